Background: an optimization exercise with open tools, aiming at small area, a short achievable clock period and few clock cycles. Do not read the settings as production practice.
At most, simulation tests tie the RTL to the original design; equivalence was not proved.
Order is by start time. A run may have started before the one above it ended, and the first run may already hold edits.
Not every run is shown, and edits may drop behaviour that the tests do not exercise.
Only the layout flow was run in runs 5, 7 to 9, 13, 14, 16 to 19 and 21; the RTL was not checked for function there.

[design.v]
package prts_pkg;
    localparam int ID_W        = 16;
    localparam int REP_W       = 16;
    localparam int IN_PERIOD_W = 24;
    localparam int MAX_RESULTS = 16;
    localparam int FIRE_CNT_W  = $clog2(MAX_RESULTS + 1);
    localparam int CMD_W       = 2 + REP_W + ID_W;
    localparam logic [1:0] MODE_ADD_PER = 2'd0;
    localparam logic [1:0] MODE_ADD_REP = 2'd1;
    localparam logic [1:0] MODE_CANCEL  = 2'd2;
    localparam logic [1:0] MODE_TICK    = 2'd3;
    localparam logic [2:0] KIND_ADDED     = 3'd0;
    localparam logic [2:0] KIND_FULL      = 3'd1;
    localparam logic [2:0] KIND_CANCELLED = 3'd2;
    localparam logic [2:0] KIND_UNKNOWN   = 3'd3;
    localparam logic [2:0] KIND_FIRED     = 3'd4;
    typedef struct packed {
        logic [1:0]       mode;
        logic [REP_W-1:0] reps;
        logic [ID_W-1:0]  cancel_id;
    } t_cmd;
    typedef struct packed {
        logic [2:0]      kind;
        logic [ID_W-1:0] id;
        logic            last;
    } t_res;
endpackage
module prts_front #(
    parameter int PERIOD_BITS = 24
) (
    input  logic                              i_clk,
    input  logic                              i_rst_n,
    input  logic                              start,
    output logic                              busy,
    input  logic [1:0]                        i_mode,
    input  logic [prts_pkg::IN_PERIOD_W-1:0]  i_period_ms,
    input  logic [prts_pkg::REP_W-1:0]        i_repeat_count,
    input  logic [prts_pkg::ID_W-1:0]         i_cancel_id,
    output logic                              o_q_valid,
    output prts_pkg::t_cmd                    o_q_cmd,
    output logic [PERIOD_BITS-1:0]            o_q_per,
    input  logic                              i_q_pop
);
    localparam logic [63:0] PER_LIMIT = (64'd1 << PERIOD_BITS) - 64'd1;
    logic [63:0]            per_ext;
    logic [63:0]            per_sat;
    logic [PERIOD_BITS-1:0] per_c;
    prts_pkg::t_cmd                   cmd_c;
    logic                   push;
    logic [prts_pkg::CMD_W-1:0] r_q_cmd [2];
    logic [PERIOD_BITS-1:0] r_q_per [2];
    logic                   r_wp;
    logic                   r_rp;
    logic [1:0]             r_cnt;
    logic                   n_wp;
    logic                   n_rp;
    logic [1:0]             n_cnt;
    always_comb begin
        per_ext = {{(64 - prts_pkg::IN_PERIOD_W){1'b0}}, i_period_ms};
        per_sat = (per_ext > PER_LIMIT) ? PER_LIMIT : per_ext;
        per_c   = per_sat[PERIOD_BITS-1:0];
        cmd_c.mode      = i_mode;
        cmd_c.reps      = (i_mode == prts_pkg::MODE_ADD_REP) ? i_repeat_count : '0;
        cmd_c.cancel_id = (i_mode == prts_pkg::MODE_CANCEL) ? i_cancel_id : '0;
    end
    assign busy = (r_cnt == 2'd2);
    assign push = start && !busy;
    always_comb begin
        n_wp  = r_wp;
        n_rp  = r_rp;
        n_cnt = r_cnt;
        if (push) begin
            n_wp = ~r_wp;
        end
        if (i_q_pop) begin
            n_rp = ~r_rp;
        end
        unique case ({push, i_q_pop})
            2'b10:   n_cnt = r_cnt + 2'd1;
            2'b01:   n_cnt = r_cnt - 2'd1;
            default: n_cnt = r_cnt;
        endcase
    end
    always_ff @(posedge i_clk) begin
        if (!i_rst_n) begin
            r_wp  <= 1'b0;
            r_rp  <= 1'b0;
            r_cnt <= 2'd0;
        end else begin
            r_wp  <= n_wp;
            r_rp  <= n_rp;
            r_cnt <= n_cnt;
        end
    end
    always_ff @(posedge i_clk) begin
        if (push) begin
            r_q_cmd[r_wp] <= cmd_c;
            r_q_per[r_wp] <= (i_mode == prts_pkg::MODE_ADD_PER || i_mode == prts_pkg::MODE_ADD_REP) ? per_c : '0;
        end
    end
    assign o_q_valid = (r_cnt != 2'd0);
    assign o_q_cmd   = r_q_cmd[r_rp];
    assign o_q_per   = r_q_per[r_rp];
endmodule
module prts_back #(
    parameter int NUM_SLOTS   = 16,
    parameter int PERIOD_BITS = 24
) (
    input  logic                   i_clk,
    input  logic                   i_rst_n,
    input  logic                   i_q_valid,
    input  prts_pkg::t_cmd         i_q_cmd,
    input  logic [PERIOD_BITS-1:0] i_q_per,
    output logic                   o_q_pop,
    output logic                   o_res_valid,
    output prts_pkg::t_res         o_res
);
    localparam int           SW        = $clog2(NUM_SLOTS);
    localparam logic [SW-1:0] LAST_SLOT = SW'(NUM_SLOTS - 1);
    localparam logic [1:0] ST_IDLE  = 2'd0;
    localparam logic [1:0] ST_SCAN  = 2'd1;
    localparam logic [1:0] ST_DRAIN = 2'd2;
    localparam logic [1:0] ST_FLUSH = 2'd3;
    typedef struct packed {
        logic                   periodic;
        logic [prts_pkg::ID_W-1:0]        ident;
        logic [PERIOD_BITS-1:0] period;
        logic [PERIOD_BITS-1:0] countdown;
        logic [prts_pkg::REP_W-1:0]       reps;
    } t_entry;
    localparam int EW = 1 + prts_pkg::ID_W + 2 * PERIOD_BITS + prts_pkg::REP_W;
    logic [EW-1:0] mem [NUM_SLOTS];
    logic [1:0]             r_state,      n_state;
    logic [SW-1:0]          r_idx,        n_idx;
    logic                   r_p_valid,    n_p_valid;
    logic [SW-1:0]          r_p_idx,      n_p_idx;
    logic [NUM_SLOTS-1:0]   r_active,     n_active;
    prts_pkg::t_cmd                   r_cmd,        n_cmd;
    logic [PERIOD_BITS-1:0] r_per,        n_per;
    logic [prts_pkg::ID_W-1:0]        r_next_id,    n_next_id;
    logic [prts_pkg::FIRE_CNT_W-1:0]  r_fired,      n_fired;
    logic                   r_pend_valid, n_pend_valid;
    logic [prts_pkg::ID_W-1:0]        r_pend_id,    n_pend_id;
    logic                   r_out_valid,  n_out_valid;
    prts_pkg::t_res                   r_out,        n_out;
    t_entry                 r_rd;
    logic                   mem_we;
    t_entry                 mem_wdata;
    logic                   cur_active;
    logic [PERIOD_BITS-1:0] cd_dec;
    logic                   is_add;
    always_comb begin
        n_state      = r_state;
        n_idx        = r_idx;
        n_p_valid    = r_p_valid;
        n_p_idx      = r_p_idx;
        n_active     = r_active;
        n_cmd        = r_cmd;
        n_per        = r_per;
        n_next_id    = r_next_id;
        n_fired      = r_fired;
        n_pend_valid = r_pend_valid;
        n_pend_id    = r_pend_id;
        n_out_valid  = 1'b0;
        n_out        = r_out;
        o_q_pop      = 1'b0;
        mem_we       = 1'b0;
        mem_wdata    = r_rd;
        cur_active   = r_active[r_p_idx];
        cd_dec       = (r_rd.countdown != '0) ? (r_rd.countdown - 1'b1) : '0;
        is_add       = (r_cmd.mode == prts_pkg::MODE_ADD_PER) || (r_cmd.mode == prts_pkg::MODE_ADD_REP);
        unique case (r_state)
            ST_IDLE: begin
                if (i_q_valid) begin
                    o_q_pop      = 1'b1;
                    n_cmd        = i_q_cmd;
                    n_per        = i_q_per;
                    n_idx        = '0;
                    n_fired      = '0;
                    n_pend_valid = 1'b0;
                    n_state      = ST_SCAN;
                end
            end
            ST_SCAN: begin
                n_p_valid = 1'b1;
                n_p_idx   = r_idx;
                n_idx     = r_idx + 1'b1;
                if (r_idx == LAST_SLOT) begin
                    n_state = ST_DRAIN;
                end
            end
            ST_DRAIN: begin
                n_p_valid = 1'b0;
                n_state   = ST_FLUSH;
            end
            ST_FLUSH: begin
                n_state = ST_IDLE;
                if (is_add) begin
                    n_out_valid = 1'b1;
                    n_out       = {prts_pkg::KIND_FULL, {prts_pkg::ID_W{1'b0}}, 1'b1};
                end else if (r_cmd.mode == prts_pkg::MODE_CANCEL) begin
                    n_out_valid = 1'b1;
                    n_out       = {prts_pkg::KIND_UNKNOWN, r_cmd.cancel_id, 1'b1};
                end else if (r_pend_valid) begin
                    n_out_valid = 1'b1;
                    n_out       = {prts_pkg::KIND_FIRED, r_pend_id, 1'b1};
                end
            end
            default: n_state = ST_IDLE;
        endcase
        if (r_p_valid) begin
            unique case (r_cmd.mode)
                prts_pkg::MODE_ADD_PER, prts_pkg::MODE_ADD_REP: begin
                    if (!cur_active) begin
                        n_active[r_p_idx]   = 1'b1;
                        mem_we              = 1'b1;
                        mem_wdata.periodic  = (r_cmd.mode == prts_pkg::MODE_ADD_PER);
                        mem_wdata.ident     = r_next_id;
                        mem_wdata.period    = r_per;
                        mem_wdata.countdown = '0;
                        mem_wdata.reps      = (r_cmd.mode == prts_pkg::MODE_ADD_PER) ? '0 : r_cmd.reps;
                        n_out_valid         = 1'b1;
                        n_out       = {prts_pkg::KIND_ADDED, r_next_id, 1'b1};
                        n_next_id   = r_next_id + 1'b1;
                        n_p_valid   = 1'b0;
                        n_state     = ST_IDLE;
                    end
                end
                prts_pkg::MODE_CANCEL: begin
                    if (cur_active && r_rd.ident == r_cmd.cancel_id) begin
                        n_active[r_p_idx] = 1'b0;
                        n_out_valid       = 1'b1;
                        n_out     = {prts_pkg::KIND_CANCELLED, r_cmd.cancel_id, 1'b1};
                        n_p_valid = 1'b0;
                        n_state   = ST_IDLE;
                    end
                end
                prts_pkg::MODE_TICK: begin
                    if (cur_active) begin
                        mem_we              = 1'b1;
                        mem_wdata.countdown = cd_dec;
                        if (cd_dec == '0 && r_fired != prts_pkg::FIRE_CNT_W'(prts_pkg::MAX_RESULTS)) begin
                            if (r_pend_valid) begin
                                n_out_valid = 1'b1;
                                n_out = {prts_pkg::KIND_FIRED, r_pend_id, 1'b0};
                            end
                            n_pend_valid = 1'b1;
                            n_pend_id    = r_rd.ident;
                            n_fired      = r_fired + 1'b1;
                            if (r_rd.periodic) begin
                                mem_wdata.countdown = r_rd.period;
                            end else if (r_rd.reps != '0) begin
                                mem_wdata.reps      = r_rd.reps - 1'b1;
                                mem_wdata.countdown = r_rd.period;
                            end else begin
                                n_active[r_p_idx] = 1'b0;
                            end
                        end
                    end
                end
                default: n_state = n_state;
            endcase
        end
    end
    always_ff @(posedge i_clk) begin
        if (!i_rst_n) begin
            r_state      <= ST_IDLE;
            r_idx        <= '0;
            r_p_valid    <= 1'b0;
            r_active     <= '0;
            r_next_id    <= '0;
            r_fired      <= '0;
            r_pend_valid <= 1'b0;
            r_out_valid  <= 1'b0;
        end else begin
            r_state      <= n_state;
            r_idx        <= n_idx;
            r_p_valid    <= n_p_valid;
            r_active     <= n_active;
            r_next_id    <= n_next_id;
            r_fired      <= n_fired;
            r_pend_valid <= n_pend_valid;
            r_out_valid  <= n_out_valid;
        end
    end
    always_ff @(posedge i_clk) begin
        r_p_idx   <= n_p_idx;
        r_cmd     <= n_cmd;
        r_per     <= n_per;
        r_pend_id <= n_pend_id;
        r_out     <= n_out;
    end
    always_ff @(posedge i_clk) begin
        if (mem_we) begin
            mem[r_p_idx] <= mem_wdata;
        end
        r_rd <= mem[r_idx];
    end
    assign o_res_valid = r_out_valid;
    assign o_res       = r_out;
endmodule
module periodic_repeat_timer_scheduler #(
    parameter int NUM_SLOTS   = 16,
    parameter int PERIOD_BITS = 24
) (
    input  logic                              i_clk,
    input  logic                              i_rst_n,
    input  logic                              start,
    output logic                              busy,
    input  logic [1:0]                        i_mode,
    input  logic [prts_pkg::IN_PERIOD_W-1:0]  i_period_ms,
    input  logic [prts_pkg::REP_W-1:0]        i_repeat_count,
    input  logic [prts_pkg::ID_W-1:0]         i_cancel_id,
    output logic                              o_valid,
    output logic [2:0]                        o_kind,
    output logic [prts_pkg::ID_W-1:0]         o_result_id,
    output logic                              o_last
);
    logic                   q_valid;
    prts_pkg::t_cmd                   q_cmd;
    logic [PERIOD_BITS-1:0] q_per;
    logic                   q_pop;
    prts_pkg::t_res                   res;
    prts_front #(
        .PERIOD_BITS (PERIOD_BITS)
    ) u_front (
        .i_clk          (i_clk),
        .i_rst_n        (i_rst_n),
        .start          (start),
        .busy           (busy),
        .i_mode         (i_mode),
        .i_period_ms    (i_period_ms),
        .i_repeat_count (i_repeat_count),
        .i_cancel_id    (i_cancel_id),
        .o_q_valid      (q_valid),
        .o_q_cmd        (q_cmd),
        .o_q_per        (q_per),
        .i_q_pop        (q_pop)
    );
    prts_back #(
        .NUM_SLOTS   (NUM_SLOTS),
        .PERIOD_BITS (PERIOD_BITS)
    ) u_back (
        .i_clk       (i_clk),
        .i_rst_n     (i_rst_n),
        .i_q_valid   (q_valid),
        .i_q_cmd     (q_cmd),
        .i_q_per     (q_per),
        .o_q_pop     (q_pop),
        .o_res_valid (o_valid),
        .o_res       (res)
    );
    assign o_kind      = res.kind;
    assign o_result_id = res.id;
    assign o_last      = res.last;
endmodule
[run.sh]
#!/bin/bash
# synth_recipe.tcl (not shown) runs the flow's synth.tcl, then flattens the netlist and writes it again
# the make line also repeats each setting of config.mk as NAME=value (left out here)
make -C /OpenROAD-flow-scripts/flow DESIGN_CONFIG=/design/flow/config.mk WORK_HOME=/design/flow/orfs CLKGATE_MAP_FILE= SYNTH_SCRIPT=/design/flow/synth_recipe.tcl finish
[config.mk]
export PLATFORM = sky130hd
export DESIGN_NAME = periodic_repeat_timer_scheduler
export DESIGN_NICKNAME = periodic_repeat_timer_scheduler
export VERILOG_FILES = /design/flow/design.v
export SDC_FILE = /design/flow/constraint.sdc
export NUM_CORES = 4
export LEC_CHECK = 0
export CAP_MARGIN = 20
export CORE_MARGIN = 2
export CORE_UTILIZATION = 40
export SLEW_MARGIN = 20
[constraint.sdc]
create_clock -name core_clock -period 7.5 [get_ports {i_clk}]
set_input_delay 1.5000 -clock core_clock [delete_from_list [all_inputs] [get_ports {i_clk}]]
set_output_delay 1.5000 -clock core_clock [all_outputs]
set_load 0.01 [all_outputs]
==> results of run 1 <==
==> flip-flops by register name (all words and copies together), names as in the netlist, named ones only <==
signal	flops
u_back.r_rd	81
u_back.r_out	20
u_front.r_q_per	48
u_back.r_pend_valid	1
u_back.r_idx	4
u_back.r_p_idx	4
u_back.r_cmd	34
u_back.r_fired	5
u_front.r_q_cmd	68
u_back.r_out_valid	1
u_back.r_pend_id	16
u_back.r_next_id	16
u_front.r_cnt	2
u_back.r_per	24
u_back.mem	1296
u_back.r_p_valid	1
u_front.r_wp	1
u_front.r_rp	1
u_back.r_state	2
==> final cells by class <==
cell class / count / area (µm²)
inverter: 29 / 109
tap: 2072 / 2590
sequential: 1641 / 47800
timing repair buffer: 161 / 1640
fill: 13200 / 85400
multi-input combinational: 1408 / 15600
clock inverter: 77 / 847
clock buffer: 229 / 4580
==> layer usage <==
metal,vias up,share of wire [%],routed length (µm),global-route usage (%)
met5,-,0,0,0
met4,0,2.0,3020,4.75
met3,190,5.6,8570,3.02
met2,1053,49,75000,30.5
met1,17000,43,65100,25.9
li1,13700,-,-,-
==> layout by cell type (no fill, tap or decap), types with 21 or more instances in the layout <==
master | synthesis | final
edfxtp_1 | 1490 | 1490
mux4_2 | 410 | 410
nand2_1 | 212 | 211
clkbuf_16 | 0 | 169
dfxtp_1 | 151 | 146
clkdlybuf4s50_1 | 0 | 81
nor2_1 | 89 | 76
nand3_1 | 64 | 64
mux2_2 | 60 | 60
buf_4 | 2 | 58
o21ai_0 | 53 | 53
a21oi_1 | 53 | 52
clkbuf_1 | 130 | 47
and2_1 | 38 | 38
xor2_1 | 35 | 35
a21o_1 | 29 | 29
nor3_1 | 33 | 28
nand4_1 | 28 | 28
nor2b_1 | 29 | 28
inv_1 | 26 | 26
clkinv_1 | 3 | 26
clkinv_2 | 0 | 23
a31oi_1 | 21 | 21
==> cells by family (layout without fill, tap and decap cells) <==
group	count (synthesis)	in the layout	share of synthesized area [%]
buffers and inverters	198	496	1.20
xor gates and xnor gates	45	45	0.616
and+or+nand+nor	589	589	4.55
muxes	478	478	15.6
adders and majority gates	19	19	0.372
DFF	1641	1641	74.7
AOI/OAI and AO/OA	277	277	2.95
==> metrics by stage <==
stage	hold slack [ns]	cells	util (%)
global placement	0.477	5305	42.7
CTS	0.494	5614	46.1
finish	0.491	5617	46.1
floorplan	0.406	3247	-
detailed placement	0.482	5308	42.7
global route	0.505	5617	46.1
==> worst paths after layout <==
path                                 from                      endpoint  slack, ns  cells after the start
max           u_back.r_p_idx[2]$_DFFE_PN_   u_back.mem[8][62]$_DFFE_PP_       2.25                      8
min          u_back.r_fired[4]$_SDFF_PN0_  u_back.r_fired[4]$_SDFF_PN0_       0.49                      2
max reg2reg   u_back.r_p_idx[2]$_DFFE_PN_   u_back.mem[8][62]$_DFFE_PP_       2.25                      8
min reg2reg  u_back.r_fired[4]$_SDFF_PN0_  u_back.r_fired[4]$_SDFF_PN0_       0.49                      2
==> tightest hold or removal path: stages, from the launching register on <==
cell and delay [ns]:
dfxtp_1 0.33, nand2_1 0.05, o21ai_0 0.06
==> summary.txt, run 1 <==
Cell variety after synth -> 80
First-pass GRT wire length -> 223000 µm
Worst-margin pin slew -> 1.07 ns
Sequential share of the synthesized area -> 74.7%
Unrepaired setup endpoints after global routing -> no
Placement-stage worst setup slack -> 2.29 ns
Detailed-router iteration count before antenna repair -> 6
CP Class -> flip-flop to flip-flop
CP top delay family -> simple AND/OR/NAND/NOR gates
Max-Cap Viols -> 0
Root buf cell -> clkbuf_16
Total CTS buffers -> 162
Area post-placement -> 67700 µm²
Startpoint Class -> flip-flop
Final-stage net count -> 3483
Design area -> 73200 µm²
Prevailing post-synth register cell -> edfxtp_1
Global placer's final weighted congestion -> 0.877
Synthesized instance count -> 3247
Pin count of the biggest net entering global routing -> 106
Area share of the largest cell type after synthesis -> 70.0%
Data required time of the critical path -> 7.94 ns
Final WS setup -> 2.25 ns
Number of antenna repair diodes -> 0
Maximum fanout along the worst path -> 42
Global route overflow -> 0
Fraction of registers with async set/reset -> 0%
Arrival @ worst endpoint -> 5.70 ns
Count of endpoints failing hold in the final timing report -> 0
Worst setup EP type -> flip-flop
EDFF count, synth -> 1490
Overall global routing resource usage -> 18.6%
Area enclosed by the die boundary -> 163000 µm²
Drt total wl -> 152000 µm
Drt drc -> 0
Via count of the routed design -> 31900
Critical-path top delay cell -> nor2_4
Average via count per standard cell -> 5.68
DIE WIDTH -> 404 µm
Total Neg Setup Slack -> 0 ns
Top area cells in the synthesized netlist -> edfxtp_1 (70%), mux4_2 (14%), dfxtp_1 (4.7%)
CTS tree -> done
Min-Delay Path Class -> flip-flop to flip-flop
Post-route ant nets -> 0
Quantity of gates resized following cts -> 0
Achievable Freq -> 190 MHz
Most frequent cell on the critical path -> nand2_1
Ys Warns -> 2
Max-slew violation count -> 0
FP Rows -> 146
Floorplan die height -> 404 µm
Hold buffer count at cts -> 0
Via count of the first global-routing pass -> 32500
Final-report setup violation count -> 0
Average cell area after synthesis -> 19.7 µm²
Commonest cells in the synthesized netlist -> edfxtp_1 (1490), mux4_2 (410), nand2_1 (212)
Post-DP HPWL -> 87300 µm
Maximum level of the CTS H-tree -> 4
Relative slew slack -> 28.5%
Layout Area Growth over Synthesis -> 14.4%
Summed instance area of the synthesized netlist -> 64000 µm²
Most frequent cell after synthesis -> edfxtp_1
I/O pin count -> 83
Number of buffers inserted by port buffering -> 82
Number of antenna violations at the first check in global routing -> 0
Initial standard-cell utilization of the core -> 40.3%
Drt first-iter violations -> 3552
Number of storage elements in the synthesis netlist -> 1641
Average wire length per cell after detail routing -> 27.0 µm
Std-Cell Core Area -> 159000 µm²
Post-CTS setup-driven buffer insertion count -> 0
Result of the run -> no timing/DRC/antenna violations
Clk slew on worst S/H paths -> 0.06 ns
Share of the cycle needed by the critical path after routing -> 70.1%
Fraction of layout instances using a drive strength above 1 -> 23.4%
Crit-path cells -> clkinv_1 > mux4_2 > and2_1 > nand2_1 > nand2_1 > nand2_1 > nor2_4 > buf_12
Synthesized Nets -> 3327
Final period demand of the worst path -> 5.25 ns
Largest incremental delay on the critical path -> 0.89 ns
Maximum root-to-sink buffer count -> 3
Source-to-sink clock delay at the later pin of the worst-skew pair -> 0.80 ns
Max Clock Skew -> 0.0257 ns
Crit path buf inv count -> 2
Sink count of the clock tree -> 1641
Largest area contributor in the netlist -> edfxtp_1
Testbench counts, summed over its fixed seeds: cycles 249,871.
Power of run 1 is not shown: the default activity estimate is doubtful for this run.
==> run 2, diff against run 1 <==
==> design.v (replaced) <==
package prts_pkg;
    localparam int ID_W        = 16;
    localparam int REP_W       = 16;
    localparam int IN_PERIOD_W = 24;
    localparam int MAX_RESULTS = 16;
    localparam int FIRE_CNT_W  = $clog2(MAX_RESULTS + 1);
    localparam int CMD_W       = 2 + REP_W + ID_W;
    localparam logic [1:0] MODE_ADD_PER = 2'd0;
    localparam logic [1:0] MODE_ADD_REP = 2'd1;
    localparam logic [1:0] MODE_CANCEL  = 2'd2;
    localparam logic [1:0] MODE_TICK    = 2'd3;
    localparam logic [2:0] KIND_ADDED     = 3'd0;
    localparam logic [2:0] KIND_FULL      = 3'd1;
    localparam logic [2:0] KIND_CANCELLED = 3'd2;
    localparam logic [2:0] KIND_UNKNOWN   = 3'd3;
    localparam logic [2:0] KIND_FIRED     = 3'd4;
    typedef struct packed {
        logic [1:0]       mode;
        logic [REP_W-1:0] reps;
        logic [ID_W-1:0]  cancel_id;
    } t_cmd;
    typedef struct packed {
        logic [2:0]      kind;
        logic [ID_W-1:0] id;
        logic            last;
    } t_res;
endpackage
module prts_front #(
    parameter int PERIOD_BITS = 24
) (
    input  logic                              i_clk,
    input  logic                              i_rst_n,
    input  logic                              start,
    input  logic [1:0]                        i_mode,
    input  logic [prts_pkg::IN_PERIOD_W-1:0]  i_period_ms,
    input  logic [prts_pkg::REP_W-1:0]        i_repeat_count,
    input  logic [prts_pkg::ID_W-1:0]         i_cancel_id,
    input  logic                              i_hold,
    output logic                              o_h_valid,
    output logic [1:0]                        o_h_mode,
    output logic [PERIOD_BITS-1:0]            o_h_arg,
    output logic [prts_pkg::REP_W-1:0]        o_h_reps
);
    logic [PERIOD_BITS-1:0] arg_c;
    always_comb begin
        if (i_mode == prts_pkg::MODE_CANCEL) begin
            arg_c = PERIOD_BITS'(i_cancel_id);
        end else begin
            arg_c = i_period_ms[PERIOD_BITS-1:0];
        end
    end
    always_ff @(posedge i_clk) begin
        if (!i_rst_n) begin
            o_h_valid <= 1'b0;
        end else if (!i_hold) begin
            o_h_valid <= start;
        end
    end
    always_ff @(posedge i_clk) begin
        if (!i_hold) begin
            o_h_mode <= i_mode;
            o_h_arg  <= arg_c;
            o_h_reps <= i_repeat_count;
        end
    end
endmodule
module prts_back #(
    parameter int NUM_SLOTS   = 16,
    parameter int PERIOD_BITS = 24
) (
    input  logic                       i_clk,
    input  logic                       i_rst_n,
    input  logic                       i_h_valid,
    input  logic [1:0]                 i_h_mode,
    input  logic [PERIOD_BITS-1:0]     i_h_arg,
    input  logic [prts_pkg::REP_W-1:0] i_h_reps,
    output logic                       o_hold,
    output logic                       o_valid,
    output logic [2:0]                 o_kind,
    output logic [prts_pkg::ID_W-1:0]  o_id,
    output logic                       o_last
);
    localparam int NS = NUM_SLOTS;
    localparam int PB = PERIOD_BITS;
    localparam int IW = prts_pkg::ID_W;
    localparam int RW = prts_pkg::REP_W;
    logic [NS-1:0]    r_active;
    logic [NS-1:0]    r_periodic;
    logic [NS-1:0]    r_new;         
    logic [IW-1:0]    r_ident  [NS];
    logic [PB-1:0]    r_period [NS];
    logic [PB-1:0]    r_cd     [NS];
    logic [RW-1:0]    r_reps   [NS];
    logic [IW-1:0]    r_next_id;
    logic [NS-1:0]    r_fire;        
    logic             r_multi;       
    logic             r_res_valid;
    logic [2:0]       r_res_kind;
    logic [IW-1:0]    r_res_id;
    logic             exec;
    logic             do_tick;
    logic             do_add;
    logic             do_cancel;
    assign exec      = i_h_valid && !r_multi;
    assign do_tick   = exec && (i_h_mode == prts_pkg::MODE_TICK);
    assign do_add    = exec && (i_h_mode == prts_pkg::MODE_ADD_PER || i_h_mode == prts_pkg::MODE_ADD_REP);
    assign do_cancel = exec && (i_h_mode == prts_pkg::MODE_CANCEL);
    assign o_hold    = i_h_valid && r_multi;
    logic [NS-1:0]    fire;
    logic [NS-1:0]    rep_zero;
    logic [NS-1:0]    match;
    logic [NS-1:0]    add_sel;
    logic [NS-1:0]    can_sel;
    logic [NS-1:0]    free_v;
    always_comb begin
        for (int s = 0; s < NS; s++) begin
            fire[s]     = r_active[s] && (r_new[s] || (r_cd[s][PB-1:1] == '0));
            rep_zero[s] = (r_reps[s] == '0);
            match[s]    = r_active[s] && (r_ident[s] == i_h_arg[IW-1:0]);
        end
        free_v = ~r_active;
        add_sel = free_v & (~free_v + 1'b1);
        can_sel = match & (~match + 1'b1);
    end
    for (genvar s = 0; s < NS; s++) begin : g_slot
        always_ff @(posedge i_clk) begin
            if (!i_rst_n) begin
                r_active[s] <= 1'b0;
            end else if (do_add && add_sel[s]) begin
                r_active[s] <= 1'b1;
            end else if (do_cancel && can_sel[s]) begin
                r_active[s] <= 1'b0;
            end else if (do_tick && fire[s] && !r_periodic[s] && rep_zero[s]) begin
                r_active[s] <= 1'b0;
            end
        end
        always_ff @(posedge i_clk) begin
            if (do_add && add_sel[s]) begin
                r_periodic[s] <= (i_h_mode == prts_pkg::MODE_ADD_PER);
                r_ident[s]    <= r_next_id;
                r_period[s]   <= i_h_arg;
            end
            if (do_add && add_sel[s]) begin
                r_new[s] <= 1'b1;
            end else if (do_tick) begin
                r_new[s] <= 1'b0;
            end
            if (do_tick) begin
                r_cd[s] <= fire[s] ? r_period[s] : (r_cd[s] - 1'b1);
            end
            if (do_add && add_sel[s]) begin
                r_reps[s] <= i_h_reps;
            end else if (do_tick && fire[s]) begin
                r_reps[s] <= r_reps[s] - 1'b1;
            end
        end
    end
    logic [NS-1:0]    f_low;
    logic [NS-1:0]    f_rest;
    logic [IW-1:0]    f_id;
    logic [NS-1:0]    fire_n;
    always_comb begin
        f_low  = r_fire & (~r_fire + 1'b1);
        f_rest = r_fire & ~f_low;
        f_id   = '0;
        for (int s = 0; s < NS; s++) begin
            f_id = f_id | ({IW{f_low[s]}} & r_ident[s]);
        end
        fire_n = do_tick ? fire : f_rest;
    end
    always_ff @(posedge i_clk) begin
        if (!i_rst_n) begin
            r_fire      <= '0;
            r_multi     <= 1'b0;
            r_next_id   <= '0;
            r_res_valid <= 1'b0;
            o_valid     <= 1'b0;
        end else begin
            r_fire      <= fire_n;
            r_multi     <= ((fire_n & (fire_n - 1'b1)) != '0);
            if (do_add && free_v != '0) begin
                r_next_id <= r_next_id + 1'b1;
            end
            r_res_valid <= do_add || do_cancel;
            o_valid     <= (r_fire != '0) || r_res_valid;
        end
    end
    always_ff @(posedge i_clk) begin
        if (do_add) begin
            if (free_v != '0) begin
                r_res_kind <= prts_pkg::KIND_ADDED;
                r_res_id   <= r_next_id;
            end else begin
                r_res_kind <= prts_pkg::KIND_FULL;
                r_res_id   <= '0;
            end
        end else begin
            r_res_kind <= (match != '0) ? prts_pkg::KIND_CANCELLED : prts_pkg::KIND_UNKNOWN;
            r_res_id   <= i_h_arg[IW-1:0];
        end
        if (r_fire != '0) begin
            o_kind <= prts_pkg::KIND_FIRED;
            o_id   <= f_id;
            o_last <= (f_rest == '0);
        end else begin
            o_kind <= r_res_kind;
            o_id   <= r_res_id;
            o_last <= 1'b1;
        end
    end
endmodule
module periodic_repeat_timer_scheduler #(
    parameter int NUM_SLOTS   = 16,
    parameter int PERIOD_BITS = 24
) (
    input  logic                              i_clk,
    input  logic                              i_rst_n,
    input  logic                              start,
    output logic                              busy,
    input  logic [1:0]                        i_mode,
    input  logic [prts_pkg::IN_PERIOD_W-1:0]  i_period_ms,
    input  logic [prts_pkg::REP_W-1:0]        i_repeat_count,
    input  logic [prts_pkg::ID_W-1:0]         i_cancel_id,
    output logic                              o_valid,
    output logic [2:0]                        o_kind,
    output logic [prts_pkg::ID_W-1:0]         o_result_id,
    output logic                              o_last
);
    logic                   h_valid;
    logic [1:0]             h_mode;
    logic [PERIOD_BITS-1:0] h_arg;
    logic [prts_pkg::REP_W-1:0] h_reps;
    logic                   hold;
    prts_front #(
        .PERIOD_BITS (PERIOD_BITS)
    ) u_front (
        .i_clk          (i_clk),
        .i_rst_n        (i_rst_n),
        .start          (start),
        .i_mode         (i_mode),
        .i_period_ms    (i_period_ms),
        .i_repeat_count (i_repeat_count),
        .i_cancel_id    (i_cancel_id),
        .i_hold         (hold),
        .o_h_valid      (h_valid),
        .o_h_mode       (h_mode),
        .o_h_arg        (h_arg),
        .o_h_reps       (h_reps)
    );
    prts_back #(
        .NUM_SLOTS   (NUM_SLOTS),
        .PERIOD_BITS (PERIOD_BITS)
    ) u_back (
        .i_clk       (i_clk),
        .i_rst_n     (i_rst_n),
        .i_h_valid   (h_valid),
        .i_h_mode    (h_mode),
        .i_h_arg     (h_arg),
        .i_h_reps    (h_reps),
        .o_hold      (hold),
        .o_valid     (o_valid),
        .o_kind      (o_kind),
        .o_id        (o_result_id),
        .o_last      (o_last)
    );
    assign busy = hold;
endmodule
==> run 2 against run 1 <==
Still clean. Die area rose by 4.3%. Area after synthesis grew 4.4%. Synthesized cell count is 74% higher. Wire length increased by 24%. Cell count increased by 43%. Clock skew increased by 0.0084 ns. Sequential share of layout area is 9.2 points lower. Core utilization is 0.58 points lower. Maximum frequency rose by 28%. Worst setup slack improved by 1.2 ns. Critical path type unchanged.
==> summary.txt, run 2 <==
Result of the run -> no timing/DRC/antenna violations
Multi-input gate area in the final layout -> 23200 µm²
Leading cell type in the layout, fill and taps excluded -> edfxtp_1
Quantity of gates resized following cts -> 0
Final-report setup violation count -> 0
Average cell area after synthesis -> 11.8 µm²
Global route overflow -> 0
CTS tree -> done
Commonest cells in the synthesized netlist -> edfxtp_1 (1338), nand2_1 (641), nor2_1 (576)
Post-CTS setup-driven buffer insertion count -> 0
Number of antenna violations at the first check in global routing -> 11
Share of the cycle needed by the critical path after routing -> 54.7%
Summed instance area of the synthesized netlist -> 66700 µm²
Hold buffer count at cts -> 0
Cell variety after synth -> 82
Ys Warns -> 6
Sink count of the clock tree -> 1444
R2R Path End -> u_back.r_reps[4][8]$_DFFE_PP_
Final period demand of the worst path -> 4.10 ns
Sequential Area -> 42300 µm²
Post-DP HPWL -> 117000 µm
Via count of the first global-routing pass -> 43100
Initial standard-cell utilization of the core -> 40.4%
Drt first-iter violations -> 5228
Unrepaired setup endpoints after global routing -> no
Area share of the largest cell type after synthesis -> 60.2%
Average wire length per cell after detail routing -> 23.3 µm
Maximum root-to-sink buffer count -> 3
Synthesized instance count -> 5638
Start of the worst register-to-register path -> u_front.o_h_valid$_SDFFE_PN0N_
Area enclosed by the die boundary -> 170000 µm²
Max-slew violation count -> 0
Startpoint Class -> flip-flop
Largest area contributor in the netlist -> edfxtp_1
Worst-margin pin slew -> 1.17 ns
Clk slew on worst S/H paths -> 0.06 ns
Worst setup EP type -> flip-flop
Number of buffers inserted by port buffering -> 82
Overall global routing resource usage -> 21.8%
Min-Delay Path Class -> flip-flop to flip-flop
Number of storage elements in the synthesis netlist -> 1444
Count of endpoints failing hold in the final timing report -> 0
Post-route ant nets -> 0
First-pass GRT wire length -> 277000 µm
Sequential share of the synthesized area -> 63.4%
Worst-case hold path end point -> u_back.r_new[2]$_SDFFE_PP1P_
Filler instances -> 14900
Achievable Freq -> 244 MHz
Via count of the routed design -> 45000
Floorplan die height -> 412 µm
Root buf cell -> clkbuf_16
Arrival @ worst endpoint -> 4.61 ns
Core Util, Final -> 45.6%
Reg-to-reg setup timing slack -> 3.40 ns
Drt total wl -> 188000 µm
Biggest registers after layout -> u_back.r_cd (384), u_back.r_period (384)
Most frequent cell after synthesis -> edfxtp_1
Max Clock Skew -> 0.0341 ns
Layout Area Growth over Synthesis -> 12.9%
Source-to-sink clock delay at the later pin of the worst-skew pair -> 0.80 ns
Drt drc -> 0
Fraction of layout instances using a drive strength above 1 -> 7.53%
Top area cells in the synthesized netlist -> edfxtp_1 (60%), xnor2_1 (6.4%), xor2_1 (4.2%)
Std-Cell Core Area -> 165000 µm²
Hold wc startpoint -> u_back.r_new[2]$_SDFFE_PP1P_
Relative slew slack -> 21.7%
Max-Cap Viols -> 0
FF-to-FF path depth -> 10
Data required time of the critical path -> 8.01 ns
Total CTS buffers -> 156
Fraction of registers with async set/reset -> 0%
I/O pin count -> 83
FP Rows -> 149
Detailed-router iteration count before antenna repair -> 6
CP Class -> flip-flop to flip-flop
Average via count per standard cell -> 5.59
Total Neg Setup Slack -> 0 ns
Pin count of the biggest net entering global routing -> 175
Maximum level of the CTS H-tree -> 4
Global placer's final weighted congestion -> 0.867
Final-stage net count -> 5833
Min-Delay Path Depth -> 2
DIE WIDTH -> 412 µm
Prevailing post-synth register cell -> edfxtp_1
Synthesized Nets -> 5732
Maximum fanout along the worst path -> 41
EDFF count, synth -> 1338
Most frequent cells in the layout -> edfxtp_1 (1338), nand2_1 (640), nor2_1 (572)
## run 2: cell count changes in the layout (fill, tap and decap cells not counted), sizes merged, moves of 259 or more
cell / before / now
nand2: 214 / 642
a21oi: 54 / 313
xor2: 35 / 317
nor2: 90 / 576
o21ai: 55 / 359
mux4: 410 / 0
xnor2: 10 / 485
## run 2: layer usage
layer / share of wire [%] / global-route usage, % / routed length, µm
met5: 0.0064 / 0 / 12
met4: 3.1 / 7.28 / 5870
met3: 8.0 / 3.87 / 14900
met2: 45 / 33.7 / 84400
met1: 44 / 30.9 / 82500
## run 2: metrics by stage
step	instances	area (µm²)	worst slack (ns)	hold WS [ns]
floorplan	5638	66700	2.07	0.413
global placement	7767	70400	3.18	0.436
detailed placement	7768	70400	3.40	0.441
CTS	8047	75300	3.38	0.450
global route	8050	75300	3.09	0.475
finish	8052	75300	3.40	0.451
## run 2: cells by family (layout without fill, tap and decap cells)
group	count (synthesis)	after routing	share of synthesized area (%)
multiplexers	21	21	0.349
flip-flops	1444	1444	63.4
other	0	3	0
buffers and inverters	359	581	2.11
AO/OA/AOI/OAI	954	954	8.50
XOR/XNOR	802	802	10.5
adder cells (fa/ha/maj)	38	38	0.694
AND/OR/NAND/NOR	2020	2020	14.4
## run 2: area by class of cell
cell class,count,share of cell area [%]
Sequential cell,1444,56.1
Clock inverter,84,1.05
Timing Repair Buffer,207,2.39
Multi-Input combinational cell,3835,30.8
Clock buffer,195,5.45
Antenna cell,3,0.00996
Tap cell,2189,3.64
Inverter,95,0.483
## run 2: worst max-delay path by stage
stage / startpoint / endpoint / cells past startpoint
2_1_floorplan: u_front.o_h_valid$_SDFFE_PN0N_ / u_back.r_reps[1][0]$_DFFE_PP_ / 8
3_3_place_gp: i_rst_n / u_back.r_active[12]$_SDFFE_PN0P_ / 3
3_5_place_dp: u_front.o_h_valid$_SDFFE_PN0N_ / u_back.r_reps[4][13]$_DFFE_PP_ / 10
4_1_cts: u_front.o_h_valid$_SDFFE_PN0N_ / u_back.r_reps[4][8]$_DFFE_PP_ / 10
5_1_grt: u_front.o_h_valid$_SDFFE_PN0N_ / u_back.r_reps[4][8]$_DFFE_PP_ / 10
6_report: u_front.o_h_valid$_SDFFE_PN0N_ / u_back.r_reps[4][8]$_DFFE_PP_ / 10
## run 2: worst max-delay path, cell delays in order, from the launching register on
cell and delay, ns:
dfxtp_1 0.34, nor2b_1 0.24, nor2b_1 0.34, inv_1 0.53, or2_2 0.59, inv_1 0.10
nand2_1 0.05, or2_2 0.41, inv_2 0.51, buf_4 0.53, o21ai_0 0.17
Testbench counts for the RTL of run 2, summed over its fixed seeds: cycles 32,247.
Power of run 2 is not shown: the default activity estimate is doubtful for this run.
==> run 3, diff against run 2 <==
--- a/config.mk
+++ b/config.mk
@@ -5,6 +5,7 @@
 export SDC_FILE = /design/flow/constraint.sdc
 export NUM_CORES = 4
 export LEC_CHECK = 0
+export ABC_CLOCK_PERIOD_IN_PS = 3000
 export CAP_MARGIN = 20
 export CORE_MARGIN = 2
 export CORE_UTILIZATION = 40
==> run 3 against run 2 <==
Still clean. Hold slack is the same. Area after synthesis unchanged. Maximum frequency unchanged. Critical path type unchanged. Highest routed layer unchanged.
==> summary.txt, run 3 <==
Result of the run -> no timing/DRC/antenna violations
Min-Delay Path Class -> flip-flop to flip-flop
Total CTS buffers -> 156
Post-CTS setup-driven buffer insertion count -> 0
Post-DP HPWL -> 117000 µm
Summed instance area of the synthesized netlist -> 66700 µm²
Total Neg Setup Slack -> 0 ns
Reg-to-reg setup timing slack -> 3.40 ns
Drt drc -> 0
CTS tree -> done
Maximum fanout along the worst path -> 41
Worst-margin pin slew -> 1.17 ns
Startpoint Class -> flip-flop
Fraction of layout instances using a drive strength above 1 -> 7.53%
Average wire length per cell after detail routing -> 23.3 µm
Most frequent cells in the layout -> edfxtp_1 (1338), nand2_1 (640), nor2_1 (572)
Multi-input gate area in the final layout -> 23200 µm²
Via count of the first global-routing pass -> 43100
Commonest cells in the synthesized netlist -> edfxtp_1 (1338), nand2_1 (641), nor2_1 (576)
Hold buffer count at cts -> 0
Overall global routing resource usage -> 21.8%
Maximum level of the CTS H-tree -> 4
Floorplan die height -> 412 µm
Count of endpoints failing hold in the final timing report -> 0
Post-route ant nets -> 0
Area share of the largest cell type after synthesis -> 60.2%
Maximum root-to-sink buffer count -> 3
Area enclosed by the die boundary -> 170000 µm²
Initial standard-cell utilization of the core -> 40.4%
Largest area contributor in the netlist -> edfxtp_1
Quantity of gates resized following cts -> 0
Data required time of the critical path -> 8.01 ns
Clk slew on worst S/H paths -> 0.06 ns
Max-slew violation count -> 0
Root buf cell -> clkbuf_16
Final-stage net count -> 5833
Sequential Area -> 42300 µm²
Largest incremental delay on the critical path -> 0.59 ns
Prevailing post-synth register cell -> edfxtp_1
Ys Warns -> 6
DIE WIDTH -> 412 µm
Average via count per standard cell -> 5.59
Layout Area Growth over Synthesis -> 12.9%
First-pass GRT wire length -> 277000 µm
Source-to-sink clock delay at the later pin of the worst-skew pair -> 0.80 ns
Global route overflow -> 0
Detailed-router iteration count before antenna repair -> 6
Filler instances -> 14900
Via count of the routed design -> 45000
I/O pin count -> 83
Fin cells -> 8052
Biggest registers after layout -> u_back.r_cd (384), u_back.r_period (384)
Crit-path cells -> nor2b_1 > nor2b_1 > inv_1 > or2_2 > inv_1 > nand2_1 > or2_2 > inv_2 > buf_4 > o21ai_0
Leading cell type in the layout, fill and taps excluded -> edfxtp_1
Average cell area after synthesis -> 11.8 µm²
Max-Cap Viols -> 0
Final-report setup violation count -> 0
Critical-path top delay cell -> or2_2
Synthesized instance count -> 5638
Arrival @ worst endpoint -> 4.61 ns
Cell variety after synth -> 82
Max Clock Skew -> 0.0341 ns
Relative slew slack -> 21.7%
Achievable Freq -> 244 MHz
Share of the cycle needed by the critical path after routing -> 54.7%
Fraction of registers with async set/reset -> 0%
Final period demand of the worst path -> 4.10 ns
Number of buffers inserted by port buffering -> 82
Unrepaired setup endpoints after global routing -> no
Synthesized Nets -> 5732
Worst setup EP type -> flip-flop
Drt total wl -> 188000 µm
Top area cells in the synthesized netlist -> edfxtp_1 (60%), xnor2_1 (6.4%), xor2_1 (4.2%)
Most frequent cell after synthesis -> edfxtp_1
Sink count of the clock tree -> 1444
FP Rows -> 149
Drt first-iter violations -> 5228
Number of antenna violations at the first check in global routing -> 11
Number of storage elements in the synthesis netlist -> 1444
EDFF count, synth -> 1338
CP Class -> flip-flop to flip-flop
Global placer's final weighted congestion -> 0.867
Pin count of the biggest net entering global routing -> 175
Sequential share of the synthesized area -> 63.4%
Placed cell count -> 7768
Std-Cell Core Area -> 165000 µm²
run 3: cell counts after synthesis:
Identical to the previous run, type by type.
run 3: final cells by class:
| type | instances | share of cell area [%] |
|---|---|---|
| clock inverters | 84 | 1.05 |
| multi-input cells | 3835 | 30.8 |
| inverters | 95 | 0.483 |
| diodes | 3 | 0.00996 |
| repair buffers | 207 | 2.39 |
| clock buffers | 195 | 5.45 |
| well taps | 2189 | 3.64 |
| flip-flops and latches | 1444 | 56.1 |
run 3: worst paths after layout:
| kind | startpoint | end | depth (start not counted) |
|---|---|---|---|
| setup / recovery | u_front.o_h_valid$_SDFFE_PN0N_ | u_back.r_reps[4][8]$_DFFE_PP_ | 10 |
| hold / removal | u_back.r_new[2]$_SDFFE_PP1P_ | u_back.r_new[2]$_SDFFE_PP1P_ | 2 |
| setup reg to reg | u_front.o_h_valid$_SDFFE_PN0N_ | u_back.r_reps[4][8]$_DFFE_PP_ | 10 |
| hold reg to reg | u_back.r_new[2]$_SDFFE_PP1P_ | u_back.r_new[2]$_SDFFE_PP1P_ | 2 |
run 3: routing by layer:
layer | track usage, % | part of all wire, % | routed length, µm | vias up
met4 | 7.28 | 3.1 | 5870 | 2
met5 | 0 | 0.0064 | 12 | -
met3 | 3.87 | 8.0 | 14900 | 319
li1 | - | - | - | 20800
met2 | 33.7 | 45 | 84400 | 1635
met1 | 30.9 | 44 | 82500 | 22200
run 3: cells by family after synthesis:
| kind of cell | Yosys count | synth area share [%] |
|---|---|---|
| adder cells (fa/ha/maj) | 38 | 0.694 |
| AND/OR/NAND/NOR | 2020 | 14.4 |
| XOR/XNOR | 802 | 10.5 |
| multiplexers | 21 | 0.349 |
| AO/OA/AOI/OAI | 954 | 8.50 |
| flip-flops | 1444 | 63.4 |
| buffers and inverters | 359 | 2.11 |
run 3: per-stage QoR:
step / util [%] / hold slack [ns] / setup WS [ns] / instance area [µm²]
global placement: 42.5 / 0.436 / 3.18 / 70400
floorplan: - / 0.413 / 2.07 / 66700
finish: 45.6 / 0.451 / 3.40 / 75300
CTS: 45.5 / 0.450 / 3.38 / 75300
detailed placement: 42.6 / 0.441 / 3.40 / 70400
global route: 45.6 / 0.475 / 3.09 / 75300
run 3: critical path: cells and delay by family, from the launching register on:
kind	cells	cell delay, ns
buffers and inverters	4	1.67
and+or+nand+nor	5	1.63
DFF	1	0.34
AOI/OAI and AO/OA	1	0.17
Power of run 3 is not shown: the default activity estimate is doubtful for this run.
==> run 4, diff against run 3 <==
--- a/config.mk
+++ b/config.mk
@@ -9,4 +9,5 @@
 export CAP_MARGIN = 20
 export CORE_MARGIN = 2
 export CORE_UTILIZATION = 40
+export SETUP_SLACK_MARGIN = 4.5
 export SLEW_MARGIN = 20
==> run 4 against run 3 <==
Still clean on timing, DRC and antenna. Die area unchanged. Core utilization increased by 0.80 points. Synthesized cell count unchanged. Flip-flop and latch count unchanged. Design area increased by 1.8%. Hold slack got worse by 0.00060 ns. Critical path type unchanged. Highest routed layer unchanged.
==> summary.txt, run 4 <==
Overall global routing resource usage -> 22.4%
Hold buffer count at cts -> 0
Sink count of the clock tree -> 1444
Area enclosed by the die boundary -> 170000 µm²
Via count of the routed design -> 45700
Hold wc startpoint -> u_front.o_h_arg[5]$_DFFE_PN_
Max-slew violation count -> 0
Initial standard-cell utilization of the core -> 40.4%
Number of buffers inserted by port buffering -> 82
Max-Cap Viols -> 0
Drt first-iter violations -> 5290
CTS tree -> done
Share of the cycle needed by the critical path after routing -> 40.1%
Synthesized Nets -> 5732
Count of endpoints failing hold in the final timing report -> 0
Pin count of the biggest net entering global routing -> 95
Min-Delay Path Class -> flip-flop to flip-flop
Min-Delay Path Depth -> 0
Ys Warns -> 6
Final-report setup violation count -> 0
Top area cells in the synthesized netlist -> edfxtp_1 (60%), xnor2_1 (6.4%), xor2_1 (4.2%)
Commonest cells in the synthesized netlist -> edfxtp_1 (1338), nand2_1 (641), nor2_1 (576)
Filler instances -> 14800
Cell variety after synth -> 82
Critical-path top delay cell -> a221o_1
EDFF count, synth -> 1338
Final-stage net count -> 5858
Maximum fanout along the worst path -> 28
Maximum level of the CTS H-tree -> 4
Via count of the first global-routing pass -> 43800
Achievable Freq -> 332 MHz
Global route overflow -> 0
FF-to-FF path depth -> 7
Startpoint Class -> flip-flop
Most frequent cell after synthesis -> edfxtp_1
Total Neg Setup Slack -> 0 ns
Arrival @ worst endpoint -> 3.68 ns
Average cell area after synthesis -> 11.8 µm²
Global placer's final weighted congestion -> 0.892
Data required time of the critical path -> 8.17 ns
Sequential share of the synthesized area -> 63.4%
Root buf cell -> clkbuf_16
Synthesized instance count -> 5638
Area share of the largest cell type after synthesis -> 60.2%
Summed instance area of the synthesized netlist -> 66700 µm²
Fraction of layout instances using a drive strength above 1 -> 9.72%
First-pass GRT wire length -> 284000 µm
Average wire length per cell after detail routing -> 24.1 µm
DIE WIDTH -> 412 µm
Reg-to-reg setup timing slack -> 4.49 ns
Worst setup EP type -> flip-flop
Unrepaired setup endpoints after global routing -> yes
Post-route ant nets -> 0
Largest area contributor in the netlist -> edfxtp_1
Maximum root-to-sink buffer count -> 3
Detailed-router iteration count before antenna repair -> 6
Max Clock Skew -> 0.0333 ns
Prevailing post-synth register cell -> edfxtp_1
CP top delay family -> compound AO/OA/AOI/OAI gates
FP Rows -> 149
Post-DP HPWL -> 117000 µm
Number of storage elements in the synthesis netlist -> 1444
Final period demand of the worst path -> 3.01 ns
I/O pin count -> 83
Crit-path cells -> buf_4 > nor4_1 > and2_1 > a221o_1 > a221oi_1 > nand4_1 > o22a_1
Clk slew on worst S/H paths -> 0.06 ns
Crit path buf inv count -> 1
CP Class -> flip-flop to flip-flop
Average via count per standard cell -> 5.66
Total CTS buffers -> 154
Floorplan die height -> 412 µm
Worst-case hold path end point -> u_back.r_period[0][5]$_DFFE_PP_
Biggest registers after layout -> u_back.r_cd (384), u_back.r_period (384)
Crit path from -> u_back.r_fire[1]$_SDFF_PN0_
Relative slew slack -> 21.2%
Start of the worst register-to-register path -> u_back.r_fire[1]$_SDFF_PN0_
Worst-margin pin slew -> 1.18 ns
Drt total wl -> 195000 µm
Result of the run -> no timing/DRC/antenna violations
Fraction of registers with async set/reset -> 0%
Number of antenna violations at the first check in global routing -> 17
R2R Path End -> u_back.o_id[9]$_DFF_P_
Layout Area Growth over Synthesis -> 14.9%
Most frequent cells in the layout -> edfxtp_1 (1338), nand2_1 (629), nor2_1 (571)
Leading cell type in the layout, fill and taps excluded -> edfxtp_1
Std-Cell Core Area -> 165000 µm²
Largest incremental delay on the critical path -> 0.52 ns
Drt drc -> 0
Source-to-sink clock delay at the later pin of the worst-skew pair -> 0.81 ns
[run 4: cell counts after synthesis]
Identical to the previous run, type by type.
[run 4: worst reg2reg max path, cell delays in order, from the launching register on]
cell	delay [ns]
dfxtp_1	0.31
buf_4	0.36
nor4_1	0.15
and2_1	0.46
a221o_1	0.53
a221oi_1	0.52
nand4_1	0.27
o22a_1	0.28
[run 4: worst max path at each step]
stage	end	slack (ns)	depth (start not counted)
final	u_back.o_id[9]$_DFF_P_	4.49	7
after global routing	u_back.r_reps[4][5]$_DFFE_PP_	4.45	7
after CTS	u_back.r_ident[13][5]$_DFFE_PP_	4.46	6
after detailed placement	u_back.r_reps[6][15]$_DFFE_PP_	3.47	8
after global placement	u_back.r_multi$_SDFF_PN0_	3.39	9
after floorplan	u_back.r_reps[0][0]$_DFFE_PP_	4.50	7
[run 4: what timing repair did]
action                                  in CTS  in global routing
endpoints found under the setup margin    1177                625
setup buffers                               18                  9
gates resized for setup                    147                 77
gates cloned                                10                  4
pin swaps                                   10                 10
[run 4: metrics by stage]
stage	cells	hold slack (ns)	util, %	instance area (µm²)	setup slack, ns
final	8073	0.450	46.4	76700	4.49
after global routing	8072	0.487	46.4	76700	4.45
after CTS	8058	0.452	46.1	76100	4.46
after detailed placement	7755	0.439	42.6	70400	3.47
after global placement	7753	0.432	42.5	70300	3.39
after floorplan	5638	0.413	-	66800	4.50
[run 4: logic make-up (layout without fill, tap and decap cells)]
group | count (synthesis) | count (layout) | share of synthesized area, %
AOI/OAI and AO/OA | 954 | 957 | 8.50
xor gates and xnor gates | 802 | 802 | 10.5
adders and majority gates | 38 | 38 | 0.694
buffers and inverters | 359 | 598 | 2.11
DFF | 1444 | 1444 | 63.4
muxes | 21 | 21 | 0.349
other | 0 | 1 | 0
and+or+nand+nor | 2020 | 2023 | 14.4
[run 4: layout make-up]
cell class	count	area (µm²)	share of cell area, %
sequential	1444	42300	55.2
multi-input combinational	3841	23900	31.1
clock buffer	188	4100	5.35
tap	2189	2740	3.57
timing repair buffer	223	2320	3.03
clock inverter	87	876	1.14
inverter	95	413	0.539
timing repair inverter	5	38.8	0.0506
antenna	1	2.50	0.00326
[run 4: routing by layer]
metal,up-vias,GRT usage [%],part of all wire (%)
met3,369,3.56,8.3
met2,1891,36.0,47
met4,2,8.32,3.7
met5,-,0,0.0067
li1,20900,-,-
met1,22600,30.6,42
Power of run 4 is not shown: the default activity estimate is doubtful for this run.
==> run 5, diff against run 4 <==
--- a/design.v
+++ b/design.v
@@ -35,32 +35,51 @@
     input  logic [prts_pkg::IN_PERIOD_W-1:0]  i_period_ms,
     input  logic [prts_pkg::REP_W-1:0]        i_repeat_count,
     input  logic [prts_pkg::ID_W-1:0]         i_cancel_id,
-    input  logic                              i_hold,
-    output logic                              o_h_valid,
-    output logic [1:0]                        o_h_mode,
+    input  logic                              i_multi_n,      
+    output logic                              o_busy,
+    output logic                              o_h_tick,
+    output logic                              o_h_add,
+    output logic                              o_h_cancel,
+    output logic                              o_h_per_mode,
+    output logic                              o_h_every,
     output logic [PERIOD_BITS-1:0]            o_h_arg,
     output logic [prts_pkg::REP_W-1:0]        o_h_reps
 );
     logic [PERIOD_BITS-1:0] arg_c;
+    logic                   valid_n;
+    logic                   per_small;
     always_comb begin
+        per_small = (i_period_ms[PERIOD_BITS-1:1] == '0);
         if (i_mode == prts_pkg::MODE_CANCEL) begin
             arg_c = PERIOD_BITS'(i_cancel_id);
-        end else begin
-            arg_c = i_period_ms[PERIOD_BITS-1:0];
-        end
-    end
+        end else if (per_small) begin
+            arg_c = '0;
+        end else begin
+            arg_c = i_period_ms[PERIOD_BITS-1:0] - 1'b1;
+        end
+    end
+    assign valid_n = o_busy || start;
     always_ff @(posedge i_clk) begin
         if (!i_rst_n) begin
-            o_h_valid <= 1'b0;
-        end else if (!i_hold) begin
-            o_h_valid <= start;
+            o_h_tick   <= 1'b0;
+            o_h_add    <= 1'b0;
+            o_h_cancel <= 1'b0;
+            o_busy     <= 1'b0;
+        end else begin
+            if (!o_busy) begin
+                o_h_tick   <= start && (i_mode == prts_pkg::MODE_TICK);
+                o_h_add    <= start && (i_mode == prts_pkg::MODE_ADD_PER || i_mode == prts_pkg::MODE_ADD_REP);
+                o_h_cancel <= start && (i_mode == prts_pkg::MODE_CANCEL);
+            end
+            o_busy <= valid_n && i_multi_n;
         end
     end
     always_ff @(posedge i_clk) begin
-        if (!i_hold) begin
-            o_h_mode <= i_mode;
-            o_h_arg  <= arg_c;
-            o_h_reps <= i_repeat_count;
+        if (!o_busy) begin
+            o_h_per_mode <= (i_mode == prts_pkg::MODE_ADD_PER);
+            o_h_every    <= per_small;
+            o_h_arg      <= arg_c;
+            o_h_reps     <= i_repeat_count;
         end
     end
 endmodule
@@ -70,11 +89,14 @@
 ) (
     input  logic                       i_clk,
     input  logic                       i_rst_n,
-    input  logic                       i_h_valid,
-    input  logic [1:0]                 i_h_mode,
+    input  logic                       i_h_tick,
+    input  logic                       i_h_add,
+    input  logic                       i_h_cancel,
+    input  logic                       i_h_per_mode,
+    input  logic                       i_h_every,
     input  logic [PERIOD_BITS-1:0]     i_h_arg,
     input  logic [prts_pkg::REP_W-1:0] i_h_reps,
-    output logic                       o_hold,
+    output logic                       o_multi_n,
     output logic                       o_valid,
     output logic [2:0]                 o_kind,
     output logic [prts_pkg::ID_W-1:0]  o_id,
@@ -87,25 +109,44 @@
     logic [NS-1:0]    r_active;
     logic [NS-1:0]    r_periodic;
     logic [NS-1:0]    r_new;         
+    logic [NS-1:0]    r_every;       
     logic [IW-1:0]    r_ident  [NS];
-    logic [PB-1:0]    r_period [NS];
-    logic [PB-1:0]    r_cd     [NS];
+    logic [PB-1:0]    r_pm1    [NS];  
+    logic [PB-1:0]    r_due    [NS];
     logic [RW-1:0]    r_reps   [NS];
+    logic [PB-1:0]    r_t;
     logic [IW-1:0]    r_next_id;
     logic [NS-1:0]    r_fire;        
+    logic [NS-1:0]    r_sel;         
     logic             r_multi;       
     logic             r_res_valid;
     logic [2:0]       r_res_kind;
     logic [IW-1:0]    r_res_id;
-    logic             exec;
     logic             do_tick;
     logic             do_add;
     logic             do_cancel;
-    assign exec      = i_h_valid && !r_multi;
-    assign do_tick   = exec && (i_h_mode == prts_pkg::MODE_TICK);
-    assign do_add    = exec && (i_h_mode == prts_pkg::MODE_ADD_PER || i_h_mode == prts_pkg::MODE_ADD_REP);
-    assign do_cancel = exec && (i_h_mode == prts_pkg::MODE_CANCEL);
-    assign o_hold    = i_h_valid && r_multi;
+    assign do_tick   = i_h_tick && !r_multi;
+    assign do_add    = i_h_add && !r_multi;
+    assign do_cancel = i_h_cancel && !r_multi;
+    logic [IW-1:0]    e_id;
+    logic [PB-1:0]    e_pm1;
+    logic [RW-1:0]    e_reps;
+    logic [PB-1:0]    e_due;
+    logic [RW-1:0]    e_reps_dec;
+    logic             e_rep_one;
+    always_comb begin
+        e_id   = '0;
+        e_pm1  = '0;
+        e_reps = '0;
+        for (int s = 0; s < NS; s++) begin
+            e_id   = e_id   | ({IW{r_sel[s]}} & r_ident[s]);
+            e_pm1  = e_pm1  | ({PB{r_sel[s]}} & r_pm1[s]);
+            e_reps = e_reps | ({RW{r_sel[s]}} & r_reps[s]);
+        end
+        e_due      = r_t + e_pm1;
+        e_reps_dec = e_reps - 1'b1;
+        e_rep_one  = (e_reps == RW'(1));
+    end
     logic [NS-1:0]    fire;
     logic [NS-1:0]    rep_zero;
     logic [NS-1:0]    match;
@@ -114,11 +155,11 @@
     logic [NS-1:0]    free_v;
     always_comb begin
         for (int s = 0; s < NS; s++) begin
-            fire[s]     = r_active[s] && (r_new[s] || (r_cd[s][PB-1:1] == '0));
-            rep_zero[s] = (r_reps[s] == '0);
+            fire[s]     = r_active[s] && (r_new[s] || (r_sel[s] ? r_every[s] : (r_due[s] == r_t)));
+            rep_zero[s] = r_sel[s] ? e_rep_one : (r_reps[s] == '0);
             match[s]    = r_active[s] && (r_ident[s] == i_h_arg[IW-1:0]);
         end
-        free_v = ~r_active;
+        free_v  = ~r_active;
         add_sel = free_v & (~free_v + 1'b1);
         can_sel = match & (~match + 1'b1);
     end
@@ -136,50 +177,53 @@
         end
         always_ff @(posedge i_clk) begin
             if (do_add && add_sel[s]) begin
-                r_periodic[s] <= (i_h_mode == prts_pkg::MODE_ADD_PER);
+                r_periodic[s] <= i_h_per_mode;
+                r_every[s]    <= i_h_every;
                 r_ident[s]    <= r_next_id;
-                r_period[s]   <= i_h_arg;
+                r_pm1[s]      <= i_h_arg;
             end
             if (do_add && add_sel[s]) begin
                 r_new[s] <= 1'b1;
             end else if (do_tick) begin
                 r_new[s] <= 1'b0;
             end
-            if (do_tick) begin
-                r_cd[s] <= fire[s] ? r_period[s] : (r_cd[s] - 1'b1);
+            if (r_sel[s]) begin
+                r_due[s] <= e_due;
             end
             if (do_add && add_sel[s]) begin
                 r_reps[s] <= i_h_reps;
-            end else if (do_tick && fire[s]) begin
-                r_reps[s] <= r_reps[s] - 1'b1;
-            end
-        end
-    end
-    logic [NS-1:0]    f_low;
+            end else if (r_sel[s]) begin
+                r_reps[s] <= e_reps_dec;
+            end
+        end
+    end
     logic [NS-1:0]    f_rest;
-    logic [IW-1:0]    f_id;
     logic [NS-1:0]    fire_n;
+    logic             multi_n;
     always_comb begin
-        f_low  = r_fire & (~r_fire + 1'b1);
-        f_rest = r_fire & ~f_low;
-        f_id   = '0;
-        for (int s = 0; s < NS; s++) begin
-            f_id = f_id | ({IW{f_low[s]}} & r_ident[s]);
-        end
-        fire_n = do_tick ? fire : f_rest;
-    end
+        f_rest  = r_fire & ~r_sel;
+        fire_n  = do_tick ? fire : f_rest;
+        multi_n = ((fire_n & (fire_n - 1'b1)) != '0);
+    end
+    assign o_multi_n = multi_n;
     always_ff @(posedge i_clk) begin
         if (!i_rst_n) begin
             r_fire      <= '0;
+            r_sel       <= '0;
             r_multi     <= 1'b0;
             r_next_id   <= '0;
+            r_t         <= '0;
             r_res_valid <= 1'b0;
             o_valid     <= 1'b0;
         end else begin
             r_fire      <= fire_n;
-            r_multi     <= ((fire_n & (fire_n - 1'b1)) != '0);
+            r_sel       <= fire_n & (~fire_n + 1'b1);
+            r_multi     <= multi_n;
             if (do_add && free_v != '0) begin
                 r_next_id <= r_next_id + 1'b1;
+            end
+            if (do_tick) begin
+                r_t <= r_t + 1'b1;
             end
             r_res_valid <= do_add || do_cancel;
             o_valid     <= (r_fire != '0) || r_res_valid;
@@ -200,7 +244,7 @@
         end
         if (r_fire != '0) begin
             o_kind <= prts_pkg::KIND_FIRED;
-            o_id   <= f_id;
+            o_id   <= e_id;
             o_last <= (f_rest == '0);
         end else begin
             o_kind <= r_res_kind;
@@ -226,11 +270,14 @@
     output logic [prts_pkg::ID_W-1:0]         o_result_id,
     output logic                              o_last
 );
-    logic                   h_valid;
-    logic [1:0]             h_mode;
+    logic                   h_tick;
+    logic                   h_add;
+    logic                   h_cancel;
+    logic                   h_per_mode;
+    logic                   h_every;
     logic [PERIOD_BITS-1:0] h_arg;
     logic [prts_pkg::REP_W-1:0] h_reps;
-    logic                   hold;
+    logic                   multi_n;
     prts_front #(
         .PERIOD_BITS (PERIOD_BITS)
     ) u_front (
@@ -241,9 +288,13 @@
         .i_period_ms    (i_period_ms),
         .i_repeat_count (i_repeat_count),
         .i_cancel_id    (i_cancel_id),
-        .i_hold         (hold),
-        .o_h_valid      (h_valid),
-        .o_h_mode       (h_mode),
+        .i_multi_n      (multi_n),
+        .o_busy         (busy),
+        .o_h_tick       (h_tick),
+        .o_h_add        (h_add),
+        .o_h_cancel     (h_cancel),
+        .o_h_per_mode   (h_per_mode),
+        .o_h_every      (h_every),
         .o_h_arg        (h_arg),
         .o_h_reps       (h_reps)
     );
@@ -253,15 +304,17 @@
     ) u_back (
         .i_clk       (i_clk),
         .i_rst_n     (i_rst_n),
-        .i_h_valid   (h_valid),
-        .i_h_mode    (h_mode),
+        .i_h_tick    (h_tick),
+        .i_h_add     (h_add),
+        .i_h_cancel  (h_cancel),
+        .i_h_per_mode(h_per_mode),
+        .i_h_every   (h_every),
         .i_h_arg     (h_arg),
         .i_h_reps    (h_reps),
-        .o_hold      (hold),
+        .o_multi_n   (multi_n),
         .o_valid     (o_valid),
         .o_kind      (o_kind),
         .o_id        (o_result_id),
         .o_last      (o_last)
     );
-    assign busy = hold;
 endmodule
--- a/config.mk
+++ b/config.mk
@@ -5,9 +5,8 @@
 export SDC_FILE = /design/flow/constraint.sdc
 export NUM_CORES = 4
 export LEC_CHECK = 0
-export ABC_CLOCK_PERIOD_IN_PS = 3000
 export CAP_MARGIN = 20
 export CORE_MARGIN = 2
 export CORE_UTILIZATION = 40
-export SETUP_SLACK_MARGIN = 4.5
+export SETUP_SLACK_MARGIN = 4.7
 export SLEW_MARGIN = 20
==> run 5 against run 4 <==
Still clean. Hold slack got worse by 0.030 ns. Design area increased by 6.4%. Clock skew increased by 0.012 ns. Register-to-register slack got worse by 0.92 ns. Critical endpoint is now u_back.r_due[9][23]$_DFFE_PP_.
==> summary.txt, run 5 <==
Source-to-sink clock delay at the later pin of the worst-skew pair -> 0.84 ns
Global route overflow -> 0
Final period demand of the worst path -> 3.93 ns
Maximum fanout along the worst path -> 47
Area enclosed by the die boundary -> 165000 µm²
Drt total wl -> 252000 µm
Prevailing post-synth register cell -> edfxtp_1
Most frequent cell after synthesis -> edfxtp_1
Number of antenna violations at the first check in global routing -> 14
Leading cell type in the layout, fill and taps excluded -> edfxtp_1
Max-slew violation count -> 0
Data required time of the critical path -> 8.06 ns
Post-DP HPWL -> 135000 µm
Average cell area after synthesis -> 14.1 µm²
Total Neg Setup Slack -> 0 ns
Overall global routing resource usage -> 29.3%
Relative slew slack -> 15.7%
Min-Delay Path Class -> flip-flop to flip-flop
Via count of the first global-routing pass -> 43700
DIE WIDTH -> 407 µm
Startpoint Class -> flip-flop
Unrepaired setup endpoints after global routing -> yes
Worst setup EP type -> flip-flop
Maximum level of the CTS H-tree -> 4
Sink count of the clock tree -> 1502
Filler instances -> 13200
Commonest cells in the synthesized netlist -> edfxtp_1 (1354), xor2_1 (397), xnor2_1 (325)
Start of the worst register-to-register path -> u_back.r_sel[4]$_SDFF_PN0_
FP Rows -> 147
CTS tree -> done
Root buf cell -> clkbuf_16
Area share of the largest cell type after synthesis -> 62.7%
Initial standard-cell utilization of the core -> 40.3%
Share of the cycle needed by the critical path after routing -> 52.5%
Clk slew on worst S/H paths -> 0.06 ns
Worst-case hold path end point -> u_back.o_kind[1]$_SDFF_PN0_
Biggest registers after layout -> u_back.r_due (384), u_back.r_pm1 (384)
Std-Cell Core Area -> 161000 µm²
Achievable Freq -> 254 MHz
Drt drc -> 0
First-pass GRT wire length -> 339000 µm
Average via count per standard cell -> 6.33
Sequential share of the synthesized area -> 67.3%
R2R Path End -> u_back.r_due[9][23]$_DFFE_PP_
Layout Area Growth over Synthesis -> 25.8%
Global placer's final weighted congestion -> 0.999
Count of endpoints failing hold in the final timing report -> 0
Ys Warns -> 6
Via count of the routed design -> 46500
Max-Cap Viols -> 0
Final-stage net count -> 5146
EDFF count, synth -> 1354
Average wire length per cell after detail routing -> 34.2 µm
Largest area contributor in the netlist -> edfxtp_1
FF-to-FF path depth -> 13
Pin count of the biggest net entering global routing -> 57
Detailed-router iteration count before antenna repair -> 9
Cell variety after synth -> 78
Crit path from -> u_back.r_sel[4]$_SDFF_PN0_
Result of the run -> no timing/DRC/antenna violations
Number of storage elements in the synthesis netlist -> 1502
Post-route ant nets -> 0
CP Class -> flip-flop to flip-flop
Drt first-iter violations -> 8144
Reg-to-reg setup timing slack -> 3.57 ns
Fraction of layout instances using a drive strength above 1 -> 24.7%
Synthesized instance count -> 4611
Worst-margin pin slew -> 1.25 ns
Total CTS buffers -> 160
Number of buffers inserted by port buffering -> 82
Most frequent cells in the layout -> edfxtp_1 (1354), xor2_1 (388), xnor2_1 (301)
Max Clock Skew -> 0.0454 ns
Summed instance area of the synthesized netlist -> 64900 µm²
Hold wc startpoint -> u_back.r_res_kind[1]$_DFF_P_
Top area cells in the synthesized netlist -> edfxtp_1 (63%), xor2_1 (5.4%), dfxtp_1 (4.6%)
Arrival @ worst endpoint -> 4.49 ns
I/O pin count -> 83
Final-report setup violation count -> 0
Synthesized Nets -> 4701
Maximum root-to-sink buffer count -> 3
Floorplan die height -> 407 µm
Min-Delay Path Depth -> 2
Fraction of registers with async set/reset -> 0%
## run 5: cell count changes after synthesis, sizes merged, moves of 72 or more
cell,change
a21oi,-264
a221oi,+159
a22o,+160
a22oi,+72
buf,+86
nand2,-356
nor2,-466
nor3,-117
o21ai,-124
xnor2,-160
xor2,+80
## run 5: area by class of cell
class / count / area (µm²) / share of cell area (%)
well taps: 2160 / 2700 / 3.31
inverters: 31 / 123 / 0.150
diodes: 5 / 12.5 / 0.0153
clock buffers: 221 / 4500 / 5.51
clock inverters: 77 / 912 / 1.12
repair buffers: 592 / 7270 / 8.91
flip-flops and latches: 1502 / 43700 / 53.6
multi-input cells: 2769 / 22300 / 27.4
## run 5: critical path, stage by stage, from the launching register on
cell and delay, ns:
dfxtp_4 0.43, buf_12 0.23, a22o_1 0.27, a221oi_1 0.23, nand4_1 0.38, ha_2 0.34
a21o_1 0.17, a21o_1 0.20, a21oi_2 0.17, o21ai_2 0.08, a311o_2 0.36, o31ai_4 0.35
xnor2_4 0.14, clkbuf_16 0.20
## run 5: kinds of logic after synthesis
logic type               count (synthesis)  share of synthesized area (%)
multiplexers                            81                           1.40
AO/OA/AOI/OAI                          874                           9.81
flip-flops                            1502                           67.3
AND/OR/NAND/NOR                       1057                           8.67
adder cells (fa/ha/maj)                 30                          0.586
buffers and inverters                  345                           2.53
XOR/XNOR                               722                           9.75
## run 5: how the worst max path moves through the flow
stage | to | slack, ns | cells after the start
4_1_cts | u_back.r_due[13][23]$_DFFE_PP_ | 3.73 | 16
3_3_place_gp | u_back.r_sel[15]$_SDFF_PN0_ | 2.59 | 11
5_1_grt | u_back.r_due[6][22]$_DFFE_PP_ | 3.46 | 16
6_report | u_back.r_due[9][23]$_DFFE_PP_ | 3.57 | 13
2_1_floorplan | u_back.r_due[0][23]$_DFFE_PP_ | 3.62 | 18
3_5_place_dp | u_back.r_sel[15]$_SDFF_PN0_ | 2.56 | 11
## run 5: routing by layer
metal	GRT usage, %	up-vias	wire length (µm)
li1	-	18700	-
met4	13.6	4	15100
met2	44.5	3854	110000
met3	7.34	817	33300
met5	0	-	35
met1	39.4	23200	93100
## run 5: what timing repair did
item | CTS | global route
endpoints found under the setup margin | 1201 | 806
setup buffers | 238 | 106
resized for setup | 590 | 270
cloned | 28 | 17
hold buffers | 0 | 0
pin swaps | 111 | 102
## run 5: metrics by stage
| step | setup WS (ns) | instances | hold WS (ns) | area (µm²) | util [%] |
|---|---|---|---|---|---|
| 2_1_floorplan | 3.62 | 4611 | 0.394 | 65900 | - |
| 3_3_place_gp | 2.59 | 6664 | 0.410 | 68600 | 42.7 |
| 3_5_place_dp | 2.56 | 6664 | 0.413 | 68600 | 42.7 |
| 4_1_cts | 3.73 | 7228 | 0.422 | 79400 | 49.4 |
| 5_1_grt | 3.46 | 7353 | 0.440 | 81600 | 50.7 |
| 6_report | 3.57 | 7357 | 0.421 | 81600 | 50.8 |
Power of run 5 is not shown: the default activity estimate is doubtful for this run.
==> run 6, diff against run 5 <==
--- a/design.v
+++ b/design.v
@@ -41,21 +41,16 @@
     output logic                              o_h_add,
     output logic                              o_h_cancel,
     output logic                              o_h_per_mode,
-    output logic                              o_h_every,
     output logic [PERIOD_BITS-1:0]            o_h_arg,
     output logic [prts_pkg::REP_W-1:0]        o_h_reps
 );
     logic [PERIOD_BITS-1:0] arg_c;
     logic                   valid_n;
-    logic                   per_small;
     always_comb begin
-        per_small = (i_period_ms[PERIOD_BITS-1:1] == '0);
         if (i_mode == prts_pkg::MODE_CANCEL) begin
             arg_c = PERIOD_BITS'(i_cancel_id);
-        end else if (per_small) begin
-            arg_c = '0;
         end else begin
-            arg_c = i_period_ms[PERIOD_BITS-1:0] - 1'b1;
+            arg_c = i_period_ms[PERIOD_BITS-1:0];
         end
     end
     assign valid_n = o_busy || start;
@@ -77,7 +72,6 @@
     always_ff @(posedge i_clk) begin
         if (!o_busy) begin
             o_h_per_mode <= (i_mode == prts_pkg::MODE_ADD_PER);
-            o_h_every    <= per_small;
             o_h_arg      <= arg_c;
             o_h_reps     <= i_repeat_count;
         end
@@ -93,7 +87,6 @@
     input  logic                       i_h_add,
     input  logic                       i_h_cancel,
     input  logic                       i_h_per_mode,
-    input  logic                       i_h_every,
     input  logic [PERIOD_BITS-1:0]     i_h_arg,
     input  logic [prts_pkg::REP_W-1:0] i_h_reps,
     output logic                       o_multi_n,
@@ -109,15 +102,12 @@
     logic [NS-1:0]    r_active;
     logic [NS-1:0]    r_periodic;
     logic [NS-1:0]    r_new;         
-    logic [NS-1:0]    r_every;       
     logic [IW-1:0]    r_ident  [NS];
-    logic [PB-1:0]    r_pm1    [NS];  
-    logic [PB-1:0]    r_due    [NS];
+    logic [PB-1:0]    r_period [NS];
+    logic [PB-1:0]    r_cd     [NS];
     logic [RW-1:0]    r_reps   [NS];
-    logic [PB-1:0]    r_t;
     logic [IW-1:0]    r_next_id;
     logic [NS-1:0]    r_fire;        
-    logic [NS-1:0]    r_sel;         
     logic             r_multi;       
     logic             r_res_valid;
     logic [2:0]       r_res_kind;
@@ -128,25 +118,6 @@
     assign do_tick   = i_h_tick && !r_multi;
     assign do_add    = i_h_add && !r_multi;
     assign do_cancel = i_h_cancel && !r_multi;
-    logic [IW-1:0]    e_id;
-    logic [PB-1:0]    e_pm1;
-    logic [RW-1:0]    e_reps;
-    logic [PB-1:0]    e_due;
-    logic [RW-1:0]    e_reps_dec;
-    logic             e_rep_one;
-    always_comb begin
-        e_id   = '0;
-        e_pm1  = '0;
-        e_reps = '0;
-        for (int s = 0; s < NS; s++) begin
-            e_id   = e_id   | ({IW{r_sel[s]}} & r_ident[s]);
-            e_pm1  = e_pm1  | ({PB{r_sel[s]}} & r_pm1[s]);
-            e_reps = e_reps | ({RW{r_sel[s]}} & r_reps[s]);
-        end
-        e_due      = r_t + e_pm1;
-        e_reps_dec = e_reps - 1'b1;
-        e_rep_one  = (e_reps == RW'(1));
-    end
     logic [NS-1:0]    fire;
     logic [NS-1:0]    rep_zero;
     logic [NS-1:0]    match;
@@ -155,11 +126,11 @@
     logic [NS-1:0]    free_v;
     always_comb begin
         for (int s = 0; s < NS; s++) begin
-            fire[s]     = r_active[s] && (r_new[s] || (r_sel[s] ? r_every[s] : (r_due[s] == r_t)));
-            rep_zero[s] = r_sel[s] ? e_rep_one : (r_reps[s] == '0);
+            fire[s]     = r_active[s] && (r_new[s] || (r_cd[s][PB-1:1] == '0));
+            rep_zero[s] = (r_reps[s] == '0);
             match[s]    = r_active[s] && (r_ident[s] == i_h_arg[IW-1:0]);
         end
-        free_v  = ~r_active;
+        free_v = ~r_active;
         add_sel = free_v & (~free_v + 1'b1);
         can_sel = match & (~match + 1'b1);
     end
@@ -178,53 +149,53 @@
         always_ff @(posedge i_clk) begin
             if (do_add && add_sel[s]) begin
                 r_periodic[s] <= i_h_per_mode;
-                r_every[s]    <= i_h_every;
                 r_ident[s]    <= r_next_id;
-                r_pm1[s]      <= i_h_arg;
+                r_period[s]   <= i_h_arg;
             end
             if (do_add && add_sel[s]) begin
                 r_new[s] <= 1'b1;
             end else if (do_tick) begin
                 r_new[s] <= 1'b0;
             end
-            if (r_sel[s]) begin
-                r_due[s] <= e_due;
+            if (do_tick) begin
+                r_cd[s] <= fire[s] ? r_period[s] : (r_cd[s] - 1'b1);
             end
             if (do_add && add_sel[s]) begin
                 r_reps[s] <= i_h_reps;
-            end else if (r_sel[s]) begin
-                r_reps[s] <= e_reps_dec;
+            end else if (do_tick && fire[s]) begin
+                r_reps[s] <= r_reps[s] - 1'b1;
             end
         end
     end
+    logic [NS-1:0]    f_low;
     logic [NS-1:0]    f_rest;
+    logic [IW-1:0]    f_id;
     logic [NS-1:0]    fire_n;
     logic             multi_n;
     always_comb begin
-        f_rest  = r_fire & ~r_sel;
-        fire_n  = do_tick ? fire : f_rest;
+        f_low  = r_fire & (~r_fire + 1'b1);
+        f_rest = r_fire & ~f_low;
+        f_id   = '0;
+        for (int s = 0; s < NS; s++) begin
+            f_id = f_id | ({IW{f_low[s]}} & r_ident[s]);
+        end
+        fire_n = do_tick ? fire : f_rest;
         multi_n = ((fire_n & (fire_n - 1'b1)) != '0);
     end
     assign o_multi_n = multi_n;
     always_ff @(posedge i_clk) begin
         if (!i_rst_n) begin
             r_fire      <= '0;
-            r_sel       <= '0;
             r_multi     <= 1'b0;
             r_next_id   <= '0;
-            r_t         <= '0;
             r_res_valid <= 1'b0;
             o_valid     <= 1'b0;
         end else begin
             r_fire      <= fire_n;
-            r_sel       <= fire_n & (~fire_n + 1'b1);
             r_multi     <= multi_n;
             if (do_add && free_v != '0) begin
                 r_next_id <= r_next_id + 1'b1;
             end
-            if (do_tick) begin
-                r_t <= r_t + 1'b1;
-            end
             r_res_valid <= do_add || do_cancel;
             o_valid     <= (r_fire != '0) || r_res_valid;
         end
@@ -244,7 +215,7 @@
         end
         if (r_fire != '0) begin
             o_kind <= prts_pkg::KIND_FIRED;
-            o_id   <= e_id;
+            o_id   <= f_id;
             o_last <= (f_rest == '0);
         end else begin
             o_kind <= r_res_kind;
@@ -274,7 +245,6 @@
     logic                   h_add;
     logic                   h_cancel;
     logic                   h_per_mode;
-    logic                   h_every;
     logic [PERIOD_BITS-1:0] h_arg;
     logic [prts_pkg::REP_W-1:0] h_reps;
     logic                   multi_n;
@@ -294,7 +264,6 @@
         .o_h_add        (h_add),
         .o_h_cancel     (h_cancel),
         .o_h_per_mode   (h_per_mode),
-        .o_h_every      (h_every),
         .o_h_arg        (h_arg),
         .o_h_reps       (h_reps)
     );
@@ -308,7 +277,6 @@
         .i_h_add     (h_add),
         .i_h_cancel  (h_cancel),
         .i_h_per_mode(h_per_mode),
-        .i_h_every   (h_every),
         .i_h_arg     (h_arg),
         .i_h_reps    (h_reps),
         .o_multi_n   (multi_n),
==> run 6 against run 5 <==
Count of clock-buffer cells in the layout fell by 18. Die area rose by 2.9%. Synthesized cell count rose by 24%. Critical path type unchanged. Cell count rose by 12%. Non-clock buffer count fell by 289.
==> summary.txt, run 6 <==
Number of antenna violations at the first check in global routing -> 13
Std-Cell Core Area -> 165000 µm²
Max Clock Skew -> 0.0329 ns
Final-report setup violation count -> 0
Met2 wire length -> 89400 µm
Post-DP HPWL -> 119000 µm
Cell variety after synth -> 77
Maximum fanout along the worst path -> 16
Filler instances -> 14600
R2R Path End -> u_back.r_reps[4][6]$_DFFE_PP_
Initial standard-cell utilization of the core -> 40.4%
Average via count per standard cell -> 5.64
Average wire length per cell after detail routing -> 23.9 µm
Average cell area after synthesis -> 11.7 µm²
Via count of the first global-routing pass -> 43900
Reg-to-reg setup timing slack -> 4.67 ns
Design area -> 78300 µm²
I/O pin count -> 83
Worst-margin pin slew -> 1.21 ns
First-pass GRT wire length -> 285000 µm
Leading cell type in the layout, fill and taps excluded -> edfxtp_1
Floorplan die height -> 413 µm
FF-to-FF path depth -> 7
Count of endpoints failing hold in the final timing report -> 0
Biggest registers after layout -> u_back.r_cd (384), u_back.r_period (384)
Layout Area Growth over Synthesis -> 17.4%
Total CTS buffers -> 159
Number of buffers inserted by port buffering -> 82
Sink count of the clock tree -> 1446
Start of the worst register-to-register path -> u_back.r_cd[4][14]$_DFFE_PP_
Placement-stage worst setup slack -> 3.51 ns
Largest area contributor in the netlist -> edfxtp_1
Final-stage net count -> 6014
Via count of the routed design -> 46500
Area enclosed by the die boundary -> 170000 µm²
Worst setup EP type -> flip-flop
Drt drc -> 0
Total Neg Setup Slack -> 0 ns
Top area cells in the synthesized netlist -> edfxtp_1 (60%), xnor2_1 (6.6%), xor2_1 (3.9%)
Multi-input gate area in the final layout -> 24500 µm²
Area share of the largest cell type after synthesis -> 60.1%
Sequential share of the synthesized area -> 63.4%
Maximum level of the CTS H-tree -> 4
Min-Delay Path Class -> flip-flop to flip-flop
Met1 Wirelength -> 85200 µm
Maximum root-to-sink buffer count -> 3
Post-route ant nets -> 0
Commonest cells in the synthesized netlist -> edfxtp_1 (1337), nand2_1 (684), nor2_1 (521)
Synthesized instance count -> 5710
FP Rows -> 149
Prevailing post-synth register cell -> edfxtp_1
Max-slew violation count -> 0
Worst-case hold path end point -> u_back.o_kind[1]$_SDFF_PN0_
Result of the run -> no timing/DRC/antenna violations
Achievable Freq -> 353 MHz
Relative slew slack -> 19.4%
Share of the cycle needed by the critical path after routing -> 37.7%
CTS tree -> done
CP Class -> flip-flop to flip-flop
Min-Delay Path Depth -> 2
Arrival @ worst endpoint -> 3.31 ns
Drt total wl -> 197000 µm
Ys Warns -> 6
Routed wl met3 -> 16000 µm
DIE WIDTH -> 413 µm
Fraction of registers with async set/reset -> 0%
Data required time of the critical path -> 7.98 ns
Startpoint Class -> flip-flop
Source-to-sink clock delay at the later pin of the worst-skew pair -> 0.82 ns
Synthesized Nets -> 5804
Area post-placement -> 70500 µm²
Root buf cell -> clkbuf_16
Number of storage elements in the synthesis netlist -> 1446
Unrepaired setup endpoints after global routing -> yes
Global route overflow -> 0
Max-Cap Viols -> 0
Clk slew on worst S/H paths -> 0.06 ns
Hold buffer count at cts -> 0
Detailed-router iteration count before antenna repair -> 6
Final WS setup -> 4.67 ns
Highest metal layer used by the detailed router -> met4
Fraction of layout instances using a drive strength above 1 -> 12.6%
Sequential Area -> 42400 µm²
EDFF count, synth -> 1337
Overall global routing resource usage -> 22.5%
Summed instance area of the synthesized netlist -> 66800 µm²
Drt first-iter violations -> 5457
Final period demand of the worst path -> 2.83 ns
Pin count of the biggest net entering global routing -> 161
Most frequent cell after synthesis -> edfxtp_1
Hold wc startpoint -> u_back.r_res_kind[1]$_DFF_P_
Global placer's final weighted congestion -> 0.876
Most frequent cells in the layout -> edfxtp_1 (1337), nand2_1 (665), nor2_1 (516)
Core Util, Final -> 47.4%
-- run 6: cell count changes after synthesis, sizes merged, moves of 152 or more --
cell   change
nand2    +398
nor3     +152
nor2     +411
a21oi    +220
o21ai    +232
a22o     -159
xnor2    +179
-- run 6: worst max path at each step --
| stage | to | slack (ns) | startpoint |
|---|---|---|---|
| 5_1_grt | u_back.r_reps[4][6]$_DFFE_PP_ | 4.59 | u_back.r_cd[4][14]$_DFFE_PP_ |
| 2_1_floorplan | u_back.r_reps[4][0]$_DFFE_PP_ | 4.70 | u_back.r_multi$_SDFF_PN0_ |
| 3_5_place_dp | u_back.r_reps[12][2]$_DFFE_PP_ | 3.51 | u_back.r_cd[12][12]$_DFFE_PP_ |
| 6_report | u_back.r_reps[4][6]$_DFFE_PP_ | 4.67 | u_back.r_cd[4][14]$_DFFE_PP_ |
| 4_1_cts | busy | 4.63 | u_front.o_busy$_SDFF_PN0_ |
| 3_3_place_gp | u_back.r_multi$_SDFF_PN0_ | 3.17 | u_back.r_cd[7][8]$_DFFE_PP_ |
-- run 6: logic make-up after synthesis --
logic type	count (synthesis)	synth area share, %
buffers and inverters	369	2.08
adders and majority gates	38	0.694
muxes	36	0.572
and+or+nand+nor	2024	14.2
AOI/OAI and AO/OA	995	8.55
xor gates and xnor gates	802	10.5
DFF	1446	63.4
-- run 6: metrics by stage --
step | hold slack, ns | cells
detailed placement | 0.412 | 7836
floorplan | 0.394 | 5710
CTS | 0.430 | 8181
global route | 0.452 | 8243
finish | 0.427 | 8245
global placement | 0.412 | 7833
-- run 6: final cells by class --
type | count | share of cell area [%]
inverters | 101 | 0.562
multi-input cells | 3905 | 31.3
diodes | 2 | 0.00639
clock buffers | 203 | 5.48
flip-flops and latches | 1446 | 54.1
repair buffers | 303 | 3.89
repair inverters | 4 | 0.0399
well taps | 2189 | 3.50
clock inverters | 92 | 1.18
-- run 6: critical path, stage by stage (launching register included) --
cell,delay [ns]
edfxtp_1,0.39
or3_4,0.42
or4_4,0.49
o41ai_4,0.44
clkbuf_16,0.24
buf_4,0.16
nand2_1,0.09
nand2_4,0.24
-- run 6: metal layers --
metal | GRT usage (%) | vias up
met2 | 35.3 | 1931
li1 | - | 21200
met3 | 3.67 | 345
met5 | 0 | -
met4 | 7.70 | 0
met1 | 31.7 | 23000
-- run 6: timing repair --
action	in CTS	in global routing
endpoints found under the hold margin	0	0
gates resized for setup	319	144
endpoints found under the setup margin	1451	616
setup buffers	34	55
gates cloned	16	7
pin swaps	22	31
Testbench counts for the RTL of run 6, summed over its fixed seeds: cycles 32,247.
Power of run 6 is not shown: the default activity estimate is doubtful for this run.
==> run 7, diff against run 6 <==
--- a/design.v
+++ b/design.v
@@ -28,54 +28,33 @@
 module prts_front #(
     parameter int PERIOD_BITS = 24
 ) (
-    input  logic                              i_clk,
-    input  logic                              i_rst_n,
     input  logic                              start,
     input  logic [1:0]                        i_mode,
     input  logic [prts_pkg::IN_PERIOD_W-1:0]  i_period_ms,
     input  logic [prts_pkg::REP_W-1:0]        i_repeat_count,
     input  logic [prts_pkg::ID_W-1:0]         i_cancel_id,
-    input  logic                              i_multi_n,      
+    input  logic                              i_multi,        
     output logic                              o_busy,
     output logic                              o_h_tick,
     output logic                              o_h_add,
     output logic                              o_h_cancel,
     output logic                              o_h_per_mode,
-    output logic [PERIOD_BITS-1:0]            o_h_arg,
+    output logic                              o_h_every,
+    output logic [PERIOD_BITS-1:0]            o_h_per,
+    output logic [prts_pkg::ID_W-1:0]         o_h_cid,
     output logic [prts_pkg::REP_W-1:0]        o_h_reps
 );
-    logic [PERIOD_BITS-1:0] arg_c;
-    logic                   valid_n;
-    always_comb begin
-        if (i_mode == prts_pkg::MODE_CANCEL) begin
-            arg_c = PERIOD_BITS'(i_cancel_id);
-        end else begin
-            arg_c = i_period_ms[PERIOD_BITS-1:0];
-        end
-    end
-    assign valid_n = o_busy || start;
-    always_ff @(posedge i_clk) begin
-        if (!i_rst_n) begin
-            o_h_tick   <= 1'b0;
-            o_h_add    <= 1'b0;
-            o_h_cancel <= 1'b0;
-            o_busy     <= 1'b0;
-        end else begin
-            if (!o_busy) begin
-                o_h_tick   <= start && (i_mode == prts_pkg::MODE_TICK);
-                o_h_add    <= start && (i_mode == prts_pkg::MODE_ADD_PER || i_mode == prts_pkg::MODE_ADD_REP);
-                o_h_cancel <= start && (i_mode == prts_pkg::MODE_CANCEL);
-            end
-            o_busy <= valid_n && i_multi_n;
-        end
-    end
-    always_ff @(posedge i_clk) begin
-        if (!o_busy) begin
-            o_h_per_mode <= (i_mode == prts_pkg::MODE_ADD_PER);
-            o_h_arg      <= arg_c;
-            o_h_reps     <= i_repeat_count;
-        end
-    end
+    logic per_small;
+    assign per_small = (i_period_ms[PERIOD_BITS-1:1] == '0);
+    assign o_h_per   = i_period_ms[PERIOD_BITS-1:0];
+    assign o_busy       = i_multi;
+    assign o_h_tick     = start && !i_multi && (i_mode == prts_pkg::MODE_TICK);
+    assign o_h_add      = start && !i_multi && (i_mode == prts_pkg::MODE_ADD_PER || i_mode == prts_pkg::MODE_ADD_REP);
+    assign o_h_cancel   = start && !i_multi && (i_mode == prts_pkg::MODE_CANCEL);
+    assign o_h_per_mode = (i_mode == prts_pkg::MODE_ADD_PER);
+    assign o_h_every    = per_small;
+    assign o_h_reps     = i_repeat_count;
+    assign o_h_cid      = i_cancel_id;
 endmodule
 module prts_back #(
     parameter int NUM_SLOTS   = 16,
@@ -87,9 +66,11 @@
     input  logic                       i_h_add,
     input  logic                       i_h_cancel,
     input  logic                       i_h_per_mode,
-    input  logic [PERIOD_BITS-1:0]     i_h_arg,
+    input  logic                       i_h_every,
+    input  logic [PERIOD_BITS-1:0]     i_h_per,
+    input  logic [prts_pkg::ID_W-1:0]  i_h_cid,
     input  logic [prts_pkg::REP_W-1:0] i_h_reps,
-    output logic                       o_multi_n,
+    output logic                       o_multi,
     output logic                       o_valid,
     output logic [2:0]                 o_kind,
     output logic [prts_pkg::ID_W-1:0]  o_id,
@@ -101,13 +82,15 @@
     localparam int RW = prts_pkg::REP_W;
     logic [NS-1:0]    r_active;
     logic [NS-1:0]    r_periodic;
-    logic [NS-1:0]    r_new;         
+    logic [NS-1:0]    r_every;       
+    logic [NS-1:0]    r_due;         
     logic [IW-1:0]    r_ident  [NS];
     logic [PB-1:0]    r_period [NS];
     logic [PB-1:0]    r_cd     [NS];
     logic [RW-1:0]    r_reps   [NS];
     logic [IW-1:0]    r_next_id;
     logic [NS-1:0]    r_fire;        
+    logic [NS-1:0]    r_sel;         
     logic             r_multi;       
     logic             r_res_valid;
     logic [2:0]       r_res_kind;
@@ -115,22 +98,25 @@
     logic             do_tick;
     logic             do_add;
     logic             do_cancel;
-    assign do_tick   = i_h_tick && !r_multi;
-    assign do_add    = i_h_add && !r_multi;
-    assign do_cancel = i_h_cancel && !r_multi;
+    assign do_tick   = i_h_tick;
+    assign do_add    = i_h_add;
+    assign do_cancel = i_h_cancel;
+    assign o_multi   = r_multi;
     logic [NS-1:0]    fire;
     logic [NS-1:0]    rep_zero;
+    logic [NS-1:0]    cd_two;
     logic [NS-1:0]    match;
     logic [NS-1:0]    add_sel;
     logic [NS-1:0]    can_sel;
     logic [NS-1:0]    free_v;
     always_comb begin
         for (int s = 0; s < NS; s++) begin
-            fire[s]     = r_active[s] && (r_new[s] || (r_cd[s][PB-1:1] == '0));
+            fire[s]     = r_active[s] && r_due[s];
             rep_zero[s] = (r_reps[s] == '0);
-            match[s]    = r_active[s] && (r_ident[s] == i_h_arg[IW-1:0]);
-        end
-        free_v = ~r_active;
+            cd_two[s]   = (r_cd[s] == PB'(2));
+            match[s]    = r_active[s] && (r_ident[s] == i_h_cid);
+        end
+        free_v  = ~r_active;
         add_sel = free_v & (~free_v + 1'b1);
         can_sel = match & (~match + 1'b1);
     end
@@ -149,13 +135,14 @@
         always_ff @(posedge i_clk) begin
             if (do_add && add_sel[s]) begin
                 r_periodic[s] <= i_h_per_mode;
+                r_every[s]    <= i_h_every;
                 r_ident[s]    <= r_next_id;
-                r_period[s]   <= i_h_arg;
+                r_period[s]   <= i_h_per;
             end
             if (do_add && add_sel[s]) begin
-                r_new[s] <= 1'b1;
+                r_due[s] <= 1'b1;
             end else if (do_tick) begin
-                r_new[s] <= 1'b0;
+                r_due[s] <= fire[s] ? r_every[s] : cd_two[s];
             end
             if (do_tick) begin
                 r_cd[s] <= fire[s] ? r_period[s] : (r_cd[s] - 1'b1);
@@ -167,31 +154,30 @@
             end
         end
     end
-    logic [NS-1:0]    f_low;
     logic [NS-1:0]    f_rest;
     logic [IW-1:0]    f_id;
     logic [NS-1:0]    fire_n;
     logic             multi_n;
     always_comb begin
-        f_low  = r_fire & (~r_fire + 1'b1);
-        f_rest = r_fire & ~f_low;
+        f_rest = r_fire & ~r_sel;
         f_id   = '0;
         for (int s = 0; s < NS; s++) begin
-            f_id = f_id | ({IW{f_low[s]}} & r_ident[s]);
-        end
-        fire_n = do_tick ? fire : f_rest;
+            f_id = f_id | ({IW{r_sel[s]}} & r_ident[s]);
+        end
+        fire_n  = do_tick ? fire : f_rest;
         multi_n = ((fire_n & (fire_n - 1'b1)) != '0);
     end
-    assign o_multi_n = multi_n;
     always_ff @(posedge i_clk) begin
         if (!i_rst_n) begin
             r_fire      <= '0;
+            r_sel       <= '0;
             r_multi     <= 1'b0;
             r_next_id   <= '0;
             r_res_valid <= 1'b0;
             o_valid     <= 1'b0;
         end else begin
             r_fire      <= fire_n;
+            r_sel       <= fire_n & (~fire_n + 1'b1);
             r_multi     <= multi_n;
             if (do_add && free_v != '0) begin
                 r_next_id <= r_next_id + 1'b1;
@@ -211,7 +197,7 @@
             end
         end else begin
             r_res_kind <= (match != '0) ? prts_pkg::KIND_CANCELLED : prts_pkg::KIND_UNKNOWN;
-            r_res_id   <= i_h_arg[IW-1:0];
+            r_res_id   <= i_h_cid;
         end
         if (r_fire != '0) begin
             o_kind <= prts_pkg::KIND_FIRED;
@@ -245,26 +231,28 @@
     logic                   h_add;
     logic                   h_cancel;
     logic                   h_per_mode;
-    logic [PERIOD_BITS-1:0] h_arg;
+    logic                   h_every;
+    logic [PERIOD_BITS-1:0] h_per;
+    logic [prts_pkg::ID_W-1:0] h_cid;
     logic [prts_pkg::REP_W-1:0] h_reps;
-    logic                   multi_n;
+    logic                   multi;
     prts_front #(
         .PERIOD_BITS (PERIOD_BITS)
     ) u_front (
-        .i_clk          (i_clk),
-        .i_rst_n        (i_rst_n),
         .start          (start),
         .i_mode         (i_mode),
         .i_period_ms    (i_period_ms),
         .i_repeat_count (i_repeat_count),
         .i_cancel_id    (i_cancel_id),
-        .i_multi_n      (multi_n),
+        .i_multi        (multi),
         .o_busy         (busy),
         .o_h_tick       (h_tick),
         .o_h_add        (h_add),
         .o_h_cancel     (h_cancel),
         .o_h_per_mode   (h_per_mode),
-        .o_h_arg        (h_arg),
+        .o_h_every      (h_every),
+        .o_h_per        (h_per),
+        .o_h_cid        (h_cid),
         .o_h_reps       (h_reps)
     );
     prts_back #(
@@ -277,9 +265,11 @@
         .i_h_add     (h_add),
         .i_h_cancel  (h_cancel),
         .i_h_per_mode(h_per_mode),
-        .i_h_arg     (h_arg),
+        .i_h_every   (h_every),
+        .i_h_per     (h_per),
+        .i_h_cid     (h_cid),
         .i_h_reps    (h_reps),
-        .o_multi_n   (multi_n),
+        .o_multi     (multi),
         .o_valid     (o_valid),
         .o_kind      (o_kind),
         .o_id        (o_result_id),
==> run 7 against run 6 <==
Register-to-register slack worse by 0.02 ns. Critical path depth rose by 7. Core utilization increased by 1.8 points. Die area barely moved. First-iteration DRC count grew 27%. Highest routed layer unchanged. Via count increased by 6.2%. Maximum frequency decreased by 9.6%. Wire length up 12%. Synthesized cell count increased by 0.14%. Clock skew grew 0.0014 ns. Sequential share of layout area decreased by 2.7 points. Design area is 3.9% higher.
==> summary.txt, run 7 <==
EDFF count, synth -> 1312
Achievable Freq -> 320 MHz
Unrepaired setup endpoints after global routing -> yes
Summed instance area of the synthesized netlist -> 66800 µm²
Via count of the routed design -> 49400
Area enclosed by the die boundary -> 170000 µm²
Post-route ant nets -> 0
Cell variety after synth -> 76
Share of the cycle needed by the critical path after routing -> 41.7%
Prevailing post-synth register cell -> edfxtp_1
Total Neg Setup Slack -> 0 ns
Largest area contributor in the netlist -> edfxtp_1
Number of antenna violations at the first check in global routing -> 11
Maximum level of the CTS H-tree -> 4
Average wire length per cell after detail routing -> 26.4 µm
Most frequent cells in the layout -> edfxtp_1 (1312), nand2_1 (742), o21ai_0 (503)
DIE WIDTH -> 413 µm
Global placer's final weighted congestion -> 1.01
Root buf cell -> clkbuf_16
Drt total wl -> 222000 µm
Number of buffers inserted by port buffering -> 82
Source-to-sink clock delay at the later pin of the worst-skew pair -> 0.81 ns
Synthesized Nets -> 5828
Total CTS buffers -> 153
Data required time of the critical path -> 8.00 ns
Fraction of layout instances using a drive strength above 1 -> 15.7%
CP Class -> input pin to flip-flop
Area share of the largest cell type after synthesis -> 59.0%
Initial standard-cell utilization of the core -> 40.4%
Overall global routing resource usage -> 25.1%
Final WS setup -> 4.37 ns
Number of storage elements in the synthesis netlist -> 1432
Layout Area Growth over Synthesis -> 21.8%
Detailed-router iteration count before antenna repair -> 6
Leading cell type in the layout, fill and taps excluded -> edfxtp_1
Via count of the first global-routing pass -> 46200
Clk slew on worst S/H paths -> 0.06 ns
Commonest cells in the synthesized netlist -> edfxtp_1 (1312), nand2_1 (770), o21ai_0 (533)
Hold buffer count at cts -> 0
Final-stage net count -> 6190
Std-Cell Core Area -> 165000 µm²
CTS tree -> done
Relative slew slack -> 15.1%
Synthesized instance count -> 5718
Maximum root-to-sink buffer count -> 3
I/O pin count -> 83
Reg-to-reg setup timing slack -> 4.65 ns
Result of the run -> no timing/DRC/antenna violations
Maximum fanout along the worst path -> 7
Arrival @ worst endpoint -> 3.63 ns
First-pass GRT wire length -> 314000 µm
Drt first-iter violations -> 6955
Sink count of the clock tree -> 1432
Average via count per standard cell -> 5.88
Min-Delay Path Class -> flip-flop to flip-flop
Sequential share of the synthesized area -> 62.6%
Worst setup EP type -> flip-flop
FP Rows -> 149
Top area cells in the synthesized netlist -> edfxtp_1 (59%), xnor2_1 (6.3%), nand2_1 (4.3%)
Worst-margin pin slew -> 1.27 ns
Final period demand of the worst path -> 3.13 ns
Max-Cap Viols -> 0
Average cell area after synthesis -> 11.7 µm²
Floorplan die height -> 413 µm
Fraction of registers with async set/reset -> 0%
Drt drc -> 0
Startpoint Class -> input pin
Global route overflow -> 0
Count of endpoints failing hold in the final timing report -> 0
Pin count of the biggest net entering global routing -> 78
Ys Warns -> 5
Max-slew violation count -> 0
Final-report setup violation count -> 0
Post-DP HPWL -> 125000 µm
Most frequent cell after synthesis -> edfxtp_1
Placement-stage worst setup slack -> 2.00 ns
Max Clock Skew -> 0.0343 ns
Biggest registers after layout -> u_back.r_cd (384), u_back.r_period (384)
## run 7: cell count changes after synthesis, sizes merged, moves of 26 or more
cell,change
nand4,+44
o21ai,+86
or3,-37
buf,+60
clkbuf,-54
nor2,-128
a21oi,-129
xor2,+26
nand2,+86
## run 7: cells by family after synthesis
logic type	synth area share [%]
AND/OR/NAND/NOR	15.2
multiplexers	0.0300
adder cells (fa/ha/maj)	0.933
XOR/XNOR	10.6
AO/OA/AOI/OAI	8.39
flip-flops	62.6
buffers and inverters	2.27
## run 7: layout make-up
cell class	instances	area (µm²)
fill	14300	84000
multi-input combinational	3918	25400
inverter	102	591
sequential	1432	41800
timing repair buffer	448	5390
antenna	1	2.50
timing repair inverter	25	392
tap	2189	2740
clock buffer	202	4190
clock inverter	83	877
## run 7: critical path, stage by stage
cell and delay (ns):
buf_6 0.07, nor2b_4 0.13, and2b_4 0.21, inv_8 0.05, or3_4 0.35, nor3_4 0.20
buf_4 0.14, nand2_2 0.05, or3_4 0.38, clkinvlp_4 0.10, buf_12 0.13, buf_8 0.11
buf_6 0.10, buf_16 0.11
## run 7: path summary, 6_finish.rpt
path                                                      start                                end  cells past startpoint
worst max register to register  u_back.r_active[6]$_SDFFE_PN0P_          u_back.r_multi$_SDFF_PN0_                     11
worst min-delay path               u_back.r_res_kind[1]$_DFF_P_        u_back.o_kind[1]$_SDFF_PN0_                      2
worst min register to register     u_back.r_res_kind[1]$_DFF_P_        u_back.o_kind[1]$_SDFF_PN0_                      2
worst max-delay path                                      start  u_back.r_period[15][17]$_DFFE_PP_                     14
## run 7: what timing repair did
action / in CTS / in global routing
endpoints found under the hold margin: 0 / 0
endpoints found under the setup margin: 1621 / 802
gates resized for setup: 578 / 219
setup buffers: 137 / 50
cloned: 58 / 21
pin swaps: 73 / 80
## run 7: stage by stage
stage	area, µm²	hold slack (ns)	instances	utilization (%)
CTS	79600	0.398	8328	48.1
global route	81400	0.428	8399	49.2
global placement	70400	0.406	7846	42.5
finish	81400	0.413	8400	49.2
detailed placement	70400	0.408	7848	42.6
floorplan	67100	0.394	5718	-
## run 7: routing by layer
metal / wire length [µm] / vias to the layer above / GRT usage, %
li1: - / 21700 / -
met1: 90100 / 24300 / 35.2
met2: 96100 / 2854 / 37.5
met3: 25000 / 558 / 5.62
met4: 10500 / 0 / 10.3
met5: 0 / - / 0
Power of run 7 is not shown: the default activity estimate is doubtful for this run.
==> run 8, diff against run 7 <==
--- a/config.mk
+++ b/config.mk
@@ -8,5 +8,7 @@
 export CAP_MARGIN = 20
 export CORE_MARGIN = 2
 export CORE_UTILIZATION = 40
+export CTS_BUF_LIST = sky130_fd_sc_hd__clkbuf_8
+export CTS_CLUSTER_SIZE = 30
 export SETUP_SLACK_MARGIN = 4.7
 export SLEW_MARGIN = 20
==> run 8 against run 7 <==
Maximum frequency up 2.4%. Register-to-register slack improved by 0.07 ns. Hold slack better by 0.0098 ns. Synthesized cell count unchanged. Critical path depth decreased by 13. Highest routed layer is now met5.
==> summary.txt, run 8 <==
Number of storage elements in the synthesis netlist -> 1432
Worst setup path end -> busy
Floorplan die height -> 413 µm
Fraction of layout instances using a drive strength above 1 -> 14.8%
Result of the run -> no timing/DRC/antenna violations
Most frequent cells in the layout -> edfxtp_1 (1312), nand2_1 (744), o21ai_0 (512)
Crit path from -> u_back.r_multi$_SDFF_PN0_
Std-Cell Core Area -> 165000 µm²
Drt total wl -> 215000 µm
Crit-path cells -> buf_6
Synthesized Nets -> 5828
Maximum level of the CTS H-tree -> 4
Design area -> 79100 µm²
Critical-path top delay cell -> dfxtp_4
Drt drc -> 0
Sink count of the clock tree -> 1432
DIE WIDTH -> 413 µm
Source-to-sink clock delay at the later pin of the worst-skew pair -> 1.00 ns
Multi-input gate area in the final layout -> 24800 µm²
Number of buffers inserted by port buffering -> 82
EDFF count, synth -> 1312
Fraction of registers with async set/reset -> 0%
Max-Cap Viols -> 0
Area post-placement -> 70400 µm²
Final-stage net count -> 6198
Global placer's final weighted congestion -> 1.01
Total Neg Setup Slack -> 0 ns
CP Class -> flip-flop to output pin
FF-to-FF path depth -> 8
Count of endpoints failing hold in the final timing report -> 0
FP Rows -> 149
Worst setup EP type -> output pin
Layout Area Growth over Synthesis -> 18.4%
CTS tree -> done
Via count of the routed design -> 48800
Achievable Freq -> 327 MHz
Synthesized instance count -> 5718
Max Clock Skew -> 0.0584 ns
Average cell area after synthesis -> 11.7 µm²
Crit path buf inv count -> 1
Ys Warns -> 5
Filler instances -> 14800
Start of the worst register-to-register path -> u_back.r_active[10]$_SDFFE_PN0P_
Most frequent cell after synthesis -> edfxtp_1
Average via count per standard cell -> 5.75
Post-DP HPWL -> 125000 µm
I/O pin count -> 83
Reg-to-reg setup timing slack -> 4.72 ns
Area enclosed by the die boundary -> 170000 µm²
Total CTS buffers -> 232
Pin count of the biggest net entering global routing -> 78
Initial standard-cell utilization of the core -> 40.4%
Hold wc startpoint -> u_back.r_res_kind[1]$_DFF_P_
Post-route ant nets -> 0
R2R Path End -> u_back.r_reps[14][15]$_DFFE_PP_
Startpoint Class -> flip-flop
Number of antenna violations at the first check in global routing -> 16
Global route overflow -> 0
Stages on the worst setup path -> 1
First-pass GRT wire length -> 309000 µm
Root buf cell -> clkbuf_8
Sequential share of the synthesized area -> 62.6%
Largest area contributor in the netlist -> edfxtp_1
Unrepaired setup endpoints after global routing -> yes
Average wire length per cell after detail routing -> 25.4 µm
Summed instance area of the synthesized netlist -> 66800 µm²
Max-slew violation count -> 0
Maximum root-to-sink buffer count -> 3
Via count of the first global-routing pass -> 46300
Area share of the largest cell type after synthesis -> 59.0%
Drt first-iter violations -> 6536
Data required time of the critical path -> 6.00 ns
Maximum fanout along the worst path -> 3
Commonest cells in the synthesized netlist -> edfxtp_1 (1312), nand2_1 (770), o21ai_0 (533)
Min-Delay Path Class -> flip-flop to flip-flop
Leading cell type in the layout, fill and taps excluded -> edfxtp_1
Detailed-router iteration count before antenna repair -> 6
Share of the cycle needed by the critical path after routing -> 40.7%
Prevailing post-synth register cell -> edfxtp_1
Overall global routing resource usage -> 24.6%
Final-report setup violation count -> 0
Largest incremental delay on the critical path -> 0.45 ns
Relative slew slack -> 19.0%
Clk slew on worst S/H paths -> 0.06 ns
Arrival @ worst endpoint -> 1.56 ns
Cell variety after synth -> 76
Final period demand of the worst path -> 3.06 ns
Worst-margin pin slew -> 1.21 ns
Biggest registers after layout -> u_back.r_cd (384), u_back.r_period (384)
Sequential Area -> 41800 µm²
Top area cells in the synthesized netlist -> edfxtp_1 (59%), xnor2_1 (6.3%), nand2_1 (4.3%)
CP top delay family -> flip-flops
run 8: layout make-up:
cell class,instances,share of cell area (%)
antenna,7,0.0222
clock buffer,249,4.33
clock inverter,187,1.41
inverter,102,0.690
multi-input combinational,3913,31.4
sequential,1432,52.9
tap,2189,3.46
timing repair buffer,394,5.57
timing repair inverter,13,0.241
run 8: through the flow:
step                      util (%)  hold slack (ns)  worst slack, ns  std cells
after global placement        42.5            0.406             2.06       7846
after CTS                     46.9            0.418             4.38       8416
after detailed placement      42.6            0.408             2.00       7848
final                         47.8            0.422             4.44       8486
after floorplan                  -            0.394             3.55       5718
after global routing          47.8            0.449             4.38       8482
run 8: what timing repair did:
action / 4_1_cts / 5_1_grt
setup endpoints to repair: 1565 / 598
resized for setup: 383 / 216
setup buffers: 102 / 51
hold buffers: 0 / 0
gates cloned: 30 / 12
pin swaps: 31 / 66
run 8: worst min-delay path by stage:
stage,endpoint,slack (ns),cells past startpoint
2_1_floorplan,u_back.o_kind[0]$_SDFF_PN0_,0.39,2
3_3_place_gp,u_back.o_kind[1]$_SDFF_PN0_,0.41,2
3_5_place_dp,u_back.o_kind[1]$_SDFF_PN0_,0.41,2
4_1_cts,u_back.o_kind[1]$_SDFF_PN0_,0.42,2
5_1_grt,u_back.o_kind[1]$_SDFF_PN0_,0.45,2
6_report,u_back.o_kind[1]$_SDFF_PN0_,0.42,2
run 8: kinds of logic (layout without fill, tap and decap cells):
kind of cell | after synthesis | after routing | synth area share, %
XOR/XNOR | 806 | 806 | 10.6
buffers and inverters | 376 | 945 | 2.27
other | 0 | 7 | 0
AO/OA/AOI/OAI | 963 | 964 | 8.39
AND/OR/NAND/NOR | 2089 | 2091 | 15.2
multiplexers | 2 | 2 | 0.0300
adder cells (fa/ha/maj) | 50 | 50 | 0.933
flip-flops | 1432 | 1432 | 62.6
run 8: metal layers:
layer / track usage, % / wire, µm / vias to the layer above
met5: 0 / 13 / -
met4: 9.90 / 8530 / 2
met3: 5.74 / 23900 / 533
met2: 36.7 / 94100 / 2665
met1: 34.5 / 88800 / 23900
li1: - / - / 21700
run 8: worst min-delay path, cell delays in order (launching register included):
cell and delay (ns):
dfxtp_1 0.29, inv_1 0.04, nor2_1 0.04
Power of run 8 is not shown: the default activity estimate is doubtful for this run.
==> run 9, diff against run 8 <==
--- a/design.v
+++ b/design.v
@@ -28,33 +28,58 @@
 module prts_front #(
     parameter int PERIOD_BITS = 24
 ) (
+    input  logic                              i_clk,
+    input  logic                              i_rst_n,
     input  logic                              start,
     input  logic [1:0]                        i_mode,
     input  logic [prts_pkg::IN_PERIOD_W-1:0]  i_period_ms,
     input  logic [prts_pkg::REP_W-1:0]        i_repeat_count,
     input  logic [prts_pkg::ID_W-1:0]         i_cancel_id,
-    input  logic                              i_multi,        
+    input  logic                              i_multi_n,      
     output logic                              o_busy,
     output logic                              o_h_tick,
     output logic                              o_h_add,
     output logic                              o_h_cancel,
     output logic                              o_h_per_mode,
     output logic                              o_h_every,
-    output logic [PERIOD_BITS-1:0]            o_h_per,
-    output logic [prts_pkg::ID_W-1:0]         o_h_cid,
+    output logic [PERIOD_BITS-1:0]            o_h_arg,
     output logic [prts_pkg::REP_W-1:0]        o_h_reps
 );
-    logic per_small;
+    logic [PERIOD_BITS-1:0] arg_c;
+    logic                   valid_n;
+    logic                   per_small;
     assign per_small = (i_period_ms[PERIOD_BITS-1:1] == '0);
-    assign o_h_per   = i_period_ms[PERIOD_BITS-1:0];
-    assign o_busy       = i_multi;
-    assign o_h_tick     = start && !i_multi && (i_mode == prts_pkg::MODE_TICK);
-    assign o_h_add      = start && !i_multi && (i_mode == prts_pkg::MODE_ADD_PER || i_mode == prts_pkg::MODE_ADD_REP);
-    assign o_h_cancel   = start && !i_multi && (i_mode == prts_pkg::MODE_CANCEL);
-    assign o_h_per_mode = (i_mode == prts_pkg::MODE_ADD_PER);
-    assign o_h_every    = per_small;
-    assign o_h_reps     = i_repeat_count;
-    assign o_h_cid      = i_cancel_id;
+    always_comb begin
+        if (i_mode == prts_pkg::MODE_CANCEL) begin
+            arg_c = PERIOD_BITS'(i_cancel_id);
+        end else begin
+            arg_c = i_period_ms[PERIOD_BITS-1:0];
+        end
+    end
+    assign valid_n = o_busy || start;
+    always_ff @(posedge i_clk) begin
+        if (!i_rst_n) begin
+            o_h_tick   <= 1'b0;
+            o_h_add    <= 1'b0;
+            o_h_cancel <= 1'b0;
+            o_busy     <= 1'b0;
+        end else begin
+            if (!o_busy) begin
+                o_h_tick   <= start && (i_mode == prts_pkg::MODE_TICK);
+                o_h_add    <= start && (i_mode == prts_pkg::MODE_ADD_PER || i_mode == prts_pkg::MODE_ADD_REP);
+                o_h_cancel <= start && (i_mode == prts_pkg::MODE_CANCEL);
+            end
+            o_busy <= valid_n && i_multi_n;
+        end
+    end
+    always_ff @(posedge i_clk) begin
+        if (!o_busy) begin
+            o_h_per_mode <= (i_mode == prts_pkg::MODE_ADD_PER);
+            o_h_every    <= per_small;
+            o_h_arg      <= arg_c;
+            o_h_reps     <= i_repeat_count;
+        end
+    end
 endmodule
 module prts_back #(
     parameter int NUM_SLOTS   = 16,
@@ -70,7 +95,7 @@
     input  logic [PERIOD_BITS-1:0]     i_h_per,
     input  logic [prts_pkg::ID_W-1:0]  i_h_cid,
     input  logic [prts_pkg::REP_W-1:0] i_h_reps,
-    output logic                       o_multi,
+    output logic                       o_multi_n,
     output logic                       o_valid,
     output logic [2:0]                 o_kind,
     output logic [prts_pkg::ID_W-1:0]  o_id,
@@ -98,10 +123,10 @@
     logic             do_tick;
     logic             do_add;
     logic             do_cancel;
-    assign do_tick   = i_h_tick;
-    assign do_add    = i_h_add;
-    assign do_cancel = i_h_cancel;
-    assign o_multi   = r_multi;
+    assign do_tick   = i_h_tick && !r_multi;
+    assign do_add    = i_h_add && !r_multi;
+    assign do_cancel = i_h_cancel && !r_multi;
+    assign o_multi_n = multi_n;
     logic [NS-1:0]    fire;
     logic [NS-1:0]    rep_zero;
     logic [NS-1:0]    cd_two;
@@ -232,27 +257,27 @@
     logic                   h_cancel;
     logic                   h_per_mode;
     logic                   h_every;
-    logic [PERIOD_BITS-1:0] h_per;
-    logic [prts_pkg::ID_W-1:0] h_cid;
+    logic [PERIOD_BITS-1:0] h_arg;
     logic [prts_pkg::REP_W-1:0] h_reps;
-    logic                   multi;
+    logic                   multi_n;
     prts_front #(
         .PERIOD_BITS (PERIOD_BITS)
     ) u_front (
+        .i_clk          (i_clk),
+        .i_rst_n        (i_rst_n),
         .start          (start),
         .i_mode         (i_mode),
         .i_period_ms    (i_period_ms),
         .i_repeat_count (i_repeat_count),
         .i_cancel_id    (i_cancel_id),
-        .i_multi        (multi),
+        .i_multi_n      (multi_n),
         .o_busy         (busy),
         .o_h_tick       (h_tick),
         .o_h_add        (h_add),
         .o_h_cancel     (h_cancel),
         .o_h_per_mode   (h_per_mode),
         .o_h_every      (h_every),
-        .o_h_per        (h_per),
-        .o_h_cid        (h_cid),
+        .o_h_arg        (h_arg),
         .o_h_reps       (h_reps)
     );
     prts_back #(
@@ -266,10 +291,10 @@
         .i_h_cancel  (h_cancel),
         .i_h_per_mode(h_per_mode),
         .i_h_every   (h_every),
-        .i_h_per     (h_per),
-        .i_h_cid     (h_cid),
+        .i_h_per     (h_arg),
+        .i_h_cid     (h_arg[prts_pkg::ID_W-1:0]),
         .i_h_reps    (h_reps),
-        .o_multi     (multi),
+        .o_multi_n   (multi_n),
         .o_valid     (o_valid),
         .o_kind      (o_kind),
         .o_id        (o_result_id),
--- a/config.mk
+++ b/config.mk
@@ -8,7 +8,5 @@
 export CAP_MARGIN = 20
 export CORE_MARGIN = 2
 export CORE_UTILIZATION = 40
-export CTS_BUF_LIST = sky130_fd_sc_hd__clkbuf_8
-export CTS_CLUSTER_SIZE = 30
 export SETUP_SLACK_MARGIN = 4.7
 export SLEW_MARGIN = 20
==> run 9 against run 8 <==
Area after synthesis grew 2.1%. Maximum frequency grew 8.5%. Die area grew 2.1%. Core utilization shrank 1.5 points. Hold slack gained 0.057 ns. Non-clock buffer count shrank 124. Critical path depth grew 8. First-iteration DRC count shrank 9.3%. Sequential share of layout area grew 2.2 points. Highest routed layer unchanged. Critical endpoint is now u_back.r_active[14]$_SDFFE_PN0P_.
==> summary.txt, run 9 <==
Achievable Freq -> 355 MHz
Fraction of registers with async set/reset -> 0%
Global placer's final weighted congestion -> 1.01
Root buf cell -> clkbuf_16
Average via count per standard cell -> 5.77
Max-slew violation count -> 0
Pin count of the biggest net entering global routing -> 148
EDFF count, synth -> 1354
Final-stage net count -> 5994
Top area cells in the synthesized netlist -> edfxtp_1 (60%), xnor2_1 (5.5%), xor2_1 (4.8%)
Initial standard-cell utilization of the core -> 40.3%
Area enclosed by the die boundary -> 174000 µm²
Unrepaired setup endpoints after global routing -> yes
Leading cell type in the layout, fill and taps excluded -> edfxtp_1
Number of storage elements in the synthesis netlist -> 1478
Total CTS buffers -> 158
DIE WIDTH -> 417 µm
Layout Area Growth over Synthesis -> 14.9%
Average wire length per cell after detail routing -> 26.1 µm
Source-to-sink clock delay at the later pin of the worst-skew pair -> 0.81 ns
CP Class -> flip-flop to flip-flop
Maximum root-to-sink buffer count -> 3
Synthesized instance count -> 5724
Hold buffer count at cts -> 0
Largest area contributor in the netlist -> edfxtp_1
Drt drc -> 0
Share of the cycle needed by the critical path after routing -> 37.5%
Number of antenna violations at the first check in global routing -> 13
Ys Warns -> 6
Max-Cap Viols -> 0
Worst setup EP type -> flip-flop
Global route overflow -> 0
Sink count of the clock tree -> 1478
Most frequent cell after synthesis -> edfxtp_1
Std-Cell Core Area -> 169000 µm²
Detailed-router iteration count before antenna repair -> 6
Via count of the routed design -> 47600
Relative slew slack -> 14.6%
Reg-to-reg setup timing slack -> 4.68 ns
Prevailing post-synth register cell -> edfxtp_1
Count of endpoints failing hold in the final timing report -> 0
Worst-margin pin slew -> 1.28 ns
Number of buffers inserted by port buffering -> 82
Post-route ant nets -> 0
Total Neg Setup Slack -> 0 ns
Average cell area after synthesis -> 11.9 µm²
Sequential share of the synthesized area -> 63.3%
Result of the run -> no timing/DRC/antenna violations
Clk slew on worst S/H paths -> 0.07 ns
Floorplan die height -> 417 µm
Max Clock Skew -> 0.0581 ns
Commonest cells in the synthesized netlist -> edfxtp_1 (1354), nand2_1 (786), o21ai_0 (513)
Maximum fanout along the worst path -> 33
Min-Delay Path Class -> flip-flop to flip-flop
I/O pin count -> 83
Data required time of the critical path -> 8.22 ns
Area share of the largest cell type after synthesis -> 59.6%
Summed instance area of the synthesized netlist -> 68200 µm²
Drt total wl -> 215000 µm
FP Rows -> 151
Drt first-iter violations -> 5926
Overall global routing resource usage -> 24.1%
Most frequent cells in the layout -> edfxtp_1 (1354), nand2_1 (776), o21ai_0 (504)
Via count of the first global-routing pass -> 45400
Maximum level of the CTS H-tree -> 4
CTS tree -> done
Startpoint Class -> flip-flop
First-pass GRT wire length -> 308000 µm
Arrival @ worst endpoint -> 3.54 ns
Synthesized Nets -> 5834
Final-report setup violation count -> 0
Filler instances -> 15400
Fraction of layout instances using a drive strength above 1 -> 10.6%
Post-DP HPWL -> 131000 µm
Cell variety after synth -> 80
Final period demand of the worst path -> 2.82 ns
Biggest registers after layout -> u_back.r_cd (384), u_back.r_period (384)
==> run 9: changes by cell type after synthesis, sizes merged, moves of 24 or more <==
cell,delta
a21oi,-24
edfxtp,+42
nand4,-26
xnor2,-57
xor2,+47
==> run 9: repair_timing <==
action	CTS	global route
setup endpoints to repair	699	327
hold endpoints to repair	0	0
gates cloned	11	7
pin swaps	9	13
resized for setup	216	67
setup buffers	16	33
==> run 9: per-layer routing <==
layer / up-vias / GRT usage [%] / wire length, µm
met2: 2383 / 37.1 / 95200
li1: 21300 / - / -
met4: 4 / 12.6 / 12900
met3: 588 / 4.65 / 20100
met1: 23300 / 32.3 / 86800
met5: - / 0 / 24
==> run 9: layout make-up <==
type / count / area (µm²) / share of cell area [%]
flip-flops and latches: 1478 / 43200 / 55.1
diodes: 2 / 5.00 / 0.00639
repair buffers: 270 / 2760 / 3.52
multi-input cells: 3876 / 24000 / 30.6
clock buffers: 210 / 4330 / 5.53
inverters: 95 / 415 / 0.530
well taps: 2218 / 2780 / 3.54
clock inverters: 86 / 925 / 1.18
repair inverters: 5 / 41.3 / 0.0527
==> run 9: worst max-delay path: stages, from the launching register on <==
cell and delay, ns:
edfxtp_1 0.34, clkbuf_8 0.50, xor2_1 0.23, nor3_1 0.33, nand4_1 0.27, o22ai_1 0.29, nor3_1 0.08, buf_4 0.20
and4_1 0.23, a211oi_1 0.20
==> run 9: final timing paths <==
check,startpoint,depth (start not counted),to
setup / recovery,u_front.o_h_arg[1]$_DFFE_PN_,9,u_back.r_active[14]$_SDFFE_PN0P_
hold / removal,u_back.r_res_valid$_SDFF_PN0_,2,u_back.o_valid$_SDFF_PN0_
setup reg to reg,u_front.o_h_arg[1]$_DFFE_PN_,9,u_back.r_active[14]$_SDFFE_PN0P_
hold reg to reg,u_back.r_res_valid$_SDFF_PN0_,2,u_back.o_valid$_SDFF_PN0_
==> run 9: per-stage QoR <==
stage / utilization [%] / cell area (µm²) / setup slack (ns) / hold WS [ns] / std cells
4_1_cts: 45.9 / 77700 / 4.63 / 0.472 / 8198
2_1_floorplan: - / 68300 / 4.71 / 0.394 / 5724
3_3_place_gp: 42.3 / 71700 / 3.70 / 0.458 / 7874
5_1_grt: 46.3 / 78400 / 4.65 / 0.490 / 8239
6_report: 46.3 / 78400 / 4.68 / 0.479 / 8240
3_5_place_dp: 42.3 / 71700 / 3.70 / 0.471 / 7875
==> run 9: logic make-up after synthesis <==
logic type | synth area share, %
muxes | 0.459
xor gates and xnor gates | 10.2
DFF | 63.3
AOI/OAI and AO/OA | 8.29
and+or+nand+nor | 14.6
buffers and inverters | 2.28
adders and majority gates | 0.928
Power of run 9 is not shown: the default activity estimate is doubtful for this run.
==> run 10, diff against run 9 <==
==> design.v: back to that of run 6 <==
--- a/config.mk
+++ b/config.mk
@@ -7,6 +7,7 @@
 export LEC_CHECK = 0
 export CAP_MARGIN = 20
 export CORE_MARGIN = 2
-export CORE_UTILIZATION = 40
+export CORE_UTILIZATION = 60
+export CTS_BUF_LIST = sky130_fd_sc_hd__clkbuf_8
 export SETUP_SLACK_MARGIN = 4.7
 export SLEW_MARGIN = 20
==> run 10 against run 9 <==
Worst setup slack got worse by 0.23 ns. Count of clock-buffer cells in the layout increased by 38. Maximum frequency decreased by 7.7%. Wire length decreased by 9.7%. Critical path depth decreased by 6. Via count decreased by 1.0%.
==> summary.txt, run 10 <==
Sequential share of the synthesized area -> 63.4%
Highest metal layer used by the detailed router -> met5
Total Neg Setup Slack -> 0 ns
Ys Warns -> 6
Worst-margin pin slew -> 1.23 ns
Share of the cycle needed by the critical path after routing -> 40.7%
Min-Delay Path Depth -> 2
FP Rows -> 122
Maximum level of the CTS H-tree -> 4
Achievable Freq -> 328 MHz
Overall global routing resource usage -> 33.5%
Summed instance area of the synthesized netlist -> 66800 µm²
Final WS setup -> 4.45 ns
Total CTS buffers -> 231
Layout Area Growth over Synthesis -> 14.7%
Arrival @ worst endpoint -> 3.71 ns
Average wire length per cell after detail routing -> 25.3 µm
Drt first-iter violations -> 6013
Area post-placement -> 69500 µm²
Leading cell type in the layout, fill and taps excluded -> edfxtp_1
EDFF count, synth -> 1337
Count of endpoints failing hold in the final timing report -> 0
Min-Delay Path Class -> flip-flop to flip-flop
Max-slew violation count -> 0
Global placer's final weighted congestion -> 0.914
Routed wl met3 -> 18500 µm
Number of storage elements in the synthesis netlist -> 1446
Maximum fanout along the worst path -> 13
Most frequent cells in the layout -> edfxtp_1 (1337), nand2_1 (666), nor2_1 (515)
Reg-to-reg setup timing slack -> 4.56 ns
Result of the run -> no timing/DRC/antenna violations
Post-route ant nets -> 0
Startpoint Class -> input pin
First-pass GRT wire length -> 281000 µm
Detailed-router iteration count before antenna repair -> 6
Largest area contributor in the netlist -> edfxtp_1
Std-Cell Core Area -> 111000 µm²
Via count of the first global-routing pass -> 44500
Unrepaired setup endpoints after global routing -> yes
Post-DP HPWL -> 117000 µm
Initial standard-cell utilization of the core -> 60.4%
Via count of the routed design -> 47100
Met1 Wirelength -> 78900 µm
Commonest cells in the synthesized netlist -> edfxtp_1 (1337), nand2_1 (684), nor2_1 (521)
Top area cells in the synthesized netlist -> edfxtp_1 (60%), xnor2_1 (6.6%), xor2_1 (3.9%)
FF-to-FF path depth -> 10
Relative slew slack -> 17.6%
Data required time of the critical path -> 8.16 ns
Biggest registers after layout -> u_back.r_cd (384), u_back.r_period (384)
Number of antenna violations at the first check in global routing -> 11
Max-Cap Viols -> 0
Final-report setup violation count -> 0
Number of buffers inserted by port buffering -> 82
DIE WIDTH -> 338 µm
Sink count of the clock tree -> 1446
Cell variety after synth -> 77
Clk slew on worst S/H paths -> 0.06 ns
Fraction of registers with async set/reset -> 0%
Worst-case hold slack -> 0.414 ns
Source-to-sink clock delay at the later pin of the worst-skew pair -> 0.93 ns
Fraction of layout instances using a drive strength above 1 -> 13.0%
Worst setup EP type -> flip-flop
Met2 wire length -> 89200 µm
Placement-stage worst setup slack -> 3.51 ns
Prevailing post-synth register cell -> edfxtp_1
Floorplan die height -> 338 µm
Area share of the largest cell type after synthesis -> 60.1%
Average via count per standard cell -> 6.14
Design area -> 76600 µm²
Most frequent cell after synthesis -> edfxtp_1
Synthesized Nets -> 5804
CP Class -> input pin to flip-flop
Max Clock Skew -> 0.0436 ns
Drt total wl -> 194000 µm
Drt drc -> 0
Synthesized instance count -> 5710
Area enclosed by the die boundary -> 114000 µm²
Pin count of the biggest net entering global routing -> 171
CTS tree -> done
Final-stage net count -> 6075
Average cell area after synthesis -> 11.7 µm²
Maximum root-to-sink buffer count -> 3
I/O pin count -> 83
Root buf cell -> clkbuf_8
Global route overflow -> 0
Final period demand of the worst path -> 3.05 ns
-- run 10: changes by cell type after synthesis, moves of 20 or more --
cell      previous run  this run
a21oi_1            116       269
xor2_1             371       298
nand2b_1            45        25
xnor2_1            425       504
buf_2               50         4
nor2_1             375       521
a22oi_1             83        63
o21ai_0            513       463
a22o_1              39        17
or3_1               59        84
nand2_1            786       684
clkbuf_1           199       248
-- run 10: routing by layer --
| metal | global-route usage (%) | up-vias |
|---|---|---|
| met2 | 52.7 | 2315 |
| met5 | 0 | - |
| li1 | - | 21400 |
| met1 | 47.0 | 22900 |
| met4 | 12.6 | 2 |
| met3 | 5.64 | 441 |
-- run 10: cell type report --
class,instances,area (µm²)
Antenna cell,7,17.5
Fill cell,8257,34000
Clock buffer,248,3410
Timing Repair Buffer,296,3210
Inverter,101,419
Multi-Input combinational cell,3902,24400
Tap cell,1488,1860
Clock inverter,172,878
Sequential cell,1446,42400
Timing Repair inverter,3,22.5
-- run 10: worst max-delay path, cell delays in order --
cell	delay [ns]
clkdlybuf4s50_1	0.89
nor2b_4	0.86
mux2_2	0.44
-- run 10: cell families after synthesis --
logic type      Yosys count  synth area share, %
compound gates          995                 8.55
xor+xnor                802                 10.5
fa+ha+maj                38                0.694
buf+inv                 369                 2.08
flops                  1446                 63.4
mux                      36                0.572
simple gates           2024                 14.2
-- run 10: path summary, 6_finish.rpt --
| check | start | endpoint |
|---|---|---|
| worst max register to register | u_back.r_multi$_SDFF_PN0_ | u_back.r_multi$_SDFF_PN0_ |
| worst min register to register | u_back.r_res_kind[1]$_DFF_P_ | u_back.o_kind[1]$_SDFF_PN0_ |
| worst max-delay path | i_mode[1] | u_front.o_h_arg[13]$_DFFE_PN_ |
| worst min-delay path | u_back.r_res_kind[1]$_DFF_P_ | u_back.o_kind[1]$_SDFF_PN0_ |
-- run 10: stage by stage --
stage               util (%)  std cells
floorplan                  -       5710
global placement        62.9       7129
detailed placement      62.9       7131
CTS                     68.1       7601
global route            69.3       7660
finish                  69.3       7663
-- run 10: timing repair --
action | CTS | global route
resized for setup | 293 | 156
endpoints found under the setup margin | 1386 | 651
setup buffers | 37 | 46
hold buffers | 0 | 0
pin swaps | 21 | 31
cloned | 13 | 9
Testbench counts for the RTL of run 10, summed over its fixed seeds: cycles 32,247.
Power of run 10 is not shown: the default activity estimate is doubtful for this run.
==> run 11, diff against run 10 <==
==> flow/run.sh (new file) <==
#!/bin/bash
# The standard layout, with clock tree synthesis told to use clkbuf_8 buffers and no dummy
# loads. The make output (every tool's log is also under orfs/logs/) goes to standard_flow.log.
set -uo pipefail
bash standard.sh \
  "CTS_ARGS=-sink_clustering_enable -repair_clock_nets -dont_use_dummy_load -buf_list sky130_fd_sc_hd__clkbuf_8" \
  finish > standard_flow.log 2>&1
==> standard.sh (new file) <==
#!/bin/bash
# synth_recipe.tcl (not shown) runs the flow's synth.tcl, then flattens the netlist and writes it again
# the make line also repeats each setting of config.mk as NAME=value (left out here)
make -C /OpenROAD-flow-scripts/flow DESIGN_CONFIG=/design/flow/config.mk WORK_HOME=/design/flow/orfs CLKGATE_MAP_FILE= SYNTH_SCRIPT=/design/flow/synth_recipe.tcl "${@:-finish}"
--- a/config.mk
+++ b/config.mk
@@ -7,7 +7,6 @@
 export LEC_CHECK = 0
 export CAP_MARGIN = 20
 export CORE_MARGIN = 2
-export CORE_UTILIZATION = 60
-export CTS_BUF_LIST = sky130_fd_sc_hd__clkbuf_8
+export CORE_UTILIZATION = 40
 export SETUP_SLACK_MARGIN = 4.7
 export SLEW_MARGIN = 20
removed: run.sh
==> run 11 against run 10 <==
Register-to-register slack improved by 0.08 ns. Worst setup slack better by 0.068 ns. Still clean. Critical path depth is 2 lower. Critical endpoint is now busy. Synthesized cell count unchanged. Largest cell class unchanged. Area after synthesis unchanged. Design area fell by 0.58%.
==> summary.txt, run 11 <==
Largest area contributor in the netlist -> edfxtp_1
Sequential share of the synthesized area -> 63.4%
Floorplan die height -> 413 µm
Relative slew slack -> 17.9%
Layout Area Growth over Synthesis -> 14.0%
Number of storage elements in the synthesis netlist -> 1446
Crit-path cells -> buf_6
CTS tree -> done
Share of the cycle needed by the critical path after routing -> 39.7%
Combinational family with the most area after synthesis -> simple AND/OR/NAND/NOR gates
Global route overflow -> 0
Source-to-sink clock delay at the later pin of the worst-skew pair -> 0.99 ns
Global placer's final weighted congestion -> 0.876
Root buf cell -> clkbuf_8
Area enclosed by the die boundary -> 170000 µm²
Met1 Wirelength -> 84700 µm
Achievable Freq -> 335 MHz
Crit path buf inv count -> 1
Min-Delay Path Class -> flip-flop to flip-flop
Detailed-router iteration count before antenna repair -> 6
Maximum root-to-sink buffer count -> 3
Unrepaired setup endpoints after global routing -> yes
Commonest cells in the synthesized netlist -> edfxtp_1 (1337), nand2_1 (684), nor2_1 (521)
Synthesized Nets -> 5804
Fraction of registers with async set/reset -> 0%
Post-DP HPWL -> 119000 µm
Post-route ant nets -> 0
CP top delay family -> flip-flops
Hold buffer count at cts -> 0
Area share of the largest cell type after synthesis -> 60.1%
Worst-margin pin slew -> 1.23 ns
DIE WIDTH -> 413 µm
Maximum level of the CTS H-tree -> 4
Area share of fa/ha/maj cells after synthesis -> 0.693%
Biggest registers after layout -> u_back.r_cd (384), u_back.r_period (384)
Number of buffers inserted by port buffering -> 82
First-pass GRT wire length -> 286000 µm
Via count of the first global-routing pass -> 44500
Drt total wl -> 196000 µm
Total Neg Setup Slack -> 0 ns
Drt drc -> 0
Average cell area after synthesis -> 11.7 µm²
Design area -> 76100 µm²
Count of endpoints failing hold in the final timing report -> 0
Summed instance area of the synthesized netlist -> 66800 µm²
Synthesized instance count -> 5710
Total CTS buffers -> 239
Startpoint Class -> flip-flop
Average wire length per cell after detail routing -> 24.0 µm
Drt first-iter violations -> 5218
Max Clock Skew -> 0.138 ns
Area post-placement -> 70500 µm²
Ys Warns -> 6
FP Rows -> 149
Core Util, Final -> 46.0%
I/O pin count -> 83
Fraction of layout instances using a drive strength above 1 -> 12.4%
Routed wl met3 -> 15500 µm
Simple-gate share of the synthesized area -> 14.2%
Final-report setup violation count -> 0
EDFF count, synth -> 1337
Arrival @ worst endpoint -> 1.48 ns
Std-Cell Core Area -> 165000 µm²
Complex-gate fraction of the synthesized area -> 8.55%
Most frequent cells in the layout -> edfxtp_1 (1337), nand2_1 (667), nor2_1 (514)
Worst-case hold slack -> 0.415 ns
Filler instances -> 14900
Clk slew on worst S/H paths -> 0.06 ns
Met2 wire length -> 89400 µm
Initial standard-cell utilization of the core -> 40.4%
Critical-path top delay cell -> dfxtp_4
Largest incremental delay on the critical path -> 0.40 ns
Via count of the routed design -> 46300
Data required time of the critical path -> 6.00 ns
Prevailing post-synth register cell -> edfxtp_1
Maximum fanout along the worst path -> 2
Max-slew violation count -> 0
Highest metal layer used by the detailed router -> met4
Cell variety after synth -> 77
Final period demand of the worst path -> 2.98 ns
Result of the run -> no timing/DRC/antenna violations
Most frequent cell after synthesis -> edfxtp_1
Mux cell area share after synthesis -> 0.572%
Top area cells in the synthesized netlist -> edfxtp_1 (60%), xnor2_1 (6.6%), xor2_1 (3.9%)
Final-stage net count -> 6060
Pin count of the biggest net entering global routing -> 161
Max-Cap Viols -> 0
Leading cell type in the layout, fill and taps excluded -> edfxtp_1
Average via count per standard cell -> 5.67
Xor/xnor cell area share of the yosys netlist -> 10.5%
Number of antenna violations at the first check in global routing -> 18
Overall global routing resource usage -> 22.5%
Sink count of the clock tree -> 1446
CP Class -> flip-flop to output pin
Worst setup EP type -> output pin
[run 11: changes by cell type in the layout (fill, tap and decap cells not counted), sizes merged, moves of 3 or more]
cell,before,now
buf,225,201
bufbuf,3,6
bufinv,6,0
clkbuf,256,242
clkinv,69,5
clkinvlp,9,4
diode,7,3
inv,192,96
[run 11: routing by layer]
layer | vias up | global-route usage (%)
met1 | 22800 | 31.6
met2 | 1919 | 35.4
li1 | 21100 | -
met4 | 0 | 7.76
met3 | 381 | 3.76
met5 | - | 0
[run 11: path summary, 6_finish.rpt]
kind                                                        end                          from  slack [ns]  depth (start not counted)
worst max register to register  u_back.r_active[3]$_SDFFE_PN0P_   u_back.r_cd[3][5]$_DFFE_PP_        4.64                          9
worst max-delay path                                       busy     u_front.o_busy$_SDFF_PN0_        4.52                          1
worst min-delay path                u_back.o_kind[1]$_SDFF_PN0_  u_back.r_res_kind[1]$_DFF_P_        0.41                          2
worst min register to register      u_back.o_kind[1]$_SDFF_PN0_  u_back.r_res_kind[1]$_DFF_P_        0.41                          2
[run 11: worst reg2reg max path, stage by stage, from the launching register on]
cell,delay [ns]
edfxtp_1,0.42
or4_4,0.57
or3_4,0.41
o31ai_4,0.32
buf_12,0.18
buf_4,0.12
nand2_2,0.11
o21ai_2,0.31
a21oi_1,0.09
o21a_1,0.18
[run 11: repair_timing]
| item | in CTS | in global routing |
|---|---|---|
| endpoints found under the hold margin | 0 | 0 |
| resized for setup | 314 | 147 |
| pin swaps | 19 | 20 |
| setup endpoints to repair | 1418 | 481 |
| setup buffers | 31 | 27 |
| gates cloned | 19 | 1 |
[run 11: through the flow]
stage          cells  setup WS, ns
2_1_floorplan   5710          4.70
3_3_place_gp    7833          3.17
3_5_place_dp    7836          3.51
4_1_cts         8125          4.46
5_1_grt         8154          4.48
6_report        8156          4.52
[run 11: kinds of logic (layout without fill, tap and decap cells)]
group | count (synthesis) | count (layout)
flip-flops | 1446 | 1446
AO/OA/AOI/OAI | 995 | 1002
XOR/XNOR | 802 | 802
multiplexers | 36 | 36
buffers and inverters | 369 | 614
other | 0 | 3
AND/OR/NAND/NOR | 2024 | 2026
adder cells (fa/ha/maj) | 38 | 38
[run 11: cell type report]
cell class | count | area, µm² | share of cell area (%)
Tap cell | 2189 | 2740 | 3.60
Timing Repair Buffer | 270 | 2780 | 3.65
Clock buffer | 239 | 3290 | 4.32
Timing Repair inverter | 4 | 31.3 | 0.0411
Antenna cell | 3 | 7.51 | 0.00986
Inverter | 101 | 445 | 0.585
Sequential cell | 1446 | 42400 | 55.7
Multi-Input combinational cell | 3904 | 24400 | 32.1
Power of run 11 is not shown: the default activity estimate is doubtful for this run.
==> run 12, diff against run 11 <==
==> run.sh (new file) <==
#!/bin/bash
# synth_recipe.tcl (not shown) runs the flow's synth.tcl, then flattens the netlist and writes it again
# the make line also repeats each setting of config.mk as NAME=value (left out here)
make -C /OpenROAD-flow-scripts/flow DESIGN_CONFIG=/design/flow/config.mk WORK_HOME=/design/flow/orfs CLKGATE_MAP_FILE= SYNTH_SCRIPT=/design/flow/synth_recipe.tcl finish
--- a/config.mk
+++ b/config.mk
@@ -8,5 +8,7 @@
 export CAP_MARGIN = 20
 export CORE_MARGIN = 2
 export CORE_UTILIZATION = 40
+export CTS_CLUSTER_DIAMETER = 60
+export CTS_CLUSTER_SIZE = 25
 export SETUP_SLACK_MARGIN = 4.7
 export SLEW_MARGIN = 20
removed: flow/run.sh
removed: standard.sh
==> run 12 against run 11 <==
Still clean. Synthesized cell count stayed put. Die area did not move. Clock skew decreased by 0.083 ns. Global-route usage fell by 0.22 points. Non-clock buffer count increased by 6. Flip-flop and latch count stayed put. Count of clock-buffer cells in the layout fell by 113. Core utilization rose by 0.71 points. Critical path depth grew 8. Area after synthesis unchanged. Via count fell by 0.27%. Design area up 1.5%. Critical path type is now flip-flop to flip-flop. Critical endpoint is now u_front.o_busy$_SDFF_PN0_.
==> summary.txt, run 12 <==
Maximum root-to-sink buffer count -> 3
Final period demand of the worst path -> 2.84 ns
Overall global routing resource usage -> 22.3%
Detailed-router iteration count before antenna repair -> 5
Placement-stage worst setup slack -> 3.51 ns
Multi-input gate area in the final layout -> 24400 µm²
Largest area contributor in the netlist -> edfxtp_1
Post-DP HPWL -> 119000 µm
Via count of the first global-routing pass -> 43500
Max-Cap Viols -> 0
Mux cell area share after synthesis -> 0.572%
Source-to-sink clock delay at the later pin of the worst-skew pair -> 0.80 ns
Min-Delay Path Class -> flip-flop to flip-flop
Pin count of the biggest net entering global routing -> 161
Share of the cycle needed by the critical path after routing -> 37.9%
Average via count per standard cell -> 5.66
Top area cells in the synthesized netlist -> edfxtp_1 (60%), xnor2_1 (6.6%), xor2_1 (3.9%)
Min-Delay Path Depth -> 2
Fraction of registers with async set/reset -> 0%
Most frequent cells in the layout -> edfxtp_1 (1337), nand2_1 (666), nor2_1 (513)
Final-stage net count -> 5949
Achievable Freq -> 352 MHz
Sequential Area -> 42400 µm²
Number of buffers inserted by port buffering -> 82
Relative slew slack -> 21.0%
EDFF count, synth -> 1337
First-pass GRT wire length -> 284000 µm
Total CTS buffers -> 121
Max-slew violation count -> 0
Hold wc startpoint -> u_back.r_res_kind[1]$_DFF_P_
Worst-case hold path end point -> u_back.o_kind[1]$_SDFF_PN0_
Summed instance area of the synthesized netlist -> 66800 µm²
Area enclosed by the die boundary -> 170000 µm²
Drt first-iter violations -> 5429
Reg-to-reg setup timing slack -> 4.66 ns
Count of endpoints failing hold in the final timing report -> 0
CP Class -> flip-flop to flip-flop
Arrival @ worst endpoint -> 3.56 ns
Clk slew on worst S/H paths -> 0.09 ns
Final-report setup violation count -> 0
Sequential share of the synthesized area -> 63.4%
Max Clock Skew -> 0.0546 ns
Total Neg Setup Slack -> 0 ns
FP Rows -> 149
Fraction of layout instances using a drive strength above 1 -> 12.1%
Result of the run -> no timing/DRC/antenna violations
Floorplan die height -> 413 µm
Via count of the routed design -> 46100
Post-route ant nets -> 0
CTS tree -> done
Biggest registers after layout -> u_back.r_cd (384), u_back.r_period (384)
Initial standard-cell utilization of the core -> 40.4%
R2R Path End -> u_front.o_busy$_SDFF_PN0_
Number of antenna violations at the first check in global routing -> 13
Commonest cells in the synthesized netlist -> edfxtp_1 (1337), nand2_1 (684), nor2_1 (521)
Synthesized Nets -> 5804
Root buf cell -> clkbuf_16
I/O pin count -> 83
Global route overflow -> 0
Combinational family with the most area after synthesis -> simple AND/OR/NAND/NOR gates
Leading cell type in the layout, fill and taps excluded -> edfxtp_1
Xor/xnor cell area share of the yosys netlist -> 10.5%
Average wire length per cell after detail routing -> 23.9 µm
Synthesized instance count -> 5710
Layout Area Growth over Synthesis -> 15.8%
Number of storage elements in the synthesis netlist -> 1446
Average cell area after synthesis -> 11.7 µm²
FF-to-FF path depth -> 9
Filler instances -> 14800
Unrepaired setup endpoints after global routing -> yes
Prevailing post-synth register cell -> edfxtp_1
Startpoint Class -> flip-flop
Worst setup EP type -> flip-flop
Start of the worst register-to-register path -> u_back.r_cd[3][4]$_DFFE_PP_
Maximum fanout along the worst path -> 4
Worst-margin pin slew -> 1.18 ns
Data required time of the critical path -> 8.21 ns
Std-Cell Core Area -> 165000 µm²
Maximum level of the CTS H-tree -> 3
Drt total wl -> 195000 µm
Most frequent cell after synthesis -> edfxtp_1
Drt drc -> 0
Sink count of the clock tree -> 1446
Area share of fa/ha/maj cells after synthesis -> 0.693%
Global placer's final weighted congestion -> 0.876
DIE WIDTH -> 413 µm
Complex-gate fraction of the synthesized area -> 8.55%
Final WS setup -> 4.66 ns
Ys Warns -> 6
Area share of the largest cell type after synthesis -> 60.1%
Cell variety after synth -> 77
Simple-gate share of the synthesized area -> 14.2%
-- run 12: cell count changes in the layout (fill, tap and decap cells not counted), moves of 8 or more --
cell / previous run / this run
dfxtp_1: 84 / 92
clkbuf_8: 242 / 1
clkinvlp_4: 4 / 12
inv_12: 0 / 10
clkinv_8: 2 / 23
clkbuf_16: 0 / 123
buf_2: 11 / 20
dfxtp_2: 20 / 12
inv_6: 4 / 26
inv_8: 0 / 16
-- run 12: worst max-delay path by stage --
stage	startpoint	end	slack [ns]	depth (start not counted)
floorplan	u_back.r_multi$_SDFF_PN0_	u_back.r_reps[4][0]$_DFFE_PP_	4.70	7
global placement	u_back.r_cd[7][8]$_DFFE_PP_	u_back.r_multi$_SDFF_PN0_	3.17	9
detailed placement	u_back.r_cd[12][12]$_DFFE_PP_	u_back.r_reps[12][2]$_DFFE_PP_	3.51	6
CTS	u_back.r_active[6]$_SDFFE_PN0P_	u_back.r_reps[8][8]$_DFFE_PP_	4.56	7
global route	u_back.r_cd[0][21]$_DFFE_PP_	u_front.o_busy$_SDFF_PN0_	4.60	9
finish	u_back.r_cd[3][4]$_DFFE_PP_	u_front.o_busy$_SDFF_PN0_	4.66	9
-- run 12: critical path, cell delays in order, from the launching register on --
cell and delay, ns:
edfxtp_1 0.43, or4_4 0.57, or3_4 0.42, o31ai_4 0.33, buf_12 0.18, a21oi_4 0.07, maj3_2 0.32, a22oi_2 0.23
a2111oi_4 0.06, a31oi_1 0.15
-- run 12: cells by family (layout without fill, tap and decap cells) --
family	Yosys count	in the layout
other cells	0	4
mux	36	36
simple gates	2024	2028
compound gates	995	1001
fa+ha+maj	38	38
flops	1446	1446
xor+xnor	802	802
buf+inv	369	612
-- run 12: cell type report --
type | count | share of cell area, %
diodes | 4 | 0.0130
clock buffers | 126 | 3.97
clock inverters | 105 | 1.84
inverters | 101 | 0.576
multi-input cells | 3905 | 31.6
flip-flops and latches | 1446 | 54.8
well taps | 2189 | 3.54
repair buffers | 276 | 3.59
repair inverters | 4 | 0.0405
-- run 12: metal layers --
metal | GRT usage, % | routed length (µm) | up-vias
met4 | 6.63 | 6430 | 0
met1 | 31.9 | 84600 | 22900
met5 | 0 | 0 | -
li1 | - | - | 21100
met2 | 35.3 | 88900 | 1811
met3 | 3.14 | 14900 | 322
-- run 12: repair_timing --
| item | CTS | global route |
|---|---|---|
| cloned | 18 | 4 |
| hold endpoints to repair | 0 | 0 |
| setup buffers | 28 | 35 |
| setup endpoints to repair | 1454 | 709 |
| pin swaps | 19 | 29 |
| resized for setup | 291 | 152 |
| hold buffers | 0 | 0 |
-- run 12: through the flow --
step           util (%)  hold WS [ns]  area (µm²)  cells
6_report           46.7         0.434       77300   8156
5_1_grt            46.7         0.465       77300   8152
4_1_cts            46.1         0.440       76300   8113
3_5_place_dp       42.6         0.412       70500   7836
3_3_place_gp       42.6         0.412       70400   7833
2_1_floorplan         -         0.394       66900   5710
Power of run 12 is not shown: the default activity estimate is doubtful for this run.
==> run 13, diff against run 12 <==
--- a/design.v
+++ b/design.v
@@ -35,6 +35,7 @@
     input  logic [prts_pkg::IN_PERIOD_W-1:0]  i_period_ms,
     input  logic [prts_pkg::REP_W-1:0]        i_repeat_count,
     input  logic [prts_pkg::ID_W-1:0]         i_cancel_id,
+    input  logic                              i_multi,        
     input  logic                              i_multi_n,      
     output logic                              o_busy,
     output logic                              o_h_tick,
@@ -53,7 +54,11 @@
             arg_c = i_period_ms[PERIOD_BITS-1:0];
         end
     end
-    assign valid_n = o_busy || start;
+    logic h_valid;
+    logic hold;
+    assign h_valid = o_h_tick || o_h_add || o_h_cancel;
+    assign hold    = h_valid && i_multi;
+    assign valid_n = hold || start;
     always_ff @(posedge i_clk) begin
         if (!i_rst_n) begin
             o_h_tick   <= 1'b0;
@@ -61,7 +66,7 @@
             o_h_cancel <= 1'b0;
             o_busy     <= 1'b0;
         end else begin
-            if (!o_busy) begin
+            if (!hold) begin
                 o_h_tick   <= start && (i_mode == prts_pkg::MODE_TICK);
                 o_h_add    <= start && (i_mode == prts_pkg::MODE_ADD_PER || i_mode == prts_pkg::MODE_ADD_REP);
                 o_h_cancel <= start && (i_mode == prts_pkg::MODE_CANCEL);
@@ -70,7 +75,7 @@
         end
     end
     always_ff @(posedge i_clk) begin
-        if (!o_busy) begin
+        if (!hold) begin
             o_h_per_mode <= (i_mode == prts_pkg::MODE_ADD_PER);
             o_h_arg      <= arg_c;
             o_h_reps     <= i_repeat_count;
@@ -89,6 +94,7 @@
     input  logic                       i_h_per_mode,
     input  logic [PERIOD_BITS-1:0]     i_h_arg,
     input  logic [prts_pkg::REP_W-1:0] i_h_reps,
+    output logic                       o_multi,
     output logic                       o_multi_n,
     output logic                       o_valid,
     output logic [2:0]                 o_kind,
@@ -183,6 +189,7 @@
         multi_n = ((fire_n & (fire_n - 1'b1)) != '0);
     end
     assign o_multi_n = multi_n;
+    assign o_multi   = r_multi;
     always_ff @(posedge i_clk) begin
         if (!i_rst_n) begin
             r_fire      <= '0;
@@ -247,6 +254,7 @@
     logic                   h_per_mode;
     logic [PERIOD_BITS-1:0] h_arg;
     logic [prts_pkg::REP_W-1:0] h_reps;
+    logic                   multi;
     logic                   multi_n;
     prts_front #(
         .PERIOD_BITS (PERIOD_BITS)
@@ -258,6 +266,7 @@
         .i_period_ms    (i_period_ms),
         .i_repeat_count (i_repeat_count),
         .i_cancel_id    (i_cancel_id),
+        .i_multi        (multi),
         .i_multi_n      (multi_n),
         .o_busy         (busy),
         .o_h_tick       (h_tick),
@@ -279,6 +288,7 @@
         .i_h_per_mode(h_per_mode),
         .i_h_arg     (h_arg),
         .i_h_reps    (h_reps),
+        .o_multi     (multi),
         .o_multi_n   (multi_n),
         .o_valid     (o_valid),
         .o_kind      (o_kind),
--- a/config.mk
+++ b/config.mk
@@ -8,7 +8,5 @@
 export CAP_MARGIN = 20
 export CORE_MARGIN = 2
 export CORE_UTILIZATION = 40
-export CTS_CLUSTER_DIAMETER = 60
-export CTS_CLUSTER_SIZE = 25
 export SETUP_SLACK_MARGIN = 4.7
 export SLEW_MARGIN = 20
==> run 13 against run 12 <==
Still clean. Worst setup slack worse by 0.17 ns. Hold slack better by 0.010 ns. Global-route usage up 0.71 points. Count of clock-buffer cells in the layout rose by 69. Sequential share of layout area is 0.85 points lower. Critical path type unchanged.
==> summary.txt, run 13 <==
Result of the run -> no timing/DRC/antenna violations
Layout Area Growth over Synthesis -> 18.1%
Via count of the first global-routing pass -> 44200
Min-Delay Path Class -> flip-flop to flip-flop
Cell variety after synth -> 72
Global placer's final weighted congestion -> 0.917
Number of buffers inserted by port buffering -> 82
Multi-input gate area in the final layout -> 24400 µm²
EDFF count, synth -> 1337
Filler instances -> 14600
Commonest cells in the synthesized netlist -> edfxtp_1 (1337), nand2_1 (669), nor2_1 (524)
Biggest registers after layout -> u_back.r_cd (384), u_back.r_period (384)
Sink count of the clock tree -> 1446
Unrepaired setup endpoints after global routing -> yes
Via count of the routed design -> 46500
Global route overflow -> 0
Global-route layer with the greatest usage -> met2
Drt first-iter violations -> 5497
Drt drc -> 0
Total CTS buffers -> 151
Detailed-router iteration count before antenna repair -> 7
Final-report setup violation count -> 0
Floorplan die height -> 412 µm
CTS tree -> done
GR Layer Usage met2 -> 36.6%
Synthesized Nets -> 5730
Startpoint Class -> flip-flop
Arrival @ worst endpoint -> 3.72 ns
Drt total wl -> 201000 µm
Final period demand of the worst path -> 3.01 ns
Count of endpoints failing hold in the final timing report -> 0
Total Neg Setup Slack -> 0 ns
Start of the worst register-to-register path -> u_back.r_cd[0][8]$_DFFE_PP_
Reg-to-reg setup timing slack -> 4.49 ns
Number of storage elements in the synthesis netlist -> 1446
Largest area contributor in the netlist -> edfxtp_1
First-pass GRT wire length -> 289000 µm
Prevailing post-synth register cell -> edfxtp_1
Std-Cell Core Area -> 165000 µm²
Ys Warns -> 6
I/O pin count -> 83
FF-to-FF path depth -> 10
Maximum level of the CTS H-tree -> 4
Max-slew violation count -> 0
Share of the cycle needed by the critical path after routing -> 40.2%
Synthesized instance count -> 5636
Maximum fanout along the worst path -> 4
Met1 Resource Use GR -> 31.3%
DIE WIDTH -> 412 µm
Sequential Area -> 42400 µm²
Fraction of layout instances using a drive strength above 1 -> 13.1%
Data required time of the critical path -> 8.20 ns
Most frequent cell after synthesis -> edfxtp_1
Clk slew on worst S/H paths -> 0.06 ns
Final-stage net count -> 5965
Achievable Freq -> 332 MHz
Root buf cell -> clkbuf_16
Most frequent cells in the layout -> edfxtp_1 (1337), nand2_1 (652), nor2_1 (507)
Area share of the largest cell type after synthesis -> 60.4%
Relative slew slack -> 18.9%
Pin count of the biggest net entering global routing -> 82
CP Class -> flip-flop to flip-flop
Worst-case hold path end point -> u_back.r_new[13]$_SDFFE_PP1P_
Overall global routing resource usage -> 23.0%
FP Rows -> 149
Average wire length per cell after detail routing -> 24.5 µm
Max Clock Skew -> 0.0329 ns
Max-Cap Viols -> 0
Post-DP HPWL -> 118000 µm
R2R Path End -> u_back.r_multi$_SDFF_PN0_
Average cell area after synthesis -> 11.8 µm²
Sequential share of the synthesized area -> 63.7%
Hold wc startpoint -> u_back.r_new[13]$_SDFFE_PP1P_
Maximum root-to-sink buffer count -> 3
Initial standard-cell utilization of the core -> 40.3%
Post-route ant nets -> 0
Number of antenna violations at the first check in global routing -> 11
Summed instance area of the synthesized netlist -> 66500 µm²
Worst setup EP type -> flip-flop
Average via count per standard cell -> 5.68
Area enclosed by the die boundary -> 170000 µm²
Source-to-sink clock delay at the later pin of the worst-skew pair -> 0.81 ns
Min-Delay Path Depth -> 2
Met3 demand-to-capacity share in global routing -> 4.09%
Worst-margin pin slew -> 1.22 ns
Fraction of registers with async set/reset -> 0%
Leading cell type in the layout, fill and taps excluded -> edfxtp_1
Top area cells in the synthesized netlist -> edfxtp_1 (60%), xnor2_1 (6.5%), xor2_1 (4.0%)
-- run 13: cell types whose count changed after synthesis, sizes merged, moves of 8 or more --
cell    change
a221oi     +23
o22ai      -14
nand2      -15
nor2b      +11
xnor2      -14
a31oi       -9
or4        +11
clkbuf     -18
a22oi      -14
nor3       -18
buf         +8
nand3      -20
o21ai      -36
-- run 13: final cells by class --
| type | instances | area share (%) |
|---|---|---|
| flip-flops and latches | 1446 | 54.0 |
| multi-input cells | 3844 | 31.1 |
| clock buffers | 195 | 5.27 |
| repair buffers | 312 | 4.31 |
| well taps | 2189 | 3.49 |
| clock inverters | 85 | 1.10 |
| inverters | 106 | 0.647 |
| repair inverters | 10 | 0.104 |
| diodes | 4 | 0.0127 |
-- run 13: worst max path at each step --
stage | slack, ns | endpoint | depth (start not counted) | from
2_1_floorplan | 4.52 | u_back.r_ident[4][0]$_DFFE_PP_ | 6 | u_front.o_h_add$_SDFFE_PN0N_
3_3_place_gp | 3.47 | u_back.r_cd[4][11]$_DFFE_PP_ | 4 | u_back.r_multi$_SDFF_PN0_
3_5_place_dp | 3.40 | u_back.r_cd[4][11]$_DFFE_PP_ | 4 | u_back.r_multi$_SDFF_PN0_
4_1_cts | 4.45 | u_back.r_multi$_SDFF_PN0_ | 10 | u_back.r_cd[0][5]$_DFFE_PP_
5_1_grt | 4.37 | u_front.o_busy$_SDFF_PN0_ | 11 | u_back.r_cd[0][10]$_DFFE_PP_
6_report | 4.49 | u_back.r_multi$_SDFF_PN0_ | 10 | u_back.r_cd[0][8]$_DFFE_PP_
-- run 13: cells by family (layout without fill, tap and decap cells) --
family                     count (synthesis)  in the layout  synth area share [%]
and+or+nand+nor                         1992           2004                  14.1
DFF                                     1446           1446                  63.7
AOI/OAI and AO/OA                        965            971                  8.47
xor gates and xnor gates                 795            795                  10.5
buffers and inverters                    364            708                  2.07
adders and majority gates                 39             39                 0.711
muxes                                     35             35                 0.559
other                                      0              4                     0
-- run 13: what timing repair did --
item	4_1_cts	5_1_grt
setup endpoints to repair	1568	569
setup buffers	76	28
pin swaps	45	41
resized for setup	311	159
hold buffers	0	0
gates cloned	33	10
-- run 13: layer usage --
metal,part of all wire [%],vias to the layer above
met3,8.5,396
met1,41,23100
met5,0,-
met2,46,1995
met4,4.1,0
li1,-,21100
-- run 13: metrics by stage --
stage               std cells  hold WS [ns]  util, %  cell area (µm²)  worst slack, ns
floorplan                5636         0.406        -            66800             4.52
global placement         7756         0.430     42.5            70200             3.47
detailed placement       7758         0.434     42.6            70200             3.40
CTS                      8147         0.445     46.9            77300             4.45
global route             8187         0.467     47.6            78500             4.37
finish                   8191         0.445     47.6            78500             4.49
-- run 13: critical path: stages, from the launching register on --
cell	delay, ns
edfxtp_1	0.44
or4_4	0.52
or4b_4	0.58
o41ai_4	0.23
buf_6	0.15
buf_8	0.12
o31a_1	0.20
nor3_1	0.10
o31ai_2	0.33
a2111oi_2	0.12
a31oi_1	0.14
Power of run 13 is not shown: the default activity estimate is doubtful for this run.
==> run 14, diff against run 13 <==
--- a/config.mk
+++ b/config.mk
@@ -8,5 +8,7 @@
 export CAP_MARGIN = 20
 export CORE_MARGIN = 2
 export CORE_UTILIZATION = 40
+export CTS_CLUSTER_DIAMETER = 60
+export CTS_CLUSTER_SIZE = 25
 export SETUP_SLACK_MARGIN = 4.7
 export SLEW_MARGIN = 20
==> run 14 against run 13 <==
Still clean on timing, DRC and antenna. Core utilization shrank 0.68 points. Via count shrank 0.78%. Count of clock-buffer cells in the layout shrank 75. Flip-flop and latch count is the same. Clock skew grew 0.0014 ns. Critical endpoint is now u_front.o_busy$_SDFF_PN0_. Largest cell class unchanged.
==> summary.txt, run 14 <==
Layout Area Growth over Synthesis -> 16.4%
Summed instance area of the synthesized netlist -> 66500 µm²
Worst-margin pin slew -> 1.23 ns
Share of the cycle needed by the critical path after routing -> 41.2%
Sink count of the clock tree -> 1446
Fraction of layout instances using a drive strength above 1 -> 12.9%
Biggest registers after layout -> u_back.r_cd (384), u_back.r_period (384)
Data required time of the critical path -> 8.19 ns
Relative slew slack -> 18.0%
Root buf cell -> clkbuf_16
Crit-path cells -> or4_4 > or4b_4 > o41ai_4 > buf_6 > buf_8 > o31a_1 > nor3_2 > o31ai_2 > a2111oi_2 > a31oi_1
Global route overflow -> 0
Commonest cells in the synthesized netlist -> edfxtp_1 (1337), nand2_1 (669), nor2_1 (524)
Overall global routing resource usage -> 22.6%
Average cell area after synthesis -> 11.8 µm²
Post-DP HPWL -> 118000 µm
Mux cell area share after synthesis -> 0.559%
Average via count per standard cell -> 5.69
Number of antenna violations at the first check in global routing -> 6
Std-Cell Core Area -> 165000 µm²
Most frequent cells in the layout -> edfxtp_1 (1337), nand2_1 (648), nor2_1 (506)
Area enclosed by the die boundary -> 170000 µm²
Simple-gate share of the synthesized area -> 14.1%
Crit path buf inv count -> 2
Leading cell type in the layout, fill and taps excluded -> edfxtp_1
Final-report setup violation count -> 0
CP Class -> flip-flop to flip-flop
Area share of fa/ha/maj cells after synthesis -> 0.711%
Number of storage elements in the synthesis netlist -> 1446
Post-route ant nets -> 0
Filler instances -> 14700
Top area cells in the synthesized netlist -> edfxtp_1 (60%), xnor2_1 (6.5%), xor2_1 (4.0%)
Drt drc -> 0
Drt first-iter violations -> 5318
First-pass GRT wire length -> 286000 µm
Startpoint Class -> flip-flop
Final period demand of the worst path -> 3.09 ns
Max-slew violation count -> 0
Worst setup EP type -> flip-flop
Most frequent cell after synthesis -> edfxtp_1
Fraction of registers with async set/reset -> 0%
Achievable Freq -> 323 MHz
Largest area contributor in the netlist -> edfxtp_1
Max Clock Skew -> 0.0343 ns
Via count of the routed design -> 46200
FP Rows -> 149
Detailed-router iteration count before antenna repair -> 6
Drt total wl -> 199000 µm
Count of endpoints failing hold in the final timing report -> 0
Area share of the largest cell type after synthesis -> 60.4%
Total CTS buffers -> 114
CP top delay family -> simple AND/OR/NAND/NOR gates
Min-Delay Path Class -> flip-flop to flip-flop
Maximum level of the CTS H-tree -> 3
Number of antenna repair diodes -> 0
I/O pin count -> 83
Placed cell count -> 7758
Unrepaired setup endpoints after global routing -> yes
Synthesized Nets -> 5730
Ys Warns -> 6
Hold buffer count at cts -> 0
Sequential share of the synthesized area -> 63.7%
Clk slew on worst S/H paths -> 0.09 ns
Synthesized instance count -> 5636
Pin count of the biggest net entering global routing -> 82
Placement-stage worst setup slack -> 3.40 ns
Via count of the first global-routing pass -> 43600
Average wire length per cell after detail routing -> 24.5 µm
Largest incremental delay on the critical path -> 0.58 ns
Xor/xnor cell area share of the yosys netlist -> 10.5%
Maximum root-to-sink buffer count -> 3
Final-stage net count -> 5926
Complex-gate fraction of the synthesized area -> 8.47%
Arrival @ worst endpoint -> 3.78 ns
CTS tree -> done
Max-Cap Viols -> 0
Final WS setup -> 4.41 ns
Source-to-sink clock delay at the later pin of the worst-skew pair -> 0.77 ns
Maximum fanout along the worst path -> 3
Total Neg Setup Slack -> 0 ns
EDFF count, synth -> 1337
Critical-path top delay cell -> or4b_4
Result of the run -> no timing/DRC/antenna violations
Combinational family with the most area after synthesis -> simple AND/OR/NAND/NOR gates
Initial standard-cell utilization of the core -> 40.3%
DIE WIDTH -> 412 µm
Global placer's final weighted congestion -> 0.917
Prevailing post-synth register cell -> edfxtp_1
Fin cells -> 8121
Floorplan die height -> 412 µm
Cell variety after synth -> 72
Number of buffers inserted by port buffering -> 82
## run 14: cell counts after synthesis
Identical to the previous run, type by type.
## run 14: cell families (layout without fill, tap and decap cells)
kind of cell	count (synthesis)	count (layout)
AND/OR/NAND/NOR	1992	2007
multiplexers	35	35
flip-flops	1446	1446
adder cells (fa/ha/maj)	39	39
XOR/XNOR	795	795
buffers and inverters	364	639
AO/OA/AOI/OAI	965	971
## run 14: worst paths after layout
path | end | slack [ns] | cells past startpoint | startpoint
max | u_front.o_busy$_SDFF_PN0_ | 4.41 | 10 | u_back.r_cd[0][7]$_DFFE_PP_
min | u_back.r_new[5]$_SDFFE_PP1P_ | 0.45 | 2 | u_back.r_new[5]$_SDFFE_PP1P_
min reg2reg | u_back.r_new[5]$_SDFFE_PP1P_ | 0.45 | 2 | u_back.r_new[5]$_SDFFE_PP1P_
max reg2reg | u_front.o_busy$_SDFF_PN0_ | 4.41 | 10 | u_back.r_cd[0][7]$_DFFE_PP_
## run 14: through the flow
step | utilization, % | cell area, µm² | hold slack (ns)
floorplan | - | 66800 | 0.406
global route | 46.9 | 77400 | 0.471
global placement | 42.5 | 70200 | 0.430
CTS | 46.1 | 76000 | 0.447
finish | 46.9 | 77400 | 0.446
detailed placement | 42.6 | 70200 | 0.434
## run 14: tightest hold or removal path, delay by kind of cell, from the launching register on
family	cells	cell delay [ns]
simple gates	2	0.09
flops	1	0.32
## run 14: routing by layer
metal  wire length, µm  track usage [%]  vias up
met5                 0                0        -
met4              8550             8.96        0
met3             16500             3.13      387
met1             82000             31.1    22900
li1                  -                -    21000
met2             91800             36.2     1933
## run 14: area by class of cell
cell class              count  area, µm²  share of cell area, %
flip-flops and latches   1446      42400                   54.7
multi-input cells        3847      24400                   31.5
repair buffers            308       3240                   4.19
clock buffers             120       2910                   3.75
well taps                2189       2740                   3.54
clock inverters            96       1140                   1.48
inverters                 106        518                  0.669
repair inverters            9       76.3                 0.0986
## run 14: repair_timing
item / CTS / global route
gates resized for setup: 287 / 184
endpoints found under the setup margin: 1572 / 677
setup buffers: 53 / 52
cloned: 29 / 12
pin swaps: 39 / 43
Power of run 14 is not shown: the default activity estimate is doubtful for this run.
==> run 15, diff against run 14 <==
--- a/design.v
+++ b/design.v
@@ -42,11 +42,14 @@
     output logic                              o_h_add,
     output logic                              o_h_cancel,
     output logic                              o_h_per_mode,
+    output logic                              o_h_every,
     output logic [PERIOD_BITS-1:0]            o_h_arg,
     output logic [prts_pkg::REP_W-1:0]        o_h_reps
 );
     logic [PERIOD_BITS-1:0] arg_c;
     logic                   valid_n;
+    logic                   per_small;
+    assign per_small = (i_period_ms[PERIOD_BITS-1:1] == '0);
     always_comb begin
         if (i_mode == prts_pkg::MODE_CANCEL) begin
             arg_c = PERIOD_BITS'(i_cancel_id);
@@ -77,6 +80,7 @@
     always_ff @(posedge i_clk) begin
         if (!hold) begin
             o_h_per_mode <= (i_mode == prts_pkg::MODE_ADD_PER);
+            o_h_every    <= per_small;
             o_h_arg      <= arg_c;
             o_h_reps     <= i_repeat_count;
         end
@@ -92,7 +96,9 @@
     input  logic                       i_h_add,
     input  logic                       i_h_cancel,
     input  logic                       i_h_per_mode,
-    input  logic [PERIOD_BITS-1:0]     i_h_arg,
+    input  logic                       i_h_every,
+    input  logic [PERIOD_BITS-1:0]     i_h_per,
+    input  logic [prts_pkg::ID_W-1:0]  i_h_cid,
     input  logic [prts_pkg::REP_W-1:0] i_h_reps,
     output logic                       o_multi,
     output logic                       o_multi_n,
@@ -107,13 +113,15 @@
     localparam int RW = prts_pkg::REP_W;
     logic [NS-1:0]    r_active;
     logic [NS-1:0]    r_periodic;
-    logic [NS-1:0]    r_new;         
+    logic [NS-1:0]    r_every;       
+    logic [NS-1:0]    r_due;         
     logic [IW-1:0]    r_ident  [NS];
     logic [PB-1:0]    r_period [NS];
     logic [PB-1:0]    r_cd     [NS];
     logic [RW-1:0]    r_reps   [NS];
     logic [IW-1:0]    r_next_id;
     logic [NS-1:0]    r_fire;        
+    logic [NS-1:0]    r_sel;         
     logic             r_multi;       
     logic             r_res_valid;
     logic [2:0]       r_res_kind;
@@ -124,19 +132,23 @@
     assign do_tick   = i_h_tick && !r_multi;
     assign do_add    = i_h_add && !r_multi;
     assign do_cancel = i_h_cancel && !r_multi;
+    assign o_multi_n = multi_n;
+    assign o_multi   = r_multi;
     logic [NS-1:0]    fire;
     logic [NS-1:0]    rep_zero;
+    logic [NS-1:0]    cd_two;
     logic [NS-1:0]    match;
     logic [NS-1:0]    add_sel;
     logic [NS-1:0]    can_sel;
     logic [NS-1:0]    free_v;
     always_comb begin
         for (int s = 0; s < NS; s++) begin
-            fire[s]     = r_active[s] && (r_new[s] || (r_cd[s][PB-1:1] == '0));
+            fire[s]     = r_active[s] && r_due[s];
             rep_zero[s] = (r_reps[s] == '0);
-            match[s]    = r_active[s] && (r_ident[s] == i_h_arg[IW-1:0]);
+            cd_two[s]   = (r_cd[s] == PB'(2));
+            match[s]    = r_active[s] && (r_ident[s] == i_h_cid);
         end
-        free_v = ~r_active;
+        free_v  = ~r_active;
         add_sel = free_v & (~free_v + 1'b1);
         can_sel = match & (~match + 1'b1);
     end
@@ -155,13 +167,14 @@
         always_ff @(posedge i_clk) begin
             if (do_add && add_sel[s]) begin
                 r_periodic[s] <= i_h_per_mode;
+                r_every[s]    <= i_h_every;
                 r_ident[s]    <= r_next_id;
-                r_period[s]   <= i_h_arg;
+                r_period[s]   <= i_h_per;
             end
             if (do_add && add_sel[s]) begin
-                r_new[s] <= 1'b1;
+                r_due[s] <= 1'b1;
             end else if (do_tick) begin
-                r_new[s] <= 1'b0;
+                r_due[s] <= fire[s] ? r_every[s] : cd_two[s];
             end
             if (do_tick) begin
                 r_cd[s] <= fire[s] ? r_period[s] : (r_cd[s] - 1'b1);
@@ -173,32 +186,30 @@
             end
         end
     end
-    logic [NS-1:0]    f_low;
     logic [NS-1:0]    f_rest;
     logic [IW-1:0]    f_id;
     logic [NS-1:0]    fire_n;
     logic             multi_n;
     always_comb begin
-        f_low  = r_fire & (~r_fire + 1'b1);
-        f_rest = r_fire & ~f_low;
+        f_rest = r_fire & ~r_sel;
         f_id   = '0;
         for (int s = 0; s < NS; s++) begin
-            f_id = f_id | ({IW{f_low[s]}} & r_ident[s]);
+            f_id = f_id | ({IW{r_sel[s]}} & r_ident[s]);
         end
-        fire_n = do_tick ? fire : f_rest;
+        fire_n  = do_tick ? fire : f_rest;
         multi_n = ((fire_n & (fire_n - 1'b1)) != '0);
     end
-    assign o_multi_n = multi_n;
-    assign o_multi   = r_multi;
     always_ff @(posedge i_clk) begin
         if (!i_rst_n) begin
             r_fire      <= '0;
+            r_sel       <= '0;
             r_multi     <= 1'b0;
             r_next_id   <= '0;
             r_res_valid <= 1'b0;
             o_valid     <= 1'b0;
         end else begin
             r_fire      <= fire_n;
+            r_sel       <= fire_n & (~fire_n + 1'b1);
             r_multi     <= multi_n;
             if (do_add && free_v != '0) begin
                 r_next_id <= r_next_id + 1'b1;
@@ -218,7 +229,7 @@
             end
         end else begin
             r_res_kind <= (match != '0) ? prts_pkg::KIND_CANCELLED : prts_pkg::KIND_UNKNOWN;
-            r_res_id   <= i_h_arg[IW-1:0];
+            r_res_id   <= i_h_cid;
         end
         if (r_fire != '0) begin
             o_kind <= prts_pkg::KIND_FIRED;
@@ -252,6 +263,7 @@
     logic                   h_add;
     logic                   h_cancel;
     logic                   h_per_mode;
+    logic                   h_every;
     logic [PERIOD_BITS-1:0] h_arg;
     logic [prts_pkg::REP_W-1:0] h_reps;
     logic                   multi;
@@ -273,6 +285,7 @@
         .o_h_add        (h_add),
         .o_h_cancel     (h_cancel),
         .o_h_per_mode   (h_per_mode),
+        .o_h_every      (h_every),
         .o_h_arg        (h_arg),
         .o_h_reps       (h_reps)
     );
@@ -286,7 +299,9 @@
         .i_h_add     (h_add),
         .i_h_cancel  (h_cancel),
         .i_h_per_mode(h_per_mode),
-        .i_h_arg     (h_arg),
+        .i_h_every   (h_every),
+        .i_h_per     (h_arg),
+        .i_h_cid     (h_arg[prts_pkg::ID_W-1:0]),
         .i_h_reps    (h_reps),
         .o_multi     (multi),
         .o_multi_n   (multi_n),
==> run 15 against run 14 <==
Synthesized cell count increased by 2.2%. Count of clock-buffer cells in the layout increased by 7. Worst setup slack improved by 0.29 ns. Sequential share of layout area increased by 1.3 points. First-iteration DRC count increased by 11%. Highest routed layer is now met5. Design area decreased by 0.51%. Core utilization decreased by 1.4 points. Global-route usage increased by 0.59 points. Via count increased by 1.0%. Critical path depth decreased by 9.
==> summary.txt, run 15 <==
Result of the run -> no timing/DRC/antenna violations
CP Class -> flip-flop to output pin
Maximum fanout along the worst path -> 1
Leading cell type in the layout, fill and taps excluded -> edfxtp_1
Number of storage elements in the synthesis netlist -> 1478
Total CTS buffers -> 116
Commonest cells in the synthesized netlist -> edfxtp_1 (1354), nand2_1 (765), o21ai_0 (527)
Count of endpoints failing hold in the final timing report -> 0
FP Rows -> 151
Initial standard-cell utilization of the core -> 40.3%
Crit-path cells -> buf_6
Global placer's final weighted congestion -> 1.01
Drt first-iter violations -> 5927
Unrepaired setup endpoints after global routing -> yes
Synthesized instance count -> 5759
Final-report setup violation count -> 0
Maximum root-to-sink buffer count -> 3
Post-DP HPWL -> 129000 µm
Min-Delay Path Depth -> 2
Core Util, Final -> 45.5%
Pin count of the biggest net entering global routing -> 143
CTS tree -> done
Summed instance area of the synthesized netlist -> 68200 µm²
Startpoint Class -> flip-flop
Source-to-sink clock delay at the later pin of the worst-skew pair -> 0.82 ns
Relative slew slack -> 13.8%
Post-route ant nets -> 0
Ys Warns -> 6
Final-stage net count -> 5934
Share of the cycle needed by the critical path after routing -> 37.4%
Top area cells in the synthesized netlist -> edfxtp_1 (60%), xor2_1 (5.3%), xnor2_1 (5.0%)
Design area -> 77000 µm²
Area post-placement -> 71800 µm²
Clk slew on worst S/H paths -> 0.09 ns
Average via count per standard cell -> 5.73
Max-slew violation count -> 0
Prevailing post-synth register cell -> edfxtp_1
Worst-margin pin slew -> 1.29 ns
Number of buffers inserted by port buffering -> 82
Maximum level of the CTS H-tree -> 3
Multi-input gate area in the final layout -> 24200 µm²
Achievable Freq -> 357 MHz
Sink count of the clock tree -> 1478
Most frequent cell after synthesis -> edfxtp_1
Sequential share of the synthesized area -> 63.3%
Largest incremental delay on the critical path -> 0.37 ns
Most frequent cells in the layout -> edfxtp_1 (1354), nand2_1 (758), o21ai_0 (519)
Fraction of layout instances using a drive strength above 1 -> 9.23%
Area enclosed by the die boundary -> 174000 µm²
Arrival @ worst endpoint -> 1.30 ns
Largest area contributor in the netlist -> edfxtp_1
Detailed-router iteration count before antenna repair -> 8
Average cell area after synthesis -> 11.8 µm²
Critical-path top delay cell -> dfxtp_4
Via count of the first global-routing pass -> 44700
Via count of the routed design -> 46600
Drt total wl -> 207000 µm
Min-Delay Path Class -> flip-flop to flip-flop
First-pass GRT wire length -> 299000 µm
Global route overflow -> 0
Worst setup EP type -> output pin
CP top delay family -> flip-flops
Stages on the worst setup path -> 1
Max-Cap Viols -> 0
Number of antenna violations at the first check in global routing -> 16
Biggest registers after layout -> u_back.r_cd (384), u_back.r_period (384)
I/O pin count -> 83
Final period demand of the worst path -> 2.80 ns
Data required time of the critical path -> 6.00 ns
DIE WIDTH -> 417 µm
Synthesized Nets -> 5869
Total Neg Setup Slack -> 0 ns
Root buf cell -> clkbuf_16
Cell variety after synth -> 72
Area share of the largest cell type after synthesis -> 59.6%
Std-Cell Core Area -> 169000 µm²
Sequential Area -> 43200 µm²
Fraction of registers with async set/reset -> 0%
FF-to-FF path depth -> 6
Filler instances -> 15300
Drt drc -> 0
EDFF count, synth -> 1354
Max Clock Skew -> 0.0663 ns
Floorplan die height -> 417 µm
Layout Area Growth over Synthesis -> 13.0%
Overall global routing resource usage -> 23.2%
Crit path buf inv count -> 1
Hold buffer count at cts -> 0
Average wire length per cell after detail routing -> 25.4 µm
## run 15: cell count changes in the layout (fill, tap and decap cells not counted), moves of 21 or more
| cell | change |
|---|---|
| nand2b_1 | +29 |
| nand2_1 | +110 |
| xnor2_1 | -101 |
| nand3b_1 | +31 |
| o21ai_0 | +110 |
| nor2_1 | -131 |
| buf_4 | -55 |
| a22o_1 | +21 |
| nor4_1 | +28 |
| nor3_1 | +40 |
| a22oi_1 | +36 |
| xor2_1 | +105 |
| a21oi_1 | -120 |
## run 15: final cells by class
cell class	count	share of cell area (%)
inverter	96	0.547
timing repair inverter	1	0.00812
clock inverter	94	1.53
antenna	3	0.00975
sequential	1478	56.1
multi-input combinational	3913	31.4
tap	2218	3.60
clock buffer	127	4.00
timing repair buffer	218	2.83
## run 15: stage by stage
| stage | hold WS [ns] | instances | setup slack (ns) |
|---|---|---|---|
| after detailed placement | 0.464 | 7901 | 3.45 |
| after global routing | 0.508 | 8145 | 4.64 |
| after global placement | 0.465 | 7900 | 3.57 |
| after CTS | 0.483 | 8140 | 4.64 |
| after floorplan | 0.394 | 5759 | 4.65 |
| final | 0.478 | 8148 | 4.70 |
## run 15: path summary, 6_finish.rpt
check | endpoint | startpoint | slack [ns]
max | o_result_id[12] | u_back.o_id[12]$_DFF_P_ | 4.70
min | u_back.o_id[14]$_DFF_P_ | u_back.r_res_id[14]$_DFF_P_ | 0.48
max reg2reg | u_back.r_period[14][13]$_DFFE_PP_ | u_back.r_active[6]$_SDFFE_PN0P_ | 4.72
min reg2reg | u_back.o_id[14]$_DFF_P_ | u_back.r_res_id[14]$_DFF_P_ | 0.48
## run 15: what timing repair did
action,4_1_cts,5_1_grt
gates cloned,5,1
gates resized for setup,208,74
endpoints found under the setup margin,982,296
setup buffers,13,4
pin swaps,4,3
## run 15: logic make-up after synthesis
| kind of cell | after synthesis | share of synthesized area [%] |
|---|---|---|
| AOI/OAI and AO/OA | 949 | 8.15 |
| xor gates and xnor gates | 799 | 10.3 |
| adders and majority gates | 49 | 0.899 |
| buffers and inverters | 369 | 2.14 |
| DFF | 1478 | 63.3 |
| muxes | 30 | 0.479 |
| and+or+nand+nor | 2085 | 14.8 |
## run 15: metal layers
layer | vias up | wire length, µm | share of wire, % | track usage (%)
li1 | 21100 | - | - | -
met5 | - | 27 | 0.013 | 0
met1 | 22900 | 83400 | 40 | 30.6
met4 | 4 | 10200 | 4.9 | 10.5
met3 | 503 | 17300 | 8.4 | 3.96
met2 | 2125 | 96000 | 46 | 37.6
Testbench counts for the RTL of run 15, summed over its fixed seeds: cycles 32,247.
Power of run 15 is not shown: the default activity estimate is doubtful for this run.
==> run 16, diff against run 15 <==
--- a/design.v
+++ b/design.v
@@ -38,6 +38,7 @@
     input  logic                              i_multi,        
     input  logic                              i_multi_n,      
     output logic                              o_busy,
+    output logic                              o_take,         
     output logic                              o_h_tick,
     output logic                              o_h_add,
     output logic                              o_h_cancel,
@@ -62,6 +63,7 @@
     assign h_valid = o_h_tick || o_h_add || o_h_cancel;
     assign hold    = h_valid && i_multi;
     assign valid_n = hold || start;
+    assign o_take  = !hold;
     always_ff @(posedge i_clk) begin
         if (!i_rst_n) begin
             o_h_tick   <= 1'b0;
@@ -99,6 +101,8 @@
     input  logic                       i_h_every,
     input  logic [PERIOD_BITS-1:0]     i_h_per,
     input  logic [prts_pkg::ID_W-1:0]  i_h_cid,
+    input  logic                       i_take,
+    input  logic [prts_pkg::ID_W-1:0]  i_cancel_id,
     input  logic [prts_pkg::REP_W-1:0] i_h_reps,
     output logic                       o_multi,
     output logic                       o_multi_n,
@@ -120,6 +124,7 @@
     logic [PB-1:0]    r_cd     [NS];
     logic [RW-1:0]    r_reps   [NS];
     logic [IW-1:0]    r_next_id;
+    logic [NS-1:0]    r_cmatch;      
     logic [NS-1:0]    r_fire;        
     logic [NS-1:0]    r_sel;         
     logic             r_multi;       
@@ -146,7 +151,7 @@
             fire[s]     = r_active[s] && r_due[s];
             rep_zero[s] = (r_reps[s] == '0);
             cd_two[s]   = (r_cd[s] == PB'(2));
-            match[s]    = r_active[s] && (r_ident[s] == i_h_cid);
+            match[s]    = r_active[s] && r_cmatch[s];
         end
         free_v  = ~r_active;
         add_sel = free_v & (~free_v + 1'b1);
@@ -154,6 +159,15 @@
     end
     for (genvar s = 0; s < NS; s++) begin : g_slot
         always_ff @(posedge i_clk) begin
+            if (i_take) begin
+                if (do_add && add_sel[s]) begin
+                    r_cmatch[s] <= (r_next_id == i_cancel_id);
+                end else begin
+                    r_cmatch[s] <= (r_ident[s] == i_cancel_id);
+                end
+            end
+        end
+        always_ff @(posedge i_clk) begin
             if (!i_rst_n) begin
                 r_active[s] <= 1'b0;
             end else if (do_add && add_sel[s]) begin
@@ -267,6 +281,7 @@
     logic [PERIOD_BITS-1:0] h_arg;
     logic [prts_pkg::REP_W-1:0] h_reps;
     logic                   multi;
+    logic                   take;
     logic                   multi_n;
     prts_front #(
         .PERIOD_BITS (PERIOD_BITS)
@@ -281,6 +296,7 @@
         .i_multi        (multi),
         .i_multi_n      (multi_n),
         .o_busy         (busy),
+        .o_take         (take),
         .o_h_tick       (h_tick),
         .o_h_add        (h_add),
         .o_h_cancel     (h_cancel),
@@ -302,6 +318,8 @@
         .i_h_every   (h_every),
         .i_h_per     (h_arg),
         .i_h_cid     (h_arg[prts_pkg::ID_W-1:0]),
+        .i_take      (take),
+        .i_cancel_id (i_cancel_id),
         .i_h_reps    (h_reps),
         .o_multi     (multi),
         .o_multi_n   (multi_n),
==> flow/run.sh (new file) <==
#!/bin/bash
# The standard layout, with clock tree synthesis told to cluster up to 25 sinks within 60 um
# per leaf buffer and to add no dummy loads. The make output goes to standard_flow.log; each
# tool's own log is also under orfs/logs/.
set -uo pipefail
bash standard.sh \
  "CTS_ARGS=-sink_clustering_enable -repair_clock_nets -dont_use_dummy_load -sink_clustering_size 25 -sink_clustering_max_diameter 60" \
  finish > standard_flow.log 2>&1
==> standard.sh (new file) <==
#!/bin/bash
# synth_recipe.tcl (not shown) runs the flow's synth.tcl, then flattens the netlist and writes it again
# the make line also repeats each setting of config.mk as NAME=value (left out here)
make -C /OpenROAD-flow-scripts/flow DESIGN_CONFIG=/design/flow/config.mk WORK_HOME=/design/flow/orfs CLKGATE_MAP_FILE= SYNTH_SCRIPT=/design/flow/synth_recipe.tcl "${@:-finish}"
--- a/config.mk
+++ b/config.mk
@@ -8,7 +8,5 @@
 export CAP_MARGIN = 20
 export CORE_MARGIN = 2
 export CORE_UTILIZATION = 40
-export CTS_CLUSTER_DIAMETER = 60
-export CTS_CLUSTER_SIZE = 25
 export SETUP_SLACK_MARGIN = 4.7
 export SLEW_MARGIN = 20
removed: run.sh
==> run 16 against run 15 <==
Die area rose by 0.26%. Still clean. Count of clock-buffer cells in the layout shrank 15. Sequential share of layout area up 0.24 points. Register-to-register slack worse by 0.15 ns. Critical path depth rose by 10. Design area is 0.63% higher. Largest cell class unchanged. Non-clock buffer count is 142 higher. Area after synthesis increased by 0.27%. Wire length rose by 3.2%. Hold slack worse by 0.044 ns. Maximum frequency down 4.4%. Critical endpoint is now u_back.r_period[15][20]$_DFFE_PP_.
==> summary.txt, run 16 <==
Result of the run -> no timing/DRC/antenna violations
Number of buffers inserted by port buffering -> 82
Global placer's final weighted congestion -> 1.01
Filler instances -> 15400
Worst setup EP type -> flip-flop
Worst-margin pin slew -> 1.27 ns
Sequential share of the synthesized area -> 63.8%
Final-report setup violation count -> 0
Root buf cell -> clkbuf_16
Average cell area after synthesis -> 11.9 µm²
Share of the cycle needed by the critical path after routing -> 39.1%
Floorplan die height -> 417 µm
Clk slew on worst S/H paths -> 0.08 ns
Initial standard-cell utilization of the core -> 40.3%
Max Clock Skew -> 0.0809 ns
Max-Cap Viols -> 0
Multi-input gate area in the final layout -> 24000 µm²
Post-route ant nets -> 0
Average via count per standard cell -> 5.77
Drt first-iter violations -> 6217
Sequential Area -> 43700 µm²
Final-stage net count -> 6065
Count of endpoints failing hold in the final timing report -> 0
CP Class -> flip-flop to flip-flop
Placement-stage worst setup slack -> 3.12 ns
DIE WIDTH -> 417 µm
Relative slew slack -> 15.2%
Min-Delay Path Class -> flip-flop to flip-flop
Cell variety after synth -> 64
Most frequent cell after synthesis -> edfxtp_1
Fraction of layout instances using a drive strength above 1 -> 10.2%
Synthesized instance count -> 5750
Final period demand of the worst path -> 2.93 ns
Maximum fanout along the worst path -> 8
Area enclosed by the die boundary -> 174000 µm²
Post-DP HPWL -> 127000 µm
Critical-path top delay cell -> or4_4
I/O pin count -> 83
Most frequent cells in the layout -> edfxtp_1 (1370), nand2_1 (789), xnor2_1 (546)
Biggest registers after layout -> u_back.r_cd (384), u_back.r_period (384)
Total Neg Setup Slack -> 0 ns
Largest area contributor in the netlist -> edfxtp_1
Drt total wl -> 214000 µm
Data required time of the critical path -> 7.95 ns
Final WS setup -> 4.57 ns
Hold buffer count at cts -> 0
CP top delay family -> simple AND/OR/NAND/NOR gates
FP Rows -> 151
EDFF count, synth -> 1370
Crit-path cells -> and2b_4 > clkinvlp_4 > or4_4 > nor2_4 > nand3_2 > or3_4 > buf_12 > clkinvlp_4 > buf_12 > buf_6 > buf_12
Overall global routing resource usage -> 23.4%
Via count of the first global-routing pass -> 43600
Largest incremental delay on the critical path -> 0.57 ns
Arrival @ worst endpoint -> 3.38 ns
Number of antenna violations at the first check in global routing -> 11
Prevailing post-synth register cell -> edfxtp_1
Achievable Freq -> 341 MHz
Average wire length per cell after detail routing -> 26.1 µm
Via count of the routed design -> 47200
Most frequent cell on the critical path -> buf_12
Commonest cells in the synthesized netlist -> edfxtp_1 (1370), nand2_1 (804), xnor2_1 (550)
Fin cells -> 8172
Startpoint Class -> flip-flop
Maximum level of the CTS H-tree -> 3
Detailed-router iteration count before antenna repair -> 6
CTS tree -> done
Layout Area Growth over Synthesis -> 13.4%
Unrepaired setup endpoints after global routing -> yes
Max-slew violation count -> 0
Fraction of registers with async set/reset -> 0%
Synthesized Nets -> 5860
Number of storage elements in the synthesis netlist -> 1494
Summed instance area of the synthesized netlist -> 68400 µm²
Area share of the largest cell type after synthesis -> 60.2%
Global route overflow -> 0
Leading cell type in the layout, fill and taps excluded -> edfxtp_1
Crit path buf inv count -> 6
Maximum root-to-sink buffer count -> 3
Total CTS buffers -> 112
Core Util, Final -> 45.7%
Std-Cell Core Area -> 170000 µm²
Sink count of the clock tree -> 1494
First-pass GRT wire length -> 299000 µm
Top area cells in the synthesized netlist -> edfxtp_1 (60%), xnor2_1 (7.0%), nand2_1 (4.4%)
Pin count of the biggest net entering global routing -> 79
Placed cell count -> 7905
Ys Warns -> 6
Drt drc -> 0
Source-to-sink clock delay at the later pin of the worst-skew pair -> 0.76 ns
[run 16: worst paths after layout]
path                                start                                end  slack (ns)  depth (start not counted)
max             u_back.r_multi$_SDFF_PN0_  u_back.r_period[15][20]$_DFFE_PP_        4.57                         11
max reg2reg     u_back.r_multi$_SDFF_PN0_  u_back.r_period[15][20]$_DFFE_PP_        4.57                         11
min reg2reg  u_back.r_res_kind[1]$_DFF_P_        u_back.o_kind[1]$_SDFF_PN0_        0.43                          2
min          u_back.r_res_kind[1]$_DFF_P_        u_back.o_kind[1]$_SDFF_PN0_        0.43                          2
[run 16: logic make-up (layout without fill, tap and decap cells)]
family | after synthesis | in the layout | synth area share, %
other | 0 | 1 | 0
and+or+nand+nor | 2059 | 2061 | 14.4
buffers and inverters | 367 | 568 | 2.06
xor gates and xnor gates | 799 | 799 | 10.2
muxes | 21 | 21 | 0.340
DFF | 1494 | 1494 | 63.8
adders and majority gates | 50 | 50 | 0.911
AOI/OAI and AO/OA | 960 | 960 | 8.25
[run 16: tightest hold or removal path, delay by kind of cell (launching register included)]
kind	cells	cell delay [ns]
flip-flops	1	0.31
buffers and inverters	1	0.04
AND/OR/NAND/NOR	1	0.03
[run 16: what timing repair did]
action,in CTS,in global routing
resized for setup,232,124
hold endpoints to repair,0,0
pin swaps,8,12
endpoints found under the setup margin,1263,566
setup buffers,39,86
cloned,14,14
[run 16: final cells by class]
type	instances	area share [%]
flip-flops and latches	1494	56.3
multi-input cells	3891	30.9
repair buffers	360	4.92
clock buffers	112	3.62
well taps	2218	3.58
inverters	89	0.563
repair inverters	7	0.0678
diodes	1	0.00323
[run 16: layer usage]
layer  track usage, %  vias up  share of wire (%)
met3             5.72      414                 12
li1                 -    21200                  -
met1             33.0    23200                 41
met5                0        -              0.035
met4             7.36        2                3.7
met2             35.4     2359                 43
[run 16: metrics by stage]
stage	cell area [µm²]	hold slack [ns]
floorplan	68600	0.394
global placement	72000	0.406
detailed placement	72000	0.403
CTS	75900	0.409
global route	77500	0.435
finish	77500	0.434
Power of run 16 is not shown: the default activity estimate is doubtful for this run.
==> run 17, diff against run 16 <==
==> run.sh (new file) <==
#!/bin/bash
# synth_recipe.tcl (not shown) runs the flow's synth.tcl, then flattens the netlist and writes it again
# the make line also repeats each setting of config.mk as NAME=value (left out here)
make -C /OpenROAD-flow-scripts/flow DESIGN_CONFIG=/design/flow/config.mk WORK_HOME=/design/flow/orfs CLKGATE_MAP_FILE= SYNTH_SCRIPT=/design/flow/synth_recipe.tcl finish
--- a/config.mk
+++ b/config.mk
@@ -8,5 +8,7 @@
 export CAP_MARGIN = 20
 export CORE_MARGIN = 2
 export CORE_UTILIZATION = 40
+export CTS_CLUSTER_DIAMETER = 60
+export CTS_CLUSTER_SIZE = 25
 export SETUP_SLACK_MARGIN = 4.7
 export SLEW_MARGIN = 20
removed: flow/run.sh
removed: standard.sh
==> run 17 against run 16 <==
Core utilization is 0.56 points higher. Non-clock buffer count is 51 lower. Register-to-register slack hardly changed. Maximum frequency is 0.31% higher. Count of clock-buffer cells in the layout is 7 higher. Wire length is 0.13% higher. Hold slack better by 0.0022 ns. Area after synthesis stayed put. Cell count is 0.69% higher. Die area stayed put. Critical path depth stayed put. Sequential share of layout area is 0.68 points lower. Highest routed layer is now met4.
==> summary.txt, run 17 <==
Result of the run -> no timing/DRC/antenna violations
Via count of the routed design -> 47400
Fraction of layout instances using a drive strength above 1 -> 10.9%
Data required time of the critical path -> 8.00 ns
Arrival @ worst endpoint -> 3.43 ns
FP Rows -> 151
Area enclosed by the die boundary -> 174000 µm²
Most frequent cells in the layout -> edfxtp_1 (1370), nand2_1 (791), xnor2_1 (547)
EDFF count, synth -> 1370
Average cell area after synthesis -> 11.9 µm²
Drt total wl -> 214000 µm
Maximum level of the CTS H-tree -> 3
I/O pin count -> 83
Biggest registers after layout -> u_back.r_cd (384), u_back.r_period (384)
Area share of fa/ha/maj cells after synthesis -> 0.911%
Complex-gate fraction of the synthesized area -> 8.25%
Reg-to-reg setup timing slack -> 4.58 ns
Combinational family with the most area after synthesis -> simple AND/OR/NAND/NOR gates
Crit-path cells -> and2b_4 > clkinvlp_4 > or4_4 > nor2_4 > nand3_2 > or3_4 > buf_12 > clkinvlp_4 > buf_12 > buf_12 > buf_16
Min-Delay Path Class -> flip-flop to flip-flop
Startpoint Class -> flip-flop
Post-DP HPWL -> 127000 µm
Sink count of the clock tree -> 1494
Met2 wire length -> 93200 µm
Xor/xnor cell area share of the yosys netlist -> 10.2%
Synthesized Nets -> 5860
Final period demand of the worst path -> 2.92 ns
Clk slew on worst S/H paths -> 0.09 ns
Sequential share of the synthesized area -> 63.8%
Average wire length per cell after detail routing -> 26.0 µm
Global route overflow -> 0
Mux cell area share after synthesis -> 0.340%
Source-to-sink clock delay at the later pin of the worst-skew pair -> 0.79 ns
Leading cell type in the layout, fill and taps excluded -> edfxtp_1
Max Clock Skew -> 0.0502 ns
Most frequent cell on the critical path -> buf_12
Pin count of the biggest net entering global routing -> 79
CTS tree -> done
Global placer's final weighted congestion -> 1.01
Sequential Area -> 43700 µm²
Ys Warns -> 6
Highest metal layer used by the detailed router -> met4
Detailed-router iteration count before antenna repair -> 6
Share of the cycle needed by the critical path after routing -> 39.0%
Fraction of registers with async set/reset -> 0%
Final-report setup violation count -> 0
Drt drc -> 0
Total Neg Setup Slack -> 0 ns
Overall global routing resource usage -> 23.4%
Average via count per standard cell -> 5.76
DIE WIDTH -> 417 µm
R2R Path End -> u_back.r_period[15][17]$_DFFE_PP_
Number of buffers inserted by port buffering -> 82
Fin cells -> 8228
Prevailing post-synth register cell -> edfxtp_1
Post-route ant nets -> 0
Count of endpoints failing hold in the final timing report -> 0
Largest area contributor in the netlist -> edfxtp_1
Number of storage elements in the synthesis netlist -> 1494
Max-Cap Viols -> 0
Achievable Freq -> 342 MHz
Largest incremental delay on the critical path -> 0.56 ns
Hold buffer count at cts -> 0
Maximum fanout along the worst path -> 7
Std-Cell Core Area -> 170000 µm²
Worst-margin pin slew -> 1.20 ns
Multi-input gate area in the final layout -> 24000 µm²
Floorplan die height -> 417 µm
Placement-stage worst setup slack -> 3.12 ns
Final-stage net count -> 6016
Met1 Wirelength -> 90300 µm
CP Class -> flip-flop to flip-flop
Commonest cells in the synthesized netlist -> edfxtp_1 (1370), nand2_1 (804), xnor2_1 (550)
FF-to-FF path depth -> 11
Min-Delay Path Depth -> 2
Unrepaired setup endpoints after global routing -> yes
Most frequent cell after synthesis -> edfxtp_1
Hold wc startpoint -> u_back.r_res_kind[1]$_DFF_P_
Cell variety after synth -> 64
Max-slew violation count -> 0
Initial standard-cell utilization of the core -> 40.3%
Placed cell count -> 7905
Worst-case hold path end point -> u_back.o_kind[1]$_SDFF_PN0_
Number of antenna violations at the first check in global routing -> 14
Maximum root-to-sink buffer count -> 3
Total CTS buffers -> 112
Top area cells in the synthesized netlist -> edfxtp_1 (60%), xnor2_1 (7.0%), nand2_1 (4.4%)
Worst setup EP type -> flip-flop
First-pass GRT wire length -> 300000 µm
Worst-case hold slack -> 0.436 ns
Root buf cell -> clkbuf_16
Via count of the first global-routing pass -> 43600
Final WS setup -> 4.58 ns
Relative slew slack -> 19.7%
Filler instances -> 15300
Simple-gate share of the synthesized area -> 14.4%
Routed wl met3 -> 22400 µm
Drt first-iter violations -> 6405
Critical-path top delay cell -> or4_4
Synthesized instance count -> 5750
Area share of the largest cell type after synthesis -> 60.2%
Layout Area Growth over Synthesis -> 14.7%
Summed instance area of the synthesized netlist -> 68400 µm²
Start of the worst register-to-register path -> u_back.r_multi$_SDFF_PN0_
==> run 17: cell types whose count changed in the layout (fill, tap and decap cells not counted), sizes merged, moves of 4 or more <==
cell and change:
clkbuf +5, inv +42, clkinv +41, buf -47
diode +4, bufinv +5, clkinvlp +7
==> run 17: metrics by stage <==
| stage | utilization (%) | instance area [µm²] |
|---|---|---|
| after floorplan | - | 68600 |
| after global routing | 46.2 | 78400 |
| after CTS | 45.4 | 77100 |
| after global placement | 42.4 | 72000 |
| final | 46.2 | 78400 |
| after detailed placement | 42.4 | 72000 |
==> run 17: worst max-delay path: cells and delay by family, from the launching register on <==
family        cells  cell delay, ns
simple gates      5            1.43
buf+inv           6            0.85
flops             1            0.36
==> run 17: final cells by class <==
cell class	instances	area share, %
Timing Repair inverter	8	0.0750
Timing Repair Buffer	309	4.29
Antenna cell	5	0.0160
Sequential cell	1494	55.6
Inverter	89	0.577
Clock buffer	119	3.70
Tap cell	2218	3.54
Clock inverter	94	1.62
Multi-Input combinational cell	3892	30.5
==> run 17: worst max-delay path by stage <==
stage / from / end
floorplan: u_back.r_active[2]$_SDFFE_PN0P_ / u_back.r_reps[15][0]$_DFFE_PP_
global placement: i_cancel_id[2] / u_back.r_cmatch[14]$_DFFE_PN_
detailed placement: i_cancel_id[2] / u_back.r_cmatch[11]$_DFFE_PN_
CTS: u_back.r_active[2]$_SDFFE_PN0P_ / u_back.r_reps[8][12]$_DFFE_PP_
global route: u_back.r_multi$_SDFF_PN0_ / u_back.r_period[15][14]$_DFFE_PP_
finish: u_back.r_multi$_SDFF_PN0_ / u_back.r_period[15][17]$_DFFE_PP_
==> run 17: cells by family after synthesis <==
group / count (synthesis)
compound gates: 960
xor+xnor: 799
fa+ha+maj: 50
buf+inv: 367
flops: 1494
mux: 21
simple gates: 2059
==> run 17: timing repair <==
item,CTS,global route
cloned,15,16
pin swaps,6,11
gates resized for setup,228,129
setup buffers,26,48
endpoints found under the setup margin,1271,578
endpoints found under the hold margin,0,0
==> run 17: per-layer routing <==
layer	GRT usage, %	up-vias
met4	7.95	0
met1	33.5	23300
li1	-	21300
met2	35.3	2418
met3	4.95	403
met5	0	-
Power of run 17 is not shown: the default activity estimate is doubtful for this run.
==> run 18, diff against run 17 <==
--- a/design.v
+++ b/design.v
@@ -39,6 +39,9 @@
     input  logic                              i_multi_n,      
     output logic                              o_busy,
     output logic                              o_take,         
+    output logic                              o_do_tick,      
+    output logic                              o_do_add,       
+    output logic                              o_do_cancel,
     output logic                              o_h_tick,
     output logic                              o_h_add,
     output logic                              o_h_cancel,
@@ -64,19 +67,37 @@
     assign hold    = h_valid && i_multi;
     assign valid_n = hold || start;
     assign o_take  = !hold;
+    logic tick_n;
+    logic add_n;
+    logic cancel_n;
+    always_comb begin
+        if (hold) begin
+            tick_n   = o_h_tick;
+            add_n    = o_h_add;
+            cancel_n = o_h_cancel;
+        end else begin
+            tick_n   = start && (i_mode == prts_pkg::MODE_TICK);
+            add_n    = start && (i_mode == prts_pkg::MODE_ADD_PER || i_mode == prts_pkg::MODE_ADD_REP);
+            cancel_n = start && (i_mode == prts_pkg::MODE_CANCEL);
+        end
+    end
     always_ff @(posedge i_clk) begin
         if (!i_rst_n) begin
-            o_h_tick   <= 1'b0;
-            o_h_add    <= 1'b0;
-            o_h_cancel <= 1'b0;
-            o_busy     <= 1'b0;
+            o_h_tick    <= 1'b0;
+            o_h_add     <= 1'b0;
+            o_h_cancel  <= 1'b0;
+            o_do_tick   <= 1'b0;
+            o_do_add    <= 1'b0;
+            o_do_cancel <= 1'b0;
+            o_busy      <= 1'b0;
         end else begin
-            if (!hold) begin
-                o_h_tick   <= start && (i_mode == prts_pkg::MODE_TICK);
-                o_h_add    <= start && (i_mode == prts_pkg::MODE_ADD_PER || i_mode == prts_pkg::MODE_ADD_REP);
-                o_h_cancel <= start && (i_mode == prts_pkg::MODE_CANCEL);
-            end
-            o_busy <= valid_n && i_multi_n;
+            o_h_tick    <= tick_n;
+            o_h_add     <= add_n;
+            o_h_cancel  <= cancel_n;
+            o_do_tick   <= tick_n && !i_multi_n;
+            o_do_add    <= add_n && !i_multi_n;
+            o_do_cancel <= cancel_n && !i_multi_n;
+            o_busy      <= valid_n && i_multi_n;
         end
     end
     always_ff @(posedge i_clk) begin
@@ -94,9 +115,9 @@
 ) (
     input  logic                       i_clk,
     input  logic                       i_rst_n,
-    input  logic                       i_h_tick,
-    input  logic                       i_h_add,
-    input  logic                       i_h_cancel,
+    input  logic                       i_do_tick,
+    input  logic                       i_do_add,
+    input  logic                       i_do_cancel,
     input  logic                       i_h_per_mode,
     input  logic                       i_h_every,
     input  logic [PERIOD_BITS-1:0]     i_h_per,
@@ -125,6 +146,8 @@
     logic [RW-1:0]    r_reps   [NS];
     logic [IW-1:0]    r_next_id;
     logic [NS-1:0]    r_cmatch;      
+    logic [NS-1:0]    r_add_sel;     
+    logic             r_any_free;
     logic [NS-1:0]    r_fire;        
     logic [NS-1:0]    r_sel;         
     logic             r_multi;       
@@ -134,9 +157,9 @@
     logic             do_tick;
     logic             do_add;
     logic             do_cancel;
-    assign do_tick   = i_h_tick && !r_multi;
-    assign do_add    = i_h_add && !r_multi;
-    assign do_cancel = i_h_cancel && !r_multi;
+    assign do_tick   = i_do_tick;
+    assign do_add    = i_do_add;
+    assign do_cancel = i_do_cancel;
     assign o_multi_n = multi_n;
     assign o_multi   = r_multi;
     logic [NS-1:0]    fire;
@@ -145,7 +168,8 @@
     logic [NS-1:0]    match;
     logic [NS-1:0]    add_sel;
     logic [NS-1:0]    can_sel;
-    logic [NS-1:0]    free_v;
+    logic [NS-1:0]    active_n;
+    logic [NS-1:0]    free_n;
     always_comb begin
         for (int s = 0; s < NS; s++) begin
             fire[s]     = r_active[s] && r_due[s];
@@ -153,9 +177,31 @@
             cd_two[s]   = (r_cd[s] == PB'(2));
             match[s]    = r_active[s] && r_cmatch[s];
         end
-        free_v  = ~r_active;
-        add_sel = free_v & (~free_v + 1'b1);
+        add_sel = r_add_sel;
         can_sel = match & (~match + 1'b1);
+        for (int s = 0; s < NS; s++) begin
+            if (do_add && add_sel[s]) begin
+                active_n[s] = 1'b1;
+            end else if (do_cancel && can_sel[s]) begin
+                active_n[s] = 1'b0;
+            end else if (do_tick && fire[s] && !r_periodic[s] && rep_zero[s]) begin
+                active_n[s] = 1'b0;
+            end else begin
+                active_n[s] = r_active[s];
+            end
+        end
+        free_n = ~active_n;
+    end
+    always_ff @(posedge i_clk) begin
+        if (!i_rst_n) begin
+            r_active   <= '0;
+            r_add_sel  <= NS'(1);
+            r_any_free <= 1'b1;
+        end else begin
+            r_active   <= active_n;
+            r_add_sel  <= free_n & (~free_n + 1'b1);
+            r_any_free <= (free_n != '0);
+        end
     end
     for (genvar s = 0; s < NS; s++) begin : g_slot
         always_ff @(posedge i_clk) begin
@@ -168,17 +214,6 @@
             end
         end
         always_ff @(posedge i_clk) begin
-            if (!i_rst_n) begin
-                r_active[s] <= 1'b0;
-            end else if (do_add && add_sel[s]) begin
-                r_active[s] <= 1'b1;
-            end else if (do_cancel && can_sel[s]) begin
-                r_active[s] <= 1'b0;
-            end else if (do_tick && fire[s] && !r_periodic[s] && rep_zero[s]) begin
-                r_active[s] <= 1'b0;
-            end
-        end
-        always_ff @(posedge i_clk) begin
             if (do_add && add_sel[s]) begin
                 r_periodic[s] <= i_h_per_mode;
                 r_every[s]    <= i_h_every;
@@ -225,7 +260,7 @@
             r_fire      <= fire_n;
             r_sel       <= fire_n & (~fire_n + 1'b1);
             r_multi     <= multi_n;
-            if (do_add && free_v != '0) begin
+            if (do_add && r_any_free) begin
                 r_next_id <= r_next_id + 1'b1;
             end
             r_res_valid <= do_add || do_cancel;
@@ -234,7 +269,7 @@
     end
     always_ff @(posedge i_clk) begin
         if (do_add) begin
-            if (free_v != '0) begin
+            if (r_any_free) begin
                 r_res_kind <= prts_pkg::KIND_ADDED;
                 r_res_id   <= r_next_id;
             end else begin
@@ -273,6 +308,9 @@
     output logic [prts_pkg::ID_W-1:0]         o_result_id,
     output logic                              o_last
 );
+    logic                   do_tick;
+    logic                   do_add;
+    logic                   do_cancel;
     logic                   h_tick;
     logic                   h_add;
     logic                   h_cancel;
@@ -297,6 +335,9 @@
         .i_multi_n      (multi_n),
         .o_busy         (busy),
         .o_take         (take),
+        .o_do_tick      (do_tick),
+        .o_do_add       (do_add),
+        .o_do_cancel    (do_cancel),
         .o_h_tick       (h_tick),
         .o_h_add        (h_add),
         .o_h_cancel     (h_cancel),
@@ -311,9 +352,9 @@
     ) u_back (
         .i_clk       (i_clk),
         .i_rst_n     (i_rst_n),
-        .i_h_tick    (h_tick),
-        .i_h_add     (h_add),
-        .i_h_cancel  (h_cancel),
+        .i_do_tick   (do_tick),
+        .i_do_add    (do_add),
+        .i_do_cancel (do_cancel),
         .i_h_per_mode(h_per_mode),
         .i_h_every   (h_every),
         .i_h_per     (h_arg),
==> run 18 against run 17 <==
Hold slack improved by 0.033 ns. Worst setup slack improved by 0.15 ns. First-iteration DRC count fell by 5.8%. Via count fell by 0.36%. Clock skew rose by 0.0095 ns. Critical path depth fell by 4. Register-to-register slack improved by 0.18 ns.
==> summary.txt, run 18 <==
Result of the run -> no timing/DRC/antenna violations
Synthesized instance count -> 5815
Most frequent cells in the layout -> edfxtp_1 (1370), nand2_1 (654), xnor2_1 (610)
Critical-path top delay cell -> nor4_1
Overall global routing resource usage -> 23.1%
Area share of the largest cell type after synthesis -> 59.4%
Post-route ant nets -> 0
Max-slew violation count -> 0
Crit path buf inv count -> 2
Sink count of the clock tree -> 1514
Total CTS buffers -> 120
CTS tree -> done
Max Clock Skew -> 0.0596 ns
Startpoint Class -> input pin
Global placer's final weighted congestion -> 0.961
Met1 Wirelength -> 89000 µm
Pin count of the biggest net entering global routing -> 136
Drt first-iter violations -> 6035
Biggest registers after layout -> u_back.r_cd (384), u_back.r_period (384)
Average via count per standard cell -> 5.68
Routed wl met3 -> 18100 µm
Post-DP HPWL -> 127000 µm
Final-report setup violation count -> 0
Sequential Area -> 44000 µm²
Area enclosed by the die boundary -> 176000 µm²
Final-stage net count -> 6022
Total Neg Setup Slack -> 0 ns
Maximum root-to-sink buffer count -> 3
Max-Cap Viols -> 0
Source-to-sink clock delay at the later pin of the worst-skew pair -> 0.79 ns
Highest metal layer used by the detailed router -> met5
Count of endpoints failing hold in the final timing report -> 0
Worst setup EP type -> flip-flop
Largest area contributor in the netlist -> edfxtp_1
Root buf cell -> clkbuf_16
Drt total wl -> 208000 µm
Share of the cycle needed by the critical path after routing -> 37.0%
Fraction of layout instances using a drive strength above 1 -> 9.24%
First-pass GRT wire length -> 300000 µm
Maximum fanout along the worst path -> 18
Via count of the routed design -> 47300
Filler instances -> 15500
Global route overflow -> 0
Commonest cells in the synthesized netlist -> edfxtp_1 (1370), nand2_1 (664), xnor2_1 (610)
Sequential share of the synthesized area -> 63.6%
Clk slew on worst S/H paths -> 0.07 ns
FP Rows -> 152
Min-Delay Path Class -> flip-flop to flip-flop
Number of antenna violations at the first check in global routing -> 14
Final period demand of the worst path -> 2.78 ns
Average cell area after synthesis -> 11.9 µm²
Layout Area Growth over Synthesis -> 12.8%
Relative slew slack -> 19.3%
Leading cell type in the layout, fill and taps excluded -> edfxtp_1
CP top delay family -> buffers and inverters
Ys Warns -> 6
Data required time of the critical path -> 8.08 ns
Synthesized Nets -> 5939
Top area cells in the synthesized netlist -> edfxtp_1 (59%), xnor2_1 (7.7%), dfxtp_1 (4.2%)
Largest incremental delay on the critical path -> 0.48 ns
Initial standard-cell utilization of the core -> 40.3%
Cell variety after synth -> 85
Unrepaired setup endpoints after global routing -> yes
I/O pin count -> 83
Average wire length per cell after detail routing -> 25.0 µm
Detailed-router iteration count before antenna repair -> 6
Std-Cell Core Area -> 172000 µm²
Most frequent cell after synthesis -> edfxtp_1
Crit-path cells -> clkdlybuf4s50_1 > buf_4 > xnor2_1 > nand4_1 > nor4_1 > nand2_1 > o21ai_0
Floorplan die height -> 420 µm
EDFF count, synth -> 1370
DIE WIDTH -> 420 µm
Drt drc -> 0
Summed instance area of the synthesized netlist -> 69200 µm²
Multi-input gate area in the final layout -> 24200 µm²
CP Class -> input pin to flip-flop
Number of buffers inserted by port buffering -> 82
Arrival @ worst endpoint -> 3.36 ns
Reg-to-reg setup timing slack -> 4.76 ns
Met2 wire length -> 94800 µm
Number of storage elements in the synthesis netlist -> 1514
Worst-margin pin slew -> 1.21 ns
Prevailing post-synth register cell -> edfxtp_1
Achievable Freq -> 360 MHz
Maximum level of the CTS H-tree -> 3
Via count of the first global-routing pass -> 44600
Fraction of registers with async set/reset -> 0%
-- run 18: cell types whose count changed after synthesis, moves of 30 or more --
cell / before / now
xor2_1: 249 / 198
a21oi_1: 139 / 254
nor3_1: 156 / 187
xnor2_1: 550 / 610
nor2b_1: 50 / 20
nand3_1: 63 / 101
nor2_1: 430 / 502
o21ai_0: 518 / 439
nand2_1: 804 / 664
-- run 18: final cells by class --
class / count / area share [%]
multi-input cells: 3916 / 31.0
clock inverters: 98 / 1.56
clock buffers: 131 / 4.01
well taps: 2310 / 3.70
flip-flops and latches: 1514 / 56.4
diodes: 5 / 0.0160
inverters: 115 / 0.577
repair buffers: 231 / 2.73
-- run 18: path summary, 6_finish.rpt --
| path | start | to | cells past startpoint |
|---|---|---|---|
| hold reg to reg | u_back.r_res_kind[1]$_DFF_P_ | u_back.o_kind[1]$_SDFF_PN0_ | 2 |
| setup / recovery | i_cancel_id[12] | u_back.r_cmatch[0]$_DFFE_PN_ | 7 |
| hold / removal | u_back.r_res_kind[1]$_DFF_P_ | u_back.o_kind[1]$_SDFF_PN0_ | 2 |
| setup reg to reg | u_back.r_active[0]$_SDFF_PN0_ | u_back.r_add_sel[11]$_SDFF_PN0_ | 7 |
-- run 18: layer usage --
layer	up-vias	track usage, %
met1	23500	32.6
li1	21400	-
met5	-	0
met3	343	4.16
met4	2	6.82
met2	1936	36.5
-- run 18: worst reg2reg max path, cell delays in order, from the launching register on --
cell and delay, ns:
dfxtp_1 0.63, and2_1 0.20, o21ai_0 0.25, a22oi_2 0.46, and4bb_2 0.33, nand4_4 0.16
or3b_4 0.45, nor3b_2 0.18
-- run 18: cells by family (layout without fill, tap and decap cells) --
kind of cell,count (synthesis),count (layout),share of synthesized area (%)
flip-flops,1514,1514,63.6
multiplexers,16,16,0.260
XOR/XNOR,808,808,10.2
buffers and inverters,386,575,2.15
AO/OA/AOI/OAI,989,989,8.45
other,0,5,0
AND/OR/NAND/NOR,2039,2040,14.2
adder cells (fa/ha/maj),63,63,1.14
-- run 18: through the flow --
stage	instances	cell area [µm²]	hold WS (ns)	utilization, %	setup slack (ns)
2_1_floorplan	5815	69400	0.394	-	2.70
3_3_place_gp	8068	73000	0.458	42.5	3.10
3_5_place_dp	8068	73000	0.463	42.5	3.08
4_1_cts	8306	77700	0.470	45.2	4.67
5_1_grt	8315	78000	0.465	45.4	4.68
6_report	8320	78100	0.469	45.5	4.72
-- run 18: repair_timing --
action                                  4_1_cts  5_1_grt
cloned                                        4        3
endpoints found under the setup margin      318       63
pin swaps                                     2        6
endpoints found under the hold margin         0        0
gates resized for setup                     146       55
setup buffers                                 5        6
hold buffers                                  0        0
Power of run 18 is not shown: the default activity estimate is doubtful for this run.
==> run 19, diff against run 18 <==
==> flow/run.sh (new file) <==
#!/bin/bash
# The standard layout, with clock tree synthesis told to cluster up to 25 sinks within 60 um
# per leaf buffer and to add no dummy loads. The make output goes to standard_flow.log; each
# tool's own log is also under orfs/logs/.
set -uo pipefail
bash standard.sh \
  "CTS_ARGS=-sink_clustering_enable -repair_clock_nets -dont_use_dummy_load -sink_clustering_size 25 -sink_clustering_max_diameter 60" \
  finish > standard_flow.log 2>&1
==> standard.sh (new file) <==
#!/bin/bash
# synth_recipe.tcl (not shown) runs the flow's synth.tcl, then flattens the netlist and writes it again
# the make line also repeats each setting of config.mk as NAME=value (left out here)
make -C /OpenROAD-flow-scripts/flow DESIGN_CONFIG=/design/flow/config.mk WORK_HOME=/design/flow/orfs CLKGATE_MAP_FILE= SYNTH_SCRIPT=/design/flow/synth_recipe.tcl "${@:-finish}"
--- a/config.mk
+++ b/config.mk
@@ -8,7 +8,6 @@
 export CAP_MARGIN = 20
 export CORE_MARGIN = 2
 export CORE_UTILIZATION = 40
-export CTS_CLUSTER_DIAMETER = 60
-export CTS_CLUSTER_SIZE = 25
 export SETUP_SLACK_MARGIN = 4.7
 export SLEW_MARGIN = 20
+export TNS_END_PERCENT = 0
removed: run.sh
==> run 19 against run 18 <==
Maximum frequency fell by 5.5%. Core utilization fell by 0.98 points. Die area did not move. Flip-flop and latch count did not move. Sequential share of layout area rose by 1.2 points. Still clean on timing, DRC and antenna. Worst setup slack got worse by 0.16 ns. Clock skew rose by 0.018 ns. Register-to-register slack got worse by 0.15 ns. Hold slack got worse by 0.023 ns. Largest cell class unchanged. Critical path depth did not move. Design area fell by 2.1%.
==> summary.txt, run 19 <==
Relative slew slack -> 20.7%
Pin count of the biggest net entering global routing -> 129
Via count of the routed design -> 46700
Final-stage net count -> 6023
Prevailing post-synth register cell -> edfxtp_1
Average cell area after synthesis -> 11.9 µm²
Largest incremental delay on the critical path -> 0.65 ns
Clk slew on worst S/H paths -> 0.10 ns
Maximum root-to-sink buffer count -> 3
Final-report setup violation count -> 0
Critical-path top delay cell -> nor4_1
Worst-margin pin slew -> 1.19 ns
Area enclosed by the die boundary -> 176000 µm²
Count of endpoints failing hold in the final timing report -> 0
Post-DP HPWL -> 130000 µm
Result of the run -> no timing/DRC/antenna violations
Leading cell type in the layout, fill and taps excluded -> edfxtp_1
Average wire length per cell after detail routing -> 25.6 µm
Start of the worst register-to-register path -> u_back.r_reps[9][10]$_DFFE_PP_
R2R Path End -> u_back.r_add_sel[11]$_SDFF_PN0_
Share of the cycle needed by the critical path after routing -> 39.2%
Min-Delay Path Class -> flip-flop to flip-flop
CP Class -> input pin to flip-flop
Max-slew violation count -> 0
Crit path buf inv count -> 2
Worst-case hold path end point -> u_back.o_valid$_SDFF_PN0_
Floorplan die height -> 420 µm
I/O pin count -> 83
Root buf cell -> clkbuf_16
Maximum fanout along the worst path -> 18
Biggest registers after layout -> u_back.r_cd (384), u_back.r_period (384)
Total CTS buffers -> 121
Min-Delay Path Depth -> 2
Data required time of the critical path -> 8.10 ns
EDFF count, synth -> 1370
Maximum level of the CTS H-tree -> 3
Cell variety after synth -> 85
DIE WIDTH -> 420 µm
Crit-path cells -> clkdlybuf4s50_1 > buf_4 > xnor2_1 > nand4_1 > nor4_1 > nand2_1 > o21ai_0
Global route overflow -> 0
First-pass GRT wire length -> 300000 µm
Reg-to-reg setup timing slack -> 4.61 ns
Number of storage elements in the synthesis netlist -> 1514
Complex-gate fraction of the synthesized area -> 8.45%
Max Clock Skew -> 0.0780 ns
Unrepaired setup endpoints after global routing -> yes
Std-Cell Core Area -> 172000 µm²
Via count of the first global-routing pass -> 43700
Arrival @ worst endpoint -> 3.54 ns
Worst setup EP type -> flip-flop
Placed cell count -> 8070
Sink count of the clock tree -> 1514
Commonest cells in the synthesized netlist -> edfxtp_1 (1370), nand2_1 (664), xnor2_1 (610)
Achievable Freq -> 340 MHz
Synthesized Nets -> 5939
Overall global routing resource usage -> 23.3%
CP top delay family -> simple AND/OR/NAND/NOR gates
Drt drc -> 0
Number of buffers inserted by port buffering -> 82
Max-Cap Viols -> 0
Most frequent cell after synthesis -> edfxtp_1
Drt total wl -> 210000 µm
Total Neg Setup Slack -> 0 ns
CTS tree -> done
Hold buffer count at cts -> 0
FP Rows -> 152
Final period demand of the worst path -> 2.94 ns
Fraction of layout instances using a drive strength above 1 -> 6.75%
Fraction of registers with async set/reset -> 0%
Source-to-sink clock delay at the later pin of the worst-skew pair -> 0.79 ns
Top area cells in the synthesized netlist -> edfxtp_1 (59%), xnor2_1 (7.7%), dfxtp_1 (4.2%)
Fin cells -> 8213
Detailed-router iteration count before antenna repair -> 5
FF-to-FF path depth -> 6
Initial standard-cell utilization of the core -> 40.3%
Largest area contributor in the netlist -> edfxtp_1
Area share of fa/ha/maj cells after synthesis -> 1.14%
Xor/xnor cell area share of the yosys netlist -> 10.2%
Synthesized instance count -> 5815
Most frequent cells in the layout -> edfxtp_1 (1370), nand2_1 (658), xnor2_1 (610)
Sequential share of the synthesized area -> 63.6%
Area share of the largest cell type after synthesis -> 59.4%
Mux cell area share after synthesis -> 0.260%
Hold wc startpoint -> u_back.r_res_valid$_SDFF_PN0_
Global placer's final weighted congestion -> 0.973
Layout Area Growth over Synthesis -> 10.4%
Ys Warns -> 6
Post-route ant nets -> 0
Combinational family with the most area after synthesis -> simple AND/OR/NAND/NOR gates
Worst-case hold slack -> 0.446 ns
Drt first-iter violations -> 5922
Simple-gate share of the synthesized area -> 14.2%
Number of antenna violations at the first check in global routing -> 16
Startpoint Class -> input pin
Average via count per standard cell -> 5.68
Summed instance area of the synthesized netlist -> 69200 µm²
[run 19: layout make-up]
cell class                 instances  area, µm²
timing repair buffer             231       2060
sequential                      1514      44000
inverter                         115        448
clock buffer                     121       3030
timing repair inverter             1       8.76
fill                           15700      95400
antenna                            6       15.0
tap                             2310       2890
multi-input combinational       3915      23900
[run 19: kinds of logic (layout without fill, tap and decap cells)]
group | Yosys count | after routing
AOI/OAI and AO/OA | 989 | 989
xor gates and xnor gates | 808 | 808
adders and majority gates | 63 | 63
buffers and inverters | 386 | 468
DFF | 1514 | 1514
muxes | 16 | 16
other | 0 | 6
and+or+nand+nor | 2039 | 2039
[run 19: worst max-delay path by stage]
stage                                         from                             end  cells past startpoint
detailed placement                  i_cancel_id[5]   u_back.r_cmatch[10]$_DFFE_PN_                      6
global placement                    i_cancel_id[5]    u_back.r_cmatch[0]$_DFFE_PN_                      6
global route        u_back.r_reps[15][0]$_DFFE_PP_  u_back.r_active[15]$_SDFF_PN0_                      9
CTS                      u_front.o_busy$_SDFF_PN0_                            busy                      1
floorplan             u_front.o_do_tick$_SDFF_PN0_       u_front.o_busy$_SDFF_PN0_                      9
finish                             i_cancel_id[13]   u_back.r_cmatch[10]$_DFFE_PN_                      7
[run 19: layer usage]
layer  track usage [%]  part of all wire, %
met4              8.03                  3.9
met2              35.6                   44
met1              33.1                   43
met3              4.34                  8.9
met5                 0                0.026
[run 19: timing repair]
item                       CTS  global route
gates resized for setup     47            45
pin swaps                    1             3
setup endpoints to repair  592           228
gates cloned                 0             5
setup buffers                4             7
[run 19: through the flow]
step                utilization [%]  setup WS [ns]  instance area [µm²]
global placement               42.5           3.18                72900
global route                   44.5           4.51                76400
detailed placement             42.5           3.10                72900
floorplan                         -           2.63                69200
CTS                            44.3           4.42                76100
finish                         44.5           4.56                76400
[run 19: worst register-to-register path, cell delays in order (launching register included)]
cell and delay (ns):
edfxtp_1 0.42, or4_1 0.61, or4_1 0.49, nor4bb_2 0.62, o21ai_0 0.29, or3b_4 0.33, nor3b_1 0.05
Power of run 19 is not shown: the default activity estimate is doubtful for this run.
==> run 20, diff against run 19 <==
==> design.v: back to that of run 15 <==
--- a/config.mk
+++ b/config.mk
@@ -10,4 +10,3 @@
 export CORE_UTILIZATION = 40
 export SETUP_SLACK_MARGIN = 4.7
 export SLEW_MARGIN = 20
-export TNS_END_PERCENT = 0
==> run 20 against run 19 <==
Still clean on timing, DRC and antenna. Maximum frequency grew 5.5%. Largest cell class unchanged. Count of clock-buffer cells in the layout shrank 5. Synthesized cell count shrank 0.96%. Cell count shrank 2.1%. Area after synthesis shrank 1.5%. Worst setup slack gained 0.15 ns. Non-clock buffer count shrank 13.
==> summary.txt, run 20 <==
Result of the run -> no timing/DRC/antenna violations
Synthesized Nets -> 5869
Prevailing post-synth register cell -> edfxtp_1
Post-DP HPWL -> 129000 µm
Drt total wl -> 206000 µm
Number of antenna violations at the first check in global routing -> 15
Achievable Freq -> 359 MHz
Clk slew on worst S/H paths -> 0.07 ns
Floorplan die height -> 417 µm
Layout Area Growth over Synthesis -> 11.0%
Number of buffers inserted by port buffering -> 82
Average wire length per cell after detail routing -> 25.6 µm
Cell variety after synth -> 72
Total Neg Setup Slack -> 0 ns
Count of endpoints failing hold in the final timing report -> 0
Fraction of layout instances using a drive strength above 1 -> 7.66%
CP Class -> flip-flop to flip-flop
Maximum level of the CTS H-tree -> 3
Leading cell type in the layout, fill and taps excluded -> edfxtp_1
Via count of the routed design -> 46400
Top area cells in the synthesized netlist -> edfxtp_1 (60%), xor2_1 (5.3%), xnor2_1 (5.0%)
Drt drc -> 0
Min-Delay Path Class -> flip-flop to flip-flop
Worst-margin pin slew -> 1.31 ns
Post-route ant nets -> 0
Root buf cell -> clkbuf_16
Std-Cell Core Area -> 169000 µm²
Commonest cells in the synthesized netlist -> edfxtp_1 (1354), nand2_1 (765), o21ai_0 (527)
Source-to-sink clock delay at the later pin of the worst-skew pair -> 0.80 ns
Initial standard-cell utilization of the core -> 40.3%
Startpoint Class -> flip-flop
First-pass GRT wire length -> 298000 µm
Detailed-router iteration count before antenna repair -> 6
Global route overflow -> 0
Overall global routing resource usage -> 23.2%
Final WS setup -> 4.71 ns
Final-stage net count -> 5933
Maximum fanout along the worst path -> 17
Synthesized instance count -> 5759
DIE WIDTH -> 417 µm
Sink count of the clock tree -> 1478
Area share of the largest cell type after synthesis -> 59.6%
Max-Cap Viols -> 0
Area enclosed by the die boundary -> 174000 µm²
FP Rows -> 151
Average via count per standard cell -> 5.77
Max-slew violation count -> 0
Largest area contributor in the netlist -> edfxtp_1
Share of the cycle needed by the critical path after routing -> 37.1%
Average cell area after synthesis -> 11.8 µm²
Biggest registers after layout -> u_back.r_cd (384), u_back.r_period (384)
Maximum root-to-sink buffer count -> 3
I/O pin count -> 83
Most frequent cell after synthesis -> edfxtp_1
Sequential share of the synthesized area -> 63.3%
Unrepaired setup endpoints after global routing -> yes
Final-report setup violation count -> 0
Ys Warns -> 6
Final period demand of the worst path -> 2.79 ns
Global placer's final weighted congestion -> 1.01
Arrival @ worst endpoint -> 3.46 ns
Max Clock Skew -> 0.107 ns
Worst setup EP type -> flip-flop
Summed instance area of the synthesized netlist -> 68200 µm²
Via count of the first global-routing pass -> 44500
EDFF count, synth -> 1354
Pin count of the biggest net entering global routing -> 108
Total CTS buffers -> 116
CTS tree -> done
Fraction of registers with async set/reset -> 0%
Relative slew slack -> 12.6%
Most frequent cells in the layout -> edfxtp_1 (1354), nand2_1 (758), o21ai_0 (519)
Number of storage elements in the synthesis netlist -> 1478
Drt first-iter violations -> 5540
Data required time of the critical path -> 8.18 ns
Placement-stage worst setup slack -> 3.45 ns
-- run 20: cell types whose count changed in the layout (fill, tap and decap cells not counted), moves of 40 or more --
cell	delta
buf_4	-40
nor2_1	-127
a21oi_1	-109
nand4_1	-47
xnor2_1	-221
dfxtp_1	-40
o21ai_0	+81
xor2_1	+212
nand2_1	+100
-- run 20: kinds of logic (layout without fill, tap and decap cells) --
family	after synthesis	in the layout	synth area share, %
fa+ha+maj	49	49	0.899
buf+inv	369	430	2.14
mux	30	30	0.479
xor+xnor	799	799	10.3
simple gates	2085	2086	14.8
flops	1478	1478	63.3
compound gates	949	949	8.15
other cells	0	2	0
-- run 20: final cells by class --
cell class / instances / area [µm²]
antenna: 2 / 5.00
inverter: 96 / 437
fill: 15400 / 93600
timing repair buffer: 218 / 2230
clock buffer: 116 / 2900
sequential: 1478 / 43200
multi-input combinational: 3913 / 24200
tap: 2218 / 2780
-- run 20: stage by stage --
stage	hold WS (ns)	instances	area (µm²)	utilization [%]
6_report	0.474	8041	75700	44.7
5_1_grt	0.492	8039	75700	44.7
4_1_cts	0.480	8033	75300	44.5
3_5_place_dp	0.464	7901	71800	42.4
3_3_place_gp	0.465	7900	71800	42.4
2_1_floorplan	0.394	5759	68300	-
-- run 20: timing repair --
action,4_1_cts,5_1_grt
resized for setup,205,80
setup buffers,11,6
gates cloned,5,0
pin swaps,4,4
hold buffers,0,0
endpoints found under the setup margin,983,286
-- run 20: worst paths after layout --
path	start	endpoint	slack [ns]	cells past startpoint
worst max-delay path	u_front.o_h_arg[15]$_DFFE_PN_	u_back.r_active[14]$_SDFFE_PN0P_	4.71	9
worst min-delay path	u_back.r_period[0][10]$_DFFE_PP_	u_back.r_cd[0][10]$_DFFE_PP_	0.47	2
worst max register to register	u_front.o_h_arg[15]$_DFFE_PN_	u_back.r_active[14]$_SDFFE_PN0P_	4.71	9
worst min register to register	u_back.r_period[0][10]$_DFFE_PP_	u_back.r_cd[0][10]$_DFFE_PP_	0.47	2
-- run 20: per-layer routing --
metal	share of wire, %	GRT usage, %	up-vias
met2	47	37.4	2086
li1	-	-	21000
met5	0.030	0	-
met4	4.7	10.6	6
met3	8.0	3.65	482
met1	41	30.7	22900
-- run 20: critical path: stages, from the launching register on --
cell and delay (ns):
edfxtp_1 0.41, buf_12 0.16, buf_4 0.26, xor2_1 0.24
nor4_1 0.33, nand3_1 0.13, or4b_2 0.71, nand4_1 0.17
nand3b_1 0.13, o311a_1 0.17
Testbench counts for the RTL of run 20, summed over its fixed seeds: cycles 32,247.
Power of run 20 is not shown: the default activity estimate is doubtful for this run.
==> run 21, diff against run 20 <==
==> design.v: back to that of run 18 <==
--- a/config.mk
+++ b/config.mk
@@ -7,6 +7,8 @@
 export LEC_CHECK = 0
 export CAP_MARGIN = 20
 export CORE_MARGIN = 2
-export CORE_UTILIZATION = 40
+export CORE_UTILIZATION = 65
+export PLACE_DENSITY = 0.75
 export SETUP_SLACK_MARGIN = 4.7
 export SLEW_MARGIN = 20
+export TNS_END_PERCENT = 0
==> run 21 against run 20 <==
Wire length down 6.5%. Still clean. Cell count down 9.8%. Core utilization up 26 points. Clock skew up 0.00054 ns. Register-to-register slack worse by 0.29 ns. Die area down 37%. Global-route usage up 12 points. Sequential share of layout area up 1.9 points.
==> summary.txt, run 21 <==
Start of the worst register-to-register path -> u_back.r_reps[9][10]$_DFFE_PP_
Relative slew slack -> 17.6%
Leading cell type in the layout, fill and taps excluded -> edfxtp_1
Post-DP HPWL -> 121000 µm
Drt first-iter violations -> 6338
Max Clock Skew -> 0.107 ns
Worst-margin pin slew -> 1.23 ns
Crit path buf inv count -> 1
Post-route ant nets -> 0
Min-Delay Path Class -> flip-flop to flip-flop
Combinational family with the most area after synthesis -> simple AND/OR/NAND/NOR gates
Synthesized instance count -> 5815
Final period demand of the worst path -> 3.16 ns
Mux cell area share after synthesis -> 0.260%
Maximum root-to-sink buffer count -> 3
Fraction of layout instances using a drive strength above 1 -> 5.83%
Number of antenna violations at the first check in global routing -> 16
Share of the cycle needed by the critical path after routing -> 42.1%
Cell variety after synth -> 85
Worst-case hold slack -> 0.434 ns
Maximum level of the CTS H-tree -> 3
CP top delay family -> buffers and inverters
Result of the run -> no timing/DRC/antenna violations
Clk slew on worst S/H paths -> 0.10 ns
Final-stage net count -> 5990
Hold wc startpoint -> u_back.r_res_kind[1]$_DFF_P_
Layout Area Growth over Synthesis -> 7.89%
Commonest cells in the synthesized netlist -> edfxtp_1 (1370), nand2_1 (664), xnor2_1 (610)
Global route overflow -> 0
Top area cells in the synthesized netlist -> edfxtp_1 (59%), xnor2_1 (7.7%), dfxtp_1 (4.2%)
Overall global routing resource usage -> 35.1%
Drt drc -> 0
Largest incremental delay on the critical path -> 0.57 ns
Global placer's final weighted congestion -> 0.979
Area post-placement -> 71700 µm²
Simple-gate share of the synthesized area -> 14.2%
Most frequent cell after synthesis -> edfxtp_1
Root buf cell -> clkbuf_16
Hold buffer count at cts -> 0
First-pass GRT wire length -> 282000 µm
Achievable Freq -> 317 MHz
Initial standard-cell utilization of the core -> 65.7%
DIE WIDTH -> 330 µm
Most frequent cells in the layout -> edfxtp_1 (1370), nand2_1 (660), xnor2_1 (610)
Total CTS buffers -> 111
Worst setup EP type -> output pin
Maximum fanout along the worst path -> 1
Sink count of the clock tree -> 1514
Final-report setup violation count -> 0
Prevailing post-synth register cell -> edfxtp_1
Biggest registers after layout -> u_back.r_cd (384), u_back.r_period (384)
Total Neg Setup Slack -> 0 ns
Startpoint Class -> flip-flop
Crit-path cells -> clkdlybuf4s50_1
I/O pin count -> 83
Via count of the first global-routing pass -> 45400
R2R Path End -> u_back.r_add_sel[10]$_SDFF_PN0_
FF-to-FF path depth -> 6
Design area -> 74700 µm²
Average cell area after synthesis -> 11.9 µm²
Number of buffers inserted by port buffering -> 82
Xor/xnor cell area share of the yosys netlist -> 10.2%
Drt total wl -> 193000 µm
Detailed-router iteration count before antenna repair -> 6
Area enclosed by the die boundary -> 109000 µm²
Area share of fa/ha/maj cells after synthesis -> 1.14%
Max-Cap Viols -> 0
Complex-gate fraction of the synthesized area -> 8.45%
Summed instance area of the synthesized netlist -> 69200 µm²
Reg-to-reg setup timing slack -> 4.42 ns
Fraction of registers with async set/reset -> 0%
Ys Warns -> 6
Source-to-sink clock delay at the later pin of the worst-skew pair -> 0.75 ns
EDFF count, synth -> 1370
Min-Delay Path Depth -> 2
Synthesized Nets -> 5939
Via count of the routed design -> 47600
Data required time of the critical path -> 6.00 ns
Area share of the largest cell type after synthesis -> 59.4%
Critical-path top delay cell -> clkdlybuf4s50_1
Average wire length per cell after detail routing -> 26.6 µm
Largest area contributor in the netlist -> edfxtp_1
Filler instances -> 7376
Floorplan die height -> 330 µm
CP Class -> flip-flop to output pin
Std-Cell Core Area -> 105000 µm²
Sequential share of the synthesized area -> 63.6%
Average via count per standard cell -> 6.56
CTS tree -> done
Pin count of the biggest net entering global routing -> 163
FP Rows -> 119
Worst-case hold path end point -> u_back.o_kind[1]$_SDFF_PN0_
Number of storage elements in the synthesis netlist -> 1514
Unrepaired setup endpoints after global routing -> yes
Count of endpoints failing hold in the final timing report -> 0
Max-slew violation count -> 0
Arrival @ worst endpoint -> 1.66 ns
==> run 21: cell count changes in the layout (fill, tap and decap cells not counted), sizes merged, moves of 40 or more <==
cell	change
xor2	-212
nand4	+49
xnor2	+221
nor3	-40
nand2	-101
nor2	+115
a21oi	+108
o21ai	-82
==> run 21: metal layers <==
layer | GRT usage, % | share of wire [%] | vias to the layer above | wire length (µm)
met4 | 15.4 | 5.0 | 12 | 9720
met1 | 48.2 | 38 | 23100 | 73900
met5 | 0 | 0.042 | - | 80
li1 | - | - | 21200 | -
met3 | 7.32 | 11 | 562 | 21200
met2 | 54.8 | 46 | 2733 | 87800
==> run 21: what timing repair did <==
action	4_1_cts	5_1_grt
cloned	0	0
pin swaps	1	0
endpoints found under the setup margin	336	429
setup buffers	1	1
resized for setup	1	35
==> run 21: logic make-up after synthesis <==
logic type | count (synthesis)
xor gates and xnor gates | 808
DFF | 1514
and+or+nand+nor | 2039
buffers and inverters | 386
adders and majority gates | 63
AOI/OAI and AO/OA | 989
muxes | 16
==> run 21: per-stage QoR <==
stage | worst slack [ns] | util (%) | std cells
2_1_floorplan | 2.63 | - | 5815
3_3_place_gp | 3.01 | 68.0 | 7139
3_5_place_dp | 2.96 | 68.0 | 7140
4_1_cts | 4.02 | 70.7 | 7252
5_1_grt | 4.32 | 70.8 | 7255
6_report | 4.34 | 70.8 | 7256
==> run 21: area by class of cell <==
| cell class | count | area [µm²] | area share (%) |
|---|---|---|---|
| timing repair buffer | 209 | 1880 | 2.52 |
| antenna | 1 | 2.50 | 0.00335 |
| sequential | 1514 | 44000 | 59.0 |
| multi-input combinational | 3915 | 23800 | 31.9 |
| inverter | 115 | 437 | 0.585 |
| tap | 1391 | 1740 | 2.33 |
| clock buffer | 111 | 2780 | 3.72 |
==> run 21: worst max path at each step <==
stage	slack, ns	startpoint	cells after the start	end
floorplan	2.63	u_front.o_do_tick$_SDFF_PN0_	9	u_front.o_busy$_SDFF_PN0_
global placement	3.01	i_rst_n	8	u_back.r_add_sel[11]$_SDFF_PN0_
detailed placement	2.96	i_rst_n	8	u_back.r_add_sel[11]$_SDFF_PN0_
CTS	4.02	u_front.o_do_tick$_SDFF_PN0_	8	u_front.o_busy$_SDFF_PN0_
global route	4.32	u_back.r_reps[15][0]$_DFFE_PP_	9	u_back.r_active[15]$_SDFF_PN0_
finish	4.34	u_back.o_valid$_SDFF_PN0_	1	o_valid
Power of run 21 is not shown: the default activity estimate is doubtful for this run.
==> run 22, diff against run 21 <==
==> design.v: back to that of run 15 <==
==> flow/run.sh (replaced) <==
#!/bin/bash
# The standard layout, with clock tree synthesis told to cluster up to 16 sinks within 40 um
# per leaf buffer and to add no dummy loads. The make output goes to standard_flow.log; each
# tool's own log is also under orfs/logs/.
set -uo pipefail
bash standard.sh \
  "CTS_ARGS=-sink_clustering_enable -repair_clock_nets -dont_use_dummy_load -sink_clustering_size 16 -sink_clustering_max_diameter 40" \
  finish > standard_flow.log 2>&1
--- a/config.mk
+++ b/config.mk
@@ -7,8 +7,6 @@
 export LEC_CHECK = 0
 export CAP_MARGIN = 20
 export CORE_MARGIN = 2
-export CORE_UTILIZATION = 65
-export PLACE_DENSITY = 0.75
+export CORE_UTILIZATION = 40
 export SETUP_SLACK_MARGIN = 4.7
 export SLEW_MARGIN = 20
-export TNS_END_PERCENT = 0
==> run 22 against run 21 <==
Critical endpoint is now o_result_id[12]. Still clean on timing, DRC and antenna. Design area increased by 4.4%. Count of clock-buffer cells in the layout increased by 94. Maximum frequency increased by 12%. Core utilization decreased by 25 points. Synthesized cell count decreased by 0.96%. Highest routed layer unchanged. Register-to-register slack improved by 0.29 ns. Largest cell class unchanged. Hold slack improved by 0.018 ns. Area after synthesis decreased by 1.5%. Non-clock buffer count increased by 12.
==> summary.txt, run 22 <==
Maximum fanout along the worst path -> 1
Average wire length per cell after detail routing -> 25.6 µm
Worst setup EP type -> output pin
Sequential share of the synthesized area -> 63.3%
Count of endpoints failing hold in the final timing report -> 0
Average cell area after synthesis -> 11.8 µm²
CTS tree -> done
Prevailing post-synth register cell -> edfxtp_1
Share of the cycle needed by the critical path after routing -> 37.6%
Total Neg Setup Slack -> 0 ns
Summed instance area of the synthesized netlist -> 68200 µm²
Floorplan die height -> 417 µm
Max Clock Skew -> 0.0838 ns
Std-Cell Core Area -> 169000 µm²
CP Class -> flip-flop to output pin
Detailed-router iteration count before antenna repair -> 6
FF-to-FF path depth -> 6
Worst-case hold slack -> 0.452 ns
Crit path buf inv count -> 1
Result of the run -> no timing/DRC/antenna violations
Hold buffer count at cts -> 0
Data required time of the critical path -> 6.00 ns
DIE WIDTH -> 417 µm
Total CTS buffers -> 205
I/O pin count -> 83
Max-slew violation count -> 0
Top area cells in the synthesized netlist -> edfxtp_1 (60%), xor2_1 (5.3%), xnor2_1 (5.0%)
Synthesized instance count -> 5759
FP Rows -> 151
Cell variety after synth -> 72
Min-Delay Path Depth -> 2
Initial standard-cell utilization of the core -> 40.3%
Arrival @ worst endpoint -> 1.32 ns
Startpoint Class -> flip-flop
Fraction of layout instances using a drive strength above 1 -> 9.20%
Final period demand of the worst path -> 2.82 ns
Relative slew slack -> 13.3%
Worst-margin pin slew -> 1.30 ns
Max-Cap Viols -> 0
Global route overflow -> 0
Number of buffers inserted by port buffering -> 82
Sink count of the clock tree -> 1478
Maximum root-to-sink buffer count -> 3
Number of antenna violations at the first check in global routing -> 15
Multi-input gate area in the final layout -> 24200 µm²
Min-Delay Path Class -> flip-flop to flip-flop
Number of storage elements in the synthesis netlist -> 1478
Biggest registers after layout -> u_back.r_cd (384), u_back.r_period (384)
Synthesized Nets -> 5869
Drt first-iter violations -> 5582
Pin count of the biggest net entering global routing -> 108
Crit-path cells -> buf_6
Largest incremental delay on the critical path -> 0.36 ns
Commonest cells in the synthesized netlist -> edfxtp_1 (1354), nand2_1 (765), o21ai_0 (527)
Leading cell type in the layout, fill and taps excluded -> edfxtp_1
Final-stage net count -> 6026
Sequential Area -> 43200 µm²
Area share of the largest cell type after synthesis -> 59.6%
Drt total wl -> 208000 µm
CP top delay family -> flip-flops
Source-to-sink clock delay at the later pin of the worst-skew pair -> 0.83 ns
Layout Area Growth over Synthesis -> 14.4%
Most frequent cells in the layout -> edfxtp_1 (1354), nand2_1 (757), o21ai_0 (518)
Global placer's final weighted congestion -> 1.01
Root buf cell -> clkbuf_16
Unrepaired setup endpoints after global routing -> yes
Maximum level of the CTS H-tree -> 4
Post-DP HPWL -> 129000 µm
Clk slew on worst S/H paths -> 0.06 ns
Via count of the routed design -> 47000
Stages on the worst setup path -> 1
Largest area contributor in the netlist -> edfxtp_1
Post-route ant nets -> 0
Overall global routing resource usage -> 23.4%
Achievable Freq -> 355 MHz
Critical-path top delay cell -> dfxtp_4
Area enclosed by the die boundary -> 174000 µm²
Final-report setup violation count -> 0
Filler instances -> 15200
Average via count per standard cell -> 5.78
First-pass GRT wire length -> 301000 µm
Drt drc -> 0
Most frequent cell after synthesis -> edfxtp_1
Fraction of registers with async set/reset -> 0%
Ys Warns -> 6
EDFF count, synth -> 1354
Via count of the first global-routing pass -> 45300
-- run 22: worst paths after layout --
path | from | endpoint | slack [ns]
setup / recovery | u_back.o_id[12]$_DFF_P_ | o_result_id[12] | 4.68
hold / removal | u_back.r_res_id[14]$_DFF_P_ | u_back.o_id[14]$_DFF_P_ | 0.45
setup reg to reg | u_back.r_active[6]$_SDFFE_PN0P_ | u_back.r_period[12][16]$_DFFE_PP_ | 4.71
hold reg to reg | u_back.r_res_id[14]$_DFF_P_ | u_back.o_id[14]$_DFF_P_ | 0.45
-- run 22: metrics by stage --
step | std cells | utilization (%) | setup WS [ns] | area (µm²)
finish | 8134 | 46.1 | 4.68 | 78000
global route | 8132 | 46.1 | 4.64 | 78000
CTS | 8119 | 45.7 | 4.48 | 77400
detailed placement | 7901 | 42.4 | 3.45 | 71800
global placement | 7900 | 42.4 | 3.57 | 71800
floorplan | 5759 | - | 4.65 | 68300
-- run 22: logic make-up (layout without fill, tap and decap cells) --
group	count (synthesis)	after routing	synth area share, %
AND/OR/NAND/NOR	2085	2086	14.8
flip-flops	1478	1478	63.3
AO/OA/AOI/OAI	949	949	8.15
XOR/XNOR	799	799	10.3
buffers and inverters	369	523	2.14
adder cells (fa/ha/maj)	49	49	0.899
multiplexers	30	30	0.479
other	0	2	0
-- run 22: timing repair --
action,CTS,global route
pin swaps,3,4
setup buffers,10,10
resized for setup,197,103
endpoints found under the setup margin,981,337
gates cloned,3,3
-- run 22: per-layer routing --
layer | part of all wire (%) | vias to the layer above | global-route usage (%)
met4 | 5.4 | 4 | 11.6
met1 | 40 | 23100 | 30.6
met2 | 46 | 2184 | 37.4
li1 | - | 21200 | -
met5 | 0.011 | - | 0
met3 | 8.1 | 591 | 4.38
-- run 22: layout make-up --
class | instances | share of cell area [%]
antenna | 2 | 0.00642
clock buffer | 205 | 6.58
inverter | 96 | 0.544
multi-input combinational | 3913 | 31.0
sequential | 1478 | 55.4
tap | 2218 | 3.56
timing repair buffer | 221 | 2.87
timing repair inverter | 1 | 0.0112
Testbench counts for the RTL of run 22, summed over its fixed seeds: cycles 32,247.
Power of run 22 is not shown: the default activity estimate is doubtful for this run.
==> run 23, diff against run 22 <==
==> flow/run.sh (replaced) <==
#!/bin/bash
# The standard layout, with clock tree synthesis told to cluster up to 28 sinks within 60 um
# per leaf buffer and to add no dummy loads. The make output goes to standard_flow.log; each
# tool's own log is also under orfs/logs/.
set -uo pipefail
bash standard.sh \
  "CTS_ARGS=-sink_clustering_enable -repair_clock_nets -dont_use_dummy_load -sink_clustering_size 28 -sink_clustering_max_diameter 60" \
  finish > standard_flow.log 2>&1
==> run 23 against run 22 <==
Register-to-register slack is essentially flat. Maximum frequency grew 1.2%. Global-route usage shrank 0.25 points. Wire length shrank 0.96%. Critical path type is now flip-flop to flip-flop.
==> summary.txt, run 23 <==
Complex-gate fraction of the synthesized area -> 8.15%
Number of storage elements in the synthesis netlist -> 1478
Fraction of registers with async set/reset -> 0%
Stages on the worst setup path -> 9
Leading cell type in the layout, fill and taps excluded -> edfxtp_1
Hold wc startpoint -> u_back.r_period[0][10]$_DFFE_PP_
Worst setup EP type -> flip-flop
Filler instances -> 15400
Most frequent cells in the layout -> edfxtp_1 (1354), nand2_1 (758), o21ai_0 (519)
Start of the worst register-to-register path -> u_front.o_h_arg[15]$_DFFE_PN_
Achievable Freq -> 359 MHz
Relative slew slack -> 12.6%
Crit path from -> u_front.o_h_arg[15]$_DFFE_PN_
Top area cells in the synthesized netlist -> edfxtp_1 (60%), xor2_1 (5.3%), xnor2_1 (5.0%)
Worst-margin pin slew -> 1.31 ns
Unrepaired setup endpoints after global routing -> yes
Mux cell area share after synthesis -> 0.479%
Final WS setup -> 4.71 ns
Worst-case hold slack -> 0.474 ns
Root buf cell -> clkbuf_16
Clk slew on worst S/H paths -> 0.07 ns
Max-Cap Viols -> 0
Std-Cell Core Area -> 169000 µm²
Synthesized Nets -> 5869
Source-to-sink clock delay at the later pin of the worst-skew pair -> 0.80 ns
Most frequent cell after synthesis -> edfxtp_1
Ys Warns -> 6
Maximum root-to-sink buffer count -> 3
Floorplan die height -> 417 µm
Startpoint Class -> flip-flop
Max Clock Skew -> 0.107 ns
Final-report setup violation count -> 0
Sequential Area -> 43200 µm²
Drt drc -> 0
Number of buffers inserted by port buffering -> 82
Crit path buf inv count -> 2
Initial standard-cell utilization of the core -> 40.3%
Summed instance area of the synthesized netlist -> 68200 µm²
Placed cell count -> 7901
Pin count of the biggest net entering global routing -> 108
Via count of the routed design -> 46400
Sink count of the clock tree -> 1478
Prevailing post-synth register cell -> edfxtp_1
Drt total wl -> 206000 µm
EDFF count, synth -> 1354
Largest area contributor in the netlist -> edfxtp_1
First-pass GRT wire length -> 298000 µm
Max-slew violation count -> 0
Cell variety after synth -> 72
Area share of the largest cell type after synthesis -> 59.6%
Average via count per standard cell -> 5.77
Multi-input gate area in the final layout -> 24200 µm²
Drt first-iter violations -> 5540
Xor/xnor cell area share of the yosys netlist -> 10.3%
Area share of fa/ha/maj cells after synthesis -> 0.899%
Maximum fanout along the worst path -> 17
CP top delay family -> simple AND/OR/NAND/NOR gates
Synthesized instance count -> 5759
Data required time of the critical path -> 8.18 ns
Global route overflow -> 0
Largest incremental delay on the critical path -> 0.71 ns
Total Neg Setup Slack -> 0 ns
Via count of the first global-routing pass -> 44500
Average cell area after synthesis -> 11.8 µm²
Simple-gate share of the synthesized area -> 14.8%
Placement-stage worst setup slack -> 3.45 ns
FP Rows -> 151
Layout Area Growth over Synthesis -> 11.0%
Fraction of layout instances using a drive strength above 1 -> 7.66%
Fin cells -> 8041
Count of endpoints failing hold in the final timing report -> 0
Number of antenna violations at the first check in global routing -> 15
Biggest registers after layout -> u_back.r_cd (384), u_back.r_period (384)
Area enclosed by the die boundary -> 174000 µm²
Min-Delay Path Depth -> 2
Global placer's final weighted congestion -> 1.01
Result of the run -> no timing/DRC/antenna violations
Average wire length per cell after detail routing -> 25.6 µm
Total CTS buffers -> 116
Arrival @ worst endpoint -> 3.46 ns
Sequential share of the synthesized area -> 63.3%
Maximum level of the CTS H-tree -> 3
Final-stage net count -> 5933
Min-Delay Path Class -> flip-flop to flip-flop
CTS tree -> done
Crit-path cells -> buf_12 > buf_4 > xor2_1 > nor4_1 > nand3_1 > or4b_2 > nand4_1 > nand3b_1 > o311a_1
Post-DP HPWL -> 129000 µm
FF-to-FF path depth -> 9
Commonest cells in the synthesized netlist -> edfxtp_1 (1354), nand2_1 (765), o21ai_0 (527)
CP Class -> flip-flop to flip-flop
DIE WIDTH -> 417 µm
Combinational family with the most area after synthesis -> simple AND/OR/NAND/NOR gates
Critical-path top delay cell -> or4b_2
Share of the cycle needed by the critical path after routing -> 37.1%
Final period demand of the worst path -> 2.79 ns
Post-route ant nets -> 0
I/O pin count -> 83
Detailed-router iteration count before antenna repair -> 6
Overall global routing resource usage -> 23.2%
## run 23: cell count changes in the layout (fill, tap and decap cells not counted), sizes merged
cell           change
clkdlybuf4s15      +3
buf                -6
clkbuf            -91
bufbuf             +2
clkinv             +1
inv                -2
## run 23: worst paths after layout
| kind | endpoint | slack, ns |
|---|---|---|
| max | u_back.r_active[14]$_SDFFE_PN0P_ | 4.71 |
| min | u_back.r_cd[0][10]$_DFFE_PP_ | 0.47 |
| max reg2reg | u_back.r_active[14]$_SDFFE_PN0P_ | 4.71 |
| min reg2reg | u_back.r_cd[0][10]$_DFFE_PP_ | 0.47 |
## run 23: cell type report
| type | count | share of cell area [%] |
|---|---|---|
| Multi-Input combinational cell | 3913 | 31.9 |
| Antenna cell | 2 | 0.00661 |
| Tap cell | 2218 | 3.67 |
| Sequential cell | 1478 | 57.0 |
| Clock buffer | 116 | 3.83 |
| Inverter | 96 | 0.577 |
| Timing Repair Buffer | 218 | 2.95 |
## run 23: what timing repair did
action | in CTS | in global routing
pin swaps | 4 | 4
endpoints found under the setup margin | 983 | 286
gates resized for setup | 205 | 80
endpoints found under the hold margin | 0 | 0
hold buffers | 0 | 0
gates cloned | 5 | 0
setup buffers | 11 | 6
## run 23: layer usage
layer	routed length (µm)	vias up	global-route usage, %
li1	-	21000	-
met1	83800	22900	30.7
met2	96000	2086	37.4
met3	16500	482	3.65
met4	9740	6	10.6
met5	62	-	0
## run 23: worst reg2reg max path, cell delays in order, from the launching register on
cell and delay, ns:
edfxtp_1 0.41, buf_12 0.16, buf_4 0.27, xor2_1 0.26
nor4_1 0.33, nand3_1 0.13, or4b_2 0.71, nand4_1 0.17
nand3b_1 0.13, o311a_1 0.17
## run 23: metrics by stage
| stage | utilization [%] | cell area (µm²) |
|---|---|---|
| after floorplan | - | 68300 |
| after global placement | 42.4 | 71800 |
| after detailed placement | 42.4 | 71800 |
| after CTS | 44.5 | 75300 |
| after global routing | 44.7 | 75700 |
| final | 44.7 | 75700 |
## run 23: cell families after synthesis
logic type / Yosys count
compound gates: 949
mux: 30
fa+ha+maj: 49
buf+inv: 369
xor+xnor: 799
flops: 1478
simple gates: 2085
Power of run 23 is not shown: the default activity estimate is doubtful for this run.
==> run 24, diff against run 23 <==
==> flow/run.sh (replaced) <==
#!/bin/bash
# The standard layout, with clock tree synthesis told to cluster up to 30 sinks within 70 um
# per leaf buffer and to add no dummy loads. The make output goes to standard_flow.log; each
# tool's own log is also under orfs/logs/.
set -uo pipefail
bash standard.sh \
  "CTS_ARGS=-sink_clustering_enable -repair_clock_nets -dont_use_dummy_load -sink_clustering_size 30 -sink_clustering_max_diameter 70" \
  finish > standard_flow.log 2>&1
==> run 24 against run 23 <==
Count of clock-buffer cells in the layout down 16. Wire length down 0.17%. Clock skew down 0.022 ns. Register-to-register slack about the same. Maximum frequency about the same. Global-route usage down 0.052 points. Area after synthesis unchanged. Flip-flop and latch count unchanged. Non-clock buffer count up 1. Critical path type unchanged.
==> summary.txt, run 24 <==
Via count of the first global-routing pass -> 44400
Synthesized Nets -> 5869
Layout Area Growth over Synthesis -> 10.4%
CTS tree -> done
I/O pin count -> 83
Final-stage net count -> 5918
Start of the worst register-to-register path -> u_front.o_h_arg[0]$_DFFE_PN_
Critical-path top delay cell -> xnor2_1
Number of buffers inserted by port buffering -> 82
Summed instance area of the synthesized netlist -> 68200 µm²
Number of storage elements in the synthesis netlist -> 1478
Area share of the largest cell type after synthesis -> 59.6%
Pin count of the biggest net entering global routing -> 143
Most frequent cell on the critical path -> buf_4
Biggest registers after layout -> u_back.r_cd (384), u_back.r_period (384)
Worst-margin pin slew -> 1.31 ns
Average via count per standard cell -> 5.76
Commonest cells in the synthesized netlist -> edfxtp_1 (1354), nand2_1 (765), o21ai_0 (527)
DIE WIDTH -> 417 µm
Via count of the routed design -> 46300
Total CTS buffers -> 100
Maximum root-to-sink buffer count -> 3
Area enclosed by the die boundary -> 174000 µm²
Number of antenna violations at the first check in global routing -> 15
Crit path from -> u_front.o_h_arg[0]$_DFFE_PN_
Drt first-iter violations -> 5644
Core Util, Final -> 44.5%
Relative slew slack -> 12.5%
Min-Delay Path Class -> flip-flop to flip-flop
Maximum level of the CTS H-tree -> 3
Achievable Freq -> 359 MHz
Most frequent cells in the layout -> edfxtp_1 (1354), nand2_1 (758), o21ai_0 (518)
Clk slew on worst S/H paths -> 0.10 ns
Maximum fanout along the worst path -> 22
Average wire length per cell after detail routing -> 25.6 µm
Crit-path cells -> buf_4 > xnor2_1 > nand4_1 > nor4_2 > buf_4 > and3_1 > nor4_2 > buf_4 > nand4_1 > a21oi_1
Top area cells in the synthesized netlist -> edfxtp_1 (60%), xor2_1 (5.3%), xnor2_1 (5.0%)
Drt drc -> 0
Global route overflow -> 0
Source-to-sink clock delay at the later pin of the worst-skew pair -> 0.76 ns
Share of the cycle needed by the critical path after routing -> 37.1%
Post-DP HPWL -> 129000 µm
Final-report setup violation count -> 0
Final period demand of the worst path -> 2.78 ns
Reg-to-reg setup timing slack -> 4.72 ns
Arrival @ worst endpoint -> 3.41 ns
Leading cell type in the layout, fill and taps excluded -> edfxtp_1
Fraction of layout instances using a drive strength above 1 -> 7.46%
Cell variety after synth -> 72
Worst setup EP type -> flip-flop
Unrepaired setup endpoints after global routing -> yes
Root buf cell -> clkbuf_16
Drt total wl -> 206000 µm
Sink count of the clock tree -> 1478
Largest area contributor in the netlist -> edfxtp_1
Largest incremental delay on the critical path -> 0.53 ns
Synthesized instance count -> 5759
Overall global routing resource usage -> 23.1%
Startpoint Class -> flip-flop
First-pass GRT wire length -> 298000 µm
Max-slew violation count -> 0
Count of endpoints failing hold in the final timing report -> 0
Global placer's final weighted congestion -> 1.01
Result of the run -> no timing/DRC/antenna violations
Average cell area after synthesis -> 11.8 µm²
Std-Cell Core Area -> 169000 µm²
Detailed-router iteration count before antenna repair -> 6
Prevailing post-synth register cell -> edfxtp_1
Data required time of the critical path -> 8.13 ns
CP Class -> flip-flop to flip-flop
Max Clock Skew -> 0.0846 ns
Floorplan die height -> 417 µm
Initial standard-cell utilization of the core -> 40.3%
Max-Cap Viols -> 0
Fraction of registers with async set/reset -> 0%
Post-route ant nets -> 0
Most frequent cell after synthesis -> edfxtp_1
Ys Warns -> 6
FP Rows -> 151
EDFF count, synth -> 1354
Total Neg Setup Slack -> 0 ns
Hold wc startpoint -> u_back.r_res_id[15]$_DFF_P_
Sequential share of the synthesized area -> 63.3%
-- run 24: cell types whose count changed in the layout (fill, tap and decap cells not counted), sizes merged --
cell / before / now
clkdlybuf4s15: 3 / 0
clkbuf: 119 / 103
dlygate4sd2: 0 / 1
buf: 150 / 153
-- run 24: worst max-delay path, delay by kind of cell (launching register included) --
kind,cells,cell delay (ns)
and+or+nand+nor,5,1.03
buffers and inverters,3,0.65
xor gates and xnor gates,1,0.53
DFF,1,0.36
AOI/OAI and AO/OA,1,0.07
-- run 24: cell families (layout without fill, tap and decap cells) --
| logic type | Yosys count | in the layout | synth area share (%) |
|---|---|---|---|
| other | 0 | 2 | 0 |
| multiplexers | 30 | 30 | 0.479 |
| buffers and inverters | 369 | 415 | 2.14 |
| XOR/XNOR | 799 | 799 | 10.3 |
| adder cells (fa/ha/maj) | 49 | 49 | 0.899 |
| AO/OA/AOI/OAI | 949 | 949 | 8.15 |
| AND/OR/NAND/NOR | 2085 | 2086 | 14.8 |
| flip-flops | 1478 | 1478 | 63.3 |
-- run 24: layout make-up --
cell class | instances | area (µm²)
well taps | 2218 | 2780
clock buffers | 100 | 2500
fillers | 15400 | 94000
multi-input cells | 3913 | 24200
repair buffers | 219 | 2190
inverters | 96 | 434
diodes | 2 | 5.00
flip-flops and latches | 1478 | 43200
-- run 24: path summary, 6_finish.rpt --
path | to | depth (start not counted)
worst max register to register | u_back.r_res_kind[0]$_DFF_P_ | 10
worst min register to register | u_back.o_id[15]$_DFF_P_ | 1
worst min-delay path | u_back.o_id[15]$_DFF_P_ | 1
worst max-delay path | u_back.r_res_kind[0]$_DFF_P_ | 10
-- run 24: what timing repair did --
| action | 4_1_cts | 5_1_grt |
|---|---|---|
| setup endpoints to repair | 977 | 189 |
| pin swaps | 4 | 3 |
| resized for setup | 208 | 72 |
| hold buffers | 0 | 0 |
| setup buffers | 12 | 6 |
| gates cloned | 4 | 1 |
-- run 24: routing by layer --
layer	part of all wire, %	GRT usage [%]
met5	0.0063	0
met1	41	30.6
met4	5.1	10.8
met2	46	37.4
met3	7.9	3.55
-- run 24: stage by stage --
| step | worst slack, ns | hold slack [ns] | cells | instance area (µm²) |
|---|---|---|---|---|
| finish | 4.72 | 0.464 | 8026 | 75300 |
| global route | 4.69 | 0.470 | 8024 | 75300 |
| CTS | 4.70 | 0.467 | 8017 | 74900 |
| detailed placement | 3.45 | 0.464 | 7901 | 71800 |
| global placement | 3.57 | 0.465 | 7900 | 71800 |
| floorplan | 4.65 | 0.394 | 5759 | 68300 |
Power of run 24 is not shown: the default activity estimate is doubtful for this run.
==> run 25, diff against run 24 <==
==> flow/run.sh (replaced) <==
#!/bin/bash
# The standard layout, with the port buffers inserted as buf_4 cells (the flow then resizes
# them), and clock tree synthesis told to cluster up to 25 sinks within 60 um per leaf buffer
# and to add no dummy loads. The make output goes to standard_flow.log; each tool's own log
# is also under orfs/logs/.
set -uo pipefail
bash standard.sh \
  "BUFFER_PORTS_ARGS=-buffer_cell sky130_fd_sc_hd__buf_4" \
  "CTS_ARGS=-sink_clustering_enable -repair_clock_nets -dont_use_dummy_load -sink_clustering_size 25 -sink_clustering_max_diameter 60" \
  finish > standard_flow.log 2>&1
--- a/config.mk
+++ b/config.mk
@@ -7,6 +7,7 @@
 export LEC_CHECK = 0
 export CAP_MARGIN = 20
 export CORE_MARGIN = 2
-export CORE_UTILIZATION = 40
-export SETUP_SLACK_MARGIN = 4.7
+export CORE_UTILIZATION = 50
+export PLACE_DENSITY = 0.62
+export SETUP_SLACK_MARGIN = 4.75
 export SLEW_MARGIN = 20
==> run 25 against run 24 <==
Cell count fell by 5.1%. First-iteration DRC count increased by 1.6%. Design area hardly changed. Global-route usage rose by 5.2 points.
==> summary.txt, run 25 <==
Maximum fanout along the worst path -> 17
DIE WIDTH -> 373 µm
Xor/xnor cell area share of the yosys netlist -> 10.3%
Mux cell area share after synthesis -> 0.479%
Fraction of registers with async set/reset -> 0%
Fraction of layout instances using a drive strength above 1 -> 9.09%
Cell variety after synth -> 72
Final period demand of the worst path -> 2.84 ns
Max-Cap Viols -> 0
Maximum root-to-sink buffer count -> 3
Average wire length per cell after detail routing -> 26.5 µm
Complex-gate fraction of the synthesized area -> 8.15%
Most frequent cells in the layout -> edfxtp_1 (1354), nand2_1 (755), o21ai_0 (518)
Design area -> 75300 µm²
Crit path buf inv count -> 0
Achievable Freq -> 352 MHz
Layout Area Growth over Synthesis -> 10.4%
Area share of the largest cell type after synthesis -> 59.6%
Simple-gate share of the synthesized area -> 14.8%
CTS tree -> done
Total Neg Setup Slack -> 0 ns
Largest area contributor in the netlist -> edfxtp_1
Post-route ant nets -> 0
Max-slew violation count -> 0
Drt drc -> 0
Count of endpoints failing hold in the final timing report -> 0
First-pass GRT wire length -> 294000 µm
Area share of fa/ha/maj cells after synthesis -> 0.899%
Placement-stage worst setup slack -> 3.64 ns
Global route overflow -> 0
Fin cells -> 7617
Number of antenna violations at the first check in global routing -> 7
EDFF count, synth -> 1354
Prevailing post-synth register cell -> edfxtp_1
Final-stage net count -> 5945
Average via count per standard cell -> 6.14
Sequential share of the synthesized area -> 63.3%
Synthesized instance count -> 5759
Ys Warns -> 6
Pin count of the biggest net entering global routing -> 123
Crit-path cells -> nand2b_1 > mux2_2 > nand4_1 > o41ai_2 > o2111ai_1 > nor4_2 > a21boi_0
Most frequent cell after synthesis -> edfxtp_1
Drt total wl -> 202000 µm
Result of the run -> no timing/DRC/antenna violations
Area enclosed by the die boundary -> 139000 µm²
CP top delay family -> flip-flops
Synthesized Nets -> 5869
Final WS setup -> 4.66 ns
Floorplan die height -> 373 µm
Average cell area after synthesis -> 11.8 µm²
CP Class -> flip-flop to flip-flop
Global placer's final weighted congestion -> 1.01
Summed instance area of the synthesized netlist -> 68200 µm²
Worst setup EP type -> flip-flop
Startpoint Class -> flip-flop
Placed cell count -> 7467
Hold buffer count at cts -> 0
Std-Cell Core Area -> 135000 µm²
Unrepaired setup endpoints after global routing -> yes
Largest incremental delay on the critical path -> 1.08 ns
Initial standard-cell utilization of the core -> 50.3%
Detailed-router iteration count before antenna repair -> 6
Data required time of the critical path -> 8.13 ns
FP Rows -> 135
Arrival @ worst endpoint -> 3.46 ns
Commonest cells in the synthesized netlist -> edfxtp_1 (1354), nand2_1 (765), o21ai_0 (527)
Sink count of the clock tree -> 1478
Source-to-sink clock delay at the later pin of the worst-skew pair -> 0.78 ns
Min-Delay Path Class -> flip-flop to flip-flop
Number of storage elements in the synthesis netlist -> 1478
Critical-path top delay cell -> dfxtp_1
Total CTS buffers -> 121
Post-DP HPWL -> 127000 µm
Clk slew on worst S/H paths -> 0.09 ns
Overall global routing resource usage -> 28.4%
I/O pin count -> 83
Combinational family with the most area after synthesis -> simple AND/OR/NAND/NOR gates
Final-report setup violation count -> 0
Biggest registers after layout -> u_back.r_cd (384), u_back.r_period (384)
Drt first-iter violations -> 5733
Area post-placement -> 71000 µm²
Top area cells in the synthesized netlist -> edfxtp_1 (60%), xor2_1 (5.3%), xnor2_1 (5.0%)
Worst-margin pin slew -> 1.29 ns
Share of the cycle needed by the critical path after routing -> 37.9%
Number of buffers inserted by port buffering -> 82
Leading cell type in the layout, fill and taps excluded -> edfxtp_1
Relative slew slack -> 13.6%
Via count of the routed design -> 46800
Via count of the first global-routing pass -> 44300
Maximum level of the CTS H-tree -> 3
Root buf cell -> clkbuf_16
Max Clock Skew -> 0.110 ns
## run 25: cell types whose count changed in the layout (fill, tap and decap cells not counted), moves of 4 or more
cell	delta
buf_4	+67
clkdlybuf4s50_1	-59
clkbuf_16	+20
buf_2	-19
buf_6	+15
nor4_1	-5
nor4_2	+5
buf_8	+4
dfxtp_1	+4
nor3_1	-4
## run 25: cell type report
type / count / area [µm²]
diodes: 3 / 7.51
clock buffers: 121 / 3030
fillers: 11300 / 60200
inverters: 96 / 424
multi-input cells: 3914 / 24200
flip-flops and latches: 1478 / 43200
well taps: 1781 / 2230
repair buffers: 224 / 2180
## run 25: per-stage QoR
| step | util [%] | hold slack, ns |
|---|---|---|
| final | 55.6 | 0.461 |
| after floorplan | - | 0.394 |
| after detailed placement | 52.4 | 0.437 |
| after global placement | 52.4 | 0.452 |
| after global routing | 55.6 | 0.472 |
| after CTS | 55.3 | 0.462 |
## run 25: repair_timing
| item | 4_1_cts | 5_1_grt |
|---|---|---|
| cloned | 4 | 2 |
| endpoints found under the setup margin | 780 | 411 |
| resized for setup | 136 | 79 |
| pin swaps | 6 | 6 |
| setup buffers | 13 | 7 |
## run 25: layer usage
metal / share of wire [%] / track usage (%) / up-vias
met4: 5.1 / 13.1 / 4
met5: 0.013 / 0 / -
li1: - / - / 21000
met1: 42 / 40.5 / 22900
met3: 10 / 5.61 / 483
met2: 43 / 41.9 / 2376
## run 25: cells by family (layout without fill, tap and decap cells)
logic type      after synthesis  count (layout)
fa+ha+maj                    49              49
compound gates              949             949
mux                          30              30
xor+xnor                    799             799
other cells                   0               3
flops                      1478            1478
buf+inv                     369             441
simple gates               2085            2087
## run 25: worst paths after layout
path	start	to	slack (ns)	depth (start not counted)
setup / recovery	u_back.r_sel[9]$_SDFF_PN0_	u_back.r_multi$_SDFF_PN0_	4.66	7
hold / removal	u_back.r_res_valid$_SDFF_PN0_	u_back.o_valid$_SDFF_PN0_	0.46	1
setup reg to reg	u_back.r_sel[9]$_SDFF_PN0_	u_back.r_multi$_SDFF_PN0_	4.66	7
hold reg to reg	u_back.r_res_valid$_SDFF_PN0_	u_back.o_valid$_SDFF_PN0_	0.46	1
Power of run 25 is not shown: the default activity estimate is doubtful for this run.
==> run 26, diff against run 25 <==
--- a/config.mk
+++ b/config.mk
@@ -7,7 +7,7 @@
 export LEC_CHECK = 0
 export CAP_MARGIN = 20
 export CORE_MARGIN = 2
-export CORE_UTILIZATION = 50
-export PLACE_DENSITY = 0.62
-export SETUP_SLACK_MARGIN = 4.75
+export CORE_UTILIZATION = 60
+export PLACE_DENSITY = 0.7
+export SETUP_SLACK_MARGIN = 4.8
 export SLEW_MARGIN = 20
==> run 26 against run 25 <==
Register-to-register slack better by 0.08 ns. Critical path depth is 6 lower. First-iteration DRC count is 19% higher. Count of clock-buffer cells in the layout is 7 lower. Maximum frequency is 2.8% higher. Cell count is 3.7% lower. Still clean on timing, DRC and antenna. Die area is 16% lower. Non-clock buffer count is 4 higher. Hold slack worse by 0.0048 ns. Global-route usage is 5.0 points higher. Via count is 1.4% higher.
==> summary.txt, run 26 <==
Crit-path cells -> buf_6
DIE WIDTH -> 341 µm
Fraction of registers with async set/reset -> 0%
Drt total wl -> 199000 µm
Largest area contributor in the netlist -> edfxtp_1
First-pass GRT wire length -> 287000 µm
Sequential share of the synthesized area -> 63.3%
Cell variety after synth -> 72
CTS tree -> done
Average cell area after synthesis -> 11.8 µm²
Area enclosed by the die boundary -> 116000 µm²
Source-to-sink clock delay at the later pin of the worst-skew pair -> 0.73 ns
Average wire length per cell after detail routing -> 27.2 µm
Min-Delay Path Class -> flip-flop to flip-flop
Fraction of layout instances using a drive strength above 1 -> 9.45%
Std-Cell Core Area -> 113000 µm²
I/O pin count -> 83
Hold buffer count at cts -> 0
Maximum fanout along the worst path -> 1
Initial standard-cell utilization of the core -> 60.5%
Leading cell type in the layout, fill and taps excluded -> edfxtp_1
Most frequent cell after synthesis -> edfxtp_1
Commonest cells in the synthesized netlist -> edfxtp_1 (1354), nand2_1 (765), o21ai_0 (527)
Post-DP HPWL -> 125000 µm
Summed instance area of the synthesized netlist -> 68200 µm²
Startpoint Class -> flip-flop
Crit path buf inv count -> 1
Sequential Area -> 43200 µm²
Number of buffers inserted by port buffering -> 82
Result of the run -> no timing/DRC/antenna violations
Detailed-router iteration count before antenna repair -> 6
FP Rows -> 123
Ys Warns -> 6
Max Clock Skew -> 0.0590 ns
Clk slew on worst S/H paths -> 0.07 ns
Synthesized instance count -> 5759
Global placer's final weighted congestion -> 1.03
Pin count of the biggest net entering global routing -> 135
Drt drc -> 0
EDFF count, synth -> 1354
Count of endpoints failing hold in the final timing report -> 0
Root buf cell -> clkbuf_16
Final-stage net count -> 5945
Average via count per standard cell -> 6.46
Via count of the routed design -> 47400
Total CTS buffers -> 114
CP Class -> flip-flop to output pin
Biggest registers after layout -> u_back.r_cd (384), u_back.r_period (384)
Most frequent cells in the layout -> edfxtp_1 (1354), nand2_1 (753), o21ai_0 (519)
Reg-to-reg setup timing slack -> 4.74 ns
Share of the cycle needed by the critical path after routing -> 36.8%
Worst-margin pin slew -> 1.20 ns
Arrival @ worst endpoint -> 1.26 ns
Drt first-iter violations -> 6804
Final period demand of the worst path -> 2.76 ns
Via count of the first global-routing pass -> 44500
Overall global routing resource usage -> 33.4%
Max-Cap Viols -> 0
Layout Area Growth over Synthesis -> 10.0%
Top area cells in the synthesized netlist -> edfxtp_1 (60%), xor2_1 (5.3%), xnor2_1 (5.0%)
Floorplan die height -> 341 µm
Achievable Freq -> 362 MHz
Prevailing post-synth register cell -> edfxtp_1
Max-slew violation count -> 0
Maximum root-to-sink buffer count -> 3
Core Util, Final -> 66.6%
Maximum level of the CTS H-tree -> 3
Final-report setup violation count -> 0
Data required time of the critical path -> 6.00 ns
CP top delay family -> flip-flops
Sink count of the clock tree -> 1478
Unrepaired setup endpoints after global routing -> yes
Number of storage elements in the synthesis netlist -> 1478
Filler instances -> 8394
Area share of the largest cell type after synthesis -> 59.6%
Largest incremental delay on the critical path -> 0.41 ns
Relative slew slack -> 19.8%
Worst setup EP type -> output pin
Total Neg Setup Slack -> 0 ns
Multi-input gate area in the final layout -> 24400 µm²
Synthesized Nets -> 5869
Post-route ant nets -> 0
Global route overflow -> 0
Critical-path top delay cell -> dfxtp_4
Number of antenna violations at the first check in global routing -> 11
==> run 26: cells by family after synthesis <==
family,share of synthesized area [%]
compound gates,8.15
flops,63.3
mux,0.479
buf+inv,2.14
xor+xnor,10.3
simple gates,14.8
fa+ha+maj,0.899
==> run 26: what timing repair did <==
item                       4_1_cts  5_1_grt
pin swaps                        8       11
setup buffers                   14       14
gates resized for setup        149      117
hold endpoints to repair         0        0
cloned                           3        8
setup endpoints to repair      825      573
==> run 26: routing by layer <==
metal	share of wire (%)	track usage (%)
met5	0.013	0
met3	11	7.25
met4	4.6	13.3
met1	40	47.4
met2	44	50.5
==> run 26: layout make-up <==
class                      count  area share [%]
inverter                      96           0.554
tap                         1500            2.50
sequential                  1478            57.6
multi-input combinational   3916            32.5
antenna                        2         0.00667
timing repair buffer         228            3.07
clock buffer                 114            3.80
timing repair inverter         1          0.0117
==> run 26: through the flow <==
stage,cell area (µm²),instances,hold slack (ns),setup WS (ns)
after global placement,70600,7175,0.450,3.79
after detailed placement,70700,7178,0.441,3.63
final,75000,7335,0.456,4.74
after global routing,75000,7333,0.478,4.69
after CTS,74300,7309,0.461,4.58
after floorplan,68400,5759,0.394,4.42
==> run 26: final timing paths <==
kind,cells after the start,start,to
max,1,u_front.o_busy$_SDFF_PN0_,busy
max reg2reg,8,u_back.r_active[12]$_SDFFE_PN0P_,u_back.r_next_id[11]$_SDFFE_PN0P_
min,2,u_back.r_res_kind[1]$_DFF_P_,u_back.o_kind[1]$_SDFF_PN0_
min reg2reg,2,u_back.r_res_kind[1]$_DFF_P_,u_back.o_kind[1]$_SDFF_PN0_
Power of run 26 is not shown: the default activity estimate is doubtful for this run.
==> run 27, diff against run 26 <==
--- a/config.mk
+++ b/config.mk
@@ -7,7 +7,7 @@
 export LEC_CHECK = 0
 export CAP_MARGIN = 20
 export CORE_MARGIN = 2
-export CORE_UTILIZATION = 60
-export PLACE_DENSITY = 0.7
+export CORE_UTILIZATION = 68
+export PLACE_DENSITY = 0.78
 export SETUP_SLACK_MARGIN = 4.8
 export SLEW_MARGIN = 20
==> run 27 against run 26 <==
Design area is 0.42% lower. Register-to-register slack about the same. Highest routed layer unchanged. Sequential share of layout area rose by 0.23 points. Core utilization is 8.3 points higher. First-iteration DRC count is 7.3% higher. Maximum frequency about the same. Synthesized cell count unchanged. Still clean on timing, DRC and antenna. Wire length shrank 1.3%. Via count increased by 1.4%. Worst setup slack barely moved. Global-route usage up 4.1 points. Cell count down 2.8%.
==> summary.txt, run 27 <==
Sink count of the clock tree -> 1478
Final-stage net count -> 5944
Design area -> 74700 µm²
Min-Delay Path Class -> flip-flop to flip-flop
Pin count of the biggest net entering global routing -> 136
Number of buffers inserted by port buffering -> 82
GR Layer Usage met2 -> 55.9%
Area enclosed by the die boundary -> 103000 µm²
Most frequent cells in the layout -> edfxtp_1 (1354), nand2_1 (753), o21ai_0 (519)
Cell variety after synth -> 72
Final-report setup violation count -> 0
Worst setup EP type -> flip-flop
Worst-case hold slack -> 0.464 ns
Detailed-router iteration count before antenna repair -> 6
Maximum root-to-sink buffer count -> 3
Data required time of the critical path -> 8.04 ns
Clk slew on worst S/H paths -> 0.10 ns
R2R Path End -> u_back.r_multi$_SDFF_PN0_
Total Neg Setup Slack -> 0 ns
Fraction of registers with async set/reset -> 0%
Achievable Freq -> 362 MHz
Global placer's final weighted congestion -> 1.06
Met1 Resource Use GR -> 51.4%
DIE WIDTH -> 321 µm
Met3 demand-to-capacity share in global routing -> 10.5%
Final WS setup -> 4.74 ns
Leading cell type in the layout, fill and taps excluded -> edfxtp_1
Startpoint Class -> flip-flop
Source-to-sink clock delay at the later pin of the worst-skew pair -> 0.75 ns
Worst-case hold path end point -> u_back.r_cd[8][19]$_DFFE_PP_
Global route overflow -> 0
FF-to-FF path depth -> 7
FP Rows -> 116
Top area cells in the synthesized netlist -> edfxtp_1 (60%), xor2_1 (5.3%), xnor2_1 (5.0%)
Hold wc startpoint -> u_back.r_period[8][19]$_DFFE_PP_
Share of the cycle needed by the critical path after routing -> 36.8%
CP Class -> flip-flop to flip-flop
Arrival @ worst endpoint -> 3.30 ns
EDFF count, synth -> 1354
Max Clock Skew -> 0.0927 ns
Max-slew violation count -> 0
Biggest registers after layout -> u_back.r_cd (384), u_back.r_period (384)
Floorplan die height -> 321 µm
Placement-stage worst setup slack -> 3.75 ns
Initial standard-cell utilization of the core -> 68.4%
Average wire length per cell after detail routing -> 27.6 µm
Commonest cells in the synthesized netlist -> edfxtp_1 (1354), nand2_1 (765), o21ai_0 (527)
CTS tree -> done
Fraction of layout instances using a drive strength above 1 -> 9.60%
Number of antenna violations at the first check in global routing -> 6
Total CTS buffers -> 108
Synthesized Nets -> 5869
Post-DP HPWL -> 121000 µm
Maximum level of the CTS H-tree -> 3
Ys Warns -> 6
Maximum fanout along the worst path -> 17
Start of the worst register-to-register path -> u_back.r_sel[6]$_SDFF_PN0_
Number of storage elements in the synthesis netlist -> 1478
Overall global routing resource usage -> 37.5%
Drt first-iter violations -> 7303
Std-Cell Core Area -> 99700 µm²
Average via count per standard cell -> 6.74
Drt total wl -> 197000 µm
Area post-placement -> 70300 µm²
First-pass GRT wire length -> 284000 µm
Average cell area after synthesis -> 11.8 µm²
Drt drc -> 0
Min-Delay Path Depth -> 2
Count of endpoints failing hold in the final timing report -> 0
Global-route layer with the greatest usage -> met2
Unrepaired setup endpoints after global routing -> yes
Result of the run -> no timing/DRC/antenna violations
Max-Cap Viols -> 0
Final period demand of the worst path -> 2.76 ns
Summed instance area of the synthesized netlist -> 68200 µm²
Post-route ant nets -> 0
Layout Area Growth over Synthesis -> 9.58%
Worst-margin pin slew -> 1.32 ns
Via count of the first global-routing pass -> 45200
Via count of the routed design -> 48100
Root buf cell -> clkbuf_16
Area share of the largest cell type after synthesis -> 59.6%
Relative slew slack -> 11.9%
Prevailing post-synth register cell -> edfxtp_1
Synthesized instance count -> 5759
Sequential share of the synthesized area -> 63.3%
Reg-to-reg setup timing slack -> 4.74 ns
Largest area contributor in the netlist -> edfxtp_1
Most frequent cell after synthesis -> edfxtp_1
I/O pin count -> 83
==> run 27: cell count changes in the layout (fill, tap and decap cells not counted), sizes merged <==
cell / previous run / this run
bufinv: 1 / 0
nand2b: 48 / 49
or3: 64 / 65
bufbuf: 0 / 1
buf: 224 / 228
clkbuf: 118 / 111
==> run 27: layer usage <==
layer  wire length, µm  up-vias  part of all wire [%]
met5                92        -                 0.047
met3             26600      668                    14
met4             10600        8                   5.4
li1                  -    21000                     -
met2             86000     3178                    44
met1             73400    23200                    37
==> run 27: cell type report <==
| class | count | area [µm²] |
|---|---|---|
| Sequential cell | 1478 | 43200 |
| Fill cell | 6392 | 25000 |
| Clock buffer | 108 | 2700 |
| Timing Repair Buffer | 232 | 2320 |
| Multi-Input combinational cell | 3918 | 24500 |
| Inverter | 96 | 398 |
| Antenna cell | 2 | 5.00 |
| Tap cell | 1298 | 1620 |
==> run 27: worst max-delay path by stage <==
stage | startpoint | to | cells after the start
final | u_back.r_sel[6]$_SDFF_PN0_ | u_back.r_multi$_SDFF_PN0_ | 7
after CTS | u_front.o_h_tick$_SDFFE_PN0N_ | u_front.o_h_tick$_SDFFE_PN0N_ | 4
after detailed placement | u_front.o_h_add$_SDFFE_PN0N_ | u_back.r_reps[9][12]$_DFFE_PP_ | 9
after floorplan | u_front.o_h_add$_SDFFE_PN0N_ | u_back.r_reps[2][0]$_DFFE_PP_ | 7
after global routing | u_back.r_cd[7][6]$_DFFE_PP_ | u_back.r_cd[7][19]$_DFFE_PP_ | 7
after global placement | u_front.o_h_add$_SDFFE_PN0N_ | u_back.r_reps[9][14]$_DFFE_PP_ | 9
==> run 27: metrics by stage <==
stage,cells,util (%)
finish,7132,74.9
global placement,6962,70.5
CTS,7097,74.0
detailed placement,6964,70.5
floorplan,5759,-
global route,7130,74.9
==> run 27: what timing repair did <==
item,CTS,global route
hold buffers,0,0
pin swaps,9,19
cloned,6,5
endpoints found under the setup margin,1161,385
setup buffers,19,25
gates resized for setup,134,132
==> run 27: worst max-delay path, stage by stage, from the launching register on <==
cell and delay, ns:
dfxtp_1 1.08, nor2b_1 0.15, nand2_1 0.11, o21ai_0 0.21, o41ai_2 0.43, o2111ai_1 0.18, nor4_2 0.25, a21boi_0 0.17
==> run 27: cell families after synthesis <==
family	after synthesis	share of synthesized area, %
AOI/OAI and AO/OA	949	8.15
xor gates and xnor gates	799	10.3
adders and majority gates	49	0.899
buffers and inverters	369	2.14
DFF	1478	63.3
muxes	30	0.479
and+or+nand+nor	2085	14.8
Power of run 27 is not shown: the default activity estimate is doubtful for this run.
==> run 28, diff against run 27 <==
--- a/config.mk
+++ b/config.mk
@@ -7,7 +7,7 @@
 export LEC_CHECK = 0
 export CAP_MARGIN = 20
 export CORE_MARGIN = 2
-export CORE_UTILIZATION = 68
-export PLACE_DENSITY = 0.78
-export SETUP_SLACK_MARGIN = 4.8
+export CORE_UTILIZATION = 60
+export PLACE_DENSITY = 0.7
+export SETUP_SLACK_MARGIN = 4.75
 export SLEW_MARGIN = 20
==> run 28 against run 27 <==
Hold slack worse by 0.070 ns. Critical path type is now flip-flop to output pin. Maximum frequency is 0.45% higher. Die area is 13% higher. Largest cell class unchanged. Sequential share of layout area shrank 0.080 points. Count of clock-buffer cells in the layout rose by 9. Synthesized cell count is the same.
==> summary.txt, run 28 <==
Final-stage net count -> 5938
Synthesized Nets -> 5869
Ys Warns -> 6
Maximum root-to-sink buffer count -> 3
Average cell area after synthesis -> 11.8 µm²
Top area cells in the synthesized netlist -> edfxtp_1 (60%), xor2_1 (5.3%), xnor2_1 (5.0%)
Largest incremental delay on the critical path -> 0.41 ns
Average wire length per cell after detail routing -> 27.0 µm
GR Layer Usage met2 -> 49.5%
Global-route layer with the greatest usage -> met2
CP Class -> flip-flop to output pin
Crit path buf inv count -> 1
Clk slew on worst S/H paths -> 0.07 ns
Fin cells -> 7327
Arrival @ worst endpoint -> 1.25 ns
Critical-path top delay cell -> dfxtp_4
Fraction of registers with async set/reset -> 0%
Floorplan die height -> 341 µm
Average via count per standard cell -> 6.48
Sink count of the clock tree -> 1478
Max-slew violation count -> 0
Area enclosed by the die boundary -> 116000 µm²
Area post-placement -> 70600 µm²
Design area -> 74800 µm²
Overall global routing resource usage -> 33.4%
FP Rows -> 123
Area share of the largest cell type after synthesis -> 59.6%
Biggest registers after layout -> u_back.r_cd (384), u_back.r_period (384)
Total CTS buffers -> 117
Startpoint Class -> flip-flop
Data required time of the critical path -> 6.00 ns
Number of antenna violations at the first check in global routing -> 10
Initial standard-cell utilization of the core -> 60.5%
EDFF count, synth -> 1354
Source-to-sink clock delay at the later pin of the worst-skew pair -> 0.75 ns
Number of storage elements in the synthesis netlist -> 1478
CP top delay family -> flip-flops
Prevailing post-synth register cell -> edfxtp_1
Sequential share of the synthesized area -> 63.3%
Summed instance area of the synthesized netlist -> 68200 µm²
Commonest cells in the synthesized netlist -> edfxtp_1 (1354), nand2_1 (765), o21ai_0 (527)
Global route overflow -> 0
Count of endpoints failing hold in the final timing report -> 0
Relative slew slack -> 11.1%
Number of buffers inserted by port buffering -> 82
Global placer's final weighted congestion -> 1.05
Crit-path cells -> buf_6
Drt drc -> 0
Maximum fanout along the worst path -> 1
Worst-margin pin slew -> 1.33 ns
Final-report setup violation count -> 0
Largest area contributor in the netlist -> edfxtp_1
First-pass GRT wire length -> 288000 µm
Total Neg Setup Slack -> 0 ns
Final period demand of the worst path -> 2.75 ns
Met1 Resource Use GR -> 48.4%
Met3 demand-to-capacity share in global routing -> 7.75%
Via count of the routed design -> 47500
Share of the cycle needed by the critical path after routing -> 36.6%
Detailed-router iteration count before antenna repair -> 6
Maximum level of the CTS H-tree -> 3
Max Clock Skew -> 0.108 ns
Drt first-iter violations -> 6487
Synthesized instance count -> 5759
CTS tree -> done
Most frequent cells in the layout -> edfxtp_1 (1354), nand2_1 (754), o21ai_0 (516)
Post-route ant nets -> 0
I/O pin count -> 83
Filler instances -> 8329
Placed cell count -> 7172
Via count of the first global-routing pass -> 44200
Cell variety after synth -> 72
Achievable Freq -> 364 MHz
Root buf cell -> clkbuf_16
Fraction of layout instances using a drive strength above 1 -> 8.99%
Pin count of the biggest net entering global routing -> 98
Drt total wl -> 198000 µm
Worst setup EP type -> output pin
Layout Area Growth over Synthesis -> 9.71%
Unrepaired setup endpoints after global routing -> yes
Hold buffer count at cts -> 0
Max-Cap Viols -> 0
Leading cell type in the layout, fill and taps excluded -> edfxtp_1
Worst-case hold slack -> 0.394 ns
Post-DP HPWL -> 122000 µm
Result of the run -> no timing/DRC/antenna violations
DIE WIDTH -> 341 µm
Min-Delay Path Class -> flip-flop to flip-flop
Std-Cell Core Area -> 113000 µm²
Most frequent cell after synthesis -> edfxtp_1
## run 28: cell counts after synthesis
Identical to the previous run, type by type.
## run 28: worst paths after layout
path	depth (start not counted)	slack, ns	to	startpoint
min reg2reg	2	0.39	u_back.o_kind[1]$_SDFF_PN0_	u_back.r_res_kind[1]$_DFF_P_
min	2	0.39	u_back.o_kind[1]$_SDFF_PN0_	u_back.r_res_kind[1]$_DFF_P_
max	1	4.75	busy	u_front.o_busy$_SDFF_PN0_
max reg2reg	9	4.77	u_back.r_active[14]$_SDFFE_PN0P_	u_front.o_h_arg[15]$_DFFE_PN_
## run 28: layout make-up
cell class | instances | area (µm²) | area share, %
Antenna cell | 1 | 2.50 | 0.00335
Clock buffer | 117 | 2930 | 3.91
Inverter | 96 | 397 | 0.530
Multi-Input combinational cell | 3915 | 24200 | 32.4
Sequential cell | 1478 | 43200 | 57.7
Tap cell | 1500 | 1880 | 2.51
Timing Repair Buffer | 220 | 2170 | 2.91
## run 28: metal layers
metal  vias to the layer above  routed length, µm  share of wire, %
met5                         -                 41             0.021
met4                         6               9050               4.6
met3                       552              23100                12
met2                      2780              86000                43
met1                     23100              79600                40
li1                      21000                  -                 -
## run 28: per-stage QoR
stage	worst slack, ns	utilization, %
after floorplan	4.42	-
after global placement	3.82	62.6
after detailed placement	3.75	62.7
after CTS	4.56	65.8
after global routing	4.64	66.4
final	4.75	66.4
## run 28: kinds of logic after synthesis
kind of cell    count (synthesis)  share of synthesized area, %
fa+ha+maj                      49                         0.899
xor+xnor                      799                          10.3
mux                            30                         0.479
compound gates                949                          8.15
simple gates                 2085                          14.8
buf+inv                       369                          2.14
flops                        1478                          63.3
## run 28: worst reg2reg max path: stages, from the launching register on
cell and delay [ns]:
edfxtp_1 0.35, buf_6 0.32, buf_8 0.30, xor2_1 0.16, nor4_1 0.34, nand3_1 0.11
or4_1 0.58, nand4_1 0.22, nand3b_1 0.15, o311a_1 0.18
## run 28: what timing repair did
action,4_1_cts,5_1_grt
pin swaps,5,9
gates cloned,5,3
setup endpoints to repair,924,644
gates resized for setup,118,101
setup buffers,10,17
Power of run 28 is not shown: the default activity estimate is doubtful for this run.
==> run 29, diff against run 28 <==
==> flow/run.sh (replaced) <==
#!/bin/bash
# The standard layout, with the port buffers inserted as buf_4 cells (the flow then resizes
# them), and clock tree synthesis told to cluster up to 30 sinks within 70 um per leaf buffer
# and to add no dummy loads. The make output goes to standard_flow.log; each tool's own log
# is also under orfs/logs/.
set -uo pipefail
bash standard.sh \
  "BUFFER_PORTS_ARGS=-buffer_cell sky130_fd_sc_hd__buf_4" \
  "CTS_ARGS=-sink_clustering_enable -repair_clock_nets -dont_use_dummy_load -sink_clustering_size 30 -sink_clustering_max_diameter 70" \
  finish > standard_flow.log 2>&1
==> run 29 against run 28 <==
Critical path depth up 6. Still clean. Count of clock-buffer cells in the layout fell by 30. Global-route usage fell by 0.20 points. Synthesized cell count is the same. Via count decreased by 0.95%. Largest cell class unchanged. Area after synthesis is the same.
==> summary.txt, run 29 <==
Unrepaired setup endpoints after global routing -> yes
Average wire length per cell after detail routing -> 26.9 µm
DIE WIDTH -> 341 µm
Average cell area after synthesis -> 11.8 µm²
First-pass GRT wire length -> 286000 µm
Drt drc -> 0
Final period demand of the worst path -> 2.76 ns
Most frequent cell after synthesis -> edfxtp_1
Fraction of registers with async set/reset -> 0%
Final-stage net count -> 5907
Clk slew on worst S/H paths -> 0.08 ns
Area share of fa/ha/maj cells after synthesis -> 0.899%
Hold buffer count at cts -> 0
Detailed-router iteration count before antenna repair -> 7
Layout Area Growth over Synthesis -> 8.53%
Biggest registers after layout -> u_back.r_cd (384), u_back.r_period (384)
Worst setup EP type -> flip-flop
Number of storage elements in the synthesis netlist -> 1478
Floorplan die height -> 341 µm
Drt first-iter violations -> 6441
Global placer's final weighted congestion -> 1.05
Fraction of layout instances using a drive strength above 1 -> 8.28%
Summed instance area of the synthesized netlist -> 68200 µm²
Source-to-sink clock delay at the later pin of the worst-skew pair -> 0.73 ns
Total CTS buffers -> 87
Maximum level of the CTS H-tree -> 3
Sequential Area -> 43200 µm²
Simple-gate share of the synthesized area -> 14.8%
Sink count of the clock tree -> 1478
Top area cells in the synthesized netlist -> edfxtp_1 (60%), xor2_1 (5.3%), xnor2_1 (5.0%)
Sequential share of the synthesized area -> 63.3%
Cell variety after synth -> 72
Post-DP HPWL -> 122000 µm
Ys Warns -> 6
Xor/xnor cell area share of the yosys netlist -> 10.3%
Post-route ant nets -> 0
Count of endpoints failing hold in the final timing report -> 0
CP Class -> flip-flop to flip-flop
CTS tree -> done
Mux cell area share after synthesis -> 0.479%
Largest area contributor in the netlist -> edfxtp_1
Max-slew violation count -> 0
Root buf cell -> clkbuf_16
Number of antenna violations at the first check in global routing -> 12
Pin count of the biggest net entering global routing -> 98
Achievable Freq -> 362 MHz
Maximum root-to-sink buffer count -> 3
Most frequent cells in the layout -> edfxtp_1 (1354), nand2_1 (755), o21ai_0 (516)
Commonest cells in the synthesized netlist -> edfxtp_1 (1354), nand2_1 (765), o21ai_0 (527)
Global route overflow -> 0
Max-Cap Viols -> 0
Area share of the largest cell type after synthesis -> 59.6%
Prevailing post-synth register cell -> edfxtp_1
Relative slew slack -> 12.1%
FP Rows -> 123
Average via count per standard cell -> 6.44
Crit path buf inv count -> 0
Crit-path cells -> nor2b_1 > nand2_1 > o21ai_0 > o41ai_1 > o2111ai_1 > nor4_2 > a21boi_0
Multi-input gate area in the final layout -> 24200 µm²
Total Neg Setup Slack -> 0 ns
Arrival @ worst endpoint -> 3.30 ns
Critical-path top delay cell -> dfxtp_1
Via count of the first global-routing pass -> 43900
Share of the cycle needed by the critical path after routing -> 36.8%
I/O pin count -> 83
Max Clock Skew -> 0.0857 ns
Data required time of the critical path -> 8.04 ns
Min-Delay Path Class -> flip-flop to flip-flop
Std-Cell Core Area -> 113000 µm²
Number of buffers inserted by port buffering -> 82
Largest incremental delay on the critical path -> 1.11 ns
Worst-margin pin slew -> 1.32 ns
Overall global routing resource usage -> 33.2%
Drt total wl -> 197000 µm
Area enclosed by the die boundary -> 116000 µm²
Maximum fanout along the worst path -> 17
Final-report setup violation count -> 0
Complex-gate fraction of the synthesized area -> 8.15%
Synthesized instance count -> 5759
Startpoint Class -> flip-flop
Synthesized Nets -> 5869
EDFF count, synth -> 1354
Result of the run -> no timing/DRC/antenna violations
Via count of the routed design -> 47000
CP top delay family -> flip-flops
Filler instances -> 8397
Leading cell type in the layout, fill and taps excluded -> edfxtp_1
Initial standard-cell utilization of the core -> 60.5%
Combinational family with the most area after synthesis -> simple AND/OR/NAND/NOR gates
-- run 29: cell counts after synthesis --
Identical to the previous run, type by type.
-- run 29: final cells by class --
| cell class | count | area share (%) |
|---|---|---|
| Sequential cell | 1478 | 58.4 |
| Multi-Input combinational cell | 3914 | 32.7 |
| Clock buffer | 87 | 2.94 |
| Timing Repair Buffer | 220 | 2.90 |
| Tap cell | 1500 | 2.54 |
| Inverter | 96 | 0.536 |
| Antenna cell | 1 | 0.00338 |
-- run 29: cells by family after synthesis --
kind of cell | count (synthesis)
adders and majority gates | 49
buffers and inverters | 369
and+or+nand+nor | 2085
muxes | 30
AOI/OAI and AO/OA | 949
xor gates and xnor gates | 799
DFF | 1478
-- run 29: worst paths after layout --
kind	from	end	slack, ns	cells past startpoint
max	u_back.r_sel[6]$_SDFF_PN0_	u_back.r_multi$_SDFF_PN0_	4.74	7
min	u_back.r_res_kind[1]$_DFF_P_	u_back.o_kind[1]$_SDFF_PN0_	0.44	2
max reg2reg	u_back.r_sel[6]$_SDFF_PN0_	u_back.r_multi$_SDFF_PN0_	4.74	7
min reg2reg	u_back.r_res_kind[1]$_DFF_P_	u_back.o_kind[1]$_SDFF_PN0_	0.44	2
-- run 29: worst min-delay path, delay by kind of cell, from the launching register on --
family | cells | cell delay, ns
flops | 1 | 0.31
simple gates | 1 | 0.05
buf+inv | 1 | 0.04
-- run 29: stage by stage --
stage               util (%)  hold WS (ns)  worst slack, ns  std cells  area (µm²)
floorplan                  -         0.394             4.42       5759       68400
global placement        62.6         0.422             3.82       7171       70600
detailed placement      62.7         0.417             3.75       7172       70600
CTS                     65.2         0.434             4.75       7274       73400
global route            65.7         0.461             4.70       7295       74000
finish                  65.7         0.438             4.74       7296       74000
-- run 29: per-layer routing --
metal / wire [µm] / track usage (%) / share of wire [%] / vias to the layer above
met2: 84600 / 49.1 / 43 / 2686
li1: - / - / - / 20900
met4: 9380 / 12.7 / 4.8 / 10
met1: 79400 / 48.0 / 40 / 22800
met3: 23100 / 7.91 / 12 / 546
met5: 66 / 0 / 0.034 / -
-- run 29: what timing repair did --
action | 4_1_cts | 5_1_grt
setup buffers | 10 | 17
endpoints found under the setup margin | 929 | 348
pin swaps | 5 | 10
resized for setup | 124 | 86
cloned | 5 | 2
Power of run 29 is not shown: the default activity estimate is doubtful for this run.
==> run 30, diff against run 29 <==
==> flow/run.sh (replaced) <==
#!/bin/bash
# The standard layout, with the port buffers inserted as buf_2 cells (the flow then resizes
# them), and clock tree synthesis told to cluster up to 25 sinks within 60 um per leaf buffer
# and to add no dummy loads. The make output goes to standard_flow.log; each tool's own log
# is also under orfs/logs/.
set -uo pipefail
bash standard.sh \
  "BUFFER_PORTS_ARGS=-buffer_cell sky130_fd_sc_hd__buf_2" \
  "CTS_ARGS=-sink_clustering_enable -repair_clock_nets -dont_use_dummy_load -sink_clustering_size 25 -sink_clustering_max_diameter 60" \
  finish > standard_flow.log 2>&1
==> run 30 against run 29 <==
Critical path depth is the same. Critical path type unchanged. Worst setup slack gained 0.0014 ns. Non-clock buffer count shrank 9. Design area grew 0.80%. Register-to-register slack is essentially flat. Wire length grew 0.45%. Hold slack gained 0.027 ns. Clock skew grew 0.0022 ns. Via count grew 0.81%.
==> summary.txt, run 30 <==
Relative slew slack -> 17.5%
Drt first-iter violations -> 6614
Average wire length per cell after detail routing -> 27.0 µm
Number of storage elements in the synthesis netlist -> 1478
CP Class -> flip-flop to flip-flop
Global route overflow -> 0
Final-stage net count -> 5929
Largest area contributor in the netlist -> edfxtp_1
Overall global routing resource usage -> 33.2%
FF-to-FF path depth -> 7
Filler instances -> 8392
Reg-to-reg setup timing slack -> 4.74 ns
Max-slew violation count -> 0
Synthesized instance count -> 5759
Crit-path cells -> nand2b_1 > mux2_2 > nand4_1 > o41ai_1 > o2111ai_1 > nor4_2 > a21boi_0
CTS tree -> done
Most frequent cells in the layout -> edfxtp_1 (1354), nand2_1 (757), o21ai_0 (518)
First-pass GRT wire length -> 287000 µm
Post-route ant nets -> 0
Area enclosed by the die boundary -> 116000 µm²
Min-Delay Path Class -> flip-flop to flip-flop
Data required time of the critical path -> 8.09 ns
I/O pin count -> 83
Maximum level of the CTS H-tree -> 3
Fraction of layout instances using a drive strength above 1 -> 8.65%
Commonest cells in the synthesized netlist -> edfxtp_1 (1354), nand2_1 (765), o21ai_0 (527)
Share of the cycle needed by the critical path after routing -> 36.8%
Synthesized Nets -> 5869
Global placer's final weighted congestion -> 1.01
Max-Cap Viols -> 0
Hold buffer count at cts -> 0
FP Rows -> 123
Clk slew on worst S/H paths -> 0.08 ns
Count of endpoints failing hold in the final timing report -> 0
Source-to-sink clock delay at the later pin of the worst-skew pair -> 0.74 ns
Result of the run -> no timing/DRC/antenna violations
Sequential share of the synthesized area -> 63.3%
Via count of the routed design -> 47400
Max Clock Skew -> 0.0879 ns
Arrival @ worst endpoint -> 3.35 ns
Critical-path top delay cell -> dfxtp_1
Cell variety after synth -> 72
Unrepaired setup endpoints after global routing -> yes
Fraction of registers with async set/reset -> 0%
Startpoint Class -> flip-flop
Biggest registers after layout -> u_back.r_cd (384), u_back.r_period (384)
Detailed-router iteration count before antenna repair -> 6
Average cell area after synthesis -> 11.8 µm²
Maximum fanout along the worst path -> 17
Drt drc -> 0
Drt total wl -> 197000 µm
EDFF count, synth -> 1354
Initial standard-cell utilization of the core -> 60.5%
Final-report setup violation count -> 0
Final period demand of the worst path -> 2.76 ns
Worst setup EP type -> flip-flop
Via count of the first global-routing pass -> 44600
Number of buffers inserted by port buffering -> 82
R2R Path End -> u_back.r_multi$_SDFF_PN0_
Root buf cell -> clkbuf_16
Std-Cell Core Area -> 113000 µm²
Prevailing post-synth register cell -> edfxtp_1
Top area cells in the synthesized netlist -> edfxtp_1 (60%), xor2_1 (5.3%), xnor2_1 (5.0%)
Total CTS buffers -> 116
Floorplan die height -> 341 µm
Multi-input gate area in the final layout -> 24200 µm²
Sequential Area -> 43200 µm²
Min-Delay Path Depth -> 2
Start of the worst register-to-register path -> u_back.r_sel[9]$_SDFF_PN0_
Post-DP HPWL -> 122000 µm
Most frequent cell after synthesis -> edfxtp_1
Ys Warns -> 6
Achievable Freq -> 362 MHz
Largest incremental delay on the critical path -> 1.07 ns
Pin count of the biggest net entering global routing -> 158
Average via count per standard cell -> 6.48
Maximum root-to-sink buffer count -> 3
Worst-case hold path end point -> u_back.o_kind[0]$_SDFF_PN0_
Area share of the largest cell type after synthesis -> 59.6%
Worst-margin pin slew -> 1.24 ns
Layout Area Growth over Synthesis -> 9.40%
Number of antenna violations at the first check in global routing -> 15
Leading cell type in the layout, fill and taps excluded -> edfxtp_1
Hold wc startpoint -> u_back.r_res_kind[0]$_DFF_P_
Summed instance area of the synthesized netlist -> 68200 µm²
DIE WIDTH -> 341 µm
Sink count of the clock tree -> 1478
Total Neg Setup Slack -> 0 ns
==> run 30: final cells by class <==
class	count	share of cell area, %
antenna	1	0.00335
clock buffer	116	3.89
inverter	96	0.527
multi-input combinational	3916	32.5
sequential	1478	57.9
tap	1500	2.52
timing repair buffer	211	2.67
==> run 30: through the flow <==
stage / cells / hold WS (ns) / setup slack (ns) / instance area (µm²) / util (%)
2_1_floorplan: 5759 / 0.394 / 4.42 / 68400 / -
3_3_place_gp: 7168 / 0.451 / 3.66 / 70300 / 62.4
3_5_place_dp: 7173 / 0.437 / 3.81 / 70400 / 62.5
4_1_cts: 7303 / 0.444 / 4.56 / 74000 / 65.7
5_1_grt: 7317 / 0.476 / 4.69 / 74600 / 66.2
6_report: 7318 / 0.465 / 4.74 / 74600 / 66.2
==> run 30: critical path, delay by kind of cell (launching register included) <==
| kind | cells | cell delay, ns |
|---|---|---|
| DFF | 1 | 1.07 |
| muxes | 1 | 0.24 |
| and+or+nand+nor | 3 | 0.62 |
| AOI/OAI and AO/OA | 3 | 0.71 |
==> run 30: cell families (layout without fill, tap and decap cells) <==
group | Yosys count | in the layout | share of synthesized area (%)
AND/OR/NAND/NOR | 2085 | 2089 | 14.8
flip-flops | 1478 | 1478 | 63.3
AO/OA/AOI/OAI | 949 | 949 | 8.15
XOR/XNOR | 799 | 799 | 10.3
buffers and inverters | 369 | 423 | 2.14
adder cells (fa/ha/maj) | 49 | 49 | 0.899
multiplexers | 30 | 30 | 0.479
other | 0 | 1 | 0
==> run 30: worst max path at each step <==
stage | from | to | slack (ns) | cells after the start
4_1_cts | u_front.o_h_add$_SDFFE_PN0N_ | u_back.r_reps[9][13]$_DFFE_PP_ | 4.56 | 9
2_1_floorplan | u_front.o_h_add$_SDFFE_PN0N_ | u_back.r_reps[2][0]$_DFFE_PP_ | 4.42 | 7
3_5_place_dp | u_front.o_h_add$_SDFFE_PN0N_ | u_back.r_reps[7][3]$_DFFE_PP_ | 3.81 | 8
6_report | u_back.r_sel[9]$_SDFF_PN0_ | u_back.r_multi$_SDFF_PN0_ | 4.74 | 7
5_1_grt | u_back.r_active[8]$_SDFFE_PN0P_ | u_back.r_multi$_SDFF_PN0_ | 4.69 | 7
3_3_place_gp | u_back.r_multi$_SDFF_PN0_ | u_back.r_active[6]$_SDFFE_PN0P_ | 3.66 | 7
==> run 30: metal layers <==
| layer | wire [µm] | global-route usage (%) |
|---|---|---|
| met4 | 9520 | 13.3 |
| met3 | 23700 | 7.50 |
| met5 | 26 | 0 |
| met2 | 85700 | 49.4 |
| met1 | 78500 | 47.7 |
==> run 30: timing repair <==
item / 4_1_cts / 5_1_grt
setup endpoints to repair: 832 / 571
resized for setup: 130 / 89
endpoints found under the hold margin: 0 / 0
pin swaps: 4 / 10
setup buffers: 9 / 8
gates cloned: 5 / 5
Power of run 30 is not shown: the default activity estimate is doubtful for this run.

==> port drivers added, routing unchanged <==
How much do the figures lean on ideal ports? The routed layouts below were timed once more, with nothing changed but the port constraints. Step 1: set_driving_cell puts a clkbuf_16 on i_clk and a buf_2 on each other input, an assumption about the parent block. Step 2, shift: input delay + t, output delay - t, t = (earliest + latest rising clock arrival at the registers) / 2. This alone moves slack from input paths to output paths. a / b / c = no drivers / after step 1 / after step 2; a / b = the first two.
| run | t (ns) | setup slack, ns | worst setup path after step 2 | clock arrival spread, ns | worst register clock-pin slew, ns |
|---|---|---|---|---|---|
| run 1 | 0.862 | 2.245 / 2.245 / 2.245 | register to register | 0.026 / 0.026 | 0.07 / 0.07 |
| run 2 | 0.869 | 3.399 / 3.399 / 3.399 | register to register | 0.037 / 0.037 | 0.06 / 0.06 |
| run 3 | 0.869 | 3.399 / 3.399 / 3.399 | register to register | 0.037 / 0.037 | 0.06 / 0.06 |
| run 4 | 0.865 | 4.489 / 4.438 / 4.165 | input to register | 0.034 / 0.034 | 0.07 / 0.07 |
| run 5 | 0.907 | 3.565 / 3.565 / 3.565 | register to register | 0.046 / 0.046 | 0.08 / 0.08 |
| run 6 | 0.888 | 4.671 / 4.586 / 3.894 | input to register | 0.034 / 0.034 | 0.06 / 0.06 |
| run 7 | 0.868 | 4.370 / 4.415 / 3.547 | input to register | 0.041 / 0.040 | 0.06 / 0.06 |
| run 8 | 1.056 | 4.444 / 4.365 / 3.547 | input to register | 0.063 / 0.063 | 0.07 / 0.07 |
| run 9 | 0.868 | 4.684 / 4.604 / 4.118 | input to register | 0.061 / 0.060 | 0.07 / 0.07 |
| run 10 | 0.994 | 4.451 / 4.474 / 3.520 | input to register | 0.044 / 0.044 | 0.07 / 0.07 |
| run 11 | 0.989 | 4.519 / 4.442 / 3.783 | input to register | 0.155 / 0.155 | 0.07 / 0.07 |
| run 12 | 0.861 | 4.657 / 4.586 / 3.889 | input to register | 0.061 / 0.061 | 0.09 / 0.09 |
| run 13 | 0.868 | 4.487 / 4.487 / 3.879 | input to register | 0.034 / 0.034 | 0.07 / 0.07 |
| run 14 | 0.830 | 4.408 / 4.408 / 3.920 | input to register | 0.037 / 0.037 | 0.10 / 0.10 |
| run 15 | 0.873 | 4.696 / 4.610 / 4.122 | input to register | 0.069 / 0.069 | 0.09 / 0.09 |
| run 16 | 0.809 | 4.567 / 4.567 / 3.924 | input to register | 0.104 / 0.103 | 0.10 / 0.10 |
| run 17 | 0.841 | 4.576 / 4.576 / 3.922 | input to register | 0.058 / 0.057 | 0.10 / 0.10 |
| run 18 | 0.843 | 4.722 / 4.640 / 3.904 | input to register | 0.061 / 0.061 | 0.10 / 0.10 |
| run 19 | 0.833 | 4.561 / 4.524 / 3.765 | input to register | 0.081 / 0.081 | 0.10 / 0.10 |
| run 20 | 0.841 | 4.714 / 4.638 / 4.122 | input to register | 0.120 / 0.120 | 0.09 / 0.09 |
| run 21 | 0.781 | 4.344 / 4.264 / 3.722 | input to register | 0.109 / 0.110 | 0.10 / 0.10 |
| run 22 | 0.877 | 4.682 / 4.598 / 4.166 | input to register | 0.101 / 0.101 | 0.07 / 0.07 |
| run 23 | 0.841 | 4.714 / 4.638 / 4.122 | input to register | 0.120 / 0.120 | 0.09 / 0.09 |
| run 24 | 0.814 | 4.717 / 4.659 / 4.166 | input to register | 0.112 / 0.112 | 0.12 / 0.12 |
| run 25 | 0.800 | 4.661 / 4.623 / 4.483 | input to register | 0.113 / 0.113 | 0.09 / 0.09 |
| run 26 | 0.784 | 4.740 / 4.658 / 4.627 | input to register | 0.067 / 0.067 | 0.09 / 0.09 |
| run 27 | 0.781 | 4.740 / 4.710 / 4.503 | input to register | 0.093 / 0.093 | 0.10 / 0.10 |
| run 28 | 0.782 | 4.752 / 4.672 / 4.533 | input to register | 0.109 / 0.110 | 0.09 / 0.09 |
| run 29 | 0.764 | 4.740 / 4.709 / 4.525 | input to register | 0.087 / 0.087 | 0.11 / 0.11 |
| run 30 | 0.780 | 4.741 / 4.672 / 4.434 | input to register | 0.088 / 0.088 | 0.10 / 0.10 |
After both steps every run listed still meets setup and hold. The setup slack of run 10, which loses most, moves by +0.023 ns with the drivers and by -0.931 ns with both steps.
